Background: an optimization exercise with open tools, aiming at small area, a short achievable clock period and few clock cycles per item. Do not read the settings as production practice.
Where RTL was checked, it was by simulation tests only, not by an equivalence proof against the original.
The runs stand in the order in which they began. Some may have run side by side, so a run need not build on the results above it, and the first need not be the original design.
Some runs may be left out. An edit can pass the tests and still lose a function that they never use.
Function not checked in runs 2 to 6, 10, 11, 15, 16, 18, 20 to 22, 26 and 27: the RTL went through the layout flow alone.
Power and IR drop assume default switching activity.

$ cat design/flow/config.mk
export PLATFORM = sky130hd
export DESIGN_NAME = icmp4_to_icmp6_header_translate
export DESIGN_NICKNAME = icmp4_to_icmp6_header_translate
export VERILOG_FILES = /design/flow/design.v
export SDC_FILE = /design/flow/constraint.sdc
export NUM_CORES = 4
export LEC_CHECK = 0
export CAP_MARGIN = 20
export CORE_MARGIN = 2
export CORE_UTILIZATION = 40
export SLEW_MARGIN = 20
$ cat design/flow/constraint.sdc
create_clock -name core_clock -period 5.5 [get_ports {clk_i}]
set_input_delay 1.1000 -clock core_clock [delete_from_list [all_inputs] [get_ports {clk_i}]]
set_output_delay 1.1000 -clock core_clock [all_outputs]
set_load 0.01 [all_outputs]
$ cat design/flow/design.v
`timescale 1ns / 1ps
package i46_pkg;
  localparam int PLATEAU_SLOTS_DEF = 12;
  localparam int SLOT_W            = 16;
  localparam int CNT_W             = 4;
  localparam int CFG_IDX_W         = 3;
  localparam int CFG_DATA_W        = 64;
  localparam logic [CFG_IDX_W-1:0] CFG_PLATEAU_A = 3'd0;
  localparam logic [CFG_IDX_W-1:0] CFG_PLATEAU_B = 3'd1;
  localparam logic [CFG_IDX_W-1:0] CFG_PLATEAU_C = 3'd2;
  localparam logic [CFG_IDX_W-1:0] CFG_PLATEAU_N = 3'd3;
  localparam logic [CFG_IDX_W-1:0] CFG_RAISE_MIN = 3'd4;
  localparam logic [7:0] ICMP4_ECHO_REPLY    = 8'd0;
  localparam logic [7:0] ICMP4_DEST_UNREACH  = 8'd3;
  localparam logic [7:0] ICMP4_ECHO_REQUEST  = 8'd8;
  localparam logic [7:0] ICMP4_TIME_EXCEEDED = 8'd11;
  localparam logic [7:0] ICMP4_PARAM_PROBLEM = 8'd12;
  localparam logic [7:0] UNR_NET          = 8'd0;
  localparam logic [7:0] UNR_HOST         = 8'd1;
  localparam logic [7:0] UNR_PROTOCOL     = 8'd2;
  localparam logic [7:0] UNR_PORT         = 8'd3;
  localparam logic [7:0] UNR_FRAG_NEEDED  = 8'd4;
  localparam logic [7:0] UNR_SRC_ROUTE    = 8'd5;
  localparam logic [7:0] UNR_NET_UNKNOWN  = 8'd6;
  localparam logic [7:0] UNR_HOST_UNKNOWN = 8'd7;
  localparam logic [7:0] UNR_ISOLATED     = 8'd8;
  localparam logic [7:0] UNR_NET_PROHIB   = 8'd9;
  localparam logic [7:0] UNR_HOST_PROHIB  = 8'd10;
  localparam logic [7:0] UNR_NET_TOS      = 8'd11;
  localparam logic [7:0] UNR_HOST_TOS     = 8'd12;
  localparam logic [7:0] UNR_ADMIN_PROHIB = 8'd13;
  localparam logic [7:0] UNR_PREC_CUTOFF  = 8'd15;
  localparam logic [7:0] PP4_POINTER    = 8'd0;
  localparam logic [7:0] PP4_BAD_LENGTH = 8'd2;
  localparam logic [7:0] ICMP6_DEST_UNREACH  = 8'd1;
  localparam logic [7:0] ICMP6_PKT_TOO_BIG   = 8'd2;
  localparam logic [7:0] ICMP6_TIME_EXCEEDED = 8'd3;
  localparam logic [7:0] ICMP6_PARAM_PROBLEM = 8'd4;
  localparam logic [7:0] ICMP6_ECHO_REQUEST  = 8'd128;
  localparam logic [7:0] ICMP6_ECHO_REPLY    = 8'd129;
  localparam logic [7:0] DU6_NO_ROUTE     = 8'd0;
  localparam logic [7:0] DU6_ADMIN_PROHIB = 8'd1;
  localparam logic [7:0] DU6_PORT         = 8'd4;
  localparam logic [7:0] PP6_HDR_FIELD    = 8'd0;
  localparam logic [7:0] PP6_NEXT_HDR     = 8'd1;
  localparam logic [7:0] PTR6_NEXT_HDR    = 8'd6;
  localparam logic [7:0]        PTR_NONE     = 8'd255;
  localparam logic [SLOT_W:0]   IPV4_HDR_LEN = 17'd20;
  localparam logic [SLOT_W-1:0] MIN_MTU6     = 16'd1280;
  typedef struct packed {
    logic        drop;
    logic        is_err;
    logic [7:0]  t6;
    logic [7:0]  c6;
    logic [31:0] r6;
    logic        is_mtu;
    logic [SLOT_W-1:0] pkt;
    logic [SLOT_W-1:0] m6;
    logic [SLOT_W-1:0] m4;
  } i46_s1_t;
  typedef struct packed {
    logic        drop;
    logic        is_err;
    logic [7:0]  t6;
    logic [7:0]  c6;
    logic [31:0] r6;
    logic        is_mtu;
    logic [SLOT_W-1:0] mtu;
  } i46_s2_t;
  typedef struct packed {
    logic        verdict;
    logic        is_error_message;
    logic [7:0]  msg6_type;
    logic [7:0]  msg6_code;
    logic [31:0] icmp6_rest;
  } i46_s3_t;
endpackage
`timescale 1ns / 1ps
import i46_pkg::*;
module i46_plateau_search
#(
  parameter int PLATEAU_SLOTS = i46_pkg::PLATEAU_SLOTS_DEF
) (
  input  logic [PLATEAU_SLOTS*i46_pkg::SLOT_W-1:0] slots_i,
  input  logic [i46_pkg::CNT_W-1:0]  count_i,
  input  logic [i46_pkg::SLOT_W-1:0] tot_len_i,
  output logic [i46_pkg::SLOT_W-1:0] value_o
);
  logic [CNT_W-1:0]         cnt_eff;
  logic [PLATEAU_SLOTS-1:0] hit;
  assign cnt_eff = (count_i > CNT_W'(PLATEAU_SLOTS)) ? CNT_W'(PLATEAU_SLOTS) : count_i;
  always_comb begin
    for (int i = 0; i < PLATEAU_SLOTS; i++) begin
      hit[i] = (CNT_W'(i) < cnt_eff) && (slots_i[SLOT_W*i +: SLOT_W] < tot_len_i);
    end
  end
  always_comb begin
    value_o = '0;
    for (int i = PLATEAU_SLOTS - 1; i >= 0; i--) begin
      if (hit[i]) begin
        value_o = slots_i[SLOT_W*i +: SLOT_W];
      end
    end
  end
endmodule
`timescale 1ns / 1ps
import i46_pkg::*;
module icmp4_to_icmp6_header_translate
#(
  parameter int PLATEAU_SLOTS = i46_pkg::PLATEAU_SLOTS_DEF
) (
  input  logic                  clk_i,
  input  logic                  rst_ni,
  input  logic                  cfg_we_i,
  input  logic [i46_pkg::CFG_IDX_W-1:0]  cfg_idx_i,
  input  logic [i46_pkg::CFG_DATA_W-1:0] cfg_data_i,
  input  logic                  in_valid_i,
  output logic                  in_ready_o,
  input  logic [7:0]            in_icmp4_type_i,
  input  logic [7:0]            in_icmp4_code_i,
  input  logic [31:0]           in_icmp4_rest_i,
  input  logic [15:0]           in_echo_identifier_i,
  input  logic [15:0]           in_inner_total_length_i,
  input  logic [15:0]           in_out_link_mtu_i,
  input  logic [15:0]           in_in_link_mtu_i,
  output logic                  out_valid_o,
  input  logic                  out_ready_i,
  output logic                  out_verdict_o,
  output logic                  out_is_error_message_o,
  output logic [7:0]            out_msg6_type_o,
  output logic [7:0]            out_msg6_code_o,
  output logic [31:0]           out_icmp6_rest_o
);
  logic [PLATEAU_SLOTS*SLOT_W-1:0] plateau_q;
  logic [CNT_W-1:0]  count_q;
  logic              raise_q;
  for (genvar s = 0; s < PLATEAU_SLOTS; s++) begin : g_slot
    localparam int G = s / 4;
    localparam int L = s % 4;
    localparam logic [CFG_IDX_W-1:0] GIDX =
      (G == 0) ? CFG_PLATEAU_A : (G == 1) ? CFG_PLATEAU_B : CFG_PLATEAU_C;
    always_ff @(posedge clk_i or negedge rst_ni) begin
      if (!rst_ni) begin
        plateau_q[SLOT_W*s +: SLOT_W] <= '0;
      end else if (cfg_we_i && (cfg_idx_i == GIDX)) begin
        plateau_q[SLOT_W*s +: SLOT_W] <= cfg_data_i[SLOT_W*L +: SLOT_W];
      end
    end
  end
  always_ff @(posedge clk_i or negedge rst_ni) begin
    if (!rst_ni) begin
      count_q <= '0;
      raise_q <= 1'b1;
    end else if (cfg_we_i) begin
      if (cfg_idx_i == CFG_PLATEAU_N) begin
        count_q <= cfg_data_i[CNT_W-1:0];
      end
      if (cfg_idx_i == CFG_RAISE_MIN) begin
        raise_q <= cfg_data_i[0];
      end
    end
  end
  logic v1_q, v2_q, v3_q;
  logic rdy1, rdy2, rdy3;
  logic in_fire;
  assign rdy3       = !v3_q || out_ready_i;
  assign rdy2       = !v2_q || rdy3;
  assign rdy1       = !v1_q || rdy2;
  assign in_ready_o = rdy1;
  assign in_fire    = in_valid_i && rdy1;
  always_ff @(posedge clk_i or negedge rst_ni) begin
    if (!rst_ni) begin
      v1_q <= 1'b0;
      v2_q <= 1'b0;
      v3_q <= 1'b0;
    end else begin
      if (rdy1) begin
        v1_q <= in_valid_i;
      end
      if (rdy2) begin
        v2_q <= v1_q;
      end
      if (rdy3) begin
        v3_q <= v2_q;
      end
    end
  end
  function automatic logic [7:0] ptr_map(input logic [7:0] p);
    logic [7:0] r;
    case (p)
      8'd0:  r = 8'd0;
      8'd1:  r = 8'd1;
      8'd2:  r = 8'd4;
      8'd3:  r = 8'd4;
      8'd8:  r = 8'd7;
      8'd9:  r = 8'd6;
      8'd12: r = 8'd8;
      8'd13: r = 8'd8;
      8'd14: r = 8'd8;
      8'd15: r = 8'd8;
      8'd16: r = 8'd24;
      8'd17: r = 8'd24;
      8'd18: r = 8'd24;
      8'd19: r = 8'd24;
      default: r = PTR_NONE;
    endcase
    ptr_map = r;
  endfunction
  i46_pkg::i46_s1_t           s1_d, s1_q;
  logic [SLOT_W-1:0] plat_val;
  logic [SLOT_W-1:0] reported;
  logic [7:0]        ptr6;
  logic              drop;
  assign reported = in_icmp4_rest_i[SLOT_W-1:0];
  assign ptr6     = ptr_map(in_icmp4_rest_i[31:24]);
  i46_plateau_search #(
    .PLATEAU_SLOTS (PLATEAU_SLOTS)
  ) u_search (
    .slots_i   (plateau_q),
    .count_i   (count_q),
    .tot_len_i (in_inner_total_length_i),
    .value_o   (plat_val)
  );
  always_comb begin
    s1_d     = '0;
    drop     = 1'b0;
    s1_d.pkt = (reported == '0) ? plat_val : reported;
    s1_d.m6  = in_out_link_mtu_i;
    s1_d.m4  = in_in_link_mtu_i;
    case (in_icmp4_type_i)
      ICMP4_ECHO_REQUEST: begin
        s1_d.t6 = ICMP6_ECHO_REQUEST;
        s1_d.r6 = {in_echo_identifier_i, in_icmp4_rest_i[15:0]};
      end
      ICMP4_ECHO_REPLY: begin
        s1_d.t6 = ICMP6_ECHO_REPLY;
        s1_d.r6 = {in_echo_identifier_i, in_icmp4_rest_i[15:0]};
      end
      ICMP4_DEST_UNREACH: begin
        s1_d.is_err = 1'b1;
        s1_d.t6     = ICMP6_DEST_UNREACH;
        case (in_icmp4_code_i)
          UNR_NET, UNR_HOST, UNR_SRC_ROUTE, UNR_NET_UNKNOWN, UNR_HOST_UNKNOWN,
          UNR_ISOLATED, UNR_NET_TOS, UNR_HOST_TOS: begin
            s1_d.c6 = DU6_NO_ROUTE;
          end
          UNR_PROTOCOL: begin
            s1_d.t6 = ICMP6_PARAM_PROBLEM;
            s1_d.c6 = PP6_NEXT_HDR;
            s1_d.r6 = {24'b0, PTR6_NEXT_HDR};
          end
          UNR_PORT: begin
            s1_d.c6 = DU6_PORT;
          end
          UNR_FRAG_NEEDED: begin
            s1_d.t6     = ICMP6_PKT_TOO_BIG;
            s1_d.is_mtu = 1'b1;
          end
          UNR_NET_PROHIB, UNR_HOST_PROHIB, UNR_ADMIN_PROHIB, UNR_PREC_CUTOFF: begin
            s1_d.c6 = DU6_ADMIN_PROHIB;
          end
          default: begin
            drop = 1'b1;
          end
        endcase
      end
      ICMP4_TIME_EXCEEDED: begin
        s1_d.is_err = 1'b1;
        s1_d.t6     = ICMP6_TIME_EXCEEDED;
        s1_d.c6     = in_icmp4_code_i;
      end
      ICMP4_PARAM_PROBLEM: begin
        s1_d.is_err = 1'b1;
        s1_d.t6     = ICMP6_PARAM_PROBLEM;
        if ((in_icmp4_code_i == PP4_POINTER || in_icmp4_code_i == PP4_BAD_LENGTH)
            && (ptr6 != PTR_NONE)) begin
          s1_d.c6 = PP6_HDR_FIELD;
          s1_d.r6 = {24'b0, ptr6};
        end else begin
          drop = 1'b1;
        end
      end
      default: begin
        drop = 1'b1;
      end
    endcase
    if (drop) begin
      s1_d      = '0;
      s1_d.drop = 1'b1;
    end
  end
  always_ff @(posedge clk_i) begin
    if (in_fire) begin
      s1_q <= s1_d;
    end
  end
  i46_pkg::i46_s2_t         s2_d, s2_q;
  logic [SLOT_W:0] pkt_sum, m4_sum, m6_ext, min_a, min_b;
  assign pkt_sum = {1'b0, s1_q.pkt} + IPV4_HDR_LEN;
  assign m4_sum  = {1'b0, s1_q.m4} + IPV4_HDR_LEN;
  assign m6_ext  = {1'b0, s1_q.m6};
  assign min_a   = (pkt_sum < m6_ext) ? pkt_sum : m6_ext;
  assign min_b   = (m4_sum < min_a) ? m4_sum : min_a;
  always_comb begin
    s2_d.drop   = s1_q.drop;
    s2_d.is_err = s1_q.is_err;
    s2_d.t6     = s1_q.t6;
    s2_d.c6     = s1_q.c6;
    s2_d.r6     = s1_q.r6;
    s2_d.is_mtu = s1_q.is_mtu;
    s2_d.mtu    = min_b[SLOT_W-1:0];
  end
  always_ff @(posedge clk_i) begin
    if (v1_q && rdy2) begin
      s2_q <= s2_d;
    end
  end
  i46_pkg::i46_s3_t           s3_d, s3_q;
  logic [SLOT_W-1:0] mtu_fl;
  assign mtu_fl = (raise_q && (s2_q.mtu < MIN_MTU6)) ? MIN_MTU6 : s2_q.mtu;
  always_comb begin
    s3_d.verdict          = s2_q.drop;
    s3_d.is_error_message = s2_q.is_err;
    s3_d.msg6_type        = s2_q.t6;
    s3_d.msg6_code        = s2_q.c6;
    s3_d.icmp6_rest       = s2_q.is_mtu ? {16'b0, mtu_fl} : s2_q.r6;
  end
  always_ff @(posedge clk_i) begin
    if (v2_q && rdy3) begin
      s3_q <= s3_d;
    end
  end
  assign out_valid_o            = v3_q;
  assign out_verdict_o          = s3_q.verdict;
  assign out_is_error_message_o = s3_q.is_error_message;
  assign out_msg6_type_o        = s3_q.msg6_type;
  assign out_msg6_code_o        = s3_q.msg6_code;
  assign out_icmp6_rest_o       = s3_q.icmp6_rest;
endmodule
$ cat design/flow/run.sh
#!/bin/bash
# synth_recipe.tcl (not shown) runs the flow's synth.tcl, then flattens the netlist and writes it again
# the make line also repeats each setting of config.mk as NAME=value (left out here)
make -C /OpenROAD-flow-scripts/flow DESIGN_CONFIG=/design/flow/config.mk WORK_HOME=/design/flow/orfs CLKGATE_MAP_FILE= SYNTH_SCRIPT=/design/flow/synth_recipe.tcl finish
==> flow_metrics.env, run 1 <==
export IMPL_initial_core_util=0.404
export IMPL_antennaDiodeCount=0
export IMPL_antenna_found_initial=1
export IMPL_cp_start_kind="register"
export IMPL_power_uw=9970
export IMPL_async_flop_share=0.495
export IMPL_fillers=5114
export IMPL_grt_pass1_wl_mm=103
export IMPL_multi_input_area_mm2=0.0109
export IMPL_grt_pass1_vias=17130
export IMPL_drt_pass1_iter_count=5
export IMPL_drv_slew=0
export IMPL_ant_nets=0
export IMPL_grt_use_total=0.227
export IMPL_finalNetCount=2618
export IMPL_final_common_cell="clkdlybuf4s50_1"
export IMPL_maxClockFrequency_mhz=197
export IMPL_dieArea_mm2=0.0589
export IMPL_clock_path_buffers=3
export IMPL_yosysTopAreaCellShare=0.269
export IMPL_cts_resized=0
export IMPL_cts_htree_levels=2
export IMPL_fin_cells=3008
export IMPL_clockPowerShare=0.320
export IMPL_finalCriticalPeriod_ns=5.07
export IMPL_drc=0
export IMPL_worstPathRequired_ns=5.83
export IMPL_core_rowCount=87
export IMPL_grt_start_max_net_pins=113
export IMPL_maxCapViolCount=0
export IMPL_ys_warn_count=2
export IMPL_status="no timing/DRC/antenna violations"
export IMPL_vias_per_cell=5.56
export IMPL_yosysTopAreaCell="edfxtp_1"
export IMPL_finalCritPeriodShare=0.921
export IMPL_arrival_ns=5.39
export IMPL_synthCells=1976
export IMPL_rr_worst_depth=20
export IMPL_clk_pin_slew_worst_paths_ns=0.07
export IMPL_final_seq_area_mm2=0.0111
export IMPL_dp_hpwl_mm=51.4
export IMPL_finalClockSkew_ns=0.0316
export IMPL_internal_power_uw=6720
export IMPL_numCtsBuffers=47
export IMPL_numClockSinks=404
export IMPL_r2r_setup_slack_ns=0.43
export IMPL_power_frac_seq=0.405
export IMPL_relSlewSlack=0.283
export IMPL_syn_to_final_growth_pct=21.3
export IMPL_cts_root_buf="clkbuf_16"
export IMPL_synth_edf_count=204
export IMPL_die_h_um=243
export IMPL_sw_frac_of_total=0.326
export IMPL_end_kind="register"
export IMPL_crit_start="s1_q[34]"
export IMPL_core_mm2=0.0564
export IMPL_hold_violations=0
export IMPL_power_density_mw_per_mm2=360
export IMPL_r2r_start="s1_q[34]"
export IMPL_ir_drop_mv=0.229
export IMPL_synth_seq_cells=404
export IMPL_drive_gt1_frac=0.153
export IMPL_wl_mm=67.7
export IMPL_fin_tns_setup_ns=0
export IMPL_ios=236
export IMPL_ys_top_cells_by_area="edfxtp_1, dfrtp_1, ha_1, mux2_2, o21ai_0"
export IMPL_leakage_uw=0.0115
export IMPL_tightestPinTransition_ns=1.07
export IMPL_hold_path_class="reg2reg"
export IMPL_final_cell_mix="clkdlybuf4s50_1, ha_1, edfxtp_1, dfrtp_1, mux2_2"
export IMPL_synth_seq_area_share=0.488
export IMPL_yosys_most_used_dff="edfxtp_1"
export IMPL_setup_viol=0
export IMPL_ys_types=79
export IMPL_cts_hold_buf=0
export IMPL_gp_congestion=0.960
export IMPL_insertion_delay_ns=0.61
export IMPL_cts_setup_buffers=0
export IMPL_crit_path_max_fanout=17
export IMPL_dpl_cell_count=2924
export IMPL_wl_per_cell_um=22.5
export IMPL_netlist_area_mm2=0.0228
export IMPL_detailroute_via_count=16723
export IMPL_crit_path_end="s2_q[6]"
export IMPL_die_x_um=243
export IMPL_r2r_end="s2_q[6]"
export IMPL_critPathKind="reg2reg"
export IMPL_synth_area_per_cell_um2=11.5
export IMPL_power_frac_comb=0.275
export IMPL_tritoncts="done"
export IMPL_switchingPower_uw=3250
export IMPL_drtIter0Drc=1119
export IMPL_rsz0062_at_grt="no"
export IMPL_port_buffers=223
export IMPL_grt_overflow=0
cell usage after synthesis, types with 29 or more instances:
cell and count:
a21oi_1 63, and2_1 60, nor2_1 98, edfxtp_1 204, a211oi_1 43, dfrtp_1 199
ha_1 217, mux2i_1 38, a21o_1 45, and3_1 29, inv_1 116, mux2_2 170
clkbuf_1 73, o21ai_0 99, nand2_1 102, nand3_1 43
logic make-up after synthesis:
| family | share of synthesized area |
|---|---|
| xor+xnor | 0.00960 |
| flops | 0.488 |
| mux | 0.101 |
| compound gates | 0.142 |
| fa+ha+maj | 0.119 |
| other cells | 0.000329 |
| buf+inv | 0.0366 |
| simple gates | 0.103 |
cell type report:
type	instances	area share
Sequential cell	404	0.402
Multi-Input combinational cell	1368	0.394
Timing Repair Buffer	279	0.0969
Clock buffer	59	0.0464
Tap cell	756	0.0342
Inverter	117	0.0161
Clock inverter	25	0.0104
worst min path at each step:
stage	startpoint	end	slack [ns]	cells past startpoint
floorplan	s1_q[48]	s2_q[16]	0.40	0
global placement	s1_q[77]	s2_q[45]	0.40	0
detailed placement	s1_q[76]	s2_q[44]	0.40	0
CTS	s1_q[56]	s2_q[24]	0.41	0
global route	s1_q[58]	s2_q[26]	0.41	0
finish	s1_q[86]	s2_q[54]	0.42	0
per-layer routing:
metal	share of wire	up-vias	track usage	routed length (um)
met5	0	-	0	0
met4	0.034	0	0.0801	2290
met3	0.051	103	0.0287	3440
met2	0.47	453	0.372	31700
met1	0.45	8302	0.311	30200
li1	-	7865	-	-
power groups by stage:
stage / logic, uW / registers, uW / clock network [uW]
after floorplan: 1730 / 3950 / 0
after global placement: 2630 / 4070 / 0
after detailed placement: 2710 / 4090 / 0
after CTS: 2730 / 4030 / 3260
after global routing: 3010 / 4090 / 3370
final: 2740 / 4040 / 3180
metrics by stage:
| stage | util | instance area, um2 | worst slack (ns) | hold slack (ns) |
|---|---|---|---|---|
| global placement | 0.463 | 26100 | 0.544 | 0.400 |
| finish | 0.491 | 27700 | 0.434 | 0.417 |
| CTS | 0.491 | 27700 | 0.421 | 0.411 |
| global route | 0.491 | 27700 | 0.0456 | 0.413 |
| floorplan | - | 22800 | 0.801 | 0.400 |
| detailed placement | 0.463 | 26100 | 0.441 | 0.405 |
critical path, stage by stage, from the launching register on:
cell and delay (ns):
edfxtp_1 0.49, a21oi_1 0.25, nor2_1 0.10, and3_1 0.22
and3_1 0.22, xor2_1 0.16, ha_1 0.31, a21o_1 0.19
a211oi_1 0.22, a21oi_1 0.09, a211o_1 0.44, o21ai_0 0.36
ha_1 0.31, a21oi_1 0.15, nor4_1 0.06, a2111oi_0 0.32
o21ai_0 0.20, o221ai_1 0.22, nand3b_1 0.12, buf_4 0.20
mux2i_1 0.13
registers in the layout (all words and copies together) (netlist names):
register and cells:
plateau_q 192, count_q 4, s2_q 63, s1_q 95, v3_q 1, v2_q 1
raise_q 1, s3_q 46, v1_q 1
Testbench counts, summed over its fixed seeds: cycles 8,448, items 8,192.
==> run 2, diff against run 1 <==
--- a/design/flow/design.v
+++ b/design/flow/design.v
@@ -83,22 +83,15 @@
 ) (
   input  logic [PLATEAU_SLOTS*i46_pkg::SLOT_W-1:0] slots_i,
+  input  logic [(PLATEAU_SLOTS+3)/4-1:0]           written_i,
   input  logic [i46_pkg::CNT_W-1:0]  count_i,
   input  logic [i46_pkg::SLOT_W-1:0] tot_len_i,
-  output logic [i46_pkg::SLOT_W-1:0] value_o
+  output logic [PLATEAU_SLOTS-1:0]   hit_o
 );
-  logic [CNT_W-1:0]         cnt_eff;
-  logic [PLATEAU_SLOTS-1:0] hit;
-  assign cnt_eff = (count_i > CNT_W'(PLATEAU_SLOTS)) ? CNT_W'(PLATEAU_SLOTS) : count_i;
+  logic tnz;
+  assign tnz = |tot_len_i;
   always_comb begin
     for (int i = 0; i < PLATEAU_SLOTS; i++) begin
-      hit[i] = (CNT_W'(i) < cnt_eff) && (slots_i[SLOT_W*i +: SLOT_W] < tot_len_i);
-    end
-  end
-  always_comb begin
-    value_o = '0;
-    for (int i = PLATEAU_SLOTS - 1; i >= 0; i--) begin
-      if (hit[i]) begin
-        value_o = slots_i[SLOT_W*i +: SLOT_W];
-      end
+      hit_o[i] = (count_i > CNT_W'(i)) &&
+                 (written_i[i/4] ? (slots_i[SLOT_W*i +: SLOT_W] < tot_len_i) : tnz);
     end
   end
@@ -132,5 +125,17 @@
   output logic [31:0]           out_icmp6_rest_o
 );
+  localparam int NGRP = (PLATEAU_SLOTS + 3) / 4;
+  localparam logic [3:0] K_DROP     = 4'd0;
+  localparam logic [3:0] K_ECHO_REQ = 4'd1;   
+  localparam logic [3:0] K_ECHO_REP = 4'd2;   
+  localparam logic [3:0] K_NO_ROUTE = 4'd3;
+  localparam logic [3:0] K_PROTO    = 4'd4;
+  localparam logic [3:0] K_PORT     = 4'd5;
+  localparam logic [3:0] K_FRAG     = 4'd6;   
+  localparam logic [3:0] K_ADMIN    = 4'd7;
+  localparam logic [3:0] K_TIME     = 4'd8;   
+  localparam logic [3:0] K_PARAM    = 4'd9;   
   logic [PLATEAU_SLOTS*SLOT_W-1:0] plateau_q;
+  logic [NGRP-1:0]   written_q;
   logic [CNT_W-1:0]  count_q;
   logic              raise_q;
@@ -138,11 +143,16 @@
     localparam int G = s / 4;
     localparam int L = s % 4;
-    localparam logic [CFG_IDX_W-1:0] GIDX =
-      (G == 0) ? CFG_PLATEAU_A : (G == 1) ? CFG_PLATEAU_B : CFG_PLATEAU_C;
+    always_ff @(posedge clk_i) begin
+      if (cfg_we_i && (cfg_idx_i == CFG_IDX_W'(G))) begin
+        plateau_q[SLOT_W*s +: SLOT_W] <= cfg_data_i[SLOT_W*L +: SLOT_W];
+      end
+    end
+  end
+  for (genvar g = 0; g < NGRP; g++) begin : g_wr
     always_ff @(posedge clk_i or negedge rst_ni) begin
       if (!rst_ni) begin
-        plateau_q[SLOT_W*s +: SLOT_W] <= '0;
-      end else if (cfg_we_i && (cfg_idx_i == GIDX)) begin
-        plateau_q[SLOT_W*s +: SLOT_W] <= cfg_data_i[SLOT_W*L +: SLOT_W];
+        written_q[g] <= 1'b0;
+      end else if (cfg_we_i && (cfg_idx_i == CFG_IDX_W'(g))) begin
+        written_q[g] <= 1'b1;
       end
     end
@@ -207,122 +217,153 @@
     ptr_map = r;
   endfunction
-  i46_pkg::i46_s1_t           s1_d, s1_q;
-  logic [SLOT_W-1:0] plat_val;
-  logic [SLOT_W-1:0] reported;
-  logic [7:0]        ptr6;
-  logic              drop;
-  assign reported = in_icmp4_rest_i[SLOT_W-1:0];
-  assign ptr6     = ptr_map(in_icmp4_rest_i[31:24]);
+  logic [3:0]         k1_d, k1_q;
+  logic [15:0]        a1_d, a1_q, b1_q;
+  logic [PLATEAU_SLOTS-1:0] hit1_d, hit1_q;
+  logic               sel4_d, sel4_q;
+  logic [7:0]         ptr6;
+  logic [SLOT_W:0]    m4_sum;
+  assign ptr6   = ptr_map(in_icmp4_rest_i[31:24]);
+  assign m4_sum = {1'b0, in_in_link_mtu_i} + IPV4_HDR_LEN;
+  assign sel4_d = m4_sum < {1'b0, in_out_link_mtu_i};
   i46_plateau_search #(
     .PLATEAU_SLOTS (PLATEAU_SLOTS)
   ) u_search (
     .slots_i   (plateau_q),
+    .written_i (written_q),
     .count_i   (count_q),
     .tot_len_i (in_inner_total_length_i),
-    .value_o   (plat_val)
+    .hit_o     (hit1_d)
   );
   always_comb begin
-    s1_d     = '0;
-    drop     = 1'b0;
-    s1_d.pkt = (reported == '0) ? plat_val : reported;
-    s1_d.m6  = in_out_link_mtu_i;
-    s1_d.m4  = in_in_link_mtu_i;
+    k1_d = K_DROP;
     case (in_icmp4_type_i)
-      ICMP4_ECHO_REQUEST: begin
-        s1_d.t6 = ICMP6_ECHO_REQUEST;
-        s1_d.r6 = {in_echo_identifier_i, in_icmp4_rest_i[15:0]};
-      end
-      ICMP4_ECHO_REPLY: begin
-        s1_d.t6 = ICMP6_ECHO_REPLY;
-        s1_d.r6 = {in_echo_identifier_i, in_icmp4_rest_i[15:0]};
-      end
+      ICMP4_ECHO_REQUEST:  k1_d = K_ECHO_REQ;
+      ICMP4_ECHO_REPLY:    k1_d = K_ECHO_REP;
       ICMP4_DEST_UNREACH: begin
-        s1_d.is_err = 1'b1;
-        s1_d.t6     = ICMP6_DEST_UNREACH;
         case (in_icmp4_code_i)
           UNR_NET, UNR_HOST, UNR_SRC_ROUTE, UNR_NET_UNKNOWN, UNR_HOST_UNKNOWN,
-          UNR_ISOLATED, UNR_NET_TOS, UNR_HOST_TOS: begin
-            s1_d.c6 = DU6_NO_ROUTE;
-          end
-          UNR_PROTOCOL: begin
-            s1_d.t6 = ICMP6_PARAM_PROBLEM;
-            s1_d.c6 = PP6_NEXT_HDR;
-            s1_d.r6 = {24'b0, PTR6_NEXT_HDR};
-          end
-          UNR_PORT: begin
-            s1_d.c6 = DU6_PORT;
-          end
-          UNR_FRAG_NEEDED: begin
-            s1_d.t6     = ICMP6_PKT_TOO_BIG;
-            s1_d.is_mtu = 1'b1;
-          end
-          UNR_NET_PROHIB, UNR_HOST_PROHIB, UNR_ADMIN_PROHIB, UNR_PREC_CUTOFF: begin
-            s1_d.c6 = DU6_ADMIN_PROHIB;
-          end
-          default: begin
-            drop = 1'b1;
-          end
+          UNR_ISOLATED, UNR_NET_TOS, UNR_HOST_TOS:            k1_d = K_NO_ROUTE;
+          UNR_PROTOCOL:                                       k1_d = K_PROTO;
+          UNR_PORT:                                           k1_d = K_PORT;
+          UNR_FRAG_NEEDED:                                    k1_d = K_FRAG;
+          UNR_NET_PROHIB, UNR_HOST_PROHIB, UNR_ADMIN_PROHIB,
+          UNR_PREC_CUTOFF:                                    k1_d = K_ADMIN;
+          default:                                            k1_d = K_DROP;
         endcase
       end
-      ICMP4_TIME_EXCEEDED: begin
-        s1_d.is_err = 1'b1;
-        s1_d.t6     = ICMP6_TIME_EXCEEDED;
-        s1_d.c6     = in_icmp4_code_i;
-      end
+      ICMP4_TIME_EXCEEDED: k1_d = K_TIME;
       ICMP4_PARAM_PROBLEM: begin
-        s1_d.is_err = 1'b1;
-        s1_d.t6     = ICMP6_PARAM_PROBLEM;
         if ((in_icmp4_code_i == PP4_POINTER || in_icmp4_code_i == PP4_BAD_LENGTH)
             && (ptr6 != PTR_NONE)) begin
-          s1_d.c6 = PP6_HDR_FIELD;
-          s1_d.r6 = {24'b0, ptr6};
-        end else begin
-          drop = 1'b1;
+          k1_d = K_PARAM;
         end
       end
-      default: begin
-        drop = 1'b1;
-      end
+      default:             k1_d = K_DROP;
+    endcase
+  end
+  always_comb begin
+    case (k1_d)
+      K_ECHO_REQ, K_ECHO_REP: a1_d = in_echo_identifier_i;
+      K_FRAG:                 a1_d = sel4_d ? in_in_link_mtu_i : in_out_link_mtu_i;
+      K_TIME:                 a1_d = {8'b0, in_icmp4_code_i};
+      default:                a1_d = {8'b0, ptr6};
     endcase
-    if (drop) begin
-      s1_d      = '0;
-      s1_d.drop = 1'b1;
-    end
   end
   always_ff @(posedge clk_i) begin
     if (in_fire) begin
-      s1_q <= s1_d;
+      k1_q   <= k1_d;
+      a1_q   <= a1_d;
+      b1_q   <= in_icmp4_rest_i[15:0];
+      hit1_q <= hit1_d;
+      sel4_q <= sel4_d;
     end
   end
-  i46_pkg::i46_s2_t         s2_d, s2_q;
-  logic [SLOT_W:0] pkt_sum, m4_sum, m6_ext, min_a, min_b;
-  assign pkt_sum = {1'b0, s1_q.pkt} + IPV4_HDR_LEN;
-  assign m4_sum  = {1'b0, s1_q.m4} + IPV4_HDR_LEN;
-  assign m6_ext  = {1'b0, s1_q.m6};
-  assign min_a   = (pkt_sum < m6_ext) ? pkt_sum : m6_ext;
-  assign min_b   = (m4_sum < min_a) ? m4_sum : min_a;
+  logic [3:0]        k2_q;
+  logic [15:0]       a2_d, a2_q, b2_d, b2_q;
+  logic [15:0]       plat, lnk, lnk_fl;
+  logic [PLATEAU_SLOTS-1:0] first;
+  logic              frag1;
   always_comb begin
-    s2_d.drop   = s1_q.drop;
-    s2_d.is_err = s1_q.is_err;
-    s2_d.t6     = s1_q.t6;
-    s2_d.c6     = s1_q.c6;
-    s2_d.r6     = s1_q.r6;
-    s2_d.is_mtu = s1_q.is_mtu;
-    s2_d.mtu    = min_b[SLOT_W-1:0];
+    plat = '0;
+    for (int i = 0; i < PLATEAU_SLOTS; i++) begin
+      first[i] = hit1_q[i];
+      for (int j = 0; j < i; j++) begin
+        first[i] = first[i] & !hit1_q[j];
+      end
+      if (first[i] && written_q[i/4]) begin
+        plat = plat | plateau_q[SLOT_W*i +: SLOT_W];
+      end
+    end
   end
+  assign lnk    = sel4_q ? (a1_q + 16'd20) : a1_q;
+  assign lnk_fl = (raise_q && (lnk < MIN_MTU6)) ? MIN_MTU6 : lnk;
+  assign frag1  = (k1_q == K_FRAG);
+  assign a2_d = frag1 ? lnk_fl : a1_q;
+  assign b2_d = (frag1 && (b1_q == '0)) ? plat : b1_q;
   always_ff @(posedge clk_i) begin
     if (v1_q && rdy2) begin
-      s2_q <= s2_d;
+      k2_q <= k1_q;
+      a2_q <= a2_d;
+      b2_q <= b2_d;
     end
   end
-  i46_pkg::i46_s3_t           s3_d, s3_q;
-  logic [SLOT_W-1:0] mtu_fl;
-  assign mtu_fl = (raise_q && (s2_q.mtu < MIN_MTU6)) ? MIN_MTU6 : s2_q.mtu;
+  i46_pkg::i46_s3_t  s3_d, s3_q;
+  logic [SLOT_W:0]   pkt_sum;
+  logic [SLOT_W-1:0] pkt_fl, mtu;
+  assign pkt_sum = {1'b0, b2_q} + IPV4_HDR_LEN;
+  assign pkt_fl  = (raise_q && (pkt_sum < {1'b0, MIN_MTU6})) ? MIN_MTU6 : pkt_sum[SLOT_W-1:0];
+  assign mtu     = (pkt_sum < {1'b0, a2_q}) ? pkt_fl : a2_q;
   always_comb begin
-    s3_d.verdict          = s2_q.drop;
-    s3_d.is_error_message = s2_q.is_err;
-    s3_d.msg6_type        = s2_q.t6;
-    s3_d.msg6_code        = s2_q.c6;
-    s3_d.icmp6_rest       = s2_q.is_mtu ? {16'b0, mtu_fl} : s2_q.r6;
+    s3_d = '0;
+    case (k2_q)
+      K_ECHO_REQ: begin
+        s3_d.msg6_type  = ICMP6_ECHO_REQUEST;
+        s3_d.icmp6_rest = {a2_q, b2_q};
+      end
+      K_ECHO_REP: begin
+        s3_d.msg6_type  = ICMP6_ECHO_REPLY;
+        s3_d.icmp6_rest = {a2_q, b2_q};
+      end
+      K_NO_ROUTE: begin
+        s3_d.is_error_message = 1'b1;
+        s3_d.msg6_type        = ICMP6_DEST_UNREACH;
+        s3_d.msg6_code        = DU6_NO_ROUTE;
+      end
+      K_PROTO: begin
+        s3_d.is_error_message = 1'b1;
+        s3_d.msg6_type        = ICMP6_PARAM_PROBLEM;
+        s3_d.msg6_code        = PP6_NEXT_HDR;
+        s3_d.icmp6_rest       = {24'b0, PTR6_NEXT_HDR};
+      end
+      K_PORT: begin
+        s3_d.is_error_message = 1'b1;
+        s3_d.msg6_type        = ICMP6_DEST_UNREACH;
+        s3_d.msg6_code        = DU6_PORT;
+      end
+      K_FRAG: begin
+        s3_d.is_error_message = 1'b1;
+        s3_d.msg6_type        = ICMP6_PKT_TOO_BIG;
+        s3_d.icmp6_rest       = {16'b0, mtu};
+      end
+      K_ADMIN: begin
+        s3_d.is_error_message = 1'b1;
+        s3_d.msg6_type        = ICMP6_DEST_UNREACH;
+        s3_d.msg6_code        = DU6_ADMIN_PROHIB;
+      end
+      K_TIME: begin
+        s3_d.is_error_message = 1'b1;
+        s3_d.msg6_type        = ICMP6_TIME_EXCEEDED;
+        s3_d.msg6_code        = a2_q[7:0];
+      end
+      K_PARAM: begin
+        s3_d.is_error_message = 1'b1;
+        s3_d.msg6_type        = ICMP6_PARAM_PROBLEM;
+        s3_d.msg6_code        = PP6_HDR_FIELD;
+        s3_d.icmp6_rest       = {24'b0, a2_q[7:0]};
+      end
+      default: begin
+        s3_d.verdict = 1'b1;
+      end
+    endcase
   end
   always_ff @(posedge clk_i) begin
==> run 2 against run 1 <==
  * Utilization rose by 0.56 points
  * Cell count fell by 18%
  * Highest routed layer is now met5
  * Die area fell by 16%
==> flow_metrics.env, run 2 <==
export IMPL_maxCapViolCount=0
export IMPL_dpl_cell_area_mm2=0.0220
export IMPL_finalCriticalPeriod_ns=4.07
export IMPL_maxClockFrequency_mhz=246
export IMPL_async_flop_share=0.0329
export IMPL_vias_per_cell=5.79
export IMPL_critPathKind="in2reg"
export IMPL_core_rowCount=79
export IMPL_detailroute_via_count=14272
export IMPL_wl_per_cell_um=23.6
export IMPL_clock_path_buffers=3
export IMPL_rsz0062_at_grt="no"
export IMPL_grt_use_total=0.234
export IMPL_syn_to_final_growth_pct=21.7
export IMPL_ant_nets=0
export IMPL_cp_start_kind="primary input"
export IMPL_end_kind="register"
export IMPL_tightestPinTransition_ns=1.16
export IMPL_hold_violations=0
export IMPL_drv_slew=0
export IMPL_cts_resized=0
export IMPL_ios=236
export IMPL_cts_root_buf="clkbuf_16"
export IMPL_synthCells=1604
export IMPL_yosysTopAreaCellShare=0.509
export IMPL_clk_pin_slew_worst_paths_ns=0.06
export IMPL_grt_pass1_vias=14175
export IMPL_grt_overflow=0
export IMPL_yosys_top_cells_count="edfxtp_1, ha_1, nand2_1"
export IMPL_status="no timing/DRC/antenna violations"
export IMPL_rr_worst_depth=12
export IMPL_dieArea_mm2=0.0494
export IMPL_drt_pass1_iter_count=5
export IMPL_yosysTopAreaCell="edfxtp_1"
export IMPL_busiest_layer="met2"
export IMPL_dpl_worst_slack_ns=0.866
export IMPL_final_cell_mix="edfxtp_1, clkdlybuf4s50_1, ha_1, nand2_1, o21ai_0"
export IMPL_worst_slack_ns=1.43
export IMPL_cts_hold_buf=0
export IMPL_synth_seq_cells=334
export IMPL_die_h_um=222
export IMPL_initial_core_util=0.408
export IMPL_r2r_end="s3_q[6]"
export IMPL_regMostFlops="plateau_q"
export IMPL_core_mm2=0.0468
export IMPL_insertion_delay_ns=0.55
export IMPL_drive_gt1_frac=0.0577
export IMPL_hold_path_class="reg2reg"
export IMPL_numClockSinks=334
export IMPL_grt_pass1_wl_mm=87.6
export IMPL_crit_path_end="a1_q[13]"
export IMPL_synth_edf_count=323
export IMPL_netlist_area_mm2=0.0191
export IMPL_leakage_uw=0.00885
export IMPL_largest_reg_flops=192
export IMPL_fin_area_mm2=0.0232
export IMPL_die_x_um=222
export IMPL_tritoncts="done"
export IMPL_yosys_most_used_dff="edfxtp_1"
export IMPL_cts_setup_buffers=0
export IMPL_antenna_found_initial=4
export IMPL_wl_mm=58.2
export IMPL_ys_types=83
export IMPL_ys_top_cells_by_area="edfxtp_1, ha_1, o21ai_0, nand2_1, a21oi_1"
export IMPL_finalNetCount=2229
export IMPL_numCtsBuffers=37
export IMPL_port_buffers=223
export IMPL_ir_drop_mv=0.174
export IMPL_finalClockSkew_ns=0.0134
export IMPL_fin_tns_setup_ns=0
export IMPL_cts_htree_levels=2
export IMPL_r2r_start="b2_q[2]"
export IMPL_gp_congestion=0.893
export IMPL_synth_seq_area_share=0.523
export IMPL_power_density_mw_per_mm2=286
export IMPL_dp_hpwl_mm=43.9
export IMPL_arrival_ns=4.34
export IMPL_ys_warn_count=2
export IMPL_use_met3=0.0495
export IMPL_setup_viol=0
export IMPL_crit_path_max_fanout=17
export IMPL_worstPathRequired_ns=5.76
export IMPL_largestRegisters="plateau_q: 192 flops, s3_q: 46 flops"
export IMPL_globalRouteMet1Util=0.332
export IMPL_r2r_setup_slack_ns=1.49
export IMPL_final_common_cell="edfxtp_1"
export IMPL_relSlewSlack=0.224
export IMPL_finalCritPeriodShare=0.740
export IMPL_yosysMostFrequentCell="edfxtp_1"
export IMPL_use_met2=0.359
export IMPL_synth_area_per_cell_um2=11.9
export IMPL_drtIter0Drc=1240
export IMPL_grt_start_max_net_pins=66
export IMPL_final_core_util=0.496
export IMPL_crit_start="in_in_link_mtu_i[2]"
export IMPL_drc=0
[run 2: report_power, final]
part	switching, uW	internal, uW
Combinational	552	469
Clock	1010	1470
Sequential	150	2980
[run 2: kinds of logic (layout without fill, tap and decap cells)]
logic type / Yosys count / count (layout) / synth area share
other cells: 1 / 5 / 0.000197
xor+xnor: 32 / 32 / 0.0147
compound gates: 430 / 430 / 0.152
simple gates: 424 / 424 / 0.120
flops: 334 / 334 / 0.523
mux: 34 / 34 / 0.0190
fa+ha+maj: 218 / 218 / 0.143
buf+inv: 131 / 380 / 0.0276
[run 2: worst max-delay path, cell delays in order]
cell             delay, ns
clkdlybuf4s50_1       0.52
ha_1                  0.29
o2111ai_1             0.43
nor2_1                0.12
xor2_1                0.16
ha_1                  0.29
a211oi_1              0.23
o21ai_0               0.12
o2111ai_1             0.11
nand3_1               0.12
a21oi_2               0.11
buf_4                 0.29
mux2i_1               0.30
o21ai_0               0.15
[run 2: stage by stage]
step / std cells / power (uW) / hold WS [ns]
global route: 2463 / 6890 / 0.558
detailed placement: 2395 / 4190 / 0.492
global placement: 2395 / 4160 / 0.479
CTS: 2463 / 6660 / 0.511
finish: 2464 / 6620 / 0.513
floorplan: 1607 / 3690 / 0.441
[run 2: final cells by class]
class                   instances  area [um2]
fillers                      4192       23600
flip-flops and latches        334        9980
multi-input cells            1142        8640
repair buffers                237        2340
clock buffers                  53        1050
well taps                     607         759
inverters                      75         282
clock inverters                15         150
diodes                          1        2.50
[run 2: how the worst min path moves through the flow]
stage	slack, ns	end	startpoint	depth (start not counted)
finish	0.51	v3_q	v2_q	1
global route	0.56	v3_q	v2_q	1
CTS	0.51	v3_q	v2_q	1
detailed placement	0.49	v2_q	v1_q	1
global placement	0.48	v2_q	v1_q	1
floorplan	0.44	k2_q[1]	k1_q[1]	0
[run 2: routing by layer]
layer	vias up	wire length, um
met1	6932	26900
li1	6705	-
met2	529	25700
met3	98	4050
met4	8	1460
met5	-	54
==> run 3, diff against run 2 <==
==> design/flow/flow/run.sh (new file) <==
#!/bin/bash
# The standard layout, with plain buffers on the ports instead of the
# delay buffers buffer_ports picks by default.
set -euo pipefail
export BUFFER_PORTS_ARGS="-buffer_cell sky130_fd_sc_hd__buf_1"
bash standard.sh > standard.log 2>&1
==> design/flow/standard.sh (new file) <==
#!/bin/bash
# synth_recipe.tcl (not shown) runs the flow's synth.tcl, then flattens the netlist and writes it again
# the make line also repeats each setting of config.mk as NAME=value (left out here)
make -C /OpenROAD-flow-scripts/flow DESIGN_CONFIG=/design/flow/config.mk WORK_HOME=/design/flow/orfs CLKGATE_MAP_FILE= SYNTH_SCRIPT=/design/flow/synth_recipe.tcl "${@:-finish}"
--- a/design/flow/config.mk
+++ b/design/flow/config.mk
@@ -9,3 +9,4 @@
 export CORE_MARGIN = 2
 export CORE_UTILIZATION = 40
+export CTS_BUF_LIST = sky130_fd_sc_hd__clkbuf_8
 export SLEW_MARGIN = 20
removed: design/flow/run.sh
==> run 3 against run 2 <==
  * Count of clock-buffer cells in the layout rose by 12
  * First-iteration DRC count shrank 1.9%
  * Cell count increased by 1.5%
  * Clock power fell by 15%
  * Routed wire length shrank 1.3%
  * Clock skew rose by 0.053 ns
  * Total power is 7.8% lower
  * Worst setup slack better by 0.061 ns
  * Sequential power hardly changed
  * Via count grew 0.59%
  * Sequential cell count is the same
  * Synthesized cell count did not move
==> flow_metrics.env, run 3 <==
export IMPL_detailroute_via_count=14356
export IMPL_syn_to_final_growth_pct=13.7
export IMPL_clockPowerShare=0.342
export IMPL_critPathKind="reg2reg"
export IMPL_core_rowCount=79
export IMPL_vias_per_cell=5.74
export IMPL_r2r_start="b2_q[2]"
export IMPL_dieArea_mm2=0.0494
export IMPL_path_cells="ha_1 > o2111a_2 > and2_1 > xnor2_1 > ha_1 > a21oi_1 > nor2b_1 > o31a_1 > o21ai_0 > o211a_1 > o22ai_1 > a221o_1"
export IMPL_wl_per_cell_um=23.0
export IMPL_yosysTopAreaCellShare=0.509
export IMPL_rsz0062_at_grt="no"
export IMPL_fin_tns_setup_ns=0
export IMPL_port_buffers=223
export IMPL_drive_gt1_frac=0.0698
export IMPL_cts_setup_buffers=0
export IMPL_synthCells=1604
export IMPL_clock_path_buffers=3
export IMPL_power_frac_seq=0.513
export IMPL_fin_cells=2500
export IMPL_dp_hpwl_mm=43.2
export IMPL_relSlewSlack=0.251
export IMPL_antenna_found_initial=5
export IMPL_insertion_delay_ns=0.69
export IMPL_internal_power_uw=4390
export IMPL_drc=0
export IMPL_async_flop_share=0.0329
export IMPL_numCtsBuffers=58
export IMPL_cp_start_kind="register"
export IMPL_core_mm2=0.0468
export IMPL_tritoncts="done"
export IMPL_initial_core_util=0.408
export IMPL_leakage_uw=0.00826
export IMPL_cts_resized=0
export IMPL_hold_path_class="in2async"
export IMPL_maxCapViolCount=0
export IMPL_cts_root_buf="clkbuf_8"
export IMPL_drtIter0Drc=1217
export IMPL_crit_path_max_fanout=22
export IMPL_ys_top_cells_by_area="edfxtp_1, ha_1, o21ai_0, nand2_1, a21oi_1"
export IMPL_gp_congestion=0.897
export IMPL_wl_mm=57.4
export IMPL_finalCriticalPeriod_ns=4.01
export IMPL_clk_pin_slew_worst_paths_ns=0.06
export IMPL_cts_htree_levels=2
export IMPL_worstPathRequired_ns=5.88
export IMPL_maxClockFrequency_mhz=249
export IMPL_yosysMostFrequentCell="edfxtp_1"
export IMPL_synth_seq_cells=334
export IMPL_synth_seq_area_share=0.523
export IMPL_ys_types=83
export IMPL_ys_warn_count=2
export IMPL_grt_overflow=0
export IMPL_grt_start_max_net_pins=66
export IMPL_yosysTopAreaCell="edfxtp_1"
export IMPL_grt_use_total=0.229
export IMPL_yosys_most_used_dff="edfxtp_1"
export IMPL_regMostFlops="plateau_q"
export IMPL_setup_viol=0
export IMPL_grt_pass1_wl_mm=85.8
export IMPL_final_common_cell="edfxtp_1"
export IMPL_ant_nets=0
export IMPL_power_frac_comb=0.146
export IMPL_synth_edf_count=323
export IMPL_numClockSinks=334
export IMPL_max_stage_delay_ns=0.68
export IMPL_hold_violations=0
export IMPL_slowest_stage="o211a_1"
export IMPL_arrival_ns=4.39
export IMPL_finalNetCount=2250
export IMPL_largestRegisters="plateau_q: 192 flops, s3_q: 46 flops"
export IMPL_crit_start="b2_q[2]"
export IMPL_yosys_top_cells_count="edfxtp_1, ha_1, nand2_1"
export IMPL_synth_area_per_cell_um2=11.9
export IMPL_largest_reg_flops=192
export IMPL_sw_frac_of_total=0.281
export IMPL_crit_top_cell="ha_1"
export IMPL_status="no timing/DRC/antenna violations"
export IMPL_die_x_um=222
export IMPL_dpl_cell_count=2395
export IMPL_ios=236
export IMPL_drt_pass1_iter_count=5
export IMPL_finalClockSkew_ns=0.0668
export IMPL_netlist_area_mm2=0.0191
export IMPL_finalCritPeriodShare=0.729
export IMPL_drv_slew=0
export IMPL_power_density_mw_per_mm2=282
export IMPL_final_cell_mix="edfxtp_1, buf_1, ha_1, nand2_1, inv_1"
export IMPL_switchingPower_uw=1710
export IMPL_die_h_um=222
export IMPL_tightestPinTransition_ns=1.11
export IMPL_cts_hold_buf=0
export IMPL_end_kind="register"
export IMPL_ir_drop_mv=0.152
export IMPL_grt_pass1_vias=14137
run 3: cell count changes in the layout (fill, tap and decap cells not counted), sizes merged:
| cell | change |
|---|---|
| diode | +1 |
| buf | +223 |
| clkdlybuf4s50 | -223 |
| clkinvlp | +2 |
| inv | +16 |
| clkbuf | +12 |
| bufinv | -3 |
| clkinv | +8 |
run 3: cells by family (layout without fill, tap and decap cells):
kind of cell / Yosys count / after routing / synth area share
AO/OA/AOI/OAI: 430 / 430 / 0.152
XOR/XNOR: 32 / 32 / 0.0147
adder cells (fa/ha/maj): 218 / 218 / 0.143
buffers and inverters: 131 / 415 / 0.0276
flip-flops: 334 / 334 / 0.523
multiplexers: 34 / 34 / 0.0190
other: 1 / 6 / 0.000197
AND/OR/NAND/NOR: 424 / 424 / 0.120
run 3: worst paths after layout:
kind,cells after the start,to,slack (ns)
min in group core_clock,0,k2_q[2],0.49
worst min-delay path,1,count_q[1],0.44
worst min register to register,0,k2_q[2],0.49
worst max-delay path,12,s3_q[6],1.49
max in group asynchronous,1,v3_q,4.56
worst max register to register,12,s3_q[6],1.49
run 3: worst max-delay path: cells and delay by family (launching register included):
kind,cells,cell delay [ns]
XOR/XNOR,1,0.15
adder cells (fa/ha/maj),2,0.59
AO/OA/AOI/OAI,7,2.24
flip-flops,1,0.49
AND/OR/NAND/NOR,2,0.28
run 3: cell type report:
cell class | count | area, um2
Antenna cell | 2 | 5.00
Clock buffer | 65 | 895
Clock inverter | 38 | 166
Fill cell | 4332 | 25100
Inverter | 75 | 282
Multi-Input combinational cell | 1142 | 8650
Sequential cell | 334 | 9980
Tap cell | 607 | 759
Timing Repair Buffer | 237 | 942
run 3: per-stage QoR:
| step | hold slack [ns] | area [um2] | total power (uW) | util | setup WS (ns) |
|---|---|---|---|---|---|
| final | 0.442 | 21700 | 6110 | 0.464 | 1.49 |
| after global routing | 0.465 | 21700 | 6400 | 0.463 | 1.25 |
| after CTS | 0.421 | 21700 | 6170 | 0.463 | 1.51 |
| after detailed placement | 0.477 | 20600 | 4060 | 0.441 | 0.924 |
| after global placement | 0.469 | 20600 | 4030 | 0.441 | 0.922 |
| after floorplan | 0.441 | 19100 | 3690 | - | 0.111 |
run 3: power groups by stage:
stage	Combinational [uW]	Clock [uW]	Sequential, uW
6_report	889	2090	3130
5_1_grt	987	2270	3150
4_1_cts	884	2160	3130
3_5_place_dp	879	0	3180
3_3_place_gp	858	0	3170
2_1_floorplan	580	0	3110
run 3: layer usage:
layer	up-vias	track usage	wire length [um]
met2	508	0.353	25300
met1	6977	0.319	26300
li1	6766	-	-
met4	6	0.0809	1710
met5	-	0	38
met3	99	0.0489	4120
==> run 4, diff against run 3 <==
--- a/design/flow/config.mk
+++ b/design/flow/config.mk
@@ -6,7 +6,9 @@
 export NUM_CORES = 4
 export LEC_CHECK = 0
+export ABC_CLOCK_PERIOD_IN_PS = 2500
 export CAP_MARGIN = 20
 export CORE_MARGIN = 2
 export CORE_UTILIZATION = 40
 export CTS_BUF_LIST = sky130_fd_sc_hd__clkbuf_8
+export SETUP_SLACK_MARGIN = 2.5
 export SLEW_MARGIN = 20
==> run 4 against run 3 <==
  * Area after synthesis is the same
  * Register-to-register slack gained 0.78 ns
  * Cell count rose by 2.0%
  * Design area rose by 4.9%
  * Highest routed layer unchanged
==> flow_metrics.env, run 4 <==
export IMPL_grt_start_max_net_pins=66
export IMPL_wl_per_cell_um=23.2
export IMPL_fin_tns_setup_ns=0
export IMPL_core_mm2=0.0468
export IMPL_yosysTopAreaCellShare=0.509
export IMPL_ant_nets=0
export IMPL_ys_types=83
export IMPL_detailroute_via_count=14709
export IMPL_clock_path_buffers=3
export IMPL_hold_ws_ns=0.483
export IMPL_grt_overflow=0
export IMPL_antenna_found_initial=3
export IMPL_yosysMostFrequentCell="edfxtp_1"
export IMPL_cp_start_kind="register"
export IMPL_finalClockSkew_ns=0.0507
export IMPL_grt_pass1_vias=14267
export IMPL_gp_congestion=0.899
export IMPL_insertion_delay_ns=0.66
export IMPL_cts_root_buf="clkbuf_8"
export IMPL_cts_hold_buf=0
export IMPL_drv_slew=0
export IMPL_worst_slack_ns=2.27
export IMPL_die_x_um=222
export IMPL_tightestPinTransition_ns=1.06
export IMPL_finalCriticalPeriod_ns=3.23
export IMPL_end_kind="register"
export IMPL_status="no timing/DRC/antenna violations"
export IMPL_wl_mm=59.0
export IMPL_ir_drop_mv=0.143
export IMPL_hold_violations=0
export IMPL_synth_area_per_cell_um2=11.9
export IMPL_async_flop_share=0.0329
export IMPL_cts_htree_levels=2
export IMPL_maxCapViolCount=0
export IMPL_yosysTopAreaCell="edfxtp_1"
export IMPL_regMostFlops="plateau_q"
export IMPL_arrival_ns=3.60
export IMPL_relSlewSlack=0.294
export IMPL_numCtsBuffers=55
export IMPL_yosys_most_used_dff="edfxtp_1"
export IMPL_antennaDiodeCount=0
export IMPL_power_density_mw_per_mm2=283
export IMPL_ys_top_cells_by_area="edfxtp_1, ha_1, o21ai_0, nand2_1, a21oi_1"
export IMPL_critPathKind="reg2reg"
export IMPL_largest_reg_flops=192
export IMPL_r2r_end="s3_q[9]"
export IMPL_netlist_area_mm2=0.0191
export IMPL_yosys_top_cells_count="edfxtp_1, ha_1, nand2_1"
export IMPL_numClockSinks=334
export IMPL_leakage_uw=0.00868
export IMPL_synthCells=1604
export IMPL_vias_per_cell=5.77
export IMPL_synth_seq_cells=334
export IMPL_ys_warn_count=2
export IMPL_multi_input_area_mm2=0.00911
export IMPL_dp_hpwl_mm=43.7
export IMPL_dpl_worst_slack_ns=1.14
export IMPL_drc=0
export IMPL_largestRegisters="plateau_q: 192 flops, s3_q: 46 flops"
export IMPL_r2r_start="b2_q[2]"
export IMPL_fin_cells=2549
export IMPL_drtIter0Drc=1404
export IMPL_rr_worst_depth=11
export IMPL_drive_gt1_frac=0.132
export IMPL_maxClockFrequency_mhz=310
export IMPL_grt_pass1_wl_mm=87.2
export IMPL_die_h_um=222
export IMPL_finalNetCount=2303
export IMPL_final_cell_mix="edfxtp_1, ha_1, buf_1, nand2_1, inv_1"
export IMPL_crit_path_max_fanout=7
export IMPL_fillers=4269
export IMPL_grt_use_total=0.234
export IMPL_initial_core_util=0.408
export IMPL_hold_path_class="in2async"
export IMPL_clk_pin_slew_worst_paths_ns=0.06
export IMPL_final_seq_area_mm2=0.00998
export IMPL_syn_to_final_growth_pct=19.3
export IMPL_final_common_cell="edfxtp_1"
export IMPL_tritoncts="done"
export IMPL_synth_seq_area_share=0.523
export IMPL_core_rowCount=79
export IMPL_port_buffers=223
export IMPL_setup_viol=0
export IMPL_drt_pass1_iter_count=5
export IMPL_dieArea_mm2=0.0494
export IMPL_synth_edf_count=323
export IMPL_r2r_setup_slack_ns=2.27
export IMPL_finalCritPeriodShare=0.587
export IMPL_dpl_cell_count=2396
export IMPL_rsz0062_at_grt="yes"
export IMPL_worstPathRequired_ns=5.87
export IMPL_ios=236
-- run 4: cell counts after synthesis --
Identical to the previous run, type by type.
-- run 4: cell families after synthesis --
| group | after synthesis | synth area share |
|---|---|---|
| AO/OA/AOI/OAI | 430 | 0.152 |
| AND/OR/NAND/NOR | 424 | 0.120 |
| flip-flops | 334 | 0.523 |
| adder cells (fa/ha/maj) | 218 | 0.143 |
| buffers and inverters | 131 | 0.0276 |
| multiplexers | 34 | 0.0190 |
| XOR/XNOR | 32 | 0.0147 |
| other | 1 | 0.000197 |
-- run 4: per-layer routing --
metal / share of wire / wire, um / global-route usage
met5: 0.00054 / 32 / 0
met3: 0.073 / 4310 / 0.0487
met2: 0.44 / 25900 / 0.354
met1: 0.45 / 26500 / 0.328
met4: 0.039 / 2310 / 0.0922
-- run 4: per-stage QoR --
stage,utilization,area (um2),total power (uW)
final,0.486,22700,6430
after global routing,0.486,22700,6720
after CTS,0.478,22400,6440
after detailed placement,0.442,20700,4070
after global placement,0.442,20700,4040
after floorplan,-,19200,3700
-- run 4: worst max-delay path: stages, from the launching register on --
cell and delay (ns):
edfxtp_1 0.44, ha_2 0.22, o2111a_2 0.30, xor2_2 0.19
ha_1 0.29, a211o_1 0.31, a211o_1 0.27, a31oi_4 0.20
o211a_4 0.27, buf_6 0.14, nor3_2 0.04, a221o_1 0.29
-- run 4: repair_timing --
action                     4_1_cts  5_1_grt
pin swaps                       21       21
gates cloned                     1        1
setup buffers                   28       25
resized for setup               78       41
setup endpoints to repair       58       52
-- run 4: power breakdown --
group          total (uW)  leakage, uW  internal, uW  switching, uW
Combinational        1060      0.00491           433            624
Clock                2260     0.000645          1260            995
Sequential           3110      0.00313          2980            137
Total                6430      0.00868          4670           1760
-- run 4: worst max-delay path by stage --
stage                          end  cells past startpoint                 from  slack [ns]
CTS                        s3_q[9]                     11              b2_q[2]        2.32
finish                     s3_q[9]                     11              b2_q[2]        2.27
global route               s3_q[9]                     13              b2_q[2]        2.17
global placement          a1_q[15]                     15  in_in_link_mtu_i[2]        1.15
detailed placement        a1_q[13]                     15  in_in_link_mtu_i[2]        1.14
floorplan           plateau_q[100]                      1             cfg_we_i        1.78
-- run 4: area by class of cell --
cell class | count | area share
inverter | 75 | 0.0130
clock buffer | 59 | 0.0357
multi-input combinational | 1144 | 0.401
sequential | 334 | 0.439
timing repair buffer | 291 | 0.0650
tap | 607 | 0.0334
clock inverter | 39 | 0.0138
==> run 5, diff against run 4 <==
--- a/design/flow/design.v
+++ b/design/flow/design.v
@@ -88,4 +88,16 @@
   output logic [PLATEAU_SLOTS-1:0]   hit_o
 );
+  function automatic logic lt16(input logic [15:0] a, input logic [15:0] b);
+    logic [15:0] l, g;
+    l = ~a & b;
+    g = a & ~b;
+    for (int w = 1; w < 16; w = w * 2) begin
+      for (int k = 0; k < 16; k = k + 2 * w) begin
+        l[k] = l[k + w] | (!g[k + w] & l[k]);
+        g[k] = g[k + w] | (!l[k + w] & g[k]);
+      end
+    end
+    lt16 = l[0];
+  endfunction
   logic tnz;
   assign tnz = |tot_len_i;
@@ -93,5 +105,5 @@
     for (int i = 0; i < PLATEAU_SLOTS; i++) begin
       hit_o[i] = (count_i > CNT_W'(i)) &&
-                 (written_i[i/4] ? (slots_i[SLOT_W*i +: SLOT_W] < tot_len_i) : tnz);
+                 (written_i[i/4] ? lt16(slots_i[SLOT_W*i +: SLOT_W], tot_len_i) : tnz);
     end
   end
@@ -281,5 +293,7 @@
   logic [3:0]        k2_q;
   logic [15:0]       a2_d, a2_q, b2_d, b2_q;
-  logic [15:0]       plat, lnk, lnk_fl;
+  logic [16:0]       c2_d, c2_q;
+  logic [15:0]       plat, lnk, lnk_m20;
+  logic              lnk_low, lnk_ok;
   logic [PLATEAU_SLOTS-1:0] first;
   logic              frag1;
@@ -296,9 +310,12 @@
     end
   end
-  assign lnk    = sel4_q ? (a1_q + 16'd20) : a1_q;
-  assign lnk_fl = (raise_q && (lnk < MIN_MTU6)) ? MIN_MTU6 : lnk;
-  assign frag1  = (k1_q == K_FRAG);
-  assign a2_d = frag1 ? lnk_fl : a1_q;
+  assign lnk     = sel4_q ? (a1_q + 16'd20) : a1_q;
+  assign lnk_m20 = sel4_q ? a1_q : (a1_q - 16'd20);
+  assign lnk_low = raise_q && (sel4_q ? (a1_q < 16'd1260) : (a1_q < MIN_MTU6));
+  assign lnk_ok  = raise_q || sel4_q || (a1_q >= 16'd20);
+  assign frag1   = (k1_q == K_FRAG);
+  assign a2_d = frag1 ? (lnk_low ? MIN_MTU6 : lnk) : a1_q;
   assign b2_d = (frag1 && (b1_q == '0)) ? plat : b1_q;
+  assign c2_d = {lnk_ok, lnk_low ? 16'd1260 : lnk_m20};
   always_ff @(posedge clk_i) begin
     if (v1_q && rdy2) begin
@@ -306,12 +323,13 @@
       a2_q <= a2_d;
       b2_q <= b2_d;
+      c2_q <= c2_d;
     end
   end
   i46_pkg::i46_s3_t  s3_d, s3_q;
-  logic [SLOT_W:0]   pkt_sum;
   logic [SLOT_W-1:0] pkt_fl, mtu;
-  assign pkt_sum = {1'b0, b2_q} + IPV4_HDR_LEN;
-  assign pkt_fl  = (raise_q && (pkt_sum < {1'b0, MIN_MTU6})) ? MIN_MTU6 : pkt_sum[SLOT_W-1:0];
-  assign mtu     = (pkt_sum < {1'b0, a2_q}) ? pkt_fl : a2_q;
+  logic              use_pkt;
+  assign pkt_fl  = (raise_q && (b2_q < 16'd1260)) ? MIN_MTU6 : (b2_q + 16'd20);
+  assign use_pkt = c2_q[16] && (b2_q < c2_q[15:0]);
+  assign mtu     = use_pkt ? pkt_fl : a2_q;
   always_comb begin
     s3_d = '0;
==> run 5 against run 4 <==
  * Still clean
  * Synthesized cell count rose by 3.9%
  * Combinational power fell by 11%
  * Cell count rose by 0.78%
  * Total power fell by 1.3%
  * Die area fell by 2.8%
  * Sequential cell count rose by 17
  * Routed wire length rose by 0.23%
  * Worst setup slack got worse by 0.20 ns
  * Clock skew fell by 0.014 ns
  * Sequential power rose by 6%
  * Sequential share of layout area rose by 4.0 points
  * Fmax fell by 5.8%
  * Critical endpoint is now a1_q[3]
  * Highest routed layer unchanged
==> flow_metrics.env, run 5 <==
export IMPL_die_h_um=219
export IMPL_core_rowCount=78
export IMPL_r2r_start="plateau_q[50]"
export IMPL_final_common_cell="edfxtp_1"
export IMPL_tritoncts="done"
export IMPL_yosysTopAreaCell="edfxtp_1"
export IMPL_power_frac_seq=0.518
export IMPL_die_x_um=219
export IMPL_drc=0
export IMPL_async_flop_share=0.0313
export IMPL_drv_slew=0
export IMPL_leakage_uw=0.00775
export IMPL_numCtsBuffers=58
export IMPL_relSlewSlack=0.327
export IMPL_largest_reg_flops=192
export IMPL_critPathTopFamily="compound AO/OA/AOI/OAI gates"
export IMPL_grt_pass1_wl_mm=87.0
export IMPL_clock_path_buffers=3
export IMPL_ant_nets=0
export IMPL_power_density_mw_per_mm2=290
export IMPL_dpl_cell_count=2430
export IMPL_setup_viol=0
export IMPL_dieArea_mm2=0.0480
export IMPL_sw_frac_of_total=0.279
export IMPL_regMostFlops="plateau_q"
export IMPL_grt_use_total=0.243
export IMPL_cp_num_buf_inv=2
export IMPL_yosysMostFrequentCell="edfxtp_1"
export IMPL_vias_per_cell=5.80
export IMPL_grt_overflow=0
export IMPL_hold_path_class="reg2reg"
export IMPL_core_mm2=0.0455
export IMPL_end_kind="register"
export IMPL_path_cells="buf_8 > ha_4 > o2111ai_4 > nor2_2 > xor2_1 > ha_1 > a2111o_1 > a2111oi_4 > nor4_4 > nor3_4 > buf_12 > nor4_1 > a311o_1"
export IMPL_tightestPinTransition_ns=1.01
export IMPL_finalCritPeriodShare=0.623
export IMPL_synth_seq_cells=351
export IMPL_insertion_delay_ns=0.66
export IMPL_status="no timing/DRC/antenna violations"
export IMPL_wl_per_cell_um=23.0
export IMPL_final_cell_mix="edfxtp_1, buf_1, nor2_1, nand2_1, inv_1"
export IMPL_detailroute_via_count=14907
export IMPL_cts_root_buf="clkbuf_8"
export IMPL_clockPowerShare=0.333
export IMPL_finalNetCount=2148
export IMPL_slowest_stage="a2111o_1"
export IMPL_r2r_end="hit1_q[3]"
export IMPL_maxCapViolCount=0
export IMPL_internal_power_uw=4580
export IMPL_initial_core_util=0.407
export IMPL_hold_violations=0
export IMPL_grt_start_max_net_pins=66
export IMPL_ys_types=83
export IMPL_yosys_top_cells_count="edfxtp_1, nor2_1, nand2_1"
export IMPL_synthCells=1666
export IMPL_largestRegisters="plateau_q: 192 flops, s3_q: 46 flops, c2_q: 17 flops"
export IMPL_critPathKind="in2reg"
export IMPL_switchingPower_uw=1770
export IMPL_finalClockSkew_ns=0.0368
export IMPL_cp_start_kind="primary input"
export IMPL_worst_slack_ns=2.07
export IMPL_port_buffers=223
export IMPL_maxClockFrequency_mhz=292
export IMPL_rsz0062_at_grt="yes"
export IMPL_cp_num_cells=13
export IMPL_ys_top_cells_by_area="edfxtp_1, nor2_1, ha_1, nand2_1, a221oi_1"
export IMPL_fillers=4238
export IMPL_crit_path_end="a1_q[3]"
export IMPL_ys_warn_count=2
export IMPL_synth_area_per_cell_um2=11.1
export IMPL_ir_drop_mv=0.140
export IMPL_numClockSinks=351
export IMPL_dpl_worst_slack_ns=0.689
export IMPL_hold_ws_ns=0.467
export IMPL_arrival_ns=3.80
export IMPL_worstPathRequired_ns=5.87
export IMPL_r2r_setup_slack_ns=2.41
export IMPL_drive_gt1_frac=0.140
export IMPL_rr_worst_depth=10
export IMPL_ios=236
export IMPL_cts_htree_levels=2
export IMPL_clk_pin_slew_worst_paths_ns=0.06
export IMPL_dp_hpwl_mm=42.7
export IMPL_syn_to_final_growth_pct=18.4
export IMPL_wl_mm=59.2
export IMPL_synth_seq_area_share=0.567
export IMPL_cts_hold_buf=0
export IMPL_antenna_found_initial=2
export IMPL_yosysTopAreaCellShare=0.552
export IMPL_yosys_most_used_dff="edfxtp_1"
export IMPL_drt_pass1_iter_count=6
export IMPL_gp_congestion=0.948
export IMPL_synth_edf_count=340
export IMPL_fin_tns_setup_ns=0
export IMPL_fin_cells=2569
export IMPL_drtIter0Drc=1578
export IMPL_netlist_area_mm2=0.0185
export IMPL_crit_path_max_fanout=8
export IMPL_grt_pass1_vias=14274
export IMPL_power_frac_comb=0.148
export IMPL_finalCriticalPeriod_ns=3.43
export IMPL_max_stage_delay_ns=0.46
export IMPL_crit_start="in_in_link_mtu_i[2]"
[run 5: changes by cell type in the layout (fill, tap and decap cells not counted), moves of 17 or more]
cell / delta
o21ai_1: -18
a21o_1: -20
nor2_1: +101
o21ai_0: +20
inv_1: +22
nand4_1: -28
a22oi_1: -41
ha_1: -176
a222oi_1: +18
nand2b_1: +17
maj3_2: +41
nand3_1: +33
edfxtp_1: +17
[run 5: kinds of logic after synthesis]
logic type               after synthesis  share of synthesized area
flip-flops                           351                      0.567
AO/OA/AOI/OAI                        420                      0.156
XOR/XNOR                              42                     0.0199
AND/OR/NAND/NOR                      550                      0.146
adder cells (fa/ha/maj)               97                     0.0587
other                                  1                   0.000203
multiplexers                          27                     0.0159
buffers and inverters                178                     0.0370
[run 5: worst register-to-register path: stages, from the launching register on]
cell and delay [ns]:
edfxtp_1 0.45, nand2b_1 0.18, maj3_2 0.30, a32oi_1 0.24, o31ai_2 0.12, maj3_2 0.36
maj3_2 0.32, maj3_2 0.32, o21ai_2 0.22, maj3_2 0.22, o311a_1 0.19
[run 5: timing repair]
item | in CTS | in global routing
endpoints found under the setup margin | 53 | 45
gates resized for setup | 65 | 33
endpoints found under the hold margin | 0 | 0
pin swaps | 19 | 18
cloned | 1 | 0
setup buffers | 22 | 11
[run 5: layout make-up]
cell class                      count  area, um2  share of cell area
Tap cell                          600        751              0.0343
Antenna cell                        1       2.50            0.000114
Inverter                           99        412              0.0188
Clock inverter                     43        219             0.00999
Sequential cell                   351      10500               0.478
Clock buffer                       61        840              0.0383
Multi-Input combinational cell   1141       7890               0.360
Timing Repair Buffer              273       1320              0.0603
[run 5: stage by stage]
stage               utilization  power, uW  cell area, um2
floorplan                     -       3840           18800
global route              0.482       6620           21900
detailed placement        0.444       4200           20200
global placement          0.444       4180           20200
CTS                       0.477       6380           21700
finish                    0.482       6350           21900
[run 5: worst min path at each step]
stage / startpoint / endpoint / slack (ns) / cells past startpoint
floorplan: k1_q[1] / k2_q[1] / 0.44 / 0
global route: rst_ni / count_q[3] / 0.50 / 1
global placement: v1_q / v2_q / 0.46 / 1
CTS: k1_q[1] / k2_q[1] / 0.47 / 0
finish: k1_q[1] / k2_q[1] / 0.47 / 0
detailed placement: v1_q / v2_q / 0.48 / 1
[run 5: power groups by stage]
stage | combinational [uW] | sequential (uW) | clock (uW)
5_1_grt | 1030 | 3310 | 2290
3_3_place_gp | 846 | 3340 | 0
4_1_cts | 911 | 3290 | 2180
6_report | 941 | 3290 | 2120
2_1_floorplan | 561 | 3280 | 0
3_5_place_dp | 860 | 3340 | 0
[run 5: routing by layer]
metal / vias up / global-route usage / share of wire
met5: - / 0 / 0.00022
met4: 2 / 0.0698 / 0.024
met3: 102 / 0.0507 / 0.088
met2: 709 / 0.348 / 0.43
met1: 7230 / 0.368 / 0.46
li1: 6864 / - / -
==> run 6, diff against run 5 <==
--- a/design/flow/config.mk
+++ b/design/flow/config.mk
@@ -6,9 +6,9 @@
 export NUM_CORES = 4
 export LEC_CHECK = 0
-export ABC_CLOCK_PERIOD_IN_PS = 2500
+export ABC_CLOCK_PERIOD_IN_PS = 2000
 export CAP_MARGIN = 20
 export CORE_MARGIN = 2
 export CORE_UTILIZATION = 40
 export CTS_BUF_LIST = sky130_fd_sc_hd__clkbuf_8
-export SETUP_SLACK_MARGIN = 2.5
+export SETUP_SLACK_MARGIN = 3.0
 export SLEW_MARGIN = 20
==> run 6 against run 5 <==
  * Combinational power up 13%
  * Register-to-register slack worse by 0.10 ns
  * Sequential share of layout area down 3.3 points
  * Cell count up 2.5%
  * Still clean on timing, DRC and antenna
  * Worst setup slack better by 0.061 ns
  * Non-clock buffer count up 59
  * Highest routed layer unchanged
  * Fmax up 1.8%
  * Critical path depth up 1
  * Sequential power about the same
  * Via count up 2.5%
  * Global-route usage up 0.63 points
  * Die area unchanged
==> flow_metrics.env, run 6 <==
export IMPL_worst_slack_ns=2.13
export IMPL_slowest_stage="a2111o_1"
export IMPL_r2r_setup_slack_ns=2.31
export IMPL_syn_to_final_growth_pct=27.2
export IMPL_drv_slew=0
export IMPL_ios=236
export IMPL_relSlewSlack=0.303
export IMPL_hold_violations=0
export IMPL_final_cell_mix="edfxtp_1, buf_1, nor2_1, nand2_1, inv_1"
export IMPL_maxCapViolCount=0
export IMPL_gp_congestion=0.941
export IMPL_vias_per_cell=5.80
export IMPL_numClockSinks=351
export IMPL_switchingPower_uw=1860
export IMPL_final_common_cell="edfxtp_1"
export IMPL_grt_pass1_vias=14383
export IMPL_arrival_ns=3.73
export IMPL_synth_simple_area_share=0.146
export IMPL_ys_types=83
export IMPL_numCtsBuffers=58
export IMPL_clockPowerShare=0.356
export IMPL_fin_tns_setup_ns=0
export IMPL_power_frac_seq=0.487
export IMPL_synth_seq_cells=351
export IMPL_clk_pin_slew_worst_paths_ns=0.06
export IMPL_drt_pass1_iter_count=8
export IMPL_rsz0062_at_grt="yes"
export IMPL_fin_cells=2634
export IMPL_die_h_um=219
export IMPL_rr_worst_depth=10
export IMPL_finalCritPeriodShare=0.612
export IMPL_dp_hpwl_mm=42.8
export IMPL_leakage_uw=0.00840
export IMPL_synthMuxAreaShare=0.0159
export IMPL_yosys_top_cells_count="edfxtp_1, nor2_1, nand2_1"
export IMPL_yosysMostFrequentCell="edfxtp_1"
export IMPL_tightestPinTransition_ns=1.05
export IMPL_wl_mm=61.2
export IMPL_wl_per_cell_um=23.2
export IMPL_internal_power_uw=4910
export IMPL_grt_use_total=0.249
export IMPL_largestRegisters="plateau_q: 192 flops, s3_q: 46 flops, c2_q: 17 flops"
export IMPL_r2r_end="hit1_q[5]"
export IMPL_grt_pass1_wl_mm=88.5
export IMPL_end_kind="register"
export IMPL_largest_reg_flops=192
export IMPL_crit_path_max_fanout=5
export IMPL_regMostFlops="plateau_q"
export IMPL_synth_edf_count=340
export IMPL_drive_gt1_frac=0.227
export IMPL_die_x_um=219
export IMPL_synth_seq_area_share=0.567
export IMPL_core_rowCount=78
export IMPL_cts_htree_levels=2
export IMPL_yosysTopAreaCellShare=0.552
export IMPL_finalClockSkew_ns=0.0541
export IMPL_dpl_cell_count=2431
export IMPL_core_mm2=0.0455
export IMPL_finalCriticalPeriod_ns=3.37
export IMPL_synthCells=1666
export IMPL_synthXorXnorAreaFrac=0.0199
export IMPL_r2r_start="plateau_q[80]"
export IMPL_max_stage_delay_ns=0.43
export IMPL_dpl_worst_slack_ns=1.04
export IMPL_path_cells="buf_8 > ha_4 > o2111ai_4 > nor2_2 > xor2_1 > ha_1 > a2111o_1 > a2111oi_4 > nor4_4 > nor3_4 > buf_6 > buf_16 > mux2i_2 > o21ai_1"
export IMPL_clock_path_buffers=3
export IMPL_ant_nets=0
export IMPL_maxClockFrequency_mhz=297
export IMPL_synth_comb_area_leader="compound AO/OA/AOI/OAI gates"
export IMPL_power_frac_comb=0.157
export IMPL_tritoncts="done"
export IMPL_synth_compound_area_frac=0.156
export IMPL_ir_drop_mv=0.200
export IMPL_ys_warn_count=2
export IMPL_power_uw=6780
export IMPL_synth_area_per_cell_um2=11.1
export IMPL_async_flop_share=0.0313
export IMPL_critPathKind="in2reg"
export IMPL_cts_hold_buf=0
export IMPL_setup_viol=0
export IMPL_synthAdderAreaFrac=0.0587
export IMPL_finalNetCount=2208
export IMPL_sw_frac_of_total=0.275
export IMPL_crit_start="in_in_link_mtu_i[2]"
export IMPL_hold_path_class="in2async"
export IMPL_netlist_area_mm2=0.0185
export IMPL_yosysTopAreaCell="edfxtp_1"
export IMPL_grt_overflow=0
export IMPL_crit_path_end="a1_q[11]"
export IMPL_power_density_mw_per_mm2=288
export IMPL_ys_top_cells_by_area="edfxtp_1, nor2_1, ha_1, nand2_1, a221oi_1"
export IMPL_initial_core_util=0.407
export IMPL_yosys_most_used_dff="edfxtp_1"
export IMPL_drc=0
export IMPL_detailroute_via_count=15287
export IMPL_insertion_delay_ns=0.68
export IMPL_worstPathRequired_ns=5.86
export IMPL_drtIter0Drc=1815
export IMPL_port_buffers=223
export IMPL_status="no timing/DRC/antenna violations"
export IMPL_cp_start_kind="primary input"
export IMPL_cts_root_buf="clkbuf_8"
export IMPL_antenna_found_initial=4
export IMPL_grt_start_max_net_pins=66
export IMPL_dieArea_mm2=0.0480
export IMPL_final_core_util=0.518
run 6: cell types whose count changed in the layout (fill, tap and decap cells not counted), sizes merged, moves of 6 or more:
cell,previous run,this run
clkinv,18,27
clkbuf,64,70
inv,116,108
buf,270,321
bufinv,1,7
run 6: worst min path at each step:
stage	from	end	slack, ns	cells past startpoint
final	rst_ni	count_q[1]	0.48	1
after global routing	rst_ni	written_q[1]	0.50	1
after CTS	rst_ni	v3_q	0.46	1
after detailed placement	k1_q[3]	k2_q[3]	0.47	0
after global placement	k1_q[3]	k2_q[3]	0.46	0
after floorplan	k1_q[1]	k2_q[1]	0.44	0
run 6: area by class of cell:
cell class	count	area, um2
Clock inverter	49	408
Antenna cell	2	5.00
Timing Repair Buffer	332	1980
Clock buffer	59	812
Tap cell	600	751
Sequential cell	351	10500
Multi-Input combinational cell	1142	8660
Fill cell	4145	21900
Inverter	99	435
run 6: cells by family (layout without fill, tap and decap cells):
| family | Yosys count | after routing |
|---|---|---|
| AO/OA/AOI/OAI | 420 | 421 |
| XOR/XNOR | 42 | 42 |
| adder cells (fa/ha/maj) | 97 | 97 |
| buffers and inverters | 178 | 539 |
| flip-flops | 351 | 351 |
| multiplexers | 27 | 27 |
| other | 1 | 6 |
| AND/OR/NAND/NOR | 550 | 551 |
run 6: critical path, delay by kind of cell:
family | cells | cell delay [ns]
XOR/XNOR | 1 | 0.16
multiplexers | 1 | 0.20
buffers and inverters | 3 | 0.38
AO/OA/AOI/OAI | 4 | 1.08
AND/OR/NAND/NOR | 3 | 0.35
adder cells (fa/ha/maj) | 2 | 0.46
run 6: what timing repair did:
item / CTS / global route
setup buffers: 39 / 49
cloned: 3 / 1
pin swaps: 96 / 102
endpoints found under the setup margin: 71 / 78
resized for setup: 183 / 105
endpoints found under the hold margin: 0 / 0
run 6: power by group through the flow:
stage | clock, uW | sequential (uW) | combinational [uW]
global route | 2590 | 3320 | 1150
CTS | 2480 | 3290 | 982
global placement | 0 | 3340 | 851
detailed placement | 0 | 3340 | 866
floorplan | 0 | 3280 | 570
finish | 2410 | 3300 | 1060
run 6: through the flow:
| step | instance area [um2] | hold WS [ns] |
|---|---|---|
| floorplan | 18900 | 0.441 |
| global placement | 20300 | 0.456 |
| detailed placement | 20300 | 0.467 |
| CTS | 22600 | 0.460 |
| global route | 23500 | 0.502 |
| finish | 23500 | 0.485 |
run 6: per-layer routing:
layer	part of all wire	vias up	wire, um	track usage
met5	0.00044	-	27	0
met4	0.029	4	1740	0.0845
met3	0.10	128	6140	0.0721
met2	0.43	816	26200	0.353
met1	0.44	7339	27100	0.363
li1	-	7000	-	-
==> run 7, diff against run 6 <==
--- a/design/flow/design.v
+++ b/design/flow/design.v
@@ -88,16 +88,4 @@
   output logic [PLATEAU_SLOTS-1:0]   hit_o
 );
-  function automatic logic lt16(input logic [15:0] a, input logic [15:0] b);
-    logic [15:0] l, g;
-    l = ~a & b;
-    g = a & ~b;
-    for (int w = 1; w < 16; w = w * 2) begin
-      for (int k = 0; k < 16; k = k + 2 * w) begin
-        l[k] = l[k + w] | (!g[k + w] & l[k]);
-        g[k] = g[k + w] | (!l[k + w] & g[k]);
-      end
-    end
-    lt16 = l[0];
-  endfunction
   logic tnz;
   assign tnz = |tot_len_i;
@@ -105,5 +93,28 @@
     for (int i = 0; i < PLATEAU_SLOTS; i++) begin
       hit_o[i] = (count_i > CNT_W'(i)) &&
-                 (written_i[i/4] ? lt16(slots_i[SLOT_W*i +: SLOT_W], tot_len_i) : tnz);
+                 (written_i[i/4] ? (slots_i[SLOT_W*i +: SLOT_W] < tot_len_i) : tnz);
+    end
+  end
+endmodule
+module i46_plateau_pick
+#(
+  parameter int PLATEAU_SLOTS = i46_pkg::PLATEAU_SLOTS_DEF
+) (
+  input  logic [PLATEAU_SLOTS*i46_pkg::SLOT_W-1:0] slots_i,
+  input  logic [(PLATEAU_SLOTS+3)/4-1:0]           written_i,
+  input  logic [PLATEAU_SLOTS-1:0]   hit_i,
+  output logic [i46_pkg::SLOT_W-1:0] value_o
+);
+  logic [PLATEAU_SLOTS-1:0] first;
+  always_comb begin
+    value_o = '0;
+    for (int i = 0; i < PLATEAU_SLOTS; i++) begin
+      first[i] = hit_i[i];
+      for (int j = 0; j < i; j++) begin
+        first[i] = first[i] & !hit_i[j];
+      end
+      if (first[i] && written_i[i/4]) begin
+        value_o = value_o | slots_i[SLOT_W*i +: SLOT_W];
+      end
     end
   end
@@ -230,12 +241,10 @@
   endfunction
   logic [3:0]         k1_d, k1_q;
-  logic [15:0]        a1_d, a1_q, b1_q;
+  logic [15:0]        a1_d, a1_q, b1_q, c1_q;
   logic [PLATEAU_SLOTS-1:0] hit1_d, hit1_q;
   logic               sel4_d, sel4_q;
   logic [7:0]         ptr6;
-  logic [SLOT_W:0]    m4_sum;
   assign ptr6   = ptr_map(in_icmp4_rest_i[31:24]);
-  assign m4_sum = {1'b0, in_in_link_mtu_i} + IPV4_HDR_LEN;
-  assign sel4_d = m4_sum < {1'b0, in_out_link_mtu_i};
+  assign sel4_d = ({1'b0, in_in_link_mtu_i} + IPV4_HDR_LEN) < {1'b0, in_out_link_mtu_i};
   i46_plateau_search #(
     .PLATEAU_SLOTS (PLATEAU_SLOTS)
@@ -275,9 +284,9 @@
   end
   always_comb begin
-    case (k1_d)
-      K_ECHO_REQ, K_ECHO_REP: a1_d = in_echo_identifier_i;
-      K_FRAG:                 a1_d = sel4_d ? in_in_link_mtu_i : in_out_link_mtu_i;
-      K_TIME:                 a1_d = {8'b0, in_icmp4_code_i};
-      default:                a1_d = {8'b0, ptr6};
+    case (in_icmp4_type_i)
+      ICMP4_ECHO_REQUEST, ICMP4_ECHO_REPLY: a1_d = in_echo_identifier_i;
+      ICMP4_DEST_UNREACH:                   a1_d = in_out_link_mtu_i;
+      ICMP4_TIME_EXCEEDED:                  a1_d = {8'b0, in_icmp4_code_i};
+      default:                              a1_d = {8'b0, ptr6};
     endcase
   end
@@ -287,4 +296,5 @@
       a1_q   <= a1_d;
       b1_q   <= in_icmp4_rest_i[15:0];
+      c1_q   <= in_in_link_mtu_i;
       hit1_q <= hit1_d;
       sel4_q <= sel4_d;
@@ -296,21 +306,16 @@
   logic [15:0]       plat, lnk, lnk_m20;
   logic              lnk_low, lnk_ok;
-  logic [PLATEAU_SLOTS-1:0] first;
   logic              frag1;
-  always_comb begin
-    plat = '0;
-    for (int i = 0; i < PLATEAU_SLOTS; i++) begin
-      first[i] = hit1_q[i];
-      for (int j = 0; j < i; j++) begin
-        first[i] = first[i] & !hit1_q[j];
-      end
-      if (first[i] && written_q[i/4]) begin
-        plat = plat | plateau_q[SLOT_W*i +: SLOT_W];
-      end
-    end
-  end
-  assign lnk     = sel4_q ? (a1_q + 16'd20) : a1_q;
-  assign lnk_m20 = sel4_q ? a1_q : (a1_q - 16'd20);
-  assign lnk_low = raise_q && (sel4_q ? (a1_q < 16'd1260) : (a1_q < MIN_MTU6));
+  i46_plateau_pick #(
+    .PLATEAU_SLOTS (PLATEAU_SLOTS)
+  ) u_pick (
+    .slots_i   (plateau_q),
+    .written_i (written_q),
+    .hit_i     (hit1_q),
+    .value_o   (plat)
+  );
+  assign lnk     = sel4_q ? (c1_q + 16'd20) : a1_q;
+  assign lnk_m20 = sel4_q ? c1_q : (a1_q - 16'd20);
+  assign lnk_low = raise_q && (sel4_q ? (c1_q < 16'd1260) : (a1_q < MIN_MTU6));
   assign lnk_ok  = raise_q || sel4_q || (a1_q >= 16'd20);
   assign frag1   = (k1_q == K_FRAG);
--- a/design/flow/config.mk
+++ b/design/flow/config.mk
@@ -6,9 +6,8 @@
 export NUM_CORES = 4
 export LEC_CHECK = 0
-export ABC_CLOCK_PERIOD_IN_PS = 2000
 export CAP_MARGIN = 20
 export CORE_MARGIN = 2
 export CORE_UTILIZATION = 40
 export CTS_BUF_LIST = sky130_fd_sc_hd__clkbuf_8
-export SETUP_SLACK_MARGIN = 3.0
+export SETUP_SLACK_MARGIN = 2.5
 export SLEW_MARGIN = 20
==> run 7 against run 6 <==
  * Area after synthesis increased by 10%
  * Largest power group unchanged
  * Via count down 0.93%
  * Critical path type is now reg2reg
  * First-iteration DRC count fell by 21%
  * Synthesized cell count grew 0.90%
  * Sequential cell count is 16 higher
  * Clock power about the same
  * Still clean
  * Highest routed layer unchanged
==> flow_metrics.env, run 7 <==
export IMPL_cts_setup_buffers=0
export IMPL_maxClockFrequency_mhz=343
export IMPL_yosysTopAreaCellShare=0.524
export IMPL_initial_core_util=0.406
export IMPL_clock_path_buffers=3
export IMPL_wl_met2_mm=27.5
export IMPL_hold_violations=0
export IMPL_yosys_top_cells_count="edfxtp_1, ha_1, nand2_1"
export IMPL_critPathKind="reg2reg"
export IMPL_yosysMostFrequentCell="edfxtp_1"
export IMPL_async_flop_share=0.0300
export IMPL_ys_types=79
export IMPL_netlist_area_mm2=0.0204
export IMPL_tightestPinTransition_ns=1.05
export IMPL_synth_area_per_cell_um2=12.1
export IMPL_antenna_found_initial=7
export IMPL_rsz0062_at_grt="no"
export IMPL_drive_gt1_frac=0.0720
export IMPL_regMostFlops="plateau_q"
export IMPL_largestRegisters="plateau_q: 192 flops, s3_q: 46 flops, c2_q: 17 flops"
export IMPL_dieArea_mm2=0.0528
export IMPL_syn_to_final_growth_pct=13.9
export IMPL_core_mm2=0.0503
export IMPL_yosysTopAreaCell="edfxtp_1"
export IMPL_gp_congestion=0.957
export IMPL_drt_pass1_iter_count=7
export IMPL_synth_seq_cells=367
export IMPL_dpl_cell_area_mm2=0.0220
export IMPL_synthCells=1681
export IMPL_final_common_cell="edfxtp_1"
export IMPL_maxCapViolCount=0
export IMPL_clk_pin_slew_worst_paths_ns=0.06
export IMPL_die_h_um=230
export IMPL_grt_overflow=0
export IMPL_drtIter0Drc=1438
export IMPL_worstPathRequired_ns=5.88
export IMPL_top_layer="met5"
export IMPL_end_kind="register"
export IMPL_tritoncts="done"
export IMPL_setup_viol=0
export IMPL_drc=0
export IMPL_power_density_mw_per_mm2=298
export IMPL_fillers=4709
export IMPL_grt_pass1_wl_mm=91.6
export IMPL_ys_top_cells_by_area="edfxtp_1, ha_1, a21oi_1, o21ai_0, nand2_1"
export IMPL_hold_ws_ns=0.448
export IMPL_wl_met1_mm=27.0
export IMPL_wl_mm=62.0
export IMPL_synth_seq_area_share=0.538
export IMPL_final_cell_mix="edfxtp_1, buf_1, ha_1, nand2_1, inv_1"
export IMPL_yosys_most_used_dff="edfxtp_1"
export IMPL_finalNetCount=2328
export IMPL_cp_start_kind="register"
export IMPL_vias_per_cell=5.72
export IMPL_ant_nets=0
export IMPL_wl_met3_mm=5.00
export IMPL_cts_root_buf="clkbuf_8"
export IMPL_cts_htree_levels=2
export IMPL_multi_input_area_mm2=0.00897
export IMPL_detailroute_via_count=15145
export IMPL_crit_path_max_fanout=15
export IMPL_grt_start_max_net_pins=66
export IMPL_status="no timing/DRC/antenna violations"
export IMPL_numClockSinks=367
export IMPL_final_seq_area_mm2=0.0110
export IMPL_numCtsBuffers=60
export IMPL_ys_warn_count=3
export IMPL_grt_use_total=0.231
export IMPL_insertion_delay_ns=0.68
export IMPL_final_core_util=0.462
export IMPL_core_rowCount=82
export IMPL_arrival_ns=3.30
export IMPL_finalCriticalPeriod_ns=2.91
export IMPL_port_buffers=223
export IMPL_fin_tns_setup_ns=0
export IMPL_wl_per_cell_um=23.4
export IMPL_grt_pass1_vias=14760
export IMPL_dp_hpwl_mm=46.7
export IMPL_finalClockSkew_ns=0.0542
export IMPL_ir_drop_mv=0.153
export IMPL_largest_reg_flops=192
export IMPL_cts_hold_buf=0
export IMPL_hold_path_class="reg2reg"
export IMPL_leakage_uw=0.00876
export IMPL_relSlewSlack=0.303
export IMPL_ios=236
export IMPL_die_x_um=230
export IMPL_drv_slew=0
export IMPL_synth_edf_count=356
export IMPL_finalCritPeriodShare=0.530
export IMPL_fin_area_mm2=0.0232
-- run 7: layout make-up --
class,instances,share of cell area
repair buffers,241,0.0420
flip-flops and latches,367,0.472
inverters,74,0.0120
multi-input cells,1181,0.386
well taps,672,0.0362
diodes,4,0.000431
clock buffers,65,0.0385
clock inverters,45,0.0125
-- run 7: metal layers --
layer	up-vias	GRT usage
li1	7102	-
met1	7294	0.314
met5	-	0
met2	616	0.351
met3	127	0.0596
met4	6	0.0950
-- run 7: kinds of logic after synthesis --
group / count (synthesis) / share of synthesized area
xor gates and xnor gates: 39 / 0.0168
buffers and inverters: 136 / 0.0276
adders and majority gates: 219 / 0.134
DFF: 367 / 0.538
other: 1 / 0.000184
muxes: 22 / 0.0120
AOI/OAI and AO/OA: 465 / 0.161
and+or+nand+nor: 432 / 0.110
-- run 7: through the flow --
stage                     std cells  power, uW  setup slack, ns
after detailed placement       2535       4560             1.92
after floorplan                1684       4120             1.78
after global placement         2535       4530             1.96
final                          2649       6920             2.59
after CTS                      2645       6970             2.51
after global routing           2647       7230             2.50
-- run 7: power breakdown --
group / total (uW) / internal, uW / switching [uW]
Combinational: 1040 / 396 / 646
Clock: 2400 / 1270 / 1130
Sequential: 3480 / 3290 / 188
Total: 6920 / 4960 / 1960
-- run 7: worst paths after layout --
kind | cells past startpoint | end | slack (ns) | startpoint
worst min-delay path | 0 | k2_q[2] | 0.45 | k1_q[2]
max in group asynchronous | 1 | v1_q | 4.23 | rst_ni
worst min register to register | 0 | k2_q[2] | 0.45 | k1_q[2]
min in group asynchronous | 1 | count_q[1] | 0.60 | rst_ni
worst max register to register | 6 | a2_q[8] | 2.59 | c1_q[2]
worst max-delay path | 6 | a2_q[8] | 2.59 | c1_q[2]
-- run 7: critical path: stages, from the launching register on --
cell and delay, ns:
edfxtp_1 0.47, ha_1 0.28, o2111a_1 0.29, o41ai_1 0.45, nand3_2 0.38, nand3_2 0.34, a2bb2oi_1 0.43
-- run 7: repair_timing --
action	in CTS	in global routing
endpoints found under the hold margin	0	0
gates resized for setup	2	11
setup endpoints to repair	13	41
Testbench counts for the RTL of run 7, summed over its fixed seeds: cycles 8,448, items 8,192.
==> run 8, diff against run 7 <==
--- a/design/flow/config.mk
+++ b/design/flow/config.mk
@@ -12,2 +12,4 @@
 export SETUP_SLACK_MARGIN = 2.5
 export SLEW_MARGIN = 20
+export SYNTH_HIERARCHICAL = 1
+export SYNTH_MINIMUM_KEEP_SIZE = 0
==> run 8 against run 7 <==
  * Total power increased by 1.9%
  * Cell count increased by 3.0%
  * Combinational power increased by 9.6%
  * Count of clock-buffer cells in the layout increased by 2
  * Non-clock buffer count increased by 5
  * Sequential cell count unchanged
  * Area after synthesis increased by 1.6%
==> flow_metrics.env, run 8 <==
export IMPL_numCtsBuffers=66
export IMPL_maxCapViolCount=0
export IMPL_drt_pass1_iter_count=5
export IMPL_ys_top_cells_by_area="edfxtp_1, ha_1, a21oi_1, nand2_1, a21o_1"
export IMPL_dieArea_mm2=0.0536
export IMPL_hold_path_class="reg2reg"
export IMPL_wl_mm=65.4
export IMPL_largest_reg_flops=192
export IMPL_fin_area_mm2=0.0237
export IMPL_insertion_delay_ns=0.65
export IMPL_antenna_found_initial=6
export IMPL_ys_types=88
export IMPL_critPathKind="reg2reg"
export IMPL_grt_overflow=0
export IMPL_hold_violations=0
export IMPL_grt_pass1_vias=15691
export IMPL_initial_core_util=0.404
export IMPL_drc=0
export IMPL_crit_path_max_fanout=11
export IMPL_cts_root_buf="clkbuf_8"
export IMPL_die_h_um=232
export IMPL_numClockSinks=367
export IMPL_final_cell_mix="edfxtp_1, buf_1, ha_1, a21oi_1, nand2_1"
export IMPL_power_uw=7050
export IMPL_gp_congestion=0.968
export IMPL_final_common_cell="edfxtp_1"
export IMPL_power_density_mw_per_mm2=298
export IMPL_cts_hold_buf=0
export IMPL_synth_seq_cells=367
export IMPL_tightestPinTransition_ns=1.17
export IMPL_yosysTopAreaCell="edfxtp_1"
export IMPL_yosysTopAreaCellShare=0.516
export IMPL_fillers=4745
export IMPL_worstPathRequired_ns=5.90
export IMPL_fin_tns_setup_ns=0
export IMPL_ys_warn_count=9
export IMPL_finalNetCount=2398
export IMPL_synth_edf_count=356
export IMPL_arrival_ns=3.41
export IMPL_largestRegisters="plateau_q: 192 flops, s3_q: 46 flops, c2_q: 17 flops"
export IMPL_detailroute_via_count=15873
export IMPL_core_mm2=0.0513
export IMPL_die_x_um=232
export IMPL_netlist_area_mm2=0.0207
export IMPL_fin_cells=2728
export IMPL_async_flop_share=0.0300
export IMPL_drive_gt1_frac=0.0772
export IMPL_relSlewSlack=0.217
export IMPL_wl_per_cell_um=24.0
export IMPL_grt_use_total=0.243
export IMPL_regMostFlops="plateau_q"
export IMPL_yosys_most_used_dff="edfxtp_1"
export IMPL_dp_hpwl_mm=47.9
export IMPL_leakage_uw=0.00906
export IMPL_grt_start_max_net_pins=66
export IMPL_vias_per_cell=5.82
export IMPL_dpl_cell_area_mm2=0.0223
export IMPL_synth_area_per_cell_um2=11.9
export IMPL_yosys_top_cells_count="edfxtp_1, ha_1, a21oi_1"
export IMPL_status="no timing/DRC/antenna violations"
export IMPL_cp_start_kind="register"
export IMPL_grt_pass1_wl_mm=96.3
export IMPL_dpl_cell_count=2598
export IMPL_core_rowCount=83
export IMPL_hold_path_depth=0
export IMPL_end_kind="register"
export IMPL_rr_worst_depth=6
export IMPL_synth_seq_area_share=0.530
export IMPL_finalCritPeriodShare=0.547
export IMPL_maxClockFrequency_mhz=332
export IMPL_synthCells=1735
export IMPL_rsz0062_at_grt="no"
export IMPL_final_core_util=0.461
export IMPL_cts_htree_levels=3
export IMPL_ios=236
export IMPL_ant_nets=0
export IMPL_tritoncts="done"
export IMPL_finalCriticalPeriod_ns=3.01
export IMPL_yosysMostFrequentCell="edfxtp_1"
export IMPL_clock_path_buffers=3
export IMPL_drtIter0Drc=1451
export IMPL_ir_drop_mv=0.156
export IMPL_clk_pin_slew_worst_paths_ns=0.06
export IMPL_finalClockSkew_ns=0.0287
export IMPL_syn_to_final_growth_pct=14.2
export IMPL_port_buffers=223
export IMPL_setup_viol=0
export IMPL_drv_slew=0
[run 8: changes by cell type after synthesis, sizes merged, moves of 16 or more]
cell,previous run,this run
a21oi,90,117
a22o,11,33
nand3b,5,21
nor3,18,46
o21ai,89,70
[run 8: metal layers]
metal / part of all wire / vias up / wire, um / track usage
li1: - / 7291 / - / -
met1: 0.43 / 7740 / 28000 / 0.326
met2: 0.45 / 707 / 29700 / 0.373
met3: 0.082 / 127 / 5350 / 0.0561
met4: 0.035 / 8 / 2290 / 0.109
met5: 0.00086 / - / 56 / 0
[run 8: area by class of cell]
type | instances | area, um2 | area share
flip-flops and latches | 367 | 11000 | 0.464
repair buffers | 246 | 1010 | 0.0427
well taps | 680 | 851 | 0.0360
inverters | 84 | 320 | 0.0135
multi-input cells | 1230 | 9270 | 0.392
clock buffers | 67 | 922 | 0.0390
diodes | 2 | 5.00 | 0.000212
clock inverters | 52 | 307 | 0.0130
[run 8: path summary, 6_finish.rpt]
kind                             from      endpoint  slack, ns
setup / recovery           hit1_q[10]       b2_q[9]       2.49
hold / removal                k1_q[2]       k2_q[2]       0.43
setup reg to reg           hit1_q[10]       b2_q[9]       2.49
hold reg to reg               k1_q[2]       k2_q[2]       0.43
max in group asynchronous      rst_ni  written_q[2]       4.46
min in group asynchronous      rst_ni  written_q[0]       0.52
[run 8: cells by family after synthesis]
group                      count (synthesis)  share of synthesized area
buffers and inverters                    142                     0.0283
DFF                                      367                      0.530
other                                      1                   0.000181
adders and majority gates                219                      0.132
and+or+nand+nor                          491                      0.126
muxes                                     23                     0.0122
xor gates and xnor gates                  41                     0.0173
AOI/OAI and AO/OA                        451                      0.154
[run 8: power breakdown]
part           switching, uW  internal (uW)  leakage [uW]
sequential               191           3290       0.00344
combinational            713            422       0.00492
clock                   1190           1250      0.000697
total                   2090           4960       0.00906
[run 8: stage by stage]
stage	hold WS (ns)	worst slack, ns
floorplan	0.417	1.78
global placement	0.431	2.00
detailed placement	0.433	1.98
CTS	0.439	2.51
global route	0.457	2.50
finish	0.435	2.49
[run 8: critical path: stages (launching register included)]
cell      delay (ns)
edfxtp_1        0.87
nor4b_2         0.09
buf_4           0.24
and2_1          0.42
a221oi_1        0.59
o221ai_1        0.30
a21o_1          0.24
[run 8: timing repair]
item,4_1_cts,5_1_grt
pin swaps,1,0
endpoints found under the setup margin,22,10
setup buffers,2,6
gates resized for setup,3,3
gates cloned,1,0
==> run 9, diff against run 8 <==
--- a/design/flow/config.mk
+++ b/design/flow/config.mk
@@ -8,8 +8,6 @@
 export CAP_MARGIN = 20
 export CORE_MARGIN = 2
-export CORE_UTILIZATION = 40
+export CORE_UTILIZATION = 60
 export CTS_BUF_LIST = sky130_fd_sc_hd__clkbuf_8
-export SETUP_SLACK_MARGIN = 2.5
+export SETUP_SLACK_MARGIN = 2.8
 export SLEW_MARGIN = 20
-export SYNTH_HIERARCHICAL = 1
-export SYNTH_MINIMUM_KEEP_SIZE = 0
==> run 9 against run 8 <==
  * Die area down 34%
  * Routed wire length down 12%
  * Sequential cell count is the same
  * Critical path depth rose by 3
  * Sequential power is essentially flat
  * Design area is 0.59% lower
  * Register-to-register slack better by 0.37 ns
  * Area after synthesis down 1.5%
  * Non-clock buffer count increased by 30
  * Via count fell by 2.7%
  * Still clean on timing, DRC and antenna
  * Clock power increased by 5%
  * Combinational power down 4%
==> flow_metrics.env, run 9 <==
export IMPL_status="no timing/DRC/antenna violations"
export IMPL_crit_path_max_fanout=7
export IMPL_core_mm2=0.0335
export IMPL_maxClockFrequency_mhz=372
export IMPL_insertion_delay_ns=0.67
export IMPL_hold_ws_ns=0.405
export IMPL_ios=236
export IMPL_wl_per_cell_um=23.4
export IMPL_clk_pin_slew_worst_paths_ns=0.06
export IMPL_die_h_um=188
export IMPL_initial_core_util=0.608
export IMPL_hold_violations=0
export IMPL_dp_hpwl_mm=41.6
export IMPL_tritoncts="done"
export IMPL_synth_seq_cells=367
export IMPL_finalCriticalPeriod_ns=2.69
export IMPL_yosysTopAreaCell="edfxtp_1"
export IMPL_gp_congestion=0.910
export IMPL_synth_edf_count=356
export IMPL_switchingPower_uw=1940
export IMPL_leakage_uw=0.00902
export IMPL_cts_htree_levels=2
export IMPL_largest_reg_flops=192
export IMPL_power_frac_seq=0.487
export IMPL_regMostFlops="plateau_q"
export IMPL_largestRegisters="plateau_q: 192 flops, s3_q: 46 flops, c2_q: 17 flops"
export IMPL_power_uw=7120
export IMPL_grt_start_max_net_pins=66
export IMPL_yosysMostFrequentCell="edfxtp_1"
export IMPL_die_x_um=188
export IMPL_worstPathRequired_ns=5.91
export IMPL_vias_per_cell=6.28
export IMPL_finalNetCount=2363
export IMPL_syn_to_final_growth_pct=15.3
export IMPL_netlist_area_mm2=0.0204
export IMPL_cp_start_kind="primary input"
export IMPL_internal_power_uw=5180
export IMPL_synth_area_per_cell_um2=12.1
export IMPL_fin_area_mm2=0.0235
export IMPL_dieArea_mm2=0.0355
export IMPL_relSlewSlack=0.329
export IMPL_maxCapViolCount=0
export IMPL_power_frac_comb=0.153
export IMPL_power_density_mw_per_mm2=303
export IMPL_end_kind="register"
export IMPL_grt_pass1_wl_mm=85.5
export IMPL_detailroute_via_count=15439
export IMPL_fin_tns_setup_ns=0
export IMPL_fillers=2513
export IMPL_hold_path_class="reg2reg"
export IMPL_finalCritPeriodShare=0.489
export IMPL_drtIter0Drc=1732
export IMPL_critPathKind="in2reg"
export IMPL_max_stage_delay_ns=0.36
export IMPL_tightestPinTransition_ns=1.01
export IMPL_rsz0062_at_grt="yes"
export IMPL_drc=0
export IMPL_ys_types=79
export IMPL_cts_hold_buf=0
export IMPL_grt_pass1_vias=14547
export IMPL_wl_mm=57.4
export IMPL_drt_pass1_iter_count=6
export IMPL_grt_overflow=0
export IMPL_numClockSinks=367
export IMPL_critPathTopFamily="simple AND/OR/NAND/NOR gates"
export IMPL_final_cell_mix="edfxtp_1, ha_1, buf_1, nand2_1"
export IMPL_grt_use_total=0.321
export IMPL_numCtsBuffers=59
export IMPL_yosys_most_used_dff="edfxtp_1"
export IMPL_ant_nets=0
export IMPL_drive_gt1_frac=0.105
export IMPL_clock_path_buffers=3
export IMPL_setup_viol=0
export IMPL_finalClockSkew_ns=0.0471
export IMPL_cts_root_buf="clkbuf_8"
export IMPL_path_cells="buf_1 > clkinvlp_4 > ha_1 > nand4_1 > nor2_1 > o211ai_1 > a21oi_1 > nor3_1 > o32a_1"
export IMPL_synth_seq_area_share=0.538
export IMPL_final_common_cell="edfxtp_1"
export IMPL_slowest_stage="ha_1"
export IMPL_cp_num_buf_inv=2
export IMPL_antenna_found_initial=2
export IMPL_synthCells=1681
export IMPL_dpl_cell_area_mm2=0.0218
export IMPL_async_flop_share=0.0300
export IMPL_ys_top_cells_by_area="edfxtp_1, ha_1, a21oi_1, o21ai_0, nand2_1"
export IMPL_arrival_ns=3.10
export IMPL_clockPowerShare=0.360
export IMPL_yosysTopAreaCellShare=0.524
export IMPL_sw_frac_of_total=0.272
export IMPL_yosys_top_cells_count="edfxtp_1, ha_1, nand2_1"
export IMPL_ys_warn_count=3
export IMPL_ir_drop_mv=0.266
export IMPL_core_rowCount=67
export IMPL_port_buffers=223
export IMPL_drv_slew=0
run 9: kinds of logic after synthesis:
group / synth area share
buffers and inverters: 0.0276
flip-flops: 0.538
multiplexers: 0.0120
AND/OR/NAND/NOR: 0.110
adder cells (fa/ha/maj): 0.134
other: 0.000184
AO/OA/AOI/OAI: 0.161
XOR/XNOR: 0.0168
run 9: path summary, 6_finish.rpt:
kind                           endpoint                   startpoint  depth (start not counted)  slack [ns]
min in group asynchronous  written_q[1]                       rst_ni                          1        0.58
max reg2reg                     b2_q[2]                     b1_q[12]                          6        2.86
min                             k2_q[3]                      k1_q[3]                          0        0.40
max                           hit1_q[1]  in_inner_total_length_i[14]                          9        2.81
min reg2reg                     k2_q[3]                      k1_q[3]                          0        0.40
max in group asynchronous    count_q[0]                       rst_ni                          1        4.29
run 9: per-stage QoR:
stage               std cells  worst slack, ns   util
floorplan                1684             1.78      -
global placement         2308             2.09  0.649
detailed placement       2308             2.09  0.649
CTS                      2425             2.82  0.691
global route             2456             2.71  0.701
finish                   2457             2.81  0.701
run 9: final cells by class:
| cell class | count | area [um2] | share of cell area |
|---|---|---|---|
| sequential | 367 | 11000 | 0.466 |
| multi-input combinational | 1181 | 9110 | 0.387 |
| timing repair buffer | 276 | 1280 | 0.0544 |
| clock buffer | 68 | 936 | 0.0398 |
| tap | 448 | 561 | 0.0238 |
| clock inverter | 41 | 363 | 0.0154 |
| inverter | 74 | 293 | 0.0125 |
| timing repair inverter | 1 | 5.00 | 0.000213 |
| antenna | 1 | 2.50 | 0.000106 |
run 9: metal layers:
| metal | routed length (um) | up-vias | GRT usage |
|---|---|---|---|
| li1 | - | 7166 | - |
| met1 | 26000 | 7362 | 0.496 |
| met2 | 24400 | 810 | 0.462 |
| met3 | 5360 | 99 | 0.0503 |
| met4 | 1590 | 2 | 0.108 |
| met5 | 12 | - | 0 |
run 9: power by group through the flow:
stage	Clock [uW]	Combinational (uW)	Sequential, uW
3_5_place_dp	0	1000	3520
5_1_grt	2700	1200	3480
2_1_floorplan	0	671	3450
3_3_place_gp	0	975	3520
6_report	2560	1090	3470
4_1_cts	2590	1030	3460
run 9: what timing repair did:
item	in CTS	in global routing
cloned	0	1
setup buffers	8	30
resized for setup	15	31
setup endpoints to repair	46	41
pin swaps	2	0
==> run 10, diff against run 9 <==
--- a/design/flow/design.v
+++ b/design/flow/design.v
@@ -194,27 +194,27 @@
     end
   end
-  logic v1_q, v2_q, v3_q;
+  logic v1_q, v2_q, v3_q, full_q;
+  logic v1_d, v2_d, v3_d;
   logic rdy1, rdy2, rdy3;
   logic in_fire;
   assign rdy3       = !v3_q || out_ready_i;
   assign rdy2       = !v2_q || rdy3;
-  assign rdy1       = !v1_q || rdy2;
+  assign rdy1       = !full_q || out_ready_i;
   assign in_ready_o = rdy1;
   assign in_fire    = in_valid_i && rdy1;
+  assign v1_d = rdy1 ? in_valid_i : v1_q;
+  assign v2_d = rdy2 ? v1_q : v2_q;
+  assign v3_d = rdy3 ? v2_q : v3_q;
   always_ff @(posedge clk_i or negedge rst_ni) begin
     if (!rst_ni) begin
-      v1_q <= 1'b0;
-      v2_q <= 1'b0;
-      v3_q <= 1'b0;
+      v1_q   <= 1'b0;
+      v2_q   <= 1'b0;
+      v3_q   <= 1'b0;
+      full_q <= 1'b0;
     end else begin
-      if (rdy1) begin
-        v1_q <= in_valid_i;
-      end
-      if (rdy2) begin
-        v2_q <= v1_q;
-      end
-      if (rdy3) begin
-        v3_q <= v2_q;
-      end
+      v1_q   <= v1_d;
+      v2_q   <= v2_d;
+      v3_q   <= v3_d;
+      full_q <= v1_d && v2_d && v3_d;
     end
   end
--- a/design/flow/config.mk
+++ b/design/flow/config.mk
@@ -8,6 +8,6 @@
 export CAP_MARGIN = 20
 export CORE_MARGIN = 2
-export CORE_UTILIZATION = 60
+export CORE_UTILIZATION = 40
 export CTS_BUF_LIST = sky130_fd_sc_hd__clkbuf_8
-export SETUP_SLACK_MARGIN = 2.8
+export SETUP_SLACK_MARGIN = 2.9
 export SLEW_MARGIN = 20
==> run 10 against run 9 <==
  * Sequential cell count is 1 higher
  * Global-route usage is 7.1 points lower
  * Critical path type unchanged
  * Fmax is 3.3% higher
  * Count of clock-buffer cells in the layout is 1 higher
  * Clock power is 3% lower
  * Sequential share of layout area is 1.8 points lower
  * Combinational power is 17% higher
==> flow_metrics.env, run 10 <==
export IMPL_maxClockFrequency_mhz=384
export IMPL_detailroute_via_count=16110
export IMPL_dp_hpwl_mm=49.9
export IMPL_grt_pass1_vias=15772
export IMPL_synth_area_per_cell_um2=12.1
export IMPL_tightestPinTransition_ns=1.08
export IMPL_final_cell_mix="edfxtp_1, ha_1, buf_1, nor2_1, nand2_1"
export IMPL_antenna_found_initial=10
export IMPL_ys_warn_count=3
export IMPL_relSlewSlack=0.281
export IMPL_power_density_mw_per_mm2=295
export IMPL_numClockSinks=368
export IMPL_vias_per_cell=5.86
export IMPL_largest_reg_flops=192
export IMPL_yosysMostFrequentCell="edfxtp_1"
export IMPL_wl_per_cell_um=24.8
export IMPL_dpl_cell_count=2553
export IMPL_setup_viol=0
export IMPL_status="no timing/DRC/antenna violations"
export IMPL_initial_core_util=0.407
export IMPL_netlist_area_mm2=0.0205
export IMPL_die_h_um=230
export IMPL_drv_slew=0
export IMPL_final_common_cell="edfxtp_1"
export IMPL_yosysTopAreaCell="edfxtp_1"
export IMPL_ys_types=82
export IMPL_port_buffers=223
export IMPL_end_kind="register"
export IMPL_drt_pass1_iter_count=5
export IMPL_fillers=4569
export IMPL_clk_pin_slew_worst_paths_ns=0.06
export IMPL_hold_violations=0
export IMPL_largestRegisters="plateau_q: 192 flops, s3_q: 46 flops, c2_q: 17 flops"
export IMPL_rsz0062_at_grt="yes"
export IMPL_synth_edf_count=356
export IMPL_synthCells=1697
export IMPL_multi_input_area_mm2=0.00940
export IMPL_gp_congestion=0.914
export IMPL_use_met3=0.0477
export IMPL_yosys_top_cells_count="edfxtp_1, ha_1, nor2_1"
export IMPL_final_seq_area_mm2=0.0110
export IMPL_grt_use_total=0.250
export IMPL_grt_overflow=0
export IMPL_synth_seq_area_share=0.537
export IMPL_ys_top_cells_by_area="edfxtp_1, ha_1, a21o_1, nor2_1, a21oi_1"
export IMPL_maxCapViolCount=0
export IMPL_fin_area_mm2=0.0245
export IMPL_drc=0
export IMPL_ant_nets=0
export IMPL_drtIter0Drc=1669
export IMPL_power_uw=7240
export IMPL_tritoncts="done"
export IMPL_core_mm2=0.0504
export IMPL_fin_tns_setup_ns=0
export IMPL_yosysTopAreaCellShare=0.522
export IMPL_numCtsBuffers=66
export IMPL_arrival_ns=2.97
export IMPL_insertion_delay_ns=0.64
export IMPL_dpl_cell_area_mm2=0.0222
export IMPL_cts_root_buf="clkbuf_8"
export IMPL_core_rowCount=82
export IMPL_wl_mm=68.0
export IMPL_crit_path_max_fanout=8
export IMPL_grt_pass1_wl_mm=98.5
export IMPL_grt_start_max_net_pins=66
export IMPL_clock_path_buffers=3
export IMPL_cp_start_kind="primary input"
export IMPL_regMostFlops="plateau_q"
export IMPL_drive_gt1_frac=0.139
export IMPL_busiest_layer="met2"
export IMPL_finalCritPeriodShare=0.474
export IMPL_finalNetCount=2432
export IMPL_use_met2=0.382
export IMPL_fin_cells=2748
export IMPL_ir_drop_mv=0.113
export IMPL_synth_seq_cells=368
export IMPL_finalCriticalPeriod_ns=2.60
export IMPL_critPathKind="in2reg"
export IMPL_async_flop_share=0.0326
export IMPL_cts_htree_levels=3
export IMPL_globalRouteMet1Util=0.348
export IMPL_yosys_most_used_dff="edfxtp_1"
export IMPL_syn_to_final_growth_pct=19.8
export IMPL_worstPathRequired_ns=5.86
export IMPL_hold_ws_ns=0.481
export IMPL_ios=236
export IMPL_dieArea_mm2=0.0530
export IMPL_leakage_uw=0.00945
export IMPL_die_x_um=230
export IMPL_hold_path_class="reg2reg"
export IMPL_finalClockSkew_ns=0.0390
run 10: layout make-up:
cell class              instances  area share
well taps                     672      0.0343
clock buffers                  69      0.0387
flip-flops and latches        368       0.448
clock inverters                43      0.0115
repair buffers                321      0.0709
diodes                          4    0.000408
multi-input cells            1198       0.383
repair inverters                3    0.000612
inverters                      70      0.0125
run 10: per-layer routing:
metal / vias up / routed length [um]
li1: 7321 / -
met1: 7832 / 29600
met2: 778 / 30100
met3: 167 / 5650
met4: 12 / 2680
met5: - / 71
run 10: kinds of logic (layout without fill, tap and decap cells):
logic type               after synthesis  count (layout)  synth area share
AND/OR/NAND/NOR                      463             463             0.119
XOR/XNOR                              36              36            0.0154
buffers and inverters                134             506            0.0263
flip-flops                           368             368             0.537
multiplexers                          26              26            0.0137
adder cells (fa/ha/maj)              220             220             0.134
other                                  1               8          0.000183
AO/OA/AOI/OAI                        449             449             0.154
run 10: timing repair:
item	4_1_cts	5_1_grt
hold buffers	0	0
setup buffers	46	29
hold endpoints to repair	0	0
gates resized for setup	34	45
pin swaps	6	10
endpoints found under the setup margin	81	43
gates cloned	1	3
run 10: worst paths after layout:
kind / from / endpoint / slack (ns) / cells after the start
min in group asynchronous: rst_ni / written_q[1] / 0.61 / 1
min: k1_q[1] / k2_q[1] / 0.48 / 0
min reg2reg: k1_q[1] / k2_q[1] / 0.48 / 0
max reg2reg: hit1_q[1] / b2_q[0] / 2.90 / 6
max: in_inner_total_length_i[10] / hit1_q[2] / 2.90 / 9
max in group asynchronous: rst_ni / full_q / 4.27 / 1
run 10: where the power goes:
| group | switching [uW] | leakage, uW | internal [uW] |
|---|---|---|---|
| combinational | 746 | 0.00527 | 521 |
| clock | 1130 | 0.000719 | 1340 |
| sequential | 187 | 0.00345 | 3310 |
| total | 2070 | 0.00945 | 5170 |
run 10: through the flow:
step / setup WS [ns] / util
after global routing: 2.85 / 0.487
after CTS: 2.88 / 0.478
final: 2.90 / 0.487
after global placement: 1.99 / 0.441
after detailed placement: 1.91 / 0.442
after floorplan: 2.75 / -
run 10: critical path: stages:
cell	delay (ns)
clkbuf_2	0.16
clkinvlp_4	0.26
buf_4	0.22
ha_1	0.29
nand4_1	0.14
nor2_1	0.36
o2111ai_1	0.18
a31oi_1	0.21
a21oi_1	0.06
==> run 11, diff against run 10 <==
--- a/design/flow/config.mk
+++ b/design/flow/config.mk
@@ -10,4 +10,4 @@
 export CORE_UTILIZATION = 40
 export CTS_BUF_LIST = sky130_fd_sc_hd__clkbuf_8
-export SETUP_SLACK_MARGIN = 2.9
+export SETUP_SLACK_MARGIN = 3.1
 export SLEW_MARGIN = 20
==> run 11 against run 10 <==
  * Largest power group unchanged
  * Area after synthesis unchanged
  * Largest cell class unchanged
  * Critical path depth decreased by 6
  * Synthesized cell count unchanged
  * Critical endpoint is now in_ready_o
  * Via count increased by 1.3%
  * Still clean
==> flow_metrics.env, run 11 <==
export IMPL_status="no timing/DRC/antenna violations"
export IMPL_dpl_cell_count=2549
export IMPL_die_x_um=230
export IMPL_synth_area_per_cell_um2=12.1
export IMPL_r2r_end="s3_q[14]"
export IMPL_max_stage_delay_ns=0.16
export IMPL_power_density_mw_per_mm2=283
export IMPL_critPathKind="in2out"
export IMPL_dp_hpwl_mm=48.4
export IMPL_drive_gt1_frac=0.188
export IMPL_largestRegisters="plateau_q: 192 flops, s3_q: 46 flops, c2_q: 17 flops"
export IMPL_tightestPinTransition_ns=1.09
export IMPL_path_cells="buf_8 > nand2b_4 > buf_6"
export IMPL_synth_seq_area_share=0.537
export IMPL_wl_mm=68.8
export IMPL_hold_violations=0
export IMPL_grt_use_total=0.253
export IMPL_wl_met2_mm=30.4
export IMPL_grt_pass1_wl_mm=100
export IMPL_vias_per_cell=5.88
export IMPL_ys_warn_count=3
export IMPL_yosys_most_used_dff="edfxtp_1"
export IMPL_yosysTopAreaCellShare=0.522
export IMPL_leakage_uw=0.00964
export IMPL_synthCells=1697
export IMPL_setup_viol=0
export IMPL_final_common_cell="edfxtp_1"
export IMPL_r2r_setup_slack_ns=3.00
export IMPL_cp_num_buf_inv=2
export IMPL_r2r_start="b2_q[5]"
export IMPL_slowest_stage="nand2b_4"
export IMPL_top_layer="met5"
export IMPL_antenna_found_initial=10
export IMPL_synth_edf_count=356
export IMPL_fin_cells=2775
export IMPL_ant_nets=0
export IMPL_drt_pass1_iter_count=5
export IMPL_cp_start_kind="primary input"
export IMPL_relSlewSlack=0.271
export IMPL_clock_path_buffers=3
export IMPL_port_buffers=223
export IMPL_dieArea_mm2=0.0530
export IMPL_finalClockSkew_ns=0.0161
export IMPL_power_uw=7170
export IMPL_wl_met1_mm=29.3
export IMPL_worstPathRequired_ns=4.40
export IMPL_finalCriticalPeriod_ns=2.58
export IMPL_die_h_um=230
export IMPL_clk_pin_slew_worst_paths_ns=0.06
export IMPL_maxClockFrequency_mhz=388
export IMPL_tritoncts="done"
export IMPL_largest_reg_flops=192
export IMPL_final_cell_mix="edfxtp_1, buf_1, ha_1, buf_4, nor2_1"
export IMPL_rsz0062_at_grt="yes"
export IMPL_arrival_ns=1.48
export IMPL_drc=0
export IMPL_cts_hold_buf=0
export IMPL_grt_pass1_vias=16003
export IMPL_ys_top_cells_by_area="edfxtp_1, ha_1, a21o_1, nor2_1, a21oi_1"
export IMPL_grt_overflow=0
export IMPL_fin_tns_setup_ns=0
export IMPL_insertion_delay_ns=0.68
export IMPL_crit_path_max_fanout=3
export IMPL_finalCritPeriodShare=0.469
export IMPL_crit_path_end="in_ready_o"
export IMPL_maxCapViolCount=0
export IMPL_drtIter0Drc=1662
export IMPL_cp_num_cells=3
export IMPL_ys_types=82
export IMPL_regMostFlops="plateau_q"
export IMPL_drv_slew=0
export IMPL_syn_to_final_growth_pct=23.5
export IMPL_rr_worst_depth=9
export IMPL_core_rowCount=82
export IMPL_yosysTopAreaCell="edfxtp_1"
export IMPL_wl_met3_mm=5.97
export IMPL_fin_area_mm2=0.0253
export IMPL_cts_htree_levels=2
export IMPL_finalNetCount=2457
export IMPL_gp_congestion=0.941
export IMPL_wl_per_cell_um=24.8
export IMPL_numCtsBuffers=58
export IMPL_end_kind="output pin"
export IMPL_yosysMostFrequentCell="edfxtp_1"
export IMPL_ios=236
export IMPL_detailroute_via_count=16325
export IMPL_netlist_area_mm2=0.0205
export IMPL_grt_start_max_net_pins=66
export IMPL_critPathTopFamily="buffers and inverters"
export IMPL_synth_seq_cells=368
export IMPL_cts_root_buf="clkbuf_8"
export IMPL_core_mm2=0.0504
export IMPL_yosys_top_cells_count="edfxtp_1, ha_1, nor2_1"
export IMPL_async_flop_share=0.0326
export IMPL_ir_drop_mv=0.156
export IMPL_initial_core_util=0.407
export IMPL_crit_start="out_ready_i"
export IMPL_dpl_cell_area_mm2=0.0224
export IMPL_hold_path_class="reg2reg"
export IMPL_final_core_util=0.502
export IMPL_numClockSinks=368
[run 11: cell types whose count changed in the layout (fill, tap and decap cells not counted), sizes merged]
| cell | before | now |
|---|---|---|
| clkbuf | 77 | 76 |
| clkinvlp | 17 | 18 |
| clkinv | 12 | 15 |
| nor2 | 113 | 114 |
| diode | 4 | 5 |
| bufbuf | 1 | 0 |
| inv | 83 | 78 |
| bufinv | 4 | 3 |
| buf | 312 | 341 |
[run 11: timing repair]
item                       CTS  global route
pin swaps                   32            49
setup buffers               79            34
setup endpoints to repair  125            89
gates cloned                 2             1
resized for setup           95            96
[run 11: metal layers]
metal | global-route usage | up-vias
met4 | 0.119 | 10
met5 | 0 | -
met1 | 0.345 | 7947
met3 | 0.0594 | 186
met2 | 0.382 | 803
li1 | - | 7379
[run 11: worst min path at each step]
stage | startpoint | to | slack (ns) | depth (start not counted)
6_report | k1_q[2] | k2_q[2] | 0.49 | 0
5_1_grt | k1_q[1] | k2_q[1] | 0.50 | 0
4_1_cts | rst_ni | count_q[3] | 0.49 | 1
3_5_place_dp | k1_q[1] | k2_q[1] | 0.47 | 0
3_3_place_gp | k1_q[1] | k2_q[1] | 0.46 | 0
2_1_floorplan | k1_q[1] | k2_q[1] | 0.43 | 0
[run 11: power by group]
part	switching [uW]	leakage, uW	internal (uW)
Sequential	181	0.00345	3310
Combinational	813	0.00556	593
Clock	1110	0.000631	1160
Total	2100	0.00964	5060
[run 11: through the flow]
step	worst slack (ns)	hold slack (ns)
after floorplan	2.75	0.431
after global placement	1.87	0.456
after detailed placement	1.81	0.475
after CTS	2.92	0.492
after global routing	2.89	0.504
final	2.92	0.487
[run 11: cells by family (layout without fill, tap and decap cells)]
kind of cell,after synthesis,in the layout,synth area share
xor+xnor,36,36,0.0154
flops,368,368,0.537
simple gates,463,464,0.119
buf+inv,134,531,0.0263
mux,26,26,0.0137
fa+ha+maj,220,220,0.134
other cells,1,9,0.000183
compound gates,449,449,0.154
[run 11: final cells by class]
cell class,count,area (um2)
Multi-Input combinational cell,1199,9920
Clock buffer,61,840
Sequential cell,368,11000
Fill cell,4466,25100
Tap cell,672,841
Inverter,70,315
Clock inverter,44,269
Timing Repair Buffer,356,2110
Antenna cell,5,12.5
==> run 12, diff against run 11 <==
--- a/design/flow/design.v
+++ b/design/flow/design.v
@@ -194,27 +194,27 @@
     end
   end
-  logic v1_q, v2_q, v3_q, full_q;
-  logic v1_d, v2_d, v3_d;
+  logic v1_q, v2_q, v3_q;
   logic rdy1, rdy2, rdy3;
   logic in_fire;
   assign rdy3       = !v3_q || out_ready_i;
   assign rdy2       = !v2_q || rdy3;
-  assign rdy1       = !full_q || out_ready_i;
+  assign rdy1       = !v1_q || rdy2;
   assign in_ready_o = rdy1;
   assign in_fire    = in_valid_i && rdy1;
-  assign v1_d = rdy1 ? in_valid_i : v1_q;
-  assign v2_d = rdy2 ? v1_q : v2_q;
-  assign v3_d = rdy3 ? v2_q : v3_q;
   always_ff @(posedge clk_i or negedge rst_ni) begin
     if (!rst_ni) begin
-      v1_q   <= 1'b0;
-      v2_q   <= 1'b0;
-      v3_q   <= 1'b0;
-      full_q <= 1'b0;
+      v1_q <= 1'b0;
+      v2_q <= 1'b0;
+      v3_q <= 1'b0;
     end else begin
-      v1_q   <= v1_d;
-      v2_q   <= v2_d;
-      v3_q   <= v3_d;
-      full_q <= v1_d && v2_d && v3_d;
+      if (rdy1) begin
+        v1_q <= in_valid_i;
+      end
+      if (rdy2) begin
+        v2_q <= v1_q;
+      end
+      if (rdy3) begin
+        v3_q <= v2_q;
+      end
     end
   end
--- a/design/flow/config.mk
+++ b/design/flow/config.mk
@@ -10,4 +10,4 @@
 export CORE_UTILIZATION = 40
 export CTS_BUF_LIST = sky130_fd_sc_hd__clkbuf_8
-export SETUP_SLACK_MARGIN = 3.1
+export SETUP_SLACK_MARGIN = 2.8
 export SLEW_MARGIN = 20
==> run 12 against run 11 <==
  * Count of clock-buffer cells in the layout rose by 13
  * First-iteration DRC count fell by 1.1%
  * Design area fell by 6.5%
  * Routed wire length fell by 8.4%
  * Combinational power fell by 23%
  * Global-route usage fell by 1.9 points
  * Highest routed layer unchanged
==> flow_metrics.env, run 12 <==
export IMPL_status="no timing/DRC/antenna violations"
export IMPL_wl_mm=63.1
export IMPL_ios=236
export IMPL_final_core_util=0.470
export IMPL_regMostFlops="plateau_q"
export IMPL_grt_use_total=0.235
export IMPL_cp_num_buf_inv=0
export IMPL_dp_hpwl_mm=47.1
export IMPL_clock_path_buffers=3
export IMPL_synth_area_per_cell_um2=12.1
export IMPL_final_common_cell="edfxtp_1"
export IMPL_core_mm2=0.0503
export IMPL_ant_nets=0
export IMPL_yosys_top_cells_count="edfxtp_1, ha_1, nand2_1"
export IMPL_r2r_start="b2_q[1]"
export IMPL_drive_gt1_frac=0.105
export IMPL_fin_tns_setup_ns=0
export IMPL_dieArea_mm2=0.0528
export IMPL_relSlewSlack=0.314
export IMPL_path_cells="ha_1 > a2111oi_0 > a21oi_1 > a211oi_4 > o22ai_1 > a221o_1"
export IMPL_maxClockFrequency_mhz=366
export IMPL_numClockSinks=367
export IMPL_grt_pass1_vias=14872
export IMPL_insertion_delay_ns=0.66
export IMPL_yosysTopAreaCellShare=0.524
export IMPL_netlist_area_mm2=0.0204
export IMPL_synth_seq_cells=367
export IMPL_port_buffers=223
export IMPL_vias_per_cell=5.77
export IMPL_ys_warn_count=3
export IMPL_die_x_um=230
export IMPL_synthCells=1681
export IMPL_yosys_most_used_dff="edfxtp_1"
export IMPL_cts_root_buf="clkbuf_8"
export IMPL_worstPathRequired_ns=5.86
export IMPL_cp_start_kind="register"
export IMPL_async_flop_share=0.0300
export IMPL_initial_core_util=0.406
export IMPL_largestRegisters="plateau_q: 192 flops, s3_q: 46 flops, c2_q: 17 flops"
export IMPL_critPathTopFamily="compound AO/OA/AOI/OAI gates"
export IMPL_hold_path_class="reg2reg"
export IMPL_finalClockSkew_ns=0.0409
export IMPL_tritoncts="done"
export IMPL_synth_seq_area_share=0.538
export IMPL_setup_viol=0
export IMPL_crit_path_max_fanout=6
export IMPL_numCtsBuffers=67
export IMPL_rsz0062_at_grt="yes"
export IMPL_grt_start_max_net_pins=66
export IMPL_final_cell_mix="edfxtp_1, ha_1, buf_1, nand2_1, a21oi_1"
export IMPL_clk_pin_slew_worst_paths_ns=0.06
export IMPL_cts_hold_buf=0
export IMPL_drv_slew=0
export IMPL_largest_reg_flops=192
export IMPL_crit_start="b2_q[1]"
export IMPL_syn_to_final_growth_pct=16.0
export IMPL_yosysTopAreaCell="edfxtp_1"
export IMPL_leakage_uw=0.00893
export IMPL_dpl_worst_slack_ns=1.87
export IMPL_ys_top_cells_by_area="edfxtp_1, ha_1, a21oi_1, o21ai_0, nand2_1"
export IMPL_wl_per_cell_um=23.5
export IMPL_drt_pass1_iter_count=5
export IMPL_grt_overflow=0
export IMPL_maxCapViolCount=0
export IMPL_core_rowCount=82
export IMPL_tightestPinTransition_ns=1.03
export IMPL_finalCritPeriodShare=0.496
export IMPL_max_stage_delay_ns=0.49
export IMPL_die_h_um=230
export IMPL_hold_violations=0
export IMPL_antenna_found_initial=9
export IMPL_power_density_mw_per_mm2=299
export IMPL_worstHoldStart="k1_q[3]"
export IMPL_arrival_ns=3.09
export IMPL_end_kind="register"
export IMPL_finalCriticalPeriod_ns=2.73
export IMPL_grt_pass1_wl_mm=92.6
export IMPL_synth_edf_count=356
export IMPL_worst_slack_ns=2.77
export IMPL_slowest_stage="edfxtp_1"
export IMPL_finalNetCount=2359
export IMPL_detailroute_via_count=15476
export IMPL_gp_congestion=0.959
export IMPL_ir_drop_mv=0.145
export IMPL_cts_htree_levels=3
export IMPL_ys_types=79
export IMPL_drc=0
export IMPL_drtIter0Drc=1643
export IMPL_yosysMostFrequentCell="edfxtp_1"
export IMPL_critPathKind="reg2reg"
## run 12: cell types whose count changed after synthesis, moves of 21 or more
| cell | previous run | this run |
|---|---|---|
| a221o_1 | 12 | 35 |
| o21ai_0 | 44 | 88 |
| o21ai_1 | 28 | 1 |
| a22o_1 | 35 | 11 |
| a21o_1 | 57 | 36 |
| nor2_1 | 113 | 84 |
| a221oi_1 | 37 | 9 |
## run 12: layout make-up
| cell class | count | area, um2 |
|---|---|---|
| clock inverter | 45 | 255 |
| multi-input combinational | 1181 | 9090 |
| inverter | 74 | 293 |
| fill | 4650 | 26600 |
| timing repair inverter | 1 | 5.00 |
| sequential | 367 | 11000 |
| clock buffer | 74 | 1020 |
| antenna | 4 | 10.0 |
| tap | 672 | 841 |
| timing repair buffer | 264 | 1170 |
## run 12: logic make-up after synthesis
logic type      synth area share
other cells             0.000184
fa+ha+maj                  0.134
mux                       0.0120
xor+xnor                  0.0168
buf+inv                   0.0276
simple gates               0.110
compound gates             0.161
flops                      0.538
## run 12: stage by stage
stage / hold WS, ns / power [uW] / std cells / area (um2)
after CTS: 0.453 / 7090 / 2662 / 23500
final: 0.447 / 7070 / 2682 / 23600
after global placement: 0.431 / 4520 / 2532 / 22100
after detailed placement: 0.430 / 4550 / 2532 / 22100
after floorplan: 0.418 / 4120 / 1684 / 20500
after global routing: 0.469 / 7360 / 2680 / 23600
## run 12: report_power, final
group	total, uW	internal [uW]	switching, uW
clock network	2510	1330	1170
logic	1080	421	657
registers	3480	3290	186
## run 12: worst paths after layout
| kind | endpoint | slack [ns] | depth (start not counted) |
|---|---|---|---|
| max | s3_q[3] | 2.77 | 6 |
| min | k2_q[3] | 0.45 | 0 |
| max reg2reg | s3_q[3] | 2.77 | 6 |
| min reg2reg | k2_q[3] | 0.45 | 0 |
| max in group asynchronous | written_q[2] | 4.31 | 1 |
| min in group asynchronous | written_q[0] | 0.59 | 1 |
## run 12: per-layer routing
layer  part of all wire  GRT usage  up-vias
met5             0.0011          0        -
met2               0.45      0.365      699
met4              0.032     0.0895       10
li1                   -          -     7159
met1               0.44      0.319     7490
met3              0.080     0.0547      118
## run 12: what timing repair did
item	4_1_cts	5_1_grt
setup endpoints to repair	62	34
setup buffers	11	15
resized for setup	13	27
pin swaps	3	0
gates cloned	0	1
Testbench counts for the RTL of run 12, summed over its fixed seeds: cycles 8,448, items 8,192.
==> run 13, diff against run 12 <==
--- a/design/flow/config.mk
+++ b/design/flow/config.mk
@@ -12,2 +12,3 @@
 export SETUP_SLACK_MARGIN = 2.8
 export SLEW_MARGIN = 20
+export TNS_END_PERCENT = 0
==> run 13 against run 12 <==
  * Still clean
  * Global-route usage down 0.26 points
  * Count of clock-buffer cells in the layout decreased by 2
  * Worst hold slack got worse by 0.0048 ns
  * Sequential cell count unchanged
  * Design area is 0.43% lower
  * Critical path depth up 3
  * Non-clock buffer count rose by 2
  * Sequential power about the same
  * Via count down 1.3%
  * Largest cell class unchanged
==> flow_metrics.env, run 13 <==
export IMPL_status="no timing/DRC/antenna violations"
export IMPL_vias_per_cell=5.70
export IMPL_detailroute_via_count=15282
export IMPL_grt_use_total=0.232
export IMPL_insertion_delay_ns=0.64
export IMPL_synth_edf_count=356
export IMPL_relSlewSlack=0.301
export IMPL_ios=236
export IMPL_cts_root_buf="clkbuf_8"
export IMPL_power_uw=7010
export IMPL_synth_area_per_cell_um2=12.1
export IMPL_drtIter0Drc=1456
export IMPL_setup_viol=0
export IMPL_synth_seq_area_share=0.538
export IMPL_synth_seq_cells=367
export IMPL_drt_pass1_iter_count=8
export IMPL_ant_nets=0
export IMPL_clk_pin_slew_worst_paths_ns=0.06
export IMPL_async_flop_share=0.0300
export IMPL_yosysTopAreaCell="edfxtp_1"
export IMPL_drv_slew=0
export IMPL_cts_htree_levels=3
export IMPL_core_rowCount=82
export IMPL_cp_start_kind="primary input"
export IMPL_fin_cells=2679
export IMPL_drive_gt1_frac=0.0913
export IMPL_fillers=4661
export IMPL_finalCriticalPeriod_ns=2.78
export IMPL_numClockSinks=367
export IMPL_yosys_top_cells_count="edfxtp_1, ha_1, nand2_1"
export IMPL_finalCritPeriodShare=0.505
export IMPL_regMostFlops="plateau_q"
export IMPL_max_stage_delay_ns=0.47
export IMPL_largestRegisters="plateau_q: 192 flops, s3_q: 46 flops, c2_q: 17 flops"
export IMPL_grt_pass1_vias=14839
export IMPL_dieArea_mm2=0.0528
export IMPL_yosysMostFrequentCell="edfxtp_1"
export IMPL_die_h_um=230
export IMPL_ys_types=79
export IMPL_hold_ws_ns=0.442
export IMPL_maxClockFrequency_mhz=360
export IMPL_wl_per_cell_um=23.3
export IMPL_dpl_cell_count=2533
export IMPL_tritoncts="done"
export IMPL_yosysTopAreaCellShare=0.524
export IMPL_r2r_start="hit1_q[1]"
export IMPL_fin_tns_setup_ns=0
export IMPL_core_mm2=0.0503
export IMPL_slowest_stage="a2111oi_0"
export IMPL_clock_path_buffers=3
export IMPL_gp_congestion=0.935
export IMPL_grt_start_max_net_pins=66
export IMPL_numCtsBuffers=66
export IMPL_hold_path_class="reg2reg"
export IMPL_dp_hpwl_mm=47.1
export IMPL_final_common_cell="edfxtp_1"
export IMPL_end_kind="register"
export IMPL_crit_start="in_inner_total_length_i[2]"
export IMPL_finalClockSkew_ns=0.0362
export IMPL_arrival_ns=3.18
export IMPL_worstPathRequired_ns=5.90
export IMPL_ys_warn_count=3
export IMPL_critPathKind="in2reg"
export IMPL_grt_pass1_wl_mm=91.7
export IMPL_tightestPinTransition_ns=1.05
export IMPL_syn_to_final_growth_pct=15.5
export IMPL_finalNetCount=2359
export IMPL_grt_overflow=0
export IMPL_ir_drop_mv=0.129
export IMPL_cts_hold_buf=0
export IMPL_worstHoldStart="k1_q[1]"
export IMPL_path_cells="buf_1 > clkinvlp_4 > buf_4 > ha_1 > o21ai_0 > o21bai_1 > a21oi_1 > o21ai_0 > a2111oi_0"
export IMPL_antenna_found_initial=6
export IMPL_die_x_um=230
export IMPL_maxCapViolCount=0
export IMPL_hold_violations=0
export IMPL_netlist_area_mm2=0.0204
export IMPL_final_cell_mix="edfxtp_1, ha_1, buf_1, nand2_1, inv_1"
export IMPL_ys_top_cells_by_area="edfxtp_1, ha_1, a21oi_1, o21ai_0, nand2_1"
export IMPL_rsz0062_at_grt="yes"
export IMPL_yosys_most_used_dff="edfxtp_1"
export IMPL_crit_top_cell="o21ai_0"
export IMPL_synthCells=1681
export IMPL_port_buffers=223
export IMPL_initial_core_util=0.406
export IMPL_leakage_uw=0.00892
export IMPL_multi_input_area_mm2=0.00901
export IMPL_drc=0
export IMPL_final_seq_area_mm2=0.0110
export IMPL_wl_mm=62.3
export IMPL_power_density_mw_per_mm2=298
export IMPL_largest_reg_flops=192
export IMPL_r2r_setup_slack_ns=2.76
export IMPL_crit_path_max_fanout=12
-- run 13: logic make-up after synthesis --
logic type,Yosys count,synth area share
other,1,0.000184
AND/OR/NAND/NOR,432,0.110
buffers and inverters,136,0.0276
multiplexers,22,0.0120
flip-flops,367,0.538
XOR/XNOR,39,0.0168
AO/OA/AOI/OAI,465,0.161
adder cells (fa/ha/maj),219,0.134
-- run 13: critical path: cells and delay by family --
family,cells,cell delay (ns)
buf+inv,3,0.71
compound gates,5,1.06
fa+ha+maj,1,0.30
-- run 13: power by group --
| group | switching [uW] | total [uW] | internal [uW] | leakage (uW) |
|---|---|---|---|---|
| registers | 181 | 3480 | 3290 | 0.00344 |
| clock network | 1120 | 2450 | 1340 | 0.000729 |
| logic | 663 | 1080 | 415 | 0.00475 |
-- run 13: worst paths after layout --
check                             end  cells past startpoint
setup / recovery           hit1_q[10]                      9
hold / removal                k2_q[1]                      0
setup reg to reg             b2_q[11]                      6
hold reg to reg               k2_q[1]                      0
max in group asynchronous        v3_q                      1
min in group asynchronous  count_q[2]                      1
-- run 13: repair_timing --
action | 4_1_cts | 5_1_grt
pin swaps | 1 | 2
setup buffers | 1 | 26
resized for setup | 7 | 22
hold endpoints to repair | 0 | 0
setup endpoints to repair | 61 | 63
-- run 13: cell type report --
cell class,count,share of cell area
Inverter,74,0.0124
Tap cell,672,0.0357
Timing Repair Buffer,266,0.0501
Multi-Input combinational cell,1181,0.383
Sequential cell,367,0.466
Clock inverter,44,0.0108
Antenna cell,3,0.000319
Clock buffer,72,0.0421
-- run 13: per-stage QoR --
step                cell area (um2)   util  worst slack [ns]
floorplan                     20400      -              1.78
global placement              22000  0.437              1.99
detailed placement            22000  0.437              1.95
CTS                           23300  0.463              2.61
global route                  23500  0.468              2.69
finish                        23500  0.468              2.72
-- run 13: per-layer routing --
metal  vias to the layer above  wire length, um  GRT usage  share of wire
met5                         -               50          0        0.00080
met4                         8             1790     0.0839          0.029
met3                        98             4830     0.0530          0.077
met2                       582            28300      0.363           0.45
met1                      7436            27300      0.316           0.44
li1                       7158                -          -              -
==> run 14, diff against run 13 <==
==> design/flow/flow/run.sh (replaced) <==
#!/bin/bash
# The standard layout, with plain buffers on the ports instead of the
# delay buffers buffer_ports picks by default, and a clock tree with larger
# sink clusters and no dummy loads.
set -euo pipefail
export BUFFER_PORTS_ARGS="-buffer_cell sky130_fd_sc_hd__buf_1"
export CTS_ARGS="-sink_clustering_enable -repair_clock_nets -dont_use_dummy_load -buf_list sky130_fd_sc_hd__clkbuf_16 -sink_clustering_size 30 -sink_clustering_max_diameter 120"
bash standard.sh > standard.log 2>&1
--- a/design/flow/config.mk
+++ b/design/flow/config.mk
@@ -12,3 +12,2 @@
 export SETUP_SLACK_MARGIN = 2.8
 export SLEW_MARGIN = 20
-export TNS_END_PERCENT = 0
==> run 14 against run 13 <==
  * Synthesized cell count did not move
  * First-iteration DRC count rose by 1.4%
  * Register-to-register slack improved by 0.04 ns
  * Cell count fell by 2.7%
  * Combinational power barely moved
  * Clock skew fell by 0.0012 ns
  * Utilization fell by 0.95 points
  * Total power fell by 15%
  * Sequential power barely moved
==> flow_metrics.env, run 14 <==
export IMPL_status="no timing/DRC/antenna violations"
export IMPL_async_flop_share=0.0300
export IMPL_arrival_ns=3.13
export IMPL_insertion_delay_ns=0.55
export IMPL_drive_gt1_frac=0.0927
export IMPL_antenna_found_initial=8
export IMPL_ios=236
export IMPL_dpl_cell_count=2532
export IMPL_synth_seq_cells=367
export IMPL_final_cell_mix="edfxtp_1, ha_1, buf_1, nand2_1, a21oi_1"
export IMPL_ys_top_cells_by_area="edfxtp_1, ha_1, a21oi_1, o21ai_0, nand2_1"
export IMPL_drv_slew=0
export IMPL_ant_nets=0
export IMPL_maxCapViolCount=0
export IMPL_fin_tns_setup_ns=0
export IMPL_maxClockFrequency_mhz=367
export IMPL_wl_mm=62.3
export IMPL_hold_violations=0
export IMPL_leakage_uw=0.00855
export IMPL_core_mm2=0.0503
export IMPL_critPathKind="in2reg"
export IMPL_yosysMostFrequentCell="edfxtp_1"
export IMPL_die_x_um=230
export IMPL_yosys_most_used_dff="edfxtp_1"
export IMPL_yosys_top_cells_count="edfxtp_1, ha_1, nand2_1"
export IMPL_numClockSinks=367
export IMPL_worstPathRequired_ns=5.91
export IMPL_core_rowCount=82
export IMPL_largestRegisters="plateau_q: 192 flops, s3_q: 46 flops, c2_q: 17 flops"
export IMPL_cts_root_buf="clkbuf_16"
export IMPL_initial_core_util=0.406
export IMPL_crit_top_cell="a21oi_1"
export IMPL_largest_reg_flops=192
export IMPL_tritoncts="done"
export IMPL_detailroute_via_count=15296
export IMPL_gp_congestion=0.959
export IMPL_yosysTopAreaCellShare=0.524
export IMPL_dieArea_mm2=0.0528
export IMPL_finalNetCount=2336
export IMPL_dp_hpwl_mm=47.1
export IMPL_relSlewSlack=0.309
export IMPL_critPathTopFamily="compound AO/OA/AOI/OAI gates"
export IMPL_syn_to_final_growth_pct=13.1
export IMPL_finalCriticalPeriod_ns=2.72
export IMPL_tightestPinTransition_ns=1.04
export IMPL_vias_per_cell=5.87
export IMPL_grt_pass1_wl_mm=91.0
export IMPL_power_density_mw_per_mm2=258
export IMPL_final_common_cell="edfxtp_1"
export IMPL_slowest_stage="nor4bb_1"
export IMPL_ir_drop_mv=0.162
export IMPL_crit_path_max_fanout=5
export IMPL_synthCells=1681
export IMPL_regMostFlops="plateau_q"
export IMPL_drc=0
export IMPL_drtIter0Drc=1476
export IMPL_grt_start_max_net_pins=66
export IMPL_finalCritPeriodShare=0.495
export IMPL_wl_per_cell_um=23.9
export IMPL_grt_use_total=0.228
export IMPL_synth_seq_area_share=0.538
export IMPL_grt_pass1_vias=14497
export IMPL_path_cells="clkbuf_2 > clkinvlp_4 > ha_1 > a21oi_1 > nor2b_1 > o21ai_0 > nor4bb_1 > a31oi_1 > a21oi_1"
export IMPL_end_kind="register"
export IMPL_cp_num_buf_inv=2
export IMPL_synth_area_per_cell_um2=12.1
export IMPL_finalClockSkew_ns=0.0350
export IMPL_die_h_um=230
export IMPL_port_buffers=223
export IMPL_numCtsBuffers=16
export IMPL_cts_htree_levels=1
export IMPL_drt_pass1_iter_count=7
export IMPL_setup_viol=0
export IMPL_ys_warn_count=3
export IMPL_synth_edf_count=356
export IMPL_cp_start_kind="primary input"
export IMPL_clock_path_buffers=3
export IMPL_netlist_area_mm2=0.0204
export IMPL_r2r_setup_slack_ns=2.80
export IMPL_grt_overflow=0
export IMPL_yosysTopAreaCell="edfxtp_1"
export IMPL_fin_cells=2606
export IMPL_max_stage_delay_ns=0.49
export IMPL_ys_types=79
export IMPL_rsz0062_at_grt="yes"
export IMPL_hold_path_class="reg2reg"
export IMPL_fillers=4649
export IMPL_cts_hold_buf=0
export IMPL_clk_pin_slew_worst_paths_ns=0.12
==> run 14: cell counts after synthesis <==
Identical to the previous run, type by type.
==> run 14: kinds of logic after synthesis <==
logic type	Yosys count	share of synthesized area
AOI/OAI and AO/OA	465	0.161
xor gates and xnor gates	39	0.0168
adders and majority gates	219	0.134
buffers and inverters	136	0.0276
DFF	367	0.538
muxes	22	0.0120
other	1	0.000184
and+or+nand+nor	432	0.110
==> run 14: timing repair <==
item,CTS,global route
endpoints found under the setup margin,62,44
pin swaps,3,3
gates cloned,0,2
setup buffers,16,37
gates resized for setup,22,41
==> run 14: worst paths after layout <==
path / endpoint / start / depth (start not counted)
worst max register to register: s3_q[4] / b2_q[1] / 6
worst min-delay path: k2_q[0] / k1_q[0] / 0
worst max-delay path: hit1_q[2] / in_inner_total_length_i[13] / 9
worst min register to register: k2_q[0] / k1_q[0] / 0
min in group asynchronous: count_q[2] / rst_ni / 1
max in group asynchronous: count_q[0] / rst_ni / 1
==> run 14: where the power goes <==
part,internal (uW),switching (uW)
clock,530,853
sequential,3290,187
combinational,435,666
==> run 14: worst reg2reg max path, delay by kind of cell (launching register included) <==
kind	cells	cell delay, ns
DFF	1	0.51
adders and majority gates	1	0.35
AOI/OAI and AO/OA	5	1.60
==> run 14: metrics by stage <==
stage               instance area [um2]  hold WS (ns)  utilization  setup slack [ns]  power [uW]
CTS                               22700         0.456        0.451              2.81        5920
global route                      23100         0.477        0.459              2.76        6190
global placement                  22100         0.431        0.439              1.92        4520
finish                            23100         0.456        0.459              2.78        5960
detailed placement                22100         0.430        0.439              1.87        4550
floorplan                         20500         0.418            -              1.78        4120
==> run 14: metal layers <==
metal  up-vias  track usage  part of all wire  routed length [um]
li1       7057            -                 -                   -
met1      7502        0.323              0.44               27500
met2       625        0.358              0.45               28100
met3       102       0.0365             0.074                4640
met4        10       0.0728             0.032                2010
met5         -            0            0.0011                  69
==> run 14: layout make-up <==
cell class / instances / area [um2] / share of cell area
flip-flops and latches: 367 / 11000 / 0.475
multi-input cells: 1181 / 9140 / 0.396
repair buffers: 291 / 1390 / 0.0604
well taps: 672 / 841 / 0.0365
clock buffers: 16 / 400 / 0.0174
inverters: 74 / 308 / 0.0133
repair inverters: 2 / 12.5 / 0.000542
diodes: 3 / 7.51 / 0.000325
==> run 15, diff against run 14 <==
--- a/design/flow/design.v
+++ b/design/flow/design.v
@@ -194,27 +194,27 @@
     end
   end
-  logic v1_q, v2_q, v3_q;
+  logic v1_q, v2_q, v3_q, full_q;
+  logic v1_d, v2_d, v3_d;
   logic rdy1, rdy2, rdy3;
   logic in_fire;
   assign rdy3       = !v3_q || out_ready_i;
   assign rdy2       = !v2_q || rdy3;
-  assign rdy1       = !v1_q || rdy2;
+  assign rdy1       = !full_q || out_ready_i;
   assign in_ready_o = rdy1;
   assign in_fire    = in_valid_i && rdy1;
+  assign v1_d = rdy1 ? in_valid_i : v1_q;
+  assign v2_d = rdy2 ? v1_q : v2_q;
+  assign v3_d = rdy3 ? v2_q : v3_q;
   always_ff @(posedge clk_i or negedge rst_ni) begin
     if (!rst_ni) begin
-      v1_q <= 1'b0;
-      v2_q <= 1'b0;
-      v3_q <= 1'b0;
+      v1_q   <= 1'b0;
+      v2_q   <= 1'b0;
+      v3_q   <= 1'b0;
+      full_q <= 1'b0;
     end else begin
-      if (rdy1) begin
-        v1_q <= in_valid_i;
-      end
-      if (rdy2) begin
-        v2_q <= v1_q;
-      end
-      if (rdy3) begin
-        v3_q <= v2_q;
-      end
+      v1_q   <= v1_d;
+      v2_q   <= v2_d;
+      v3_q   <= v3_d;
+      full_q <= v1_d && v2_d && v3_d;
     end
   end
==> design/flow/flow/run.sh (replaced) <==
#!/bin/bash
# The standard layout, with plain buffers on the ports instead of the
# delay buffers buffer_ports picks by default, and a clock tree with larger
# sink clusters and no dummy loads.
set -euo pipefail
export BUFFER_PORTS_ARGS="-buffer_cell sky130_fd_sc_hd__buf_1"
export CTS_ARGS="-sink_clustering_enable -repair_clock_nets -dont_use_dummy_load -buf_list sky130_fd_sc_hd__clkbuf_16 -sink_clustering_size 20 -sink_clustering_max_diameter 80"
bash standard.sh > standard.log 2>&1
--- a/design/flow/config.mk
+++ b/design/flow/config.mk
@@ -10,4 +10,4 @@
 export CORE_UTILIZATION = 40
 export CTS_BUF_LIST = sky130_fd_sc_hd__clkbuf_8
-export SETUP_SLACK_MARGIN = 2.8
+export SETUP_SLACK_MARGIN = 2.95
 export SLEW_MARGIN = 20
==> run 15 against run 14 <==
  * Still clean
  * Via count increased by 4.7%
  * Clock skew down 0.011 ns
  * Highest routed layer unchanged
  * Sequential share of layout area fell by 2.6 points
  * Routed wire length grew 10%
==> flow_metrics.env, run 15 <==
export IMPL_status="no timing/DRC/antenna violations"
export IMPL_tritoncts="done"
export IMPL_hold_path_depth=0
export IMPL_die_x_um=230
export IMPL_tightestPinTransition_ns=1.05
export IMPL_core_mm2=0.0504
export IMPL_yosys_top_cells_count="edfxtp_1, ha_1, nor2_1"
export IMPL_yosysTopAreaCell="edfxtp_1"
export IMPL_rr_worst_depth=10
export IMPL_maxClockFrequency_mhz=381
export IMPL_ys_types=82
export IMPL_grt_use_total=0.250
export IMPL_finalClockSkew_ns=0.0242
export IMPL_ant_nets=0
export IMPL_grt_overflow=0
export IMPL_slowest_stage="o211ai_1"
export IMPL_finalCriticalPeriod_ns=2.62
export IMPL_worst_slack_ns=2.88
export IMPL_initial_core_util=0.407
export IMPL_ys_top_cells_by_area="edfxtp_1, ha_1, a21o_1, nor2_1, a21oi_1"
export IMPL_clock_path_buffers=3
export IMPL_detailroute_via_count=16010
export IMPL_vias_per_cell=5.96
export IMPL_yosysMostFrequentCell="edfxtp_1"
export IMPL_largest_reg_flops=192
export IMPL_synthCells=1697
export IMPL_yosys_most_used_dff="edfxtp_1"
export IMPL_final_cell_mix="edfxtp_1, ha_1, buf_1, buf_4, nor2_1"
export IMPL_netlist_area_mm2=0.0205
export IMPL_end_kind="register"
export IMPL_dpl_worst_slack_ns=1.70
export IMPL_antenna_found_initial=8
export IMPL_hold_violations=0
export IMPL_grt_pass1_vias=15459
export IMPL_synth_seq_area_share=0.537
export IMPL_gp_congestion=0.912
export IMPL_drive_gt1_frac=0.158
export IMPL_drtIter0Drc=1678
export IMPL_insertion_delay_ns=0.57
export IMPL_core_rowCount=82
export IMPL_maxCapViolCount=0
export IMPL_synth_area_per_cell_um2=12.1
export IMPL_yosysTopAreaCellShare=0.522
export IMPL_cp_start_kind="primary input"
export IMPL_leakage_uw=0.00922
export IMPL_max_stage_delay_ns=0.52
export IMPL_synth_seq_cells=368
export IMPL_finalNetCount=2416
export IMPL_port_buffers=223
export IMPL_power_density_mw_per_mm2=266
export IMPL_async_flop_share=0.0326
export IMPL_numCtsBuffers=25
export IMPL_wl_mm=68.6
export IMPL_largestRegisters="plateau_q: 192 flops, s3_q: 46 flops, c2_q: 17 flops"
export IMPL_rsz0062_at_grt="yes"
export IMPL_hold_ws_ns=0.477
export IMPL_finalCritPeriodShare=0.477
export IMPL_final_common_cell="edfxtp_1"
export IMPL_drt_pass1_iter_count=8
export IMPL_grt_pass1_wl_mm=98.3
export IMPL_crit_path_max_fanout=7
export IMPL_cp_num_cells=8
export IMPL_power_uw=6520
export IMPL_fin_tns_setup_ns=0
export IMPL_cts_root_buf="clkbuf_16"
export IMPL_cts_hold_buf=0
export IMPL_ys_warn_count=3
export IMPL_dieArea_mm2=0.0530
export IMPL_critPathKind="in2reg"
export IMPL_critPathTopFamily="compound AO/OA/AOI/OAI gates"
export IMPL_cp_num_buf_inv=3
export IMPL_fillers=4487
export IMPL_arrival_ns=2.91
export IMPL_numClockSinks=368
export IMPL_worstPathRequired_ns=5.79
export IMPL_syn_to_final_growth_pct=19.5
export IMPL_regMostFlops="plateau_q"
export IMPL_setup_viol=0
export IMPL_ir_drop_mv=0.237
export IMPL_drc=0
export IMPL_ios=236
export IMPL_die_h_um=230
export IMPL_wl_per_cell_um=25.5
export IMPL_clk_pin_slew_worst_paths_ns=0.08
export IMPL_dp_hpwl_mm=49.7
export IMPL_drv_slew=0
export IMPL_grt_start_max_net_pins=66
export IMPL_relSlewSlack=0.298
export IMPL_cts_htree_levels=1
export IMPL_hold_path_class="reg2reg"
export IMPL_synth_edf_count=356
export IMPL_path_cells="buf_1 > clkinvlp_4 > buf_12 > ha_1 > nand4_1 > o211ai_1 > a221o_1 > a211oi_2"
## run 15: cells by family (layout without fill, tap and decap cells)
logic type,count (synthesis),after routing,synth area share
compound gates,449,449,0.154
xor+xnor,36,36,0.0154
fa+ha+maj,220,220,0.134
buf+inv,134,444,0.0263
flops,368,368,0.537
mux,26,26,0.0137
other cells,1,8,0.000183
simple gates,463,463,0.119
## run 15: final timing paths
check,start,endpoint,slack (ns)
setup reg to reg,b2_q[6],s3_q[14],2.97
setup / recovery,in_inner_total_length_i[3],hit1_q[6],2.88
max in group asynchronous,rst_ni,v3_q,4.32
hold reg to reg,k1_q[1],k2_q[1],0.48
min in group asynchronous,rst_ni,written_q[0],0.63
hold / removal,k1_q[1],k2_q[1],0.48
## run 15: cell type report
class / count / area, um2 / area share
clock buffer: 25 / 626 / 0.0256
inverter: 70 / 319 / 0.0130
antenna: 4 / 10.0 / 0.000409
multi-input combinational: 1198 / 9680 / 0.396
sequential: 368 / 11000 / 0.449
tap: 672 / 841 / 0.0344
timing repair buffer: 349 / 2010 / 0.0820
## run 15: metrics by stage
step                      instances   util  instance area [um2]
after global routing           2685  0.486                24500
final                          2686  0.486                24500
after detailed placement       2553  0.442                22300
after CTS                      2641  0.471                23700
after floorplan                1700      -                20700
after global placement         2553  0.442                22300
## run 15: worst reg2reg max path, cell delays in order, from the launching register on
cell      delay (ns)
edfxtp_1        0.50
ha_4            0.27
buf_6           0.10
o21a_1          0.17
a21oi_2         0.18
o31ai_4         0.11
a211oi_4        0.30
buf_12          0.17
buf_12          0.13
mux2i_2         0.23
o22ai_2         0.11
## run 15: power breakdown
group          internal, uW  switching, uW  total [uW]
logic                   558            792        1350
registers              3300            181        3480
clock network           801            887        1690
total                  4660           1860        6520
## run 15: routing by layer
| layer | track usage | wire length, um | vias to the layer above |
|---|---|---|---|
| li1 | - | - | 7250 |
| met1 | 0.346 | 29500 | 7907 |
| met2 | 0.387 | 30800 | 708 |
| met3 | 0.0494 | 5610 | 137 |
| met4 | 0.0927 | 2590 | 8 |
| met5 | 0 | 51 | - |
## run 15: what timing repair did
action / CTS / global route
setup buffers: 61 / 39
gates resized for setup: 66 / 89
pin swaps: 21 / 36
cloned: 2 / 2
endpoints found under the hold margin: 0 / 0
setup endpoints to repair: 50 / 48
==> run 16, diff against run 15 <==
--- a/design/flow/design.v
+++ b/design/flow/design.v
@@ -302,9 +302,9 @@
   end
   logic [3:0]        k2_q;
-  logic [15:0]       a2_d, a2_q, b2_d, b2_q;
+  logic [15:0]       a2_d, a2_q, b2_d, b2_q, b2_other;
   logic [16:0]       c2_d, c2_q;
   logic [15:0]       plat, lnk, lnk_m20;
   logic              lnk_low, lnk_ok;
-  logic              frag1;
+  logic              frag1, sel_plat;
   i46_plateau_pick #(
     .PLATEAU_SLOTS (PLATEAU_SLOTS)
@@ -320,7 +320,17 @@
   assign lnk_ok  = raise_q || sel4_q || (a1_q >= 16'd20);
   assign frag1   = (k1_q == K_FRAG);
-  assign a2_d = frag1 ? (lnk_low ? MIN_MTU6 : lnk) : a1_q;
-  assign b2_d = (frag1 && (b1_q == '0)) ? plat : b1_q;
-  assign c2_d = {lnk_ok, lnk_low ? 16'd1260 : lnk_m20};
+  always_comb begin
+    case (k1_q)
+      K_ECHO_REQ, K_ECHO_REP: a2_d = b1_q;
+      K_FRAG:                 a2_d = lnk_low ? MIN_MTU6 : lnk;
+      K_PROTO:                a2_d = {8'b0, PTR6_NEXT_HDR};
+      K_PARAM:                a2_d = a1_q;
+      default:                a2_d = '0;
+    endcase
+  end
+  assign sel_plat = frag1 && (b1_q == '0);
+  assign b2_other = frag1 ? b1_q : a1_q;
+  assign b2_d     = sel_plat ? plat : b2_other;
+  assign c2_d     = {frag1 && lnk_ok, lnk_low ? 16'd1260 : lnk_m20};
   always_ff @(posedge clk_i) begin
     if (v1_q && rdy2) begin
@@ -332,19 +342,19 @@
   end
   i46_pkg::i46_s3_t  s3_d, s3_q;
-  logic [SLOT_W-1:0] pkt_fl, mtu;
+  logic [SLOT_W-1:0] pkt_fl;
   logic              use_pkt;
   assign pkt_fl  = (raise_q && (b2_q < 16'd1260)) ? MIN_MTU6 : (b2_q + 16'd20);
   assign use_pkt = c2_q[16] && (b2_q < c2_q[15:0]);
-  assign mtu     = use_pkt ? pkt_fl : a2_q;
   always_comb begin
     s3_d = '0;
+    s3_d.icmp6_rest[15:0] = use_pkt ? pkt_fl : a2_q;
     case (k2_q)
       K_ECHO_REQ: begin
-        s3_d.msg6_type  = ICMP6_ECHO_REQUEST;
-        s3_d.icmp6_rest = {a2_q, b2_q};
+        s3_d.msg6_type         = ICMP6_ECHO_REQUEST;
+        s3_d.icmp6_rest[31:16] = b2_q;
       end
       K_ECHO_REP: begin
-        s3_d.msg6_type  = ICMP6_ECHO_REPLY;
-        s3_d.icmp6_rest = {a2_q, b2_q};
+        s3_d.msg6_type         = ICMP6_ECHO_REPLY;
+        s3_d.icmp6_rest[31:16] = b2_q;
       end
       K_NO_ROUTE: begin
@@ -357,5 +367,4 @@
         s3_d.msg6_type        = ICMP6_PARAM_PROBLEM;
         s3_d.msg6_code        = PP6_NEXT_HDR;
-        s3_d.icmp6_rest       = {24'b0, PTR6_NEXT_HDR};
       end
       K_PORT: begin
@@ -367,5 +376,4 @@
         s3_d.is_error_message = 1'b1;
         s3_d.msg6_type        = ICMP6_PKT_TOO_BIG;
-        s3_d.icmp6_rest       = {16'b0, mtu};
       end
       K_ADMIN: begin
@@ -377,5 +385,5 @@
         s3_d.is_error_message = 1'b1;
         s3_d.msg6_type        = ICMP6_TIME_EXCEEDED;
-        s3_d.msg6_code        = a2_q[7:0];
+        s3_d.msg6_code        = b2_q[7:0];
       end
       K_PARAM: begin
@@ -383,5 +391,4 @@
         s3_d.msg6_type        = ICMP6_PARAM_PROBLEM;
         s3_d.msg6_code        = PP6_HDR_FIELD;
-        s3_d.icmp6_rest       = {24'b0, a2_q[7:0]};
       end
       default: begin
==> run 16 against run 15 <==
  * Still clean on timing, DRC and antenna
  * Synthesized cell count is 0.94% higher
  * Routed wire length is 6.3% lower
  * Register-to-register slack better by 0.02 ns
  * Global-route usage is 1.6 points lower
  * Total power is 2.0% lower
  * Utilization is 0.48 points lower
  * Die area is 0.66% higher
  * Sequential share of layout area is 0.19 points lower
  * Fmax is 3.7% lower
==> flow_metrics.env, run 16 <==
export IMPL_drtIter0Drc=1677
export IMPL_finalCritPeriodShare=0.495
export IMPL_largestRegisters="plateau_q: 192 flops, s3_q: 46 flops, c2_q: 17 flops"
export IMPL_wl_mm=64.3
export IMPL_crit_path_max_fanout=3
export IMPL_rr_worst_depth=6
export IMPL_grt_start_max_net_pins=66
export IMPL_ys_warn_count=3
export IMPL_tritoncts="done"
export IMPL_dieArea_mm2=0.0534
export IMPL_drv_slew=0
export IMPL_yosysTopAreaCell="edfxtp_1"
export IMPL_antenna_found_initial=3
export IMPL_async_flop_share=0.0326
export IMPL_whs_endpoint="v2_q"
export IMPL_numCtsBuffers=25
export IMPL_largest_reg_flops=192
export IMPL_synth_edf_count=356
export IMPL_wl_met3_mm=4.50
export IMPL_clock_path_buffers=3
export IMPL_power_uw=6390
export IMPL_grt_overflow=0
export IMPL_port_buffers=223
export IMPL_maxCapViolCount=0
export IMPL_grt_pass1_vias=15324
export IMPL_end_kind="register"
export IMPL_grt_use_total=0.234
export IMPL_tightestPinTransition_ns=1.05
export IMPL_arrival_ns=3.14
export IMPL_leakage_uw=0.00912
export IMPL_drt_pass1_iter_count=6
export IMPL_final_seq_area_mm2=0.0110
export IMPL_netlist_area_mm2=0.0206
export IMPL_ir_drop_mv=0.219
export IMPL_relSlewSlack=0.298
export IMPL_fillers=4615
export IMPL_yosysTopAreaCellShare=0.518
export IMPL_cp_start_kind="primary input"
export IMPL_rsz0062_at_grt="yes"
export IMPL_dp_hpwl_mm=47.8
export IMPL_r2r_start="hit1_q[1]"
export IMPL_status="no timing/DRC/antenna violations"
export IMPL_hold_violations=0
export IMPL_ys_top_cells_by_area="edfxtp_1, ha_1, a21oi_1, o21ai_0, nand2_1"
export IMPL_wl_met1_mm=29.1
export IMPL_power_density_mw_per_mm2=260
export IMPL_multi_input_area_mm2=0.00984
export IMPL_worstHoldStart="v1_q"
export IMPL_synth_area_per_cell_um2=12.0
export IMPL_drc=0
export IMPL_drive_gt1_frac=0.156
export IMPL_detailroute_via_count=15701
export IMPL_yosys_top_cells_count="edfxtp_1, ha_1, nand2_1"
export IMPL_hold_path_depth=1
export IMPL_final_common_cell="edfxtp_1"
export IMPL_synthCells=1713
export IMPL_maxClockFrequency_mhz=367
export IMPL_critPathKind="in2reg"
export IMPL_top_layer="met5"
export IMPL_core_mm2=0.0511
export IMPL_wl_per_cell_um=23.8
export IMPL_synth_seq_area_share=0.533
export IMPL_regMostFlops="plateau_q"
export IMPL_finalClockSkew_ns=0.0390
export IMPL_grt_pass1_wl_mm=94.2
export IMPL_synth_seq_cells=368
export IMPL_vias_per_cell=5.82
export IMPL_gp_congestion=0.927
export IMPL_hold_ws_ns=0.532
export IMPL_syn_to_final_growth_pct=19.2
export IMPL_dpl_worst_slack_ns=1.81
export IMPL_numClockSinks=368
export IMPL_hold_path_class="reg2reg"
export IMPL_ant_nets=0
export IMPL_setup_viol=0
export IMPL_core_rowCount=83
export IMPL_worst_slack_ns=2.78
export IMPL_r2r_end="b2_q[12]"
export IMPL_r2r_setup_slack_ns=2.99
export IMPL_clk_pin_slew_worst_paths_ns=0.08
export IMPL_worstPathRequired_ns=5.92
export IMPL_ys_types=74
export IMPL_ios=236
export IMPL_die_h_um=231
export IMPL_finalCriticalPeriod_ns=2.72
export IMPL_fin_tns_setup_ns=0
export IMPL_wl_met2_mm=28.4
export IMPL_cts_root_buf="clkbuf_16"
export IMPL_insertion_delay_ns=0.57
export IMPL_initial_core_util=0.404
export IMPL_yosysMostFrequentCell="edfxtp_1"
export IMPL_die_x_um=231
export IMPL_yosys_most_used_dff="edfxtp_1"
export IMPL_finalNetCount=2420
export IMPL_final_cell_mix="edfxtp_1, buf_1, ha_1, nand2_1, buf_4"
export IMPL_cts_htree_levels=1
## run 16: per-stage QoR
stage	cells	util	cell area, um2
2_1_floorplan	1716	-	20900
3_3_place_gp	2573	0.439	22400
3_5_place_dp	2573	0.439	22400
4_1_cts	2651	0.465	23800
5_1_grt	2696	0.481	24600
6_report	2698	0.481	24600
## run 16: how the worst max path moves through the flow
stage                               startpoint         to  depth (start not counted)
floorplan                  in_in_link_mtu_i[2]     sel4_q                         12
global placement    in_inner_total_length_i[1]  hit1_q[0]                          9
detailed placement  in_inner_total_length_i[1]  hit1_q[1]                          9
CTS                        in_in_link_mtu_i[2]     sel4_q                         13
global route               in_in_link_mtu_i[8]     sel4_q                         12
finish                     in_in_link_mtu_i[2]     sel4_q                         13
## run 16: critical path: stages
cell      delay, ns
buf_8          0.10
ha_4           0.16
o211ai_1       0.28
nor2_2         0.08
nand4_1        0.10
xnor2_1        0.15
ha_1           0.29
a21oi_2        0.14
nor2b_1        0.07
a311oi_2       0.26
nor4b_4        0.25
o31ai_1        0.10
nand2_1        0.07
## run 16: cells by family after synthesis
kind of cell	Yosys count	share of synthesized area
buffers and inverters	130	0.0251
AOI/OAI and AO/OA	455	0.151
adders and majority gates	219	0.133
muxes	47	0.0255
DFF	368	0.533
and+or+nand+nor	444	0.111
xor gates and xnor gates	49	0.0208
other	1	0.000182
## run 16: power breakdown
group          switching (uW)  internal, uW
combinational             704           504
sequential                167          3300
clock                     910           803
total                    1780          4610
## run 16: final cells by class
class,count,area share
well taps,680,0.0346
diodes,3,0.000305
multi-input cells,1218,0.400
flip-flops and latches,368,0.447
inverters,65,0.0121
repair buffers,339,0.0801
clock buffers,25,0.0255
## run 16: layer usage
| layer | vias to the layer above | track usage |
|---|---|---|
| li1 | 7242 | - |
| met1 | 7720 | 0.340 |
| met2 | 605 | 0.357 |
| met3 | 130 | 0.0333 |
| met4 | 4 | 0.0815 |
| met5 | - | 0 |
## run 16: timing repair
item,CTS,global route
pin swaps,20,36
cloned,1,1
resized for setup,57,88
setup buffers,52,43
endpoints found under the hold margin,0,0
hold buffers,0,0
setup endpoints to repair,54,58
==> run 17, diff against run 16 <==
==> design/flow/design.v: back to that of run 7 <==
--- a/design/flow/config.mk
+++ b/design/flow/config.mk
@@ -10,4 +10,4 @@
 export CORE_UTILIZATION = 40
 export CTS_BUF_LIST = sky130_fd_sc_hd__clkbuf_8
-export SETUP_SLACK_MARGIN = 2.95
+export SETUP_SLACK_MARGIN = 2.8
 export SLEW_MARGIN = 20
==> run 17 against run 16 <==
  * Sequential share of layout area up 2.4 points
  * Non-clock buffer count down 48
  * Clock skew up 0.013 ns
  * Combinational power down 9%
  * Critical path type is now reg2reg
  * Total power down 1.8%
  * Register-to-register slack worse by 0.19 ns
  * Synthesized cell count down 1.9%
  * Sequential power about the same
==> flow_metrics.env, run 17 <==
export IMPL_drv_slew=0
export IMPL_final_core_util=0.463
export IMPL_gp_congestion=0.959
export IMPL_setup_viol=0
export IMPL_grt_overflow=0
export IMPL_tightestPinTransition_ns=1.03
export IMPL_maxCapViolCount=0
export IMPL_critPathKind="reg2reg"
export IMPL_multi_input_area_mm2=0.00912
export IMPL_finalCriticalPeriod_ns=2.70
export IMPL_clock_path_buffers=3
export IMPL_ant_nets=0
export IMPL_clk_pin_slew_worst_paths_ns=0.08
export IMPL_relSlewSlack=0.311
export IMPL_grt_pass1_vias=14537
export IMPL_arrival_ns=3.01
export IMPL_final_common_cell="edfxtp_1"
export IMPL_power_density_mw_per_mm2=270
export IMPL_yosysMostFrequentCell="edfxtp_1"
export IMPL_yosysTopAreaCellShare=0.524
export IMPL_numCtsBuffers=25
export IMPL_internal_power_uw=4520
export IMPL_drc=0
export IMPL_async_flop_share=0.0300
export IMPL_hold_path_depth=0
export IMPL_insertion_delay_ns=0.57
export IMPL_antenna_found_initial=8
export IMPL_drtIter0Drc=1668
export IMPL_final_cell_mix="edfxtp_1, ha_1, buf_1, nand2_1, a21oi_1"
export IMPL_maxClockFrequency_mhz=371
export IMPL_dieArea_mm2=0.0528
export IMPL_ys_warn_count=3
export IMPL_drt_pass1_iter_count=9
export IMPL_grt_start_max_net_pins=66
export IMPL_switchingPower_uw=1750
export IMPL_ys_types=79
export IMPL_status="no timing/DRC/antenna violations"
export IMPL_initial_core_util=0.406
export IMPL_numClockSinks=367
export IMPL_largest_reg_flops=192
export IMPL_finalClockSkew_ns=0.0520
export IMPL_netlist_area_mm2=0.0204
export IMPL_hold_violations=0
export IMPL_cts_htree_levels=1
export IMPL_cts_root_buf="clkbuf_16"
export IMPL_vias_per_cell=5.86
export IMPL_r2r_setup_slack_ns=2.80
export IMPL_cp_num_cells=6
export IMPL_leakage_uw=0.00866
export IMPL_cp_num_buf_inv=0
export IMPL_crit_path_max_fanout=6
export IMPL_worstPathRequired_ns=5.82
export IMPL_max_stage_delay_ns=0.50
export IMPL_r2r_start="b2_q[1]"
export IMPL_clockPowerShare=0.271
export IMPL_dpl_cell_area_mm2=0.0221
export IMPL_fin_tns_setup_ns=0
export IMPL_dp_hpwl_mm=47.1
export IMPL_power_frac_comb=0.175
export IMPL_ir_drop_mv=0.218
export IMPL_die_h_um=230
export IMPL_crit_start="b2_q[1]"
export IMPL_grt_use_total=0.229
export IMPL_critPathTopFamily="compound AO/OA/AOI/OAI gates"
export IMPL_yosys_top_cells_count="edfxtp_1, ha_1, nand2_1"
export IMPL_detailroute_via_count=15321
export IMPL_regMostFlops="plateau_q"
export IMPL_cp_start_kind="register"
export IMPL_synth_edf_count=356
export IMPL_drive_gt1_frac=0.0964
export IMPL_core_rowCount=82
export IMPL_r2r_end="s3_q[4]"
export IMPL_largestRegisters="plateau_q: 192 flops, s3_q: 46 flops, c2_q: 17 flops"
export IMPL_grt_pass1_wl_mm=91.4
export IMPL_power_frac_seq=0.554
export IMPL_synth_seq_area_share=0.538
export IMPL_rsz0062_at_grt="yes"
export IMPL_yosysTopAreaCell="edfxtp_1"
export IMPL_wl_mm=62.6
export IMPL_rr_worst_depth=6
export IMPL_finalCritPeriodShare=0.490
export IMPL_end_kind="register"
export IMPL_finalNetCount=2345
export IMPL_sw_frac_of_total=0.279
export IMPL_crit_path_end="s3_q[4]"
export IMPL_ys_top_cells_by_area="edfxtp_1, ha_1, a21oi_1, o21ai_0, nand2_1"
export IMPL_fin_area_mm2=0.0233
export IMPL_synth_area_per_cell_um2=12.1
export IMPL_ios=236
export IMPL_synthCells=1681
export IMPL_port_buffers=223
export IMPL_slowest_stage="edfxtp_1"
export IMPL_fillers=4654
export IMPL_die_x_um=230
export IMPL_hold_path_class="reg2reg"
export IMPL_tritoncts="done"
export IMPL_yosys_most_used_dff="edfxtp_1"
export IMPL_path_cells="ha_1 > a2111oi_0 > a21oi_1 > a211oi_4 > o22ai_1 > a221o_1"
export IMPL_final_seq_area_mm2=0.0110
export IMPL_core_mm2=0.0503
export IMPL_syn_to_final_growth_pct=14.1
export IMPL_wl_per_cell_um=23.9
export IMPL_synth_seq_cells=367
-- run 17: cell types whose count changed after synthesis, sizes merged, moves of 8 or more --
cell,before,now
a21oi,104,90
nand2,116,107
clkbuf,53,35
nand2b,19,28
a221o,14,35
a22oi,49,28
inv,65,74
a222oi,2,10
a22o,28,11
nor2b,42,23
and2,23,39
buf,12,27
mux2,35,9
-- run 17: metal layers --
| layer | vias up | routed length, um | track usage |
|---|---|---|---|
| met4 | 10 | 1850 | 0.0740 |
| met3 | 100 | 4480 | 0.0372 |
| li1 | 7079 | - | - |
| met1 | 7547 | 27600 | 0.324 |
| met5 | - | 69 | 0 |
| met2 | 585 | 28600 | 0.361 |
-- run 17: stage by stage --
stage                     hold slack, ns  cells  power (uW)  setup WS [ns]
final                              0.448   2615        6270           2.80
after global routing               0.468   2613        6520           2.76
after CTS                          0.449   2577        6260           2.81
after detailed placement           0.430   2532        4550           1.87
after global placement             0.431   2532        4520           1.92
after floorplan                    0.418   1684        4120           1.78
-- run 17: worst min path at each step --
stage	startpoint	to	slack, ns
after floorplan	k1_q[2]	k2_q[2]	0.42
after global placement	k1_q[1]	k2_q[1]	0.43
after detailed placement	k1_q[0]	k2_q[0]	0.43
after CTS	k1_q[0]	k2_q[0]	0.45
after global routing	k1_q[0]	k2_q[0]	0.47
final	k1_q[0]	k2_q[0]	0.45
-- run 17: power by group through the flow --
stage	registers (uW)	clock network (uW)	logic [uW]
floorplan	3450	0	671
global placement	3540	0	986
detailed placement	3540	0	1020
CTS	3470	1730	1050
global route	3490	1830	1200
finish	3480	1700	1100
-- run 17: cell type report --
cell class | instances | share of cell area
Antenna cell | 3 | 0.000323
Clock buffer | 25 | 0.0269
Inverter | 74 | 0.0132
Multi-Input combinational cell | 1181 | 0.392
Sequential cell | 367 | 0.471
Tap cell | 672 | 0.0361
Timing Repair Buffer | 291 | 0.0599
Timing Repair inverter | 2 | 0.000430
-- run 17: timing repair --
| item | 4_1_cts | 5_1_grt |
|---|---|---|
| gates cloned | 0 | 2 |
| pin swaps | 3 | 4 |
| setup endpoints to repair | 62 | 41 |
| hold buffers | 0 | 0 |
| resized for setup | 18 | 40 |
| setup buffers | 20 | 33 |
-- run 17: cell families after synthesis --
kind of cell             after synthesis  share of synthesized area
adder cells (fa/ha/maj)              219                      0.134
buffers and inverters                136                     0.0276
AO/OA/AOI/OAI                        465                      0.161
XOR/XNOR                              39                     0.0168
flip-flops                           367                      0.538
AND/OR/NAND/NOR                      432                      0.110
multiplexers                          22                     0.0120
other                                  1                   0.000184
Testbench counts for the RTL of run 17, summed over its fixed seeds: cycles 8,448, items 8,192.
==> run 18, diff against run 17 <==
==> design/flow/design.v: back to that of run 16 <==
==> run 18 against run 17 <==
  * Design area up 1.5%
  * Utilization decreased by 0.068 points
  * Count of clock-buffer cells in the layout is the same
  * Register-to-register slack improved by 0.13 ns
==> flow_metrics.env, run 18 <==
export IMPL_clockPowerShare=0.270
export IMPL_insertion_delay_ns=0.58
export IMPL_yosysTopAreaCell="edfxtp_1"
export IMPL_yosysTopAreaCellShare=0.518
export IMPL_drtIter0Drc=1679
export IMPL_tritoncts="done"
export IMPL_setup_viol=0
export IMPL_switchingPower_uw=1720
export IMPL_critPathKind="in2reg"
export IMPL_synthXorXnorAreaFrac=0.0208
export IMPL_core_rowCount=83
export IMPL_numCtsBuffers=25
export IMPL_numClockSinks=368
export IMPL_syn_to_final_growth_pct=14.5
export IMPL_yosysMostFrequentCell="edfxtp_1"
export IMPL_maxCapViolCount=0
export IMPL_ios=236
export IMPL_crit_path_max_fanout=5
export IMPL_finalCriticalPeriod_ns=2.83
export IMPL_status="no timing/DRC/antenna violations"
export IMPL_die_h_um=231
export IMPL_grt_pass1_wl_mm=93.6
export IMPL_synth_seq_area_share=0.533
export IMPL_grt_pass1_vias=15101
export IMPL_max_stage_delay_ns=0.37
export IMPL_largest_reg_flops=192
export IMPL_drc=0
export IMPL_port_buffers=223
export IMPL_ys_top_cells_by_area="edfxtp_1, ha_1, a21oi_1, o21ai_0, nand2_1"
export IMPL_rsz0062_at_grt="yes"
export IMPL_relSlewSlack=0.268
export IMPL_yosys_top_cells_count="edfxtp_1, ha_1, nand2_1"
export IMPL_grt_overflow=0
export IMPL_dpl_worst_slack_ns=1.83
export IMPL_finalClockSkew_ns=0.0611
export IMPL_synth_compound_area_frac=0.151
export IMPL_power_uw=6260
export IMPL_regMostFlops="plateau_q"
export IMPL_wl_per_cell_um=23.8
export IMPL_initial_core_util=0.404
export IMPL_cts_hold_buf=0
export IMPL_ant_nets=0
export IMPL_synth_area_per_cell_um2=12.0
export IMPL_tightestPinTransition_ns=1.10
export IMPL_final_cell_mix="edfxtp_1, ha_1, buf_1, nand2_1, a21oi_1"
export IMPL_maxClockFrequency_mhz=354
export IMPL_netlist_area_mm2=0.0206
export IMPL_path_cells="clkbuf_2 > clkinvlp_2 > buf_4 > ha_1 > a21oi_1 > nor2b_1 > o21ai_0 > nor4bb_2 > o31ai_2 > a21oi_1"
export IMPL_core_mm2=0.0511
export IMPL_power_density_mw_per_mm2=265
export IMPL_synth_seq_cells=368
export IMPL_antennaDiodeCount=0
export IMPL_vias_per_cell=5.82
export IMPL_async_flop_share=0.0326
export IMPL_fin_tns_setup_ns=0
export IMPL_yosys_most_used_dff="edfxtp_1"
export IMPL_cts_root_buf="clkbuf_16"
export IMPL_dp_hpwl_mm=48.1
export IMPL_slowest_stage="nor4bb_2"
export IMPL_cp_num_buf_inv=3
export IMPL_worstPathRequired_ns=5.91
export IMPL_dpl_cell_area_mm2=0.0223
export IMPL_drv_slew=0
export IMPL_synthCells=1713
export IMPL_fin_area_mm2=0.0236
export IMPL_synthAdderAreaFrac=0.133
export IMPL_synth_edf_count=356
export IMPL_worst_slack_ns=2.67
export IMPL_power_frac_comb=0.175
export IMPL_cp_start_kind="primary input"
export IMPL_sw_frac_of_total=0.274
export IMPL_grt_start_max_net_pins=66
export IMPL_ys_warn_count=3
export IMPL_die_x_um=231
export IMPL_clk_pin_slew_worst_paths_ns=0.07
export IMPL_dieArea_mm2=0.0534
export IMPL_end_kind="register"
export IMPL_gp_congestion=0.927
export IMPL_detailroute_via_count=15444
export IMPL_clock_path_buffers=3
export IMPL_finalCritPeriodShare=0.514
export IMPL_hold_ws_ns=0.513
export IMPL_drt_pass1_iter_count=7
export IMPL_hold_violations=0
export IMPL_critPathTopFamily="buffers and inverters"
export IMPL_wl_mm=63.3
export IMPL_synth_simple_area_share=0.111
export IMPL_grt_use_total=0.233
export IMPL_arrival_ns=3.24
export IMPL_finalNetCount=2380
export IMPL_power_frac_seq=0.556
export IMPL_antenna_found_initial=1
export IMPL_leakage_uw=0.00880
export IMPL_hold_path_class="reg2reg"
export IMPL_synth_comb_area_leader="compound AO/OA/AOI/OAI gates"
export IMPL_cts_htree_levels=1
export IMPL_final_common_cell="edfxtp_1"
export IMPL_internal_power_uw=4540
export IMPL_largestRegisters="plateau_q: 192 flops, s3_q: 46 flops, c2_q: 17 flops"
export IMPL_ir_drop_mv=0.220
export IMPL_crit_top_cell="a21oi_1"
export IMPL_ys_types=74
export IMPL_drive_gt1_frac=0.111
export IMPL_synthMuxAreaShare=0.0255
==> run 18: path summary, 6_finish.rpt <==
kind	endpoint	slack [ns]	startpoint	cells past startpoint
min in group asynchronous	count_q[2]	0.62	rst_ni	1
setup reg to reg	b2_q[14]	2.93	hit1_q[9]	7
setup / recovery	hit1_q[0]	2.67	in_inner_total_length_i[13]	10
max in group asynchronous	written_q[1]	4.22	rst_ni	1
hold reg to reg	v2_q	0.51	v1_q	1
hold / removal	v2_q	0.51	v1_q	1
==> run 18: per-layer routing <==
layer  vias up  track usage  share of wire
met4         2       0.0742          0.030
met3       101       0.0343          0.070
met5         -            0        0.00025
met2       608        0.360           0.44
li1       7145            -              -
met1      7588        0.336           0.46
==> run 18: cells by family after synthesis <==
group	after synthesis
other	1
muxes	47
AOI/OAI and AO/OA	455
xor gates and xnor gates	49
buffers and inverters	130
adders and majority gates	219
DFF	368
and+or+nand+nor	444
==> run 18: worst register-to-register path, delay by kind of cell, from the launching register on <==
family | cells | cell delay (ns)
and+or+nand+nor | 2 | 0.77
buffers and inverters | 1 | 0.27
AOI/OAI and AO/OA | 4 | 0.78
DFF | 1 | 0.60
==> run 18: cell type report <==
type / instances / area, um2
repair buffers: 297 / 1460
well taps: 680 / 851
fillers: 4741 / 27500
multi-input cells: 1218 / 9400
clock buffers: 25 / 626
inverters: 65 / 274
repair inverters: 2 / 12.5
flip-flops and latches: 368 / 11000
==> run 18: through the flow <==
step           utilization  instances
4_1_cts              0.456       2629
2_1_floorplan            -       1716
3_3_place_gp         0.437       2577
6_report             0.462       2655
3_5_place_dp         0.437       2577
5_1_grt              0.462       2655
==> run 18: power groups by stage <==
stage               clock [uW]  combinational (uW)  sequential [uW]
floorplan                    0                 663             3460
global placement             0                1000             3530
detailed placement           0                1030             3530
CTS                       1730                1050             3470
global route              1810                1210             3500
finish                    1690                1090             3480
==> run 18: timing repair <==
action                                 in CTS  in global routing
cloned                                      0                  2
resized for setup                          41                 35
setup buffers                              27                 24
endpoints found under the hold margin       0                  0
setup endpoints to repair                  42                 42
pin swaps                                  13                  6
==> run 19, diff against run 18 <==
==> design/flow/design.v: back to that of run 7 <==
--- a/design/flow/config.mk
+++ b/design/flow/config.mk
@@ -6,8 +6,8 @@
 export NUM_CORES = 4
 export LEC_CHECK = 0
-export CAP_MARGIN = 20
+export CAP_MARGIN = 5
 export CORE_MARGIN = 2
 export CORE_UTILIZATION = 40
 export CTS_BUF_LIST = sky130_fd_sc_hd__clkbuf_8
 export SETUP_SLACK_MARGIN = 2.8
-export SLEW_MARGIN = 20
+export SLEW_MARGIN = 5
==> run 19 against run 18 <==
  * Die area down 1.1%
  * Global-route usage down 0.32 points
  * Routed wire length down 1.1%
  * Synthesized cell count down 1.9%
  * Sequential power about the same
  * First-iteration DRC count down 0.66%
  * Non-clock buffer count down 6
  * Clock power about the same
  * Clock skew down 0.0095 ns
  * Critical path type is now reg2reg
  * Highest routed layer unchanged
==> flow_metrics.env, run 19 <==
export IMPL_finalClockSkew_ns=0.0516
export IMPL_cts_root_buf="clkbuf_16"
export IMPL_synth_seq_cells=367
export IMPL_die_h_um=230
export IMPL_dieArea_mm2=0.0528
export IMPL_largestRegisters="plateau_q: 192 flops, s3_q: 46 flops, c2_q: 17 flops"
export IMPL_largest_reg_flops=192
export IMPL_final_seq_area_mm2=0.0110
export IMPL_synth_area_per_cell_um2=12.1
export IMPL_wl_mm=62.6
export IMPL_dpl_worst_slack_ns=1.87
export IMPL_wl_per_cell_um=23.9
export IMPL_leakage_uw=0.00866
export IMPL_drc=0
export IMPL_hold_violations=0
export IMPL_ys_types=79
export IMPL_detailroute_via_count=15362
export IMPL_core_rowCount=82
export IMPL_end_kind="register"
export IMPL_grt_pass1_vias=14537
export IMPL_syn_to_final_growth_pct=14.1
export IMPL_worstPathRequired_ns=5.82
export IMPL_insertion_delay_ns=0.57
export IMPL_fin_tns_setup_ns=0
export IMPL_maxClockFrequency_mhz=371
export IMPL_die_x_um=230
export IMPL_status="no timing/DRC/antenna violations"
export IMPL_critPathKind="reg2reg"
export IMPL_arrival_ns=3.01
export IMPL_hold_ws_ns=0.448
export IMPL_drive_gt1_frac=0.0964
export IMPL_worst_slack_ns=2.80
export IMPL_grt_use_total=0.229
export IMPL_ys_warn_count=3
export IMPL_fin_cells=2615
export IMPL_antenna_found_initial=8
export IMPL_dp_hpwl_mm=47.1
export IMPL_regMostFlops="plateau_q"
export IMPL_tritoncts="done"
export IMPL_relSlewSlack=0.242
export IMPL_async_flop_share=0.0300
export IMPL_ant_nets=0
export IMPL_yosys_most_used_dff="edfxtp_1"
export IMPL_clk_pin_slew_worst_paths_ns=0.08
export IMPL_numClockSinks=367
export IMPL_grt_start_max_net_pins=66
export IMPL_final_common_cell="edfxtp_1"
export IMPL_initial_core_util=0.406
export IMPL_drtIter0Drc=1668
export IMPL_rsz0062_at_grt="yes"
export IMPL_finalCritPeriodShare=0.490
export IMPL_clock_path_buffers=3
export IMPL_cts_hold_buf=0
export IMPL_netlist_area_mm2=0.0204
export IMPL_crit_path_max_fanout=6
export IMPL_fillers=4654
export IMPL_synth_seq_area_share=0.538
export IMPL_ys_top_cells_by_area="edfxtp_1, ha_1, a21oi_1, o21ai_0, nand2_1"
export IMPL_numCtsBuffers=25
export IMPL_tightestPinTransition_ns=1.14
export IMPL_drv_slew=0
export IMPL_yosys_top_cells_count="edfxtp_1, ha_1, nand2_1"
export IMPL_dpl_cell_count=2532
export IMPL_port_buffers=223
export IMPL_grt_pass1_wl_mm=91.4
export IMPL_cts_htree_levels=1
export IMPL_ir_drop_mv=0.218
export IMPL_core_mm2=0.0503
export IMPL_synth_edf_count=356
export IMPL_ios=236
export IMPL_yosysTopAreaCellShare=0.524
export IMPL_vias_per_cell=5.87
export IMPL_hold_path_class="reg2reg"
export IMPL_grt_overflow=0
export IMPL_yosysMostFrequentCell="edfxtp_1"
export IMPL_synthCells=1681
export IMPL_multi_input_area_mm2=0.00911
export IMPL_final_cell_mix="edfxtp_1, ha_1, buf_1, nand2_1, a21oi_1"
export IMPL_power_density_mw_per_mm2=270
export IMPL_drt_pass1_iter_count=5
export IMPL_cp_start_kind="register"
export IMPL_gp_congestion=0.959
export IMPL_finalNetCount=2345
export IMPL_maxCapViolCount=0
export IMPL_yosysTopAreaCell="edfxtp_1"
export IMPL_finalCriticalPeriod_ns=2.70
export IMPL_setup_viol=0
## run 19: cell count changes after synthesis, sizes merged, moves of 8 or more
cell	previous run	this run
a221o	14	35
nand2	116	107
a22o	28	11
mux2	35	9
a222oi	2	10
a21oi	104	90
nor2b	42	23
buf	12	27
clkbuf	53	35
a22oi	49	28
nand2b	19	28
inv	65	74
and2	23	39
## run 19: metrics by stage
step | utilization | area [um2] | power, uW
detailed placement | 0.439 | 22100 | 4550
floorplan | - | 20500 | 4120
global placement | 0.439 | 22100 | 4520
CTS | 0.455 | 22900 | 6260
global route | 0.463 | 23300 | 6520
finish | 0.463 | 23300 | 6270
## run 19: path summary, 6_finish.rpt
check / start / endpoint / slack (ns) / cells past startpoint
worst min-delay path: k1_q[0] / k2_q[0] / 0.45 / 0
worst min register to register: k1_q[0] / k2_q[0] / 0.45 / 0
worst max register to register: b2_q[1] / s3_q[4] / 2.80 / 6
max in group asynchronous: rst_ni / count_q[1] / 4.17 / 1
worst max-delay path: b2_q[1] / s3_q[4] / 2.80 / 6
min in group asynchronous: rst_ni / count_q[0] / 0.67 / 1
## run 19: logic make-up after synthesis
family,Yosys count,share of synthesized area
multiplexers,22,0.0120
flip-flops,367,0.538
XOR/XNOR,39,0.0168
AO/OA/AOI/OAI,465,0.161
buffers and inverters,136,0.0276
adder cells (fa/ha/maj),219,0.134
other,1,0.000184
AND/OR/NAND/NOR,432,0.110
## run 19: final cells by class
cell class / instances / share of cell area
sequential: 367 / 0.471
tap: 672 / 0.0361
inverter: 74 / 0.0132
timing repair inverter: 2 / 0.000430
timing repair buffer: 291 / 0.0599
clock buffer: 25 / 0.0269
multi-input combinational: 1181 / 0.392
antenna: 3 / 0.000323
## run 19: layer usage
layer	global-route usage	share of wire
met3	0.0372	0.073
met1	0.324	0.44
met2	0.361	0.46
met5	0	0.0011
met4	0.0740	0.031
## run 19: power by group
part	leakage, uW	switching, uW	internal, uW
sequential	0.00344	187	3290
combinational	0.00491	665	433
clock	0.000308	897	802
## run 19: worst max-delay path, cell delays in order (launching register included)
cell and delay [ns]:
edfxtp_1 0.50, ha_1 0.34, a2111oi_0 0.39, a21oi_1 0.15, a211oi_4 0.40, o22ai_1 0.25
a221o_1 0.42
## run 19: what timing repair did
action	CTS	global route
setup endpoints to repair	62	41
pin swaps	3	4
setup buffers	20	33
gates cloned	0	2
resized for setup	18	40
Testbench counts for the RTL of run 19, summed over its fixed seeds: cycles 8,448, items 8,192.
==> run 20, diff against run 19 <==
--- a/design/flow/design.v
+++ b/design/flow/design.v
@@ -83,15 +83,12 @@
 ) (
   input  logic [PLATEAU_SLOTS*i46_pkg::SLOT_W-1:0] slots_i,
-  input  logic [(PLATEAU_SLOTS+3)/4-1:0]           written_i,
-  input  logic [i46_pkg::CNT_W-1:0]  count_i,
   input  logic [i46_pkg::SLOT_W-1:0] tot_len_i,
-  output logic [PLATEAU_SLOTS-1:0]   hit_o
+  output logic [PLATEAU_SLOTS-1:0]   lt_o,
+  output logic                       tnz_o
 );
-  logic tnz;
-  assign tnz = |tot_len_i;
+  assign tnz_o = |tot_len_i;
   always_comb begin
     for (int i = 0; i < PLATEAU_SLOTS; i++) begin
-      hit_o[i] = (count_i > CNT_W'(i)) &&
-                 (written_i[i/4] ? (slots_i[SLOT_W*i +: SLOT_W] < tot_len_i) : tnz);
+      lt_o[i] = slots_i[SLOT_W*i +: SLOT_W] < tot_len_i;
     end
   end
@@ -103,8 +100,15 @@
   input  logic [PLATEAU_SLOTS*i46_pkg::SLOT_W-1:0] slots_i,
   input  logic [(PLATEAU_SLOTS+3)/4-1:0]           written_i,
-  input  logic [PLATEAU_SLOTS-1:0]   hit_i,
+  input  logic [i46_pkg::CNT_W-1:0]  count_i,
+  input  logic [PLATEAU_SLOTS-1:0]   lt_i,
+  input  logic                       tnz_i,
   output logic [i46_pkg::SLOT_W-1:0] value_o
 );
-  logic [PLATEAU_SLOTS-1:0] first;
+  logic [PLATEAU_SLOTS-1:0] hit_i, first;
+  always_comb begin
+    for (int i = 0; i < PLATEAU_SLOTS; i++) begin
+      hit_i[i] = (count_i > CNT_W'(i)) && (written_i[i/4] ? lt_i[i] : tnz_i);
+    end
+  end
   always_comb begin
     value_o = '0;
@@ -194,27 +198,27 @@
     end
   end
-  logic v1_q, v2_q, v3_q;
+  logic v1_q, v2_q, v3_q, full_q;
+  logic v1_d, v2_d, v3_d;
   logic rdy1, rdy2, rdy3;
   logic in_fire;
   assign rdy3       = !v3_q || out_ready_i;
   assign rdy2       = !v2_q || rdy3;
-  assign rdy1       = !v1_q || rdy2;
+  assign rdy1       = !full_q || out_ready_i;
   assign in_ready_o = rdy1;
   assign in_fire    = in_valid_i && rdy1;
+  assign v1_d = rdy1 ? in_valid_i : v1_q;
+  assign v2_d = rdy2 ? v1_q : v2_q;
+  assign v3_d = rdy3 ? v2_q : v3_q;
   always_ff @(posedge clk_i or negedge rst_ni) begin
     if (!rst_ni) begin
-      v1_q <= 1'b0;
-      v2_q <= 1'b0;
-      v3_q <= 1'b0;
+      v1_q   <= 1'b0;
+      v2_q   <= 1'b0;
+      v3_q   <= 1'b0;
+      full_q <= 1'b0;
     end else begin
-      if (rdy1) begin
-        v1_q <= in_valid_i;
-      end
-      if (rdy2) begin
-        v2_q <= v1_q;
-      end
-      if (rdy3) begin
-        v3_q <= v2_q;
-      end
+      v1_q   <= v1_d;
+      v2_q   <= v2_d;
+      v3_q   <= v3_d;
+      full_q <= v1_d && v2_d && v3_d;
     end
   end
@@ -242,5 +246,6 @@
   logic [3:0]         k1_d, k1_q;
   logic [15:0]        a1_d, a1_q, b1_q, c1_q;
-  logic [PLATEAU_SLOTS-1:0] hit1_d, hit1_q;
+  logic [PLATEAU_SLOTS-1:0] lt1_d, lt1_q;
+  logic               tnz1_d, tnz1_q;
   logic               sel4_d, sel4_q;
   logic [7:0]         ptr6;
@@ -251,8 +256,7 @@
   ) u_search (
     .slots_i   (plateau_q),
-    .written_i (written_q),
-    .count_i   (count_q),
     .tot_len_i (in_inner_total_length_i),
-    .hit_o     (hit1_d)
+    .lt_o      (lt1_d),
+    .tnz_o     (tnz1_d)
   );
   always_comb begin
@@ -297,14 +301,15 @@
       b1_q   <= in_icmp4_rest_i[15:0];
       c1_q   <= in_in_link_mtu_i;
-      hit1_q <= hit1_d;
+      lt1_q  <= lt1_d;
+      tnz1_q <= tnz1_d;
       sel4_q <= sel4_d;
     end
   end
   logic [3:0]        k2_q;
-  logic [15:0]       a2_d, a2_q, b2_d, b2_q;
+  logic [15:0]       a2_d, a2_q, b2_d, b2_q, b2_other;
   logic [16:0]       c2_d, c2_q;
   logic [15:0]       plat, lnk, lnk_m20;
   logic              lnk_low, lnk_ok;
-  logic              frag1;
+  logic              frag1, sel_plat;
   i46_plateau_pick #(
     .PLATEAU_SLOTS (PLATEAU_SLOTS)
@@ -312,5 +317,7 @@
     .slots_i   (plateau_q),
     .written_i (written_q),
-    .hit_i     (hit1_q),
+    .count_i   (count_q),
+    .lt_i      (lt1_q),
+    .tnz_i     (tnz1_q),
     .value_o   (plat)
   );
@@ -320,7 +327,17 @@
   assign lnk_ok  = raise_q || sel4_q || (a1_q >= 16'd20);
   assign frag1   = (k1_q == K_FRAG);
-  assign a2_d = frag1 ? (lnk_low ? MIN_MTU6 : lnk) : a1_q;
-  assign b2_d = (frag1 && (b1_q == '0)) ? plat : b1_q;
-  assign c2_d = {lnk_ok, lnk_low ? 16'd1260 : lnk_m20};
+  always_comb begin
+    case (k1_q)
+      K_ECHO_REQ, K_ECHO_REP: a2_d = b1_q;
+      K_FRAG:                 a2_d = lnk_low ? MIN_MTU6 : lnk;
+      K_PROTO:                a2_d = {8'b0, PTR6_NEXT_HDR};
+      K_PARAM:                a2_d = a1_q;
+      default:                a2_d = '0;
+    endcase
+  end
+  assign sel_plat = frag1 && (b1_q == '0);
+  assign b2_other = frag1 ? b1_q : a1_q;
+  assign b2_d     = sel_plat ? plat : b2_other;
+  assign c2_d     = {frag1 && lnk_ok, lnk_low ? 16'd1260 : lnk_m20};
   always_ff @(posedge clk_i) begin
     if (v1_q && rdy2) begin
@@ -332,19 +349,19 @@
   end
   i46_pkg::i46_s3_t  s3_d, s3_q;
-  logic [SLOT_W-1:0] pkt_fl, mtu;
+  logic [SLOT_W-1:0] pkt_fl;
   logic              use_pkt;
   assign pkt_fl  = (raise_q && (b2_q < 16'd1260)) ? MIN_MTU6 : (b2_q + 16'd20);
   assign use_pkt = c2_q[16] && (b2_q < c2_q[15:0]);
-  assign mtu     = use_pkt ? pkt_fl : a2_q;
   always_comb begin
     s3_d = '0;
+    s3_d.icmp6_rest[15:0] = use_pkt ? pkt_fl : a2_q;
     case (k2_q)
       K_ECHO_REQ: begin
-        s3_d.msg6_type  = ICMP6_ECHO_REQUEST;
-        s3_d.icmp6_rest = {a2_q, b2_q};
+        s3_d.msg6_type         = ICMP6_ECHO_REQUEST;
+        s3_d.icmp6_rest[31:16] = b2_q;
       end
       K_ECHO_REP: begin
-        s3_d.msg6_type  = ICMP6_ECHO_REPLY;
-        s3_d.icmp6_rest = {a2_q, b2_q};
+        s3_d.msg6_type         = ICMP6_ECHO_REPLY;
+        s3_d.icmp6_rest[31:16] = b2_q;
       end
       K_NO_ROUTE: begin
@@ -357,5 +374,4 @@
         s3_d.msg6_type        = ICMP6_PARAM_PROBLEM;
         s3_d.msg6_code        = PP6_NEXT_HDR;
-        s3_d.icmp6_rest       = {24'b0, PTR6_NEXT_HDR};
       end
       K_PORT: begin
@@ -367,5 +383,4 @@
         s3_d.is_error_message = 1'b1;
         s3_d.msg6_type        = ICMP6_PKT_TOO_BIG;
-        s3_d.icmp6_rest       = {16'b0, mtu};
       end
       K_ADMIN: begin
@@ -377,5 +392,5 @@
         s3_d.is_error_message = 1'b1;
         s3_d.msg6_type        = ICMP6_TIME_EXCEEDED;
-        s3_d.msg6_code        = a2_q[7:0];
+        s3_d.msg6_code        = b2_q[7:0];
       end
       K_PARAM: begin
@@ -383,5 +398,4 @@
         s3_d.msg6_type        = ICMP6_PARAM_PROBLEM;
         s3_d.msg6_code        = PP6_HDR_FIELD;
-        s3_d.icmp6_rest       = {24'b0, a2_q[7:0]};
       end
       default: begin
--- a/design/flow/config.mk
+++ b/design/flow/config.mk
@@ -6,8 +6,8 @@
 export NUM_CORES = 4
 export LEC_CHECK = 0
-export CAP_MARGIN = 5
+export CAP_MARGIN = 20
 export CORE_MARGIN = 2
 export CORE_UTILIZATION = 40
 export CTS_BUF_LIST = sky130_fd_sc_hd__clkbuf_8
 export SETUP_SLACK_MARGIN = 2.8
-export SLEW_MARGIN = 5
+export SLEW_MARGIN = 20
==> run 20 against run 19 <==
  * Design area increased by 2.2%
  * Combinational power about the same
  * Highest routed layer unchanged
  * Non-clock buffer count decreased by 1
  * Total power about the same
  * Worst setup slack got worse by 0.18 ns
  * Critical path depth increased by 3
==> flow_metrics.env, run 20 <==
export IMPL_ir_drop_mv=0.181
export IMPL_ys_top_cells_by_area="edfxtp_1, ha_1, a21oi_1, a21o_1, nand2_1"
export IMPL_setup_viol=0
export IMPL_tightestPinTransition_ns=1.02
export IMPL_end_kind="register"
export IMPL_initial_core_util=0.403
export IMPL_syn_to_final_growth_pct=15.5
export IMPL_die_h_um=231
export IMPL_synth_seq_area_share=0.535
export IMPL_ant_nets=0
export IMPL_fin_tns_setup_ns=0
export IMPL_r2r_setup_slack_ns=2.63
export IMPL_finalNetCount=2341
export IMPL_yosysTopAreaCellShare=0.521
export IMPL_drv_slew=0
export IMPL_final_cell_mix="edfxtp_1, ha_1, buf_1, nand2_1, a21oi_1"
export IMPL_insertion_delay_ns=0.58
export IMPL_finalCriticalPeriod_ns=2.87
export IMPL_antenna_found_initial=9
export IMPL_maxCapViolCount=0
export IMPL_critPathKind="reg2reg"
export IMPL_yosys_top_cells_count="edfxtp_1, ha_1, a21oi_1"
export IMPL_largestRegisters="plateau_q: 192 flops, s3_q: 46 flops, c2_q: 17 flops"
export IMPL_netlist_area_mm2=0.0206
export IMPL_ys_types=77
export IMPL_clock_path_buffers=3
export IMPL_synth_area_per_cell_um2=12.2
export IMPL_largest_reg_flops=192
export IMPL_finalClockSkew_ns=0.0528
export IMPL_tritoncts="done"
export IMPL_wl_per_cell_um=24.1
export IMPL_relSlewSlack=0.321
export IMPL_crit_path_max_fanout=29
export IMPL_rsz0062_at_grt="yes"
export IMPL_vias_per_cell=5.81
export IMPL_fillers=4675
export IMPL_synth_seq_cells=369
export IMPL_ys_warn_count=3
export IMPL_synth_edf_count=357
export IMPL_power_density_mw_per_mm2=264
export IMPL_grt_overflow=0
export IMPL_worstPathRequired_ns=5.80
export IMPL_synthCells=1682
export IMPL_power_uw=6270
export IMPL_maxClockFrequency_mhz=348
export IMPL_detailroute_via_count=15210
export IMPL_r2r_end="b2_q[0]"
export IMPL_cts_root_buf="clkbuf_16"
export IMPL_core_rowCount=83
export IMPL_drc=0
export IMPL_grt_pass1_vias=14809
export IMPL_numCtsBuffers=25
export IMPL_numClockSinks=369
export IMPL_yosysMostFrequentCell="edfxtp_1"
export IMPL_dieArea_mm2=0.0533
export IMPL_grt_use_total=0.229
export IMPL_drt_pass1_iter_count=8
export IMPL_status="no timing/DRC/antenna violations"
export IMPL_ios=236
export IMPL_core_mm2=0.0511
export IMPL_final_common_cell="edfxtp_1"
export IMPL_drive_gt1_frac=0.119
export IMPL_leakage_uw=0.00897
export IMPL_crit_path_end="b2_q[0]"
export IMPL_crit_start="b1_q[1]"
export IMPL_r2r_start="b1_q[1]"
export IMPL_port_buffers=223
export IMPL_clk_pin_slew_worst_paths_ns=0.08
export IMPL_wl_mm=63.1
export IMPL_drtIter0Drc=1455
export IMPL_hold_path_class="reg2reg"
export IMPL_grt_start_max_net_pins=66
export IMPL_yosysTopAreaCell="edfxtp_1"
export IMPL_finalCritPeriodShare=0.522
export IMPL_async_flop_share=0.0325
export IMPL_arrival_ns=3.17
export IMPL_regMostFlops="plateau_q"
export IMPL_cp_start_kind="register"
export IMPL_hold_violations=0
export IMPL_rr_worst_depth=9
export IMPL_dp_hpwl_mm=47.2
export IMPL_gp_congestion=0.915
export IMPL_die_x_um=231
export IMPL_grt_pass1_wl_mm=91.7
export IMPL_cts_htree_levels=1
export IMPL_yosys_most_used_dff="edfxtp_1"
[run 20: kinds of logic (layout without fill, tap and decap cells)]
family / Yosys count / count (layout) / share of synthesized area
buffers and inverters: 127 / 376 / 0.0264
AOI/OAI and AO/OA: 408 / 408 / 0.134
xor gates and xnor gates: 49 / 49 / 0.0208
muxes: 47 / 47 / 0.0255
other: 1 / 6 / 0.000182
adders and majority gates: 220 / 220 / 0.134
and+or+nand+nor: 461 / 462 / 0.124
DFF: 369 / 369 / 0.535
[run 20: what timing repair did]
item,in CTS,in global routing
endpoints found under the setup margin,30,47
resized for setup,43,51
pin swaps,13,17
hold buffers,0,0
setup buffers,27,19
gates cloned,1,2
[run 20: through the flow]
stage	hold slack [ns]	setup slack [ns]	instance area, um2	cells	utilization
after floorplan	0.460	1.78	20800	1685	-
after global placement	0.497	1.98	22300	2541	0.436
after detailed placement	0.502	1.94	22300	2541	0.436
after CTS	0.520	2.64	23400	2594	0.458
after global routing	0.568	2.61	23800	2616	0.465
final	0.516	2.63	23800	2617	0.465
[run 20: layer usage]
metal,up-vias,global-route usage,share of wire
met5,-,0,0.00084
met4,8,0.0865,0.036
met3,131,0.0401,0.078
met2,639,0.344,0.43
met1,7362,0.329,0.45
li1,7070,-,-
[run 20: worst min-delay path by stage]
stage               startpoint    to  slack [ns]  depth (start not counted)
floorplan                 v1_q  v2_q        0.46                          1
global placement          v1_q  v2_q        0.50                          1
detailed placement        v1_q  v2_q        0.50                          1
CTS                       v1_q  v2_q        0.52                          1
global route              v1_q  v2_q        0.57                          1
finish                    v1_q  v2_q        0.52                          1
[run 20: worst max-delay path, cell delays in order, from the launching register on]
cell and delay (ns):
edfxtp_1 0.54, or4_1 0.47, nor2_2 0.12, nand4_1 0.15, buf_12 0.21, a221oi_2 0.25
o2111ai_1 0.17, nor4b_2 0.42, buf_4 0.21, a21oi_1 0.04
[run 20: power by group]
part	switching, uW	leakage [uW]	total (uW)	internal [uW]
registers	150	0.00345	3450	3300
clock network	890	0.000308	1690	802
logic	689	0.00521	1130	438
total	1730	0.00897	6270	4540
[run 20: area by class of cell]
class / count / area [um2] / share of cell area
clock buffer: 25 / 626 / 0.0263
sequential: 369 / 11000 / 0.464
timing repair buffer: 290 / 1460 / 0.0615
tap: 680 / 851 / 0.0358
inverter: 61 / 240 / 0.0101
antenna: 2 / 5.00 / 0.000210
multi-input combinational: 1190 / 9570 / 0.402
==> run 21, diff against run 20 <==
--- a/design/flow/config.mk
+++ b/design/flow/config.mk
@@ -10,4 +10,4 @@
 export CORE_UTILIZATION = 40
 export CTS_BUF_LIST = sky130_fd_sc_hd__clkbuf_8
-export SETUP_SLACK_MARGIN = 2.8
+export SETUP_SLACK_MARGIN = 2.95
 export SLEW_MARGIN = 20
==> run 21 against run 20 <==
  * Still clean on timing, DRC and antenna
  * Design area up 4.1%
  * Global-route usage up 0.45 points
  * Die area did not move
  * Utilization rose by 1.9 points
  * Sequential share of layout area decreased by 1.8 points
  * Worst hold slack better by 0.0087 ns
  * Count of clock-buffer cells in the layout increased by 1
  * Critical path depth rose by 1
  * Via count grew 1.2%
  * Highest routed layer unchanged
==> flow_metrics.env, run 21 <==
export IMPL_status="no timing/DRC/antenna violations"
export IMPL_arrival_ns=3.03
export IMPL_ant_nets=0
export IMPL_crit_path_max_fanout=7
export IMPL_wl_mm=64.2
export IMPL_hold_violations=0
export IMPL_slowest_stage="or4_4"
export IMPL_largestRegisters="plateau_q: 192 flops, s3_q: 46 flops, c2_q: 17 flops"
export IMPL_largest_reg_flops=192
export IMPL_path_cells="or4_4 > nor2_4 > nand4_1 > buf_6 > buf_12 > buf_16 > a221oi_4 > o2111ai_2 > nor3b_2 > a21oi_2"
export IMPL_switchingPower_uw=1770
export IMPL_setup_viol=0
export IMPL_drive_gt1_frac=0.164
export IMPL_port_buffers=223
export IMPL_power_density_mw_per_mm2=257
export IMPL_cts_root_buf="clkbuf_16"
export IMPL_ys_top_cells_by_area="edfxtp_1, ha_1, a21oi_1, a21o_1, nand2_1"
export IMPL_vias_per_cell=5.79
export IMPL_drv_slew=0
export IMPL_power_frac_comb=0.187
export IMPL_fillers=4641
export IMPL_cts_htree_levels=1
export IMPL_clk_pin_slew_worst_paths_ns=0.08
export IMPL_yosysTopAreaCellShare=0.521
export IMPL_netlist_area_mm2=0.0206
export IMPL_grt_start_max_net_pins=67
export IMPL_drt_pass1_iter_count=7
export IMPL_tritoncts="done"
export IMPL_initial_core_util=0.403
export IMPL_yosysTopAreaCell="edfxtp_1"
export IMPL_rsz0062_at_grt="yes"
export IMPL_yosys_most_used_dff="edfxtp_1"
export IMPL_dp_hpwl_mm=47.1
export IMPL_regMostFlops="plateau_q"
export IMPL_ys_warn_count=3
export IMPL_finalCriticalPeriod_ns=2.75
export IMPL_numCtsBuffers=26
export IMPL_r2r_setup_slack_ns=2.75
export IMPL_maxClockFrequency_mhz=364
export IMPL_finalNetCount=2382
export IMPL_synth_seq_area_share=0.535
export IMPL_max_stage_delay_ns=0.57
export IMPL_synthCells=1682
export IMPL_antenna_found_initial=5
export IMPL_tightestPinTransition_ns=1.06
export IMPL_worst_slack_ns=2.75
export IMPL_sw_frac_of_total=0.278
export IMPL_gp_congestion=0.884
export IMPL_critPathTopFamily="simple AND/OR/NAND/NOR gates"
export IMPL_insertion_delay_ns=0.59
export IMPL_drtIter0Drc=1549
export IMPL_core_mm2=0.0511
export IMPL_worstPathRequired_ns=5.78
export IMPL_die_x_um=231
export IMPL_relSlewSlack=0.296
export IMPL_grt_use_total=0.233
export IMPL_fin_tns_setup_ns=0
export IMPL_finalClockSkew_ns=0.0605
export IMPL_wl_per_cell_um=24.2
export IMPL_internal_power_uw=4600
export IMPL_core_rowCount=83
export IMPL_syn_to_final_growth_pct=20.3
export IMPL_cts_hold_buf=0
export IMPL_ir_drop_mv=0.182
export IMPL_clock_path_buffers=3
export IMPL_power_frac_seq=0.541
export IMPL_finalCritPeriodShare=0.500
export IMPL_synth_seq_cells=369
export IMPL_async_flop_share=0.0325
export IMPL_leakage_uw=0.00928
export IMPL_synth_area_per_cell_um2=12.2
export IMPL_grt_pass1_vias=14801
export IMPL_numClockSinks=369
export IMPL_final_common_cell="edfxtp_1"
export IMPL_clockPowerShare=0.272
export IMPL_yosysMostFrequentCell="edfxtp_1"
export IMPL_final_cell_mix="edfxtp_1, buf_1, ha_1, nand2_1, a21oi_1"
export IMPL_die_h_um=231
export IMPL_grt_pass1_wl_mm=93.6
export IMPL_ys_types=77
export IMPL_grt_overflow=0
export IMPL_maxCapViolCount=0
export IMPL_detailroute_via_count=15392
export IMPL_ios=236
export IMPL_dpl_worst_slack_ns=2.05
export IMPL_end_kind="register"
export IMPL_hold_path_class="reg2reg"
export IMPL_drc=0
export IMPL_cp_num_buf_inv=3
export IMPL_dieArea_mm2=0.0533
export IMPL_yosys_top_cells_count="edfxtp_1, ha_1, a21oi_1"
export IMPL_cp_start_kind="register"
export IMPL_critPathKind="reg2reg"
export IMPL_synth_edf_count=357
[run 21: cell counts after synthesis]
Identical to the previous run, type by type.
[run 21: logic make-up (layout without fill, tap and decap cells)]
logic type                 Yosys count  in the layout  share of synthesized area
AOI/OAI and AO/OA                  408            408                      0.134
xor gates and xnor gates            49             49                     0.0208
adders and majority gates          220            220                      0.134
buffers and inverters              127            417                     0.0264
DFF                                369            369                      0.535
muxes                               47             47                     0.0255
other                                1              5                   0.000182
and+or+nand+nor                    461            462                      0.124
[run 21: power groups by stage]
stage	Clock, uW	Combinational, uW	Sequential, uW
2_1_floorplan	0	645	3460
3_3_place_gp	0	966	3510
3_5_place_dp	0	991	3510
4_1_cts	1780	1110	3450
5_1_grt	1860	1300	3470
6_report	1730	1190	3450
[run 21: metrics by stage]
step / cell area [um2] / instances / hold WS [ns] / total power [uW] / util
6_report: 24800 / 2657 / 0.525 / 6370 / 0.485
3_5_place_dp: 22500 / 2541 / 0.506 / 4510 / 0.440
3_3_place_gp: 22500 / 2541 / 0.498 / 4480 / 0.440
5_1_grt: 24800 / 2656 / 0.553 / 6630 / 0.485
2_1_floorplan: 21000 / 1685 / 0.460 / 4100 / -
4_1_cts: 24100 / 2618 / 0.529 / 6340 / 0.471
[run 21: repair_timing]
action | CTS | global route
cloned | 2 | 2
pin swaps | 37 | 57
setup buffers | 49 | 36
resized for setup | 101 | 83
setup endpoints to repair | 61 | 66
[run 21: per-layer routing]
layer	share of wire	track usage	vias to the layer above	wire [um]
met3	0.070	0.0283	90	4470
met4	0.024	0.0575	6	1560
met1	0.47	0.351	7545	29800
met2	0.44	0.357	617	28300
met5	0.00069	0	-	44
li1	-	-	7134	-
[run 21: cell type report]
cell class              instances  area [um2]  share of cell area
flip-flops and latches        369       11000               0.445
multi-input cells            1190       10100               0.407
repair buffers                330        1910              0.0772
well taps                     680         851              0.0344
clock buffers                  26         651              0.0263
inverters                      61         248              0.0100
diodes                          1        2.50            0.000101
[run 21: worst paths after layout]
path,startpoint,to,cells past startpoint
max,b1_q[4],b2_q[9],10
min,v1_q,v2_q,1
max reg2reg,b1_q[4],b2_q[9],10
min reg2reg,v1_q,v2_q,1
max in group asynchronous,rst_ni,written_q[0],1
min in group asynchronous,rst_ni,written_q[2],1
==> run 22, diff against run 21 <==
--- a/design/flow/design.v
+++ b/design/flow/design.v
@@ -198,27 +198,27 @@
     end
   end
-  logic v1_q, v2_q, v3_q, full_q;
-  logic v1_d, v2_d, v3_d;
+  logic v1_q, v2_q, v3_q;
   logic rdy1, rdy2, rdy3;
   logic in_fire;
   assign rdy3       = !v3_q || out_ready_i;
   assign rdy2       = !v2_q || rdy3;
-  assign rdy1       = !full_q || out_ready_i;
+  assign rdy1       = !v1_q || rdy2;
   assign in_ready_o = rdy1;
   assign in_fire    = in_valid_i && rdy1;
-  assign v1_d = rdy1 ? in_valid_i : v1_q;
-  assign v2_d = rdy2 ? v1_q : v2_q;
-  assign v3_d = rdy3 ? v2_q : v3_q;
   always_ff @(posedge clk_i or negedge rst_ni) begin
     if (!rst_ni) begin
-      v1_q   <= 1'b0;
-      v2_q   <= 1'b0;
-      v3_q   <= 1'b0;
-      full_q <= 1'b0;
+      v1_q <= 1'b0;
+      v2_q <= 1'b0;
+      v3_q <= 1'b0;
     end else begin
-      v1_q   <= v1_d;
-      v2_q   <= v2_d;
-      v3_q   <= v3_d;
-      full_q <= v1_d && v2_d && v3_d;
+      if (rdy1) begin
+        v1_q <= in_valid_i;
+      end
+      if (rdy2) begin
+        v2_q <= v1_q;
+      end
+      if (rdy3) begin
+        v3_q <= v2_q;
+      end
     end
   end
@@ -307,9 +307,9 @@
   end
   logic [3:0]        k2_q;
-  logic [15:0]       a2_d, a2_q, b2_d, b2_q, b2_other;
+  logic [15:0]       a2_d, a2_q, b2_d, b2_q;
   logic [16:0]       c2_d, c2_q;
   logic [15:0]       plat, lnk, lnk_m20;
   logic              lnk_low, lnk_ok;
-  logic              frag1, sel_plat;
+  logic              frag1;
   i46_plateau_pick #(
     .PLATEAU_SLOTS (PLATEAU_SLOTS)
@@ -327,17 +327,7 @@
   assign lnk_ok  = raise_q || sel4_q || (a1_q >= 16'd20);
   assign frag1   = (k1_q == K_FRAG);
-  always_comb begin
-    case (k1_q)
-      K_ECHO_REQ, K_ECHO_REP: a2_d = b1_q;
-      K_FRAG:                 a2_d = lnk_low ? MIN_MTU6 : lnk;
-      K_PROTO:                a2_d = {8'b0, PTR6_NEXT_HDR};
-      K_PARAM:                a2_d = a1_q;
-      default:                a2_d = '0;
-    endcase
-  end
-  assign sel_plat = frag1 && (b1_q == '0);
-  assign b2_other = frag1 ? b1_q : a1_q;
-  assign b2_d     = sel_plat ? plat : b2_other;
-  assign c2_d     = {frag1 && lnk_ok, lnk_low ? 16'd1260 : lnk_m20};
+  assign a2_d = frag1 ? (lnk_low ? MIN_MTU6 : lnk) : a1_q;
+  assign b2_d = (frag1 && (b1_q == '0)) ? plat : b1_q;
+  assign c2_d = {lnk_ok, lnk_low ? 16'd1260 : lnk_m20};
   always_ff @(posedge clk_i) begin
     if (v1_q && rdy2) begin
@@ -349,19 +339,19 @@
   end
   i46_pkg::i46_s3_t  s3_d, s3_q;
-  logic [SLOT_W-1:0] pkt_fl;
+  logic [SLOT_W-1:0] pkt_fl, mtu;
   logic              use_pkt;
   assign pkt_fl  = (raise_q && (b2_q < 16'd1260)) ? MIN_MTU6 : (b2_q + 16'd20);
   assign use_pkt = c2_q[16] && (b2_q < c2_q[15:0]);
+  assign mtu     = use_pkt ? pkt_fl : a2_q;
   always_comb begin
     s3_d = '0;
-    s3_d.icmp6_rest[15:0] = use_pkt ? pkt_fl : a2_q;
     case (k2_q)
       K_ECHO_REQ: begin
-        s3_d.msg6_type         = ICMP6_ECHO_REQUEST;
-        s3_d.icmp6_rest[31:16] = b2_q;
+        s3_d.msg6_type  = ICMP6_ECHO_REQUEST;
+        s3_d.icmp6_rest = {a2_q, b2_q};
       end
       K_ECHO_REP: begin
-        s3_d.msg6_type         = ICMP6_ECHO_REPLY;
-        s3_d.icmp6_rest[31:16] = b2_q;
+        s3_d.msg6_type  = ICMP6_ECHO_REPLY;
+        s3_d.icmp6_rest = {a2_q, b2_q};
       end
       K_NO_ROUTE: begin
@@ -374,4 +364,5 @@
         s3_d.msg6_type        = ICMP6_PARAM_PROBLEM;
         s3_d.msg6_code        = PP6_NEXT_HDR;
+        s3_d.icmp6_rest       = {24'b0, PTR6_NEXT_HDR};
       end
       K_PORT: begin
@@ -383,4 +374,5 @@
         s3_d.is_error_message = 1'b1;
         s3_d.msg6_type        = ICMP6_PKT_TOO_BIG;
+        s3_d.icmp6_rest       = {16'b0, mtu};
       end
       K_ADMIN: begin
@@ -392,5 +384,5 @@
         s3_d.is_error_message = 1'b1;
         s3_d.msg6_type        = ICMP6_TIME_EXCEEDED;
-        s3_d.msg6_code        = b2_q[7:0];
+        s3_d.msg6_code        = a2_q[7:0];
       end
       K_PARAM: begin
@@ -398,4 +390,5 @@
         s3_d.msg6_type        = ICMP6_PARAM_PROBLEM;
         s3_d.msg6_code        = PP6_HDR_FIELD;
+        s3_d.icmp6_rest       = {24'b0, a2_q[7:0]};
       end
       default: begin
--- a/design/flow/config.mk
+++ b/design/flow/config.mk
@@ -10,4 +10,4 @@
 export CORE_UTILIZATION = 40
 export CTS_BUF_LIST = sky130_fd_sc_hd__clkbuf_8
-export SETUP_SLACK_MARGIN = 2.95
+export SETUP_SLACK_MARGIN = 2.8
 export SLEW_MARGIN = 20
==> run 22 against run 21 <==
  * Still clean on timing, DRC and antenna
  * Sequential share of layout area rose by 1.1 points
  * Die area rose by 0.73%
  * Fmax increased by 0.76%
  * Sequential power is essentially flat
  * Register-to-register slack better by 0.02 ns
  * Clock power is 5% lower
  * Synthesized cell count increased by 1.3%
  * Critical endpoint is now b2_q[14]
  * Largest power group unchanged
==> flow_metrics.env, run 22 <==
export IMPL_die_x_um=232
export IMPL_dieArea_mm2=0.0537
export IMPL_ys_top_cells_by_area="edfxtp_1, ha_1, a21o_1, o21ai_0, a21oi_1"
export IMPL_fin_cells=2645
export IMPL_status="no timing/DRC/antenna violations"
export IMPL_worstPathRequired_ns=5.80
export IMPL_vias_per_cell=5.85
export IMPL_critPathKind="reg2reg"
export IMPL_ios=236
export IMPL_finalNetCount=2366
export IMPL_critPathTopFamily="simple AND/OR/NAND/NOR gates"
export IMPL_drc=0
export IMPL_relSlewSlack=0.352
export IMPL_hold_ws_ns=0.485
export IMPL_numCtsBuffers=24
export IMPL_regMostFlops="plateau_q"
export IMPL_cts_htree_levels=1
export IMPL_wl_per_cell_um=23.7
export IMPL_power_frac_seq=0.549
export IMPL_detailroute_via_count=15470
export IMPL_hold_path_depth=0
export IMPL_dp_hpwl_mm=47.5
export IMPL_largest_reg_flops=192
export IMPL_crit_start="b1_q[0]"
export IMPL_clk_pin_slew_worst_paths_ns=0.08
export IMPL_cts_root_buf="clkbuf_16"
export IMPL_drt_pass1_iter_count=6
export IMPL_sw_frac_of_total=0.282
export IMPL_async_flop_share=0.0299
export IMPL_yosysTopAreaCellShare=0.517
export IMPL_r2r_start="b1_q[0]"
export IMPL_port_buffers=223
export IMPL_grt_pass1_wl_mm=92.5
export IMPL_initial_core_util=0.404
export IMPL_drtIter0Drc=1416
export IMPL_setup_viol=0
export IMPL_synthCells=1704
export IMPL_tightestPinTransition_ns=0.972
export IMPL_power_uw=6260
export IMPL_gp_congestion=0.951
export IMPL_leakage_uw=0.00903
export IMPL_end_kind="register"
export IMPL_worstHoldStart="k1_q[3]"
export IMPL_drv_slew=0
export IMPL_ys_types=74
export IMPL_rr_worst_depth=7
export IMPL_finalClockSkew_ns=0.0400
export IMPL_largestRegisters="plateau_q: 192 flops, s3_q: 46 flops, c2_q: 17 flops"
export IMPL_crit_path_max_fanout=7
export IMPL_wl_mm=62.7
export IMPL_ys_warn_count=3
export IMPL_yosysTopAreaCell="edfxtp_1"
export IMPL_yosysMostFrequentCell="edfxtp_1"
export IMPL_grt_use_total=0.228
export IMPL_r2r_setup_slack_ns=2.77
export IMPL_yosys_most_used_dff="edfxtp_1"
export IMPL_yosys_top_cells_count="edfxtp_1, ha_1, a21o_1"
export IMPL_rsz0062_at_grt="yes"
export IMPL_arrival_ns=3.03
export IMPL_final_cell_mix="edfxtp_1, ha_1, buf_1, a21o_1, nor2_1"
export IMPL_tritoncts="done"
export IMPL_maxClockFrequency_mhz=367
export IMPL_hold_violations=0
export IMPL_switchingPower_uw=1760
export IMPL_ir_drop_mv=0.201
export IMPL_crit_top_cell="a2111oi_4"
export IMPL_synth_area_per_cell_um2=12.2
export IMPL_grt_overflow=0
export IMPL_grt_pass1_vias=15039
export IMPL_cp_start_kind="register"
export IMPL_synth_seq_area_share=0.530
export IMPL_antenna_found_initial=7
export IMPL_max_stage_delay_ns=0.53
export IMPL_syn_to_final_growth_pct=16.4
export IMPL_final_common_cell="edfxtp_1"
export IMPL_maxCapViolCount=0
export IMPL_dpl_cell_count=2559
export IMPL_finalCriticalPeriod_ns=2.73
export IMPL_slowest_stage="or4_4"
export IMPL_hold_path_class="reg2reg"
export IMPL_clockPowerShare=0.263
export IMPL_cp_num_cells=7
export IMPL_grt_start_max_net_pins=67
export IMPL_insertion_delay_ns=0.57
export IMPL_path_cells="or4_4 > or3_4 > buf_12 > a2111oi_4 > o2111ai_2 > a2111oi_4 > a21oi_1"
export IMPL_synth_seq_cells=368
export IMPL_drive_gt1_frac=0.119
export IMPL_die_h_um=232
export IMPL_core_rowCount=83
export IMPL_power_density_mw_per_mm2=259
export IMPL_cp_num_buf_inv=1
export IMPL_internal_power_uw=4490
export IMPL_clock_path_buffers=3
export IMPL_fin_tns_setup_ns=0
export IMPL_ant_nets=0
export IMPL_netlist_area_mm2=0.0207
export IMPL_numClockSinks=368
export IMPL_finalCritPeriodShare=0.496
export IMPL_synth_edf_count=357
export IMPL_power_frac_comb=0.187
export IMPL_core_mm2=0.0513
## run 22: kinds of logic after synthesis
family                   after synthesis  share of synthesized area
XOR/XNOR                              40                     0.0169
adder cells (fa/ha/maj)              219                      0.132
other                                  1                   0.000181
multiplexers                          46                     0.0237
AND/OR/NAND/NOR                      463                      0.123
buffers and inverters                136                     0.0273
flip-flops                           368                      0.530
AO/OA/AOI/OAI                        431                      0.146
## run 22: worst paths after layout
path | to
setup / recovery | b2_q[14]
hold / removal | k2_q[3]
setup reg to reg | b2_q[14]
hold reg to reg | k2_q[3]
max in group asynchronous | count_q[2]
min in group asynchronous | v1_q
## run 22: area by class of cell
cell class,instances,area (um2)
diodes,4,10.0
clock buffers,24,601
fillers,4684,27200
inverters,70,270
multi-input cells,1205,9910
flip-flops and latches,368,11000
well taps,680,851
repair buffers,294,1490
## run 22: through the flow
stage,utilization,cell area [um2],setup slack [ns]
after floorplan,-,20900,2.64
after detailed placement,0.437,22400,1.74
after global placement,0.437,22400,1.85
after CTS,0.459,23500,2.72
after global routing,0.470,24100,2.69
final,0.470,24100,2.77
## run 22: routing by layer
layer | part of all wire | track usage | up-vias
li1 | - | - | 7198
met1 | 0.45 | 0.327 | 7531
met2 | 0.45 | 0.353 | 618
met3 | 0.064 | 0.0273 | 115
met4 | 0.036 | 0.0847 | 8
met5 | 0.00091 | 0 | -
## run 22: power groups by stage
stage | Clock (uW) | Combinational (uW) | Sequential, uW
floorplan | 0 | 679 | 3430
global placement | 0 | 983 | 3500
detailed placement | 0 | 1010 | 3500
CTS | 1690 | 1090 | 3440
global route | 1790 | 1280 | 3450
finish | 1650 | 1170 | 3440
## run 22: what timing repair did
action	in CTS	in global routing
resized for setup	72	60
setup buffers	24	32
hold buffers	0	0
pin swaps	25	39
cloned	2	0
endpoints found under the setup margin	58	128
==> run 23, diff against run 22 <==
--- a/design/flow/design.v
+++ b/design/flow/design.v
@@ -83,12 +83,15 @@
 ) (
   input  logic [PLATEAU_SLOTS*i46_pkg::SLOT_W-1:0] slots_i,
+  input  logic [(PLATEAU_SLOTS+3)/4-1:0]           written_i,
+  input  logic [i46_pkg::CNT_W-1:0]  count_i,
   input  logic [i46_pkg::SLOT_W-1:0] tot_len_i,
-  output logic [PLATEAU_SLOTS-1:0]   lt_o,
-  output logic                       tnz_o
+  output logic [PLATEAU_SLOTS-1:0]   hit_o
 );
-  assign tnz_o = |tot_len_i;
+  logic tnz;
+  assign tnz = |tot_len_i;
   always_comb begin
     for (int i = 0; i < PLATEAU_SLOTS; i++) begin
-      lt_o[i] = slots_i[SLOT_W*i +: SLOT_W] < tot_len_i;
+      hit_o[i] = (count_i > CNT_W'(i)) &&
+                 (written_i[i/4] ? (slots_i[SLOT_W*i +: SLOT_W] < tot_len_i) : tnz);
     end
   end
@@ -100,15 +103,8 @@
   input  logic [PLATEAU_SLOTS*i46_pkg::SLOT_W-1:0] slots_i,
   input  logic [(PLATEAU_SLOTS+3)/4-1:0]           written_i,
-  input  logic [i46_pkg::CNT_W-1:0]  count_i,
-  input  logic [PLATEAU_SLOTS-1:0]   lt_i,
-  input  logic                       tnz_i,
+  input  logic [PLATEAU_SLOTS-1:0]   hit_i,
   output logic [i46_pkg::SLOT_W-1:0] value_o
 );
-  logic [PLATEAU_SLOTS-1:0] hit_i, first;
-  always_comb begin
-    for (int i = 0; i < PLATEAU_SLOTS; i++) begin
-      hit_i[i] = (count_i > CNT_W'(i)) && (written_i[i/4] ? lt_i[i] : tnz_i);
-    end
-  end
+  logic [PLATEAU_SLOTS-1:0] first;
   always_comb begin
     value_o = '0;
@@ -246,6 +242,5 @@
   logic [3:0]         k1_d, k1_q;
   logic [15:0]        a1_d, a1_q, b1_q, c1_q;
-  logic [PLATEAU_SLOTS-1:0] lt1_d, lt1_q;
-  logic               tnz1_d, tnz1_q;
+  logic [PLATEAU_SLOTS-1:0] hit1_d, hit1_q;
   logic               sel4_d, sel4_q;
   logic [7:0]         ptr6;
@@ -256,7 +251,8 @@
   ) u_search (
     .slots_i   (plateau_q),
+    .written_i (written_q),
+    .count_i   (count_q),
     .tot_len_i (in_inner_total_length_i),
-    .lt_o      (lt1_d),
-    .tnz_o     (tnz1_d)
+    .hit_o     (hit1_d)
   );
   always_comb begin
@@ -301,6 +297,5 @@
       b1_q   <= in_icmp4_rest_i[15:0];
       c1_q   <= in_in_link_mtu_i;
-      lt1_q  <= lt1_d;
-      tnz1_q <= tnz1_d;
+      hit1_q <= hit1_d;
       sel4_q <= sel4_d;
     end
@@ -317,7 +312,5 @@
     .slots_i   (plateau_q),
     .written_i (written_q),
-    .count_i   (count_q),
-    .lt_i      (lt1_q),
-    .tnz_i     (tnz1_q),
+    .hit_i     (hit1_q),
     .value_o   (plat)
   );
--- a/design/flow/config.mk
+++ b/design/flow/config.mk
@@ -10,4 +10,5 @@
 export CORE_UTILIZATION = 40
 export CTS_BUF_LIST = sky130_fd_sc_hd__clkbuf_8
+export PLACE_DENSITY = 0.7
 export SETUP_SLACK_MARGIN = 2.8
 export SLEW_MARGIN = 20
==> run 23 against run 22 <==
  * Sequential share of layout area is 1.2 points higher
  * Routed wire length shrank 1.0%
  * Design area decreased by 2.8%
  * Combinational power hardly changed
  * Die area is 1.7% lower
  * Critical path type is now in2reg
  * Critical path depth is 2 higher
  * Largest power group unchanged
  * First-iteration DRC count up 9.6%
  * Utilization shrank 0.38 points
  * Synthesized cell count fell by 1.3%
  * Still clean
==> flow_metrics.env, run 23 <==
export IMPL_vias_per_cell=5.83
export IMPL_cts_root_buf="clkbuf_16"
export IMPL_regMostFlops="plateau_q"
export IMPL_critPathKind="in2reg"
export IMPL_largest_reg_flops=192
export IMPL_fin_tns_setup_ns=0
export IMPL_maxClockFrequency_mhz=365
export IMPL_finalCriticalPeriod_ns=2.74
export IMPL_worstPathRequired_ns=5.83
export IMPL_tritoncts="done"
export IMPL_relSlewSlack=0.323
export IMPL_arrival_ns=3.08
export IMPL_largestRegisters="plateau_q: 192 flops, s3_q: 46 flops, c2_q: 17 flops"
export IMPL_wl_mm=62.0
export IMPL_hold_path_depth=0
export IMPL_dpl_worst_slack_ns=1.88
export IMPL_power_uw=6280
export IMPL_drv_slew=0
export IMPL_drtIter0Drc=1552
export IMPL_finalNetCount=2365
export IMPL_drt_pass1_iter_count=5
export IMPL_power_frac_seq=0.552
export IMPL_dpl_cell_count=2535
export IMPL_grt_start_max_net_pins=66
export IMPL_core_mm2=0.0503
export IMPL_detailroute_via_count=15376
export IMPL_crit_path_max_fanout=8
export IMPL_ys_warn_count=3
export IMPL_initial_core_util=0.406
export IMPL_ys_types=79
export IMPL_yosysTopAreaCell="edfxtp_1"
export IMPL_yosysMostFrequentCell="edfxtp_1"
export IMPL_syn_to_final_growth_pct=15.1
export IMPL_insertion_delay_ns=0.57
export IMPL_synthCells=1681
export IMPL_rsz0062_at_grt="yes"
export IMPL_setup_viol=0
export IMPL_yosys_top_cells_count="edfxtp_1, ha_1, nand2_1"
export IMPL_ios=236
export IMPL_end_kind="register"
export IMPL_wl_per_cell_um=23.5
export IMPL_dp_hpwl_mm=47.0
export IMPL_clk_pin_slew_worst_paths_ns=0.09
export IMPL_switchingPower_uw=1760
export IMPL_drive_gt1_frac=0.107
export IMPL_leakage_uw=0.00873
export IMPL_grt_use_total=0.228
export IMPL_cp_start_kind="primary input"
export IMPL_clockPowerShare=0.266
export IMPL_worst_slack_ns=2.76
export IMPL_power_density_mw_per_mm2=267
export IMPL_grt_pass1_wl_mm=90.7
export IMPL_netlist_area_mm2=0.0204
export IMPL_grt_overflow=0
export IMPL_fin_cells=2638
export IMPL_yosys_most_used_dff="edfxtp_1"
export IMPL_gp_congestion=0.916
export IMPL_finalCritPeriodShare=0.499
export IMPL_synth_area_per_cell_um2=12.1
export IMPL_antenna_found_initial=9
export IMPL_internal_power_uw=4510
export IMPL_die_h_um=230
export IMPL_cts_htree_levels=1
export IMPL_port_buffers=223
export IMPL_numCtsBuffers=24
export IMPL_grt_pass1_vias=14778
export IMPL_sw_frac_of_total=0.281
export IMPL_rr_worst_depth=6
export IMPL_cts_hold_buf=0
export IMPL_clock_path_buffers=3
export IMPL_final_cell_mix="edfxtp_1, ha_1, buf_1, nand2_1"
export IMPL_synth_edf_count=356
export IMPL_synth_seq_area_share=0.538
export IMPL_tightestPinTransition_ns=1.02
export IMPL_ant_nets=0
export IMPL_numClockSinks=367
export IMPL_power_frac_comb=0.182
export IMPL_final_common_cell="edfxtp_1"
export IMPL_status="no timing/DRC/antenna violations"
export IMPL_maxCapViolCount=0
export IMPL_async_flop_share=0.0300
export IMPL_finalClockSkew_ns=0.0362
export IMPL_dieArea_mm2=0.0528
export IMPL_die_x_um=230
export IMPL_drc=0
export IMPL_yosysTopAreaCellShare=0.524
export IMPL_ys_top_cells_by_area="edfxtp_1, ha_1, a21oi_1, o21ai_0, nand2_1"
export IMPL_hold_path_class="reg2reg"
export IMPL_synth_seq_cells=367
export IMPL_ir_drop_mv=0.192
export IMPL_core_rowCount=82
export IMPL_hold_violations=0
==> run 23: cells by family (layout without fill, tap and decap cells) <==
group,count (synthesis),after routing,share of synthesized area
AOI/OAI and AO/OA,465,465,0.161
and+or+nand+nor,432,432,0.110
DFF,367,367,0.538
adders and majority gates,219,219,0.134
buffers and inverters,136,412,0.0276
xor gates and xnor gates,39,39,0.0168
muxes,22,22,0.0120
other,1,10,0.000184
==> run 23: area by class of cell <==
class | count | area [um2]
Timing Repair inverter | 1 | 7.51
Timing Repair Buffer | 313 | 1570
Multi-Input combinational cell | 1181 | 9150
Tap cell | 672 | 841
Inverter | 74 | 315
Clock buffer | 24 | 601
Sequential cell | 367 | 11000
Fill cell | 4555 | 26800
Antenna cell | 6 | 15.0
==> run 23: power groups by stage <==
stage / clock network, uW / logic [uW] / registers, uW
2_1_floorplan: 0 / 671 / 3450
3_3_place_gp: 0 / 991 / 3530
3_5_place_dp: 0 / 1020 / 3540
4_1_cts: 1690 / 1050 / 3470
5_1_grt: 1780 / 1250 / 3480
6_report: 1670 / 1140 / 3460
==> run 23: final timing paths <==
kind / start / endpoint / slack [ns]
setup / recovery: in_inner_total_length_i[15] / hit1_q[1] / 2.76
hold / removal: k1_q[0] / k2_q[0] / 0.46
setup reg to reg: b1_q[0] / b2_q[9] / 2.77
hold reg to reg: k1_q[0] / k2_q[0] / 0.46
max in group asynchronous: rst_ni / written_q[0] / 4.18
min in group asynchronous: rst_ni / count_q[1] / 0.65
==> run 23: through the flow <==
stage | area (um2) | utilization | hold WS (ns)
2_1_floorplan | 20500 | - | 0.418
3_5_place_dp | 22100 | 0.439 | 0.448
4_1_cts | 22800 | 0.454 | 0.467
6_report | 23500 | 0.467 | 0.460
5_1_grt | 23500 | 0.467 | 0.483
3_3_place_gp | 22100 | 0.439 | 0.431
==> run 23: critical path: stages <==
cell and delay (ns):
buf_1 0.28, clkinvlp_4 0.29, ha_1 0.37, nand4_1 0.12, nor2_1 0.29, o211ai_1 0.16
a21oi_1 0.23, nor3_1 0.07, o32a_1 0.16
==> run 23: repair_timing <==
action	CTS	global route
setup buffers	16	56
pin swaps	2	2
gates resized for setup	18	48
endpoints found under the setup margin	55	87
hold endpoints to repair	0	0
cloned	0	1
==> run 23: metal layers <==
layer  GRT usage  part of all wire  vias to the layer above
met2       0.359              0.45                      679
met3      0.0429             0.082                      105
li1            -                 -                     7127
met4      0.0952             0.040                        6
met5           0           0.00058                        -
met1       0.308              0.42                     7459
Testbench counts for the RTL of run 23, summed over its fixed seeds: cycles 8,448, items 8,192.
==> run 24, diff against run 23 <==
--- a/design/flow/config.mk
+++ b/design/flow/config.mk
@@ -10,5 +10,4 @@
 export CORE_UTILIZATION = 40
 export CTS_BUF_LIST = sky130_fd_sc_hd__clkbuf_8
-export PLACE_DENSITY = 0.7
-export SETUP_SLACK_MARGIN = 2.8
+export SETUP_SLACK_MARGIN = 2.65
 export SLEW_MARGIN = 20
==> run 24 against run 23 <==
  * Combinational power down 7%
  * Highest routed layer unchanged
  * Critical endpoint is now hit1_q[7]
  * Count of clock-buffer cells in the layout is 1 higher
  * Critical path type unchanged
  * Clock power about the same
  * Fmax down 1.8%
  * Largest cell class unchanged
  * Non-clock buffer count decreased by 52
  * Cell count fell by 2.0%
  * Area after synthesis is the same
  * Critical path depth grew 1
  * Routed wire length down 1.9%
==> flow_metrics.env, run 24 <==
export IMPL_antenna_found_initial=10
export IMPL_finalClockSkew_ns=0.0259
export IMPL_initial_core_util=0.406
export IMPL_clock_path_buffers=3
export IMPL_synth_edf_count=356
export IMPL_netlist_area_mm2=0.0204
export IMPL_dieArea_mm2=0.0528
export IMPL_r2r_start="b1_q[0]"
export IMPL_dpl_cell_area_mm2=0.0220
export IMPL_dp_hpwl_mm=46.7
export IMPL_setup_viol=0
export IMPL_fin_tns_setup_ns=0
export IMPL_largestRegisters="plateau_q: 192 flops, s3_q: 46 flops, c2_q: 17 flops"
export IMPL_ys_types=79
export IMPL_finalCriticalPeriod_ns=2.79
export IMPL_core_mm2=0.0503
export IMPL_hold_violations=0
export IMPL_ios=236
export IMPL_syn_to_final_growth_pct=12.2
export IMPL_arrival_ns=3.15
export IMPL_maxCapViolCount=0
export IMPL_drt_pass1_iter_count=8
export IMPL_path_cells="buf_1 > clkinvlp_4 > buf_4 > ha_1 > a211o_1 > o211ai_1 > a21oi_1 > o21ai_0 > a21boi_0 > o41ai_1"
export IMPL_yosysTopAreaCellShare=0.524
export IMPL_ir_drop_mv=0.219
export IMPL_fin_area_mm2=0.0229
export IMPL_final_cell_mix="edfxtp_1, ha_1, buf_1, nand2_1"
export IMPL_finalCritPeriodShare=0.508
export IMPL_cts_hold_buf=0
export IMPL_regMostFlops="plateau_q"
export IMPL_ys_warn_count=3
export IMPL_crit_start="in_inner_total_length_i[9]"
export IMPL_grt_pass1_wl_mm=89.9
export IMPL_insertion_delay_ns=0.56
export IMPL_synth_seq_cells=367
export IMPL_cp_start_kind="primary input"
export IMPL_leakage_uw=0.00848
export IMPL_drive_gt1_frac=0.0629
export IMPL_tritoncts="done"
export IMPL_wl_per_cell_um=23.5
export IMPL_drtIter0Drc=1269
export IMPL_status="no timing/DRC/antenna violations"
export IMPL_synth_area_per_cell_um2=12.1
export IMPL_worstPathRequired_ns=5.85
export IMPL_ant_nets=0
export IMPL_largest_reg_flops=192
export IMPL_rr_worst_depth=6
export IMPL_rsz0062_at_grt="yes"
export IMPL_drv_slew=0
export IMPL_port_buffers=223
export IMPL_yosys_top_cells_count="edfxtp_1, ha_1, nand2_1"
export IMPL_grt_overflow=0
export IMPL_power_density_mw_per_mm2=272
export IMPL_synthCells=1681
export IMPL_wl_mm=60.9
export IMPL_tightestPinTransition_ns=1.02
export IMPL_relSlewSlack=0.319
export IMPL_numCtsBuffers=25
export IMPL_drc=0
export IMPL_clk_pin_slew_worst_paths_ns=0.08
export IMPL_final_common_cell="edfxtp_1"
export IMPL_hold_path_class="in2async"
export IMPL_fillers=4704
export IMPL_yosys_most_used_dff="edfxtp_1"
export IMPL_grt_pass1_vias=14488
export IMPL_die_x_um=230
export IMPL_vias_per_cell=5.84
export IMPL_async_flop_share=0.0300
export IMPL_numClockSinks=367
export IMPL_crit_path_max_fanout=11
export IMPL_end_kind="register"
export IMPL_synth_seq_area_share=0.538
export IMPL_grt_use_total=0.225
export IMPL_grt_start_max_net_pins=66
export IMPL_detailroute_via_count=15100
export IMPL_r2r_setup_slack_ns=2.75
export IMPL_cts_htree_levels=1
export IMPL_finalNetCount=2313
export IMPL_gp_congestion=0.969
export IMPL_power_uw=6220
export IMPL_core_rowCount=82
export IMPL_maxClockFrequency_mhz=358
export IMPL_cts_root_buf="clkbuf_16"
export IMPL_die_h_um=230
export IMPL_r2r_end="b2_q[9]"
export IMPL_critPathKind="in2reg"
export IMPL_ys_top_cells_by_area="edfxtp_1, ha_1, a21oi_1, o21ai_0, nand2_1"
export IMPL_yosysMostFrequentCell="edfxtp_1"
export IMPL_yosysTopAreaCell="edfxtp_1"
export IMPL_slowest_stage="o41ai_1"
export IMPL_max_stage_delay_ns=0.35
## run 24: cell count changes in the layout (fill, tap and decap cells not counted), sizes merged
cell      previous run  this run
buf                305       254
clkinvlp            11         3
inv                 64        71
## run 24: worst max-delay path by stage
stage                endpoint  slack, ns  cells after the start
2_1_floorplan  plateau_q[100]       1.78                      1
4_1_cts              a2_q[12]       2.61                      6
3_5_place_dp        hit1_q[9]       2.05                      8
3_3_place_gp        hit1_q[9]       2.02                      8
6_report            hit1_q[7]       2.71                     10
5_1_grt             hit1_q[0]       2.63                      9
## run 24: area by class of cell
class | count | area [um2] | area share
timing repair buffer | 261 | 1140 | 0.0500
antenna | 6 | 15.0 | 0.000656
inverter | 74 | 289 | 0.0126
tap | 672 | 841 | 0.0367
sequential | 367 | 11000 | 0.479
multi-input combinational | 1181 | 9000 | 0.393
clock buffer | 25 | 626 | 0.0273
## run 24: power breakdown
group          leakage (uW)  total, uW  internal (uW)  switching [uW]
registers           0.00344       3470           3290             185
logic               0.00473       1060            410             651
clock network      0.000308       1690            802             883
## run 24: timing repair
item | 4_1_cts | 5_1_grt
setup endpoints to repair | 21 | 30
setup buffers | 4 | 15
pin swaps | 0 | 1
resized for setup | 9 | 17
## run 24: cell families after synthesis
group,synth area share
AO/OA/AOI/OAI,0.161
AND/OR/NAND/NOR,0.110
flip-flops,0.538
adder cells (fa/ha/maj),0.134
buffers and inverters,0.0276
XOR/XNOR,0.0168
multiplexers,0.0120
other,0.000184
## run 24: per-stage QoR
step	instances	setup slack, ns	hold WS, ns	utilization
detailed placement	2536	2.05	0.435	0.438
floorplan	1684	1.78	0.418	-
finish	2586	2.71	0.419	0.455
global route	2583	2.63	0.406	0.455
CTS	2565	2.61	0.405	0.452
global placement	2535	2.02	0.430	0.438
## run 24: layer usage
layer / GRT usage / part of all wire / up-vias
li1: - / - / 7034
met1: 0.314 / 0.44 / 7350
met2: 0.359 / 0.46 / 612
met3: 0.0342 / 0.070 / 94
met4: 0.0728 / 0.029 / 10
met5: 0 / 0.0010 / -
## run 24: worst max-delay path, delay by kind of cell
family	cells	cell delay (ns)
adders and majority gates	1	0.31
AOI/OAI and AO/OA	6	1.10
buffers and inverters	3	0.65
==> run 25, diff against run 24 <==
--- a/design/flow/config.mk
+++ b/design/flow/config.mk
@@ -10,4 +10,4 @@
 export CORE_UTILIZATION = 40
 export CTS_BUF_LIST = sky130_fd_sc_hd__clkbuf_8
-export SETUP_SLACK_MARGIN = 2.65
+export SETUP_SLACK_MARGIN = 2.72
 export SLEW_MARGIN = 20
==> run 25 against run 24 <==
  * Worst hold slack improved by 0.038 ns
  * Critical endpoint is now hit1_q[2]
  * Total power increased by 0.43%
  * Clock skew increased by 0.010 ns
  * Still clean on timing, DRC and antenna
  * Die area unchanged
  * Fmax increased by 1.1%
  * Count of clock-buffer cells in the layout unchanged
==> flow_metrics.env, run 25 <==
export IMPL_worstPathRequired_ns=5.92
export IMPL_ys_types=79
export IMPL_synth_edf_count=356
export IMPL_setup_viol=0
export IMPL_worst_slack_ns=2.74
export IMPL_hold_path_class="reg2reg"
export IMPL_insertion_delay_ns=0.57
export IMPL_grt_pass1_vias=14499
export IMPL_drv_slew=0
export IMPL_yosysTopAreaCellShare=0.524
export IMPL_largestRegisters="plateau_q: 192 flops, s3_q: 46 flops, c2_q: 17 flops"
export IMPL_leakage_uw=0.00854
export IMPL_rsz0062_at_grt="yes"
export IMPL_dpl_worst_slack_ns=2.07
export IMPL_initial_core_util=0.406
export IMPL_yosys_most_used_dff="edfxtp_1"
export IMPL_grt_overflow=0
export IMPL_die_h_um=230
export IMPL_detailroute_via_count=15157
export IMPL_cts_htree_levels=1
export IMPL_grt_start_max_net_pins=66
export IMPL_ant_nets=0
export IMPL_r2r_setup_slack_ns=2.81
export IMPL_grt_use_total=0.226
export IMPL_dieArea_mm2=0.0528
export IMPL_synth_area_per_cell_um2=12.1
export IMPL_final_seq_area_mm2=0.0110
export IMPL_die_x_um=230
export IMPL_drc=0
export IMPL_yosysTopAreaCell="edfxtp_1"
export IMPL_whs_endpoint="k2_q[3]"
export IMPL_final_cell_mix="edfxtp_1, ha_1, buf_1, nand2_1"
export IMPL_final_core_util=0.458
export IMPL_grt_pass1_wl_mm=90.4
export IMPL_clk_pin_slew_worst_paths_ns=0.08
export IMPL_fillers=4641
export IMPL_antenna_found_initial=6
export IMPL_wl_mm=61.3
export IMPL_fin_tns_setup_ns=0
export IMPL_wl_per_cell_um=23.6
export IMPL_finalCritPeriodShare=0.503
export IMPL_status="no timing/DRC/antenna violations"
export IMPL_yosys_top_cells_count="edfxtp_1, ha_1, nand2_1"
export IMPL_async_flop_share=0.0300
export IMPL_hold_ws_ns=0.457
export IMPL_multi_input_area_mm2=0.00903
export IMPL_netlist_area_mm2=0.0204
export IMPL_end_kind="register"
export IMPL_finalClockSkew_ns=0.0359
export IMPL_ys_top_cells_by_area="edfxtp_1, ha_1, a21oi_1, o21ai_0, nand2_1"
export IMPL_vias_per_cell=5.85
export IMPL_cts_hold_buf=0
export IMPL_hold_path_depth=0
export IMPL_ys_warn_count=3
export IMPL_yosysMostFrequentCell="edfxtp_1"
export IMPL_dp_hpwl_mm=46.7
export IMPL_tightestPinTransition_ns=1.04
export IMPL_ios=236
export IMPL_maxClockFrequency_mhz=362
export IMPL_syn_to_final_growth_pct=12.8
export IMPL_regMostFlops="plateau_q"
export IMPL_arrival_ns=3.18
export IMPL_cts_root_buf="clkbuf_16"
export IMPL_numCtsBuffers=25
export IMPL_crit_path_max_fanout=9
export IMPL_rr_worst_depth=6
export IMPL_final_common_cell="edfxtp_1"
export IMPL_relSlewSlack=0.307
export IMPL_finalCriticalPeriod_ns=2.76
export IMPL_drt_pass1_iter_count=6
export IMPL_numClockSinks=367
export IMPL_finalNetCount=2322
export IMPL_maxCapViolCount=0
export IMPL_core_rowCount=82
export IMPL_clock_path_buffers=3
export IMPL_core_mm2=0.0503
export IMPL_critPathKind="in2reg"
export IMPL_synthCells=1681
export IMPL_gp_congestion=0.940
export IMPL_synth_seq_cells=367
export IMPL_ir_drop_mv=0.172
export IMPL_port_buffers=223
export IMPL_drive_gt1_frac=0.0746
export IMPL_power_density_mw_per_mm2=272
export IMPL_r2r_start="c1_q[2]"
export IMPL_r2r_end="a2_q[12]"
export IMPL_drtIter0Drc=1333
export IMPL_hold_violations=0
export IMPL_worstHoldStart="k1_q[3]"
export IMPL_cp_start_kind="primary input"
export IMPL_largest_reg_flops=192
export IMPL_synth_seq_area_share=0.538
export IMPL_tritoncts="done"
[run 25: cell counts after synthesis]
Identical to the previous run, type by type.
[run 25: how the worst max path moves through the flow]
| stage | endpoint | start | depth (start not counted) |
|---|---|---|---|
| floorplan | plateau_q[100] | cfg_we_i | 1 |
| global placement | hit1_q[9] | in_inner_total_length_i[1] | 8 |
| detailed placement | hit1_q[9] | in_inner_total_length_i[1] | 8 |
| CTS | s3_q[4] | b2_q[1] | 7 |
| global route | a2_q[10] | c1_q[2] | 6 |
| finish | hit1_q[2] | in_inner_total_length_i[13] | 9 |
[run 25: kinds of logic (layout without fill, tap and decap cells)]
| family | Yosys count | after routing | synth area share |
|---|---|---|---|
| compound gates | 465 | 465 | 0.161 |
| simple gates | 432 | 432 | 0.110 |
| flops | 367 | 367 | 0.538 |
| fa+ha+maj | 219 | 219 | 0.134 |
| buf+inv | 136 | 369 | 0.0276 |
| xor+xnor | 39 | 39 | 0.0168 |
| mux | 22 | 22 | 0.0120 |
| other cells | 1 | 8 | 0.000184 |
[run 25: repair_timing]
action | in CTS | in global routing
setup buffers | 6 | 26
endpoints found under the setup margin | 45 | 44
pin swaps | 0 | 1
gates resized for setup | 11 | 28
[run 25: stage by stage]
step	power, uW	cells	instance area [um2]
after floorplan	4120	1684	20500
after global placement	4520	2532	22000
after detailed placement	4550	2532	22000
after CTS	6240	2563	22700
after global routing	6500	2592	23000
final	6250	2593	23000
[run 25: power breakdown]
part | total, uW | switching [uW] | internal [uW]
Combinational | 1070 | 653 | 422
Sequential | 3480 | 187 | 3290
Clock | 1700 | 894 | 803
[run 25: routing by layer]
layer | part of all wire | routed length, um | vias up | track usage
met5 | 0.00060 | 37 | - | 0
met4 | 0.034 | 2100 | 6 | 0.0819
met3 | 0.080 | 4900 | 92 | 0.0376
met2 | 0.45 | 27900 | 686 | 0.355
met1 | 0.43 | 26400 | 7335 | 0.316
li1 | - | - | 7038 | -
[run 25: area by class of cell]
class / count / share of cell area
inverter: 74 / 0.0131
multi-input combinational: 1181 / 0.392
sequential: 367 / 0.477
tap: 672 / 0.0365
timing repair buffer: 270 / 0.0536
clock buffer: 25 / 0.0272
antenna: 4 / 0.000435
[run 25: critical path: stages]
cell	delay (ns)
buf_1	0.19
clkinvlp_4	0.28
ha_1	0.38
a21oi_1	0.16
nor2b_1	0.06
o21ai_0	0.15
nor4bb_1	0.49
a31oi_1	0.20
a21oi_1	0.15
==> run 26, diff against run 25 <==
--- a/design/flow/design.v
+++ b/design/flow/design.v
@@ -241,10 +241,11 @@
   endfunction
   logic [3:0]         k1_d, k1_q;
-  logic [15:0]        a1_d, a1_q, b1_q, c1_q;
+  logic [15:0]        a1_d, a1_q, b1_q, lnk1;
   logic [PLATEAU_SLOTS-1:0] hit1_d, hit1_q;
-  logic               sel4_d, sel4_q;
+  logic               sel4;
   logic [7:0]         ptr6;
   assign ptr6   = ptr_map(in_icmp4_rest_i[31:24]);
-  assign sel4_d = ({1'b0, in_in_link_mtu_i} + IPV4_HDR_LEN) < {1'b0, in_out_link_mtu_i};
+  assign sel4   = ({1'b0, in_in_link_mtu_i} + IPV4_HDR_LEN) < {1'b0, in_out_link_mtu_i};
+  assign lnk1   = sel4 ? (in_in_link_mtu_i + 16'd20) : in_out_link_mtu_i;
   i46_plateau_search #(
     .PLATEAU_SLOTS (PLATEAU_SLOTS)
@@ -286,5 +287,5 @@
     case (in_icmp4_type_i)
       ICMP4_ECHO_REQUEST, ICMP4_ECHO_REPLY: a1_d = in_echo_identifier_i;
-      ICMP4_DEST_UNREACH:                   a1_d = in_out_link_mtu_i;
+      ICMP4_DEST_UNREACH:                   a1_d = lnk1;
       ICMP4_TIME_EXCEEDED:                  a1_d = {8'b0, in_icmp4_code_i};
       default:                              a1_d = {8'b0, ptr6};
@@ -296,7 +297,5 @@
       a1_q   <= a1_d;
       b1_q   <= in_icmp4_rest_i[15:0];
-      c1_q   <= in_in_link_mtu_i;
       hit1_q <= hit1_d;
-      sel4_q <= sel4_d;
     end
   end
@@ -315,8 +314,8 @@
     .value_o   (plat)
   );
-  assign lnk     = sel4_q ? (c1_q + 16'd20) : a1_q;
-  assign lnk_m20 = sel4_q ? c1_q : (a1_q - 16'd20);
-  assign lnk_low = raise_q && (sel4_q ? (c1_q < 16'd1260) : (a1_q < MIN_MTU6));
-  assign lnk_ok  = raise_q || sel4_q || (a1_q >= 16'd20);
+  assign lnk     = a1_q;
+  assign lnk_m20 = a1_q - 16'd20;
+  assign lnk_low = raise_q && (a1_q < MIN_MTU6);
+  assign lnk_ok  = raise_q || (a1_q >= 16'd20);
   assign frag1   = (k1_q == K_FRAG);
   assign a2_d = frag1 ? (lnk_low ? MIN_MTU6 : lnk) : a1_q;
--- a/design/flow/config.mk
+++ b/design/flow/config.mk
@@ -10,4 +10,4 @@
 export CORE_UTILIZATION = 40
 export CTS_BUF_LIST = sky130_fd_sc_hd__clkbuf_8
-export SETUP_SLACK_MARGIN = 2.72
+export SETUP_SLACK_MARGIN = 2.8
 export SLEW_MARGIN = 20
==> run 26 against run 25 <==
  * Critical path depth grew 4
  * Clock power decreased by 4%
  * Count of clock-buffer cells in the layout decreased by 1
  * Routed wire length up 0.71%
  * Sequential power is 5.7% lower
  * Fmax decreased by 16%
  * Register-to-register slack barely moved
  * Global-route usage up 1.5 points
==> flow_metrics.env, run 26 <==
export IMPL_cp_start_kind="primary input"
export IMPL_drv_slew=0
export IMPL_die_x_um=225
export IMPL_worst_slack_ns=2.22
export IMPL_ys_top_cells_by_area="edfxtp_1, ha_1, a21oi_1, o21ai_0, a21o_1"
export IMPL_maxClockFrequency_mhz=305
export IMPL_wl_met2_mm=26.7
export IMPL_cts_hold_buf=0
export IMPL_arrival_ns=3.53
export IMPL_hold_path_depth=0
export IMPL_grt_pass1_vias=14497
export IMPL_core_mm2=0.0478
export IMPL_yosysMostFrequentCell="edfxtp_1"
export IMPL_crit_start="in_in_link_mtu_i[3]"
export IMPL_numCtsBuffers=24
export IMPL_fin_cells=2511
export IMPL_dp_hpwl_mm=46.5
export IMPL_dpl_cell_count=2405
export IMPL_power_density_mw_per_mm2=266
export IMPL_finalNetCount=2301
export IMPL_antenna_found_initial=0
export IMPL_cts_htree_levels=1
export IMPL_leakage_uw=0.00855
export IMPL_tritoncts="done"
export IMPL_antennaDiodeCount=0
export IMPL_dieArea_mm2=0.0505
export IMPL_syn_to_final_growth_pct=16.4
export IMPL_synth_area_per_cell_um2=12.2
export IMPL_setup_viol=0
export IMPL_whs_endpoint="k2_q[3]"
export IMPL_synthCells=1602
export IMPL_synth_seq_cells=350
export IMPL_regMostFlops="plateau_q"
export IMPL_vias_per_cell=5.93
export IMPL_r2r_end="b2_q[7]"
export IMPL_grt_pass1_wl_mm=90.7
export IMPL_finalCritPeriodShare=0.596
export IMPL_grt_start_max_net_pins=66
export IMPL_power_uw=6030
export IMPL_initial_core_util=0.407
export IMPL_core_rowCount=80
export IMPL_ir_drop_mv=0.282
export IMPL_drive_gt1_frac=0.123
export IMPL_detailroute_via_count=14900
export IMPL_dpl_worst_slack_ns=1.26
export IMPL_wl_met1_mm=28.0
export IMPL_clock_path_buffers=3
export IMPL_synth_seq_area_share=0.537
export IMPL_maxCapViolCount=0
export IMPL_ant_nets=0
export IMPL_hold_violations=0
export IMPL_drtIter0Drc=1621
export IMPL_drc=0
export IMPL_finalCriticalPeriod_ns=3.28
export IMPL_fin_area_mm2=0.0227
export IMPL_gp_congestion=0.924
export IMPL_wl_met3_mm=4.92
export IMPL_largest_reg_flops=192
export IMPL_drt_pass1_iter_count=5
export IMPL_r2r_start="hit1_q[6]"
export IMPL_wl_per_cell_um=24.6
export IMPL_die_h_um=225
export IMPL_cts_root_buf="clkbuf_16"
export IMPL_end_kind="register"
export IMPL_yosysTopAreaCellShare=0.523
export IMPL_dpl_cell_area_mm2=0.0211
export IMPL_tightestPinTransition_ns=1.04
export IMPL_ys_types=75
export IMPL_ys_warn_count=3
export IMPL_status="no timing/DRC/antenna violations"
export IMPL_yosys_top_cells_count="edfxtp_1, ha_1, a21oi_1"
export IMPL_clk_pin_slew_worst_paths_ns=0.08
export IMPL_rr_worst_depth=7
export IMPL_async_flop_share=0.0314
export IMPL_synth_edf_count=339
export IMPL_hold_path_class="reg2reg"
export IMPL_netlist_area_mm2=0.0195
export IMPL_top_layer="met4"
export IMPL_finalClockSkew_ns=0.0576
export IMPL_fin_tns_setup_ns=0
export IMPL_worstPathRequired_ns=5.75
export IMPL_insertion_delay_ns=0.58
export IMPL_critPathKind="in2reg"
export IMPL_grt_overflow=0
export IMPL_largestRegisters="plateau_q: 192 flops, s3_q: 46 flops, c2_q: 17 flops"
export IMPL_ios=236
export IMPL_grt_use_total=0.241
export IMPL_r2r_setup_slack_ns=2.81
export IMPL_numClockSinks=350
export IMPL_worstHoldStart="k1_q[3]"
export IMPL_crit_path_max_fanout=7
export IMPL_rsz0062_at_grt="yes"
export IMPL_yosys_most_used_dff="edfxtp_1"
export IMPL_wl_mm=61.7
export IMPL_port_buffers=223
export IMPL_final_cell_mix="edfxtp_1, ha_1, buf_1, buf_4, a21oi_1"
export IMPL_relSlewSlack=0.302
export IMPL_yosysTopAreaCell="edfxtp_1"
export IMPL_final_common_cell="edfxtp_1"
run 26: cell types whose count changed in the layout (fill, tap and decap cells not counted), moves of 14 or more:
cell / delta
a21o_1: +14
a221o_1: -17
a221oi_1: +20
buf_4: +50
edfxtp_1: -17
nand2_1: -24
o21ai_0: -23
o21ai_1: +18
run 26: repair_timing:
item / CTS / global route
endpoints found under the hold margin: 0 / 0
setup buffers: 58 / 23
gates cloned: 1 / 0
endpoints found under the setup margin: 61 / 49
pin swaps: 16 / 13
resized for setup: 51 / 50
run 26: cell families after synthesis:
group	after synthesis	share of synthesized area
other	1	0.000193
buffers and inverters	126	0.0271
XOR/XNOR	29	0.0130
flip-flops	350	0.537
adder cells (fa/ha/maj)	219	0.141
multiplexers	28	0.0156
AO/OA/AOI/OAI	413	0.144
AND/OR/NAND/NOR	436	0.122
run 26: how the worst max path moves through the flow:
stage | to | slack (ns) | cells after the start
6_report | a1_q[2] | 2.22 | 13
5_1_grt | a1_q[2] | 2.09 | 14
4_1_cts | a1_q[6] | 2.27 | 14
3_5_place_dp | a1_q[3] | 1.26 | 14
3_3_place_gp | a1_q[2] | 1.36 | 14
2_1_floorplan | plateau_q[100] | 1.78 | 1
run 26: metrics by stage:
step,util,hold slack [ns]
3_3_place_gp,0.440,0.463
2_1_floorplan,-,0.418
6_report,0.474,0.490
3_5_place_dp,0.440,0.471
5_1_grt,0.474,0.507
4_1_cts,0.466,0.493
run 26: report_power, final:
| part | internal (uW) | switching, uW |
|---|---|---|
| clock | 771 | 865 |
| combinational | 437 | 679 |
| sequential | 3120 | 155 |
run 26: area by class of cell:
type / instances / area (um2)
Sequential cell: 350 / 10500
Tap cell: 615 / 769
Inverter: 71 / 308
Multi-Input combinational cell: 1129 / 8810
Fill cell: 4365 / 25200
Clock buffer: 24 / 601
Timing Repair Buffer: 322 / 1720
run 26: layer usage:
layer,vias up,GRT usage
met5,-,0
met4,0,0.0814
met3,119,0.0323
met2,723,0.362
met1,7236,0.359
li1,6822,-
run 26: worst max-delay path, cell delays in order:
cell and delay, ns:
buf_4 0.13, ha_4 0.16, buf_4 0.14, o2111ai_2 0.19
xnor2_1 0.11, ha_1 0.32, nand4_1 0.16, a2111oi_4 0.35
nor3_2 0.10, o21ai_2 0.24, buf_6 0.20, mux2i_1 0.20
o22ai_1 0.12
==> run 27, diff against run 26 <==
==> design/flow/design.v: back to that of run 10 <==
==> run 27 against run 26 <==
  * Area after synthesis grew 5.2%
  * Register-to-register slack improved by 0.07 ns
  * Global-route usage about the same
  * Combinational power up 8%
  * Clock skew fell by 0.019 ns
  * Routed wire length up 5.9%
  * Via count grew 5.0%
==> flow_metrics.env, run 27 <==
export IMPL_grt_use_total=0.241
export IMPL_synth_area_per_cell_um2=12.1
export IMPL_synth_edf_count=356
export IMPL_core_rowCount=82
export IMPL_dp_hpwl_mm=48.9
export IMPL_tritoncts="done"
export IMPL_largest_reg_flops=192
export IMPL_numCtsBuffers=26
export IMPL_ys_warn_count=3
export IMPL_yosysMostFrequentCell="edfxtp_1"
export IMPL_switchingPower_uw=1830
export IMPL_finalCriticalPeriod_ns=2.69
export IMPL_leakage_uw=0.00888
export IMPL_cts_root_buf="clkbuf_16"
export IMPL_arrival_ns=3.12
export IMPL_cp_start_kind="primary input"
export IMPL_r2r_setup_slack_ns=2.88
export IMPL_gp_congestion=0.919
export IMPL_wl_per_cell_um=24.8
export IMPL_worst_slack_ns=2.81
export IMPL_maxCapViolCount=0
export IMPL_insertion_delay_ns=0.58
export IMPL_yosys_top_cells_count="edfxtp_1, ha_1, nor2_1"
export IMPL_setup_viol=0
export IMPL_ant_nets=0
export IMPL_drc=0
export IMPL_rsz0062_at_grt="no"
export IMPL_grt_start_max_net_pins=66
export IMPL_ys_top_cells_by_area="edfxtp_1, ha_1, a21o_1, nor2_1, a21oi_1"
export IMPL_clockPowerShare=0.271
export IMPL_syn_to_final_growth_pct=15.1
export IMPL_hold_violations=0
export IMPL_hold_path_class="reg2reg"
export IMPL_antenna_found_initial=12
export IMPL_async_flop_share=0.0326
export IMPL_ir_drop_mv=0.228
export IMPL_numClockSinks=368
export IMPL_dpl_worst_slack_ns=1.95
export IMPL_die_h_um=230
export IMPL_yosys_most_used_dff="edfxtp_1"
export IMPL_worstPathRequired_ns=5.92
export IMPL_netlist_area_mm2=0.0205
export IMPL_finalNetCount=2367
export IMPL_critPathKind="in2reg"
export IMPL_grt_pass1_vias=15071
export IMPL_maxClockFrequency_mhz=371
export IMPL_cts_htree_levels=1
export IMPL_port_buffers=223
export IMPL_grt_overflow=0
export IMPL_vias_per_cell=5.93
export IMPL_initial_core_util=0.407
export IMPL_synthCells=1697
export IMPL_detailroute_via_count=15643
export IMPL_drtIter0Drc=1878
export IMPL_end_kind="register"
export IMPL_clock_path_buffers=3
export IMPL_dieArea_mm2=0.0530
export IMPL_largestRegisters="plateau_q: 192 flops, s3_q: 46 flops, c2_q: 17 flops"
export IMPL_crit_path_max_fanout=12
export IMPL_die_x_um=230
export IMPL_synth_seq_cells=368
export IMPL_power_density_mw_per_mm2=274
export IMPL_yosysTopAreaCell="edfxtp_1"
export IMPL_synth_seq_area_share=0.537
export IMPL_final_cell_mix="edfxtp_1, buf_1, ha_1, nor2_1, nand2_1"
export IMPL_clk_pin_slew_worst_paths_ns=0.08
export IMPL_finalClockSkew_ns=0.0384
export IMPL_final_common_cell="edfxtp_1"
export IMPL_drive_gt1_frac=0.0938
export IMPL_power_frac_seq=0.541
export IMPL_finalCritPeriodShare=0.490
export IMPL_grt_pass1_wl_mm=95.9
export IMPL_drt_pass1_iter_count=6
export IMPL_wl_mm=65.3
export IMPL_sw_frac_of_total=0.283
export IMPL_relSlewSlack=0.293
export IMPL_ios=236
export IMPL_internal_power_uw=4620
export IMPL_ys_types=82
export IMPL_fin_tns_setup_ns=0
export IMPL_yosysTopAreaCellShare=0.522
export IMPL_status="no timing/DRC/antenna violations"
export IMPL_core_mm2=0.0504
export IMPL_final_core_util=0.468
export IMPL_regMostFlops="plateau_q"
export IMPL_power_frac_comb=0.188
export IMPL_drv_slew=0
export IMPL_fin_area_mm2=0.0236
export IMPL_dpl_cell_area_mm2=0.0222
export IMPL_tightestPinTransition_ns=1.06
export IMPL_fillers=4583
-- run 27: cell types whose count changed after synthesis, moves of 8 or more --
| cell | before | now |
|---|---|---|
| a21oi_1 | 92 | 84 |
| clkbuf_1 | 41 | 49 |
| and2_1 | 35 | 23 |
| o21ai_1 | 9 | 28 |
| and3_1 | 10 | 20 |
| nor3_1 | 29 | 17 |
| nand2_1 | 84 | 96 |
| edfxtp_1 | 339 | 356 |
| o21ai_0 | 76 | 44 |
| a22o_1 | 14 | 35 |
| nor2_1 | 88 | 113 |
| nand2b_1 | 27 | 18 |
-- run 27: kinds of logic (layout without fill, tap and decap cells) --
group	Yosys count	after routing	share of synthesized area
other cells	1	8	0.000183
fa+ha+maj	220	220	0.134
mux	26	26	0.0137
buf+inv	134	395	0.0263
xor+xnor	36	36	0.0154
flops	368	368	0.537
simple gates	463	463	0.119
compound gates	449	449	0.154
-- run 27: final timing paths --
kind | from | cells after the start | endpoint
setup / recovery | in_inner_total_length_i[8] | 10 | hit1_q[11]
hold / removal | k1_q[1] | 0 | k2_q[1]
setup reg to reg | hit1_q[1] | 6 | b2_q[0]
hold reg to reg | k1_q[1] | 0 | k2_q[1]
max in group asynchronous | rst_ni | 1 | written_q[2]
min in group asynchronous | rst_ni | 1 | v2_q
-- run 27: through the flow --
stage | instances | hold WS (ns) | power [uW]
2_1_floorplan | 1700 | 0.431 | 4150
6_report | 2637 | 0.525 | 6450
4_1_cts | 2605 | 0.528 | 6400
5_1_grt | 2635 | 0.548 | 6710
3_3_place_gp | 2552 | 0.492 | 4580
3_5_place_dp | 2552 | 0.500 | 4610
-- run 27: final cells by class --
cell class                      instances  area, um2  area share
Clock buffer                           26        651      0.0276
Timing Repair Buffer                  298       1540      0.0652
Antenna cell                            4       10.0    0.000425
Timing Repair inverter                  1       5.00    0.000212
Multi-Input combinational cell       1198       9230       0.392
Tap cell                              672        841      0.0357
Sequential cell                       368      11000       0.466
Inverter                               70        300      0.0127
-- run 27: worst max-delay path, stage by stage --
cell        delay [ns]
buf_1             0.27
clkinvlp_4        0.18
buf_12            0.17
ha_1              0.20
a21o_1            0.17
a21o_1            0.21
a211oi_1          0.26
o21bai_1          0.09
a211oi_1          0.29
o21a_1            0.17
-- run 27: repair_timing --
action / in CTS / in global routing
gates cloned: 0 / 3
endpoints found under the setup margin: 31 / 74
pin swaps: 4 / 11
gates resized for setup: 19 / 33
setup buffers: 27 / 25
hold buffers: 0 / 0
-- run 27: routing by layer --
layer / vias up / wire, um / global-route usage
met5: - / 103 / 0
met1: 7646 / 28600 / 0.344
li1: 7156 / - / -
met4: 16 / 2590 / 0.0893
met2: 686 / 28700 / 0.366
met3: 139 / 5340 / 0.0418
-- run 27: power by group through the flow --
stage / registers (uW) / logic (uW) / clock network (uW)
finish: 3490 / 1210 / 1750
floorplan: 3460 / 692 / 0
detailed placement: 3570 / 1040 / 0
CTS: 3480 / 1120 / 1790
global placement: 3560 / 1010 / 0
global route: 3500 / 1320 / 1890
==> run 28, diff against run 27 <==
--- a/design/flow/design.v
+++ b/design/flow/design.v
@@ -194,27 +194,27 @@
     end
   end
-  logic v1_q, v2_q, v3_q, full_q;
-  logic v1_d, v2_d, v3_d;
+  logic v1_q, v2_q, v3_q;
   logic rdy1, rdy2, rdy3;
   logic in_fire;
   assign rdy3       = !v3_q || out_ready_i;
   assign rdy2       = !v2_q || rdy3;
-  assign rdy1       = !full_q || out_ready_i;
+  assign rdy1       = !v1_q || rdy2;
   assign in_ready_o = rdy1;
   assign in_fire    = in_valid_i && rdy1;
-  assign v1_d = rdy1 ? in_valid_i : v1_q;
-  assign v2_d = rdy2 ? v1_q : v2_q;
-  assign v3_d = rdy3 ? v2_q : v3_q;
   always_ff @(posedge clk_i or negedge rst_ni) begin
     if (!rst_ni) begin
-      v1_q   <= 1'b0;
-      v2_q   <= 1'b0;
-      v3_q   <= 1'b0;
-      full_q <= 1'b0;
+      v1_q <= 1'b0;
+      v2_q <= 1'b0;
+      v3_q <= 1'b0;
     end else begin
-      v1_q   <= v1_d;
-      v2_q   <= v2_d;
-      v3_q   <= v3_d;
-      full_q <= v1_d && v2_d && v3_d;
+      if (rdy1) begin
+        v1_q <= in_valid_i;
+      end
+      if (rdy2) begin
+        v2_q <= v1_q;
+      end
+      if (rdy3) begin
+        v3_q <= v2_q;
+      end
     end
   end
==> design/flow/flow/run.sh (replaced) <==
#!/bin/bash
# The standard layout, with plain buffers on the ports instead of the
# delay buffers buffer_ports picks by default, and a clock tree with larger
# sink clusters and no dummy loads; timing repair does not clone gates.
set -euo pipefail
export BUFFER_PORTS_ARGS="-buffer_cell sky130_fd_sc_hd__buf_1"
export CTS_ARGS="-sink_clustering_enable -repair_clock_nets -dont_use_dummy_load -buf_list sky130_fd_sc_hd__clkbuf_16 -sink_clustering_size 20 -sink_clustering_max_diameter 80"
export SKIP_GATE_CLONING=1
bash standard.sh > standard.log 2>&1
==> run 28 against run 27 <==
  * Synthesized cell count fell by 0.94%
  * Critical path type is now reg2reg
  * Area after synthesis down 0.45%
  * Worst setup slack worse by 0.020 ns
  * Fmax is 0.72% lower
  * Sequential power is essentially flat
  * First-iteration DRC count fell by 15%
  * Clock power down 3%
  * Critical endpoint is now s3_q[3]
==> flow_metrics.env, run 28 <==
export IMPL_cts_htree_levels=1
export IMPL_netlist_area_mm2=0.0204
export IMPL_r2r_setup_slack_ns=2.79
export IMPL_async_flop_share=0.0300
export IMPL_synthAdderAreaFrac=0.134
export IMPL_drtIter0Drc=1602
export IMPL_synth_compound_area_frac=0.161
export IMPL_synth_comb_area_leader="compound AO/OA/AOI/OAI gates"
export IMPL_top_layer="met5"
export IMPL_wl_met2_mm=28.5
export IMPL_cp_start_kind="register"
export IMPL_grt_pass1_vias=14537
export IMPL_grt_start_max_net_pins=66
export IMPL_synth_seq_area_share=0.538
export IMPL_wl_met1_mm=27.4
export IMPL_crit_path_max_fanout=6
export IMPL_regMostFlops="plateau_q"
export IMPL_synth_seq_cells=367
export IMPL_maxClockFrequency_mhz=369
export IMPL_insertion_delay_ns=0.57
export IMPL_hold_ws_ns=0.448
export IMPL_die_h_um=230
export IMPL_ys_types=79
export IMPL_worstPathRequired_ns=5.82
export IMPL_final_cell_mix="edfxtp_1, ha_1, buf_1, nand2_1, a21oi_1"
export IMPL_largestRegisters="plateau_q: 192 flops, s3_q: 46 flops, c2_q: 17 flops"
export IMPL_core_rowCount=82
export IMPL_fin_area_mm2=0.0233
export IMPL_yosys_most_used_dff="edfxtp_1"
export IMPL_grt_overflow=0
export IMPL_dpl_cell_count=2532
export IMPL_finalClockSkew_ns=0.0530
export IMPL_port_buffers=223
export IMPL_synth_area_per_cell_um2=12.1
export IMPL_synthCells=1681
export IMPL_finalNetCount=2347
export IMPL_maxCapViolCount=0
export IMPL_antenna_found_initial=8
export IMPL_synthXorXnorAreaFrac=0.0168
export IMPL_dpl_cell_area_mm2=0.0221
export IMPL_wl_per_cell_um=23.9
export IMPL_tightestPinTransition_ns=1.04
export IMPL_r2r_start="b2_q[1]"
export IMPL_r2r_end="s3_q[3]"
export IMPL_critPathKind="reg2reg"
export IMPL_yosys_top_cells_count="edfxtp_1, ha_1, nand2_1"
export IMPL_power_density_mw_per_mm2=270
export IMPL_drt_pass1_iter_count=5
export IMPL_drv_slew=0
export IMPL_crit_path_end="s3_q[3]"
export IMPL_dieArea_mm2=0.0528
export IMPL_tritoncts="done"
export IMPL_status="no timing/DRC/antenna violations"
export IMPL_relSlewSlack=0.308
export IMPL_synthMuxAreaShare=0.0120
export IMPL_finalCritPeriodShare=0.493
export IMPL_wl_met3_mm=4.61
export IMPL_hold_violations=0
export IMPL_largest_reg_flops=192
export IMPL_cts_hold_buf=0
export IMPL_clk_pin_slew_worst_paths_ns=0.09
export IMPL_synth_edf_count=356
export IMPL_final_common_cell="edfxtp_1"
export IMPL_wl_mm=62.5
export IMPL_yosysMostFrequentCell="edfxtp_1"
export IMPL_synth_simple_area_share=0.110
export IMPL_ant_nets=0
export IMPL_syn_to_final_growth_pct=14.3
export IMPL_finalCriticalPeriod_ns=2.71
export IMPL_drc=0
export IMPL_dp_hpwl_mm=47.1
export IMPL_ys_top_cells_by_area="edfxtp_1, ha_1, a21oi_1, o21ai_0, nand2_1"
export IMPL_final_core_util=0.463
export IMPL_leakage_uw=0.00868
export IMPL_clock_path_buffers=3
export IMPL_rsz0062_at_grt="yes"
export IMPL_ir_drop_mv=0.219
export IMPL_grt_pass1_wl_mm=91.4
export IMPL_die_x_um=230
export IMPL_numClockSinks=367
export IMPL_fin_tns_setup_ns=0
export IMPL_vias_per_cell=5.85
export IMPL_ios=236
export IMPL_ys_warn_count=3
export IMPL_rr_worst_depth=6
export IMPL_numCtsBuffers=25
export IMPL_grt_use_total=0.229
export IMPL_drive_gt1_frac=0.0973
export IMPL_detailroute_via_count=15303
export IMPL_setup_viol=0
export IMPL_hold_path_class="reg2reg"
export IMPL_arrival_ns=3.03
export IMPL_crit_start="b2_q[1]"
export IMPL_fin_cells=2617
export IMPL_initial_core_util=0.406
export IMPL_cts_root_buf="clkbuf_16"
export IMPL_yosysTopAreaCellShare=0.524
export IMPL_core_mm2=0.0503
export IMPL_end_kind="register"
export IMPL_gp_congestion=0.959
export IMPL_yosysTopAreaCell="edfxtp_1"
==> run 28: cell types whose count changed after synthesis, moves of 23 or more <==
cell | before | now
o21ai_0 | 44 | 88
nor2_1 | 113 | 84
a221oi_1 | 37 | 9
o21ai_1 | 28 | 1
a22o_1 | 35 | 11
a221o_1 | 12 | 35
==> run 28: layout make-up <==
| class | count | area [um2] |
|---|---|---|
| tap | 672 | 841 |
| inverter | 74 | 308 |
| fill | 4659 | 27000 |
| sequential | 367 | 11000 |
| timing repair buffer | 295 | 1420 |
| antenna | 3 | 7.51 |
| clock buffer | 25 | 626 |
| multi-input combinational | 1181 | 9130 |
==> run 28: logic make-up after synthesis <==
family | after synthesis
XOR/XNOR | 39
AO/OA/AOI/OAI | 465
multiplexers | 22
AND/OR/NAND/NOR | 432
buffers and inverters | 136
other | 1
flip-flops | 367
adder cells (fa/ha/maj) | 219
==> run 28: worst min path at each step <==
stage | slack [ns] | depth (start not counted) | to | from
floorplan | 0.42 | 0 | k2_q[2] | k1_q[2]
global placement | 0.43 | 0 | k2_q[1] | k1_q[1]
detailed placement | 0.43 | 0 | k2_q[0] | k1_q[0]
CTS | 0.45 | 0 | k2_q[0] | k1_q[0]
global route | 0.47 | 0 | k2_q[0] | k1_q[0]
finish | 0.45 | 0 | k2_q[0] | k1_q[0]
==> run 28: per-layer routing <==
layer,vias to the layer above,GRT usage
met5,-,0
met4,10,0.0740
met3,109,0.0372
met2,605,0.361
met1,7487,0.324
li1,7092,-
==> run 28: power by group <==
group | internal [uW] | switching (uW) | total [uW]
clock | 802 | 900 | 1700
sequential | 3290 | 188 | 3480
combinational | 436 | 664 | 1100
total | 4530 | 1750 | 6280
==> run 28: metrics by stage <==
| stage | setup slack (ns) | total power [uW] |
|---|---|---|
| 2_1_floorplan | 1.78 | 4120 |
| 3_5_place_dp | 1.87 | 4550 |
| 5_1_grt | 2.76 | 6530 |
| 4_1_cts | 2.81 | 6260 |
| 6_report | 2.79 | 6280 |
| 3_3_place_gp | 1.92 | 4520 |
==> run 28: worst max-delay path, stage by stage (launching register included) <==
cell       delay (ns)
edfxtp_1         0.50
ha_1             0.34
a2111oi_0        0.39
a21oi_1          0.15
a211oi_4         0.41
o22ai_1          0.25
a221o_1          0.42
==> run 28: timing repair <==
item,CTS,global route
setup endpoints to repair,62,41
setup buffers,20,37
pin swaps,3,4
resized for setup,18,41
Testbench counts for the RTL of run 28, summed over its fixed seeds: cycles 8,448, items 8,192.
==> run 29, diff against run 28 <==
==> design/flow/flow/run.sh (replaced) <==
#!/bin/bash
# The standard layout, with plain buffers on the ports instead of the
# delay buffers buffer_ports picks by default, and a clock tree with larger
# sink clusters and no dummy loads.
set -euo pipefail
export BUFFER_PORTS_ARGS="-buffer_cell sky130_fd_sc_hd__buf_1"
export CTS_ARGS="-sink_clustering_enable -repair_clock_nets -dont_use_dummy_load -buf_list sky130_fd_sc_hd__clkbuf_16 -sink_clustering_size 24 -sink_clustering_max_diameter 100"
bash standard.sh > standard.log 2>&1
==> run 29 against run 28 <==
  * Still clean on timing, DRC and antenna
  * Routed wire length down 0.27%
  * Worst setup slack better by 0.030 ns
  * Clock power down 12%
  * Critical endpoint unchanged
  * Synthesized cell count unchanged
  * Global-route usage down 0.13 points
  * Design area down 0.64%
  * Non-clock buffer count down 2
  * Sequential share of layout area up 0.30 points
  * First-iteration DRC count up 2.2%
  * Combinational power about the same
==> flow_metrics.env, run 29 <==
export IMPL_vias_per_cell=5.88
export IMPL_drv_slew=0
export IMPL_ios=236
export IMPL_hold_path_class="reg2reg"
export IMPL_finalNetCount=2341
export IMPL_ys_warn_count=3
export IMPL_grt_pass1_wl_mm=91.1
export IMPL_die_h_um=230
export IMPL_final_common_cell="edfxtp_1"
export IMPL_final_core_util=0.460
export IMPL_cts_htree_levels=1
export IMPL_rsz0062_at_grt="yes"
export IMPL_grt_overflow=0
export IMPL_ant_nets=0
export IMPL_arrival_ns=2.97
export IMPL_crit_path_max_fanout=6
export IMPL_yosys_most_used_dff="edfxtp_1"
export IMPL_grt_pass1_vias=14510
export IMPL_yosysTopAreaCellShare=0.524
export IMPL_clk_pin_slew_worst_paths_ns=0.10
export IMPL_finalClockSkew_ns=0.0340
export IMPL_synth_edf_count=356
export IMPL_end_kind="register"
export IMPL_finalCritPeriodShare=0.488
export IMPL_netlist_area_mm2=0.0204
export IMPL_wl_mm=62.4
export IMPL_syn_to_final_growth_pct=13.5
export IMPL_ys_types=79
export IMPL_maxClockFrequency_mhz=373
export IMPL_die_x_um=230
export IMPL_power_density_mw_per_mm2=262
export IMPL_largest_reg_flops=192
export IMPL_drc=0
export IMPL_fin_cells=2612
export IMPL_hold_violations=0
export IMPL_cts_root_buf="clkbuf_16"
export IMPL_leakage_uw=0.00859
export IMPL_synth_seq_cells=367
export IMPL_drtIter0Drc=1638
export IMPL_relSlewSlack=0.302
export IMPL_antenna_found_initial=8
export IMPL_finalCriticalPeriod_ns=2.68
export IMPL_worst_slack_ns=2.82
export IMPL_worstPathRequired_ns=5.79
export IMPL_numCtsBuffers=19
export IMPL_dpl_cell_count=2532
export IMPL_drt_pass1_iter_count=5
export IMPL_synth_simple_area_share=0.110
export IMPL_dpl_worst_slack_ns=1.87
export IMPL_dieArea_mm2=0.0528
export IMPL_numClockSinks=367
export IMPL_maxCapViolCount=0
export IMPL_gp_congestion=0.959
export IMPL_synthXorXnorAreaFrac=0.0168
export IMPL_drive_gt1_frac=0.0940
export IMPL_yosys_top_cells_count="edfxtp_1, ha_1, nand2_1"
export IMPL_core_rowCount=82
export IMPL_wl_per_cell_um=23.9
export IMPL_fin_tns_setup_ns=0
export IMPL_regMostFlops="plateau_q"
export IMPL_yosysTopAreaCell="edfxtp_1"
export IMPL_insertion_delay_ns=0.55
export IMPL_synth_area_per_cell_um2=12.1
export IMPL_tightestPinTransition_ns=1.05
export IMPL_synthAdderAreaFrac=0.134
export IMPL_tritoncts="done"
export IMPL_largestRegisters="plateau_q: 192 flops, s3_q: 46 flops, c2_q: 17 flops"
export IMPL_dp_hpwl_mm=47.1
export IMPL_cts_hold_buf=0
export IMPL_final_cell_mix="edfxtp_1, ha_1, buf_1, nand2_1, a21oi_1"
export IMPL_status="no timing/DRC/antenna violations"
export IMPL_setup_viol=0
export IMPL_synth_compound_area_frac=0.161
export IMPL_grt_use_total=0.228
export IMPL_grt_start_max_net_pins=66
export IMPL_detailroute_via_count=15362
export IMPL_synth_seq_area_share=0.538
export IMPL_yosysMostFrequentCell="edfxtp_1"
export IMPL_synthCells=1681
export IMPL_ir_drop_mv=0.173
export IMPL_clock_path_buffers=3
export IMPL_synth_comb_area_leader="compound AO/OA/AOI/OAI gates"
export IMPL_core_mm2=0.0503
export IMPL_cp_start_kind="register"
export IMPL_port_buffers=223
export IMPL_synthMuxAreaShare=0.0120
export IMPL_ys_top_cells_by_area="edfxtp_1, ha_1, a21oi_1, o21ai_0, nand2_1"
export IMPL_initial_core_util=0.406
export IMPL_async_flop_share=0.0300
export IMPL_critPathKind="reg2reg"
export IMPL_fillers=4662
export IMPL_power_uw=6070
run 29: repair_timing:
action | in CTS | in global routing
setup buffers | 17 | 38
setup endpoints to repair | 62 | 46
pin swaps | 3 | 4
resized for setup | 21 | 39
gates cloned | 0 | 2
run 29: final timing paths:
path	cells past startpoint	slack, ns	startpoint	to
max	6	2.82	b2_q[1]	s3_q[3]
min	0	0.45	k1_q[0]	k2_q[0]
max reg2reg	6	2.82	b2_q[1]	s3_q[3]
min reg2reg	0	0.45	k1_q[0]	k2_q[0]
max in group asynchronous	1	4.19	rst_ni	written_q[2]
min in group asynchronous	1	0.68	rst_ni	written_q[1]
run 29: metal layers:
layer / track usage / share of wire / vias to the layer above / wire, um
met5: 0 / 0.0011 / - / 69
met4: 0.0704 / 0.030 / 10 / 1890
met3: 0.0357 / 0.072 / 103 / 4480
met2: 0.359 / 0.45 / 605 / 28400
met1: 0.324 / 0.44 / 7572 / 27600
li1: - / - / 7072 / -
run 29: worst max-delay path: stages (launching register included):
cell and delay, ns:
edfxtp_1 0.50, ha_1 0.34, a2111oi_0 0.39, a21oi_1 0.14
a211oi_4 0.38, o22ai_1 0.25, a221o_1 0.42
run 29: through the flow:
step | cell area (um2) | hold WS [ns]
floorplan | 20500 | 0.418
global placement | 22100 | 0.431
detailed placement | 22100 | 0.430
CTS | 22700 | 0.447
global route | 23100 | 0.471
finish | 23100 | 0.446
run 29: power breakdown:
part           internal (uW)  switching (uW)
registers               3290             186
clock network            621             869
logic                    437             667
total                   4350            1720
run 29: cell families (layout without fill, tap and decap cells):
kind of cell	after synthesis	in the layout
buffers and inverters	136	388
DFF	367	367
adders and majority gates	219	219
AOI/OAI and AO/OA	465	465
xor gates and xnor gates	39	39
other	1	8
and+or+nand+nor	432	432
muxes	22	22
run 29: final cells by class:
class / count / area (um2) / area share
diodes: 4 / 10.0 / 0.000432
clock buffers: 19 / 475 / 0.0205
inverters: 74 / 308 / 0.0133
multi-input cells: 1181 / 9130 / 0.394
flip-flops and latches: 367 / 11000 / 0.474
well taps: 672 / 841 / 0.0363
repair buffers: 293 / 1410 / 0.0609
repair inverters: 2 / 10.0 / 0.000432

separate check: timing with driven ports:
How much do the figures lean on ideal ports? The routed layouts below were timed once more, with nothing changed but the port constraints. Step 1, drivers: a clkbuf_16 drives clk_i and a buf_2 each remaining input, both assumed. Step 2 times the ports against the registers' clock, not the clock port: input delays grow and output delays shrink by t, the midpoint of the rising clock arrivals with the driver on. Slacks: no drivers / after step 1 / after step 2; pairs: no drivers / after step 1.
run	t, ns	setup slack, ns	worst hold slack (ns)	slew at the worst register clock pin (ns)
run 1	0.652	0.434 / 0.434 / 0.434	0.417 / 0.417 / 0.417	0.07 / 0.07
run 2	0.601	1.428 / 1.457 / 0.857	0.513 / 0.513 / 0.513	0.06 / 0.06
run 3	0.709	1.490 / 1.490 / 0.847	0.442 / 0.415 / 0.486	0.07 / 0.07
run 4	0.681	2.272 / 2.272 / 1.695	0.483 / 0.464 / 0.510	0.07 / 0.07
run 5	0.701	2.073 / 2.077 / 1.376	0.467 / 0.467 / 0.467	0.07 / 0.07
run 6	0.707	2.134 / 2.144 / 1.437	0.485 / 0.461 / 0.499	0.07 / 0.07
run 7	0.704	2.586 / 2.586 / 1.951	0.448 / 0.448 / 0.448	0.07 / 0.07
run 8	0.686	2.490 / 2.490 / 1.937	0.435 / 0.435 / 0.435	0.07 / 0.07
run 9	0.695	2.810 / 2.811 / 2.146	0.405 / 0.405 / 0.405	0.07 / 0.07
run 10	0.670	2.896 / 2.899 / 2.256	0.481 / 0.481 / 0.481	0.07 / 0.07
run 11	0.720	2.921 / 2.870 / 2.339	0.487 / 0.487 / 0.487	0.07 / 0.07
run 12	0.694	2.770 / 2.770 / 2.149	0.447 / 0.447 / 0.447	0.07 / 0.07
run 13	0.673	2.721 / 2.732 / 2.059	0.442 / 0.442 / 0.442	0.06 / 0.06
run 14	0.583	2.779 / 2.796 / 2.227	0.456 / 0.456 / 0.456	0.12 / 0.12
run 15	0.612	2.877 / 2.911 / 2.299	0.477 / 0.477 / 0.477	0.08 / 0.08
run 16	0.603	2.777 / 2.759 / 2.156	0.532 / 0.532 / 0.532	0.09 / 0.09
run 17	0.599	2.802 / 2.792 / 2.253	0.448 / 0.448 / 0.448	0.08 / 0.08
run 18	0.598	2.673 / 2.701 / 2.103	0.513 / 0.513 / 0.513	0.09 / 0.09
run 19	0.599	2.803 / 2.792 / 2.270	0.448 / 0.448 / 0.448	0.08 / 0.08
run 20	0.607	2.628 / 2.628 / 2.257	0.516 / 0.516 / 0.516	0.09 / 0.09
run 21	0.597	2.752 / 2.752 / 2.350	0.525 / 0.525 / 0.525	0.09 / 0.09
run 22	0.606	2.773 / 2.773 / 2.242	0.485 / 0.485 / 0.485	0.09 / 0.09
run 23	0.609	2.757 / 2.770 / 2.176	0.460 / 0.460 / 0.460	0.09 / 0.09
run 24	0.604	2.706 / 2.736 / 2.132	0.419 / 0.390 / 0.451	0.08 / 0.08
run 25	0.604	2.736 / 2.764 / 2.160	0.457 / 0.457 / 0.457	0.09 / 0.09
run 26	0.603	2.220 / 2.241 / 1.638	0.490 / 0.490 / 0.490	0.09 / 0.09
run 27	0.613	2.807 / 2.837 / 2.223	0.525 / 0.525 / 0.525	0.09 / 0.09
run 28	0.601	2.788 / 2.788 / 2.239	0.448 / 0.448 / 0.448	0.09 / 0.09
run 29	0.589	2.817 / 2.807 / 2.270	0.446 / 0.446 / 0.446	0.10 / 0.10
After both steps setup and hold are still met in every run listed.
